This is an optimization exercise on Yosys and OpenROAD, whose aim is small area, a short achievable clock period and few clock cycles per item, not a production implementation.
At most, simulation tests tie the RTL to the original design; equivalence was not proved.
Order is by start time. A run may have started before the one above it ended, and the first run may already hold edits.
The series may have gaps, and a smaller design here may also do less where the tests do not look.
Function not checked in runs 3 to 11, 15 to 27 and 34: the RTL went through the layout flow alone.
Power figures rest on the tool's default switching activity, not on a simulated workload.

**design.v**
```verilog
package ospfb_pkg;
  localparam int SAMPLE_W = 16;
  localparam int COEFF_W  = 8;
  localparam int ACC_W    = 24;
  localparam int OUT_W    = 18;
  typedef logic signed [SAMPLE_W-1:0] sample_t;
  typedef logic signed [COEFF_W-1:0]  coeff_t;
  typedef logic signed [ACC_W-1:0]    acc_t;
  typedef logic signed [OUT_W-1:0]    out_t;
  localparam int OUT_MAX = (1 << (OUT_W - 1)) - 1;
  localparam int OUT_MIN = -(1 << (OUT_W - 1));
  localparam logic COLLECT = 1'b0;
  localparam logic COMPUTE = 1'b1;
endpackage
`timescale 1ns/1ns
import ospfb_pkg::*;
module ospfb_ctrl #(
  parameter int FFT_LEN = 32,
  parameter int DEC_FAC = 24,
  localparam int BR_W   = $clog2(FFT_LEN),
  localparam int CNT_W  = $clog2(DEC_FAC + 1)
) (
  input  logic            clk,
  input  logic            rst_n,
  input  logic            in_valid,
  output logic            in_ready,
  output logic            shift_en,
  output logic            rd_valid,
  output logic [BR_W-1:0] rd_branch,
  output logic            rd_last,
  output logic            frame_start
);
  logic             state;
  logic [CNT_W-1:0] samp_cnt;
  logic [BR_W-1:0]  rot_shift;
  logic [BR_W-1:0]  rd_cnt;
  logic             accept;
  logic             frame_done;
  function automatic logic [BR_W-1:0] wrap_add(input logic [BR_W-1:0] a, input int b);
    logic [BR_W+1:0] sum;
    sum = {2'b00, a} + (BR_W+2)'(b);
    if (sum >= (BR_W+2)'(FFT_LEN)) begin
      sum = sum - (BR_W+2)'(FFT_LEN);
    end
    wrap_add = sum[BR_W-1:0];
  endfunction
  assign in_ready   = (state == COLLECT);
  assign accept     = in_valid && in_ready;
  assign shift_en   = accept;
  assign frame_done = accept && (samp_cnt == CNT_W'(DEC_FAC - 1));
  assign rd_valid = (state == COMPUTE);
  assign rd_last  = rd_valid && (rd_cnt == BR_W'(FFT_LEN - 1));
  always_ff @(posedge clk or negedge rst_n) begin
    if (!rst_n) begin
      state       <= COLLECT;
      samp_cnt    <= '0;
      rot_shift   <= '0;
      rd_cnt      <= '0;
      rd_branch   <= '0;
      frame_start <= 1'b0;
    end else begin
      frame_start <= 1'b0;
      case (state)
        COLLECT: begin
          if (frame_done) begin
            state       <= COMPUTE;
            samp_cnt    <= '0;
            rd_cnt      <= '0;
            rd_branch   <= rot_shift;
            frame_start <= 1'b1;
          end else if (accept) begin
            samp_cnt <= samp_cnt + 1'b1;
          end
        end
        COMPUTE: begin
          rd_cnt    <= rd_cnt + 1'b1;
          rd_branch <= wrap_add(rd_branch, 1);
          if (rd_last) begin
            state     <= COLLECT;
            rot_shift <= wrap_add(rot_shift, DEC_FAC);
          end
        end
        default: state <= COLLECT;
      endcase
    end
  end
endmodule
`timescale 1ns/1ns
import ospfb_pkg::*;
module pfb_delay_line #(
  parameter int FFT_LEN = 32,
  parameter int PTAPS   = 4,
  localparam int BR_W   = $clog2(FFT_LEN),
  localparam int HIST   = FFT_LEN * PTAPS
) (
  input  logic                      clk,
  input  logic                      rst_n,
  input  logic                      shift_en,
  input  ospfb_pkg::sample_t                   in_data,
  input  logic                      rd_valid,
  input  logic [BR_W-1:0]           rd_branch,
  input  logic                      rd_last,
  output logic                      taps_valid,
  output logic [BR_W-1:0]           taps_branch,
  output logic                      taps_last,
  output logic [PTAPS*SAMPLE_W-1:0] taps_data
);
  logic [SAMPLE_W-1:0] hist [HIST];
  always_ff @(posedge clk or negedge rst_n) begin
    if (!rst_n) begin
      for (int i = 0; i < HIST; i++) begin
        hist[i] <= '0;
      end
    end else if (shift_en) begin
      hist[0] <= in_data;
      for (int i = 1; i < HIST; i++) begin
        hist[i] <= hist[i-1];
      end
    end
  end
  always_ff @(posedge clk or negedge rst_n) begin
    if (!rst_n) begin
      taps_valid <= 1'b0;
      taps_last  <= 1'b0;
    end else begin
      taps_valid <= rd_valid;
      taps_last  <= rd_valid && rd_last;
    end
  end
  always_ff @(posedge clk) begin
    if (rd_valid) begin
      taps_branch <= rd_branch;
      for (int t = 0; t < PTAPS; t++) begin
        taps_data[t*SAMPLE_W +: SAMPLE_W] <= hist[t*FFT_LEN + rd_branch];
      end
    end
  end
endmodule
`timescale 1ns/1ns
import ospfb_pkg::*;
module pfb_mac #(
  parameter int FFT_LEN = 32,
  parameter int PTAPS   = 4,
  localparam int BR_W   = $clog2(FFT_LEN),
  localparam int NCOEF  = FFT_LEN * PTAPS
) (
  input  logic                      clk,
  input  logic                      rst_n,
  input  logic                      taps_valid,
  input  logic [BR_W-1:0]           taps_branch,
  input  logic                      taps_last,
  input  logic [PTAPS*SAMPLE_W-1:0] taps_data,
  output logic                      acc_valid,
  output ospfb_pkg::acc_t                      acc,
  output logic                      acc_last
);
  ospfb_pkg::coeff_t coef_tab [NCOEF];
  ospfb_pkg::acc_t   prod [PTAPS];
  ospfb_pkg::acc_t   sum;
  for (genvar k = 0; k < NCOEF; k++) begin : g_coef
    localparam int H = ((3 * k) % 11) - 5;
    assign coef_tab[k] = COEFF_W'(H);
  end
  always_comb begin
    for (int t = 0; t < PTAPS; t++) begin
      prod[t] = $signed(taps_data[t*SAMPLE_W +: SAMPLE_W]) * $signed(coef_tab[t*FFT_LEN + taps_branch]);
    end
  end
  always_comb begin
    sum = '0;
    for (int t = 0; t < PTAPS; t++) begin
      sum = sum + prod[t];
    end
  end
  always_ff @(posedge clk or negedge rst_n) begin
    if (!rst_n) begin
      acc_valid <= 1'b0;
      acc_last  <= 1'b0;
    end else begin
      acc_valid <= taps_valid;
      acc_last  <= taps_valid && taps_last;
    end
  end
  always_ff @(posedge clk) begin
    if (taps_valid) begin
      acc <= sum;
    end
  end
endmodule
`timescale 1ns/1ns
import ospfb_pkg::*;
module pfb_out_stage (
  input  logic clk,
  input  logic rst_n,
  input  logic acc_valid,
  input  ospfb_pkg::acc_t acc,
  input  logic acc_last,
  output logic out_valid,
  output ospfb_pkg::out_t out_data,
  output logic out_last,
  output logic out_sat
);
  logic clip_hi;
  logic clip_lo;
  assign clip_hi = (acc > $signed(ACC_W'(OUT_MAX)));
  assign clip_lo = (acc < $signed(ACC_W'(OUT_MIN)));
  always_ff @(posedge clk or negedge rst_n) begin
    if (!rst_n) begin
      out_valid <= 1'b0;
      out_last  <= 1'b0;
      out_sat   <= 1'b0;
    end else begin
      out_valid <= acc_valid;
      out_last  <= acc_valid && acc_last;
      out_sat   <= acc_valid && (clip_hi || clip_lo);
    end
  end
  always_ff @(posedge clk) begin
    if (acc_valid) begin
      if (clip_hi) out_data <= OUT_W'(OUT_MAX);
      else if (clip_lo) out_data <= OUT_W'(OUT_MIN);
      else out_data <= acc[OUT_W-1:0];
    end
  end
endmodule
`timescale 1ns/1ns
import ospfb_pkg::*;
module ospfb_top #(
  parameter int FFT_LEN = 32,
  parameter int DEC_FAC = 24,
  parameter int PTAPS   = 4,
  localparam int BR_W   = $clog2(FFT_LEN)
) (
  input  logic    clk,
  input  logic    rst_n,
  input  logic    in_valid,
  input  ospfb_pkg::sample_t in_data,
  output logic    in_ready,
  output logic    out_valid,
  output ospfb_pkg::out_t    out_data,
  output logic    out_last,
  output logic    out_sat,
  output logic    frame_start
);
  logic                      shift_en;
  logic                      rd_valid;
  logic [BR_W-1:0]           rd_branch;
  logic                      rd_last;
  logic                      acc_valid;
  ospfb_pkg::acc_t                      acc;
  logic                      acc_last;
  logic                      taps_valid;
  logic [BR_W-1:0]           taps_branch;
  logic                      taps_last;
  logic [PTAPS*SAMPLE_W-1:0] taps_data;
  ospfb_ctrl #(
    .FFT_LEN(FFT_LEN),
    .DEC_FAC(DEC_FAC)
  ) i_ctrl (
    .clk        (clk),
    .rst_n      (rst_n),
    .in_valid   (in_valid),
    .in_ready   (in_ready),
    .shift_en   (shift_en),
    .rd_valid   (rd_valid),
    .rd_branch  (rd_branch),
    .rd_last    (rd_last),
    .frame_start(frame_start)
  );
  pfb_delay_line #(
    .FFT_LEN(FFT_LEN),
    .PTAPS  (PTAPS)
  ) i_delay_line (
    .clk        (clk),
    .rst_n      (rst_n),
    .shift_en   (shift_en),
    .in_data    (in_data),
    .rd_valid   (rd_valid),
    .rd_branch  (rd_branch),
    .rd_last    (rd_last),
    .taps_valid (taps_valid),
    .taps_branch(taps_branch),
    .taps_last  (taps_last),
    .taps_data  (taps_data)
  );
  pfb_mac #(
    .FFT_LEN(FFT_LEN),
    .PTAPS  (PTAPS)
  ) i_mac (
    .clk        (clk),
    .rst_n      (rst_n),
    .taps_valid (taps_valid),
    .taps_branch(taps_branch),
    .taps_last  (taps_last),
    .taps_data  (taps_data),
    .acc_valid  (acc_valid),
    .acc        (acc),
    .acc_last   (acc_last)
  );
  pfb_out_stage i_out_stage (
    .clk      (clk),
    .rst_n    (rst_n),
    .acc_valid(acc_valid),
    .acc      (acc),
    .acc_last (acc_last),
    .out_valid(out_valid),
    .out_data (out_data),
    .out_last (out_last),
    .out_sat  (out_sat)
  );
endmodule
```
**run.sh**
```bash
#!/bin/bash
# synth_recipe.tcl (not shown) runs the flow's synth.tcl, then flattens the netlist and writes it again
# the make line also repeats each setting of config.mk as NAME=value (left out here)
make -C /OpenROAD-flow-scripts/flow DESIGN_CONFIG=/design/flow/config.mk WORK_HOME=/design/flow/orfs CLKGATE_MAP_FILE= SYNTH_SCRIPT=/design/flow/synth_recipe.tcl finish
```
**config.mk**
```make
export PLATFORM = sky130hd
export DESIGN_NAME = ospfb_top
export DESIGN_NICKNAME = ospfb_top
export VERILOG_FILES = /design/flow/design.v
export SDC_FILE = /design/flow/constraint.sdc
export NUM_CORES = 4
export LEC_CHECK = 0
export CAP_MARGIN = 20
export CORE_MARGIN = 2
export CORE_UTILIZATION = 40
export SLEW_MARGIN = 20
```
**constraint.sdc**
```tcl
create_clock -name core_clock -period 9.0 [get_ports {clk}]
set_input_delay 1.8000 -clock core_clock [delete_from_list [all_inputs] [get_ports {clk}]]
set_output_delay 1.8000 -clock core_clock [all_outputs]
set_load 0.01 [all_outputs]
```
==> qor.yml, run 1 <==
hold_class: "flop to flop"
hold_viol_final: 0
grt_use_total_pct: 28.4
die_w_um: 533
synth-edff-count: 111
period_needed_ns: 8.56
crit_path_end: "i_mac.acc[20]$_DFFE_PP_"
path_max_fanout: 17
gp_congestion: 0.902
fillers: 27165
worst_ep_arrival_time_ns: 9.14
crit_start: "i_delay_line.taps_branch[1]$_DFFE_PP_"
first_pass_iters: 7
fp.dieArea_sq_um: 284000
drtIter0Drc: 12664
synth_area_sq_um: 112000
clk_pin_slew_ns: 0.06
cp-end-kind: "flop"
viasPerCell: 5.51
finalSetupViolations: 0
multi_input_area_sq_um: 51500
grt_max_degree: 225
port_buffers: 41
core_sq_um: 279000
setup_tns_ns: 0
slew_violations: 0
final_cell_area_sq_um: 125000
drive_above_1_share_pct: 5.75
max_slew.worst_pin.slew_ns: 1.31
run_status: "complete, no violations"
regToRegSetupSlack_ns: 0.44
crit_slowest_cell: "fa_1"
synth_top_flop_cell: "dfrtp_1"
yosysSeqAreaShare_pct: 49.4
ant_nets: 0
wl_um: 407000
ys_ff_latch: 2185
slowest_delay_ns: 0.58
grt_pass1_wl_um: 601000
async_flop_share_pct: 94.9
globalRouteOverflowTotal: 0
finalClockSkew_ns: 0.103
yosys_warnings: 7
syn_avg_cell_area_sq_um: 8.75
regToRegEndpoint: "i_mac.acc[20]$_DFFE_PP_"
fmax_mhz: 117
drc: 0
regArea_sq_um: 55200
htree_levels: 4
timing.slew.headroom_pct: 10.3
grt_pass1_vias: 87210
synth_cell_type_count: 88
critical_path_class: "flop to flop"
clk_path_buf_depth: 3
fin_crit_sh_pct: 95.1
drv_cap: 0
vias: 90913
hpwl_um: 265000
reg2regPathDepth: 28
cts_root_buffer: "clkbuf_16"
nets: 13229
postSynthCellCount: 12777
cts_num_sinks: 2185
setup_slack_ns: 0.443
wire_per_inst_um: 24.7
cts_tree: "done"
num_io_pins: 42
crit_path_start_kind: "flop"
rows: 194
rsz0062_at_grt: "no"
mostFrequentLayoutCell: "nand2_1"
start_util_pct: 40.1
worstPathRequired_ns: 9.58
place_ws_ns: 0.386
antenna_found_initial: 39
fp.dieH_um: 533
rr_startpoint: "i_delay_line.taps_branch[1]$_DFFE_PP_"
dpl_cell_area_sq_um: 117000
critPathMostFrequentCell: "fa_1"
syn_nets: 13440
areaGrowthSynthToFinish_pct: 11.6
final_cell_mix: "6,484 x nand2_1, 2,069 x dfrtp_1, 656 x inv_1"
final_util_pct: 44.8
clkLatencyLatePin_ns: 0.92
cts_buffers: 229
[metal layers]
layer	GRT usage, %	vias to the layer above	routed length [um]
li1	-	40332	-
met1	39.5	45425	168000
met2	42.5	4224	179000
met3	5.77	904	39300
met4	13.1	28	21100
met5	0	-	188
[worst min-delay path by stage]
stage | start | endpoint | slack [ns] | depth (start not counted)
floorplan | i_ctrl.rd_branch[3]$_DFFE_PN0P_ | i_delay_line.taps_branch[3]$_DFFE_PP_ | 0.42 | 0
global placement | i_mac.acc_last$_DFF_PN0_ | i_out_stage.out_last$_DFF_PN0_ | 0.44 | 1
detailed placement | i_delay_line.taps_last$_DFF_PN0_ | i_mac.acc_last$_DFF_PN0_ | 0.44 | 1
CTS | i_delay_line.hist[88][3]$_DFFE_PN0P_ | i_delay_line.hist[89][3]$_DFFE_PN0P_ | 0.45 | 2
global route | i_mac.acc_last$_DFF_PN0_ | i_out_stage.out_last$_DFF_PN0_ | 0.47 | 1
finish | i_delay_line.hist[88][3]$_DFFE_PN0P_ | i_delay_line.hist[89][3]$_DFFE_PN0P_ | 0.45 | 2
[timing repair]
action                     4_1_cts  5_1_grt
setup buffers                    0        3
setup endpoints to repair        0        3
gates resized for setup          0        4
hold buffers                     0        0
[registers in the layout, indices dropped and copies added (netlist names)]
signal / flops
i_ctrl.frame_start: 1
i_ctrl.rd_branch: 5
i_ctrl.rd_cnt: 5
i_ctrl.rot_shift: 2
i_ctrl.samp_cnt: 5
i_ctrl.state: 1
i_delay_line.hist: 2048
i_delay_line.taps_branch: 5
i_delay_line.taps_data: 64
i_delay_line.taps_last: 1
i_delay_line.taps_valid: 1
i_mac.acc: 24
i_mac.acc_last: 1
i_mac.acc_valid: 1
i_out_stage.out_data: 18
i_out_stage.out_last: 1
i_out_stage.out_sat: 1
i_out_stage.out_valid: 1
[cells in the mapped netlist, drive strengths merged (5+ instances only)]
library cell | count | area [sq um]
xor2 | 9 | 78.8
o2111ai | 6 | 52.6
and2 | 107 | 669
o22ai | 94 | 588
a211o | 6 | 52.6
o21a | 5 | 37.5
ha | 130 | 1630
edfxtp | 111 | 3330
o22a | 10 | 87.6
fa | 514 | 10300
inv | 659 | 2470
dfrtp | 2074 | 51900
nor3 | 41 | 210
nand2 | 6491 | 24400
o221ai | 5 | 43.8
mux2 | 11 | 124
o2111a | 5 | 56.3
a22oi | 364 | 2740
a31oi | 9 | 56.3
a221oi | 135 | 1190
a2111oi | 25 | 226
nand4 | 82 | 513
a211oi | 15 | 118
nor2 | 175 | 672
o2bb2ai | 6 | 52.6
nand2b | 42 | 263
clkbuf | 572 | 2150
xnor2 | 44 | 385
nor2b | 55 | 344
o21ai | 118 | 591
a221o | 14 | 140
nand3 | 76 | 385
a21oi | 114 | 571
nor4 | 19 | 119
mux2i | 228 | 2280
buf | 161 | 886
o211ai | 10 | 75.1
a22o | 91 | 797
a222oi | 77 | 771
and3 | 9 | 56.3
[worst max-delay path, delay by kind of cell, from the launching register on]
kind            cells  cell delay, ns
compound gates      8            2.06
xor+xnor            1            0.08
fa+ha+maj           9            4.32
buf+inv             7            0.82
flops               1            0.41
simple gates        3            0.54
[stage by stage]
step	hold slack, ns	cells
floorplan	0.420	12777
global placement	0.435	16052
detailed placement	0.441	16053
CTS	0.445	16480
global route	0.474	16492
finish	0.446	16506
[cell families (layout without fill, tap and decap cells)]
| family | Yosys count | in the layout | share of synthesized area [%] |
|---|---|---|---|
| buffers and inverters | 1396 | 1381 | 4.94 |
| flip-flops | 2185 | 2185 | 49.4 |
| adder cells (fa/ha/maj) | 644 | 644 | 10.7 |
| AO/OA/AOI/OAI | 1142 | 1142 | 7.63 |
| XOR/XNOR | 53 | 53 | 0.415 |
| other | 0 | 20 | 0 |
| AND/OR/NAND/NOR | 7117 | 7117 | 24.8 |
| multiplexers | 240 | 240 | 2.17 |
[layout make-up]
cell class                 instances  share of cell area (%)
tap                             3724                    3.73
antenna                           20                  0.0401
clock inverter                   113                    1.29
timing repair buffer             291                    2.23
inverter                         663                    2.00
clock buffer                     314                    5.19
multi-input combinational       9196                    41.3
sequential                      2185                    44.3
Testbench counts, summed over its fixed seeds: cycles 21,528, items 12,288.
Power of run 1 is left out: the tool's default activity adds up to more than one toggle a clock period on the data nets, which glitch-free logic cannot reach.
==> inputs of run 2 (changes only) <==
==> design.v (replaced) <==
package ospfb_pkg;
  localparam int SAMPLE_W = 16;
  localparam int COEFF_W  = 8;
  localparam int ACC_W    = 21;
  localparam int OUT_W    = 18;
  typedef logic signed [SAMPLE_W-1:0] sample_t;
  typedef logic signed [COEFF_W-1:0]  coeff_t;
  typedef logic signed [ACC_W-1:0]    acc_t;
  typedef logic signed [OUT_W-1:0]    out_t;
  localparam int OUT_MAX = (1 << (OUT_W - 1)) - 1;
  localparam int OUT_MIN = -(1 << (OUT_W - 1));
  localparam int DIG_W = 5;
endpackage
`timescale 1ns/1ns
import ospfb_pkg::*;
module ospfb_ctrl #(
  parameter int FFT_LEN = 32,
  parameter int DEC_FAC = 24,
  parameter int PTAPS   = 4,
  localparam int BR_W   = $clog2(FFT_LEN)
) (
  input  logic                     clk,
  input  logic                     rst_n,
  input  logic                     in_valid,
  output logic                     in_ready,
  output logic [FFT_LEN-1:0]       wsel,
  output logic                     commit,
  output logic                     beat_valid,
  output logic                     beat_last,
  output logic [PTAPS*DIG_W-1:0]   beat_dig,
  output logic                     frame_start
);
  localparam int NCOEF = FFT_LEN * PTAPS;
  logic [DIG_W-1:0] dig_tab [NCOEF];
  for (genvar k = 0; k < NCOEF; k++) begin : g_coef
    localparam int H  = ((3 * k) % 11) - 5;
    localparam int B  = (H >= 3) ? 1 : ((H <= -3) ? -1 : 0);
    localparam int A  = H - 4 * B;
    assign dig_tab[k] = {A != 0, (A == 2) || (A == -2), A < 0, B != 0, B < 0};
  end
  logic [4:0]  koff;
  logic        rd_act;
  logic        ok;
  logic        fresh;
  logic [1:0]  g2;       
  logic [2:0]  gs;       
  logic [1:0]  fr2;      
  logic [2:0]  frs;      
  logic signed [6:0] dw;  
  logic signed [6:0] da;  
  logic [FFT_LEN-1:0] pv;
  logic [FFT_LEN-1:0] ptag;
  logic [4:0]  wres;
  logic [4:0]  ares;
  logic        inv;
  logic        accept;
  logic [4:0]  rres;
  logic        end_sw;
  logic [4:0]  p_prep;
  logic        chk;
  logic        start_rd;
  logic [4:0]  koff_n;
  logic [4:0]  rres_n;
  logic        rd_n;
  logic [1:0]  g2_n;
  logic [2:0]  gs_n;
  logic [1:0]  fr2_n;
  logic [2:0]  frs_n;
  logic [FFT_LEN-1:0] pv_n;
  logic [FFT_LEN-1:0] ptag_n;
  logic signed [6:0] dw_n;
  logic signed [6:0] da_0;
  logic signed [6:0] da_1;
  logic        commit_n;
  logic [FFT_LEN-1:0] free_n;
  logic        rdy_0;
  logic        rdy_1;
  logic [4:0]  p_n;
  logic [4:0]  wpos;
  logic [PTAPS*DIG_W-1:0] dig_n;
  assign accept = in_valid && in_ready;
  assign rres   = 5'(23 - koff);
  assign end_sw = (koff == 5'd31);
  assign p_prep = {2'(3 * g2), 3'b000} + koff;
  assign chk      = ($signed({dw[6], dw}) + $signed({3'b000, p_prep})) >= 0;
  assign start_rd = end_sw && ok && chk;
  assign koff_n = (fresh && accept) ? 5'd8 : koff + 5'd1;
  assign rres_n = 5'(23 - koff_n);
  assign rd_n   = end_sw ? start_rd : rd_act;
  assign g2_n   = g2 + 2'(start_rd);
  assign gs_n   = (start_rd && gs != 3'd5) ? gs + 3'd1 : gs;
  assign fr2_n  = start_rd ? g2 : fr2;
  assign frs_n  = start_rd ? gs : frs;
  always_comb begin
    pv_n   = pv;
    ptag_n = ptag;
    if (commit) pv_n[rres] = 1'b0;
    if (inv) begin
      pv_n[wres]   = 1'b1;
      ptag_n[wres] = g2[0] ^ ~dw[6];
    end
  end
  assign dw_n = dw + 7'(inv) - (start_rd ? 7'sd24 : 7'sd0);
  assign da_0 = da - (start_rd ? 7'sd24 : 7'sd0);
  assign da_1 = da_0 + 7'sd1;
  assign commit_n = pv_n[rres_n] && (ptag_n[rres_n] == g2_n[0]);
  assign free_n   = ~pv_n | (commit_n ? (FFT_LEN'(1) << rres_n) : '0);
  assign rdy_0 = free_n[ares] && (da_0 < 7'sd24);
  assign rdy_1 = free_n[5'(ares + 5'd1)] && (da_1 < 7'sd24);
  assign wpos = 5'(rres_n - 5'd1 - ares);
  assign p_n = {2'(3 * fr2_n), 3'b000} + koff_n;
  always_comb begin
    for (int t = 0; t < PTAPS; t++) begin
      if ((32 * t + int'(p_n)) >= 24 * (int'(frs_n) + 1))
        dig_n[t*DIG_W +: DIG_W] = '0;
      else
        dig_n[t*DIG_W +: DIG_W] = dig_tab[t*FFT_LEN + int'(p_n)];
    end
  end
  always_ff @(posedge clk or negedge rst_n) begin
    if (!rst_n) begin
      koff        <= '0;
      rd_act      <= 1'b0;
      ok          <= 1'b0;
      fresh       <= 1'b1;
      g2          <= '0;
      gs          <= '0;
      fr2         <= '0;
      frs         <= '0;
      dw          <= -7'sd24;
      da          <= -7'sd24;
      pv          <= '0;
      wres        <= '0;
      ares        <= '0;
      inv         <= 1'b0;
      in_ready    <= 1'b1;
      wsel        <= '0;
      commit      <= 1'b0;
      beat_valid  <= 1'b0;
      beat_last   <= 1'b0;
      frame_start <= 1'b0;
    end else begin
      koff     <= koff_n;
      rd_act   <= rd_n;
      ok       <= (fresh && accept) ? 1'b0 : (end_sw ? 1'b1 : (ok && chk));
      if (accept) fresh <= 1'b0;
      g2       <= g2_n;
      gs       <= gs_n;
      fr2      <= fr2_n;
      frs      <= frs_n;
      dw       <= dw_n;
      da       <= accept ? da_1 : da_0;
      pv       <= pv_n;
      wres     <= wres + 5'(inv);
      ares     <= ares + 5'(accept);
      inv      <= accept;
      in_ready <= accept ? rdy_1 : rdy_0;
      wsel     <= accept ? (FFT_LEN'(1) << wpos) : '0;
      commit   <= commit_n;
      beat_valid  <= rd_n;
      beat_last   <= rd_n && (koff_n == 5'd31);
      frame_start <= rd_n && (koff_n == 5'd0);
    end
  end
  always_ff @(posedge clk) begin
    ptag     <= ptag_n;
    beat_dig <= dig_n;
  end
endmodule
`timescale 1ns/1ns
import ospfb_pkg::*;
module pfb_delay_line #(
  parameter int FFT_LEN = 32,
  parameter int PTAPS   = 4
) (
  input  logic                      clk,
  input  logic [FFT_LEN-1:0]        wsel,      
  input  logic [SAMPLE_W-1:0]       wdata,
  input  logic                      commit,    
  output logic [PTAPS*SAMPLE_W-1:0] taps_data  
);
  localparam int CW = PTAPS * SAMPLE_W;
  localparam int SW = SAMPLE_W;
  logic [FFT_LEN*CW-1:0] tap;
  logic [FFT_LEN*SW-1:0] pend;
  always_ff @(posedge clk) begin
    for (int k = 0; k < FFT_LEN - 1; k++) begin
      tap[k*CW +: CW]  <= tap[(k+1)*CW +: CW];
      pend[k*SW +: SW] <= wsel[k] ? wdata : pend[(k+1)*SW +: SW];
    end
    tap[(FFT_LEN-1)*CW +: CW]  <= commit ? {tap[CW-SW-1:0], pend[SW-1:0]} : tap[CW-1:0];
    pend[(FFT_LEN-1)*SW +: SW] <= wsel[FFT_LEN-1] ? wdata : pend[SW-1:0];
  end
  assign taps_data = tap[CW-1:0];
endmodule
`timescale 1ns/1ns
import ospfb_pkg::*;
module pfb_mac #(
  parameter int PTAPS = 4
) (
  input  logic                      clk,
  input  logic                      rst_n,
  input  logic                      beat_valid,
  input  logic                      beat_last,
  input  logic [PTAPS*DIG_W-1:0]    beat_dig,
  input  logic [PTAPS*SAMPLE_W-1:0] taps_data,
  output logic                      acc_valid,
  output ospfb_pkg::acc_t           acc,
  output logic                      acc_last
);
  localparam int W = ACC_W;
  localparam int NV = 2 * PTAPS + 1;
  logic [W-1:0] v [NV];
  logic [2:0]   nb;
  always_comb begin
    nb = '0;
    for (int t = 0; t < PTAPS; t++) begin
      logic [SAMPLE_W-1:0] x;
      logic a_nz, a_two, a_neg, b_nz, b_neg;
      logic [W-1:0] ta, tb;
      x = taps_data[t*SAMPLE_W +: SAMPLE_W];
      {a_nz, a_two, a_neg, b_nz, b_neg} = beat_dig[t*DIG_W +: DIG_W];
      if (a_two)      ta = W'($signed({x, 1'b0}));
      else if (a_nz)  ta = W'($signed(x));
      else            ta = '0;
      ta = ta ^ {W{a_neg}};
      tb = b_nz ? W'($signed({x, 2'b00})) : '0;
      tb = tb ^ {{(W-2){b_neg}}, 2'b00};
      tb[0] = a_neg;
      v[2*t]   = ta;
      v[2*t+1] = tb;
      nb = nb + 3'(b_neg);
    end
    v[NV-1] = W'({nb, 2'b00});
  end
  function automatic logic [2*W-1:0] csa(input logic [W-1:0] a, input logic [W-1:0] b, input logic [W-1:0] c);
    logic [W-1:0] s, cy;
    s  = a ^ b ^ c;
    cy = ((a & b) | (a & c) | (b & c)) << 1;
    csa = {cy, s};
  endfunction
  logic [W-1:0] s1, c1, s2, c2, s3, c3, s4, c4, s5, c5, s6, c6, s7, c7;
  logic [W-1:0] sum;
  always_comb begin
    {c1, s1} = csa(v[0], v[1], v[2]);
    {c2, s2} = csa(v[3], v[4], v[5]);
    {c3, s3} = csa(v[6], v[7], v[8]);
    {c4, s4} = csa(s1, c1, s2);
    {c5, s5} = csa(c2, s3, c3);
    {c6, s6} = csa(s4, c4, s5);
    {c7, s7} = csa(s6, c6, c5);
    sum = s7 + c7;
  end
  always_ff @(posedge clk or negedge rst_n) begin
    if (!rst_n) begin
      acc_valid <= 1'b0;
      acc_last  <= 1'b0;
    end else begin
      acc_valid <= beat_valid;
      acc_last  <= beat_valid && beat_last;
    end
  end
  always_ff @(posedge clk) begin
    acc <= sum;
  end
endmodule
`timescale 1ns/1ns
import ospfb_pkg::*;
module pfb_out_stage (
  input  logic clk,
  input  logic rst_n,
  input  logic acc_valid,
  input  ospfb_pkg::acc_t acc,
  input  logic acc_last,
  output logic out_valid,
  output ospfb_pkg::out_t out_data,
  output logic out_last,
  output logic out_sat
);
  logic clip;
  assign clip = (acc[ACC_W-1:OUT_W-1] != '0) && (acc[ACC_W-1:OUT_W-1] != '1);
  always_ff @(posedge clk or negedge rst_n) begin
    if (!rst_n) begin
      out_valid <= 1'b0;
      out_last  <= 1'b0;
      out_sat   <= 1'b0;
    end else begin
      out_valid <= acc_valid;
      out_last  <= acc_valid && acc_last;
      out_sat   <= acc_valid && clip;
    end
  end
  always_ff @(posedge clk) begin
    if (clip) out_data <= acc[ACC_W-1] ? OUT_W'(OUT_MIN) : OUT_W'(OUT_MAX);
    else      out_data <= acc[OUT_W-1:0];
  end
endmodule
`timescale 1ns/1ns
import ospfb_pkg::*;
module ospfb_top #(
  parameter int FFT_LEN = 32,
  parameter int DEC_FAC = 24,
  parameter int PTAPS   = 4,
  localparam int BR_W   = $clog2(FFT_LEN)
) (
  input  logic    clk,
  input  logic    rst_n,
  input  logic    in_valid,
  input  ospfb_pkg::sample_t in_data,
  output logic    in_ready,
  output logic    out_valid,
  output ospfb_pkg::out_t    out_data,
  output logic    out_last,
  output logic    out_sat,
  output logic    frame_start
);
  logic [SAMPLE_W-1:0]       in_q;
  logic [FFT_LEN-1:0]        wsel;
  logic                      commit;
  logic                      beat_valid;
  logic                      beat_last;
  logic [PTAPS*DIG_W-1:0]    beat_dig;
  logic [PTAPS*SAMPLE_W-1:0] taps_data;
  logic                      acc_valid;
  ospfb_pkg::acc_t           acc;
  logic                      acc_last;
  always_ff @(posedge clk) begin
    in_q <= in_data;
  end
  ospfb_ctrl #(
    .FFT_LEN(FFT_LEN),
    .DEC_FAC(DEC_FAC),
    .PTAPS  (PTAPS)
  ) i_ctrl (
    .clk        (clk),
    .rst_n      (rst_n),
    .in_valid   (in_valid),
    .in_ready   (in_ready),
    .wsel       (wsel),
    .commit     (commit),
    .beat_valid (beat_valid),
    .beat_last  (beat_last),
    .beat_dig   (beat_dig),
    .frame_start(frame_start)
  );
  pfb_delay_line #(
    .FFT_LEN(FFT_LEN),
    .PTAPS  (PTAPS)
  ) i_delay_line (
    .clk      (clk),
    .wsel     (wsel),
    .wdata    (in_q),
    .commit   (commit),
    .taps_data(taps_data)
  );
  pfb_mac #(
    .PTAPS(PTAPS)
  ) i_mac (
    .clk       (clk),
    .rst_n     (rst_n),
    .beat_valid(beat_valid),
    .beat_last (beat_last),
    .beat_dig  (beat_dig),
    .taps_data (taps_data),
    .acc_valid (acc_valid),
    .acc       (acc),
    .acc_last  (acc_last)
  );
  pfb_out_stage i_out_stage (
    .clk      (clk),
    .rst_n    (rst_n),
    .acc_valid(acc_valid),
    .acc      (acc),
    .acc_last (acc_last),
    .out_valid(out_valid),
    .out_data (out_data),
    .out_last (out_last),
    .out_sat  (out_sat)
  );
endmodule
==> qor.yml, run 2 <==
crit_path_end: "i_mac.acc[20]$_DFF_P_"
setup_slack_ns: 1.63  # +1.19 ns
synth_top_area_share_pct: 70.5  # +24 points
drc: 0  # unchanged
wire_per_inst_um: 18.1  # -27%
num_io_pins: 42  # unchanged
wl_um: 147000  # -64%
ys_ff_latch: 2783  # +27%
regArea_sq_um: 56300  # +1.9%
worst_ep_arrival_time_ns: 8.12  # -1.02 ns
first_pass_iters: 5  # -2
instances_no_fill: 8117  # -51%
fp.dieArea_sq_um: 193000  # -32%
max_slew.worst_pin.slew_ns: 1.12  # -0.192 ns
dp.cells: 7640  # -52%
cp-end-kind: "flop"
viasPerCell: 4.54  # -18%
cts_root_buffer: "clkbuf_16"
synth_cell_type_count: 85  # -3.4%
vias: 36882  # -59%
yosysSeqAreaShare_pct: 74.3  # +25 points
cts_resized: 0  # unchanged
top_register: "i_delay_line.tap"
slew_violations: 0  # unchanged
critical_path_class: "flop to flop"
synth_top_cell_by_area: "dfxtp_1"
yosysMostFrequentCell: "dfxtp_1"
p_leak_nw: 36.0
port_buffers: 41  # unchanged
async_flop_share_pct: 4.17  # -91 points
synth_area_sq_um: 75800  # -32%
crit_path_start_kind: "flop"
setup_tns_ns: 0  # unchanged
clk_path_buf_depth: 4  # +1
drv_cap: 0  # unchanged
cts_buffers: 280  # +22%
mostFrequentLayoutCell: "dfxtp_1"
place_ws_ns: 1.65  # +1.27 ns
busiest_layer: "met2"
hold_viol_final: 0  # unchanged
syn_nets: 5483  # -59%
gp_congestion: 0.883  # -2.0%
multi_input_area_sq_um: 17900  # -65%
holdWs_ns: 0.285  # -0.162 ns
grt_pass1_vias: 37769  # -57%
yosys_warnings: 7  # unchanged
fillers: 16424  # -40%
fmax_mhz: 136  # +16%
final_util_pct: 46.8  # +2.0 points
postCtsSetupBuffers: 0  # unchanged
hpwl_um: 94800  # -64%
nets: 5645  # -57%
use_met2_pct: 24.0  # -19 points
reg.largest.list: "i_delay_line.tap: 2048 flops, i_delay_line.pend: 512 flops"
dpl_cell_area_sq_um: 78900  # -32%
grtUsageMet3_pct: 2.77  # -3.0 points
peakVddDrop_uv: 194
syn_avg_cell_area_sq_um: 14.4  # +64%
finalSetupViolations: 0  # unchanged
crit_start: "i_ctrl.beat_dig[10]$_SDFF_PP0_"
antenna_found_initial: 7  # -82%
final_cell_mix: "2,662 x dfxtp_1, 588 x mux2_2, 283 x clkbuf_16"
regToRegSetupSlack_ns: 1.63  # +1.19 ns
grt_util_met1_pct: 21.5  # -18 points
timing.slew.headroom_pct: 24.8  # +14 points
clkLatencyLatePin_ns: 0.89  # -0.03 ns
synth.area.top_cells: "dfxtp_1 70%, mux2_2 8.7%, dfrtp_1 3.6%, fa_1 2.9%, xnor2_1 1.6%"
worstPathRequired_ns: 9.75  # +0.17 ns
areaGrowthSynthToFinish_pct: 16.2
power_density_nw_per_um2: 321
path_max_fanout: 13  # -4
die_w_um: 439  # -18%
drtIter0Drc: 2334  # -82%
cts-hold-fix-buffers: 0  # unchanged
largest_reg_flops: 2048  # unchanged
fp.dieH_um: 439  # -18%
run_status: "complete, no violations"
grt_use_total_pct: 15.3  # -13 points
hold_class: "flop to flop"
ant_nets: 0  # unchanged
synth-edff-count: 0  # -100%
cts_tree: "done"
clk_pin_slew_ns: 0.07  # about the same
drive_above_1_share_pct: 19.7  # +14 points
synth_top_flop_cell: "dfxtp_1"
rsz0062_at_grt: "no"
reg2regPathDepth: 25  # -11%
globalRouteOverflowTotal: 0  # unchanged
grt_pass1_wl_um: 228000  # -62%
rows: 159  # -18%
final_cell_area_sq_um: 88000  # -29%
rr_startpoint: "i_ctrl.beat_dig[10]$_SDFF_PP0_"
core_sq_um: 188000  # -33%
regToRegEndpoint: "i_mac.acc[20]$_DFF_P_"
power_mw: 28.3
start_util_pct: 40.3  # +0.16 points
synth_commonest_cells: "2,667 x dfxtp_1, 588 x mux2_2, 214 x nand2_1"
postSynthCellCount: 5266  # -59%
cts_num_sinks: 2783  # +27%
period_needed_ns: 7.37  # -1.19 ns
htree_levels: 5  # +1
finalClockSkew_ns: 0.0528  # -0.0499 ns
fin_crit_sh_pct: 81.9  # -13 points
grt_max_degree: 69  # -69%
## run 2: cell count changes after synthesis, moves of 89 or more
cell	change
xnor2_1	+91
dfrtp_1	-1966
dfxtp_1	+2667
clkbuf_1	-386
inv_1	-464
and2_1	-92
mux2_2	+577
mux2i_1	-215
edfxtp_1	-111
a221oi_1	-129
nand2_1	-6275
fa_1	-403
a22o_1	-89
a22oi_1	-303
## run 2: routing by layer
layer | vias to the layer above | routed length, um
met5 | - | 0
met4 | 0 | 3710
met3 | 283 | 6050
met2 | 720 | 65800
met1 | 18102 | 71100
li1 | 17777 | -
## run 2: kinds of logic (layout without fill, tap and decap cells)
group           count (synthesis)  after routing  synth area share (%)
flops                        2783           2783                  74.3
compound gates                479            479                  4.37
buf+inv                       421            775                  2.14
mux                           603            603                  8.94
fa+ha+maj                     198            198                  4.37
simple gates                  579            579                  3.50
xor+xnor                      203            203                  2.37
other cells                     0              2                     0
## run 2: worst min-delay path by stage
stage                                   startpoint                        endpoint  slack [ns]  depth (start not counted)
global route        i_delay_line.tap[1922]$_DFF_P_  i_delay_line.tap[1858]$_DFF_P_        0.29                          0
global placement    i_delay_line.tap[1695]$_DFF_P_  i_delay_line.tap[1631]$_DFF_P_        0.31                          0
finish               i_delay_line.tap[785]$_DFF_P_   i_delay_line.tap[721]$_DFF_P_        0.28                          0
CTS                 i_delay_line.tap[1745]$_DFF_P_  i_delay_line.tap[1681]$_DFF_P_        0.28                          0
floorplan             i_delay_line.tap[64]$_DFF_P_     i_delay_line.tap[0]$_DFF_P_        0.31                          0
detailed placement   i_delay_line.tap[182]$_DFF_P_   i_delay_line.tap[118]$_DFF_P_        0.31                          0
## run 2: final cells by class
class | instances | share of cell area (%)
Clock inverter | 80 | 1.14
Timing Repair Buffer | 105 | 1.02
Sequential cell | 2783 | 64.0
Tap cell | 2495 | 3.55
Inverter | 196 | 0.836
Antenna cell | 2 | 0.00569
Clock buffer | 394 | 9.19
Multi-Input combinational cell | 2062 | 20.3
## run 2: critical path, stage by stage, from the launching register on
cell	delay (ns)
dfxtp_1	0.81
clkinv_1	0.47
fa_1	0.53
inv_1	0.06
ha_1	0.23
fa_1	0.38
fa_1	0.49
inv_1	0.05
fa_1	0.47
inv_1	0.06
fa_1	0.47
ha_1	0.33
nor2b_1	0.14
o21ai_0	0.21
a21boi_0	0.20
o21ai_0	0.25
a21boi_0	0.16
o21ai_0	0.26
a21boi_0	0.17
o21a_1	0.24
o21ai_0	0.16
nand2b_1	0.10
a31o_2	0.27
a41o_1	0.26
o41ai_1	0.34
xnor2_1	0.12
## run 2: where the power goes
part           total, mW  internal, mW  switching [mW]
Combinational       2.74          1.28            1.46
Sequential          14.3          13.7           0.566
Clock               11.3          6.81            4.47
Testbench counts for the RTL of run 2, summed over its fixed seeds: cycles 12,760, items 12,288.
==> inputs of run 3 (changes only) <==
--- a/design.v
+++ b/design.v
@@ -39,8 +39,11 @@
     assign dig_tab[k] = {A != 0, (A == 2) || (A == -2), A < 0, B != 0, B < 0};
   end
   logic [4:0]  koff;
+  logic [4:0]  rres;     
+  logic [4:0]  rres_m1;  
   logic        rd_act;
   logic        ok;
+  logic        chk_q;    
   logic        fresh;
   logic [1:0]  g2;       
   logic [2:0]  gs;       
@@ -52,12 +55,10 @@
   logic [FFT_LEN-1:0] ptag;
   logic [4:0]  wres;
   logic [4:0]  ares;
+  logic [4:0]  ares_p1;
   logic        inv;
   logic        accept;
-  logic [4:0]  rres;
   logic        end_sw;
-  logic [4:0]  p_prep;
-  logic        chk;
   logic        start_rd;
   logic [4:0]  koff_n;
   logic [4:0]  rres_n;
@@ -66,49 +67,42 @@
   logic [2:0]  gs_n;
   logic [1:0]  fr2_n;
   logic [2:0]  frs_n;
-  logic [FFT_LEN-1:0] pv_n;
-  logic [FFT_LEN-1:0] ptag_n;
-  logic signed [6:0] dw_n;
-  logic signed [6:0] da_0;
-  logic signed [6:0] da_1;
+  logic        tag_w;
+  logic        wr_next;    
+  logic        pv_nx;      
+  logic        pt_nx;
   logic        commit_n;
-  logic [FFT_LEN-1:0] free_n;
-  logic        rdy_0;
-  logic        rdy_1;
+  logic [7:0]  x0, x1;
+  logic        chk_n;
+  logic        free_0, free_1;
+  logic        rdy_0, rdy_1;
   logic [4:0]  p_n;
   logic [4:0]  wpos;
   logic [PTAPS*DIG_W-1:0] dig_n;
-  assign accept = in_valid && in_ready;
-  assign rres   = 5'(23 - koff);
-  assign end_sw = (koff == 5'd31);
-  assign p_prep = {2'(3 * g2), 3'b000} + koff;
-  assign chk      = ($signed({dw[6], dw}) + $signed({3'b000, p_prep})) >= 0;
-  assign start_rd = end_sw && ok && chk;
-  assign koff_n = (fresh && accept) ? 5'd8 : koff + 5'd1;
-  assign rres_n = 5'(23 - koff_n);
+  assign accept   = in_valid && in_ready;
+  assign end_sw   = (koff == 5'd31);
+  assign start_rd = end_sw && ok && chk_q;
+  assign koff_n = fresh ? 5'd8  : koff + 5'd1;
+  assign rres_n = fresh ? 5'd15 : rres_m1;
   assign rd_n   = end_sw ? start_rd : rd_act;
   assign g2_n   = g2 + 2'(start_rd);
   assign gs_n   = (start_rd && gs != 3'd5) ? gs + 3'd1 : gs;
   assign fr2_n  = start_rd ? g2 : fr2;
   assign frs_n  = start_rd ? gs : frs;
-  always_comb begin
-    pv_n   = pv;
-    ptag_n = ptag;
-    if (commit) pv_n[rres] = 1'b0;
-    if (inv) begin
-      pv_n[wres]   = 1'b1;
-      ptag_n[wres] = g2[0] ^ ~dw[6];
-    end
-  end
-  assign dw_n = dw + 7'(inv) - (start_rd ? 7'sd24 : 7'sd0);
-  assign da_0 = da - (start_rd ? 7'sd24 : 7'sd0);
-  assign da_1 = da_0 + 7'sd1;
-  assign commit_n = pv_n[rres_n] && (ptag_n[rres_n] == g2_n[0]);
-  assign free_n   = ~pv_n | (commit_n ? (FFT_LEN'(1) << rres_n) : '0);
-  assign rdy_0 = free_n[ares] && (da_0 < 7'sd24);
-  assign rdy_1 = free_n[5'(ares + 5'd1)] && (da_1 < 7'sd24);
+  assign tag_w = g2[0] ^ ~dw[6];
+  assign wr_next  = inv && (wres == rres_m1);
+  assign pv_nx    = pv[rres_m1] || wr_next;
+  assign pt_nx    = wr_next ? tag_w : ptag[rres_m1];
+  assign commit_n = !fresh && pv_nx && (pt_nx == g2_n[0]);
+  assign x0 = 8'(dw) + 8'(inv) + 8'(5'({2'(3 * g2), 3'b000} + koff + 5'd1));
+  assign x1 = 8'(dw) + 8'(inv) - 8'd24 + 8'({2'(3 * (g2 + 2'd1)), 3'b000});
+  assign chk_n = start_rd ? !x1[7] : !x0[7];
+  assign free_0 = !pv[ares]    || (commit && rres == ares)    || (commit_n && rres_n == ares);
+  assign free_1 = !pv[ares_p1] || (commit && rres == ares_p1) || (commit_n && rres_n == ares_p1);
+  assign rdy_0 = free_0 && (start_rd ? (da < 7'sd48) : (da < 7'sd24));
+  assign rdy_1 = free_1 && (start_rd ? (da < 7'sd47) : (da < 7'sd23));
   assign wpos = 5'(rres_n - 5'd1 - ares);
-  assign p_n = {2'(3 * fr2_n), 3'b000} + koff_n;
+  assign p_n = {2'(3 * fr2_n), 3'b000} + koff + 5'd1;
   always_comb begin
     for (int t = 0; t < PTAPS; t++) begin
       if ((32 * t + int'(p_n)) >= 24 * (int'(frs_n) + 1))
@@ -120,8 +114,11 @@
   always_ff @(posedge clk or negedge rst_n) begin
     if (!rst_n) begin
       koff        <= '0;
+      rres        <= 5'd23;
+      rres_m1     <= 5'd22;
       rd_act      <= 1'b0;
       ok          <= 1'b0;
+      chk_q       <= 1'b0;
       fresh       <= 1'b1;
       g2          <= '0;
       gs          <= '0;
@@ -132,6 +129,7 @@
       pv          <= '0;
       wres        <= '0;
       ares        <= '0;
+      ares_p1     <= 5'd1;
       inv         <= 1'b0;
       in_ready    <= 1'b1;
       wsel        <= '0;
@@ -141,18 +139,25 @@
       frame_start <= 1'b0;
     end else begin
       koff     <= koff_n;
+      rres     <= rres_n;
+      rres_m1  <= rres_n - 5'd1;
       rd_act   <= rd_n;
-      ok       <= (fresh && accept) ? 1'b0 : (end_sw ? 1'b1 : (ok && chk));
+      ok       <= fresh ? 1'b0 : (end_sw ? 1'b1 : (ok && chk_q));
+      chk_q    <= chk_n;
       if (accept) fresh <= 1'b0;
       g2       <= g2_n;
       gs       <= gs_n;
       fr2      <= fr2_n;
       frs      <= frs_n;
-      dw       <= dw_n;
-      da       <= accept ? da_1 : da_0;
-      pv       <= pv_n;
+      dw       <= dw + 7'(inv) - (start_rd ? 7'sd24 : 7'sd0);
+      da       <= da + 7'(accept) - (start_rd ? 7'sd24 : 7'sd0);
+      if (commit) pv[rres] <= 1'b0;
+      if (inv)    pv[wres] <= 1'b1;
       wres     <= wres + 5'(inv);
-      ares     <= ares + 5'(accept);
+      if (accept) begin
+        ares    <= ares_p1;
+        ares_p1 <= ares_p1 + 5'd1;
+      end
       inv      <= accept;
       in_ready <= accept ? rdy_1 : rdy_0;
       wsel     <= accept ? (FFT_LEN'(1) << wpos) : '0;
@@ -163,7 +168,7 @@
     end
   end
   always_ff @(posedge clk) begin
-    ptag     <= ptag_n;
+    if (inv) ptag[wres] <= tag_w;
     beat_dig <= dig_n;
   end
 endmodule
@@ -249,18 +254,26 @@
     {c5, s5} = csa(c2, s3, c3);
     {c6, s6} = csa(s4, c4, s5);
     {c7, s7} = csa(s6, c6, c5);
-    sum = s7 + c7;
   end
+  logic [W-1:0] s_q, c_q;
+  logic         v_q, l_q;
+  assign sum = s_q + c_q;
   always_ff @(posedge clk or negedge rst_n) begin
     if (!rst_n) begin
+      v_q       <= 1'b0;
+      l_q       <= 1'b0;
       acc_valid <= 1'b0;
       acc_last  <= 1'b0;
     end else begin
-      acc_valid <= beat_valid;
-      acc_last  <= beat_valid && beat_last;
+      v_q       <= beat_valid;
+      l_q       <= beat_valid && beat_last;
+      acc_valid <= v_q;
+      acc_last  <= l_q;
     end
   end
   always_ff @(posedge clk) begin
+    s_q <= s7;
+    c_q <= c7;
     acc <= sum;
   end
 endmodule
==> qor.yml, run 3 <==
fp.dieArea_sq_um: 195000  # +1.2%
synth-edff-count: 32  # +32
ys_ff_latch: 2841  # +2.1%
yosysSeqAreaShare_pct: 75.5  # +1.2 points
synth_cell_type_count: 78  # -8.2%
first_pass_iters: 5  # unchanged
setup_tns_ns: 0  # unchanged
cts_tree: "done"
start_util_pct: 40.3  # about the same
cts-hold-fix-buffers: 0  # unchanged
path_max_fanout: 19  # +6
grt_use_total_pct: 12.7  # -2.7 points
cts_resized: 0  # unchanged
wire_per_inst_um: 15.4  # -15%
run_status: "complete, no violations"
yosysMostFrequentCell: "dfxtp_1"
instances_no_fill: 7972  # -1.8%
reg.largest.list: "i_delay_line.tap: 2048 flops, i_delay_line.pend: 512 flops"
rsz0062_at_grt: "no"
setup_slack_ns: 4.12  # +2.50 ns
crit_path_start_kind: "flop"
vias: 34560  # -6.3%
worst_ep_arrival_time_ns: 5.63  # -2.49 ns
port_buffers: 41  # unchanged
place_ws_ns: 4.08  # +2.43 ns
fillers: 16422  # -0.012%
nets: 5488  # -2.8%
dp.cells: 7481  # -2.1%
synth_top_area_share_pct: 69.8  # -0.65 points
core_sq_um: 190000  # +1.3%
synth.area.top_cells: "dfxtp_1 70%, mux2_2 8.7%, dfrtp_1 3.8%, fa_1 2.9%, xnor2_1 1.7%"
ant_nets: 0  # unchanged
wl_um: 123000  # -16%
num_io_pins: 42  # unchanged
postCtsSetupBuffers: 0  # unchanged
slew_violations: 0  # unchanged
postSynthCellCount: 5112  # -2.9%
drtIter0Drc: 1677  # -28%
final_cell_mix: "2,673 x dfxtp_1, 594 x mux2_2, 292 x clkbuf_16"
rows: 160  # +0.63%
syn_nets: 5344  # -2.5%
yosys_warnings: 7  # unchanged
finalSetupViolations: 0  # unchanged
cts_buffers: 284  # +1.4%
clk_path_buf_depth: 4  # unchanged
critPathBufInv: 2  # -2
regArea_sq_um: 57900  # +2.8%
cp-end-kind: "flop"
viasPerCell: 4.34  # -4.6%
worstPathRequired_ns: 9.76  # about the same
gp_congestion: 0.789  # -11%
grt_pass1_vias: 35503  # -6.0%
drc: 0  # unchanged
timing.slew.headroom_pct: 26.5  # +1.7 points
final_util_pct: 46.7  # -0.14 points
syn_avg_cell_area_sq_um: 15.0  # +4.3%
finalClockSkew_ns: 0.0584  # +0.00565 ns
globalRouteOverflowTotal: 0  # unchanged
multi_input_area_sq_um: 17500  # -2.2%
power_mw: 28.2  # -0.16%
crit_slowest_cell: "dfrtp_1"
drv_cap: 0  # unchanged
synth_commonest_cells: "2,675 x dfxtp_1, 594 x mux2_2, 253 x nand2_1"
largest_reg_flops: 2048  # unchanged
power_density_nw_per_um2: 318  # -1.1%
fp.dieH_um: 442  # +0.61%
critical_path_class: "flop to flop"
path_delay_family: "simple AND/OR/NAND/NOR gates"
mostFrequentLayoutCell: "dfxtp_1"
synth_top_flop_cell: "dfxtp_1"
areaGrowthSynthToFinish_pct: 15.9
slowest_delay_ns: 0.52  # -0.29 ns
period_needed_ns: 4.88  # -2.50 ns
p_leak_nw: 36.1  # +0.13%
top_register: "i_delay_line.tap"
clk_pin_slew_ns: 0.06  # about the same
hold_class: "flop to flop"
drive_above_1_share_pct: 20.7  # +0.99 points
synth_area_sq_um: 76700  # +1.2%
fin_crit_sh_pct: 54.2  # -28 points
cts_num_sinks: 2841  # +2.1%
async_flop_share_pct: 4.72  # +0.55 points
path_cells: "ha_1 > and3_1 > ha_1 > nand3_2 > inv_2 > mux2i_1 > inv_1 > ha_1 > xnor2_1 > ha_1 > a21o_1 > nand2_1 > xnor2_1 > a211oi_2 > nand2_1 > nor3_1 > o31ai_1"
hold_viol_final: 0  # unchanged
cts_root_buffer: "clkbuf_16"
peakVddDrop_uv: 205  # +5.6%
antenna_found_initial: 8  # +1
hpwl_um: 72000  # -24%
max_slew.worst_pin.slew_ns: 1.10  # -0.0143 ns
grt_max_degree: 86  # +25%
fmax_mhz: 205  # +51%
clkLatencyLatePin_ns: 0.89  # about the same
htree_levels: 5  # unchanged
grt_pass1_wl_um: 199000  # -13%
synth_top_cell_by_area: "dfxtp_1"
die_w_um: 442  # +0.61%
critPathMostFrequentCell: "ha_1"
-- run 3: cell families after synthesis --
logic type	Yosys count	synth area share, %
muxes	646	10.1
DFF	2841	75.5
adders and majority gates	213	4.55
buffers and inverters	350	1.78
AOI/OAI and AO/OA	332	2.61
xor gates and xnor gates	238	2.74
and+or+nand+nor	492	2.80
-- run 3: through the flow --
stage | cell area, sq um | hold WS (ns)
2_1_floorplan | 76700 | 0.310
3_3_place_gp | 79600 | 0.310
3_5_place_dp | 79600 | 0.312
4_1_cts | 88900 | 0.295
5_1_grt | 88900 | 0.301
6_report | 88900 | 0.293
-- run 3: area by class of cell --
cell class                      count  share of cell area, %
Sequential cell                  2841                   65.1
Multi-Input combinational cell   1921                   19.6
Clock buffer                      405                   9.33
Tap cell                         2511                   3.53
Clock inverter                     82                   1.06
Timing Repair Buffer               67                  0.683
Inverter                          141                  0.595
Antenna cell                        4                 0.0113
-- run 3: path summary, 6_finish.rpt --
| path | start | endpoint | slack [ns] | cells after the start |
|---|---|---|---|---|
| worst max-delay path | i_ctrl.koff[0]$_DFF_PN0_ | i_ctrl.beat_dig[2]$_SDFF_PP0_ | 4.12 | 17 |
| worst min-delay path | i_delay_line.tap[1988]$_DFF_P_ | i_delay_line.tap[1924]$_DFF_P_ | 0.29 | 0 |
| worst max register to register | i_ctrl.koff[0]$_DFF_PN0_ | i_ctrl.beat_dig[2]$_SDFF_PP0_ | 4.12 | 17 |
| worst min register to register | i_delay_line.tap[1988]$_DFF_P_ | i_delay_line.tap[1924]$_DFF_P_ | 0.29 | 0 |
| max in group asynchronous | rst_n | i_ctrl.commit$_DFF_PN0_ | 6.69 | 2 |
| min in group asynchronous | rst_n | i_ctrl.pv[11]$_DFF_PN0_ | 0.98 | 1 |
-- run 3: power by group --
part	internal, mW	switching, mW
combinational	1.31	0.987
clock	6.90	4.56
sequential	13.9	0.577
-- run 3: metal layers --
layer	track usage [%]	part of all wire [%]
met1	17.8	50
met2	19.3	44
met3	2.66	3.9
met4	4.60	2.6
met5	0	0
==> inputs of run 4 (changes only) <==
--- a/config.mk
+++ b/config.mk
@@ -5,7 +5,9 @@
 export SDC_FILE = /design/flow/constraint.sdc
 export NUM_CORES = 4
 export LEC_CHECK = 0
+export ABC_CLOCK_PERIOD_IN_PS = 3000
 export CAP_MARGIN = 20
 export CORE_MARGIN = 2
 export CORE_UTILIZATION = 40
+export SETUP_SLACK_MARGIN = 5
 export SLEW_MARGIN = 20
==> qor.yml, run 4 <==
largest_reg_flops: 2048  # unchanged
regToRegEndpoint: "i_ctrl.beat_dig[16]$_SDFF_PP0_"
period_needed_ns: 3.83  # -1.05 ns
vias: 34631  # +0.21%
synth_comb_area_leader: "multiplexers"
final_util_pct: 46.7  # +0.055 points
critPathBufInv: 1  # -1
clkLatencyLatePin_ns: 0.89  # about the same
syn_avg_cell_area_sq_um: 15.0  # unchanged
ant_nets: 0  # unchanged
setup_tns_ns: 0  # unchanged
synth_xor_area_share_pct: 2.74  # unchanged
slew_violations: 0  # unchanged
viasPerCell: 4.34  # +0.19%
drv_cap: 0  # unchanged
hpwl_um: 72300  # +0.48%
dpl_cell_area_sq_um: 79700  # about the same
wire_per_inst_um: 15.3  # -0.42%
wl_um: 122000  # -0.40%
final_cell_mix: "2,669 x dfxtp_1, 594 x mux2_2, 296 x clkbuf_16"
fp.dieArea_sq_um: 195000  # unchanged
die_w_um: 442  # unchanged
yosysMostFrequentCell: "dfxtp_1"
nets: 5494  # +0.11%
cts_tree: "done"
core_sq_um: 190000  # unchanged
synth_top_flop_cell: "dfxtp_1"
reg.largest.list: "i_delay_line.tap: 2048 flops, i_delay_line.pend: 512 flops"
multi_input_area_sq_um: 17600  # +0.87%
max_slew.worst_pin.slew_ns: 1.07  # -0.0346 ns
grt_pass1_vias: 35316  # -0.53%
synthSimpleGateAreaFrac_pct: 2.80  # unchanged
p_leak_nw: 36.0  # about the same
hold_class: "flop to flop"
finalSetupViolations: 0  # unchanged
path_delay_family: "buffers and inverters"
top_register: "i_delay_line.tap"
fp.dieH_um: 442  # unchanged
grt_use_total_pct: 12.6  # -0.10 points
first_pass_iters: 5  # unchanged
worst_ep_arrival_time_ns: 2.03  # -3.60 ns
min_to: "i_delay_line.tap[1159]$_DFF_P_"
drtIter0Drc: 2033  # +21%
peakVddDrop_uv: 176  # -14%
clk_pin_slew_ns: 0.06  # about the same
cts_root_buffer: "clkbuf_16"
drc: 0  # unchanged
hold_viol_final: 0  # unchanged
reg2regPathDepth: 16  # -1
timing.slew.headroom_pct: 28.8  # +2.3 points
crit_slowest_cell: "clkdlybuf4s50_1"
port_buffers: 41  # unchanged
post_synth_fa_ha_maj_area_fraction_pct: 4.55  # unchanged
num_io_pins: 42  # unchanged
holdPathStages: 0  # unchanged
rows: 160  # unchanged
cts_buffers: 282  # -0.70%
yosys_warnings: 7  # unchanged
power_density_nw_per_um2: 316  # -0.48%
clk_path_buf_depth: 4  # unchanged
async_flop_share_pct: 4.72  # unchanged
synth.area.top_cells: "dfxtp_1 70%, mux2_2 8.7%, dfrtp_1 3.8%, fa_1 2.9%, xnor2_1 1.7%"
hold_start: "i_delay_line.tap[1223]$_DFF_P_"
finalClockSkew_ns: 0.0659  # +0.00747 ns
grt_max_degree: 73  # -15%
rr_startpoint: "i_ctrl.koff[0]$_DFF_PN0_"
cts_num_sinks: 2841  # unchanged
path_max_fanout: 3  # -16
drive_above_1_share_pct: 20.9  # +0.23 points
synth_top_area_share_pct: 69.8  # unchanged
critical_path_class: "flop to primary output"
ys_ff_latch: 2841  # unchanged
synth-edff-count: 32  # unchanged
path_cells: "clkdlybuf4s50_1"
antenna_found_initial: 8  # unchanged
htree_levels: 5  # unchanged
muxShareOfSynthArea_pct: 10.1  # unchanged
regArea_sq_um: 57900  # about the same
start_util_pct: 40.3  # unchanged
syn_nets: 5344  # unchanged
globalRouteOverflowTotal: 0  # unchanged
synth_area_sq_um: 76700  # unchanged
synth_cell_type_count: 78  # unchanged
cp-end-kind: "primary output"
run_status: "complete, no violations"
gp_congestion: 0.805  # +2.0%
crit_path_start_kind: "flop"
grt_pass1_wl_um: 197000  # -0.70%
fillers: 16384  # -0.23%
synth_compound_area_share_pct: 2.61  # unchanged
postSynthCellCount: 5112  # unchanged
worstPathRequired_ns: 7.20  # -2.56 ns
areaGrowthSynthToFinish_pct: 16.0
rsz0062_at_grt: "no"
yosysSeqAreaShare_pct: 75.5  # unchanged
synth_top_cell_by_area: "dfxtp_1"
slowest_delay_ns: 0.65  # +0.13 ns
fin_crit_sh_pct: 42.5  # -12 points
fmax_mhz: 261  # +27%
mostFrequentLayoutCell: "dfxtp_1"
synth_commonest_cells: "2,675 x dfxtp_1, 594 x mux2_2, 253 x nand2_1"
regToRegSetupSlack_ns: 5.22  # +1.10 ns
final_cell_area_sq_um: 89000  # +0.12%
## run 4: cell counts after synthesis
No cell type changed its count.
## run 4: per-layer routing
layer	routed length, um	vias up	global-route usage [%]
met2	52600	662	18.8
li1	-	16999	-
met1	60000	16667	17.6
met4	3670	4	4.84
met3	5860	299	3.03
met5	21	-	0
## run 4: power breakdown
group	total, mW	leakage (nW)	switching, mW	internal, mW
clock network	11.3	4.47	4.52	6.82
logic	2.31	7.90	0.996	1.31
registers	14.5	23.7	0.586	13.9
## run 4: cell families (layout without fill, tap and decap cells)
| group | after synthesis | after routing |
|---|---|---|
| compound gates | 332 | 332 |
| other cells | 0 | 4 |
| mux | 646 | 646 |
| buf+inv | 350 | 695 |
| flops | 2841 | 2841 |
| fa+ha+maj | 213 | 213 |
| xor+xnor | 238 | 239 |
| simple gates | 492 | 492 |
## run 4: repair_timing
action | in CTS | in global routing
endpoints found under the setup margin | 22 | 27
endpoints found under the hold margin | 0 | 0
hold buffers | 0 | 0
cloned | 1 | 0
setup buffers | 2 | 5
gates resized for setup | 11 | 8
pin swaps | 1 | 3
## run 4: area by class of cell
class                   instances  area share [%]
well taps                    2511            3.53
flip-flops and latches       2841            65.1
repair buffers                 74           0.749
clock inverters                75           0.945
diodes                          4          0.0112
clock buffers                 405            9.30
inverters                     141           0.598
multi-input cells            1922            19.8
## run 4: metrics by stage
step	instances	total power [mW]	hold slack, ns	setup slack, ns
after floorplan	5112	16.4	0.310	5.03
after global placement	7480	17.0	0.309	4.16
after detailed placement	7480	17.1	0.312	4.35
after CTS	7963	28.5	0.271	4.97
after global routing	7970	29.4	0.280	5.00
final	7973	28.1	0.275	5.17
## run 4: worst reg2reg max path, delay by kind of cell, from the launching register on
kind | cells | cell delay [ns]
flip-flops | 1 | 0.48
AND/OR/NAND/NOR | 4 | 0.54
adder cells (fa/ha/maj) | 4 | 1.12
AO/OA/AOI/OAI | 6 | 1.14
XOR/XNOR | 2 | 0.47
## run 4: how the worst max path moves through the flow
stage / start / cells after the start / endpoint
global route: i_ctrl.koff[0]$_DFF_PN0_ / 16 / i_ctrl.beat_dig[16]$_SDFF_PP0_
floorplan: i_ctrl.koff[1]$_DFF_PN0_ / 21 / i_ctrl.beat_dig[16]$_SDFF_PP0_
global placement: i_ctrl.koff[0]$_DFF_PN0_ / 15 / i_ctrl.beat_dig[5]$_SDFF_PP0_
finish: i_ctrl.in_ready$_DFF_PN1_ / 1 / in_ready
CTS: i_ctrl.koff[1]$_DFF_PN0_ / 17 / i_ctrl.beat_dig[16]$_SDFF_PP0_
detailed placement: i_ctrl.koff[0]$_DFF_PN0_ / 16 / i_ctrl.beat_dig[16]$_SDFF_PP0_
==> inputs of run 5 (changes only) <==
--- a/config.mk
+++ b/config.mk
@@ -9,5 +9,6 @@
 export CAP_MARGIN = 20
 export CORE_MARGIN = 2
 export CORE_UTILIZATION = 40
+export CTS_BUF_LIST = sky130_fd_sc_hd__clkbuf_8
 export SETUP_SLACK_MARGIN = 5
 export SLEW_MARGIN = 20
==> qor.yml, run 5 <==
run_status: "complete, no violations"
crit_path_start_kind: "flop"
synth_top_cell_by_area: "dfxtp_1"
holdPathStages: 0  # unchanged
globalRouteOverflowTotal: 0  # unchanged
crit_start: "i_out_stage.out_valid$_DFF_PN0_"
postSynthCellCount: 5112  # unchanged
fp.dieH_um: 442  # unchanged
reg.largest.list: "i_delay_line.tap: 2048 flops, i_delay_line.pend: 512 flops"
hold_viol_final: 0  # unchanged
worst_ep_arrival_time_ns: 1.97  # -0.06 ns
largest_reg_flops: 2048  # unchanged
hold_start: "i_delay_line.tap[1091]$_DFF_P_"
grt_pass1_wl_um: 200000  # +1.4%
grt_pass1_vias: 36808  # +4.2%
cts-hold-fix-buffers: 0  # unchanged
wire_per_inst_um: 15.0  # -2.3%
worstPathRequired_ns: 7.20  # about the same
viasPerCell: 4.32  # -0.63%
worst-path-stages: 1  # unchanged
finalSetupViolations: 0  # unchanged
clk_path_buf_depth: 4  # unchanged
cts_root_buffer: "clkbuf_8"
ys_ff_latch: 2841  # unchanged
reg2regPathDepth: 9  # -7
multi_input_area_sq_um: 17600  # unchanged
syn_avg_cell_area_sq_um: 15.0  # unchanged
port_buffers: 41  # unchanged
cts_num_sinks: 2841  # unchanged
path_max_fanout: 1  # -2
final_cell_mix: "2,669 x dfxtp_1, 594 x mux2_2, 526 x clkbuf_8"
timing.slew.headroom_pct: 28.7  # -0.12 points
slew_violations: 0  # unchanged
synth_top_area_share_pct: 69.8  # unchanged
yosysMostFrequentCell: "dfxtp_1"
htree_levels: 5  # unchanged
yosys_warnings: 7  # unchanged
finalClockSkew_ns: 0.111  # +0.0448 ns
fmax_mhz: 265  # +1.5%
power_density_nw_per_um2: 304  # -3.9%
core_sq_um: 190000  # unchanged
gp_congestion: 0.805  # unchanged
period_needed_ns: 3.77  # -0.0552 ns
grt_max_degree: 73  # unchanged
holdWs_ns: 0.241  # -0.0339 ns
path_cells: "clkdlybuf4s50_1"
peakVddDrop_uv: 136  # -23%
drive_above_1_share_pct: 23.0  # +2.2 points
slowest_delay_ns: 0.56  # -0.09 ns
final_cell_area_sq_um: 88300  # -0.81%
setup_tns_ns: 0  # unchanged
ant_nets: 0  # unchanged
areaGrowthSynthToFinish_pct: 15.1
hpwl_um: 72300  # unchanged
rr_startpoint: "i_ctrl.beat_dig[2]$_SDFF_PP0_"
dpl_cell_area_sq_um: 79700  # unchanged
grt_use_total_pct: 12.7  # +0.13 points
synth_commonest_cells: "2,675 x dfxtp_1, 594 x mux2_2, 253 x nand2_1"
path_delay_family: "buffers and inverters"
wl_um: 123000  # +0.64%
top_register: "i_delay_line.tap"
cts_buffers: 422  # +50%
critical_path_class: "flop to primary output"
rsz0062_at_grt: "no"
synth_area_sq_um: 76700  # unchanged
hold_class: "flop to flop"
nets: 5633  # +2.5%
synth-edff-count: 32  # unchanged
cp-end-kind: "primary output"
die_w_um: 442  # unchanged
critPathBufInv: 1  # unchanged
crit_slowest_cell: "clkdlybuf4s50_1"
rows: 160  # unchanged
yosysSeqAreaShare_pct: 75.5  # unchanged
drtIter0Drc: 1953  # -3.9%
cts_tree: "done"
antenna_found_initial: 5  # -3
min_to: "i_delay_line.tap[1027]$_DFF_P_"
first_pass_iters: 5  # unchanged
mostFrequentLayoutCell: "dfxtp_1"
start_util_pct: 40.3  # unchanged
p_leak_nw: 36.4  # +1.1%
syn_nets: 5344  # unchanged
fillers: 16578  # +1.2%
async_flop_share_pct: 4.72  # unchanged
regToRegEndpoint: "i_mac.s_q[17]$_DFF_P_"
synth.area.top_cells: "dfxtp_1 70%, mux2_2 8.7%, dfrtp_1 3.8%, fa_1 2.9%, xnor2_1 1.7%"
regToRegSetupSlack_ns: 5.23  # about the same
clk_pin_slew_ns: 0.06  # about the same
max_slew.worst_pin.slew_ns: 1.07  # +0.00184 ns
num_io_pins: 42  # unchanged
clkLatencyLatePin_ns: 1.02  # +0.13 ns
fp.dieArea_sq_um: 195000  # unchanged
drv_cap: 0  # unchanged
vias: 35462  # +2.4%
synth_cell_type_count: 78  # unchanged
regArea_sq_um: 57900  # unchanged
power_mw: 26.8  # -4.6%
drc: 0  # unchanged
synth_top_flop_cell: "dfxtp_1"
fin_crit_sh_pct: 41.9  # -0.61 points
==> run 5: final cells by class <==
cell class	instances	share of cell area, %
clock inverters	200	1.33
clock buffers	526	8.20
multi-input cells	1922	20.0
diodes	2	0.00567
inverters	141	0.602
flip-flops and latches	2841	65.6
well taps	2511	3.56
repair buffers	73	0.746
==> run 5: timing repair <==
item | in CTS | in global routing
endpoints found under the setup margin | 24 | 26
gates resized for setup | 13 | 7
cloned | 1 | 0
setup buffers | 3 | 3
pin swaps | 1 | 1
==> run 5: metrics by stage <==
step	util, %	instances	setup slack, ns
after floorplan	-	5112	5.03
after global placement	41.8	7480	4.16
after detailed placement	41.8	7480	4.35
after CTS	46.3	8210	5.02
after global routing	46.4	8215	5.01
final	46.4	8216	5.23
==> run 5: worst max-delay path by stage <==
stage                                endpoint  slack [ns]
5_1_grt                 i_mac.s_q[17]$_DFF_P_        5.01
2_1_floorplan  i_ctrl.beat_dig[16]$_SDFF_PP0_        5.03
3_5_place_dp   i_ctrl.beat_dig[16]$_SDFF_PP0_        4.35
6_report                            out_valid        5.23
3_3_place_gp    i_ctrl.beat_dig[5]$_SDFF_PP0_        4.16
4_1_cts        i_ctrl.beat_dig[16]$_SDFF_PP0_        5.02
==> run 5: cell families after synthesis <==
kind of cell	Yosys count	synth area share, %
AND/OR/NAND/NOR	492	2.80
adder cells (fa/ha/maj)	213	4.55
AO/OA/AOI/OAI	332	2.61
multiplexers	646	10.1
buffers and inverters	350	1.78
XOR/XNOR	238	2.74
flip-flops	2841	75.5
==> run 5: power breakdown <==
group          internal [mW]  switching [mW]
combinational           1.31           0.998
sequential              13.9           0.586
clock                   5.53            4.50
==> run 5: routing by layer <==
layer | track usage, % | routed length [um]
met1 | 17.4 | 59800
met2 | 19.1 | 54000
met3 | 3.34 | 5840
met4 | 5.18 | 3310
met5 | 0 | 0
==> inputs of run 6 (changes only) <==
--- a/config.mk
+++ b/config.mk
@@ -9,6 +9,7 @@
 export CAP_MARGIN = 20
 export CORE_MARGIN = 2
 export CORE_UTILIZATION = 40
-export CTS_BUF_LIST = sky130_fd_sc_hd__clkbuf_8
+export CTS_BUF_LIST = sky130_fd_sc_hd__clkbuf_4 sky130_fd_sc_hd__clkbuf_8
+export CTS_CLUSTER_SIZE = 30
 export SETUP_SLACK_MARGIN = 5
 export SLEW_MARGIN = 20
==> qor.yml, run 6 <==
worstPathRequired_ns: 7.20  # about the same
num_io_pins: 42  # unchanged
drc: 0  # unchanged
async_flop_share_pct: 4.72  # unchanged
rsz0062_at_grt: "no"
rr_startpoint: "i_ctrl.beat_dig[9]$_SDFF_PP0_"
ant_nets: 0  # unchanged
grt_max_degree: 73  # unchanged
clk_pin_slew_ns: 0.06  # about the same
synth_xor_area_share_pct: 2.74  # unchanged
reg2regPathDepth: 10  # +1
clkLatencyLatePin_ns: 1.03  # about the same
slowest_delay_ns: 0.56  # about the same
max_slew.worst_pin.slew_ns: 1.08  # +0.0124 ns
core_sq_um: 190000  # unchanged
cts_tree: "done"
syn_avg_cell_area_sq_um: 15.0  # unchanged
synth_area_sq_um: 76700  # unchanged
syn_nets: 5344  # unchanged
globalRouteOverflowTotal: 0  # unchanged
slew_violations: 0  # unchanged
viasPerCell: 4.32  # +0.17%
htree_levels: 5  # unchanged
drtIter0Drc: 1830  # -6.3%
wl_um: 123000  # +0.39%
cp-end-kind: "primary output"
synth-edff-count: 32  # unchanged
path_cells: "clkdlybuf4s50_1"
synth_compound_area_share_pct: 2.61  # unchanged
worst-path-stages: 1  # unchanged
critical_path_class: "flop to primary output"
synth.area.top_cells: "dfxtp_1 70%, mux2_2 8.7%, dfrtp_1 3.8%, fa_1 2.9%, xnor2_1 1.7%"
crit_path_start_kind: "flop"
first_pass_iters: 5  # unchanged
peakVddDrop_uv: 137  # +0.80%
top_register: "i_delay_line.tap"
fp.dieArea_sq_um: 195000  # unchanged
fp.dieH_um: 442  # unchanged
finalClockSkew_ns: 0.113  # +0.00220 ns
power_mw: 27.4  # +2.1%
synth_top_flop_cell: "dfxtp_1"
largest_reg_flops: 2048  # unchanged
yosys_warnings: 7  # unchanged
grt_pass1_wl_um: 200000  # +0.18%
synth_comb_area_leader: "multiplexers"
finalSetupViolations: 0  # unchanged
crit_path_end: "out_sat"
synth_top_area_share_pct: 69.8  # unchanged
mostFrequentLayoutCell: "dfxtp_1"
port_buffers: 41  # unchanged
cts_buffers: 422  # unchanged
die_w_um: 442  # unchanged
crit_slowest_cell: "clkdlybuf4s50_1"
cts_root_buffer: "clkbuf_8"
period_needed_ns: 3.78  # +0.00676 ns
setup_tns_ns: 0  # unchanged
run_status: "complete, no violations"
cts_num_sinks: 2841  # unchanged
wire_per_inst_um: 15.0  # +0.38%
path_max_fanout: 1  # unchanged
reg.largest.list: "i_delay_line.tap: 2048 flops, i_delay_line.pend: 512 flops"
postSynthCellCount: 5112  # unchanged
fin_crit_sh_pct: 42.0  # +0.075 points
regToRegSetupSlack_ns: 5.23  # about the same
crit_start: "i_out_stage.out_sat$_DFF_PN0_"
power_density_nw_per_um2: 309  # +1.5%
regToRegEndpoint: "i_mac.s_q[17]$_DFF_P_"
timing.slew.headroom_pct: 27.8  # -0.83 points
final_cell_mix: "2,669 x dfxtp_1, 594 x mux2_2, 526 x clkbuf_8"
yosysMostFrequentCell: "dfxtp_1"
clk_path_buf_depth: 4  # unchanged
p_leak_nw: 36.3  # -0.27%
synth_commonest_cells: "2,675 x dfxtp_1, 594 x mux2_2, 253 x nand2_1"
nets: 5633  # unchanged
ys_ff_latch: 2841  # unchanged
critPathBufInv: 1  # unchanged
fmax_mhz: 265  # -0.18%
muxShareOfSynthArea_pct: 10.1  # unchanged
gp_congestion: 0.805  # unchanged
synth_top_cell_by_area: "dfxtp_1"
antenna_found_initial: 5  # unchanged
post_synth_fa_ha_maj_area_fraction_pct: 4.55  # unchanged
grt_pass1_vias: 36836  # +0.076%
synth_cell_type_count: 78  # unchanged
synthSimpleGateAreaFrac_pct: 2.80  # unchanged
hpwl_um: 72300  # unchanged
hold_viol_final: 0  # unchanged
drive_above_1_share_pct: 25.4  # +2.4 points
areaGrowthSynthToFinish_pct: 15.7
yosysSeqAreaShare_pct: 75.5  # unchanged
worst_ep_arrival_time_ns: 1.98  # about the same
grt_use_total_pct: 12.7  # +0.028 points
drv_cap: 0  # unchanged
rows: 160  # unchanged
hold_class: "flop to flop"
vias: 35526  # +0.18%
path_delay_family: "buffers and inverters"
final_util_pct: 46.6  # +0.27 points
start_util_pct: 40.3  # unchanged
run 6: power breakdown:
part           internal, mW  switching, mW  leakage [nW]
sequential             13.9          0.586          23.7
clock                  6.09           4.51          4.77
combinational          1.31          0.999          7.90
total                  21.3           6.09          36.3
run 6: final cells by class:
class	count	area [sq um]
fillers	16531	102000
repair buffers	73	658
well taps	2511	3140
inverters	141	532
clock buffers	661	8250
diodes	3	7.51
multi-input cells	1922	17600
clock inverters	65	668
flip-flops and latches	2841	57900
run 6: worst min-delay path by stage:
stage	from	to	slack, ns	depth (start not counted)
global placement	i_delay_line.tap[239]$_DFF_P_	i_delay_line.tap[175]$_DFF_P_	0.31	0
global route	i_delay_line.tap[270]$_DFF_P_	i_delay_line.tap[206]$_DFF_P_	0.23	0
floorplan	i_delay_line.tap[64]$_DFF_P_	i_delay_line.tap[0]$_DFF_P_	0.31	0
finish	i_delay_line.tap[1091]$_DFF_P_	i_delay_line.tap[1027]$_DFF_P_	0.24	0
detailed placement	i_delay_line.tap[1259]$_DFF_P_	i_delay_line.tap[1195]$_DFF_P_	0.31	0
CTS	i_delay_line.tap[1091]$_DFF_P_	i_delay_line.tap[1027]$_DFF_P_	0.23	0
run 6: metal layers:
| layer | wire (um) | part of all wire (%) | track usage (%) |
|---|---|---|---|
| met1 | 59900 | 49 | 17.4 |
| met2 | 53900 | 44 | 19.1 |
| met3 | 6040 | 4.9 | 3.38 |
| met4 | 3540 | 2.9 | 5.33 |
| met5 | 0 | 0 | 0 |
run 6: cells by family (layout without fill, tap and decap cells):
logic type	after synthesis	in the layout
compound gates	332	332
xor+xnor	238	239
fa+ha+maj	213	213
buf+inv	350	940
flops	2841	2841
mux	646	646
other cells	0	3
simple gates	492	492
run 6: what timing repair did:
| item | 4_1_cts | 5_1_grt |
|---|---|---|
| resized for setup | 13 | 7 |
| endpoints found under the hold margin | 0 | 0 |
| cloned | 1 | 0 |
| setup endpoints to repair | 24 | 26 |
| hold buffers | 0 | 0 |
| pin swaps | 1 | 1 |
| setup buffers | 3 | 3 |
run 6: through the flow:
stage / cells / cell area (sq um) / hold slack, ns / setup WS (ns)
finish: 8217 / 88800 / 0.241 / 5.22
global route: 8215 / 88800 / 0.225 / 5.01
CTS: 8210 / 88700 / 0.227 / 5.01
detailed placement: 7480 / 79700 / 0.312 / 4.35
global placement: 7480 / 79700 / 0.309 / 4.16
floorplan: 5112 / 76800 / 0.310 / 5.03
==> inputs of run 7 (changes only) <==
--- a/design.v
+++ b/design.v
@@ -47,7 +47,7 @@
   logic        fresh;
   logic [1:0]  g2;       
   logic [2:0]  gs;       
-  logic [1:0]  fr2;      
+  logic [4:0]  prd;      
   logic [2:0]  frs;      
   logic signed [6:0] dw;  
   logic signed [6:0] da;  
@@ -65,7 +65,6 @@
   logic        rd_n;
   logic [1:0]  g2_n;
   logic [2:0]  gs_n;
-  logic [1:0]  fr2_n;
   logic [2:0]  frs_n;
   logic        tag_w;
   logic        wr_next;    
@@ -87,7 +86,6 @@
   assign rd_n   = end_sw ? start_rd : rd_act;
   assign g2_n   = g2 + 2'(start_rd);
   assign gs_n   = (start_rd && gs != 3'd5) ? gs + 3'd1 : gs;
-  assign fr2_n  = start_rd ? g2 : fr2;
   assign frs_n  = start_rd ? gs : frs;
   assign tag_w = g2[0] ^ ~dw[6];
   assign wr_next  = inv && (wres == rres_m1);
@@ -102,7 +100,7 @@
   assign rdy_0 = free_0 && (start_rd ? (da < 7'sd48) : (da < 7'sd24));
   assign rdy_1 = free_1 && (start_rd ? (da < 7'sd47) : (da < 7'sd23));
   assign wpos = 5'(rres_n - 5'd1 - ares);
-  assign p_n = {2'(3 * fr2_n), 3'b000} + koff + 5'd1;
+  assign p_n = start_rd ? {2'(3 * g2), 3'b000} : prd + 5'd1;
   always_comb begin
     for (int t = 0; t < PTAPS; t++) begin
       if ((32 * t + int'(p_n)) >= 24 * (int'(frs_n) + 1))
@@ -122,7 +120,7 @@
       fresh       <= 1'b1;
       g2          <= '0;
       gs          <= '0;
-      fr2         <= '0;
+      prd         <= '0;
       frs         <= '0;
       dw          <= -7'sd24;
       da          <= -7'sd24;
@@ -131,7 +129,7 @@
       ares        <= '0;
       ares_p1     <= 5'd1;
       inv         <= 1'b0;
-      in_ready    <= 1'b1;
+      in_ready    <= 1'b0;
       wsel        <= '0;
       commit      <= 1'b0;
       beat_valid  <= 1'b0;
@@ -147,7 +145,7 @@
       if (accept) fresh <= 1'b0;
       g2       <= g2_n;
       gs       <= gs_n;
-      fr2      <= fr2_n;
+      prd      <= p_n;
       frs      <= frs_n;
       dw       <= dw + 7'(inv) - (start_rd ? 7'sd24 : 7'sd0);
       da       <= da + 7'(accept) - (start_rd ? 7'sd24 : 7'sd0);
==> flow/run.sh (new file) <==
#!/bin/bash
# Layout flow: the standard flow (standard.sh, unchanged synthesis) with
# two repair settings changed: timing repair aims below the clock period
# (a larger setup margin), and ports are buffered with buf_4 cells.
# make's full output goes to run_make.log in the work folder.
set -euo pipefail
cd "$(dirname "$0")/.."
MARGIN=${MARGIN:-5.8}
bash standard.sh \
  "SETUP_SLACK_MARGIN=${MARGIN}" \
  "BUFFER_PORTS_ARGS=-buffer_cell sky130_fd_sc_hd__buf_4" \
  finish > run_make.log 2>&1
test -f out/final.def
==> standard.sh (new file) <==
#!/bin/bash
# synth_recipe.tcl (not shown) runs the flow's synth.tcl, then flattens the netlist and writes it again
# the make line also repeats each setting of config.mk as NAME=value (left out here)
make -C /OpenROAD-flow-scripts/flow DESIGN_CONFIG=/design/flow/config.mk WORK_HOME=/design/flow/orfs CLKGATE_MAP_FILE= SYNTH_SCRIPT=/design/flow/synth_recipe.tcl "${@:-finish}"
--- a/config.mk
+++ b/config.mk
@@ -9,7 +9,4 @@
 export CAP_MARGIN = 20
 export CORE_MARGIN = 2
 export CORE_UTILIZATION = 40
-export CTS_BUF_LIST = sky130_fd_sc_hd__clkbuf_4 sky130_fd_sc_hd__clkbuf_8
-export CTS_CLUSTER_SIZE = 30
-export SETUP_SLACK_MARGIN = 5
 export SLEW_MARGIN = 20
removed: run.sh
==> qor.yml, run 7 <==
run_status: "complete, no violations"
wire_per_inst_um: 15.8  # +5.1%
yosysSeqAreaShare_pct: 75.5  # about the same
start_util_pct: 40.3  # about the same
clkLatencyLatePin_ns: 0.91  # -0.12 ns
fin_crit_sh_pct: 36.6  # -5.4 points
top_register: "i_delay_line.tap"
dp.cells: 7518  # +0.51%
cts_root_buffer: "clkbuf_16"
hold_viol_final: 0  # unchanged
reg.largest.list: "i_delay_line.tap: 2048 flops, i_delay_line.pend: 512 flops"
grt_max_degree: 79  # +8.2%
drc: 0  # unchanged
setup_tns_ns: 0  # unchanged
slew_violations: 0  # unchanged
fmax_mhz: 304  # +15%
synth_cell_type_count: 68  # -13%
power_mw: 28.0  # +2.0%
synth_top_flop_cell: "dfxtp_1"
setup_slack_ns: 5.71  # +0.487 ns
top_layer_used: "met5"
synth_commonest_cells: "2,675 x dfxtp_1, 595 x mux2_2, 246 x nand2_1"
p_sw_mw: 6.11  # +0.26%
nets: 5595  # -0.67%
gp_congestion: 0.801  # -0.47%
mostFrequentLayoutCell: "dfxtp_1"
vias: 35669  # +0.40%
yosysMostFrequentCell: "dfxtp_1"
antenna_found_initial: 7  # +2
clk_path_buf_depth: 4  # unchanged
grt_use_total_pct: 13.1  # +0.38 points
fp.dieH_um: 442  # about the same
rsz0062_at_grt: "yes"
num_io_pins: 42  # unchanged
instances_no_fill: 8082  # -1.6%
drv_cap: 0  # unchanged
htree_levels: 5  # unchanged
synth.area.top_cells: "dfxtp_1 70%, mux2_2 8.7%, dfrtp_1 4.0%, fa_1 2.9%, xnor2_1 1.7%"
cts_tree: "done"
cp-end-kind: "flop"
first_pass_iters: 5  # unchanged
p_leak_nw: 36.6  # +0.84%
syn_nets: 5382  # +0.71%
rows: 160  # unchanged
viasPerCell: 4.41  # +2.1%
core_sq_um: 190000  # unchanged
fp.dieArea_sq_um: 195000  # about the same
port_buffers: 41  # unchanged
grt_pass1_wl_um: 206000  # +2.7%
yosys_warnings: 7  # unchanged
wl_met2_um: 56300  # +4.5%
max_slew.worst_pin.slew_ns: 1.09  # +0.00767 ns
hold_class: "flop to flop"
p_seq_share_pct: 51.3  # -1.6 points
globalRouteOverflowTotal: 0  # unchanged
die_w_um: 442  # about the same
period_needed_ns: 3.29  # -0.487 ns
cts_num_sinks: 2844  # +0.11%
largest_reg_flops: 2048  # unchanged
worst_ep_arrival_time_ns: 4.05  # +2.07 ns
synth_top_area_share_pct: 69.8  # about the same
num_antenna_cells: 0  # -3
p_int_mw: 21.8  # +2.5%
ys_ff_latch: 2844  # +0.11%
path_max_fanout: 2  # +1
synth_area_sq_um: 76800  # about the same
clk_pin_slew_ns: 0.06  # about the same
peakVddDrop_uv: 223  # +63%
critical_path_class: "flop to flop"
areaGrowthSynthToFinish_pct: 17.8
swShare_pct: 21.9  # -0.38 points
drtIter0Drc: 1839  # +0.49%
finalSetupViolations: 0  # unchanged
synth_top_cell_by_area: "dfxtp_1"
ant_nets: 0  # unchanged
syn_avg_cell_area_sq_um: 14.9  # -0.69%
postSynthCellCount: 5152  # +0.78%
clkPwrFrac_pct: 40.6  # +1.9 points
timing.slew.headroom_pct: 27.3  # -0.49 points
async_flop_share_pct: 4.82  # +0.10 points
synth-edff-count: 32  # unchanged
place_ws_ns: 4.73  # +0.387 ns
drive_above_1_share_pct: 24.6  # -0.76 points
met1_length_um: 62100  # +3.7%
combinationalPowerShare_pct: 8.1  # -0.3 points
cts_buffers: 288  # -32%
hpwl_um: 75100  # +3.8%
wl_um: 128000  # +3.4%
power_density_nw_per_um2: 309  # +0.11%
wl_met3_um: 5520  # -8.7%
worstPathRequired_ns: 9.76  # +2.56 ns
grt_pass1_vias: 36659  # -0.48%
crit_path_start_kind: "flop"
final_cell_mix: "2,623 x dfxtp_1, 594 x mux2_2, 293 x clkbuf_16"
finalClockSkew_ns: 0.0723  # -0.0406 ns
==> run 7: worst paths after layout <==
kind | from | to | slack, ns | cells after the start
min in group asynchronous | rst_n | i_ctrl.beat_last$_DFF_PN0_ | 0.95 | 1
setup / recovery | i_ctrl.beat_dig[5]$_SDFF_PP0_ | i_mac.s_q[4]$_DFF_P_ | 5.71 | 12
max in group asynchronous | rst_n | i_ctrl.commit$_DFF_PN0_ | 6.83 | 2
hold / removal | i_delay_line.tap[548]$_DFF_P_ | i_delay_line.tap[484]$_DFF_P_ | 0.27 | 0
setup reg to reg | i_ctrl.beat_dig[5]$_SDFF_PP0_ | i_mac.s_q[4]$_DFF_P_ | 5.71 | 12
hold reg to reg | i_delay_line.tap[548]$_DFF_P_ | i_delay_line.tap[484]$_DFF_P_ | 0.27 | 0
==> run 7: timing repair <==
item | CTS | global route
hold buffers | 0 | 0
gates resized for setup | 145 | 95
setup buffers | 37 | 27
pin swaps | 42 | 78
gates cloned | 3 | 1
endpoints found under the setup margin | 75 | 91
==> run 7: per-stage QoR <==
step | hold WS, ns | utilization [%] | area, sq um
floorplan | 0.310 | - | 77000
global placement | 0.310 | 41.9 | 79700
detailed placement | 0.312 | 41.9 | 79700
CTS | 0.272 | 47.2 | 89800
global route | 0.279 | 47.5 | 90400
finish | 0.271 | 47.5 | 90400
==> run 7: final cells by class <==
class	count	area, sq um
timing repair buffer	135	1330
multi-input combinational	1949	18100
inverter	146	567
tap	2511	3140
clock inverter	79	831
clock buffer	417	8330
sequential	2844	58100
fill	16306	99900
timing repair inverter	1	8.76
==> run 7: critical path, cell delays in order (launching register included) <==
cell     delay (ns)
dfxtp_2        0.33
buf_12         0.13
ha_4           0.26
inv_2          0.03
fa_2           0.32
inv_2          0.07
ha_4           0.12
inv_2          0.03
fa_2           0.51
fa_1           0.43
fa_1           0.50
inv_1          0.05
fa_1           0.42
==> run 7: power groups by stage <==
stage               clock network [mW]  logic, mW  registers (mW)
CTS                               11.7       2.28            14.3
floorplan                            0       1.87            14.3
finish                            11.4       2.26            14.3
detailed placement                   0       2.25            14.6
global placement                     0       2.23            14.6
global route                      12.2       2.52            14.5
==> run 7: routing by layer <==
layer / up-vias / global-route usage (%)
met1: 17388 / 18.3
met2: 668 / 20.1
met3: 296 / 2.75
met5: - / 0
li1: 17315 / -
met4: 2 / 4.87
==> run 7: logic make-up (layout without fill, tap and decap cells) <==
logic type | Yosys count | count (layout) | share of synthesized area [%]
adder cells (fa/ha/maj) | 211 | 211 | 4.51
AND/OR/NAND/NOR | 493 | 494 | 2.88
multiplexers | 638 | 638 | 9.77
AO/OA/AOI/OAI | 372 | 372 | 2.89
XOR/XNOR | 234 | 234 | 2.69
buffers and inverters | 360 | 778 | 1.77
flip-flops | 2844 | 2844 | 75.5
==> inputs of run 8 (changes only) <==
--- a/config.mk
+++ b/config.mk
@@ -9,4 +9,6 @@
 export CAP_MARGIN = 20
 export CORE_MARGIN = 2
 export CORE_UTILIZATION = 40
+export CTS_CLUSTER_DIAMETER = 150
+export CTS_CLUSTER_SIZE = 24
 export SLEW_MARGIN = 20
==> qor.yml, run 8 <==
peakVddDrop_uv: 211  # -5.3%
synth_area_sq_um: 76800  # unchanged
grt_max_degree: 79  # unchanged
cts_buffers: 136  # -53%
grt_pass1_wl_um: 199000  # -3.5%
fp.dieArea_sq_um: 195000  # unchanged
dpl_cell_area_sq_um: 79700  # unchanged
start_util_pct: 40.3  # unchanged
clkLatencyLatePin_ns: 0.81  # -0.10 ns
final_cell_mix: "2,634 x dfxtp_1, 594 x mux2_2, 238 x nand2_1"
worstPathRequired_ns: 9.67  # -0.09 ns
mostFrequentLayoutCell: "dfxtp_1"
wl_um: 124000  # -2.9%
power_mw: 23.1  # -17%
ant_nets: 0  # unchanged
clk_path_buf_depth: 3  # -1
cp-end-kind: "flop"
fp.dieH_um: 442  # unchanged
fin_crit_sh_pct: 37.0  # +0.41 points
final_util_pct: 44.7  # -2.8 points
largest_reg_flops: 2048  # unchanged
synth_cell_type_count: 68  # unchanged
die_w_um: 442  # unchanged
timing.slew.headroom_pct: 25.9  # -1.4 points
drc: 0  # unchanged
postSynthCellCount: 5152  # unchanged
critical_path_class: "flop to flop"
syn_avg_cell_area_sq_um: 14.9  # unchanged
finalClockSkew_ns: 0.0647  # -0.00761 ns
crit_slowest_cell: "fa_2"
synth_top_cell_by_area: "dfxtp_1"
cts_root_buffer: "clkbuf_16"
max_slew.worst_pin.slew_ns: 1.11  # +0.0212 ns
synth-edff-count: 32  # unchanged
grt_pass1_vias: 34827  # -5.0%
run_status: "complete, no violations"
rows: 160  # unchanged
yosysMostFrequentCell: "dfxtp_1"
clk_pin_slew_ns: 0.09  # +0.03 ns
hpwl_um: 75100  # unchanged
yosysSeqAreaShare_pct: 75.5  # unchanged
num_io_pins: 42  # unchanged
hold_class: "flop to flop"
drive_above_1_share_pct: 20.8  # -3.8 points
drv_cap: 0  # unchanged
cts_num_sinks: 2844  # unchanged
gp_congestion: 0.801  # unchanged
synth.area.top_cells: "dfxtp_1 70%, mux2_2 8.7%, dfrtp_1 4.0%, fa_1 2.9%, xnor2_1 1.7%"
slew_violations: 0  # unchanged
path_max_fanout: 2  # unchanged
vias: 34416  # -3.5%
grt_use_total_pct: 12.7  # -0.44 points
first_pass_iters: 5  # unchanged
areaGrowthSynthToFinish_pct: 10.8
syn_nets: 5382  # unchanged
port_buffers: 41  # unchanged
setup_tns_ns: 0  # unchanged
viasPerCell: 4.44  # +0.49%
finalSetupViolations: 0  # unchanged
wire_per_inst_um: 16.0  # +1.1%
rsz0062_at_grt: "yes"
hold_viol_final: 0  # unchanged
crit_path_start_kind: "flop"
yosys_warnings: 7  # unchanged
synth_top_area_share_pct: 69.8  # unchanged
synth_commonest_cells: "2,675 x dfxtp_1, 595 x mux2_2, 246 x nand2_1"
globalRouteOverflowTotal: 0  # unchanged
cts-hold-fix-buffers: 0  # unchanged
final_cell_area_sq_um: 85100  # -5.9%
slowest_delay_ns: 0.52  # about the same
cts_tree: "done"
reg.largest.list: "i_delay_line.tap: 2048 flops, i_delay_line.pend: 512 flops"
nets: 5443  # -2.7%
antenna_found_initial: 6  # -1
fmax_mhz: 300  # -1.1%
ys_ff_latch: 2844  # unchanged
core_sq_um: 190000  # unchanged
path_cells: "buf_12 > ha_4 > inv_2 > fa_2 > inv_2 > ha_4 > inv_2 > fa_2 > fa_1 > fa_1 > inv_1 > fa_1"
drtIter0Drc: 1909  # +3.8%
p_leak_nw: 34.0  # -7.3%
synth_top_flop_cell: "dfxtp_1"
worst_ep_arrival_time_ns: 4.00  # -0.05 ns
power_density_nw_per_um2: 272  # -12%
htree_levels: 4  # -1
async_flop_share_pct: 4.82  # unchanged
period_needed_ns: 3.33  # +0.0371 ns
top_register: "i_delay_line.tap"
==> run 8: cells by family (layout without fill, tap and decap cells) <==
kind of cell	Yosys count	count (layout)	share of synthesized area (%)
AO/OA/AOI/OAI	372	372	2.89
XOR/XNOR	234	234	2.69
adder cells (fa/ha/maj)	211	211	4.51
buffers and inverters	360	455	1.77
flip-flops	2844	2844	75.5
multiplexers	638	638	9.77
other	0	1	0
AND/OR/NAND/NOR	493	494	2.88
==> run 8: timing repair <==
item / 4_1_cts / 5_1_grt
setup buffers: 39 / 25
gates resized for setup: 143 / 91
setup endpoints to repair: 65 / 89
cloned: 4 / 0
pin swaps: 65 / 63
==> run 8: stage by stage <==
stage,setup slack (ns),hold slack [ns],std cells
floorplan,5.79,0.310,5152
global placement,4.73,0.310,7518
detailed placement,4.73,0.312,7518
CTS,5.62,0.287,7734
global route,5.63,0.298,7760
finish,5.67,0.294,7760
==> run 8: layout make-up <==
class,count,area (sq um)
tap,2511,3140
sequential,2844,58100
clock buffer,161,3580
timing repair buffer,135,1270
fill,16760,105000
multi-input combinational,1949,18200
clock inverter,12,201
timing repair inverter,1,8.76
inverter,146,569
antenna,1,2.50
==> run 8: final timing paths <==
| kind | from | to | slack, ns | cells past startpoint |
|---|---|---|---|---|
| setup / recovery | i_ctrl.beat_dig[0]$_SDFF_PP0_ | i_mac.s_q[4]$_DFF_P_ | 5.67 | 12 |
| hold / removal | i_delay_line.tap[1664]$_DFF_P_ | i_delay_line.tap[1600]$_DFF_P_ | 0.29 | 0 |
| setup reg to reg | i_ctrl.beat_dig[0]$_SDFF_PP0_ | i_mac.s_q[4]$_DFF_P_ | 5.67 | 12 |
| hold reg to reg | i_delay_line.tap[1664]$_DFF_P_ | i_delay_line.tap[1600]$_DFF_P_ | 0.29 | 0 |
| max in group asynchronous | rst_n | i_ctrl.commit$_DFF_PN0_ | 6.81 | 2 |
| min in group asynchronous | rst_n | i_ctrl.wres[2]$_DFF_PN0_ | 0.98 | 1 |
==> run 8: metal layers <==
layer | GRT usage, % | vias up | routed length (um)
met2 | 19.5 | 466 | 54500
met4 | 3.63 | 2 | 2750
met3 | 2.35 | 172 | 4530
met5 | 0 | - | 20
li1 | - | 16832 | -
met1 | 18.2 | 16944 | 62100
==> run 8: worst max-delay path: cells and delay by family, from the launching register on <==
kind | cells | cell delay, ns
adder cells (fa/ha/maj) | 7 | 2.56
flip-flops | 1 | 0.34
buffers and inverters | 5 | 0.31
==> run 8: power by group <==
part | switching, mW | internal (mW)
Clock | 3.70 | 2.86
Combinational | 1.02 | 1.24
Sequential | 0.551 | 13.8
==> inputs of run 9 (changes only) <==
--- a/flow/run.sh
+++ b/flow/run.sh
@@ -5,7 +5,7 @@
 # make's full output goes to run_make.log in the work folder.
 set -euo pipefail
 cd "$(dirname "$0")/.."
-MARGIN=${MARGIN:-5.8}
+MARGIN=${MARGIN:-5.9}
 bash standard.sh \
   "SETUP_SLACK_MARGIN=${MARGIN}" \
   "BUFFER_PORTS_ARGS=-buffer_cell sky130_fd_sc_hd__buf_4" \
==> qor.yml, run 9 <==
cts_tree: "done"
hold_viol_final: 0  # unchanged
dp.cells: 7519  # +0.013%
synth-edff-count: 32  # unchanged
p_sw_mw: 5.28  # +0.20%
cp-end-kind: "flop"
fin_crit_sh_pct: 37.0  # about the same
nets: 5439  # -0.073%
critical_path_class: "flop to flop"
wl_um: 124000  # +0.12%
yosysSeqAreaShare_pct: 75.5  # unchanged
swShare_pct: 22.8  # +0.060 points
viasPerCell: 4.43  # about the same
grt_max_degree: 84  # +6.3%
synth.area.top_cells: "dfxtp_1 70%, mux2_2 8.7%, dfrtp_1 4.0%, fa_1 2.9%, xnor2_1 1.7%"
worstPathRequired_ns: 9.67  # about the same
postSynthCellCount: 5152  # unchanged
synth_commonest_cells: "2,675 x dfxtp_1, 595 x mux2_2, 246 x nand2_1"
rows: 160  # unchanged
final_util_pct: 44.7  # +0.051 points
finalSetupViolations: 0  # unchanged
synth_top_area_share_pct: 69.8  # unchanged
grt_util_met1_pct: 18.2  # about the same
finalClockSkew_ns: 0.0466  # -0.0181 ns
yosys_warnings: 7  # unchanged
reg2regPathDepth: 12  # unchanged
rsz0062_at_grt: "yes"
min_to: "i_delay_line.tap[1948]$_DFF_P_"
die_w_um: 442  # unchanged
p_int_mw: 17.8  # -0.14%
areaGrowthSynthToFinish_pct: 10.9
ant_nets: 0  # unchanged
timing.slew.headroom_pct: 35.6  # +9.7 points
cts_num_sinks: 2844  # unchanged
final_cell_mix: "2,627 x dfxtp_1, 594 x mux2_2, 235 x nand2_1"
clk_pin_slew_ns: 0.10  # about the same
peakVddDrop_uv: 218  # +3.0%
crit_path_start_kind: "flop"
ys_ff_latch: 2844  # unchanged
num_io_pins: 42  # unchanged
instances_no_fill: 7758  # -0.026%
clkPwrFrac_pct: 28.3  # about the same
worst_ep_arrival_time_ns: 4.01  # about the same
mostFrequentLayoutCell: "dfxtp_1"
clk_path_buf_depth: 3  # unchanged
synth_area_sq_um: 76800  # unchanged
synth_cell_type_count: 68  # unchanged
max_slew.worst_pin.slew_ns: 0.962  # -0.148 ns
htree_levels: 4  # unchanged
clkLatencyLatePin_ns: 0.81  # about the same
core_sq_um: 190000  # unchanged
first_pass_iters: 5  # unchanged
fmax_mhz: 300  # -0.10%
hold_start: "i_delay_line.tap[2012]$_DFF_P_"
gp_congestion: 0.796  # -0.57%
holdPathStages: 0  # unchanged
port_buffers: 41  # unchanged
fp.dieArea_sq_um: 195000  # unchanged
cts_buffers: 137  # +0.74%
fillers: 16711  # -0.29%
path_max_fanout: 2  # unchanged
antenna_found_initial: 8  # +2
p_leak_nw: 33.9  # about the same
rr_startpoint: "i_ctrl.beat_dig[5]$_SDFF_PP0_"
drc: 0  # unchanged
drv_cap: 0  # unchanged
syn_avg_cell_area_sq_um: 14.9  # unchanged
period_needed_ns: 3.33  # +0.00333 ns
grtUsageMet3_pct: 2.33  # -0.020 points
async_flop_share_pct: 4.82  # unchanged
regToRegEndpoint: "i_mac.s_q[4]$_DFF_P_"
syn_nets: 5382  # unchanged
regToRegSetupSlack_ns: 5.67  # about the same
regArea_sq_um: 58100  # about the same
setup_tns_ns: 0  # unchanged
p_seq_share_pct: 61.8  # about the same
grt_pass1_wl_um: 199000  # +0.16%
yosysMostFrequentCell: "dfxtp_1"
reg.largest.list: "i_delay_line.tap: 2048 flops, i_delay_line.pend: 512 flops"
wire_per_inst_um: 16.0  # +0.15%
synth_top_flop_cell: "dfxtp_1"
cts_root_buffer: "clkbuf_16"
fp.dieH_um: 442  # unchanged
use_met2_pct: 19.5  # +0.035 points
hold_class: "flop to flop"
synth_top_cell_by_area: "dfxtp_1"
hpwl_um: 74600  # -0.70%
busiest_layer: "met2"
drive_above_1_share_pct: 21.0  # +0.21 points
globalRouteOverflowTotal: 0  # unchanged
grt_use_total_pct: 12.7  # +0.037 points
combinationalPowerShare_pct: 9.9  # about the same
start_util_pct: 40.3  # unchanged
multi_input_area_sq_um: 18300  # +0.12%
slew_violations: 0  # unchanged
top_register: "i_delay_line.tap"
power_density_nw_per_um2: 271  # -0.17%
run_status: "complete, no violations"
grt_pass1_vias: 34870  # +0.12%
drtIter0Drc: 1872  # -1.9%
vias: 34398  # -0.052%
largest_reg_flops: 2048  # unchanged
## run 9: cell counts after synthesis
Identical to the previous run, type by type.
## run 9: metal layers
metal  wire [um]  share of wire [%]
met5           0                  0
met1       61800                 50
met2       54700                 44
met3        4610                3.7
met4        2880                2.3
## run 9: logic make-up after synthesis
kind of cell / after synthesis / share of synthesized area (%)
AOI/OAI and AO/OA: 372 / 2.89
muxes: 638 / 9.77
xor gates and xnor gates: 234 / 2.69
buffers and inverters: 360 / 1.77
and+or+nand+nor: 493 / 2.88
adders and majority gates: 211 / 4.51
DFF: 2844 / 75.5
## run 9: cell type report
cell class,count,area share (%)
well taps,2511,3.69
repair buffers,130,1.58
clock inverters,16,0.286
multi-input cells,1949,21.4
diodes,3,0.00881
repair inverters,1,0.0103
clock buffers,158,4.14
flip-flops and latches,2844,68.2
inverters,146,0.667
## run 9: power groups by stage
| stage | logic, mW | clock network (mW) | registers, mW |
|---|---|---|---|
| 2_1_floorplan | 1.87 | 0 | 14.3 |
| 3_3_place_gp | 2.23 | 0 | 14.6 |
| 3_5_place_dp | 2.27 | 0 | 14.6 |
| 4_1_cts | 2.30 | 6.81 | 14.3 |
| 5_1_grt | 2.54 | 7.25 | 14.4 |
| 6_report | 2.29 | 6.54 | 14.3 |
## run 9: what timing repair did
item / CTS / global route
cloned: 3 / 3
setup buffers: 41 / 15
hold endpoints to repair: 0 / 0
resized for setup: 146 / 83
setup endpoints to repair: 100 / 106
pin swaps: 53 / 29
hold buffers: 0 / 0
## run 9: metrics by stage
step	total power, mW	hold WS, ns	instance area (sq um)	setup slack, ns
2_1_floorplan	16.2	0.310	77200	5.86
5_1_grt	24.2	0.310	85200	5.59
3_5_place_dp	16.9	0.312	79800	4.73
3_3_place_gp	16.8	0.310	79800	4.81
6_report	23.1	0.302	85200	5.67
4_1_cts	23.4	0.307	84600	5.57
## run 9: how the worst max path moves through the flow
stage                                   startpoint                              to  slack [ns]  depth (start not counted)
floorplan           i_ctrl.beat_dig[14]$_SDFF_PP0_           i_mac.s_q[19]$_DFF_P_        5.86                          9
global placement          i_ctrl.koff[0]$_DFF_PN0_  i_ctrl.beat_dig[18]$_SDFF_PP0_        4.81                         12
detailed placement        i_ctrl.koff[0]$_DFF_PN0_  i_ctrl.beat_dig[18]$_SDFF_PP0_        4.73                         12
CTS                  i_ctrl.beat_dig[0]$_SDFF_PP0_            i_mac.s_q[4]$_DFF_P_        5.57                         12
global route         i_ctrl.beat_dig[5]$_SDFF_PP0_            i_mac.s_q[4]$_DFF_P_        5.59                         12
finish               i_ctrl.beat_dig[5]$_SDFF_PP0_            i_mac.s_q[4]$_DFF_P_        5.67                         12
## run 9: worst max-delay path, cell delays in order, from the launching register on
cell	delay (ns)
dfxtp_2	0.35
buf_12	0.13
ha_4	0.26
inv_2	0.03
fa_2	0.32
inv_2	0.08
ha_4	0.13
inv_2	0.03
fa_1	0.49
fa_1	0.42
fa_1	0.51
inv_2	0.04
fa_1	0.42
==> inputs of run 10 (changes only) <==
--- a/design.v
+++ b/design.v
@@ -47,7 +47,7 @@
   logic        fresh;
   logic [1:0]  g2;       
   logic [2:0]  gs;       
-  logic [4:0]  prd;      
+  logic [4:0]  prd_p1;   
   logic [2:0]  frs;      
   logic signed [6:0] dw;  
   logic signed [6:0] da;  
@@ -100,7 +100,7 @@
   assign rdy_0 = free_0 && (start_rd ? (da < 7'sd48) : (da < 7'sd24));
   assign rdy_1 = free_1 && (start_rd ? (da < 7'sd47) : (da < 7'sd23));
   assign wpos = 5'(rres_n - 5'd1 - ares);
-  assign p_n = start_rd ? {2'(3 * g2), 3'b000} : prd + 5'd1;
+  assign p_n = start_rd ? {2'(3 * g2), 3'b000} : prd_p1;
   always_comb begin
     for (int t = 0; t < PTAPS; t++) begin
       if ((32 * t + int'(p_n)) >= 24 * (int'(frs_n) + 1))
@@ -120,7 +120,7 @@
       fresh       <= 1'b1;
       g2          <= '0;
       gs          <= '0;
-      prd         <= '0;
+      prd_p1      <= 5'd1;
       frs         <= '0;
       dw          <= -7'sd24;
       da          <= -7'sd24;
@@ -130,8 +130,6 @@
       ares_p1     <= 5'd1;
       inv         <= 1'b0;
       in_ready    <= 1'b0;
-      wsel        <= '0;
-      commit      <= 1'b0;
       beat_valid  <= 1'b0;
       beat_last   <= 1'b0;
       frame_start <= 1'b0;
@@ -145,7 +143,7 @@
       if (accept) fresh <= 1'b0;
       g2       <= g2_n;
       gs       <= gs_n;
-      prd      <= p_n;
+      prd_p1   <= p_n + 5'd1;
       frs      <= frs_n;
       dw       <= dw + 7'(inv) - (start_rd ? 7'sd24 : 7'sd0);
       da       <= da + 7'(accept) - (start_rd ? 7'sd24 : 7'sd0);
@@ -158,14 +156,16 @@
       end
       inv      <= accept;
       in_ready <= accept ? rdy_1 : rdy_0;
-      wsel     <= accept ? (FFT_LEN'(1) << wpos) : '0;
-      commit   <= commit_n;
       beat_valid  <= rd_n;
       beat_last   <= rd_n && (koff_n == 5'd31);
       frame_start <= rd_n && (koff_n == 5'd0);
     end
   end
   always_ff @(posedge clk) begin
+    wsel   <= accept ? (FFT_LEN'(1) << wpos) : '0;
+    commit <= commit_n;
+  end
+  always_ff @(posedge clk) begin
     if (inv) ptag[wres] <= tag_w;
     beat_dig <= dig_n;
   end
@@ -187,12 +187,13 @@
   logic [FFT_LEN*CW-1:0] tap;
   logic [FFT_LEN*SW-1:0] pend;
   always_ff @(posedge clk) begin
+    for (int k = 0; k < FFT_LEN; k++) begin
+      pend[k*SW +: SW] <= wsel[k] ? (wdata ^ {SW{k[0]}}) : ~pend[((k+1)%FFT_LEN)*SW +: SW];
+    end
     for (int k = 0; k < FFT_LEN - 1; k++) begin
       tap[k*CW +: CW]  <= tap[(k+1)*CW +: CW];
-      pend[k*SW +: SW] <= wsel[k] ? wdata : pend[(k+1)*SW +: SW];
     end
     tap[(FFT_LEN-1)*CW +: CW]  <= commit ? {tap[CW-SW-1:0], pend[SW-1:0]} : tap[CW-1:0];
-    pend[(FFT_LEN-1)*SW +: SW] <= wsel[FFT_LEN-1] ? wdata : pend[SW-1:0];
   end
   assign taps_data = tap[CW-1:0];
 endmodule
@@ -251,11 +252,13 @@
     {c4, s4} = csa(s1, c1, s2);
     {c5, s5} = csa(c2, s3, c3);
     {c6, s6} = csa(s4, c4, s5);
-    {c7, s7} = csa(s6, c6, c5);
   end
-  logic [W-1:0] s_q, c_q;
+  logic [W-1:0] s_q, c_q, e_q;
   logic         v_q, l_q;
-  assign sum = s_q + c_q;
+  always_comb begin
+    {c7, s7} = csa(s_q, c_q, e_q);
+    sum = s7 + c7;
+  end
   always_ff @(posedge clk or negedge rst_n) begin
     if (!rst_n) begin
       v_q       <= 1'b0;
@@ -270,8 +273,9 @@
     end
   end
   always_ff @(posedge clk) begin
-    s_q <= s7;
-    c_q <= c7;
+    s_q <= s6;
+    c_q <= c6;
+    e_q <= c5;
     acc <= sum;
   end
 endmodule
==> run.sh (new file) <==
#!/bin/bash
# synth_recipe.tcl (not shown) runs the flow's synth.tcl, then flattens the netlist and writes it again
# the make line also repeats each setting of config.mk as NAME=value (left out here)
make -C /OpenROAD-flow-scripts/flow DESIGN_CONFIG=/design/flow/config.mk WORK_HOME=/design/flow/orfs CLKGATE_MAP_FILE= SYNTH_SCRIPT=/design/flow/synth_recipe.tcl finish
--- a/config.mk
+++ b/config.mk
@@ -10,5 +10,5 @@
 export CORE_MARGIN = 2
 export CORE_UTILIZATION = 40
 export CTS_CLUSTER_DIAMETER = 150
-export CTS_CLUSTER_SIZE = 24
+export CTS_CLUSTER_SIZE = 28
 export SLEW_MARGIN = 20
removed: flow/run.sh
removed: standard.sh
==> qor.yml, run 10 <==
grt_pass1_wl_um: 187000  # -5.7%
fillers: 17078  # +2.2%
cts_root_buffer: "clkbuf_16"
hold_viol_final: 0  # unchanged
holdWs_ns: 0.278  # -0.0236 ns
cts_tree: "done"
hpwl_um: 73600  # -1.2%
vias: 33331  # -3.1%
max_slew.worst_pin.slew_ns: 1.08  # +0.122 ns
nets: 5388  # -0.94%
globalRouteOverflowTotal: 0  # unchanged
timing.slew.headroom_pct: 27.6  # -8.0 points
setup_tns_ns: 0  # unchanged
synth_top_area_share_pct: 71.3  # +1.5 points
yosys_warnings: 7  # unchanged
htree_levels: 3  # -1
worstPathRequired_ns: 9.71  # +0.04 ns
synth_top_cell_by_area: "dfxtp_1"
largest_reg_flops: 2048  # unchanged
synth_area_sq_um: 76500  # -0.34%
ant_nets: 0  # unchanged
finalSetupViolations: 0  # unchanged
final_cell_mix: "2,717 x dfxtp_1, 504 x mux2i_1, 267 x nand2_1"
port_buffers: 41  # unchanged
multi_input_area_sq_um: 16900  # -7.4%
cts_buffers: 112  # -18%
num_io_pins: 42  # unchanged
areaGrowthSynthToFinish_pct: 7.80
critical_path_class: "flop to flop"
ys_ff_latch: 2861  # +0.60%
regToRegEndpoint: "i_ctrl.beat_dig[9]$_SDFF_PP0_"
synth.area.top_cells: "dfxtp_1 71%, mux2i_1 6.6%, dfrtp_1 2.9%, fa_1 2.9%, ha_1 1.7%"
reg.largest.list: "i_delay_line.tap: 2048 flops, i_delay_line.pend: 512 flops"
synth_top_flop_cell: "dfxtp_1"
drv_cap: 0  # unchanged
fmax_mhz: 205  # -32%
cts_num_sinks: 2861  # +0.60%
top_register: "i_delay_line.tap"
cts_resized: 0  # -100%
crit_path_start_kind: "flop"
syn_avg_cell_area_sq_um: 14.7  # -1.1%
mostFrequentLayoutCell: "dfxtp_1"
holdPathStages: 0  # unchanged
dpl_cell_area_sq_um: 79400  # -0.52%
drtIter0Drc: 1626  # -13%
crit_start: "i_ctrl.koff[0]$_DFF_PN0_"
async_flop_share_pct: 3.64  # -1.2 points
clk_path_buf_depth: 3  # unchanged
run_status: "complete, no violations"
grt_max_degree: 63  # -25%
first_pass_iters: 6  # +1
wire_per_inst_um: 15.2  # -5.0%
power_mw: 22.6  # -2.4%
die_w_um: 441  # -0.17%
syn_nets: 5422  # +0.74%
regToRegSetupSlack_ns: 4.12  # -1.54 ns
gp_congestion: 0.817  # +2.6%
power_density_nw_per_um2: 274  # +0.79%
final_cell_area_sq_um: 82500  # -3.2%
path_max_fanout: 31  # +29
antenna_found_initial: 10  # +2
fp.dieArea_sq_um: 195000  # -0.34%
peakVddDrop_uv: 176  # -19%
clk_pin_slew_ns: 0.11  # about the same
postSynthCellCount: 5190  # +0.74%
hold_start: "i_delay_line.tap[525]$_DFF_P_"
rr_startpoint: "i_ctrl.koff[0]$_DFF_PN0_"
rows: 160  # unchanged
slew_violations: 0  # unchanged
synth_commonest_cells: "2,725 x dfxtp_1, 504 x mux2i_1, 267 x nand2_1"
period_needed_ns: 4.88  # +1.54 ns
worst_ep_arrival_time_ns: 5.59  # +1.58 ns
drc: 0  # unchanged
synth-edff-count: 32  # unchanged
start_util_pct: 40.2  # -0.096 points
fin_crit_sh_pct: 54.2  # +17 points
hold_class: "flop to flop"
wl_um: 117000  # -5.9%
drive_above_1_share_pct: 6.03  # -15 points
yosysMostFrequentCell: "dfxtp_1"
grt_pass1_vias: 33311  # -4.5%
viasPerCell: 4.34  # -2.2%
grt_use_total_pct: 12.0  # -0.69 points
yosysSeqAreaShare_pct: 76.0  # +0.49 points
cts-hold-fix-buffers: 0  # unchanged
clkLatencyLatePin_ns: 0.80  # about the same
fp.dieH_um: 441  # -0.17%
min_to: "i_delay_line.tap[461]$_DFF_P_"
regArea_sq_um: 58100  # +0.13%
reg2regPathDepth: 13  # +1
postCtsSetupBuffers: 0  # -100%
rsz0062_at_grt: "no"
finalClockSkew_ns: 0.0701  # +0.0235 ns
core_sq_um: 190000  # -0.11%
cp-end-kind: "flop"
p_leak_nw: 32.4  # -4.6%
synth_cell_type_count: 78  # +15%
-- run 10: changes by cell type after synthesis, sizes merged, moves of 21 or more --
cell	change
mux2	-511
mux2i	+494
dfxtp	+50
dfrtp	-34
inv	+29
nand2	+21
-- run 10: worst max-delay path by stage --
stage                                           to  slack, ns  cells after the start
finish               i_ctrl.beat_dig[9]$_SDFF_PP0_       4.12                     13
detailed placement   i_ctrl.beat_dig[9]$_SDFF_PP0_       4.16                     13
global route        i_ctrl.beat_dig[17]$_SDFF_PP0_       3.62                     13
global placement    i_ctrl.beat_dig[15]$_SDFF_PP0_       4.11                     13
CTS                  i_ctrl.beat_dig[9]$_SDFF_PP0_       4.12                     13
floorplan            i_ctrl.beat_dig[9]$_SDFF_PP0_       4.54                     17
-- run 10: power breakdown --
part           total [mW]  switching [mW]  internal [mW]
logic                2.03            1.04          0.987
registers            14.6           0.623           14.0
clock network        5.90            3.58           2.32
-- run 10: cell families (layout without fill, tap and decap cells) --
logic type / Yosys count / after routing / share of synthesized area, %
mux: 631 / 631 / 9.08
compound gates: 353 / 353 / 2.76
flops: 2861 / 2861 / 76.0
buf+inv: 386 / 368 / 1.93
simple gates: 519 / 519 / 3.06
other cells: 0 / 2 / 0
fa+ha+maj: 213 / 213 / 4.55
xor+xnor: 227 / 227 / 2.63
-- run 10: stage by stage --
step / setup WS [ns] / utilization [%] / std cells
2_1_floorplan: 4.54 / - / 5190
4_1_cts: 4.12 / 43.4 / 7682
6_report: 4.12 / 43.4 / 7685
3_3_place_gp: 4.11 / 41.7 / 7552
3_5_place_dp: 4.16 / 41.7 / 7552
5_1_grt: 3.62 / 43.4 / 7684
-- run 10: layer usage --
layer	wire [um]	GRT usage, %	vias to the layer above
li1	-	-	16673
met4	2620	3.07	0
met3	4300	2.12	166
met1	59200	17.2	16090
met5	0	0	-
met2	50700	18.9	402
-- run 10: critical path: stages (launching register included) --
cell,delay (ns)
dfrtp_1,0.43
ha_1,0.22
and3_1,0.18
ha_1,0.24
nand3_2,0.57
o21ai_0,0.72
ha_1,0.47
xnor3_1,0.42
ha_1,0.27
o31a_1,0.32
or2_2,0.33
nor3b_1,0.14
a32o_2,0.31
a41oi_1,0.18
-- run 10: final cells by class --
class	count	area share (%)
Sequential cell	2861	70.5
Timing Repair Buffer	62	0.683
Clock inverter	8	0.205
Multi-Input combinational cell	1943	20.5
Inverter	176	0.801
Antenna cell	2	0.00607
Clock buffer	122	3.50
Tap cell	2511	3.81
==> inputs of run 11 (changes only) <==
--- a/config.mk
+++ b/config.mk
@@ -10,5 +10,5 @@
 export CORE_MARGIN = 2
 export CORE_UTILIZATION = 40
 export CTS_CLUSTER_DIAMETER = 150
-export CTS_CLUSTER_SIZE = 28
+export CTS_CLUSTER_SIZE = 24
 export SLEW_MARGIN = 20
==> qor.yml, run 11 <==
critPathBufInv: 0  # unchanged
crit_slowest_cell: "o21ai_0"
wl_um: 117000  # +0.53%
peakVddDrop_uv: 187  # +6.3%
p_seq_share_pct: 62.8  # -2.1 points
top_register: "i_delay_line.tap"
syn_nets: 5422  # unchanged
cts_num_sinks: 2861  # unchanged
final_cell_mix: "2,717 x dfxtp_1, 504 x mux2i_1, 267 x nand2_1"
p_leak_nw: 32.8  # +1.2%
cts-hold-fix-buffers: 0  # unchanged
hpwl_um: 73600  # unchanged
setup_tns_ns: 0  # unchanged
fmax_mhz: 206  # +0.45%
finalSetupViolations: 0  # unchanged
path_delay_family: "compound AO/OA/AOI/OAI gates"
cts_root_buffer: "clkbuf_16"
yosysMostFrequentCell: "dfxtp_1"
post_synth_fa_ha_maj_area_fraction_pct: 4.55  # unchanged
grt_use_total_pct: 12.2  # +0.14 points
num_io_pins: 42  # unchanged
cts_buffers: 137  # +22%
vias: 33591  # +0.78%
rows: 160  # unchanged
period_needed_ns: 4.85  # -0.0217 ns
port_buffers: 41  # unchanged
synth_comb_area_leader: "multiplexers"
clk_path_buf_depth: 3  # unchanged
fillers: 17013  # -0.38%
path_max_fanout: 31  # unchanged
ant_nets: 0  # unchanged
combinationalPowerShare_pct: 8.7  # -0.3 points
path_cells: "ha_1 > and3_1 > ha_1 > nand3_2 > o21ai_0 > ha_1 > xnor3_1 > ha_1 > o31a_1 > or2_2 > nor3b_1 > a32o_2 > a41oi_1"
synth_xor_area_share_pct: 2.63  # unchanged
drc: 0  # unchanged
worstPathRequired_ns: 9.70  # about the same
synth_top_cell_by_area: "dfxtp_1"
swShare_pct: 23.4  # +0.12 points
die_w_um: 441  # unchanged
nets: 5413  # +0.46%
mostFrequentLayoutCell: "dfxtp_1"
critical_path_class: "flop to flop"
synth-edff-count: 32  # unchanged
max_slew.worst_pin.slew_ns: 1.09  # +0.00273 ns
grt_pass1_vias: 33618  # +0.92%
yosys_warnings: 7  # unchanged
fin_crit_sh_pct: 53.9  # -0.24 points
fp.dieH_um: 441  # unchanged
critPathMostFrequentCell: "ha_1"
start_util_pct: 40.2  # unchanged
drtIter0Drc: 1511  # -7.1%
clkPwrFrac_pct: 28.5  # +2.4 points
cp-end-kind: "flop"
reg.largest.list: "i_delay_line.tap: 2048 flops, i_delay_line.pend: 512 flops"
synth_compound_area_share_pct: 2.76  # unchanged
hold_class: "flop to flop"
viasPerCell: 4.35  # +0.32%
crit_path_start_kind: "flop"
synth.area.top_cells: "dfxtp_1 71%, mux2i_1 6.6%, dfrtp_1 2.9%, fa_1 2.9%, ha_1 1.7%"
run_status: "complete, no violations"
antenna_found_initial: 10  # unchanged
finalClockSkew_ns: 0.0586  # -0.0115 ns
setup_slack_ns: 4.15  # +0.0217 ns
slowest_delay_ns: 0.71  # about the same
async_flop_share_pct: 3.64  # unchanged
areaGrowthSynthToFinish_pct: 8.86
wire_per_inst_um: 15.2  # about the same
postCtsSetupBuffers: 0  # unchanged
p_int_mw: 17.9  # +3.1%
slew_violations: 0  # unchanged
synth_top_area_share_pct: 71.3  # unchanged
syn_avg_cell_area_sq_um: 14.7  # unchanged
place_ws_ns: 4.16  # unchanged
postSynthCellCount: 5190  # unchanged
ys_ff_latch: 2861  # unchanged
first_pass_iters: 5  # -1
synth_cell_type_count: 78  # unchanged
rsz0062_at_grt: "no"
grt_pass1_wl_um: 189000  # +0.74%
synth_area_sq_um: 76500  # unchanged
muxShareOfSynthArea_pct: 9.08  # unchanged
worst_ep_arrival_time_ns: 5.55  # -0.04 ns
synth_commonest_cells: "2,725 x dfxtp_1, 504 x mux2i_1, 267 x nand2_1"
cts_tree: "done"
htree_levels: 4  # +1
globalRouteOverflowTotal: 0  # unchanged
timing.slew.headroom_pct: 27.5  # -0.18 points
drv_cap: 0  # unchanged
yosysSeqAreaShare_pct: 76.0  # unchanged
gp_congestion: 0.817  # unchanged
largest_reg_flops: 2048  # unchanged
synth_top_flop_cell: "dfxtp_1"
cts_resized: 0  # unchanged
core_sq_um: 190000  # unchanged
fp.dieArea_sq_um: 195000  # unchanged
clk_pin_slew_ns: 0.10  # about the same
clkLatencyLatePin_ns: 0.83  # +0.03 ns
hold_viol_final: 0  # unchanged
synthSimpleGateAreaFrac_pct: 3.06  # unchanged
grt_max_degree: 63  # unchanged
power_density_nw_per_um2: 280  # +2.3%
drive_above_1_share_pct: 6.63  # +0.59 points
p_sw_mw: 5.45  # +3.8%
-- run 11: layout make-up --
type,instances,area [sq um],share of cell area [%]
flip-flops and latches,2861,58100,69.8
multi-input cells,1943,16900,20.3
clock buffers,146,3460,4.16
well taps,2511,3140,3.77
inverters,176,661,0.793
repair buffers,62,563,0.676
clock inverters,18,402,0.482
diodes,3,7.51,0.00901
-- run 11: routing by layer --
| metal | track usage [%] | share of wire [%] | up-vias |
|---|---|---|---|
| li1 | - | - | 16731 |
| met1 | 17.4 | 50 | 16257 |
| met2 | 18.9 | 44 | 441 |
| met3 | 2.37 | 3.8 | 162 |
| met4 | 3.46 | 2.2 | 0 |
| met5 | 0 | 0 | - |
-- run 11: worst reg2reg max path, stage by stage, from the launching register on --
cell	delay (ns)
dfrtp_1	0.42
ha_1	0.22
and3_1	0.18
ha_1	0.24
nand3_2	0.55
o21ai_0	0.71
ha_1	0.47
xnor3_1	0.42
ha_1	0.27
o31a_1	0.32
or2_2	0.32
nor3b_1	0.14
a32o_2	0.31
a41oi_1	0.18
-- run 11: logic make-up (layout without fill, tap and decap cells) --
group           Yosys count  count (layout)
compound gates          353             353
xor+xnor                227             227
fa+ha+maj               213             213
buf+inv                 386             402
flops                  2861            2861
mux                     631             631
other cells               0               3
simple gates            519             519
-- run 11: path summary, 6_finish.rpt --
check                                                    start                        endpoint  slack, ns  cells after the start
worst max-delay path                  i_ctrl.koff[0]$_DFF_PN0_   i_ctrl.beat_dig[9]$_SDFF_PP0_       4.15                     13
worst max register to register        i_ctrl.koff[0]$_DFF_PN0_   i_ctrl.beat_dig[9]$_SDFF_PP0_       4.15                     13
worst min register to register  i_delay_line.tap[1775]$_DFF_P_  i_delay_line.tap[1711]$_DFF_P_       0.27                      0
max in group asynchronous                                rst_n          i_ctrl.pv[9]$_DFF_PN0_       6.65                      2
worst min-delay path            i_delay_line.tap[1775]$_DFF_P_  i_delay_line.tap[1711]$_DFF_P_       0.27                      0
min in group asynchronous                                rst_n        i_ctrl.wres[0]$_DFF_PN0_       0.99                      1
-- run 11: power by group through the flow --
stage	registers, mW	logic (mW)	clock network [mW]
floorplan	14.6	1.69	0
global placement	14.9	1.98	0
detailed placement	14.9	2.03	0
CTS	14.7	2.05	6.90
global route	14.8	2.30	7.34
finish	14.6	2.03	6.64
-- run 11: metrics by stage --
step | instance area (sq um) | power, mW | instances | util (%) | hold slack, ns
3_5_place_dp | 79400 | 17.0 | 7552 | 41.7 | 0.312
4_1_cts | 83300 | 23.6 | 7716 | 43.8 | 0.274
3_3_place_gp | 79400 | 16.9 | 7552 | 41.7 | 0.309
2_1_floorplan | 76500 | 16.3 | 5190 | - | 0.310
6_report | 83300 | 23.3 | 7720 | 43.8 | 0.271
5_1_grt | 83300 | 24.4 | 7718 | 43.8 | 0.295
==> inputs of run 12 (changes only) <==
--- a/design.v
+++ b/design.v
@@ -42,6 +42,7 @@
   logic [4:0]  rres;     
   logic [4:0]  rres_m1;  
   logic        rd_act;
+  logic        end_q;    
   logic        ok;
   logic        chk_q;    
   logic        fresh;
@@ -77,9 +78,9 @@
   logic        rdy_0, rdy_1;
   logic [4:0]  p_n;
   logic [4:0]  wpos;
-  logic [PTAPS*DIG_W-1:0] dig_n;
+  logic [PTAPS*DIG_W-1:0] dig_n, dig_c, dig_s;
   assign accept   = in_valid && in_ready;
-  assign end_sw   = (koff == 5'd31);
+  assign end_sw   = end_q;
   assign start_rd = end_sw && ok && chk_q;
   assign koff_n = fresh ? 5'd8  : koff + 5'd1;
   assign rres_n = fresh ? 5'd15 : rres_m1;
@@ -100,21 +101,34 @@
   assign rdy_0 = free_0 && (start_rd ? (da < 7'sd48) : (da < 7'sd24));
   assign rdy_1 = free_1 && (start_rd ? (da < 7'sd47) : (da < 7'sd23));
   assign wpos = 5'(rres_n - 5'd1 - ares);
-  assign p_n = start_rd ? {2'(3 * g2), 3'b000} : prd_p1;
-  always_comb begin
+  function automatic logic [PTAPS*DIG_W-1:0] beat_digits(input logic [4:0] p, input logic [2:0] f);
+    logic [7:0] thr;
+    case (f)
+      3'd0:    thr = 8'd24;
+      3'd1:    thr = 8'd48;
+      3'd2:    thr = 8'd72;
+      3'd3:    thr = 8'd96;
+      3'd4:    thr = 8'd120;
+      default: thr = 8'd255;
+    endcase
     for (int t = 0; t < PTAPS; t++) begin
-      if ((32 * t + int'(p_n)) >= 24 * (int'(frs_n) + 1))
-        dig_n[t*DIG_W +: DIG_W] = '0;
+      if ((8'(32 * t) + 8'(p)) >= thr)
+        beat_digits[t*DIG_W +: DIG_W] = '0;
       else
-        dig_n[t*DIG_W +: DIG_W] = dig_tab[t*FFT_LEN + int'(p_n)];
+        beat_digits[t*DIG_W +: DIG_W] = dig_tab[t*FFT_LEN + int'(p)];
     end
-  end
+  endfunction
+  assign dig_c = beat_digits(prd_p1, frs);
+  assign dig_s = beat_digits({2'(3 * g2), 3'b000}, gs);
+  assign dig_n = start_rd ? dig_s : dig_c;
+  assign p_n   = start_rd ? {2'(3 * g2), 3'b000} : prd_p1;
   always_ff @(posedge clk or negedge rst_n) begin
     if (!rst_n) begin
       koff        <= '0;
       rres        <= 5'd23;
       rres_m1     <= 5'd22;
       rd_act      <= 1'b0;
+      end_q       <= 1'b0;
       ok          <= 1'b0;
       chk_q       <= 1'b0;
       fresh       <= 1'b1;
@@ -138,6 +152,7 @@
       rres     <= rres_n;
       rres_m1  <= rres_n - 5'd1;
       rd_act   <= rd_n;
+      end_q    <= (koff_n == 5'd31);
       ok       <= fresh ? 1'b0 : (end_sw ? 1'b1 : (ok && chk_q));
       chk_q    <= chk_n;
       if (accept) fresh <= 1'b0;
==> flow/run.sh (new file) <==
#!/bin/bash
# Layout flow: the standard flow (standard.sh, unchanged synthesis) with
# two repair settings changed: timing repair aims below the clock period
# (a larger setup margin), and ports are buffered with buf_4 cells.
# make's full output goes to run_make.log in the work folder.
set -euo pipefail
cd "$(dirname "$0")/.."
MARGIN=${MARGIN:-5.9}
bash standard.sh \
  "SETUP_SLACK_MARGIN=${MARGIN}" \
  "BUFFER_PORTS_ARGS=-buffer_cell sky130_fd_sc_hd__buf_4" \
  finish > run_make.log 2>&1
test -f out/final.def
==> standard.sh (new file) <==
#!/bin/bash
# synth_recipe.tcl (not shown) runs the flow's synth.tcl, then flattens the netlist and writes it again
# the make line also repeats each setting of config.mk as NAME=value (left out here)
make -C /OpenROAD-flow-scripts/flow DESIGN_CONFIG=/design/flow/config.mk WORK_HOME=/design/flow/orfs CLKGATE_MAP_FILE= SYNTH_SCRIPT=/design/flow/synth_recipe.tcl "${@:-finish}"
removed: run.sh
==> qor.yml, run 12 <==
run_status: "complete, no violations"
instances_no_fill: 7791  # +0.92%
regToRegEndpoint: "i_mac.s_q[3]$_DFF_P_"
drv_cap: 0  # unchanged
finalSetupViolations: 0  # unchanged
num_io_pins: 42  # unchanged
slew_violations: 0  # unchanged
mostFrequentLayoutCell: "dfxtp_1"
fp.dieArea_sq_um: 195000  # +0.11%
postSynthCellCount: 5244  # +1.0%
setup_tns_ns: 0  # unchanged
hold_viol_final: 0  # unchanged
rr_startpoint: "i_ctrl.beat_dig[10]$_DFF_P_"
p_leak_nw: 32.9  # +0.60%
max_slew.worst_pin.slew_ns: 1.14  # +0.0557 ns
globalRouteOverflowTotal: 0  # unchanged
reg2regPathDepth: 9  # -4
path_delay_family: "flip-flops"
crit_path_start_kind: "flop"
ys_ff_latch: 2862  # +0.035%
slowest_delay_ns: 0.47  # -0.24 ns
cts_root_buffer: "clkbuf_16"
final_cell_area_sq_um: 83700  # +0.55%
top_register: "i_delay_line.tap"
fin_crit_sh_pct: 35.7  # -18 points
yosysSeqAreaShare_pct: 75.9  # about the same
grt_use_total_pct: 12.6  # +0.37 points
wire_per_inst_um: 15.5  # +2.1%
finalClockSkew_ns: 0.0488  # -0.00982 ns
grtUsageMet3_pct: 2.24  # -0.13 points
multi_input_area_sq_um: 17200  # +1.7%
first_pass_iters: 6  # +1
synth_commonest_cells: "2,725 x dfxtp_1, 504 x mux2i_1, 285 x nand2_1"
cp-end-kind: "primary output"
synth-edff-count: 32  # unchanged
regToRegSetupSlack_ns: 6.01  # +1.86 ns
crit_path_end: "in_ready"
htree_levels: 4  # unchanged
worst_ep_arrival_time_ns: 1.41  # -4.14 ns
peakVddDrop_uv: 181  # -3.1%
synth.area.top_cells: "dfxtp_1 71%, mux2i_1 6.6%, dfrtp_1 2.9%, fa_1 2.8%, ha_1 1.8%"
die_w_um: 442  # about the same
start_util_pct: 40.3  # +0.044 points
regArea_sq_um: 58200  # +0.15%
synth_top_flop_cell: "dfxtp_1"
drive_above_1_share_pct: 8.76  # +2.1 points
grt_max_degree: 57  # -9.5%
ant_nets: 0  # unchanged
timing.slew.headroom_pct: 23.7  # -3.7 points
clk_pin_slew_ns: 0.11  # about the same
hpwl_um: 75600  # +2.6%
largest_reg_flops: 2048  # unchanged
hold_class: "flop to flop"
worstPathRequired_ns: 7.20  # -2.50 ns
crit_slowest_cell: "dfrtp_2"
dpl_cell_area_sq_um: 79500  # about the same
period_needed_ns: 3.21  # -1.64 ns
synth_top_area_share_pct: 71.2  # -0.078 points
cts_tree: "done"
synth_area_sq_um: 76600  # +0.11%
worst-path-stages: 1  # -12
fillers: 17013  # unchanged
cts_buffers: 137  # unchanged
fp.dieH_um: 442  # about the same
port_buffers: 41  # unchanged
gp_congestion: 0.819  # +0.23%
reg.largest.list: "i_delay_line.tap: 2048 flops, i_delay_line.pend: 512 flops"
syn_nets: 5481  # +1.1%
path_cells: "buf_6"
place_ws_ns: 5.36  # +1.20 ns
dp.cells: 7605  # +0.70%
synth_cell_type_count: 62  # -21%
busiest_layer: "met2"
wl_um: 121000  # +3.1%
cts_num_sinks: 2862  # +0.035%
critical_path_class: "flop to primary output"
rsz0062_at_grt: "yes"
viasPerCell: 4.38  # +0.58%
antenna_found_initial: 6  # -4
synth_top_cell_by_area: "dfxtp_1"
nets: 5488  # +1.4%
rows: 160  # unchanged
crit_start: "i_ctrl.in_ready$_DFF_PN0_"
core_sq_um: 190000  # unchanged
yosysMostFrequentCell: "dfxtp_1"
final_cell_mix: "2,689 x dfxtp_1, 504 x mux2i_1, 284 x nand2_1"
drc: 0  # unchanged
areaGrowthSynthToFinish_pct: 9.34
yosys_warnings: 7  # unchanged
syn_avg_cell_area_sq_um: 14.6  # -0.92%
drtIter0Drc: 1931  # +28%
cts-hold-fix-buffers: 0  # unchanged
path_max_fanout: 2  # -94%
setup_slack_ns: 5.79  # +1.64 ns
fmax_mhz: 311  # +51%
grt_pass1_vias: 33842  # +0.67%
clkLatencyLatePin_ns: 0.80  # -0.03 ns
grt_util_met1_pct: 18.0  # +0.62 points
async_flop_share_pct: 3.67  # +0.034 points
power_density_nw_per_um2: 278  # -0.77%
vias: 34095  # +1.5%
clk_path_buf_depth: 3  # unchanged
grt_pass1_wl_um: 194000  # +2.5%
critPathBufInv: 1  # +1
use_met2_pct: 19.6  # +0.75 points
==> run 12: final cells by class <==
type	count	area share, %
flip-flops and latches	2862	69.5
multi-input cells	2014	20.5
repair buffers	90	0.941
clock buffers	149	4.20
clock inverters	15	0.378
inverters	146	0.656
diodes	4	0.0120
well taps	2511	3.75
==> run 12: how the worst min path moves through the flow <==
stage	cells after the start	startpoint	to	slack, ns
3_3_place_gp	0	i_delay_line.tap[1702]$_DFF_P_	i_delay_line.tap[1638]$_DFF_P_	0.31
2_1_floorplan	0	i_delay_line.tap[64]$_DFF_P_	i_delay_line.tap[0]$_DFF_P_	0.31
6_report	0	i_delay_line.tap[239]$_DFF_P_	i_delay_line.tap[175]$_DFF_P_	0.30
5_1_grt	0	i_delay_line.tap[239]$_DFF_P_	i_delay_line.tap[175]$_DFF_P_	0.30
4_1_cts	0	i_delay_line.tap[239]$_DFF_P_	i_delay_line.tap[175]$_DFF_P_	0.29
3_5_place_dp	0	i_delay_line.tap[1677]$_DFF_P_	i_delay_line.tap[1613]$_DFF_P_	0.31
==> run 12: layer usage <==
layer | share of wire, % | vias up
met4 | 2.0 | 0
met1 | 50 | 16555
li1 | - | 16937
met5 | 0 | -
met3 | 3.5 | 162
met2 | 44 | 441
==> run 12: where the power goes <==
group          internal, mW  switching [mW]  leakage [nW]
Clock                  2.85            3.75          1.85
Combinational         0.976            1.06          7.34
Sequential             14.0           0.607          23.8
==> run 12: cells by family (layout without fill, tap and decap cells) <==
family / count (synthesis) / after routing / share of synthesized area [%]
flip-flops: 2862 / 2862 / 75.9
multiplexers: 627 / 627 / 9.00
AND/OR/NAND/NOR: 540 / 540 / 2.97
AO/OA/AOI/OAI: 402 / 402 / 3.05
buffers and inverters: 368 / 400 / 1.81
XOR/XNOR: 227 / 227 / 2.60
adder cells (fa/ha/maj): 218 / 218 / 4.63
other: 0 / 4 / 0
==> run 12: what timing repair did <==
action | in CTS | in global routing
setup buffers | 9 | 9
pin swaps | 2 | 13
cloned | 0 | 0
endpoints found under the hold margin | 0 | 0
gates resized for setup | 42 | 56
endpoints found under the setup margin | 78 | 98
==> run 12: through the flow <==
step	utilization, %	hold WS, ns	total power [mW]
6_report	44.0	0.304	23.3
5_1_grt	44.0	0.303	24.4
4_1_cts	43.9	0.295	23.5
3_5_place_dp	41.8	0.312	16.9
3_3_place_gp	41.8	0.310	16.9
2_1_floorplan	-	0.310	16.2
Testbench counts for the RTL of run 12, summed over its fixed seeds: cycles 12,768, items 12,288.
==> inputs of run 13 (changes only) <==
--- a/design.v
+++ b/design.v
@@ -53,7 +53,6 @@
   logic signed [6:0] dw;  
   logic signed [6:0] da;  
   logic [FFT_LEN-1:0] pv;
-  logic [FFT_LEN-1:0] ptag;
   logic [4:0]  wres;
   logic [4:0]  ares;
   logic [4:0]  ares_p1;
@@ -67,10 +66,10 @@
   logic [1:0]  g2_n;
   logic [2:0]  gs_n;
   logic [2:0]  frs_n;
-  logic        tag_w;
+  logic signed [6:0] dw_n;
+  logic [4:0]  age_nx;
   logic        wr_next;    
   logic        pv_nx;      
-  logic        pt_nx;
   logic        commit_n;
   logic [7:0]  x0, x1;
   logic        chk_n;
@@ -88,11 +87,11 @@
   assign g2_n   = g2 + 2'(start_rd);
   assign gs_n   = (start_rd && gs != 3'd5) ? gs + 3'd1 : gs;
   assign frs_n  = start_rd ? gs : frs;
-  assign tag_w = g2[0] ^ ~dw[6];
   assign wr_next  = inv && (wres == rres_m1);
   assign pv_nx    = pv[rres_m1] || wr_next;
-  assign pt_nx    = wr_next ? tag_w : ptag[rres_m1];
-  assign commit_n = !fresh && pv_nx && (pt_nx == g2_n[0]);
+  assign dw_n     = dw + 7'(inv) - (start_rd ? 7'sd24 : 7'sd0);
+  assign age_nx   = 5'(wres + 5'(inv) - 5'd1 - rres_m1);
+  assign commit_n = !fresh && pv_nx && (dw_n <= $signed({2'b00, age_nx}));
   assign x0 = 8'(dw) + 8'(inv) + 8'(5'({2'(3 * g2), 3'b000} + koff + 5'd1));
   assign x1 = 8'(dw) + 8'(inv) - 8'd24 + 8'({2'(3 * (g2 + 2'd1)), 3'b000});
   assign chk_n = start_rd ? !x1[7] : !x0[7];
@@ -160,7 +159,7 @@
       gs       <= gs_n;
       prd_p1   <= p_n + 5'd1;
       frs      <= frs_n;
-      dw       <= dw + 7'(inv) - (start_rd ? 7'sd24 : 7'sd0);
+      dw       <= dw_n;
       da       <= da + 7'(accept) - (start_rd ? 7'sd24 : 7'sd0);
       if (commit) pv[rres] <= 1'b0;
       if (inv)    pv[wres] <= 1'b1;
@@ -181,7 +180,6 @@
     commit <= commit_n;
   end
   always_ff @(posedge clk) begin
-    if (inv) ptag[wres] <= tag_w;
     beat_dig <= dig_n;
   end
 endmodule
--- a/config.mk
+++ b/config.mk
@@ -10,5 +10,5 @@
 export CORE_MARGIN = 2
 export CORE_UTILIZATION = 40
 export CTS_CLUSTER_DIAMETER = 150
-export CTS_CLUSTER_SIZE = 24
+export CTS_CLUSTER_SIZE = 28
 export SLEW_MARGIN = 20
==> qor.yml, run 13 <==
run_status: "complete, no violations"
max_slew.worst_pin.slew_ns: 0.941  # -0.201 ns
num_io_pins: 42  # unchanged
top_register: "i_delay_line.tap"
grt_use_total_pct: 12.7  # +0.10 points
synth_area_sq_um: 75300  # -1.7%
start_util_pct: 40.2  # -0.086 points
port_buffers: 41  # unchanged
synth_cell_type_count: 65  # +4.8%
period_needed_ns: 3.16  # -0.0554 ns
ant_nets: 0  # unchanged
swShare_pct: 22.9  # -0.38 points
clkPwrFrac_pct: 26.1  # -2.3 points
grt_pass1_wl_um: 192000  # -0.65%
finalSetupViolations: 0  # unchanged
yosysSeqAreaShare_pct: 75.9  # about the same
reg.largest.list: "i_delay_line.tap: 2048 flops, i_delay_line.pend: 512 flops"
grt_max_degree: 59  # +3.5%
die_w_um: 438  # -0.83%
crit_slowest_cell: "dfrtp_2"
fmax_mhz: 317  # +1.8%
p_leak_nw: 32.5  # -1.3%
critPathBufInv: 1  # unchanged
ys_ff_latch: 2830  # -1.1%
hpwl_um: 77300  # +2.2%
clkLatencyLatePin_ns: 0.78  # -0.02 ns
setup_tns_ns: 0  # unchanged
cts_root_buffer: "clkbuf_16"
path_max_fanout: 2  # unchanged
wl_um: 122000  # +0.91%
final_util_pct: 43.6  # -0.43 points
cts_buffers: 111  # -19%
worst_ep_arrival_time_ns: 1.36  # -0.05 ns
rsz0062_at_grt: "yes"
power_density_nw_per_um2: 272  # -2.0%
fillers: 16783  # -1.4%
peakVddDrop_uv: 207  # +14%
crit_path_start_kind: "flop"
p_sw_mw: 5.09  # -5.9%
drtIter0Drc: 1855  # -3.9%
postSynthCellCount: 5172  # -1.4%
yosysMostFrequentCell: "dfxtp_1"
p_seq_share_pct: 65.3  # +2.4 points
final_cell_mix: "2,687 x dfxtp_1, 513 x mux2i_1, 276 x nand2_1"
areaGrowthSynthToFinish_pct: 8.50
slowest_delay_ns: 0.46  # about the same
vias: 33546  # -1.6%
gp_congestion: 0.815  # -0.54%
synth_top_cell_by_area: "dfxtp_1"
first_pass_iters: 5  # -1
cts_tree: "done"
clk_path_buf_depth: 3  # unchanged
viasPerCell: 4.36  # -0.29%
timing.slew.headroom_pct: 37.2  # +13 points
combinationalPowerShare_pct: 8.6  # -0.2 points
setup_slack_ns: 5.84  # +0.0554 ns
cts-hold-fix-buffers: 0  # unchanged
path_delay_family: "flip-flops"
drc: 0  # unchanged
synth_commonest_cells: "2,725 x dfxtp_1, 513 x mux2i_1, 277 x nand2_1"
synth_top_area_share_pct: 72.4  # +1.2 points
synth.area.top_cells: "dfxtp_1 72%, mux2i_1 6.8%, dfrtp_1 3.0%, fa_1 2.9%, ha_1 1.9%"
core_sq_um: 187000  # -1.5%
synth_top_flop_cell: "dfxtp_1"
worstPathRequired_ns: 7.20  # about the same
globalRouteOverflowTotal: 0  # unchanged
fp.dieArea_sq_um: 192000  # -1.7%
syn_nets: 5418  # -1.1%
mostFrequentLayoutCell: "dfxtp_1"
drv_cap: 0  # unchanged
slew_violations: 0  # unchanged
syn_avg_cell_area_sq_um: 14.6  # -0.30%
htree_levels: 3  # -1
cp-end-kind: "primary output"
yosys_warnings: 7  # unchanged
place_ws_ns: 5.33  # -0.0297 ns
hold_viol_final: 0  # unchanged
finalClockSkew_ns: 0.0595  # +0.0108 ns
antenna_found_initial: 7  # +1
cts_num_sinks: 2830  # -1.1%
wire_per_inst_um: 15.9  # +2.3%
rows: 159  # -0.63%
nets: 5418  # -1.3%
hold_class: "flop to flop"
drive_above_1_share_pct: 8.03  # -0.72 points
holdWs_ns: 0.294  # -0.00996 ns
grt_pass1_vias: 33191  # -1.9%
fp.dieH_um: 438  # -0.83%
critical_path_class: "flop to primary output"
async_flop_share_pct: 3.71  # +0.041 points
largest_reg_flops: 2048  # unchanged
p_int_mw: 17.1  # -3.9%
path_cells: "buf_6"
clk_pin_slew_ns: 0.11  # about the same
fin_crit_sh_pct: 35.1  # -0.62 points
synth-edff-count: 0  # -100%
## run 13: cell types whose count changed after synthesis, sizes merged, moves of 7 or more
cell,delta
a22o,+7
edfxtp,-32
ha,+8
inv,+36
mux2,-15
mux2i,+9
mux4,-13
nand2,-8
nand4,+9
nor2,-47
o21ai,-54
xor2,+9
## run 13: path summary, 6_finish.rpt
| check | from | to | slack [ns] | depth (start not counted) |
|---|---|---|---|---|
| max | i_ctrl.in_ready$_DFF_PN0_ | in_ready | 5.84 | 1 |
| min | i_delay_line.tap[990]$_DFF_P_ | i_delay_line.tap[926]$_DFF_P_ | 0.29 | 0 |
| max reg2reg | i_ctrl.inv$_DFF_PN0_ | i_ctrl.in_ready$_DFF_PN0_ | 6.02 | 13 |
| min reg2reg | i_delay_line.tap[990]$_DFF_P_ | i_delay_line.tap[926]$_DFF_P_ | 0.29 | 0 |
| max in group asynchronous | rst_n | i_ctrl.in_ready$_DFF_PN0_ | 6.70 | 2 |
| min in group asynchronous | rst_n | i_ctrl.pv[28]$_DFF_PN0_ | 1.03 | 1 |
## run 13: stage by stage
step / cells / cell area (sq um) / power [mW]
finish: 7688 / 81700 / 22.2
global route: 7686 / 81700 / 23.3
CTS: 7662 / 81400 / 22.5
detailed placement: 7526 / 78200 / 16.7
global placement: 7526 / 78200 / 16.6
floorplan: 5172 / 75400 / 16.1
## run 13: final cells by class
type                    count  area (sq um)  share of cell area (%)
well taps                2495          3120                    3.82
multi-input cells        1937         16700                    20.4
diodes                      2          5.00                 0.00612
flip-flops and latches   2830         57300                    70.1
clock buffers             125          2850                    3.49
inverters                 184           698                   0.854
repair buffers            108           907                    1.11
clock inverters             7           159                   0.194
## run 13: kinds of logic after synthesis
group	count (synthesis)	synth area share (%)
flip-flops	2830	75.9
multiplexers	608	8.63
AO/OA/AOI/OAI	365	2.89
AND/OR/NAND/NOR	507	2.95
XOR/XNOR	230	2.67
buffers and inverters	405	2.04
adder cells (fa/ha/maj)	227	4.87
## run 13: power groups by stage
stage / Sequential (mW) / Combinational, mW / Clock [mW]
final: 14.5 / 1.91 / 5.80
after floorplan: 14.5 / 1.61 / 0
after global routing: 14.7 / 2.16 / 6.47
after global placement: 14.8 / 1.82 / 0
after detailed placement: 14.8 / 1.87 / 0
after CTS: 14.5 / 1.90 / 6.05
## run 13: layer usage
| metal | share of wire (%) | track usage (%) |
|---|---|---|
| met3 | 3.4 | 1.87 |
| met4 | 2.1 | 3.20 |
| met2 | 44 | 19.7 |
| met1 | 51 | 18.4 |
| met5 | 0 | 0 |
## run 13: timing repair
item / CTS / global route
gates resized for setup: 54 / 31
pin swaps: 0 / 18
setup buffers: 4 / 24
setup endpoints to repair: 69 / 58
Testbench counts for the RTL of run 13, summed over its fixed seeds: cycles 12,768, items 12,288.
==> inputs of run 14 (changes only) <==
--- a/design.v
+++ b/design.v
@@ -53,6 +53,7 @@
   logic signed [6:0] dw;  
   logic signed [6:0] da;  
   logic [FFT_LEN-1:0] pv;
+  logic [FFT_LEN-1:0] ptag;
   logic [4:0]  wres;
   logic [4:0]  ares;
   logic [4:0]  ares_p1;
@@ -66,10 +67,10 @@
   logic [1:0]  g2_n;
   logic [2:0]  gs_n;
   logic [2:0]  frs_n;
-  logic signed [6:0] dw_n;
-  logic [4:0]  age_nx;
+  logic        tag_w;
   logic        wr_next;    
   logic        pv_nx;      
+  logic        pt_nx;
   logic        commit_n;
   logic [7:0]  x0, x1;
   logic        chk_n;
@@ -87,11 +88,11 @@
   assign g2_n   = g2 + 2'(start_rd);
   assign gs_n   = (start_rd && gs != 3'd5) ? gs + 3'd1 : gs;
   assign frs_n  = start_rd ? gs : frs;
+  assign tag_w = g2[0] ^ ~dw[6];
   assign wr_next  = inv && (wres == rres_m1);
   assign pv_nx    = pv[rres_m1] || wr_next;
-  assign dw_n     = dw + 7'(inv) - (start_rd ? 7'sd24 : 7'sd0);
-  assign age_nx   = 5'(wres + 5'(inv) - 5'd1 - rres_m1);
-  assign commit_n = !fresh && pv_nx && (dw_n <= $signed({2'b00, age_nx}));
+  assign pt_nx    = wr_next ? tag_w : ptag[rres_m1];
+  assign commit_n = !fresh && pv_nx && (pt_nx == g2_n[0]);
   assign x0 = 8'(dw) + 8'(inv) + 8'(5'({2'(3 * g2), 3'b000} + koff + 5'd1));
   assign x1 = 8'(dw) + 8'(inv) - 8'd24 + 8'({2'(3 * (g2 + 2'd1)), 3'b000});
   assign chk_n = start_rd ? !x1[7] : !x0[7];
@@ -159,7 +160,7 @@
       gs       <= gs_n;
       prd_p1   <= p_n + 5'd1;
       frs      <= frs_n;
-      dw       <= dw_n;
+      dw       <= dw + 7'(inv) - (start_rd ? 7'sd24 : 7'sd0);
       da       <= da + 7'(accept) - (start_rd ? 7'sd24 : 7'sd0);
       if (commit) pv[rres] <= 1'b0;
       if (inv)    pv[wres] <= 1'b1;
@@ -180,6 +181,7 @@
     commit <= commit_n;
   end
   always_ff @(posedge clk) begin
+    if (inv) ptag[wres] <= tag_w;
     beat_dig <= dig_n;
   end
 endmodule
==> qor.yml, run 14 <==
run_status: "complete, no violations"
grt_max_degree: 57  # -3.4%
place_ws_ns: 5.36  # +0.0297 ns
cp-end-kind: "primary output"
viasPerCell: 4.37  # about the same
num_io_pins: 42  # unchanged
slowest_delay_ns: 0.48  # +0.02 ns
slew_violations: 0  # unchanged
first_pass_iters: 5  # unchanged
cts_num_sinks: 2862  # +1.1%
ys_ff_latch: 2862  # +1.1%
fin_crit_sh_pct: 35.6  # +0.54 points
hold_viol_final: 0  # unchanged
yosys_warnings: 7  # unchanged
areaGrowthSynthToFinish_pct: 8.29
fp.dieArea_sq_um: 195000  # +1.7%
drv_cap: 0  # unchanged
drive_above_1_share_pct: 8.20  # +0.16 points
synth_top_area_share_pct: 71.2  # -1.2 points
port_buffers: 41  # unchanged
reg.largest.list: "i_delay_line.tap: 2048 flops, i_delay_line.pend: 512 flops"
vias: 33878  # +0.99%
wl_um: 120000  # -1.6%
clkLatencyLatePin_ns: 0.79  # about the same
cts_buffers: 112  # +0.90%
antenna_found_initial: 5  # -2
htree_levels: 3  # unchanged
top_layer_used: "met4"
clk_pin_slew_ns: 0.12  # about the same
power_density_nw_per_um2: 272  # -0.18%
grt_pass1_wl_um: 192000  # -0.14%
path_delay_family: "flip-flops"
cts-hold-fix-buffers: 0  # unchanged
largest_reg_flops: 2048  # unchanged
wire_per_inst_um: 15.5  # -2.5%
core_sq_um: 190000  # +1.5%
grt_pass1_vias: 33402  # +0.64%
max_slew.worst_pin.slew_ns: 1.11  # +0.173 ns
holdPathStages: 0  # unchanged
finalSetupViolations: 0  # unchanged
peakVddDrop_uv: 158  # -24%
die_w_um: 442  # +0.84%
regToRegEndpoint: "i_mac.s_q[3]$_DFF_P_"
path_cells: "buf_6"
globalRouteOverflowTotal: 0  # unchanged
yosysSeqAreaShare_pct: 75.9  # about the same
rr_startpoint: "i_ctrl.beat_dig[15]$_DFF_P_"
synth_top_flop_cell: "dfxtp_1"
met1_length_um: 61000  # -1.5%
hold_class: "flop to flop"
drtIter0Drc: 2038  # +9.9%
fp.dieH_um: 442  # +0.84%
setup_slack_ns: 5.80  # -0.0490 ns
hpwl_um: 75600  # -2.2%
min_to: "i_delay_line.tap[517]$_DFF_P_"
crit_start: "i_ctrl.in_ready$_DFF_PN0_"
drc: 0  # unchanged
fmax_mhz: 312  # -1.5%
synth_top_cell_by_area: "dfxtp_1"
cts_tree: "done"
rows: 160  # +0.63%
setup_tns_ns: 0  # unchanged
synth_commonest_cells: "2,725 x dfxtp_1, 504 x mux2i_1, 285 x nand2_1"
critPathBufInv: 1  # unchanged
crit_slowest_cell: "dfrtp_2"
hold_start: "i_delay_line.tap[581]$_DFF_P_"
postSynthCellCount: 5244  # +1.4%
power_mw: 22.5  # +1.3%
async_flop_share_pct: 3.67  # -0.041 points
mostFrequentLayoutCell: "dfxtp_1"
final_cell_mix: "2,690 x dfxtp_1, 504 x mux2i_1, 284 x nand2_1"
synth_cell_type_count: 62  # -4.6%
synth.area.top_cells: "dfxtp_1 71%, mux2i_1 6.6%, dfrtp_1 2.9%, fa_1 2.8%, ha_1 1.8%"
start_util_pct: 40.3  # +0.086 points
grt_use_total_pct: 12.4  # -0.24 points
crit_path_start_kind: "flop"
rsz0062_at_grt: "yes"
worst_ep_arrival_time_ns: 1.40  # +0.04 ns
regToRegSetupSlack_ns: 6.01  # about the same
cts_root_buffer: "clkbuf_16"
path_max_fanout: 2  # unchanged
period_needed_ns: 3.20  # +0.0490 ns
yosysMostFrequentCell: "dfxtp_1"
reg2regPathDepth: 10  # -3
synth_area_sq_um: 76600  # +1.7%
timing.slew.headroom_pct: 25.6  # -12 points
clk_path_buf_depth: 3  # unchanged
gp_congestion: 0.819  # +0.54%
syn_avg_cell_area_sq_um: 14.6  # +0.30%
top_register: "i_delay_line.tap"
ant_nets: 0  # unchanged
worstPathRequired_ns: 7.20  # about the same
synth-edff-count: 32  # +32
finalClockSkew_ns: 0.0537  # -0.00578 ns
wl_met2_um: 52800  # -1.3%
p_leak_nw: 32.6  # +0.16%
critical_path_class: "flop to primary output"
wl_met3_um: 3520  # -15%
syn_nets: 5481  # +1.2%
nets: 5465  # +0.87%
[run 14: logic make-up (layout without fill, tap and decap cells)]
family,Yosys count,after routing,share of synthesized area (%)
simple gates,540,540,2.97
xor+xnor,227,227,2.60
compound gates,402,402,3.05
mux,627,627,9.00
flops,2862,2862,75.9
other cells,0,3,0
fa+ha+maj,218,218,4.63
buf+inv,368,370,1.81
[run 14: final cells by class]
type	count	area, sq um
Inverter	146	549
Clock buffer	125	2890
Fill cell	17052	107000
Clock inverter	7	144
Sequential cell	2862	58200
Multi-Input combinational cell	2014	17200
Tap cell	2511	3140
Antenna cell	3	7.51
Timing Repair Buffer	92	792
[run 14: power breakdown]
group          switching (mW)  internal [mW]  leakage (nW)  total [mW]
logic                    1.06          0.977          7.34        2.04
registers               0.608           14.0          23.8        14.6
clock network            3.55           2.32          1.48        5.87
total                    5.22           17.3          32.6        22.5
[run 14: per-stage QoR]
step	cells	utilization [%]	hold WS [ns]	area (sq um)
floorplan	5244	-	0.310	76600
global placement	7605	41.8	0.310	79500
detailed placement	7605	41.8	0.312	79500
CTS	7745	43.5	0.286	82700
global route	7757	43.6	0.308	82900
finish	7760	43.6	0.302	82900
[run 14: worst max-delay path by stage]
stage / slack, ns / to / depth (start not counted)
2_1_floorplan: 5.85 / i_ctrl.da[6]$_DFF_PN1_ / 11
3_3_place_gp: 5.36 / i_mac.s_q[3]$_DFF_P_ / 9
3_5_place_dp: 5.36 / i_mac.s_q[3]$_DFF_P_ / 9
4_1_cts: 5.68 / in_ready / 1
5_1_grt: 5.72 / in_ready / 1
6_report: 5.80 / in_ready / 1
[run 14: layer usage]
layer | global-route usage, % | up-vias
li1 | - | 16886
met1 | 17.9 | 16453
met2 | 19.5 | 377
met3 | 1.80 | 162
met4 | 3.37 | 0
met5 | 0 | -
[run 14: what timing repair did]
action / in CTS / in global routing
resized for setup: 52 / 43
setup endpoints to repair: 85 / 94
hold endpoints to repair: 0 / 0
setup buffers: 8 / 12
pin swaps: 2 / 7
Testbench counts for the RTL of run 14, summed over its fixed seeds: cycles 12,768, items 12,288.
==> inputs of run 15 (changes only) <==
--- a/design.v
+++ b/design.v
@@ -53,11 +53,11 @@
   logic signed [6:0] dw;  
   logic signed [6:0] da;  
   logic [FFT_LEN-1:0] pv;
-  logic [FFT_LEN-1:0] ptag;
   logic [4:0]  wres;
   logic [4:0]  ares;
   logic [4:0]  ares_p1;
   logic        inv;
+  logic        rdy_q;    
   logic        accept;
   logic        end_sw;
   logic        start_rd;
@@ -67,10 +67,10 @@
   logic [1:0]  g2_n;
   logic [2:0]  gs_n;
   logic [2:0]  frs_n;
-  logic        tag_w;
+  logic signed [6:0] dw_n;
+  logic [4:0]  age_nx;
   logic        wr_next;    
   logic        pv_nx;      
-  logic        pt_nx;
   logic        commit_n;
   logic [7:0]  x0, x1;
   logic        chk_n;
@@ -79,7 +79,7 @@
   logic [4:0]  p_n;
   logic [4:0]  wpos;
   logic [PTAPS*DIG_W-1:0] dig_n, dig_c, dig_s;
-  assign accept   = in_valid && in_ready;
+  assign accept   = in_valid && rdy_q;
   assign end_sw   = end_q;
   assign start_rd = end_sw && ok && chk_q;
   assign koff_n = fresh ? 5'd8  : koff + 5'd1;
@@ -88,11 +88,11 @@
   assign g2_n   = g2 + 2'(start_rd);
   assign gs_n   = (start_rd && gs != 3'd5) ? gs + 3'd1 : gs;
   assign frs_n  = start_rd ? gs : frs;
-  assign tag_w = g2[0] ^ ~dw[6];
   assign wr_next  = inv && (wres == rres_m1);
   assign pv_nx    = pv[rres_m1] || wr_next;
-  assign pt_nx    = wr_next ? tag_w : ptag[rres_m1];
-  assign commit_n = !fresh && pv_nx && (pt_nx == g2_n[0]);
+  assign dw_n     = dw + 7'(inv) - (start_rd ? 7'sd24 : 7'sd0);
+  assign age_nx   = 5'(wres + 5'(inv) - 5'd1 - rres_m1);
+  assign commit_n = !fresh && pv_nx && (dw_n <= $signed({2'b00, age_nx}));
   assign x0 = 8'(dw) + 8'(inv) + 8'(5'({2'(3 * g2), 3'b000} + koff + 5'd1));
   assign x1 = 8'(dw) + 8'(inv) - 8'd24 + 8'({2'(3 * (g2 + 2'd1)), 3'b000});
   assign chk_n = start_rd ? !x1[7] : !x0[7];
@@ -100,7 +100,8 @@
   assign free_1 = !pv[ares_p1] || (commit && rres == ares_p1) || (commit_n && rres_n == ares_p1);
   assign rdy_0 = free_0 && (start_rd ? (da < 7'sd48) : (da < 7'sd24));
   assign rdy_1 = free_1 && (start_rd ? (da < 7'sd47) : (da < 7'sd23));
-  assign wpos = 5'(rres_n - 5'd1 - ares);
+  assign wpos = 5'(rres_m1 - wres);
+  assign wsel = inv ? (FFT_LEN'(1) << wpos) : '0;
   function automatic logic [PTAPS*DIG_W-1:0] beat_digits(input logic [4:0] p, input logic [2:0] f);
     logic [7:0] thr;
     case (f)
@@ -124,9 +125,6 @@
   assign p_n   = start_rd ? {2'(3 * g2), 3'b000} : prd_p1;
   always_ff @(posedge clk or negedge rst_n) begin
     if (!rst_n) begin
-      koff        <= '0;
-      rres        <= 5'd23;
-      rres_m1     <= 5'd22;
       rd_act      <= 1'b0;
       end_q       <= 1'b0;
       ok          <= 1'b0;
@@ -134,8 +132,6 @@
       fresh       <= 1'b1;
       g2          <= '0;
       gs          <= '0;
-      prd_p1      <= 5'd1;
-      frs         <= '0;
       dw          <= -7'sd24;
       da          <= -7'sd24;
       pv          <= '0;
@@ -144,13 +140,11 @@
       ares_p1     <= 5'd1;
       inv         <= 1'b0;
       in_ready    <= 1'b0;
+      rdy_q       <= 1'b0;
       beat_valid  <= 1'b0;
       beat_last   <= 1'b0;
       frame_start <= 1'b0;
     end else begin
-      koff     <= koff_n;
-      rres     <= rres_n;
-      rres_m1  <= rres_n - 5'd1;
       rd_act   <= rd_n;
       end_q    <= (koff_n == 5'd31);
       ok       <= fresh ? 1'b0 : (end_sw ? 1'b1 : (ok && chk_q));
@@ -158,9 +152,7 @@
       if (accept) fresh <= 1'b0;
       g2       <= g2_n;
       gs       <= gs_n;
-      prd_p1   <= p_n + 5'd1;
-      frs      <= frs_n;
-      dw       <= dw + 7'(inv) - (start_rd ? 7'sd24 : 7'sd0);
+      dw       <= dw_n;
       da       <= da + 7'(accept) - (start_rd ? 7'sd24 : 7'sd0);
       if (commit) pv[rres] <= 1'b0;
       if (inv)    pv[wres] <= 1'b1;
@@ -170,18 +162,22 @@
         ares_p1 <= ares_p1 + 5'd1;
       end
       inv      <= accept;
-      in_ready <= accept ? rdy_1 : rdy_0;
+      in_ready <= (in_valid && in_ready) ? rdy_1 : rdy_0;
+      rdy_q    <= accept ? rdy_1 : rdy_0;
       beat_valid  <= rd_n;
       beat_last   <= rd_n && (koff_n == 5'd31);
       frame_start <= rd_n && (koff_n == 5'd0);
     end
   end
   always_ff @(posedge clk) begin
-    wsel   <= accept ? (FFT_LEN'(1) << wpos) : '0;
-    commit <= commit_n;
+    koff    <= koff_n;
+    rres    <= rres_n;
+    rres_m1 <= rres_n - 5'd1;
+    prd_p1  <= p_n + 5'd1;
+    frs     <= frs_n;
+    commit  <= commit_n;
   end
   always_ff @(posedge clk) begin
-    if (inv) ptag[wres] <= tag_w;
     beat_dig <= dig_n;
   end
 endmodule
--- a/config.mk
+++ b/config.mk
@@ -8,7 +8,7 @@
 export ABC_CLOCK_PERIOD_IN_PS = 3000
 export CAP_MARGIN = 20
 export CORE_MARGIN = 2
-export CORE_UTILIZATION = 40
+export CORE_UTILIZATION = 60
 export CTS_CLUSTER_DIAMETER = 150
 export CTS_CLUSTER_SIZE = 28
 export SLEW_MARGIN = 20
==> qor.yml, run 15 <==
max_slew.worst_pin.slew_ns: 0.905  # -0.210 ns
hpwl_um: 73900  # -2.2%
crit_start: "i_ctrl.wres[0]$_DFF_PN0_"
wl_met3_um: 2950  # -16%
finalSetupViolations: 0  # unchanged
final_cell_mix: "2,692 x dfxtp_1, 314 x nand2_1, 314 x nor2_1"
synth-edff-count: 3  # -91%
synth_top_flop_cell: "dfxtp_1"
ant_nets: 0  # unchanged
yosysSeqAreaShare_pct: 75.9  # about the same
wl_met2_um: 51500  # -2.4%
hold_viol_final: 0  # unchanged
globalRouteOverflowTotal: 0  # unchanged
finalClockSkew_ns: 0.0498  # -0.00390 ns
drc: 0  # unchanged
holdWs_ns: 0.308  # +0.00589 ns
areaGrowthSynthToFinish_pct: 7.24
critical_path_class: "flop to flop"
clkLatencyLatePin_ns: 0.77  # -0.02 ns
port_buffers: 41  # unchanged
p_leak_nw: 32.7  # +0.44%
drive_above_1_share_pct: 7.79  # -0.40 points
postSynthCellCount: 5370  # +2.4%
worst_ep_arrival_time_ns: 3.81  # +2.41 ns
place_ws_ns: 5.04  # -0.316 ns
fp.dieH_um: 356  # -19%
path_max_fanout: 4  # +2
antenna_found_initial: 8  # +3
viasPerCell: 4.81  # +10%
synth_area_sq_um: 74400  # -2.8%
cp-end-kind: "flop"
hold_start: "i_delay_line.tap[1093]$_DFF_P_"
clk_pin_slew_ns: 0.11  # about the same
crit_path_start_kind: "flop"
cts_buffers: 109  # -2.7%
fmax_mhz: 314  # +0.77%
async_flop_share_pct: 2.97  # -0.70 points
grt_max_degree: 46  # -19%
drtIter0Drc: 2073  # +1.7%
syn_nets: 5616  # +2.5%
largest_reg_flops: 2048  # unchanged
timing.slew.headroom_pct: 39.7  # +14 points
first_pass_iters: 5  # unchanged
instances_no_fill: 7030  # -9.4%
synth_commonest_cells: "2,713 x dfxtp_1, 317 x nand2_1, 316 x nor2_1"
dpl_cell_area_sq_um: 76200  # -4.1%
cts-hold-fix-buffers: 0  # unchanged
wl_um: 115000  # -4.1%
synth_top_cell_by_area: "dfxtp_1"
grt_pass1_vias: 33354  # -0.14%
period_needed_ns: 3.18  # -0.0244 ns
cts_root_buffer: "clkbuf_16"
reg.largest.list: "i_delay_line.tap: 2048 flops, i_delay_line.pend: 512 flops, i_ctrl.pv: 32 flops"
top_layer_used: "met4"
hold_class: "flop to flop"
fin_crit_sh_pct: 35.3  # -0.27 points
setup_tns_ns: 0  # unchanged
ys_ff_latch: 2799  # -2.2%
clk_path_buf_depth: 3  # unchanged
setup_slack_ns: 5.82  # +0.0244 ns
power_density_nw_per_um2: 295  # +8.8%
final_cell_area_sq_um: 79800  # -3.8%
gp_congestion: 0.818  # -0.13%
top_register: "i_delay_line.tap"
synth_top_area_share_pct: 73.0  # +1.8 points
run_status: "complete, no violations"
drv_cap: 0  # unchanged
vias: 33810  # -0.20%
peakVddDrop_uv: 222  # +40%
rows: 129  # -19%
worstPathRequired_ns: 9.63  # +2.43 ns
fp.dieArea_sq_um: 127000  # -35%
dp.cells: 6863  # -9.8%
rr_startpoint: "i_ctrl.wres[0]$_DFF_PN0_"
grt_use_total_pct: 18.4  # +6.0 points
mostFrequentLayoutCell: "dfxtp_1"
cts_num_sinks: 2799  # -2.2%
cts_tree: "done"
nets: 5618  # +2.8%
yosys_warnings: 7  # unchanged
syn_avg_cell_area_sq_um: 13.9  # -5.1%
core_sq_um: 123000  # -35%
slew_violations: 0  # unchanged
htree_levels: 3  # unchanged
synth_cell_type_count: 73  # +18%
die_w_um: 356  # -19%
yosysMostFrequentCell: "dfxtp_1"
wire_per_inst_um: 16.4  # +5.8%
rsz0062_at_grt: "yes"
met1_length_um: 58100  # -4.8%
synth.area.top_cells: "dfxtp_1 73%, mux2i_1 3.6%, fa_1 3.0%, dfrtp_1 2.5%, a21oi_1 2.0%"
start_util_pct: 60.3  # +20 points
num_io_pins: 42  # unchanged
grt_pass1_wl_um: 185000  # -3.8%
-- run 15: cell types whose count changed after synthesis, moves of 13 or more --
cell | previous run | this run
clkbuf_1 | 199 | 180
o21ai_0 | 221 | 115
mux2_2 | 84 | 70
dfrtp_1 | 89 | 75
inv_1 | 145 | 161
mux2i_1 | 504 | 267
a21oi_1 | 61 | 301
nor2_1 | 141 | 316
edfxtp_1 | 32 | 3
nand4_1 | 4 | 20
nand2_1 | 285 | 317
o21ai_1 | 0 | 23
xnor2_1 | 139 | 126
-- run 15: layout make-up --
cell class | instances | area (sq um)
inverter | 163 | 614
fill | 9264 | 43500
multi-input combinational | 2186 | 16600
antenna | 4 | 10.0
clock buffer | 122 | 2800
sequential | 2799 | 56500
tap | 1637 | 2050
timing repair buffer | 113 | 1060
clock inverter | 6 | 129
-- run 15: layer usage --
metal | track usage (%) | vias to the layer above
met4 | 4.74 | 0
li1 | - | 17216
met2 | 29.2 | 331
met3 | 2.59 | 157
met1 | 26.7 | 16106
met5 | 0 | -
-- run 15: path summary, 6_finish.rpt --
kind,to,slack (ns),cells past startpoint
max,i_ctrl.in_ready$_DFF_PN0_,5.82,14
min,i_delay_line.tap[1029]$_DFF_P_,0.31,0
max reg2reg,i_ctrl.in_ready$_DFF_PN0_,5.82,14
min reg2reg,i_delay_line.tap[1029]$_DFF_P_,0.31,0
max in group asynchronous,i_ctrl.g2[0]$_DFF_PN0_,6.90,2
min in group asynchronous,i_ctrl.pv[18]$_DFF_PN0_,1.01,1
-- run 15: what timing repair did --
action / in CTS / in global routing
setup buffers: 28 / 6
gates cloned: 0 / 1
resized for setup: 53 / 25
pin swaps: 30 / 5
endpoints found under the setup margin: 508 / 278
-- run 15: logic make-up (layout without fill, tap and decap cells) --
family	count (synthesis)	after routing	synth area share [%]
simple gates	795	796	4.62
mux	364	364	5.47
xor+xnor	224	224	2.64
compound gates	575	575	4.36
other cells	0	4	0
flops	2799	2799	75.9
buf+inv	386	404	2.07
fa+ha+maj	227	227	4.93
-- run 15: power breakdown --
part	internal, mW	switching [mW]
Combinational	1.44	1.61
Clock	2.24	3.43
Sequential	14.0	0.845
-- run 15: worst max-delay path, cell delays in order (launching register included) --
cell      delay (ns)
dfrtp_2         0.44
ha_4            0.26
ha_4            0.16
fa_2            0.39
a21o_1          0.20
a21oi_2         0.13
xor2_1          0.19
xnor2_1         0.14
ha_1            0.26
nand2_1         0.06
o22ai_1         0.07
o21bai_1        0.19
a211oi_2        0.09
buf_4           0.17
a221o_1         0.31
-- run 15: through the flow --
| stage | util (%) | power (mW) |
|---|---|---|
| floorplan | - | 17.0 |
| global placement | 61.7 | 18.1 |
| detailed placement | 61.8 | 18.1 |
| CTS | 64.6 | 23.8 |
| global route | 64.7 | 24.8 |
| finish | 64.7 | 23.6 |
==> inputs of run 16 (changes only) <==
--- a/config.mk
+++ b/config.mk
@@ -8,7 +8,8 @@
 export ABC_CLOCK_PERIOD_IN_PS = 3000
 export CAP_MARGIN = 20
 export CORE_MARGIN = 2
-export CORE_UTILIZATION = 60
+export CORE_UTILIZATION = 70
 export CTS_CLUSTER_DIAMETER = 150
 export CTS_CLUSTER_SIZE = 28
+export PLACE_DENSITY = 0.75
 export SLEW_MARGIN = 20
==> qor.yml, run 16 <==
hpwl_um: 74600  # +0.91%
finalClockSkew_ns: 0.0804  # +0.0306 ns
regToRegEndpoint: "i_ctrl.in_ready$_DFF_PN0_"
synth-edff-count: 3  # unchanged
num_io_pins: 42  # unchanged
rows: 119  # -7.8%
drive_above_1_share_pct: 8.13  # +0.33 points
period_needed_ns: 3.20  # +0.0227 ns
cts_root_buffer: "clkbuf_16"
fp.dieH_um: 330  # -7.3%
htree_levels: 3  # unchanged
top_register: "i_delay_line.tap"
worstPathRequired_ns: 9.62  # about the same
core_sq_um: 105000  # -15%
synth.area.top_cells: "dfxtp_1 73%, mux2i_1 3.6%, fa_1 3.0%, dfrtp_1 2.5%, a21oi_1 2.0%"
ys_ff_latch: 2799  # unchanged
port_buffers: 41  # unchanged
slowest_delay_ns: 0.45  # about the same
grt_pass1_wl_um: 194000  # +5.3%
hold_viol_final: 0  # unchanged
swShare_pct: 25.4  # +0.43 points
synth_top_area_share_pct: 73.0  # unchanged
syn_avg_cell_area_sq_um: 13.9  # unchanged
critical_path_class: "flop to flop"
critPathMostFrequentCell: "ha_4"
holdPathStages: 0  # unchanged
crit_slowest_cell: "dfrtp_2"
fp.dieArea_sq_um: 109000  # -14%
rsz0062_at_grt: "yes"
rr_startpoint: "i_ctrl.wres[0]$_DFF_PN0_"
max_slew.worst_pin.slew_ns: 0.980  # +0.0748 ns
p_seq_share_pct: 62.7  # -0.3 points
dp.cells: 6613  # -3.6%
path_cells: "ha_4 > ha_4 > fa_2 > a21o_1 > a21oi_2 > xor2_1 > xnor2_1 > ha_1 > nand2_1 > o22ai_1 > o21bai_1 > a211oi_2 > buf_4 > a221o_1"
muxShareOfSynthArea_pct: 5.47  # unchanged
finalSetupViolations: 0  # unchanged
die_w_um: 330  # -7.3%
largest_reg_flops: 2048  # unchanged
postSynthCellCount: 5370  # unchanged
post_synth_fa_ha_maj_area_fraction_pct: 4.93  # unchanged
areaGrowthSynthToFinish_pct: 7.08
cp-end-kind: "flop"
antenna_found_initial: 4  # -4
num_antenna_cells: 0  # -4
yosys_warnings: 7  # unchanged
clk_path_buf_depth: 3  # unchanged
hold_class: "flop to flop"
synth_commonest_cells: "2,713 x dfxtp_1, 317 x nand2_1, 316 x nor2_1"
p_leak_nw: 32.8  # +0.21%
mostFrequentLayoutCell: "dfxtp_1"
fin_crit_sh_pct: 35.6  # +0.25 points
run_status: "complete, no violations"
final_cell_area_sq_um: 79700  # -0.15%
grt_use_total_pct: 23.0  # +4.6 points
synth_area_sq_um: 74400  # unchanged
fmax_mhz: 312  # -0.71%
crit_path_start_kind: "flop"
peakVddDrop_uv: 255  # +15%
instances_no_fill: 6794  # -3.4%
combinationalPowerShare_pct: 13.3  # +0.3 points
cts_num_sinks: 2799  # unchanged
nets: 5633  # +0.27%
wire_per_inst_um: 18.3  # +12%
path_delay_family: "adder cells"
synth_xor_area_share_pct: 2.64  # unchanged
reg2regPathDepth: 14  # unchanged
power_density_nw_per_um2: 298  # +0.88%
async_flop_share_pct: 2.97  # unchanged
p_int_mw: 17.7  # +0.15%
final_cell_mix: "2,690 x dfxtp_1, 314 x nand2_1, 314 x nor2_1"
hold_start: "i_delay_line.tap[1981]$_DFF_P_"
clkPwrFrac_pct: 24.0  # about the same
p_sw_mw: 6.03  # +2.5%
critPathBufInv: 1  # unchanged
synth_cell_type_count: 73  # unchanged
ant_nets: 0  # unchanged
start_util_pct: 70.6  # +10 points
synthSimpleGateAreaFrac_pct: 4.62  # unchanged
grt_pass1_vias: 35209  # +5.6%
first_pass_iters: 18  # +13
final_util_pct: 75.6  # +11 points
worst_ep_arrival_time_ns: 3.82  # about the same
vias: 34770  # +2.8%
globalRouteOverflowTotal: 0  # unchanged
cts_buffers: 109  # unchanged
gp_congestion: 0.860  # +5.1%
slew_violations: 0  # unchanged
timing.slew.headroom_pct: 33.8  # -5.8 points
syn_nets: 5616  # unchanged
cts_tree: "done"
yosysMostFrequentCell: "dfxtp_1"
drv_cap: 0  # unchanged
setup_tns_ns: 0  # unchanged
dpl_cell_area_sq_um: 75800  # -0.46%
drc: 0  # unchanged
clk_pin_slew_ns: 0.11  # about the same
path_max_fanout: 4  # unchanged
drtIter0Drc: 2258  # +8.9%
synth_compound_area_share_pct: 4.36  # unchanged
synth_comb_area_leader: "multiplexers"
synth_top_cell_by_area: "dfxtp_1"
regToRegSetupSlack_ns: 5.80  # -0.02 ns
min_to: "i_delay_line.tap[1917]$_DFF_P_"
grt_max_degree: 71  # +54%
synth_top_flop_cell: "dfxtp_1"
reg.largest.list: "i_delay_line.tap: 2048 flops, i_delay_line.pend: 512 flops, i_ctrl.pv: 32 flops"
wl_um: 124000  # +7.8%
clkLatencyLatePin_ns: 0.80  # +0.03 ns
yosysSeqAreaShare_pct: 75.9  # unchanged
viasPerCell: 5.12  # +6.4%
==> run 16: cell types whose count changed in the layout (fill, tap and decap cells not counted), sizes merged <==
cell,before,now
nand4,20,22
clkinvlp,0,1
diode,4,0
buf,113,125
clkbuf,122,120
nand3,31,32
==> run 16: cell type report <==
class                      count  area [sq um]
sequential                  2799         56500
fill                        6344         25700
multi-input combinational   2189         16600
clock buffer                 120          2770
tap                         1391          1740
timing repair buffer         125          1180
inverter                     163           617
clock inverter                 7           189
==> run 16: worst reg2reg max path: stages (launching register included) <==
cell	delay (ns)
dfrtp_2	0.45
ha_4	0.26
ha_4	0.17
fa_2	0.40
a21o_1	0.18
a21oi_2	0.13
xor2_1	0.18
xnor2_1	0.15
ha_1	0.27
nand2_1	0.07
o22ai_1	0.07
o21bai_1	0.18
a211oi_2	0.09
buf_4	0.16
a221o_1	0.32
==> run 16: worst max-delay path by stage <==
stage               depth (start not counted)                              to  slack, ns                 startpoint
detailed placement                          8  i_delay_line.pend[323]$_DFF_P_       5.07  i_ctrl.rres_m1[0]$_DFF_P_
floorplan                                  13          i_ctrl.rdy_q$_DFF_PN0_       5.89   i_ctrl.wres[0]$_DFF_PN0_
finish                                     14       i_ctrl.in_ready$_DFF_PN0_       5.80   i_ctrl.wres[0]$_DFF_PN0_
global route                               14       i_ctrl.in_ready$_DFF_PN0_       5.69   i_ctrl.wres[0]$_DFF_PN0_
CTS                                        14       i_ctrl.in_ready$_DFF_PN0_       5.81       i_ctrl.inv$_DFF_PN0_
global placement                            8   i_delay_line.pend[64]$_DFF_P_       5.21  i_ctrl.rres_m1[0]$_DFF_P_
==> run 16: metal layers <==
layer / vias up / routed length (um) / track usage, % / part of all wire (%)
li1: 17241 / - / - / -
met1: 16732 / 57400 / 31.5 / 46
met2: 571 / 58900 / 38.4 / 47
met3: 224 / 4110 / 2.97 / 3.3
met4: 2 / 3760 / 7.73 / 3.0
met5: - / 13 / 0 / 0.010
==> run 16: logic make-up (layout without fill, tap and decap cells) <==
kind of cell / count (synthesis) / after routing
simple gates: 795 / 799
buf+inv: 386 / 415
fa+ha+maj: 227 / 227
flops: 2799 / 2799
compound gates: 575 / 575
xor+xnor: 224 / 224
mux: 364 / 364
==> run 16: per-stage QoR <==
| stage | hold WS (ns) | total power, mW | setup slack [ns] |
|---|---|---|---|
| finish | 0.268 | 23.8 | 5.80 |
| global route | 0.286 | 24.8 | 5.69 |
| CTS | 0.266 | 23.8 | 5.81 |
| detailed placement | 0.312 | 18.1 | 5.07 |
| global placement | 0.310 | 18.0 | 5.21 |
| floorplan | 0.310 | 17.0 | 5.89 |
==> run 16: timing repair <==
item / in CTS / in global routing
hold buffers: 0 / 0
setup buffers: 32 / 18
gates resized for setup: 52 / 38
cloned: 3 / 1
pin swaps: 20 / 15
setup endpoints to repair: 491 / 133
==> run 16: power by group through the flow <==
stage | combinational, mW | sequential, mW | clock [mW]
2_1_floorplan | 2.33 | 14.7 | 0
3_3_place_gp | 2.86 | 15.1 | 0
3_5_place_dp | 2.99 | 15.1 | 0
4_1_cts | 3.10 | 14.9 | 5.85
5_1_grt | 3.55 | 15.0 | 6.24
6_report | 3.15 | 14.9 | 5.71
==> inputs of run 17 (changes only) <==
--- a/design.v
+++ b/design.v
@@ -227,26 +227,26 @@
   localparam int NV = 2 * PTAPS + 1;
   logic [W-1:0] v [NV];
   logic [2:0]   nb;
+  localparam logic [W-1:0] K_SIGN = W'(-(PTAPS * (1 << (SAMPLE_W)) + PTAPS * (1 << (SAMPLE_W + 1))));
   always_comb begin
     nb = '0;
     for (int t = 0; t < PTAPS; t++) begin
       logic [SAMPLE_W-1:0] x;
       logic a_nz, a_two, a_neg, b_nz, b_neg;
-      logic [W-1:0] ta, tb;
+      logic [SAMPLE_W:0]   ma;
+      logic [SAMPLE_W-1:0] mb;
       x = taps_data[t*SAMPLE_W +: SAMPLE_W];
       {a_nz, a_two, a_neg, b_nz, b_neg} = beat_dig[t*DIG_W +: DIG_W];
-      if (a_two)      ta = W'($signed({x, 1'b0}));
-      else if (a_nz)  ta = W'($signed(x));
-      else            ta = '0;
-      ta = ta ^ {W{a_neg}};
-      tb = b_nz ? W'($signed({x, 2'b00})) : '0;
-      tb = tb ^ {{(W-2){b_neg}}, 2'b00};
-      tb[0] = a_neg;
-      v[2*t]   = ta;
-      v[2*t+1] = tb;
+      if (a_two)      ma = {x, 1'b0};
+      else if (a_nz)  ma = {x[SAMPLE_W-1], x};
+      else            ma = '0;
+      ma = ma ^ {(SAMPLE_W+1){a_neg}};
+      mb = (b_nz ? x : '0) ^ {SAMPLE_W{b_neg}};
+      v[2*t]   = W'({~ma[SAMPLE_W], ma[SAMPLE_W-1:0]});
+      v[2*t+1] = W'({~mb[SAMPLE_W-1], mb[SAMPLE_W-2:0], 1'b0, a_neg});
       nb = nb + 3'(b_neg);
     end
-    v[NV-1] = W'({nb, 2'b00});
+    v[NV-1] = K_SIGN | W'({nb, 2'b00});
   end
   function automatic logic [2*W-1:0] csa(input logic [W-1:0] a, input logic [W-1:0] b, input logic [W-1:0] c);
     logic [W-1:0] s, cy;
--- a/config.mk
+++ b/config.mk
@@ -8,8 +8,7 @@
 export ABC_CLOCK_PERIOD_IN_PS = 3000
 export CAP_MARGIN = 20
 export CORE_MARGIN = 2
-export CORE_UTILIZATION = 70
+export CORE_UTILIZATION = 40
 export CTS_CLUSTER_DIAMETER = 150
 export CTS_CLUSTER_SIZE = 28
-export PLACE_DENSITY = 0.75
 export SLEW_MARGIN = 20
==> qor.yml, run 17 <==
core_sq_um: 185000  # +76%
mostFrequentLayoutCell: "dfxtp_1"
setup_tns_ns: 0  # unchanged
clk_path_buf_depth: 3  # unchanged
async_flop_share_pct: 2.97  # about the same
path_max_fanout: 2  # -2
fin_crit_sh_pct: 34.9  # -0.73 points
ys_ff_latch: 2797  # -0.071%
clkLatencyLatePin_ns: 0.78  # -0.02 ns
synth_top_cell_by_area: "dfxtp_1"
crit_start: "i_ctrl.in_ready$_DFF_PN0_"
ant_nets: 0  # unchanged
viasPerCell: 4.37  # -15%
cts-hold-fix-buffers: 0  # unchanged
crit_slowest_cell: "dfrtp_1"
hold_class: "flop to flop"
syn_nets: 5644  # +0.50%
hpwl_um: 72800  # -2.3%
worstPathRequired_ns: 7.20  # -2.42 ns
top_register: "i_delay_line.tap"
synth_top_area_share_pct: 72.8  # -0.17 points
power_mw: 22.1  # -7.1%
areaGrowthSynthToFinish_pct: 9.33
cts_buffers: 111  # +1.8%
antenna_found_initial: 3  # -1
first_pass_iters: 5  # -13
final_util_pct: 44.0  # -32 points
wire_per_inst_um: 14.7  # -19%
gp_congestion: 0.800  # -6.9%
syn_avg_cell_area_sq_um: 13.8  # -0.40%
yosysMostFrequentCell: "dfxtp_1"
rows: 158  # +33%
fp.dieArea_sq_um: 190000  # +74%
drive_above_1_share_pct: 8.93  # +0.80 points
critical_path_class: "flop to primary output"
grt_use_total_pct: 12.1  # -11 points
critPathBufInv: 1  # unchanged
reg.largest.list: "i_delay_line.tap: 2048 flops, i_delay_line.pend: 512 flops, i_ctrl.pv: 32 flops"
crit_path_start_kind: "flop"
die_w_um: 436  # +32%
synth-edff-count: 3  # unchanged
p_leak_nw: 34.3  # +4.6%
slew_violations: 0  # unchanged
htree_levels: 3  # unchanged
slowest_delay_ns: 0.45  # about the same
grt_max_degree: 47  # -34%
postSynthCellCount: 5400  # +0.56%
power_density_nw_per_um2: 271  # -9.2%
clk_pin_slew_ns: 0.11  # about the same
cts_root_buffer: "clkbuf_16"
cts_num_sinks: 2797  # -0.071%
regToRegSetupSlack_ns: 5.95  # +0.15 ns
timing.slew.headroom_pct: 33.1  # -0.75 points
worst_ep_arrival_time_ns: 1.34  # -2.48 ns
drtIter0Drc: 1960  # -13%
drc: 0  # unchanged
wl_um: 117000  # -6.2%
yosysSeqAreaShare_pct: 75.7  # -0.17 points
nets: 5658  # +0.44%
cp-end-kind: "primary output"
synth_commonest_cells: "2,711 x dfxtp_1, 309 x nor2_1, 305 x nand2_1"
rr_startpoint: "i_ctrl.rres_m1[0]$_DFF_P_"
final_cell_mix: "2,678 x dfxtp_1, 302 x nor2_1, 291 x nand2_1"
path_delay_family: "flip-flops"
yosys_warnings: 7  # unchanged
port_buffers: 41  # unchanged
fmax_mhz: 319  # +2.1%
grt_pass1_vias: 34433  # -2.2%
path_cells: "buf_6"
holdWs_ns: 0.291  # +0.0229 ns
drv_cap: 0  # unchanged
finalSetupViolations: 0  # unchanged
vias: 34564  # -0.59%
max_slew.worst_pin.slew_ns: 1.00  # +0.0230 ns
synth_top_flop_cell: "dfxtp_1"
hold_viol_final: 0  # unchanged
rsz0062_at_grt: "yes"
hold_start: "i_delay_line.tap[896]$_DFF_P_"
period_needed_ns: 3.14  # -0.0655 ns
synth_area_sq_um: 74500  # +0.16%
largest_reg_flops: 2048  # unchanged
synth_cell_type_count: 79  # +8.2%
run_status: "complete, no violations"
fillers: 16597  # +160%
start_util_pct: 40.2  # -30 points
synth.area.top_cells: "dfxtp_1 73%, mux2i_1 3.6%, fa_1 2.8%, dfrtp_1 2.5%, ha_1 2.0%"
grt_pass1_wl_um: 187000  # -3.6%
num_io_pins: 42  # unchanged
finalClockSkew_ns: 0.0505  # -0.0299 ns
cts_tree: "done"
globalRouteOverflowTotal: 0  # unchanged
peakVddDrop_uv: 203  # -20%
fp.dieH_um: 436  # +32%
==> run 17: cell count changes after synthesis, moves of 11 or more <==
cell     before  now
buf_2        12   32
nand2_1     317  305
inv_1       161  145
o21ai_0     115  192
o21ai_1      23    0
xnor2_1     126  115
==> run 17: kinds of logic after synthesis <==
group                      Yosys count  synth area share (%)
DFF                               2797                  75.7
and+or+nand+nor                    789                  4.59
AOI/OAI and AO/OA                  638                  4.88
buffers and inverters              379                  2.04
muxes                              362                  5.43
xor gates and xnor gates           210                  2.51
adders and majority gates          225                  4.81
==> run 17: where the power goes <==
| group | total, mW | internal, mW | switching, mW |
|---|---|---|---|
| clock network | 5.79 | 2.30 | 3.50 |
| logic | 1.99 | 0.962 | 1.03 |
| registers | 14.3 | 13.7 | 0.607 |
==> run 17: layout make-up <==
class | count | area [sq um] | share of cell area [%]
multi-input cells | 2230 | 17100 | 21.0
inverters | 149 | 561 | 0.688
repair buffers | 125 | 1140 | 1.40
well taps | 2480 | 3100 | 3.81
clock inverters | 9 | 225 | 0.276
diodes | 2 | 5.00 | 0.00614
flip-flops and latches | 2797 | 56500 | 69.4
clock buffers | 123 | 2840 | 3.49
==> run 17: routing by layer <==
layer  track usage [%]  up-vias  share of wire [%]
met3              1.78      157                2.9
met5                 0        -                  0
met4              3.33        0                2.1
met1              17.5    16605                 51
met2              18.7      396                 44
li1                  -    17406                  -
==> run 17: final timing paths <==
path                                                       end  cells past startpoint
worst min-delay path             i_delay_line.tap[832]$_DFF_P_                      0
worst max register to register  i_delay_line.pend[478]$_DFF_P_                     13
worst min register to register   i_delay_line.tap[832]$_DFF_P_                      0
worst max-delay path                                  in_ready                      1
min in group asynchronous               i_ctrl.pv[5]$_DFF_PN0_                      1
max in group asynchronous                 i_ctrl.inv$_DFF_PN0_                      2
==> run 17: stage by stage <==
| step | setup slack [ns] | std cells | cell area [sq um] |
|---|---|---|---|
| after floorplan | 5.80 | 5400 | 74500 |
| after global placement | 4.88 | 7710 | 77100 |
| after detailed placement | 5.07 | 7715 | 77200 |
| after CTS | 5.76 | 7878 | 80900 |
| after global routing | 5.78 | 7913 | 81500 |
| final | 5.86 | 7915 | 81500 |
==> run 17: what timing repair did <==
| action | in CTS | in global routing |
|---|---|---|
| setup endpoints to repair | 583 | 532 |
| cloned | 2 | 6 |
| hold endpoints to repair | 0 | 0 |
| pin swaps | 13 | 14 |
| resized for setup | 99 | 73 |
| setup buffers | 29 | 29 |
==> inputs of run 18 (changes only) <==
--- a/design.v
+++ b/design.v
@@ -52,7 +52,8 @@
   logic [2:0]  frs;      
   logic signed [6:0] dw;  
   logic signed [6:0] da;  
-  logic [FFT_LEN-1:0] pv;
+  logic [FFT_LEN-1:0] pvr;     
+  logic [4:0]  apos;     
   logic [4:0]  wres;
   logic [4:0]  ares;
   logic [4:0]  ares_p1;
@@ -69,7 +70,6 @@
   logic [2:0]  frs_n;
   logic signed [6:0] dw_n;
   logic [4:0]  age_nx;
-  logic        wr_next;    
   logic        pv_nx;      
   logic        commit_n;
   logic [7:0]  x0, x1;
@@ -88,16 +88,15 @@
   assign g2_n   = g2 + 2'(start_rd);
   assign gs_n   = (start_rd && gs != 3'd5) ? gs + 3'd1 : gs;
   assign frs_n  = start_rd ? gs : frs;
-  assign wr_next  = inv && (wres == rres_m1);
-  assign pv_nx    = pv[rres_m1] || wr_next;
+  assign pv_nx    = pvr[1] || wsel[0];
   assign dw_n     = dw + 7'(inv) - (start_rd ? 7'sd24 : 7'sd0);
   assign age_nx   = 5'(wres + 5'(inv) - 5'd1 - rres_m1);
   assign commit_n = !fresh && pv_nx && (dw_n <= $signed({2'b00, age_nx}));
   assign x0 = 8'(dw) + 8'(inv) + 8'(5'({2'(3 * g2), 3'b000} + koff + 5'd1));
   assign x1 = 8'(dw) + 8'(inv) - 8'd24 + 8'({2'(3 * (g2 + 2'd1)), 3'b000});
   assign chk_n = start_rd ? !x1[7] : !x0[7];
-  assign free_0 = !pv[ares]    || (commit && rres == ares)    || (commit_n && rres_n == ares);
-  assign free_1 = !pv[ares_p1] || (commit && rres == ares_p1) || (commit_n && rres_n == ares_p1);
+  assign free_0 = !pvr[apos] || (commit && apos == 5'd0) || (commit_n && apos == 5'd1);
+  assign free_1 = !pvr[5'(apos - 5'd1)] || (commit && apos == 5'd1) || (commit_n && apos == 5'd2);
   assign rdy_0 = free_0 && (start_rd ? (da < 7'sd48) : (da < 7'sd24));
   assign rdy_1 = free_1 && (start_rd ? (da < 7'sd47) : (da < 7'sd23));
   assign wpos = 5'(rres_m1 - wres);
@@ -134,7 +133,8 @@
       gs          <= '0;
       dw          <= -7'sd24;
       da          <= -7'sd24;
-      pv          <= '0;
+      pvr         <= '0;
+      apos        <= 5'd15;
       wres        <= '0;
       ares        <= '0;
       ares_p1     <= 5'd1;
@@ -154,8 +154,8 @@
       gs       <= gs_n;
       dw       <= dw_n;
       da       <= da + 7'(accept) - (start_rd ? 7'sd24 : 7'sd0);
-      if (commit) pv[rres] <= 1'b0;
-      if (inv)    pv[wres] <= 1'b1;
+      pvr      <= wsel | {pvr[0] && !commit, pvr[FFT_LEN-1:1]};
+      apos     <= 5'((fresh ? 5'd16 : apos) - 5'd1 - 5'(accept));
       wres     <= wres + 5'(inv);
       if (accept) begin
         ares    <= ares_p1;
==> qor.yml, run 18 <==
die_w_um: 432  # -0.85%
fp.dieArea_sq_um: 187000  # -1.7%
rsz0062_at_grt: "yes"
wire_per_inst_um: 15.3  # +3.8%
grt_max_degree: 56  # +19%
multi_input_area_sq_um: 15900  # -7.1%
rows: 157  # -0.63%
cts_buffers: 110  # -0.90%
fillers: 16244  # -2.1%
ys_ff_latch: 2787  # -0.36%
ant_nets: 0  # unchanged
cp-end-kind: "flop"
htree_levels: 3  # unchanged
core_sq_um: 182000  # -1.5%
setup_tns_ns: 0  # unchanged
viasPerCell: 4.37  # +0.13%
largest_reg_flops: 2048  # unchanged
top_register: "i_delay_line.tap"
finalSetupViolations: 0  # unchanged
fmax_mhz: 309  # -3.1%
cts_root_buffer: "clkbuf_16"
clk_path_buf_depth: 3  # unchanged
first_pass_iters: 5  # unchanged
slew_violations: 0  # unchanged
synth-edff-count: 3  # unchanged
final_cell_mix: "2,681 x dfxtp_1, 319 x nor2_1, 305 x a21oi_1"
worstPathRequired_ns: 9.66  # +2.46 ns
finalClockSkew_ns: 0.0731  # +0.0226 ns
clk_pin_slew_ns: 0.12  # about the same
drive_above_1_share_pct: 8.41  # -0.51 points
vias: 33357  # -3.5%
critical_path_class: "flop to flop"
yosysSeqAreaShare_pct: 76.8  # +1.0 points
power_mw: 23.8  # +8.0%
worst_ep_arrival_time_ns: 3.89  # +2.55 ns
synth_commonest_cells: "2,706 x dfxtp_1, 321 x nor2_1, 311 x a21oi_1"
synth_area_sq_um: 73300  # -1.7%
syn_nets: 5445  # -3.5%
clkLatencyLatePin_ns: 0.80  # +0.02 ns
syn_avg_cell_area_sq_um: 14.1  # +2.0%
gp_congestion: 0.825  # +3.1%
synth_top_area_share_pct: 73.9  # +1.1 points
crit_path_start_kind: "flop"
nets: 5464  # -3.4%
postSynthCellCount: 5204  # -3.6%
drv_cap: 0  # unchanged
drc: 0  # unchanged
start_util_pct: 40.1  # -0.094 points
timing.slew.headroom_pct: 35.0  # +1.9 points
period_needed_ns: 3.24  # +0.0995 ns
synth_cell_type_count: 78  # -1.3%
grt_use_total_pct: 12.5  # +0.41 points
synth_top_flop_cell: "dfxtp_1"
peakVddDrop_uv: 196  # -3.4%
antenna_found_initial: 9  # +6
reg.largest.list: "i_delay_line.tap: 2048 flops, i_delay_line.pend: 512 flops, i_ctrl.pvr: 32 flops"
regArea_sq_um: 56300  # -0.45%
areaGrowthSynthToFinish_pct: 8.94
hold_class: "flop to flop"
hpwl_um: 71600  # -1.6%
grt_pass1_vias: 33257  # -3.4%
run_status: "complete, no violations"
cts_num_sinks: 2787  # -0.36%
yosysMostFrequentCell: "dfxtp_1"
globalRouteOverflowTotal: 0  # unchanged
synth.area.top_cells: "dfxtp_1 74%, mux2i_1 3.6%, fa_1 2.8%, dfrtp_1 2.3%, a21oi_1 2.1%"
synth_top_cell_by_area: "dfxtp_1"
drtIter0Drc: 1954  # -0.31%
cts_tree: "done"
port_buffers: 41  # unchanged
p_leak_nw: 33.3  # -3.0%
max_slew.worst_pin.slew_ns: 0.962  # -0.0406 ns
grt_pass1_wl_um: 186000  # -0.95%
hold_viol_final: 0  # unchanged
path_max_fanout: 3  # +1
mostFrequentLayoutCell: "dfxtp_1"
fin_crit_sh_pct: 36.0  # +1.1 points
async_flop_share_pct: 2.80  # -0.17 points
num_io_pins: 42  # unchanged
wl_um: 117000  # about the same
yosys_warnings: 7  # unchanged
fp.dieH_um: 432  # -0.85%
power_density_nw_per_um2: 298  # +10%
==> run 18: cell types whose count changed after synthesis, moves of 10 or more <==
cell,before,now
a21oi_1,293,311
nand2_1,305,241
buf_6,4,20
mux4_2,27,17
nand2b_1,13,37
buf_2,32,6
o21ai_0,192,105
nor3_1,29,13
clkbuf_1,174,158
nor2_1,309,321
==> run 18: repair_timing <==
action                     4_1_cts  5_1_grt
pin swaps                       21       12
setup buffers                   17       15
resized for setup               74       48
cloned                           2        3
setup endpoints to repair      305      356
hold buffers                     0        0
==> run 18: layer usage <==
layer | global-route usage [%] | share of wire [%] | up-vias
met4 | 4.18 | 2.7 | 0
li1 | - | - | 16682
met2 | 19.6 | 44 | 450
met5 | 0 | 0 | -
met3 | 1.79 | 3.4 | 164
met1 | 17.7 | 50 | 16061
==> run 18: cells by family after synthesis <==
| family | synth area share (%) |
|---|---|
| DFF | 76.8 |
| and+or+nand+nor | 4.40 |
| AOI/OAI and AO/OA | 4.41 |
| buffers and inverters | 2.10 |
| muxes | 5.20 |
| adders and majority gates | 4.85 |
| xor gates and xnor gates | 2.28 |
==> run 18: path summary, 6_finish.rpt <==
path	from	slack [ns]	end	cells past startpoint
max	i_ctrl.inv$_DFF_PN0_	5.76	i_ctrl.rdy_q$_DFF_PN0_	15
min	i_delay_line.tap[528]$_DFF_P_	0.27	i_delay_line.tap[464]$_DFF_P_	0
max reg2reg	i_ctrl.inv$_DFF_PN0_	5.76	i_ctrl.rdy_q$_DFF_PN0_	15
min reg2reg	i_delay_line.tap[528]$_DFF_P_	0.27	i_delay_line.tap[464]$_DFF_P_	0
max in group asynchronous	rst_n	6.91	i_ctrl.end_q$_DFF_PN0_	2
min in group asynchronous	rst_n	0.91	i_ctrl.pvr[7]$_DFF_PN0_	1
==> run 18: cell type report <==
type / count / share of cell area (%)
sequential: 2787 / 70.5
tap: 2385 / 3.74
clock buffer: 121 / 3.50
inverter: 149 / 0.712
antenna: 2 / 0.00627
multi-input combinational: 2061 / 19.9
clock inverter: 10 / 0.290
timing repair buffer: 114 / 1.36
==> run 18: power by group <==
group          switching, mW  internal (mW)
clock                   3.50           2.28
combinational           1.64           1.54
sequential             0.754           14.1
total                   5.89           17.9
==> run 18: worst max-delay path, stage by stage, from the launching register on <==
cell and delay (ns):
dfrtp_2 0.47, ha_4 0.24, ha_4 0.16, fa_2 0.40, a21o_1 0.20, a21oi_2 0.13
xor2_1 0.18, ha_1 0.27, buf_4 0.15, a21oi_2 0.12, o31a_1 0.16, o21a_2 0.20
buf_6 0.12, a2111oi_4 0.03, o211ai_1 0.21, o21ai_2 0.08
==> run 18: through the flow <==
step                      cells  util, %  cell area (sq um)  setup slack (ns)  hold WS (ns)
after floorplan            5204        -              73300              5.90         0.310
after global placement     7459     41.6              75900              5.13         0.310
after detailed placement   7459     41.6              75900              5.11         0.312
after CTS                  7609     43.5              79400              5.65         0.253
after global routing       7628     43.7              79800              5.60         0.283
final                      7629     43.7              79800              5.76         0.268
==> inputs of run 19 (changes only) <==
--- a/config.mk
+++ b/config.mk
@@ -8,7 +8,7 @@
 export ABC_CLOCK_PERIOD_IN_PS = 3000
 export CAP_MARGIN = 20
 export CORE_MARGIN = 2
-export CORE_UTILIZATION = 40
+export CORE_UTILIZATION = 50
 export CTS_CLUSTER_DIAMETER = 150
 export CTS_CLUSTER_SIZE = 28
 export SLEW_MARGIN = 20
==> qor.yml, run 19 <==
run_status: "complete, no violations"
cts_num_sinks: 2787  # unchanged
hold_viol_final: 0  # unchanged
fp.dieArea_sq_um: 150000  # -20%
clkLatencyLatePin_ns: 0.76  # -0.04 ns
critical_path_class: "flop to flop"
path_max_fanout: 3  # unchanged
largest_reg_flops: 2048  # unchanged
num_io_pins: 42  # unchanged
timing.slew.headroom_pct: 39.9  # +4.9 points
peakVddDrop_uv: 168  # -14%
yosys_warnings: 7  # unchanged
final_util_pct: 54.3  # +11 points
synth_area_sq_um: 73300  # unchanged
grt_pass1_vias: 31988  # -3.8%
max_slew.worst_pin.slew_ns: 0.890  # -0.0719 ns
worst_ep_arrival_time_ns: 3.84  # -0.05 ns
first_pass_iters: 5  # unchanged
busiest_layer: "met2"
syn_avg_cell_area_sq_um: 14.1  # unchanged
postSynthCellCount: 5204  # unchanged
reg.largest.list: "i_delay_line.tap: 2048 flops, i_delay_line.pend: 512 flops, i_ctrl.pvr: 32 flops"
nets: 5452  # -0.22%
power_mw: 23.6  # -0.74%
use_met2_pct: 23.4  # +3.8 points
crit_slowest_cell: "dfrtp_2"
hpwl_um: 69900  # -2.5%
grt_use_total_pct: 15.1  # +2.6 points
htree_levels: 3  # unchanged
syn_nets: 5445  # unchanged
finalClockSkew_ns: 0.0379  # -0.0352 ns
grt_util_met1_pct: 22.0  # +4.3 points
fin_crit_sh_pct: 35.2  # -0.78 points
rows: 140  # -11%
rsz0062_at_grt: "yes"
synth-edff-count: 3  # unchanged
drive_above_1_share_pct: 8.09  # -0.32 points
grt_max_degree: 78  # +39%
synth_cell_type_count: 78  # unchanged
cts_root_buffer: "clkbuf_16"
die_w_um: 387  # -10%
viasPerCell: 4.63  # +5.8%
slowest_delay_ns: 0.45  # -0.02 ns
clk_pin_slew_ns: 0.11  # about the same
instances_no_fill: 7150  # -6.3%
drv_cap: 0  # unchanged
synth_top_cell_by_area: "dfxtp_1"
fmax_mhz: 316  # +2.2%
yosysSeqAreaShare_pct: 76.8  # unchanged
path_cells: "ha_4 > ha_4 > fa_2 > a21o_1 > a21oi_2 > xor2_1 > ha_1 > nor2_2 > a21oi_1 > o31a_1 > o21a_4 > a2111oi_4 > o22ai_2 > o21ai_1"
critPathBufInv: 0  # -2
start_util_pct: 50.3  # +10 points
hold_class: "flop to flop"
cts_buffers: 109  # -0.91%
cts_tree: "done"
async_flop_share_pct: 2.80  # unchanged
mostFrequentLayoutCell: "dfxtp_1"
core_sq_um: 146000  # -20%
synth_commonest_cells: "2,706 x dfxtp_1, 321 x nor2_1, 311 x a21oi_1"
yosysMostFrequentCell: "dfxtp_1"
p_leak_nw: 33.2  # -0.34%
globalRouteOverflowTotal: 0  # unchanged
clk_path_buf_depth: 3  # unchanged
grt_pass1_wl_um: 180000  # -3.1%
worstPathRequired_ns: 9.68  # +0.02 ns
gp_congestion: 0.801  # -2.9%
synth_top_area_share_pct: 73.9  # unchanged
critPathMostFrequentCell: "ha_4"
setup_tns_ns: 0  # unchanged
final_cell_mix: "2,688 x dfxtp_1, 319 x nor2_1, 306 x a21oi_1"
top_register: "i_delay_line.tap"
synth_top_flop_cell: "dfxtp_1"
drc: 0  # unchanged
port_buffers: 41  # unchanged
areaGrowthSynthToFinish_pct: 7.88
fp.dieH_um: 387  # -10%
wire_per_inst_um: 15.9  # +4.2%
cp-end-kind: "flop"
vias: 33080  # -0.83%
grtUsageMet3_pct: 2.12  # +0.33 points
drtIter0Drc: 1658  # -15%
synth.area.top_cells: "dfxtp_1 74%, mux2i_1 3.6%, fa_1 2.8%, dfrtp_1 2.3%, a21oi_1 2.1%"
ys_ff_latch: 2787  # unchanged
crit_path_start_kind: "flop"
dp.cells: 6983  # -6.4%
wl_um: 114000  # -2.3%
power_density_nw_per_um2: 299  # +0.23%
ant_nets: 0  # unchanged
antenna_found_initial: 4  # -5
slew_violations: 0  # unchanged
path_delay_family: "compound AO/OA/AOI/OAI gates"
period_needed_ns: 3.17  # -0.0705 ns
finalSetupViolations: 0  # unchanged
run 19: cell families after synthesis:
group	synth area share (%)
AND/OR/NAND/NOR	4.40
multiplexers	5.20
XOR/XNOR	2.28
AO/OA/AOI/OAI	4.41
buffers and inverters	2.10
flip-flops	76.8
adder cells (fa/ha/maj)	4.85
run 19: what timing repair did:
item                                    4_1_cts  5_1_grt
endpoints found under the setup margin      340      439
hold buffers                                  0        0
setup buffers                                11       17
resized for setup                            34       69
cloned                                        0        6
pin swaps                                     7       22
run 19: per-stage QoR:
step           instance area (sq um)  setup slack (ns)  hold slack [ns]
6_report                       79000              5.83            0.308
5_1_grt                        79000              5.66            0.311
4_1_cts                        78500              5.67            0.306
3_5_place_dp                   75300              5.15            0.312
3_3_place_gp                   75300              5.14            0.309
2_1_floorplan                  73300              5.90            0.310
run 19: cell type report:
type                            count  area (sq um)
Timing Repair Buffer              101           928
Antenna cell                        4          10.0
Multi-Input combinational cell   2063         15900
Tap cell                         1917          2400
Inverter                          149           569
Clock inverter                      7           163
Fill cell                       11962         66500
Clock buffer                      122          2800
Sequential cell                  2787         56300
run 19: path summary, 6_finish.rpt:
path / startpoint / endpoint / slack [ns] / cells past startpoint
worst max-delay path: i_ctrl.inv$_DFF_PN0_ / i_ctrl.in_ready$_DFF_PN0_ / 5.83 / 14
worst min-delay path: i_delay_line.tap[239]$_DFF_P_ / i_delay_line.tap[175]$_DFF_P_ / 0.31 / 0
worst max register to register: i_ctrl.inv$_DFF_PN0_ / i_ctrl.in_ready$_DFF_PN0_ / 5.83 / 14
worst min register to register: i_delay_line.tap[239]$_DFF_P_ / i_delay_line.tap[175]$_DFF_P_ / 0.31 / 0
max in group asynchronous: rst_n / i_ctrl.end_q$_DFF_PN0_ / 7.19 / 2
min in group asynchronous: rst_n / i_ctrl.pvr[10]$_DFF_PN0_ / 0.83 / 1
run 19: power by group:
group | internal [mW] | switching (mW)
Clock | 2.24 | 3.44
Combinational | 1.48 | 1.61
Sequential | 14.1 | 0.775
Total | 17.8 | 5.82
run 19: per-layer routing:
layer  up-vias  wire length, um  share of wire [%]
met5         -                0                  0
met4         0             2420                2.1
met3       143             3550                3.1
met2       375            49700                 44
met1     15872            58200                 51
li1      16690                -                  -
==> inputs of run 20 (changes only) <==
--- a/design.v
+++ b/design.v
@@ -25,6 +25,7 @@
   output logic                     in_ready,
   output logic [FFT_LEN-1:0]       wsel,
   output logic                     commit,
+  output logic                     late,
   output logic                     beat_valid,
   output logic                     beat_last,
   output logic [PTAPS*DIG_W-1:0]   beat_dig,
@@ -70,6 +71,8 @@
   logic [2:0]  frs_n;
   logic signed [6:0] dw_n;
   logic [4:0]  age_nx;
+  logic [7:0]  dw_f;
+  logic [4:0]  age_1;
   logic        pv_nx;      
   logic        commit_n;
   logic [7:0]  x0, x1;
@@ -81,22 +84,25 @@
   logic [PTAPS*DIG_W-1:0] dig_n, dig_c, dig_s;
   assign accept   = in_valid && rdy_q;
   assign end_sw   = end_q;
-  assign start_rd = end_sw && ok && chk_q;
-  assign koff_n = fresh ? 5'd8  : koff + 5'd1;
-  assign rres_n = fresh ? 5'd15 : rres_m1;
+  assign start_rd = end_sw && ((ok && chk_q) || (!dw[6] && gs < 3'd2));
+  assign koff_n = fresh ? 5'd7  : koff + 5'd1;
+  assign rres_n = fresh ? 5'd16 : rres_m1;
   assign rd_n   = end_sw ? start_rd : rd_act;
   assign g2_n   = g2 + 2'(start_rd);
   assign gs_n   = (start_rd && gs != 3'd5) ? gs + 3'd1 : gs;
   assign frs_n  = start_rd ? gs : frs;
-  assign pv_nx    = pvr[1] || wsel[0];
+  assign dw_f     = start_rd ? 8'(dw) : 8'(dw) + 8'd24;
+  assign age_1    = 5'(wres - 5'd1 - rres_m1);
+  assign late     = rd_n && pvr[1] && ($signed(dw_f) <= $signed({3'b000, age_1}));
+  assign pv_nx    = (pvr[1] && !late) || wsel[0];
   assign dw_n     = dw + 7'(inv) - (start_rd ? 7'sd24 : 7'sd0);
   assign age_nx   = 5'(wres + 5'(inv) - 5'd1 - rres_m1);
   assign commit_n = !fresh && pv_nx && (dw_n <= $signed({2'b00, age_nx}));
   assign x0 = 8'(dw) + 8'(inv) + 8'(5'({2'(3 * g2), 3'b000} + koff + 5'd1));
   assign x1 = 8'(dw) + 8'(inv) - 8'd24 + 8'({2'(3 * (g2 + 2'd1)), 3'b000});
   assign chk_n = start_rd ? !x1[7] : !x0[7];
-  assign free_0 = !pvr[apos] || (commit && apos == 5'd0) || (commit_n && apos == 5'd1);
-  assign free_1 = !pvr[5'(apos - 5'd1)] || (commit && apos == 5'd1) || (commit_n && apos == 5'd2);
+  assign free_0 = !pvr[apos] || (commit && apos == 5'd0) || ((late || commit_n) && apos == 5'd1);
+  assign free_1 = !pvr[5'(apos - 5'd1)] || (commit && apos == 5'd1) || ((late || commit_n) && apos == 5'd2);
   assign rdy_0 = free_0 && (start_rd ? (da < 7'sd48) : (da < 7'sd24));
   assign rdy_1 = free_1 && (start_rd ? (da < 7'sd47) : (da < 7'sd23));
   assign wpos = 5'(rres_m1 - wres);
@@ -134,7 +140,7 @@
       dw          <= -7'sd24;
       da          <= -7'sd24;
       pvr         <= '0;
-      apos        <= 5'd15;
+      apos        <= 5'd16;
       wres        <= '0;
       ares        <= '0;
       ares_p1     <= 5'd1;
@@ -154,8 +160,8 @@
       gs       <= gs_n;
       dw       <= dw_n;
       da       <= da + 7'(accept) - (start_rd ? 7'sd24 : 7'sd0);
-      pvr      <= wsel | {pvr[0] && !commit, pvr[FFT_LEN-1:1]};
-      apos     <= 5'((fresh ? 5'd16 : apos) - 5'd1 - 5'(accept));
+      pvr      <= wsel | {pvr[0] && !commit, pvr[FFT_LEN-1:2], pvr[1] && !late};
+      apos     <= 5'((fresh ? 5'd17 : apos) - 5'd1 - 5'(accept));
       wres     <= wres + 5'(inv);
       if (accept) begin
         ares    <= ares_p1;
@@ -191,6 +197,7 @@
   input  logic [FFT_LEN-1:0]        wsel,      
   input  logic [SAMPLE_W-1:0]       wdata,
   input  logic                      commit,    
+  input  logic                      late,      
   output logic [PTAPS*SAMPLE_W-1:0] taps_data  
 );
   localparam int CW = PTAPS * SAMPLE_W;
@@ -201,9 +208,11 @@
     for (int k = 0; k < FFT_LEN; k++) begin
       pend[k*SW +: SW] <= wsel[k] ? (wdata ^ {SW{k[0]}}) : ~pend[((k+1)%FFT_LEN)*SW +: SW];
     end
-    for (int k = 0; k < FFT_LEN - 1; k++) begin
+    for (int k = 1; k < FFT_LEN - 1; k++) begin
       tap[k*CW +: CW]  <= tap[(k+1)*CW +: CW];
     end
+    tap[CW-1:2*SW] <= tap[CW+CW-1:CW+2*SW];
+    tap[2*SW-1:0]  <= late ? {tap[CW+SW-1:CW], ~pend[SW+SW-1:SW]} : tap[CW+2*SW-1:CW];
     tap[(FFT_LEN-1)*CW +: CW]  <= commit ? {tap[CW-SW-1:0], pend[SW-1:0]} : tap[CW-1:0];
   end
   assign taps_data = tap[CW-1:0];
@@ -343,6 +352,7 @@
   logic [SAMPLE_W-1:0]       in_q;
   logic [FFT_LEN-1:0]        wsel;
   logic                      commit;
+  logic                      late;
   logic                      beat_valid;
   logic                      beat_last;
   logic [PTAPS*DIG_W-1:0]    beat_dig;
@@ -364,6 +374,7 @@
     .in_ready   (in_ready),
     .wsel       (wsel),
     .commit     (commit),
+    .late       (late),
     .beat_valid (beat_valid),
     .beat_last  (beat_last),
     .beat_dig   (beat_dig),
@@ -377,6 +388,7 @@
     .wsel     (wsel),
     .wdata    (in_q),
     .commit   (commit),
+    .late     (late),
     .taps_data(taps_data)
   );
   pfb_mac #(
--- a/config.mk
+++ b/config.mk
@@ -8,7 +8,7 @@
 export ABC_CLOCK_PERIOD_IN_PS = 3000
 export CAP_MARGIN = 20
 export CORE_MARGIN = 2
-export CORE_UTILIZATION = 50
+export CORE_UTILIZATION = 40
 export CTS_CLUSTER_DIAMETER = 150
 export CTS_CLUSTER_SIZE = 28
 export SLEW_MARGIN = 20
==> qor.yml, run 20 <==
clk_pin_slew_ns: 0.12  # about the same
crit_path_start_kind: "flop"
yosysMostFrequentCell: "dfxtp_1"
grt_max_degree: 56  # -28%
worst_ep_arrival_time_ns: 3.82  # -0.02 ns
ys_ff_latch: 2787  # unchanged
htree_levels: 3  # unchanged
clk_path_buf_depth: 3  # unchanged
vias: 34075  # +3.0%
swShare_pct: 31.4  # +6.7 points
syn_nets: 5531  # +1.6%
cts_tree: "done"
p_leak_nw: 33.8  # +2.0%
async_flop_share_pct: 2.80  # unchanged
nets: 5555  # +1.9%
clkLatencyLatePin_ns: 0.79  # +0.03 ns
power_density_nw_per_um2: 370  # +24%
port_buffers: 41  # unchanged
fp.dieArea_sq_um: 187000  # +25%
cts_buffers: 109  # unchanged
num_io_pins: 42  # unchanged
rsz0062_at_grt: "yes"
p_seq_share_pct: 53.2  # -9.7 points
fmax_mhz: 316  # +0.11%
finalSetupViolations: 0  # unchanged
path_delay_family: "adder cells"
holdWs_ns: 0.290  # -0.0181 ns
critical_path_class: "flop to flop"
synth_top_cell_by_area: "dfxtp_1"
path_max_fanout: 6  # +3
setup_tns_ns: 0  # unchanged
reg.largest.list: "i_delay_line.tap: 2048 flops, i_delay_line.pend: 512 flops, i_ctrl.pvr: 32 flops"
drc: 0  # unchanged
hpwl_um: 76700  # +9.8%
synth_commonest_cells: "2,706 x dfxtp_1, 325 x nor2_1, 315 x a21oi_1"
p_int_mw: 20.6  # +15%
synth_top_flop_cell: "dfxtp_1"
drive_above_1_share_pct: 9.62  # +1.5 points
gp_congestion: 0.837  # +4.5%
cts_root_buffer: "clkbuf_16"
yosysSeqAreaShare_pct: 76.4  # -0.37 points
mostFrequentLayoutCell: "dfxtp_1"
synth_area_sq_um: 73600  # +0.48%
fin_crit_sh_pct: 35.1  # -0.040 points
wl_um: 123000  # +8.3%
slew_violations: 0  # unchanged
synth_top_area_share_pct: 73.6  # -0.35 points
synth-edff-count: 3  # unchanged
grt_pass1_wl_um: 191000  # +6.2%
cts_num_sinks: 2787  # unchanged
largest_reg_flops: 2048  # unchanged
start_util_pct: 40.2  # -10 points
fp.dieH_um: 433  # +12%
drv_cap: 0  # unchanged
p_sw_mw: 9.39  # +61%
grt_pass1_vias: 33480  # +4.7%
slowest_delay_ns: 0.46  # about the same
power_mw: 30.0  # +27%
run_status: "complete, no violations"
core_sq_um: 183000  # +26%
areaGrowthSynthToFinish_pct: 10.1
clkPwrFrac_pct: 19.0  # -5.0 points
critPathBufInv: 3  # +3
antenna_found_initial: 4  # unchanged
top_register: "i_delay_line.tap"
rows: 157  # +12%
final_cell_mix: "2,666 x dfxtp_1, 319 x nor2_1, 307 x a21oi_1"
cp-end-kind: "flop"
max_slew.worst_pin.slew_ns: 0.906  # +0.0157 ns
path_cells: "ha_4 > fa_2 > a21o_1 > a21oi_2 > xor2_1 > ha_1 > nand2_1 > o22ai_2 > a2bb2oi_1 > o211ai_1 > buf_6 > buf_12 > buf_16 > mux2_4"
viasPerCell: 4.38  # -5.4%
final_util_pct: 44.3  # -10 points
worstPathRequired_ns: 9.65  # -0.03 ns
first_pass_iters: 5  # unchanged
grt_use_total_pct: 12.9  # -2.1 points
drtIter0Drc: 1811  # +9.2%
timing.slew.headroom_pct: 39.6  # -0.27 points
crit_slowest_cell: "dfrtp_2"
synth.area.top_cells: "dfxtp_1 74%, mux2i_1 3.5%, fa_1 2.8%, dfrtp_1 2.4%, ha_1 2.2%"
globalRouteOverflowTotal: 0  # unchanged
die_w_um: 433  # +12%
hold_class: "flop to flop"
postSynthCellCount: 5280  # +1.5%
ant_nets: 0  # unchanged
hold_viol_final: 0  # unchanged
peakVddDrop_uv: 193  # +14%
combinationalPowerShare_pct: 27.8  # +15 points
fillers: 16237  # +36%
wire_per_inst_um: 15.8  # -0.59%
synth_cell_type_count: 82  # +5.1%
finalClockSkew_ns: 0.0661  # +0.0282 ns
yosys_warnings: 7  # unchanged
syn_avg_cell_area_sq_um: 13.9  # -0.97%
period_needed_ns: 3.16  # -0.00363 ns
-- run 20: final timing paths --
kind	startpoint	end	cells after the start	slack, ns
max	i_ctrl.wres[0]$_DFF_PN0_	i_delay_line.tap[28]$_DFF_P_	14	5.84
min	i_delay_line.tap[1197]$_DFF_P_	i_delay_line.tap[1133]$_DFF_P_	0	0.29
max reg2reg	i_ctrl.wres[0]$_DFF_PN0_	i_delay_line.tap[28]$_DFF_P_	14	5.84
min reg2reg	i_delay_line.tap[1197]$_DFF_P_	i_delay_line.tap[1133]$_DFF_P_	0	0.29
max in group asynchronous	rst_n	i_ctrl.g2[0]$_DFF_PN0_	2	6.94
min in group asynchronous	rst_n	i_ctrl.pvr[18]$_DFF_PN0_	1	0.91
-- run 20: area by class of cell --
cell class	count	area (sq um)	share of cell area (%)
inverter	152	576	0.710
tap	2464	3080	3.80
multi-input combinational	2134	16800	20.7
sequential	2787	56300	69.5
timing repair buffer	120	1350	1.67
clock inverter	8	153	0.188
antenna	1	2.50	0.00309
clock buffer	121	2770	3.42
-- run 20: per-stage QoR --
step                      instances  cell area, sq um  setup slack, ns
after floorplan                5280             73700             5.88
after global placement         7593             76300             5.00
after detailed placement       7595             76400             4.90
after CTS                      7756             80200             5.79
after global routing           7787             81000             5.70
final                          7787             81000             5.84
-- run 20: power by group through the flow --
stage | Combinational [mW] | Sequential, mW | Clock, mW
3_5_place_dp | 7.43 | 16.2 | 0
4_1_cts | 7.90 | 16.0 | 5.92
2_1_floorplan | 5.68 | 15.5 | 0
3_3_place_gp | 7.31 | 16.2 | 0
6_report | 8.32 | 15.9 | 5.69
5_1_grt | 9.37 | 16.2 | 6.34
-- run 20: logic make-up after synthesis --
group                      synth area share, %
adders and majority gates                 5.00
DFF                                       76.4
muxes                                     5.43
xor gates and xnor gates                  2.34
AOI/OAI and AO/OA                         4.47
and+or+nand+nor                           4.35
buffers and inverters                     2.01
-- run 20: timing repair --
item | CTS | global route
hold buffers | 0 | 0
endpoints found under the setup margin | 589 | 558
setup buffers | 28 | 21
gates cloned | 4 | 9
pin swaps | 29 | 16
resized for setup | 140 | 113
-- run 20: per-layer routing --
layer	track usage [%]	part of all wire, %	wire length (um)
met1	18.5	50	62100
met2	19.9	43	53600
met3	2.10	3.0	3740
met4	4.24	3.1	3810
met5	0	0	0
==> inputs of run 21 (changes only) <==
--- a/design.v
+++ b/design.v
@@ -70,9 +70,10 @@
   logic [2:0]  gs_n;
   logic [2:0]  frs_n;
   logic signed [6:0] dw_n;
-  logic [4:0]  age_nx;
-  logic [7:0]  dw_f;
-  logic [4:0]  age_1;
+  logic [4:0]  age0;
+  logic        le_0, le_24, le_m24;
+  logic        wr_next;
+  logic [4:0]  wpos_q;   
   logic        pv_nx;      
   logic        commit_n;
   logic [7:0]  x0, x1;
@@ -91,13 +92,16 @@
   assign g2_n   = g2 + 2'(start_rd);
   assign gs_n   = (start_rd && gs != 3'd5) ? gs + 3'd1 : gs;
   assign frs_n  = start_rd ? gs : frs;
-  assign dw_f     = start_rd ? 8'(dw) : 8'(dw) + 8'd24;
-  assign age_1    = 5'(wres - 5'd1 - rres_m1);
-  assign late     = rd_n && pvr[1] && ($signed(dw_f) <= $signed({3'b000, age_1}));
+  assign age0     = 5'(wres - 5'd1 - rres_m1);
+  assign le_0     = $signed({dw[6], dw}) <= $signed({3'b000, age0});
+  assign le_24    = ($signed({dw[6], dw}) - 8'sd24) <= $signed({3'b000, age0});
+  assign le_m24   = ($signed({dw[6], dw}) + 8'sd24) <= $signed({3'b000, age0});
+  assign late     = rd_n && pvr[1] && (start_rd ? le_0 : le_m24);
   assign pv_nx    = (pvr[1] && !late) || wsel[0];
   assign dw_n     = dw + 7'(inv) - (start_rd ? 7'sd24 : 7'sd0);
-  assign age_nx   = 5'(wres + 5'(inv) - 5'd1 - rres_m1);
-  assign commit_n = !fresh && pv_nx && (dw_n <= $signed({2'b00, age_nx}));
+  assign wr_next  = inv && (wres == rres_m1);
+  assign commit_n = !fresh && pv_nx &&
+                    (wr_next ? (start_rd ? (dw < 7'sd24) : dw[6]) : (start_rd ? le_24 : le_0));
   assign x0 = 8'(dw) + 8'(inv) + 8'(5'({2'(3 * g2), 3'b000} + koff + 5'd1));
   assign x1 = 8'(dw) + 8'(inv) - 8'd24 + 8'({2'(3 * (g2 + 2'd1)), 3'b000});
   assign chk_n = start_rd ? !x1[7] : !x0[7];
@@ -105,8 +109,8 @@
   assign free_1 = !pvr[5'(apos - 5'd1)] || (commit && apos == 5'd1) || ((late || commit_n) && apos == 5'd2);
   assign rdy_0 = free_0 && (start_rd ? (da < 7'sd48) : (da < 7'sd24));
   assign rdy_1 = free_1 && (start_rd ? (da < 7'sd47) : (da < 7'sd23));
-  assign wpos = 5'(rres_m1 - wres);
-  assign wsel = inv ? (FFT_LEN'(1) << wpos) : '0;
+  assign wpos = 5'(rres_n - 5'd1 - ares);
+  assign wsel = inv ? (FFT_LEN'(1) << wpos_q) : '0;
   function automatic logic [PTAPS*DIG_W-1:0] beat_digits(input logic [4:0] p, input logic [2:0] f);
     logic [7:0] thr;
     case (f)
@@ -177,6 +181,7 @@
   end
   always_ff @(posedge clk) begin
     koff    <= koff_n;
+    wpos_q  <= wpos;
     rres    <= rres_n;
     rres_m1 <= rres_n - 5'd1;
     prd_p1  <= p_n + 5'd1;
==> qor.yml, run 21 <==
cts_root_buffer: "clkbuf_16"
grt_use_total_pct: 13.0  # +0.13 points
cts-hold-fix-buffers: 0  # unchanged
synth.area.top_cells: "dfxtp_1 73%, mux2i_1 3.5%, fa_1 2.8%, dfrtp_1 2.7%, a21oi_1 2.1%"
die_w_um: 434  # +0.22%
path_cells: "ha_4 > inv_2 > fa_2 > xor2_1 > ha_1 > a21oi_2 > nand2_2 > o311a_1 > or3b_4 > a2111o_1 > a22oi_4 > buf_12 > buf_8 > buf_16 > mux2_4"
finalClockSkew_ns: 0.0546  # -0.0115 ns
rsz0062_at_grt: "yes"
synth_commonest_cells: "2,711 x dfxtp_1, 326 x nor2_1, 312 x a21oi_1"
slew_violations: 0  # unchanged
fp.dieArea_sq_um: 188000  # +0.43%
synth_xor_area_share_pct: 2.45  # +0.10 points
min_to: "i_delay_line.tap[94]$_DFF_P_"
holdPathStages: 0  # unchanged
synth_top_cell_by_area: "dfxtp_1"
core_sq_um: 183000  # +0.21%
synth_top_flop_cell: "dfxtp_1"
crit_start: "i_ctrl.wres[0]$_DFF_PN0_"
worst_ep_arrival_time_ns: 4.47  # +0.65 ns
largest_reg_flops: 2048  # unchanged
path_max_fanout: 6  # unchanged
max_slew.worst_pin.slew_ns: 1.06  # +0.153 ns
hold_class: "flop to flop"
run_status: "complete, no violations"
grt_pass1_vias: 33535  # +0.16%
setup_tns_ns: 0  # unchanged
p_leak_nw: 33.1  # -2.2%
synth_compound_area_share_pct: 4.41  # -0.055 points
first_pass_iters: 5  # unchanged
ys_ff_latch: 2802  # +0.54%
synth-edff-count: 3  # unchanged
nets: 5591  # +0.65%
critical_path_class: "flop to flop"
yosysSeqAreaShare_pct: 76.5  # +0.14 points
gp_congestion: 0.811  # -3.1%
grt_max_degree: 51  # -8.9%
cts_buffers: 110  # +0.92%
crit_path_start_kind: "flop"
synth_cell_type_count: 70  # -15%
vias: 33978  # -0.28%
critPathBufInv: 4  # +1
wire_per_inst_um: 15.6  # -1.2%
post_synth_fa_ha_maj_area_fraction_pct: 4.87  # -0.13 points
finalSetupViolations: 0  # unchanged
holdWs_ns: 0.286  # -0.00449 ns
dp.cells: 7665  # +0.92%
hold_start: "i_delay_line.tap[158]$_DFF_P_"
cts_tree: "done"
syn_avg_cell_area_sq_um: 13.9  # -0.24%
port_buffers: 41  # unchanged
rows: 157  # unchanged
peakVddDrop_uv: 209  # +8.3%
reg.largest.list: "i_delay_line.tap: 2048 flops, i_delay_line.pend: 512 flops, i_ctrl.pvr: 32 flops"
yosys_warnings: 7  # unchanged
hpwl_um: 76600  # -0.19%
instances_no_fill: 7827  # +0.51%
fp.dieH_um: 434  # +0.22%
drive_above_1_share_pct: 8.92  # -0.70 points
start_util_pct: 40.3  # +0.089 points
ant_nets: 0  # unchanged
yosysMostFrequentCell: "dfxtp_1"
cts_num_sinks: 2802  # +0.54%
synth_top_area_share_pct: 73.4  # -0.18 points
clkLatencyLatePin_ns: 0.81  # +0.02 ns
antenna_found_initial: 2  # -2
path_delay_family: "compound AO/OA/AOI/OAI gates"
mostFrequentLayoutCell: "dfxtp_1"
cp-end-kind: "flop"
period_needed_ns: 3.81  # +0.646 ns
top_register: "i_delay_line.tap"
clk_pin_slew_ns: 0.12  # about the same
wl_um: 122000  # -0.67%
num_io_pins: 42  # unchanged
globalRouteOverflowTotal: 0  # unchanged
regToRegSetupSlack_ns: 5.19  # -0.65 ns
muxShareOfSynthArea_pct: 5.34  # -0.095 points
viasPerCell: 4.34  # -0.79%
clk_path_buf_depth: 3  # unchanged
regToRegEndpoint: "i_delay_line.tap[16]$_DFF_P_"
drv_cap: 0  # unchanged
fin_crit_sh_pct: 42.3  # +7.2 points
reg2regPathDepth: 15  # +1
slowest_delay_ns: 0.42  # -0.04 ns
areaGrowthSynthToFinish_pct: 9.38
postSynthCellCount: 5316  # +0.68%
synth_area_sq_um: 73900  # +0.44%
synthSimpleGateAreaFrac_pct: 4.53  # +0.18 points
grt_pass1_wl_um: 192000  # +0.81%
power_density_nw_per_um2: 354  # -4.3%
drc: 0  # unchanged
timing.slew.headroom_pct: 29.2  # -10 points
synth_comb_area_leader: "multiplexers"
async_flop_share_pct: 3.14  # +0.34 points
rr_startpoint: "i_ctrl.wres[0]$_DFF_PN0_"
hold_viol_final: 0  # unchanged
syn_nets: 5561  # +0.54%
worstPathRequired_ns: 9.66  # about the same
final_cell_mix: "2,675 x dfxtp_1, 307 x nor2_1, 303 x a21oi_1"
fmax_mhz: 263  # -17%
crit_slowest_cell: "dfrtp_1"
htree_levels: 3  # unchanged
drtIter0Drc: 1995  # +10%
## run 21: changes by cell type after synthesis, moves of 16 or more
cell and change:
o21ai_0 +27, mux2_2 +17, mux2_1 -16, buf_2 -16, clkbuf_1 +33, o21ai_1 -19
## run 21: worst max path at each step
stage / cells after the start / slack, ns / end
after floorplan: 13 / 5.44 / i_delay_line.tap[16]$_DFF_P_
after global placement: 15 / 4.62 / i_delay_line.tap[28]$_DFF_P_
after detailed placement: 15 / 4.62 / i_delay_line.tap[31]$_DFF_P_
after CTS: 15 / 5.20 / i_delay_line.tap[16]$_DFF_P_
after global routing: 16 / 5.06 / i_delay_line.tap[15]$_DFF_P_
final: 15 / 5.19 / i_delay_line.tap[16]$_DFF_P_
## run 21: layout make-up
class	count	area, sq um
repair buffers	126	1260
well taps	2464	3080
fillers	16375	102000
clock inverters	7	176
inverters	154	582
clock buffers	120	2790
flip-flops and latches	2802	56600
multi-input cells	2152	16300
diodes	2	5.00
## run 21: cell families (layout without fill, tap and decap cells)
logic type               after synthesis  in the layout
flip-flops                          2802           2802
AND/OR/NAND/NOR                      787            787
AO/OA/AOI/OAI                        575            575
buffers and inverters                362            407
multiplexers                         359            359
adder cells (fa/ha/maj)              226            226
XOR/XNOR                             205            205
other                                  0              2
## run 21: metrics by stage
step	utilization, %	power, mW	area (sq um)	worst slack, ns
2_1_floorplan	-	20.6	74000	5.44
3_3_place_gp	42.0	22.5	77100	4.62
3_5_place_dp	42.0	22.7	77100	4.62
4_1_cts	44.0	28.9	80600	5.20
5_1_grt	44.1	30.5	80900	5.06
6_report	44.1	28.6	80900	5.19
## run 21: what timing repair did
action	4_1_cts	5_1_grt
setup endpoints to repair	103	104
gates cloned	5	1
pin swaps	17	6
setup buffers	17	10
resized for setup	89	37
## run 21: report_power, final
part	leakage [nW]	total, mW	switching (mW)	internal (mW)
Combinational	8.42	6.58	3.50	3.08
Sequential	23.3	16.3	1.21	15.1
Clock	1.44	5.75	3.50	2.25
Total	33.1	28.6	8.22	20.4
## run 21: per-layer routing
layer,vias up,global-route usage (%),wire [um]
met4,0,3.79,2800
met3,160,1.89,3930
met5,-,0,0
li1,17057,-,-
met2,378,20.8,54600
met1,16383,18.4,61100
==> inputs of run 22 (changes only) <==
--- a/design.v
+++ b/design.v
@@ -96,7 +96,7 @@
   assign le_0     = $signed({dw[6], dw}) <= $signed({3'b000, age0});
   assign le_24    = ($signed({dw[6], dw}) - 8'sd24) <= $signed({3'b000, age0});
   assign le_m24   = ($signed({dw[6], dw}) + 8'sd24) <= $signed({3'b000, age0});
-  assign late     = rd_n && pvr[1] && (start_rd ? le_0 : le_m24);
+  assign late     = pvr[1] && ((end_sw || !rd_act) ? (le_0 && gs <= 3'd1) : (le_m24 && gs <= 3'd2));
   assign pv_nx    = (pvr[1] && !late) || wsel[0];
   assign dw_n     = dw + 7'(inv) - (start_rd ? 7'sd24 : 7'sd0);
   assign wr_next  = inv && (wres == rres_m1);
==> qor.yml, run 22 <==
synth_commonest_cells: "2,711 x dfxtp_1, 322 x nor2_1, 303 x nand2_1"
rsz0062_at_grt: "yes"
async_flop_share_pct: 3.14  # unchanged
fin_crit_sh_pct: 40.2  # -2.1 points
htree_levels: 3  # unchanged
die_w_um: 434  # +0.13%
finalSetupViolations: 0  # unchanged
synth.area.top_cells: "dfxtp_1 73%, mux2i_1 3.5%, fa_1 2.8%, dfrtp_1 2.7%, ha_1 2.1%"
start_util_pct: 40.1  # -0.23 points
reg2regPathDepth: 17  # +2
yosysMostFrequentCell: "dfxtp_1"
synth_top_cell_by_area: "dfxtp_1"
gp_congestion: 0.823  # +1.5%
post_synth_fa_ha_maj_area_fraction_pct: 4.86  # -0.013 points
drtIter0Drc: 2064  # +3.5%
syn_nets: 5575  # +0.25%
worst_ep_arrival_time_ns: 4.27  # -0.20 ns
yosysSeqAreaShare_pct: 76.3  # -0.21 points
hold_viol_final: 0  # unchanged
drive_above_1_share_pct: 8.98  # +0.068 points
antenna_found_initial: 6  # +4
drc: 0  # unchanged
critical_path_class: "flop to flop"
cp-end-kind: "flop"
wl_um: 120000  # -1.7%
grt_pass1_wl_um: 190000  # -1.0%
max_slew.worst_pin.slew_ns: 0.973  # -0.0863 ns
drv_cap: 0  # unchanged
cts_num_sinks: 2802  # unchanged
cts_tree: "done"
slew_violations: 0  # unchanged
peakVddDrop_uv: 221  # +5.8%
yosys_warnings: 7  # unchanged
ant_nets: 0  # unchanged
viasPerCell: 4.35  # +0.20%
min_to: "i_delay_line.tap[1877]$_DFF_P_"
final_cell_mix: "2,678 x dfxtp_1, 314 x nor2_1, 294 x a21oi_1"
grt_max_degree: 48  # -5.9%
clk_pin_slew_ns: 0.12  # about the same
syn_avg_cell_area_sq_um: 13.9  # about the same
setup_tns_ns: 0  # unchanged
postSynthCellCount: 5330  # +0.26%
wire_per_inst_um: 15.4  # -1.9%
nets: 5581  # -0.18%
finalClockSkew_ns: 0.0410  # -0.0136 ns
hpwl_um: 75100  # -1.9%
largest_reg_flops: 2048  # unchanged
power_density_nw_per_um2: 356  # +0.59%
fp.dieH_um: 434  # +0.13%
worstPathRequired_ns: 9.65  # about the same
crit_path_start_kind: "flop"
ys_ff_latch: 2802  # unchanged
synth-edff-count: 3  # unchanged
regToRegEndpoint: "i_delay_line.tap[20]$_DFF_P_"
p_leak_nw: 33.3  # +0.71%
mostFrequentLayoutCell: "dfxtp_1"
rr_startpoint: "i_ctrl.wres[0]$_DFF_PN0_"
areaGrowthSynthToFinish_pct: 8.88
clkLatencyLatePin_ns: 0.78  # -0.03 ns
path_max_fanout: 12  # +6
holdWs_ns: 0.308  # +0.0226 ns
grt_pass1_vias: 33334  # -0.60%
vias: 34084  # +0.31%
cts-hold-fix-buffers: 0  # unchanged
top_register: "i_delay_line.tap"
num_io_pins: 42  # unchanged
period_needed_ns: 3.62  # -0.191 ns
reg.largest.list: "i_delay_line.tap: 2048 flops, i_delay_line.pend: 512 flops, i_ctrl.pvr: 32 flops"
synth_cell_type_count: 77  # +10%
hold_class: "flop to flop"
cts_buffers: 110  # unchanged
synth_comb_area_leader: "multiplexers"
run_status: "complete, no violations"
fmax_mhz: 276  # +5.3%
holdPathStages: 0  # unchanged
port_buffers: 41  # unchanged
timing.slew.headroom_pct: 35.0  # +5.8 points
first_pass_iters: 5  # unchanged
synth_top_area_share_pct: 73.2  # -0.20 points
fp.dieArea_sq_um: 189000  # +0.27%
cts_root_buffer: "clkbuf_16"
clk_path_buf_depth: 3  # unchanged
synth_compound_area_share_pct: 4.37  # -0.046 points
muxShareOfSynthArea_pct: 5.52  # +0.18 points
rows: 158  # +0.64%
regToRegSetupSlack_ns: 5.38  # +0.19 ns
synthSimpleGateAreaFrac_pct: 4.57  # +0.042 points
core_sq_um: 185000  # +0.85%
synth_xor_area_share_pct: 2.42  # -0.030 points
globalRouteOverflowTotal: 0  # unchanged
hold_start: "i_delay_line.tap[1941]$_DFF_P_"
synth_top_flop_cell: "dfxtp_1"
grt_use_total_pct: 12.8  # -0.25 points
synth_area_sq_um: 74100  # +0.27%
-- run 22: critical path, cell delays in order (launching register included) --
cell and delay [ns]:
dfrtp_1 0.41, ha_4 0.15, inv_2 0.04, fa_2 0.39
inv_2 0.05, a21o_1 0.11, a21oi_2 0.06, xnor2_2 0.20
ha_4 0.24, and3b_1 0.17, a311oi_2 0.21, o221a_2 0.25
o311ai_4 0.10, mux2i_1 0.15, a22oi_2 0.24, nand2b_4 0.18
buf_12 0.18, mux2_4 0.31
-- run 22: where the power goes --
part	total, mW	switching [mW]	internal, mW
clock	5.75	3.48	2.27
sequential	16.0	1.24	14.7
combinational	6.99	3.81	3.17
total	28.7	8.53	20.2
-- run 22: how the worst max path moves through the flow --
stage	slack, ns	start	endpoint	cells past startpoint
after floorplan	5.53	i_ctrl.wres[0]$_DFF_PN0_	i_delay_line.tap[16]$_DFF_P_	17
after global routing	5.19	i_ctrl.wres[0]$_DFF_PN0_	i_delay_line.tap[25]$_DFF_P_	17
after CTS	5.33	i_ctrl.wres[0]$_DFF_PN0_	i_delay_line.tap[19]$_DFF_P_	17
after detailed placement	4.76	i_ctrl.rres_m1[0]$_DFF_P_	i_delay_line.tap[19]$_DFF_P_	17
final	5.38	i_ctrl.wres[0]$_DFF_PN0_	i_delay_line.tap[20]$_DFF_P_	17
after global placement	4.83	i_ctrl.rres_m1[0]$_DFF_P_	i_delay_line.tap[25]$_DFF_P_	17
-- run 22: layout make-up --
| type | count | area, sq um |
|---|---|---|
| sequential | 2802 | 56600 |
| tap | 2480 | 3100 |
| clock inverter | 7 | 124 |
| antenna | 2 | 5.00 |
| multi-input combinational | 2166 | 16500 |
| fill | 16561 | 104000 |
| timing repair buffer | 104 | 885 |
| inverter | 152 | 572 |
| clock buffer | 123 | 2840 |
-- run 22: timing repair --
| action | in CTS | in global routing |
|---|---|---|
| gates resized for setup | 56 | 52 |
| pin swaps | 16 | 17 |
| setup buffers | 11 | 15 |
| cloned | 5 | 0 |
| setup endpoints to repair | 86 | 91 |
-- run 22: routing by layer --
metal	track usage, %	wire (um)
met1	18.8	62100
met2	19.2	50400
met3	2.23	4310
met4	3.96	3520
met5	0	0
-- run 22: metrics by stage --
step	setup slack [ns]	instances	instance area, sq um	total power [mW]	utilization [%]
CTS	5.33	7816	80300	28.9	43.5
detailed placement	4.76	7670	77000	22.9	41.7
floorplan	5.53	5330	74200	20.6	-
global placement	4.83	7670	77000	22.7	41.7
global route	5.19	7835	80700	30.6	43.7
finish	5.38	7836	80700	28.7	43.7
-- run 22: logic make-up (layout without fill, tap and decap cells) --
kind of cell	Yosys count	count (layout)
muxes	367	367
adders and majority gates	226	226
and+or+nand+nor	791	796
other	0	2
DFF	2802	2802
AOI/OAI and AO/OA	574	574
buffers and inverters	367	386
xor gates and xnor gates	203	203
==> inputs of run 23 (changes only) <==
--- a/config.mk
+++ b/config.mk
@@ -8,7 +8,7 @@
 export ABC_CLOCK_PERIOD_IN_PS = 3000
 export CAP_MARGIN = 20
 export CORE_MARGIN = 2
-export CORE_UTILIZATION = 40
+export CORE_UTILIZATION = 50
 export CTS_CLUSTER_DIAMETER = 150
 export CTS_CLUSTER_SIZE = 28
 export SLEW_MARGIN = 20
==> qor.yml, run 23 <==
async_flop_share_pct: 3.14  # unchanged
htree_levels: 3  # unchanged
hpwl_um: 74600  # -0.66%
grt_pass1_wl_um: 188000  # -1.4%
reg.largest.list: "i_delay_line.tap: 2048 flops, i_delay_line.pend: 512 flops, i_ctrl.pvr: 32 flops"
clkPwrFrac_pct: 20.1  # about the same
ant_nets: 0  # unchanged
start_util_pct: 50.3  # +10 points
fp.dieArea_sq_um: 151000  # -20%
port_buffers: 41  # unchanged
synth-edff-count: 3  # unchanged
fp.dieH_um: 389  # -10%
postSynthCellCount: 5330  # unchanged
syn_nets: 5575  # unchanged
cts_tree: "done"
first_pass_iters: 5  # unchanged
nets: 5582  # +0.018%
peakVddDrop_uv: 211  # -4.3%
timing.slew.headroom_pct: 27.9  # -7.1 points
p_leak_nw: 33.3  # -0.16%
yosysMostFrequentCell: "dfxtp_1"
grt_max_degree: 82  # +71%
synth_top_cell_by_area: "dfxtp_1"
final_cell_mix: "2,689 x dfxtp_1, 315 x nor2_1, 297 x nand2_1"
core_sq_um: 147000  # -20%
clk_pin_slew_ns: 0.11  # about the same
yosys_warnings: 7  # unchanged
run_status: "complete, no violations"
multi_input_area_sq_um: 16300  # -1.3%
fillers: 12146  # -27%
synth_comb_area_leader: "multiplexers"
wire_per_inst_um: 16.2  # +5.3%
synth_commonest_cells: "2,711 x dfxtp_1, 322 x nor2_1, 303 x nand2_1"
setup_tns_ns: 0  # unchanged
regArea_sq_um: 56600  # about the same
drc: 0  # unchanged
grt_use_total_pct: 15.6  # +2.8 points
drv_cap: 0  # unchanged
hold_viol_final: 0  # unchanged
hold_class: "flop to flop"
cts_num_sinks: 2802  # unchanged
num_io_pins: 42  # unchanged
yosysSeqAreaShare_pct: 76.3  # unchanged
finalSetupViolations: 0  # unchanged
synth.area.top_cells: "dfxtp_1 73%, mux2i_1 3.5%, fa_1 2.8%, dfrtp_1 2.7%, ha_1 2.1%"
synth_compound_area_share_pct: 4.37  # unchanged
p_sw_mw: 8.32  # -2.4%
clkLatencyLatePin_ns: 0.76  # -0.02 ns
clk_path_buf_depth: 3  # unchanged
syn_avg_cell_area_sq_um: 13.9  # unchanged
synth_area_sq_um: 74100  # unchanged
path_max_fanout: 11  # -1
gp_congestion: 0.847  # +2.9%
synth_xor_area_share_pct: 2.42  # unchanged
synthSimpleGateAreaFrac_pct: 4.57  # unchanged
combinationalPowerShare_pct: 23.8  # -0.5 points
critical_path_class: "flop to flop"
fin_crit_sh_pct: 40.5  # +0.29 points
synth_top_flop_cell: "dfxtp_1"
power_mw: 28.4  # -1.2%
fmax_mhz: 274  # -0.71%
antenna_found_initial: 6  # unchanged
rows: 141  # -11%
vias: 33820  # -0.77%
power_density_nw_per_um2: 356  # about the same
worstPathRequired_ns: 9.64  # about the same
swShare_pct: 29.3  # -0.37 points
wl_um: 118000  # -2.0%
grt_pass1_vias: 33152  # -0.55%
cts_root_buffer: "clkbuf_16"
cts_buffers: 110  # unchanged
crit_path_start_kind: "flop"
max_slew.worst_pin.slew_ns: 1.08  # +0.106 ns
period_needed_ns: 3.64  # +0.0259 ns
globalRouteOverflowTotal: 0  # unchanged
ys_ff_latch: 2802  # unchanged
top_register: "i_delay_line.tap"
post_synth_fa_ha_maj_area_fraction_pct: 4.86  # unchanged
cp-end-kind: "flop"
slew_violations: 0  # unchanged
p_seq_share_pct: 56.2  # +0.6 points
worst_ep_arrival_time_ns: 4.28  # about the same
die_w_um: 389  # -10%
largest_reg_flops: 2048  # unchanged
p_int_mw: 20.0  # -0.69%
drtIter0Drc: 1692  # -18%
rsz0062_at_grt: "yes"
areaGrowthSynthToFinish_pct: 7.64
synth_cell_type_count: 77  # unchanged
synth_top_area_share_pct: 73.2  # unchanged
drive_above_1_share_pct: 8.11  # -0.88 points
muxShareOfSynthArea_pct: 5.52  # unchanged
mostFrequentLayoutCell: "dfxtp_1"
finalClockSkew_ns: 0.0329  # -0.00808 ns
viasPerCell: 4.64  # +6.7%
-- run 23: power groups by stage --
stage	combinational, mW	clock (mW)	sequential [mW]
floorplan	5.04	0	15.5
global placement	6.34	0	16.3
detailed placement	6.53	0	16.3
CTS	6.70	5.95	16.0
global route	7.77	6.36	16.2
finish	6.74	5.70	15.9
-- run 23: area by class of cell --
cell class | count | area share (%)
Clock inverter | 6 | 0.165
Sequential cell | 2802 | 71.0
Inverter | 152 | 0.717
Antenna cell | 4 | 0.0125
Multi-Input combinational cell | 2163 | 20.5
Tap cell | 1930 | 3.03
Timing Repair Buffer | 108 | 1.13
Clock buffer | 122 | 3.53
-- run 23: worst paths after layout --
kind / start / endpoint / slack, ns / cells past startpoint
hold / removal: i_delay_line.tap[1867]$_DFF_P_ / i_delay_line.tap[1803]$_DFF_P_ / 0.31 / 0
setup reg to reg: i_ctrl.wres[0]$_DFF_PN0_ / i_delay_line.tap[24]$_DFF_P_ / 5.36 / 18
hold reg to reg: i_delay_line.tap[1867]$_DFF_P_ / i_delay_line.tap[1803]$_DFF_P_ / 0.31 / 0
min in group asynchronous: rst_n / i_ctrl.ares_p1[2]$_DFFE_PN0P_ / 0.84 / 1
max in group asynchronous: rst_n / i_ctrl.end_q$_DFF_PN0_ / 7.18 / 2
setup / recovery: i_ctrl.wres[0]$_DFF_PN0_ / i_delay_line.tap[24]$_DFF_P_ / 5.36 / 18
-- run 23: routing by layer --
metal	part of all wire, %	GRT usage (%)	up-vias
met5	0	0	-
met4	2.5	4.65	0
met3	3.2	2.14	186
met2	42	23.6	421
met1	52	23.4	16129
li1	-	-	17084
-- run 23: through the flow --
stage                     instance area (sq um)  cells  hold WS, ns  setup WS [ns]  util [%]
final                                     79800   7287        0.308           5.36      54.1
after global routing                      79800   7283        0.317           5.15      54.1
after CTS                                 79600   7271        0.309           5.39      54.0
after detailed placement                  76400   7129        0.312           4.84      51.8
after global placement                    76400   7127        0.310           4.86      51.8
after floorplan                           74200   5330        0.310           5.53         -
-- run 23: kinds of logic (layout without fill, tap and decap cells) --
group / Yosys count / count (layout)
compound gates: 574 / 574
other cells: 0 / 4
flops: 2802 / 2802
xor+xnor: 203 / 203
fa+ha+maj: 226 / 226
mux: 367 / 367
simple gates: 791 / 793
buf+inv: 367 / 388
-- run 23: critical path, cell delays in order (launching register included) --
cell and delay [ns]:
dfrtp_1 0.40, ha_4 0.15, inv_2 0.04, fa_2 0.40, inv_2 0.05, a21o_1 0.11
a21oi_2 0.06, xnor2_2 0.20, ha_4 0.24, and3b_1 0.17, a311oi_2 0.20, o221a_2 0.24
o311ai_4 0.10, mux2i_2 0.17, a22oi_2 0.18, buf_4 0.15, nand2b_4 0.14, buf_12 0.17
mux2_4 0.31
-- run 23: repair_timing --
action,4_1_cts,5_1_grt
setup buffers,12,10
hold buffers,0,0
pin swaps,8,5
endpoints found under the setup margin,81,93
gates cloned,2,0
resized for setup,29,23
==> inputs of run 24 (changes only) <==
--- a/design.v
+++ b/design.v
@@ -72,6 +72,9 @@
   logic signed [6:0] dw_n;
   logic [4:0]  age0;
   logic        le_0, le_24, le_m24;
+  logic        pv1_n, le_a, le_b, late_s, late_c, late_n;
+  logic signed [7:0] dwi;
+  logic [4:0]  age1_n;
   logic        wr_next;
   logic [4:0]  wpos_q;   
   logic        pv_nx;      
@@ -96,7 +99,14 @@
   assign le_0     = $signed({dw[6], dw}) <= $signed({3'b000, age0});
   assign le_24    = ($signed({dw[6], dw}) - 8'sd24) <= $signed({3'b000, age0});
   assign le_m24   = ($signed({dw[6], dw}) + 8'sd24) <= $signed({3'b000, age0});
-  assign late     = pvr[1] && ((end_sw || !rd_act) ? (le_0 && gs <= 3'd1) : (le_m24 && gs <= 3'd2));
+  assign pv1_n    = pvr[2] || wsel[1];
+  assign dwi      = $signed({dw[6], dw}) + $signed({7'b0, inv});
+  assign age1_n   = 5'(wres + 5'(inv) - rres_n);
+  assign le_a     = dwi <= $signed({3'b000, age1_n});
+  assign le_b     = (dwi + 8'sd24) <= $signed({3'b000, age1_n});
+  assign late_s   = pv1_n && le_a && gs <= 3'd1;
+  assign late_c   = pv1_n && (((koff_n == 5'd31) || end_sw || !rd_act) ? (le_a && gs <= 3'd1) : (le_b && gs <= 3'd2));
+  assign late_n   = start_rd ? late_s : late_c;
   assign pv_nx    = (pvr[1] && !late) || wsel[0];
   assign dw_n     = dw + 7'(inv) - (start_rd ? 7'sd24 : 7'sd0);
   assign wr_next  = inv && (wres == rres_m1);
@@ -144,6 +154,7 @@
       dw          <= -7'sd24;
       da          <= -7'sd24;
       pvr         <= '0;
+      late        <= 1'b0;
       apos        <= 5'd16;
       wres        <= '0;
       ares        <= '0;
@@ -165,6 +176,7 @@
       dw       <= dw_n;
       da       <= da + 7'(accept) - (start_rd ? 7'sd24 : 7'sd0);
       pvr      <= wsel | {pvr[0] && !commit, pvr[FFT_LEN-1:2], pvr[1] && !late};
+      late     <= late_n;
       apos     <= 5'((fresh ? 5'd17 : apos) - 5'd1 - 5'(accept));
       wres     <= wres + 5'(inv);
       if (accept) begin
--- a/config.mk
+++ b/config.mk
@@ -8,7 +8,7 @@
 export ABC_CLOCK_PERIOD_IN_PS = 3000
 export CAP_MARGIN = 20
 export CORE_MARGIN = 2
-export CORE_UTILIZATION = 50
+export CORE_UTILIZATION = 40
 export CTS_CLUSTER_DIAMETER = 150
 export CTS_CLUSTER_SIZE = 28
 export SLEW_MARGIN = 20
==> qor.yml, run 24 <==
cts_num_sinks: 2803  # +0.036%
final_cell_area_sq_um: 81000  # +1.6%
synth-edff-count: 3  # unchanged
rows: 158  # +12%
clk_pin_slew_ns: 0.12  # about the same
synth_top_flop_cell: "dfxtp_1"
run_status: "complete, no violations"
crit_path_start_kind: "flop"
dpl_cell_area_sq_um: 77300  # +1.2%
rr_startpoint: "i_ctrl.wres[0]$_DFF_PN0_"
yosysMostFrequentCell: "dfxtp_1"
path_max_fanout: 2  # -9
mostFrequentLayoutCell: "dfxtp_1"
finalSetupViolations: 0  # unchanged
hold_start: "i_delay_line.tap[1602]$_DFF_P_"
fillers: 16692  # +37%
core_sq_um: 185000  # +25%
peakVddDrop_uv: 207  # -1.8%
wl_um: 122000  # +3.3%
gp_congestion: 0.821  # -3.2%
async_flop_share_pct: 3.18  # +0.035 points
cts_root_buffer: "clkbuf_16"
postSynthCellCount: 5365  # +0.66%
max_slew.worst_pin.slew_ns: 0.988  # -0.0904 ns
synth_cell_type_count: 81  # +5.2%
synth_top_area_share_pct: 73.0  # -0.24 points
num_io_pins: 42  # unchanged
largest_reg_flops: 2048  # unchanged
final_cell_mix: "2,675 x dfxtp_1, 304 x nor2_1, 296 x nand2_1"
crit_slowest_cell: "dfrtp_2"
grt_pass1_wl_um: 194000  # +3.1%
path_cells: "buf_6"
fin_crit_sh_pct: 35.8  # -4.7 points
synth_commonest_cells: "2,711 x dfxtp_1, 310 x nand2_1, 310 x nor2_1"
hold_class: "flop to flop"
grt_pass1_vias: 34018  # +2.6%
vias: 34268  # +1.3%
cp-end-kind: "primary output"
globalRouteOverflowTotal: 0  # unchanged
period_needed_ns: 3.22  # -0.422 ns
antenna_found_initial: 7  # +1
synth.area.top_cells: "dfxtp_1 73%, mux2i_1 3.5%, fa_1 2.8%, dfrtp_1 2.7%, ha_1 2.3%"
path_delay_family: "flip-flops"
slowest_delay_ns: 0.47  # +0.07 ns
drv_cap: 0  # unchanged
drive_above_1_share_pct: 8.83  # +0.73 points
htree_levels: 3  # unchanged
syn_nets: 5623  # +0.86%
cts_buffers: 110  # unchanged
die_w_um: 435  # +12%
synth_area_sq_um: 74400  # +0.33%
start_util_pct: 40.2  # -10 points
yosysSeqAreaShare_pct: 76.1  # -0.21 points
clk_path_buf_depth: 3  # unchanged
p_leak_nw: 33.4  # +0.42%
finalClockSkew_ns: 0.0773  # +0.0444 ns
clkLatencyLatePin_ns: 0.82  # +0.06 ns
viasPerCell: 4.35  # -6.3%
setup_tns_ns: 0  # unchanged
drtIter0Drc: 1934  # +14%
hold_viol_final: 0  # unchanged
wire_per_inst_um: 15.5  # -4.5%
top_register: "i_delay_line.tap"
areaGrowthSynthToFinish_pct: 8.98
yosys_warnings: 7  # unchanged
reg.largest.list: "i_delay_line.tap: 2048 flops, i_delay_line.pend: 512 flops, i_ctrl.pvr: 32 flops"
worst_ep_arrival_time_ns: 1.42  # -2.86 ns
syn_avg_cell_area_sq_um: 13.9  # -0.33%
worstPathRequired_ns: 7.20  # -2.44 ns
power_density_nw_per_um2: 352  # -1.1%
ys_ff_latch: 2803  # +0.036%
fmax_mhz: 310  # +13%
ant_nets: 0  # unchanged
timing.slew.headroom_pct: 33.9  # +6.0 points
port_buffers: 41  # unchanged
fp.dieH_um: 435  # +12%
nets: 5626  # +0.79%
first_pass_iters: 5  # unchanged
fp.dieArea_sq_um: 189000  # +25%
hpwl_um: 77400  # +3.7%
drc: 0  # unchanged
crit_start: "i_ctrl.in_ready$_DFF_PN0_"
grt_use_total_pct: 12.8  # -2.8 points
cts_tree: "done"
critPathBufInv: 1  # -3
grt_max_degree: 51  # -38%
rsz0062_at_grt: "yes"
slew_violations: 0  # unchanged
synth_top_cell_by_area: "dfxtp_1"
critical_path_class: "flop to primary output"
run 24: worst paths after layout:
| kind | end | slack, ns | depth (start not counted) |
|---|---|---|---|
| min in group asynchronous | i_ctrl.ares_p1[1]$_DFFE_PN0P_ | 0.98 | 1 |
| max in group asynchronous | i_ctrl.ok$_DFF_PN0_ | 6.80 | 2 |
| setup / recovery | in_ready | 5.78 | 1 |
| setup reg to reg | i_ctrl.late$_DFF_PN0_ | 5.87 | 16 |
| hold reg to reg | i_delay_line.tap[1538]$_DFF_P_ | 0.28 | 0 |
| hold / removal | i_delay_line.tap[1538]$_DFF_P_ | 0.28 | 0 |
run 24: cell type report:
class	count	area, sq um	area share [%]
flip-flops and latches	2803	56700	69.9
multi-input cells	2187	16700	20.6
well taps	2480	3100	3.83
clock buffers	125	2850	3.52
repair buffers	103	895	1.10
inverters	163	626	0.772
clock inverters	8	195	0.241
diodes	7	17.5	0.0216
run 24: kinds of logic after synthesis:
logic type	share of synthesized area, %
DFF	76.1
xor gates and xnor gates	2.46
buffers and inverters	1.95
adders and majority gates	5.08
and+or+nand+nor	4.44
muxes	5.40
AOI/OAI and AO/OA	4.56
run 24: power by group:
group | leakage [nW] | internal (mW) | total, mW | switching, mW
clock network | 1.47 | 2.29 | 5.81 | 3.52
logic | 8.70 | 3.16 | 7.02 | 3.86
registers | 23.3 | 14.5 | 15.7 | 1.13
total | 33.4 | 20.0 | 28.5 | 8.51
run 24: worst reg2reg max path: stages, from the launching register on:
cell	delay, ns
dfrtp_1	0.43
buf_4	0.15
ha_2	0.32
inv_1	0.05
ha_2	0.19
fa_2	0.37
inv_2	0.05
a21o_1	0.11
a21oi_1	0.07
xnor2_1	0.23
ha_1	0.27
and3_4	0.15
o21ai_2	0.05
and3_4	0.20
xor2_2	0.15
a21oi_2	0.06
a21o_1	0.18
run 24: stage by stage:
stage               power (mW)  setup WS (ns)  utilization (%)  std cells  hold slack, ns
detailed placement        22.6           5.34             41.8       7713           0.312
global route              30.3           5.65             43.8       7870           0.289
floorplan                 20.4           5.91                -       5365           0.310
CTS                       28.7           5.68             43.7       7860           0.275
finish                    28.5           5.78             43.8       7876           0.284
global placement          22.4           5.27             41.8       7712           0.310
run 24: per-layer routing:
metal / wire length, um / up-vias / global-route usage (%)
met1: 62700 / 16542 / 18.7
met3: 3940 / 125 / 1.86
met2: 52800 / 403 / 19.7
met5: 0 / - / 0
met4: 2260 / 0 / 3.41
li1: - / 17198 / -
run 24: timing repair:
item,CTS,global route
resized for setup,85,39
pin swaps,25,26
hold buffers,0,0
endpoints found under the setup margin,74,51
setup buffers,14,7
gates cloned,0,1
==> inputs of run 25 (changes only) <==
--- a/config.mk
+++ b/config.mk
@@ -8,7 +8,7 @@
 export ABC_CLOCK_PERIOD_IN_PS = 3000
 export CAP_MARGIN = 20
 export CORE_MARGIN = 2
-export CORE_UTILIZATION = 40
+export CORE_UTILIZATION = 50
 export CTS_CLUSTER_DIAMETER = 150
 export CTS_CLUSTER_SIZE = 28
 export SLEW_MARGIN = 20
==> qor.yml, run 25 <==
synth_commonest_cells: "2,711 x dfxtp_1, 310 x nand2_1, 310 x nor2_1"
finalSetupViolations: 0  # unchanged
finalClockSkew_ns: 0.0423  # -0.0351 ns
gp_congestion: 0.818  # -0.33%
place_ws_ns: 5.32  # -0.0258 ns
setup_slack_ns: 5.80  # +0.0264 ns
syn_nets: 5623  # unchanged
period_needed_ns: 3.20  # -0.0264 ns
worst_ep_arrival_time_ns: 3.89  # +2.47 ns
peakVddDrop_uv: 179  # -14%
fin_crit_sh_pct: 35.5  # -0.29 points
clkLatencyLatePin_ns: 0.76  # -0.06 ns
regToRegEndpoint: "i_ctrl.in_ready$_DFF_PN0_"
rr_startpoint: "i_ctrl.wres[0]$_DFF_PN0_"
syn_avg_cell_area_sq_um: 13.9  # unchanged
postSynthCellCount: 5365  # unchanged
reg.largest.list: "i_delay_line.tap: 2048 flops, i_delay_line.pend: 512 flops, i_ctrl.pvr: 32 flops"
yosys_warnings: 7  # unchanged
timing.slew.headroom_pct: 25.4  # -8.5 points
power_density_nw_per_um2: 352  # +0.23%
drv_cap: 0  # unchanged
cts_num_sinks: 2803  # unchanged
synth_top_flop_cell: "dfxtp_1"
regArea_sq_um: 56600  # about the same
cts-hold-fix-buffers: 0  # unchanged
grt_pass1_wl_um: 190000  # -2.0%
max_slew.worst_pin.slew_ns: 1.12  # +0.128 ns
path_max_fanout: 2  # unchanged
setup_tns_ns: 0  # unchanged
drive_above_1_share_pct: 8.72  # -0.12 points
run_status: "complete, no violations"
crit_start: "i_ctrl.wres[0]$_DFF_PN0_"
globalRouteOverflowTotal: 0  # unchanged
critical_path_class: "flop to flop"
fmax_mhz: 313  # +0.83%
wl_um: 119000  # -2.0%
cts_tree: "done"
cp-end-kind: "flop"
fp.dieH_um: 390  # -10%
viasPerCell: 4.68  # +7.6%
synth.area.top_cells: "dfxtp_1 73%, mux2i_1 3.5%, fa_1 2.8%, dfrtp_1 2.7%, ha_1 2.3%"
first_pass_iters: 6  # +1
crit_path_end: "i_ctrl.in_ready$_DFF_PN0_"
crit_path_start_kind: "flop"
final_cell_area_sq_um: 80300  # -0.93%
die_w_um: 390  # -10%
fp.dieArea_sq_um: 152000  # -20%
rsz0062_at_grt: "yes"
instances_no_fill: 7338  # -6.8%
htree_levels: 3  # unchanged
synth_top_area_share_pct: 73.0  # unchanged
synth_area_sq_um: 74400  # unchanged
grt_pass1_vias: 33804  # -0.63%
async_flop_share_pct: 3.18  # unchanged
final_cell_mix: "2,691 x dfxtp_1, 303 x nor2_1, 298 x nand2_1"
ant_nets: 0  # unchanged
num_io_pins: 42  # unchanged
clk_path_buf_depth: 3  # unchanged
nets: 5642  # +0.28%
dp.cells: 7168  # -7.1%
yosysSeqAreaShare_pct: 76.1  # unchanged
start_util_pct: 50.4  # +10 points
vias: 34344  # +0.22%
synth_cell_type_count: 81  # unchanged
hold_class: "flop to flop"
regToRegSetupSlack_ns: 5.80  # -0.07 ns
mostFrequentLayoutCell: "dfxtp_1"
slew_violations: 0  # unchanged
fillers: 12147  # -27%
wire_per_inst_um: 16.2  # +5.1%
hpwl_um: 75700  # -2.1%
cts_root_buffer: "clkbuf_16"
areaGrowthSynthToFinish_pct: 7.96
top_register: "i_delay_line.tap"
worstPathRequired_ns: 9.70  # +2.50 ns
largest_reg_flops: 2048  # unchanged
grt_max_degree: 51  # unchanged
drtIter0Drc: 1823  # -5.7%
ys_ff_latch: 2803  # unchanged
core_sq_um: 148000  # -20%
synth_top_cell_by_area: "dfxtp_1"
yosysMostFrequentCell: "dfxtp_1"
clk_pin_slew_ns: 0.11  # about the same
antenna_found_initial: 1  # -6
final_util_pct: 54.4  # +11 points
rows: 141  # -11%
grt_use_total_pct: 15.8  # +3.0 points
dpl_cell_area_sq_um: 76700  # -0.85%
drc: 0  # unchanged
synth-edff-count: 3  # unchanged
port_buffers: 41  # unchanged
reg2regPathDepth: 16  # unchanged
multi_input_area_sq_um: 16700  # about the same
cts_buffers: 110  # unchanged
hold_viol_final: 0  # unchanged
p_leak_nw: 33.5  # about the same
-- run 25: cell type report --
type / instances / share of cell area, %
tap: 1930 / 3.01
clock inverter: 6 / 0.161
multi-input combinational: 2186 / 20.8
sequential: 2803 / 70.5
clock buffer: 126 / 3.53
timing repair buffer: 120 / 1.18
antenna: 4 / 0.0125
inverter: 163 / 0.779
-- run 25: worst min-delay path by stage --
stage                     cells past startpoint                      startpoint  slack, ns                        endpoint
after global placement                        0  i_delay_line.tap[1093]$_DFF_P_       0.31  i_delay_line.tap[1029]$_DFF_P_
after global routing                          0  i_delay_line.tap[1965]$_DFF_P_       0.32  i_delay_line.tap[1901]$_DFF_P_
after detailed placement                      0  i_delay_line.tap[1458]$_DFF_P_       0.31  i_delay_line.tap[1394]$_DFF_P_
final                                         0  i_delay_line.tap[1965]$_DFF_P_       0.31  i_delay_line.tap[1901]$_DFF_P_
after CTS                                     0  i_delay_line.tap[1965]$_DFF_P_       0.32  i_delay_line.tap[1901]$_DFF_P_
after floorplan                               0  i_delay_line.tap[1064]$_DFF_P_       0.31  i_delay_line.tap[1000]$_DFF_P_
-- run 25: cells by family (layout without fill, tap and decap cells) --
family,Yosys count,after routing,share of synthesized area [%]
muxes,366,366,5.40
adders and majority gates,240,240,5.08
other,0,4,0
AOI/OAI and AO/OA,595,595,4.56
and+or+nand+nor,778,778,4.44
DFF,2803,2803,76.1
buffers and inverters,376,415,1.95
xor gates and xnor gates,207,207,2.46
-- run 25: worst max-delay path: stages (launching register included) --
cell,delay [ns]
dfrtp_1,0.41
ha_2,0.19
inv_2,0.06
fa_2,0.22
inv_2,0.03
a21o_1,0.15
a21oi_2,0.17
xor2_2,0.23
ha_4,0.24
and3b_1,0.15
a311o_1,0.27
a311oi_2,0.19
nand3_1,0.13
mux2i_1,0.15
a31oi_2,0.28
a211oi_2,0.12
o21ai_1,0.13
-- run 25: through the flow --
step / hold WS, ns / power (mW)
4_1_cts: 0.315 / 28.4
5_1_grt: 0.321 / 30.2
2_1_floorplan: 0.310 / 20.4
6_report: 0.313 / 28.3
3_3_place_gp: 0.310 / 22.3
3_5_place_dp: 0.312 / 22.5
-- run 25: where the power goes --
group | internal (mW) | switching [mW] | leakage [nW]
Combinational | 3.18 | 3.73 | 8.76
Clock | 2.26 | 3.46 | 1.44
Sequential | 14.5 | 1.14 | 23.3
-- run 25: timing repair --
item | CTS | global route
setup endpoints to repair | 52 | 51
pin swaps | 25 | 38
gates resized for setup | 41 | 51
setup buffers | 10 | 24
-- run 25: per-layer routing --
layer  vias up  share of wire, %  GRT usage, %
met5         -                 0             0
met4         0               2.4          4.24
met3       150               3.3          2.37
met2       436                43          24.3
met1     16513                51          23.3
li1      17245                 -             -
==> inputs of run 26 (changes only) <==
--- a/design.v
+++ b/design.v
@@ -89,8 +89,8 @@
   assign accept   = in_valid && rdy_q;
   assign end_sw   = end_q;
   assign start_rd = end_sw && ((ok && chk_q) || (!dw[6] && gs < 3'd2));
-  assign koff_n = fresh ? 5'd7  : koff + 5'd1;
-  assign rres_n = fresh ? 5'd16 : rres_m1;
+  assign koff_n = fresh ? 5'd6  : koff + 5'd1;
+  assign rres_n = fresh ? 5'd17 : rres_m1;
   assign rd_n   = end_sw ? start_rd : rd_act;
   assign g2_n   = g2 + 2'(start_rd);
   assign gs_n   = (start_rd && gs != 3'd5) ? gs + 3'd1 : gs;
@@ -117,8 +117,8 @@
   assign chk_n = start_rd ? !x1[7] : !x0[7];
   assign free_0 = !pvr[apos] || (commit && apos == 5'd0) || ((late || commit_n) && apos == 5'd1);
   assign free_1 = !pvr[5'(apos - 5'd1)] || (commit && apos == 5'd1) || ((late || commit_n) && apos == 5'd2);
-  assign rdy_0 = free_0 && (start_rd ? (da < 7'sd48) : (da < 7'sd24));
-  assign rdy_1 = free_1 && (start_rd ? (da < 7'sd47) : (da < 7'sd23));
+  assign rdy_0 = free_0 && (fresh || apos[0])  && (start_rd ? (da < 7'sd48) : (da < 7'sd24));
+  assign rdy_1 = free_1 && (fresh || !apos[0]) && (start_rd ? (da < 7'sd47) : (da < 7'sd23));
   assign wpos = 5'(rres_n - 5'd1 - ares);
   assign wsel = inv ? (FFT_LEN'(1) << wpos_q) : '0;
   function automatic logic [PTAPS*DIG_W-1:0] beat_digits(input logic [4:0] p, input logic [2:0] f);
@@ -155,7 +155,7 @@
       da          <= -7'sd24;
       pvr         <= '0;
       late        <= 1'b0;
-      apos        <= 5'd16;
+      apos        <= 5'd17;
       wres        <= '0;
       ares        <= '0;
       ares_p1     <= 5'd1;
@@ -177,7 +177,7 @@
       da       <= da + 7'(accept) - (start_rd ? 7'sd24 : 7'sd0);
       pvr      <= wsel | {pvr[0] && !commit, pvr[FFT_LEN-1:2], pvr[1] && !late};
       late     <= late_n;
-      apos     <= 5'((fresh ? 5'd17 : apos) - 5'd1 - 5'(accept));
+      apos     <= 5'((fresh ? 5'd18 : apos) - 5'd1 - 5'(accept));
       wres     <= wres + 5'(inv);
       if (accept) begin
         ares    <= ares_p1;
@@ -222,8 +222,11 @@
   logic [FFT_LEN*CW-1:0] tap;
   logic [FFT_LEN*SW-1:0] pend;
   always_ff @(posedge clk) begin
-    for (int k = 0; k < FFT_LEN; k++) begin
-      pend[k*SW +: SW] <= wsel[k] ? (wdata ^ {SW{k[0]}}) : ~pend[((k+1)%FFT_LEN)*SW +: SW];
+    for (int k = 0; k < FFT_LEN; k += 2) begin
+      logic pol;
+      pol = ((k + 1) >> 1) & 1;
+      pend[k*SW +: SW]     <= wsel[k] ? (wdata ^ {SW{pol}}) : ~pend[(k+1)*SW +: SW];
+      pend[(k+1)*SW +: SW] <= pend[((k+2)%FFT_LEN)*SW +: SW];
     end
     for (int k = 1; k < FFT_LEN - 1; k++) begin
       tap[k*CW +: CW]  <= tap[(k+1)*CW +: CW];
--- a/config.mk
+++ b/config.mk
@@ -8,7 +8,7 @@
 export ABC_CLOCK_PERIOD_IN_PS = 3000
 export CAP_MARGIN = 20
 export CORE_MARGIN = 2
-export CORE_UTILIZATION = 50
+export CORE_UTILIZATION = 45
 export CTS_CLUSTER_DIAMETER = 150
 export CTS_CLUSTER_SIZE = 28
 export SLEW_MARGIN = 20
==> qor.yml, run 26 <==
largest_reg_flops: 2048  # unchanged
cts_root_buffer: "clkbuf_16"
period_needed_ns: 3.15  # -0.0447 ns
syn_avg_cell_area_sq_um: 14.6  # +5.1%
areaGrowthSynthToFinish_pct: 8.19
slowest_delay_ns: 0.38  # -0.03 ns
yosys_warnings: 7  # unchanged
port_buffers: 41  # unchanged
holdPathStages: 0  # unchanged
grt_pass1_wl_um: 170000  # -11%
min_to: "i_delay_line.tap[772]$_DFF_P_"
grt_use_total_pct: 13.1  # -2.7 points
rows: 146  # +3.5%
critical_path_class: "flop to flop"
synth_area_sq_um: 71700  # -3.6%
fin_crit_sh_pct: 35.0  # -0.50 points
crit_slowest_cell: "dfrtp_1"
drtIter0Drc: 1847  # +1.3%
synth.area.top_cells: "dfxtp_1 76%, fa_1 2.9%, dfrtp_1 2.8%, ha_1 2.4%, mux2i_1 1.8%"
wire_per_inst_um: 15.1  # -7.1%
postSynthCellCount: 4921  # -8.3%
use_met2_pct: 19.2  # -5.2 points
peakVddDrop_uv: 196  # +10%
num_io_pins: 42  # unchanged
top_register: "i_delay_line.tap"
ys_ff_latch: 2803  # unchanged
worst_ep_arrival_time_ns: 3.84  # -0.05 ns
async_flop_share_pct: 3.18  # unchanged
hold_viol_final: 0  # unchanged
slew_violations: 0  # unchanged
power_mw: 27.0  # -4.5%
rr_startpoint: "i_ctrl.wres[0]$_DFF_PN0_"
power_density_nw_per_um2: 348  # -1.1%
synth-edff-count: 3  # unchanged
cts-hold-fix-buffers: 0  # unchanged
finalClockSkew_ns: 0.0446  # +0.00229 ns
hold_start: "i_delay_line.tap[836]$_DFF_P_"
core_sq_um: 158000  # +7.1%
grtUsageMet3_pct: 2.30  # -0.069 points
ant_nets: 0  # unchanged
regToRegSetupSlack_ns: 5.85  # +0.04 ns
cp-end-kind: "flop"
final_cell_mix: "2,695 x dfxtp_1, 298 x nand2_1, 188 x nor2_1"
path_max_fanout: 2  # unchanged
regToRegEndpoint: "i_ctrl.rdy_q$_DFF_PN0_"
grt_max_degree: 55  # +7.8%
clk_pin_slew_ns: 0.12  # about the same
drc: 0  # unchanged
reg.largest.list: "i_delay_line.tap: 2048 flops, i_delay_line.pend: 512 flops, i_ctrl.pvr: 32 flops"
synth_top_area_share_pct: 75.7  # +2.7 points
nets: 5214  # -7.6%
hpwl_um: 68700  # -9.3%
cts_buffers: 110  # unchanged
setup_tns_ns: 0  # unchanged
worstPathRequired_ns: 9.69  # about the same
drv_cap: 0  # unchanged
finalSetupViolations: 0  # unchanged
first_pass_iters: 5  # -1
synth_cell_type_count: 72  # -11%
crit_start: "i_ctrl.wres[0]$_DFF_PN0_"
fp.dieArea_sq_um: 162000  # +7.0%
final_util_pct: 49.0  # -5.4 points
viasPerCell: 4.46  # -4.7%
clkLatencyLatePin_ns: 0.76  # about the same
run_status: "complete, no violations"
timing.slew.headroom_pct: 29.7  # +4.3 points
dp.cells: 6893  # -3.8%
cts_num_sinks: 2803  # unchanged
die_w_um: 403  # +3.4%
synth_commonest_cells: "2,711 x dfxtp_1, 301 x nand2_1, 189 x nor2_1"
rsz0062_at_grt: "yes"
wl_um: 106000  # -11%
gp_congestion: 0.827  # +1.1%
clk_path_buf_depth: 3  # unchanged
hold_class: "flop to flop"
crit_path_start_kind: "flop"
mostFrequentLayoutCell: "dfxtp_1"
drive_above_1_share_pct: 7.74  # -0.97 points
yosysMostFrequentCell: "dfxtp_1"
syn_nets: 5179  # -7.9%
instances_no_fill: 7046  # -4.0%
busiest_layer: "met1"
globalRouteOverflowTotal: 0  # unchanged
yosysSeqAreaShare_pct: 79.0  # +2.9 points
grt_util_met1_pct: 19.9  # -3.4 points
start_util_pct: 45.3  # -5.1 points
critPathMostFrequentCell: "inv_2"
fmax_mhz: 317  # +1.4%
cts_tree: "done"
path_delay_family: "compound AO/OA/AOI/OAI gates"
reg2regPathDepth: 14  # -2
path_cells: "ha_2 > inv_2 > fa_2 > inv_2 > a21o_1 > a21oi_2 > xor2_2 > ha_1 > a311oi_2 > o21ai_1 > mux2i_1 > nand4b_1 > a2111oi_4 > a211o_1"
p_leak_nw: 31.9  # -4.6%
antenna_found_initial: 7  # +6
fp.dieH_um: 403  # +3.4%
max_slew.worst_pin.slew_ns: 1.05  # -0.0637 ns
synth_top_cell_by_area: "dfxtp_1"
critPathBufInv: 2  # unchanged
htree_levels: 3  # unchanged
grt_pass1_vias: 30520  # -9.7%
vias: 31435  # -8.5%
synth_top_flop_cell: "dfxtp_1"
fillers: 13591  # +12%
==> run 26: changes by cell type in the layout (fill, tap and decap cells not counted), sizes merged, moves of 9 or more <==
cell,delta
mux2i,-128
o21bai,+11
a21oi,-124
nand2,-9
nor2,-122
buf,-36
==> run 26: layer usage <==
metal,wire (um),vias to the layer above,share of wire (%)
met1,55600,15091,52
met5,0,-,0
met4,2620,0,2.5
met2,44100,441,41
met3,4040,165,3.8
li1,-,15738,-
==> run 26: worst max path at each step <==
stage,end,slack (ns),cells past startpoint
2_1_floorplan,i_ctrl.late$_DFF_PN0_,5.88,15
3_3_place_gp,i_mac.s_q[3]$_DFF_P_,5.27,9
3_5_place_dp,i_mac.s_q[3]$_DFF_P_,5.31,9
4_1_cts,in_ready,5.77,1
5_1_grt,i_ctrl.rdy_q$_DFF_PN0_,5.63,14
6_report,i_ctrl.rdy_q$_DFF_PN0_,5.85,14
==> run 26: cell type report <==
cell class / instances / area (sq um) / share of cell area (%)
sequential: 2803 / 56600 / 73.0
inverter: 166 / 627 / 0.808
antenna: 1 / 2.50 / 0.00323
clock buffer: 126 / 2900 / 3.74
clock inverter: 3 / 66.3 / 0.0855
timing repair buffer: 84 / 696 / 0.897
tap: 2072 / 2590 / 3.34
multi-input combinational: 1791 / 14000 / 18.1
==> run 26: power by group <==
group | internal [mW] | leakage [nW] | switching (mW)
Combinational | 2.77 | 7.10 | 3.36
Sequential | 14.1 | 23.4 | 1.06
Clock | 2.30 | 1.45 | 3.41
Total | 19.2 | 31.9 | 7.82
==> run 26: kinds of logic (layout without fill, tap and decap cells) <==
group,after synthesis,count (layout),share of synthesized area (%)
AO/OA/AOI/OAI,486,486,4.02
XOR/XNOR,204,204,2.51
adder cells (fa/ha/maj),239,239,5.26
buffers and inverters,327,379,1.75
flip-flops,2803,2803,79.0
multiplexers,233,233,3.74
other,0,1,0
AND/OR/NAND/NOR,629,629,3.74
==> run 26: worst reg2reg max path, cell delays in order (launching register included) <==
cell and delay (ns):
dfrtp_1 0.38, ha_2 0.20, inv_2 0.04, fa_2 0.37, inv_2 0.06, a21o_1 0.12, a21oi_2 0.07, xor2_2 0.15
ha_1 0.36, a311oi_2 0.28, o21ai_1 0.12, mux2i_1 0.22, nand4b_1 0.18, a2111oi_4 0.38, a211o_1 0.18
==> run 26: through the flow <==
stage	hold WS [ns]	cell area, sq um	worst slack, ns
6_report	0.308	77500	5.85
2_1_floorplan	0.310	71700	5.88
5_1_grt	0.303	77500	5.63
3_3_place_gp	0.310	74100	5.27
3_5_place_dp	0.312	74200	5.31
4_1_cts	0.298	77300	5.77
==> run 26: repair_timing <==
item                                    in CTS  in global routing
pin swaps                                   13                 13
gates resized for setup                     34                 33
setup buffers                               13                  7
endpoints found under the setup margin      49                 55
==> inputs of run 27 (changes only) <==
--- a/config.mk
+++ b/config.mk
@@ -8,7 +8,7 @@
 export ABC_CLOCK_PERIOD_IN_PS = 3000
 export CAP_MARGIN = 20
 export CORE_MARGIN = 2
-export CORE_UTILIZATION = 45
+export CORE_UTILIZATION = 40
 export CTS_CLUSTER_DIAMETER = 150
 export CTS_CLUSTER_SIZE = 28
 export SLEW_MARGIN = 20
==> qor.yml, run 27 <==
cts_root_buffer: "clkbuf_16"
hold_viol_final: 0  # unchanged
fmax_mhz: 311  # -2.1%
place_ws_ns: 5.53  # +0.224 ns
max_slew.worst_pin.slew_ns: 1.07  # +0.0157 ns
top_register: "i_delay_line.tap"
fillers: 15790  # +16%
timing.slew.headroom_pct: 28.6  # -1.0 points
grt_use_total_pct: 12.1  # -1.0 points
holdWs_ns: 0.314  # +0.00593 ns
p_leak_nw: 32.0  # +0.20%
syn_avg_cell_area_sq_um: 14.6  # unchanged
first_pass_iters: 5  # unchanged
hold_class: "flop to flop"
fp.dieArea_sq_um: 183000  # +12%
p_seq_share_pct: 56.1  # about the same
regArea_sq_um: 56600  # about the same
worstPathRequired_ns: 9.72  # +0.03 ns
nets: 5226  # +0.23%
p_int_mw: 19.2  # about the same
yosys_warnings: 7  # unchanged
path_max_fanout: 3  # +1
cts-hold-fix-buffers: 0  # unchanged
num_io_pins: 42  # unchanged
largest_reg_flops: 2048  # unchanged
drv_cap: 0  # unchanged
clkPwrFrac_pct: 21.1  # about the same
grt_pass1_vias: 30568  # +0.16%
grt_pass1_wl_um: 174000  # +2.3%
clk_pin_slew_ns: 0.11  # about the same
drtIter0Drc: 1761  # -4.7%
grt_max_degree: 62  # +13%
finalSetupViolations: 0  # unchanged
path_cells: "ha_2 > inv_2 > fa_2 > xor2_1 > ha_1 > a21oi_2 > nand2_2 > a311oi_2 > o21ai_1 > mux2i_1 > nand4b_1 > a2111oi_4 > a211o_1"
globalRouteOverflowTotal: 0  # unchanged
gp_congestion: 0.817  # -1.2%
cp-end-kind: "flop"
peakVddDrop_uv: 233  # +19%
critical_path_class: "flop to flop"
period_needed_ns: 3.22  # +0.0688 ns
finalClockSkew_ns: 0.0368  # -0.00772 ns
die_w_um: 427  # +6.0%
slew_violations: 0  # unchanged
hold_start: "i_delay_line.tap[1432]$_DFF_P_"
postSynthCellCount: 4921  # unchanged
synth.area.top_cells: "dfxtp_1 76%, fa_1 2.9%, dfrtp_1 2.8%, ha_1 2.4%, mux2i_1 1.8%"
rows: 155  # +6.2%
drc: 0  # unchanged
final_cell_area_sq_um: 78000  # +0.64%
viasPerCell: 4.24  # -4.9%
hpwl_um: 70500  # +2.6%
fp.dieH_um: 427  # +6.0%
run_status: "complete, no violations"
wl_um: 109000  # +2.7%
crit_slowest_cell: "dfrtp_1"
clkLatencyLatePin_ns: 0.77  # about the same
areaGrowthSynthToFinish_pct: 8.89
synth-edff-count: 3  # unchanged
power_density_nw_per_um2: 347  # -0.50%
core_sq_um: 178000  # +13%
cts_tree: "done"
syn_nets: 5179  # unchanged
swShare_pct: 29.1  # +0.11 points
clk_path_buf_depth: 3  # unchanged
combinationalPowerShare_pct: 22.7  # about the same
crit_start: "i_ctrl.wres[0]$_DFF_PN0_"
synth_commonest_cells: "2,711 x dfxtp_1, 301 x nand2_1, 189 x nor2_1"
drive_above_1_share_pct: 8.20  # +0.46 points
power_mw: 27.1  # +0.14%
multi_input_area_sq_um: 14000  # about the same
final_cell_mix: "2,692 x dfxtp_1, 296 x nand2_1, 188 x nor2_1"
rsz0062_at_grt: "yes"
fin_crit_sh_pct: 35.8  # +0.76 points
synth_top_flop_cell: "dfxtp_1"
start_util_pct: 40.2  # -5.1 points
cts_buffers: 110  # unchanged
p_sw_mw: 7.86  # +0.50%
yosysMostFrequentCell: "dfxtp_1"
reg.largest.list: "i_delay_line.tap: 2048 flops, i_delay_line.pend: 512 flops, i_ctrl.pvr: 32 flops"
port_buffers: 41  # unchanged
setup_slack_ns: 5.78  # -0.0688 ns
ant_nets: 0  # unchanged
dpl_cell_area_sq_um: 74500  # +0.51%
wire_per_inst_um: 14.9  # -1.5%
cts_num_sinks: 2803  # unchanged
async_flop_share_pct: 3.18  # unchanged
synth_cell_type_count: 72  # unchanged
ys_ff_latch: 2803  # unchanged
synth_area_sq_um: 71700  # unchanged
mostFrequentLayoutCell: "dfxtp_1"
worst_ep_arrival_time_ns: 3.94  # +0.10 ns
yosysSeqAreaShare_pct: 79.0  # unchanged
vias: 31167  # -0.85%
synth_top_area_share_pct: 75.7  # unchanged
slowest_delay_ns: 0.39  # about the same
rr_startpoint: "i_ctrl.wres[0]$_DFF_PN0_"
htree_levels: 3  # unchanged
crit_path_start_kind: "flop"
synth_top_cell_by_area: "dfxtp_1"
setup_tns_ns: 0  # unchanged
antenna_found_initial: 7  # unchanged
run 27: layout make-up:
class | instances | share of cell area [%]
timing repair buffer | 96 | 1.06
clock inverter | 5 | 0.0898
tap | 2355 | 3.78
clock buffer | 127 | 3.70
multi-input combinational | 1791 | 18.0
inverter | 166 | 0.811
sequential | 2803 | 72.6
antenna | 5 | 0.0160
run 27: timing repair:
item | CTS | global route
hold endpoints to repair | 0 | 0
setup endpoints to repair | 56 | 52
gates resized for setup | 46 | 37
pin swaps | 12 | 16
setup buffers | 11 | 19
cloned | 0 | 0
run 27: worst paths after layout:
kind                                                   to  slack, ns  depth (start not counted)
hold reg to reg            i_delay_line.tap[1368]$_DFF_P_       0.31                          0
setup / recovery                i_ctrl.in_ready$_DFF_PN0_       5.78                         13
setup reg to reg                i_ctrl.in_ready$_DFF_PN0_       5.78                         13
max in group asynchronous   i_out_stage.out_sat$_DFF_PN0_       6.80                          2
hold / removal             i_delay_line.tap[1368]$_DFF_P_       0.31                          0
min in group asynchronous        i_ctrl.pvr[31]$_DFF_PN0_       1.12                          1
run 27: power groups by stage:
stage	Sequential, mW	Clock (mW)	Combinational (mW)
final	15.2	5.72	6.15
after floorplan	14.8	0	4.63
after global placement	15.4	0	5.88
after detailed placement	15.5	0	6.04
after CTS	15.2	5.97	6.13
after global routing	15.4	6.40	7.12
run 27: layer usage:
metal | up-vias | wire length [um] | track usage, %
met5 | - | 0 | 0
met2 | 406 | 45500 | 18.0
met4 | 0 | 2700 | 3.60
met1 | 14872 | 57200 | 17.9
met3 | 140 | 3870 | 2.07
li1 | 15749 | - | -
run 27: cells by family after synthesis:
family                   synth area share, %
AO/OA/AOI/OAI                           4.02
XOR/XNOR                                2.51
adder cells (fa/ha/maj)                 5.26
buffers and inverters                   1.75
flip-flops                              79.0
multiplexers                            3.74
AND/OR/NAND/NOR                         3.74
run 27: critical path: cells and delay by family, from the launching register on:
family          cells  cell delay [ns]
compound gates      5             1.10
fa+ha+maj           3             0.89
flops               1             0.39
simple gates        2             0.32
mux                 1             0.28
xor+xnor            1             0.15
buf+inv             1             0.04
run 27: metrics by stage:
stage | util [%] | cells
floorplan | - | 4921
global placement | 41.8 | 7180
detailed placement | 41.8 | 7180
CTS | 43.6 | 7323
global route | 43.8 | 7346
finish | 43.8 | 7348
==> inputs of run 28 (changes only) <==
--- a/design.v
+++ b/design.v
@@ -59,7 +59,7 @@
   logic [4:0]  ares;
   logic [4:0]  ares_p1;
   logic        inv;
-  logic        rdy_q;    
+  logic        nrdy_q;   
   logic        accept;
   logic        end_sw;
   logic        start_rd;
@@ -70,7 +70,7 @@
   logic [2:0]  gs_n;
   logic [2:0]  frs_n;
   logic signed [6:0] dw_n;
-  logic [4:0]  age0;
+  logic [4:0]  age0;     
   logic        le_0, le_24, le_m24;
   logic        pv1_n, le_a, le_b, late_s, late_c, late_n;
   logic signed [7:0] dwi;
@@ -86,7 +86,7 @@
   logic [4:0]  p_n;
   logic [4:0]  wpos;
   logic [PTAPS*DIG_W-1:0] dig_n, dig_c, dig_s;
-  assign accept   = in_valid && rdy_q;
+  assign accept   = in_valid && !nrdy_q;
   assign end_sw   = end_q;
   assign start_rd = end_sw && ((ok && chk_q) || (!dw[6] && gs < 3'd2));
   assign koff_n = fresh ? 5'd6  : koff + 5'd1;
@@ -95,13 +95,12 @@
   assign g2_n   = g2 + 2'(start_rd);
   assign gs_n   = (start_rd && gs != 3'd5) ? gs + 3'd1 : gs;
   assign frs_n  = start_rd ? gs : frs;
-  assign age0     = 5'(wres - 5'd1 - rres_m1);
   assign le_0     = $signed({dw[6], dw}) <= $signed({3'b000, age0});
   assign le_24    = ($signed({dw[6], dw}) - 8'sd24) <= $signed({3'b000, age0});
   assign le_m24   = ($signed({dw[6], dw}) + 8'sd24) <= $signed({3'b000, age0});
   assign pv1_n    = pvr[2] || wsel[1];
   assign dwi      = $signed({dw[6], dw}) + $signed({7'b0, inv});
-  assign age1_n   = 5'(wres + 5'(inv) - rres_n);
+  assign age1_n   = fresh ? 5'(5'd15 + 5'(inv)) : 5'(age0 + 5'd1 + 5'(inv));
   assign le_a     = dwi <= $signed({3'b000, age1_n});
   assign le_b     = (dwi + 8'sd24) <= $signed({3'b000, age1_n});
   assign late_s   = pv1_n && le_a && gs <= 3'd1;
@@ -109,7 +108,7 @@
   assign late_n   = start_rd ? late_s : late_c;
   assign pv_nx    = (pvr[1] && !late) || wsel[0];
   assign dw_n     = dw + 7'(inv) - (start_rd ? 7'sd24 : 7'sd0);
-  assign wr_next  = inv && (wres == rres_m1);
+  assign wr_next  = inv && (age0 == 5'd31);
   assign commit_n = !fresh && pv_nx &&
                     (wr_next ? (start_rd ? (dw < 7'sd24) : dw[6]) : (start_rd ? le_24 : le_0));
   assign x0 = 8'(dw) + 8'(inv) + 8'(5'({2'(3 * g2), 3'b000} + koff + 5'd1));
@@ -156,12 +155,13 @@
       pvr         <= '0;
       late        <= 1'b0;
       apos        <= 5'd17;
+      age0        <= 5'd15;
       wres        <= '0;
       ares        <= '0;
       ares_p1     <= 5'd1;
       inv         <= 1'b0;
       in_ready    <= 1'b0;
-      rdy_q       <= 1'b0;
+      nrdy_q      <= 1'b1;
       beat_valid  <= 1'b0;
       beat_last   <= 1'b0;
       frame_start <= 1'b0;
@@ -177,6 +177,7 @@
       da       <= da + 7'(accept) - (start_rd ? 7'sd24 : 7'sd0);
       pvr      <= wsel | {pvr[0] && !commit, pvr[FFT_LEN-1:2], pvr[1] && !late};
       late     <= late_n;
+      age0     <= age1_n;
       apos     <= 5'((fresh ? 5'd18 : apos) - 5'd1 - 5'(accept));
       wres     <= wres + 5'(inv);
       if (accept) begin
@@ -184,8 +185,8 @@
         ares_p1 <= ares_p1 + 5'd1;
       end
       inv      <= accept;
-      in_ready <= (in_valid && in_ready) ? rdy_1 : rdy_0;
-      rdy_q    <= accept ? rdy_1 : rdy_0;
+      in_ready <= accept ? rdy_1 : rdy_0;
+      nrdy_q   <= !(accept ? rdy_1 : rdy_0);
       beat_valid  <= rd_n;
       beat_last   <= rd_n && (koff_n == 5'd31);
       frame_start <= rd_n && (koff_n == 5'd0);
==> qor.yml, run 28 <==
wl_um: 107000  # -1.7%
setup_tns_ns: 0  # unchanged
antenna_found_initial: 5  # -2
path_cells: "buf_6"
fin_crit_sh_pct: 34.5  # -1.2 points
mostFrequentLayoutCell: "dfxtp_1"
syn_nets: 5159  # -0.39%
cp-end-kind: "primary output"
synth_commonest_cells: "2,711 x dfxtp_1, 283 x nand2_1, 202 x nor2_1"
worstPathRequired_ns: 7.20  # -2.52 ns
crit_path_start_kind: "flop"
max_slew.worst_pin.slew_ns: 1.08  # +0.0126 ns
reg.largest.list: "i_delay_line.tap: 2048 flops, i_delay_line.pend: 512 flops, i_ctrl.pvr: 32 flops"
yosysSeqAreaShare_pct: 79.1  # +0.12 points
place_ws_ns: 5.34  # -0.195 ns
gp_congestion: 0.823  # +0.77%
hold_class: "flop to flop"
nets: 5184  # -0.80%
ys_ff_latch: 2803  # unchanged
synth.area.top_cells: "dfxtp_1 76%, fa_1 2.9%, dfrtp_1 2.6%, ha_1 2.2%, mux2i_1 1.9%"
dp.cells: 7155  # -0.35%
fmax_mhz: 322  # +3.6%
syn_avg_cell_area_sq_um: 14.6  # about the same
num_io_pins: 42  # unchanged
path_max_fanout: 1  # -2
drive_above_1_share_pct: 7.57  # -0.63 points
cts_tree: "done"
run_status: "complete, no violations"
first_pass_iters: 7  # +2
crit_slowest_cell: "dfrtp_1"
rows: 155  # unchanged
grt_use_total_pct: 11.9  # -0.18 points
synth_top_flop_cell: "dfxtp_1"
core_sq_um: 178000  # -0.11%
hold_viol_final: 0  # unchanged
grt_max_degree: 61  # -1.6%
fillers: 15823  # +0.21%
finalClockSkew_ns: 0.0705  # +0.0337 ns
start_util_pct: 40.2  # about the same
synth_top_area_share_pct: 75.8  # +0.11 points
instances_no_fill: 7309  # -0.53%
final_cell_mix: "2,689 x dfxtp_1, 280 x nand2_1, 201 x nor2_1"
period_needed_ns: 3.11  # -0.111 ns
critical_path_class: "flop to primary output"
ant_nets: 0  # unchanged
largest_reg_flops: 2048  # unchanged
clk_pin_slew_ns: 0.12  # about the same
timing.slew.headroom_pct: 27.8  # -0.84 points
synth_top_cell_by_area: "dfxtp_1"
die_w_um: 427  # about the same
slowest_delay_ns: 0.42  # +0.03 ns
viasPerCell: 4.26  # +0.40%
slew_violations: 0  # unchanged
synth-edff-count: 3  # unchanged
yosysMostFrequentCell: "dfxtp_1"
async_flop_share_pct: 3.18  # unchanged
p_leak_nw: 32.0  # +0.17%
synth_cell_type_count: 80  # +11%
drv_cap: 0  # unchanged
fp.dieH_um: 427  # about the same
peakVddDrop_uv: 267  # +14%
port_buffers: 41  # unchanged
grt_pass1_wl_um: 173000  # -0.66%
top_register: "i_delay_line.tap"
postSynthCellCount: 4910  # -0.22%
hpwl_um: 69500  # -1.3%
power_density_nw_per_um2: 359  # +3.5%
areaGrowthSynthToFinish_pct: 8.39
cts_root_buffer: "clkbuf_16"
grt_pass1_vias: 30780  # +0.69%
htree_levels: 3  # unchanged
globalRouteOverflowTotal: 0  # unchanged
clkLatencyLatePin_ns: 0.80  # +0.03 ns
yosys_warnings: 7  # unchanged
fp.dieArea_sq_um: 182000  # -0.15%
worst_ep_arrival_time_ns: 1.31  # -2.63 ns
drtIter0Drc: 1802  # +2.3%
path_delay_family: "flip-flops"
cts_num_sinks: 2803  # unchanged
synth_area_sq_um: 71600  # -0.15%
setup_slack_ns: 5.89  # +0.111 ns
finalSetupViolations: 0  # unchanged
cts_buffers: 110  # unchanged
critPathBufInv: 1  # unchanged
drc: 0  # unchanged
vias: 31127  # -0.13%
clk_path_buf_depth: 3  # unchanged
rsz0062_at_grt: "yes"
wire_per_inst_um: 14.7  # -1.2%
-- run 28: timing repair --
| action | 4_1_cts | 5_1_grt |
|---|---|---|
| pin swaps | 0 | 2 |
| endpoints found under the setup margin | 44 | 44 |
| gates resized for setup | 29 | 18 |
| setup buffers | 0 | 23 |
| hold buffers | 0 | 0 |
-- run 28: area by class of cell --
cell class | count | area, sq um | share of cell area, %
flip-flops and latches | 2803 | 56700 | 73.0
inverters | 164 | 627 | 0.808
repair buffers | 80 | 638 | 0.823
clock buffers | 122 | 2820 | 3.63
clock inverters | 8 | 121 | 0.156
multi-input cells | 1776 | 13800 | 17.7
diodes | 1 | 2.50 | 0.00323
well taps | 2355 | 2950 | 3.80
-- run 28: logic make-up after synthesis --
kind of cell	share of synthesized area [%]
adders and majority gates	5.09
DFF	79.1
xor gates and xnor gates	2.41
muxes	3.74
AOI/OAI and AO/OA	4.06
buffers and inverters	1.78
and+or+nand+nor	3.82
-- run 28: per-stage QoR --
| stage | cell area [sq um] | total power [mW] | hold slack (ns) | utilization (%) |
|---|---|---|---|---|
| after global placement | 74300 | 22.2 | 0.310 | 41.7 |
| final | 77600 | 27.8 | 0.284 | 43.6 |
| after CTS | 77300 | 28.1 | 0.275 | 43.4 |
| after floorplan | 71600 | 20.3 | 0.310 | - |
| after global routing | 77600 | 29.7 | 0.289 | 43.6 |
| after detailed placement | 74300 | 22.4 | 0.312 | 41.8 |
-- run 28: layer usage --
layer,vias up,GRT usage (%),part of all wire (%)
met5,-,0,0
met4,0,3.42,2.5
met3,157,1.98,3.3
met2,360,17.5,41
met1,14936,18.0,53
li1,15674,-,-
-- run 28: report_power, final --
group / switching, mW / internal [mW]
clock network: 3.44 / 2.26
logic: 3.49 / 2.73
registers: 1.15 / 14.8
total: 8.09 / 19.8
-- run 28: worst reg2reg max path: stages (launching register included) --
cell and delay, ns:
dfxtp_1 0.32, buf_4 0.33, clkinvlp_4 0.15, buf_4 0.19, ha_1 0.27, nand2b_1 0.14
a21o_1 0.18, a21o_1 0.19, a211o_1 0.31, nand3b_1 0.08, a22oi_1 0.21, o32ai_1 0.55
-- run 28: worst paths after layout --
| check | to | from | depth (start not counted) | slack [ns] |
|---|---|---|---|---|
| worst max register to register | i_ctrl.beat_dig[16]$_DFF_P_ | i_ctrl.prd_p1[0]$_DFF_P_ | 11 | 5.97 |
| min in group asynchronous | i_ctrl.ares_p1[3]$_DFFE_PN0P_ | rst_n | 1 | 0.95 |
| worst min-delay path | i_delay_line.tap[979]$_DFF_P_ | i_delay_line.tap[1043]$_DFF_P_ | 0 | 0.28 |
| worst min register to register | i_delay_line.tap[979]$_DFF_P_ | i_delay_line.tap[1043]$_DFF_P_ | 0 | 0.28 |
| worst max-delay path | in_ready | i_ctrl.in_ready$_DFF_PN0_ | 1 | 5.89 |
| max in group asynchronous | i_ctrl.late$_DFF_PN0_ | rst_n | 2 | 6.76 |
Testbench counts for the RTL of run 28, summed over its fixed seeds: cycles 12,528, items 12,288.
==> inputs of run 29 (changes only) <==
--- a/config.mk
+++ b/config.mk
@@ -8,7 +8,7 @@
 export ABC_CLOCK_PERIOD_IN_PS = 3000
 export CAP_MARGIN = 20
 export CORE_MARGIN = 2
-export CORE_UTILIZATION = 40
+export CORE_UTILIZATION = 45
 export CTS_CLUSTER_DIAMETER = 150
 export CTS_CLUSTER_SIZE = 28
 export SLEW_MARGIN = 20
==> qor.yml, run 29 <==
timing.slew.headroom_pct: 30.1  # +2.3 points
drc: 0  # unchanged
yosysSeqAreaShare_pct: 79.1  # unchanged
port_buffers: 41  # unchanged
crit_path_end: "in_ready"
synth_area_sq_um: 71600  # unchanged
gp_congestion: 0.827  # +0.46%
num_io_pins: 42  # unchanged
syn_avg_cell_area_sq_um: 14.6  # unchanged
setup_slack_ns: 5.92  # +0.0315 ns
fin_crit_sh_pct: 34.2  # -0.35 points
ys_ff_latch: 2803  # unchanged
fillers: 13558  # -14%
path_cells: "buf_6"
rr_startpoint: "i_ctrl.beat_dig[12]$_DFF_P_"
ant_nets: 0  # unchanged
final_cell_mix: "2,695 x dfxtp_1, 281 x nand2_1, 202 x nor2_1"
max_slew.worst_pin.slew_ns: 1.05  # -0.0351 ns
synth_top_flop_cell: "dfxtp_1"
regToRegSetupSlack_ns: 6.01  # +0.04 ns
synth_comb_area_leader: "adder cells"
wl_um: 105000  # -2.6%
fp.dieArea_sq_um: 162000  # -11%
drv_cap: 0  # unchanged
die_w_um: 403  # -5.7%
largest_reg_flops: 2048  # unchanged
yosysMostFrequentCell: "dfxtp_1"
finalClockSkew_ns: 0.0312  # -0.0393 ns
path_delay_family: "flip-flops"
hold_class: "flop to flop"
postSynthCellCount: 4910  # unchanged
regToRegEndpoint: "i_mac.s_q[11]$_DFF_P_"
critical_path_class: "flop to primary output"
synth_cell_type_count: 80  # unchanged
vias: 31021  # -0.34%
critPathBufInv: 1  # unchanged
rsz0062_at_grt: "yes"
run_status: "complete, no violations"
core_sq_um: 158000  # -11%
crit_slowest_cell: "dfrtp_1"
reg2regPathDepth: 6  # -5
mostFrequentLayoutCell: "dfxtp_1"
synth_xor_area_share_pct: 2.41  # unchanged
grt_pass1_wl_um: 168000  # -2.8%
start_util_pct: 45.2  # +5.0 points
yosys_warnings: 7  # unchanged
slowest_delay_ns: 0.41  # about the same
peakVddDrop_uv: 193  # -28%
synth_compound_area_share_pct: 4.06  # unchanged
synth_commonest_cells: "2,711 x dfxtp_1, 283 x nand2_1, 202 x nor2_1"
regArea_sq_um: 56700  # about the same
worstPathRequired_ns: 7.20  # about the same
hold_viol_final: 0  # unchanged
path_max_fanout: 1  # unchanged
synth_top_cell_by_area: "dfxtp_1"
drive_above_1_share_pct: 7.12  # -0.45 points
hpwl_um: 67600  # -2.8%
cts_num_sinks: 2803  # unchanged
worst_ep_arrival_time_ns: 1.28  # -0.03 ns
setup_tns_ns: 0  # unchanged
p_leak_nw: 32.0  # -0.18%
cts_tree: "done"
cts_root_buffer: "clkbuf_16"
clkLatencyLatePin_ns: 0.74  # -0.06 ns
cp-end-kind: "primary output"
synth_top_area_share_pct: 75.8  # unchanged
synthSimpleGateAreaFrac_pct: 3.82  # unchanged
synth-edff-count: 3  # unchanged
synth.area.top_cells: "dfxtp_1 76%, fa_1 2.9%, dfrtp_1 2.6%, ha_1 2.2%, mux2i_1 1.9%"
wire_per_inst_um: 14.9  # +1.5%
muxShareOfSynthArea_pct: 3.74  # unchanged
grt_pass1_vias: 29981  # -2.6%
slew_violations: 0  # unchanged
drtIter0Drc: 1814  # +0.67%
antenna_found_initial: 4  # -1
htree_levels: 3  # unchanged
period_needed_ns: 3.08  # -0.0315 ns
post_synth_fa_ha_maj_area_fraction_pct: 5.09  # unchanged
viasPerCell: 4.42  # +3.8%
areaGrowthSynthToFinish_pct: 7.74
clk_pin_slew_ns: 0.11  # about the same
syn_nets: 5159  # unchanged
multi_input_area_sq_um: 13800  # about the same
first_pass_iters: 5  # -2
grt_use_total_pct: 12.9  # +1.0 points
globalRouteOverflowTotal: 0  # unchanged
cts-hold-fix-buffers: 0  # unchanged
reg.largest.list: "i_delay_line.tap: 2048 flops, i_delay_line.pend: 512 flops, i_ctrl.pvr: 32 flops"
worst-path-stages: 1  # unchanged
crit_start: "i_ctrl.in_ready$_DFF_PN0_"
top_register: "i_delay_line.tap"
place_ws_ns: 5.46  # +0.119 ns
fp.dieH_um: 403  # -5.7%
rows: 146  # -5.8%
cts_buffers: 110  # unchanged
nets: 5170  # -0.27%
crit_path_start_kind: "flop"
finalSetupViolations: 0  # unchanged
fmax_mhz: 325  # +1.0%
power_density_nw_per_um2: 359  # +0.10%
async_flop_share_pct: 3.18  # unchanged
grt_max_degree: 54  # -11%
clk_path_buf_depth: 3  # unchanged
==> run 29: cell count changes in the layout (fill, tap and decap cells not counted), sizes merged <==
cell | previous run | this run
inv | 164 | 165
buf | 80 | 66
clkinvlp | 2 | 1
clkbuf | 122 | 128
clkinv | 6 | 3
==> run 29: through the flow <==
| stage | util (%) | instances | power, mW | hold slack [ns] | area (sq um) |
|---|---|---|---|---|---|
| final | 48.7 | 7015 | 27.7 | 0.311 | 77100 |
| after detailed placement | 46.8 | 6872 | 22.3 | 0.312 | 74000 |
| after global routing | 48.7 | 7014 | 29.5 | 0.310 | 77100 |
| after CTS | 48.7 | 7005 | 28.0 | 0.307 | 77000 |
| after floorplan | - | 4910 | 20.3 | 0.310 | 71600 |
| after global placement | 46.8 | 6872 | 22.1 | 0.309 | 74000 |
==> run 29: logic make-up after synthesis <==
family / after synthesis
AOI/OAI and AO/OA: 485
adders and majority gates: 230
buffers and inverters: 331
DFF: 2803
xor gates and xnor gates: 197
and+or+nand+nor: 631
muxes: 233
==> run 29: area by class of cell <==
type,count,share of cell area (%)
flip-flops and latches,2803,73.5
multi-input cells,1776,17.8
clock buffers,128,3.75
well taps,2072,3.36
inverters,164,0.808
repair buffers,66,0.677
clock inverters,5,0.0844
diodes,1,0.00325
==> run 29: where the power goes <==
| group | internal [mW] | switching [mW] | total (mW) |
|---|---|---|---|
| Sequential | 14.8 | 1.13 | 15.9 |
| Clock | 2.29 | 3.39 | 5.68 |
| Combinational | 2.69 | 3.44 | 6.13 |
==> run 29: worst min-delay path by stage <==
| stage | end | cells after the start | start |
|---|---|---|---|
| after floorplan | i_delay_line.pend[112]$_DFF_P_ | 0 | i_delay_line.pend[128]$_DFF_P_ |
| after global placement | i_delay_line.tap[714]$_DFF_P_ | 0 | i_delay_line.tap[778]$_DFF_P_ |
| after detailed placement | i_delay_line.pend[405]$_DFF_P_ | 0 | i_delay_line.pend[421]$_DFF_P_ |
| after CTS | i_delay_line.tap[396]$_DFF_P_ | 0 | i_delay_line.tap[460]$_DFF_P_ |
| after global routing | i_delay_line.pend[368]$_DFF_P_ | 0 | i_delay_line.pend[384]$_DFF_P_ |
| final | i_delay_line.pend[368]$_DFF_P_ | 0 | i_delay_line.pend[384]$_DFF_P_ |
==> run 29: what timing repair did <==
item / in CTS / in global routing
endpoints found under the hold margin: 0 / 0
resized for setup: 18 / 18
setup endpoints to repair: 39 / 38
setup buffers: 0 / 7
==> run 29: layer usage <==
layer	share of wire, %	wire (um)	vias to the layer above	track usage [%]
met2	40	42200	387	18.5
met5	0	0	-	0
li1	-	-	15667	-
met4	2.6	2730	0	3.88
met3	3.7	3910	160	2.33
met1	53	55700	14807	19.8
==> inputs of run 30 (changes only) <==
--- a/config.mk
+++ b/config.mk
@@ -9,6 +9,7 @@
 export CAP_MARGIN = 20
 export CORE_MARGIN = 2
 export CORE_UTILIZATION = 45
+export CTS_BUF_LIST = sky130_fd_sc_hd__clkbuf_8 sky130_fd_sc_hd__clkbuf_16
 export CTS_CLUSTER_DIAMETER = 150
 export CTS_CLUSTER_SIZE = 28
 export SLEW_MARGIN = 20
==> qor.yml, run 30 <==
crit_path_start_kind: "flop"
period_needed_ns: 3.08  # +0.00236 ns
peakVddDrop_uv: 193  # unchanged
regArea_sq_um: 56700  # unchanged
grt_pass1_wl_um: 168000  # unchanged
slew_violations: 0  # unchanged
dpl_cell_area_sq_um: 74000  # unchanged
final_cell_area_sq_um: 77100  # about the same
core_sq_um: 158000  # unchanged
clk_path_buf_depth: 3  # unchanged
p_sw_mw: 7.96  # about the same
postSynthCellCount: 4910  # unchanged
syn_avg_cell_area_sq_um: 14.6  # unchanged
clkLatencyLatePin_ns: 0.74  # about the same
wl_um: 104000  # about the same
slowest_delay_ns: 0.41  # about the same
cts_root_buffer: "clkbuf_16"
cts_num_sinks: 2803  # unchanged
critPathBufInv: 1  # unchanged
yosys_warnings: 7  # unchanged
synth_top_cell_by_area: "dfxtp_1"
synth-edff-count: 3  # unchanged
gp_congestion: 0.827  # unchanged
drv_cap: 0  # unchanged
grt_max_degree: 54  # unchanged
die_w_um: 403  # unchanged
cp-end-kind: "primary output"
setup_tns_ns: 0  # unchanged
cts_buffers: 110  # unchanged
timing.slew.headroom_pct: 30.3  # +0.13 points
synth_cell_type_count: 80  # unchanged
htree_levels: 3  # unchanged
areaGrowthSynthToFinish_pct: 7.74  # about the same
cts_tree: "done"
multi_input_area_sq_um: 13800  # unchanged
finalClockSkew_ns: 0.0313  # +0.0000639 ns
cts-hold-fix-buffers: 0  # unchanged
p_seq_share_pct: 57.4  # about the same
synth.area.top_cells: "dfxtp_1 76%, fa_1 2.9%, dfrtp_1 2.6%, ha_1 2.2%, mux2i_1 1.9%"
antenna_found_initial: 4  # unchanged
grt_use_total_pct: 12.9  # unchanged
globalRouteOverflowTotal: 0  # unchanged
yosysMostFrequentCell: "dfxtp_1"
wire_per_inst_um: 14.9  # about the same
fin_crit_sh_pct: 34.2  # about the same
nets: 5170  # unchanged
path_delay_family: "flip-flops"
run_status: "complete, no violations"
power_mw: 27.7  # about the same
path_cells: "buf_6"
hold_class: "flop to flop"
synth_top_flop_cell: "dfxtp_1"
fmax_mhz: 325  # about the same
grt_pass1_vias: 29981  # unchanged
syn_nets: 5159  # unchanged
drtIter0Drc: 1831  # +0.94%
fp.dieArea_sq_um: 162000  # unchanged
first_pass_iters: 5  # unchanged
max_slew.worst_pin.slew_ns: 1.04  # -0.00194 ns
async_flop_share_pct: 3.18  # unchanged
fillers: 13558  # unchanged
mostFrequentLayoutCell: "dfxtp_1"
combinationalPowerShare_pct: 22.1  # about the same
hold_viol_final: 0  # unchanged
rows: 146  # unchanged
drc: 0  # unchanged
rsz0062_at_grt: "yes"
path_max_fanout: 1  # unchanged
synth_top_area_share_pct: 75.8  # unchanged
clk_pin_slew_ns: 0.11  # about the same
critical_path_class: "flop to primary output"
largest_reg_flops: 2048  # unchanged
top_register: "i_delay_line.tap"
synth_commonest_cells: "2,711 x dfxtp_1, 283 x nand2_1, 202 x nor2_1"
swShare_pct: 28.7  # about the same
final_cell_mix: "2,695 x dfxtp_1, 281 x nand2_1, 202 x nor2_1"
synth_area_sq_um: 71600  # unchanged
start_util_pct: 45.2  # unchanged
num_io_pins: 42  # unchanged
clkPwrFrac_pct: 20.5  # about the same
crit_slowest_cell: "dfrtp_1"
vias: 31024  # +0.0097%
reg.largest.list: "i_delay_line.tap: 2048 flops, i_delay_line.pend: 512 flops, i_ctrl.pvr: 32 flops"
ys_ff_latch: 2803  # unchanged
regToRegSetupSlack_ns: 6.01  # about the same
p_leak_nw: 32.0  # +0.18%
fp.dieH_um: 403  # unchanged
viasPerCell: 4.42  # about the same
port_buffers: 41  # unchanged
hpwl_um: 67600  # unchanged
ant_nets: 0  # unchanged
p_int_mw: 19.7  # about the same
power_density_nw_per_um2: 359  # about the same
yosysSeqAreaShare_pct: 79.1  # unchanged
finalSetupViolations: 0  # unchanged
worst_ep_arrival_time_ns: 1.28  # about the same
drive_above_1_share_pct: 7.12  # unchanged
worstPathRequired_ns: 7.20  # about the same
run 30: routing by layer:
metal  wire length (um)  GRT usage (%)  up-vias
met2              42200           18.5      391
met4               2730           3.88        0
met1              55700           19.8    14806
met3               3870           2.33      159
met5                  0              0        -
li1                   -              -    15668
run 30: repair_timing:
action                     CTS  global route
setup endpoints to repair   39            38
setup buffers                0             7
gates resized for setup     18            18
run 30: metrics by stage:
step / std cells / hold slack, ns / utilization (%) / worst slack, ns
final: 7016 / 0.311 / 48.7 / 5.92
after global routing: 7014 / 0.310 / 48.7 / 5.83
after CTS: 7005 / 0.307 / 48.7 / 5.83
after detailed placement: 6872 / 0.312 / 46.8 / 5.46
after global placement: 6872 / 0.309 / 46.8 / 5.38
after floorplan: 4910 / 0.310 / - / 5.86
run 30: cell type report:
cell class	instances	share of cell area [%]
antenna	2	0.00649
clock buffer	114	3.68
clock inverter	19	0.153
inverter	164	0.808
multi-input combinational	1776	17.8
sequential	2803	73.5
tap	2072	3.36
timing repair buffer	66	0.677
run 30: power groups by stage:
stage               Combinational (mW)  Clock [mW]  Sequential [mW]
global placement                  5.94           0             16.2
finish                            6.12        5.67             15.9
floorplan                         4.75           0             15.5
global route                      7.03        6.34             16.1
detailed placement                6.09           0             16.2
CTS                               6.12        5.91             16.0
run 30: cells by family (layout without fill, tap and decap cells):
family / after synthesis / count (layout) / synth area share (%)
xor gates and xnor gates: 197 / 197 / 2.41
buffers and inverters: 331 / 363 / 1.78
adders and majority gates: 230 / 230 / 5.09
DFF: 2803 / 2803 / 79.1
muxes: 233 / 233 / 3.74
AOI/OAI and AO/OA: 485 / 485 / 4.06
other: 0 / 2 / 0
and+or+nand+nor: 631 / 631 / 3.82
run 30: final timing paths:
path                                                startpoint  depth (start not counted)                        endpoint
worst max-delay path                 i_ctrl.in_ready$_DFF_PN0_                          1                        in_ready
worst min-delay path            i_delay_line.pend[384]$_DFF_P_                          0  i_delay_line.pend[368]$_DFF_P_
worst max register to register     i_ctrl.beat_dig[12]$_DFF_P_                          6           i_mac.s_q[11]$_DFF_P_
worst min register to register  i_delay_line.pend[384]$_DFF_P_                          0  i_delay_line.pend[368]$_DFF_P_
max in group asynchronous                                rst_n                          2  i_out_stage.out_last$_DFF_PN0_
min in group asynchronous                                rst_n                          1        i_ctrl.pvr[26]$_DFF_PN0_
==> inputs of run 31 (changes only) <==
--- a/config.mk
+++ b/config.mk
@@ -8,8 +8,7 @@
 export ABC_CLOCK_PERIOD_IN_PS = 3000
 export CAP_MARGIN = 20
 export CORE_MARGIN = 2
-export CORE_UTILIZATION = 45
-export CTS_BUF_LIST = sky130_fd_sc_hd__clkbuf_8 sky130_fd_sc_hd__clkbuf_16
+export CORE_UTILIZATION = 55
 export CTS_CLUSTER_DIAMETER = 150
 export CTS_CLUSTER_SIZE = 28
 export SLEW_MARGIN = 20
==> qor.yml, run 31 <==
run_status: "complete, no violations"
first_pass_iters: 5  # unchanged
postSynthCellCount: 4910  # unchanged
p_sw_mw: 7.99  # +0.38%
wl_met3_um: 3360  # -13%
mostFrequentLayoutCell: "dfxtp_1"
combinationalPowerShare_pct: 22.1  # about the same
cts_buffers: 110  # unchanged
slew_violations: 0  # unchanged
hpwl_um: 67900  # +0.44%
top_layer_used: "met4"
hold_class: "flop to flop"
path_cells: "buf_6"
syn_avg_cell_area_sq_um: 14.6  # unchanged
critPathBufInv: 1  # unchanged
slowest_delay_ns: 0.40  # about the same
drv_cap: 0  # unchanged
reg.largest.list: "i_delay_line.tap: 2048 flops, i_delay_line.pend: 512 flops, i_ctrl.pvr: 32 flops"
met1_length_um: 56600  # +1.7%
clkPwrFrac_pct: 20.7  # +0.2 points
start_util_pct: 55.3  # +10 points
p_int_mw: 19.7  # about the same
top_register: "i_delay_line.tap"
fp.dieH_um: 365  # -9.5%
viasPerCell: 4.64  # +4.9%
finalSetupViolations: 0  # unchanged
grt_pass1_vias: 30101  # +0.40%
crit_path_start_kind: "flop"
synth_top_area_share_pct: 75.8  # unchanged
peakVddDrop_uv: 247  # +28%
gp_congestion: 0.829  # +0.25%
synth_commonest_cells: "2,711 x dfxtp_1, 283 x nand2_1, 202 x nor2_1"
period_needed_ns: 3.09  # +0.0123 ns
rsz0062_at_grt: "yes"
max_slew.worst_pin.slew_ns: 0.973  # -0.0704 ns
cts_root_buffer: "clkbuf_16"
holdWs_ns: 0.291  # -0.0200 ns
yosysMostFrequentCell: "dfxtp_1"
synth_top_cell_by_area: "dfxtp_1"
die_w_um: 365  # -9.5%
cts_num_sinks: 2803  # unchanged
p_seq_share_pct: 57.3  # about the same
setup_tns_ns: 0  # unchanged
p_leak_nw: 32.1  # about the same
regArea_sq_um: 56700  # about the same
htree_levels: 3  # unchanged
vias: 31062  # +0.12%
wl_um: 106000  # +1.2%
ys_ff_latch: 2803  # unchanged
synth_top_flop_cell: "dfxtp_1"
fin_crit_sh_pct: 34.4  # +0.14 points
multi_input_area_sq_um: 13800  # about the same
grt_max_degree: 49  # -9.3%
crit_slowest_cell: "dfrtp_1"
areaGrowthSynthToFinish_pct: 7.37
async_flop_share_pct: 3.18  # unchanged
yosysSeqAreaShare_pct: 79.1  # unchanged
timing.slew.headroom_pct: 35.1  # +4.9 points
port_buffers: 41  # unchanged
path_max_fanout: 1  # unchanged
synth_cell_type_count: 80  # unchanged
grt_pass1_wl_um: 169000  # +0.64%
fillers: 10132  # -25%
globalRouteOverflowTotal: 0  # unchanged
power_density_nw_per_um2: 361  # +0.51%
hold_viol_final: 0  # unchanged
ant_nets: 0  # unchanged
syn_nets: 5159  # unchanged
cts_tree: "done"
critical_path_class: "flop to primary output"
yosys_warnings: 7  # unchanged
drc: 0  # unchanged
clk_path_buf_depth: 3  # unchanged
nets: 5180  # +0.19%
cp-end-kind: "primary output"
antenna_found_initial: 1  # -3
final_cell_mix: "2,696 x dfxtp_1, 280 x nand2_1, 201 x nor2_1"
core_sq_um: 129000  # -18%
finalClockSkew_ns: 0.0450  # +0.0137 ns
fp.dieArea_sq_um: 133000  # -18%
rows: 132  # -9.6%
synth_area_sq_um: 71600  # unchanged
fmax_mhz: 323  # -0.40%
clkLatencyLatePin_ns: 0.76  # +0.02 ns
synth.area.top_cells: "dfxtp_1 76%, fa_1 2.9%, dfrtp_1 2.6%, ha_1 2.2%, mux2i_1 1.9%"
largest_reg_flops: 2048  # unchanged
grt_use_total_pct: 16.1  # +3.2 points
worstPathRequired_ns: 7.20  # about the same
path_delay_family: "flip-flops"
drtIter0Drc: 1756  # -4.1%
cts-hold-fix-buffers: 0  # unchanged
wl_met2_um: 43100  # +2.0%
wire_per_inst_um: 15.8  # +6.0%
num_io_pins: 42  # unchanged
clk_pin_slew_ns: 0.12  # about the same
synth-edff-count: 3  # unchanged
worst_ep_arrival_time_ns: 1.29  # about the same
swShare_pct: 28.8  # +0.061 points
drive_above_1_share_pct: 7.35  # +0.23 points
run 31: layout make-up:
class / instances / area share (%)
multi-input cells: 1776 / 17.9
clock buffers: 126 / 3.72
flip-flops and latches: 2803 / 73.7
repair buffers: 76 / 0.786
well taps: 1742 / 2.84
inverters: 164 / 0.814
diodes: 2 / 0.00651
clock inverters: 7 / 0.205
run 31: timing repair:
item / 4_1_cts / 5_1_grt
pin swaps: 0 / 0
endpoints found under the hold margin: 0 / 0
setup endpoints to repair: 38 / 40
resized for setup: 23 / 14
setup buffers: 4 / 9
run 31: stage by stage:
step | util (%) | instance area [sq um] | total power, mW | setup WS (ns) | instances
6_report | 59.4 | 76800 | 27.7 | 5.91 | 6696
5_1_grt | 59.4 | 76800 | 29.6 | 5.82 | 6694
4_1_cts | 59.3 | 76700 | 28.0 | 5.82 | 6685
3_5_place_dp | 56.9 | 73600 | 22.3 | 5.27 | 6548
3_3_place_gp | 56.9 | 73600 | 22.1 | 5.27 | 6546
2_1_floorplan | - | 71600 | 20.3 | 5.86 | 4910
run 31: cell families (layout without fill, tap and decap cells):
group	count (synthesis)	count (layout)	synth area share, %
AOI/OAI and AO/OA	485	485	4.06
xor gates and xnor gates	197	197	2.41
adders and majority gates	230	230	5.09
buffers and inverters	331	373	1.78
DFF	2803	2803	79.1
muxes	233	233	3.74
other	0	2	0
and+or+nand+nor	631	631	3.82
run 31: power by group through the flow:
| stage | Sequential (mW) | Clock, mW | Combinational (mW) |
|---|---|---|---|
| final | 15.9 | 5.73 | 6.12 |
| after global routing | 16.1 | 6.40 | 7.07 |
| after CTS | 15.9 | 5.96 | 6.12 |
| after detailed placement | 16.2 | 0 | 6.08 |
| after global placement | 16.2 | 0 | 5.91 |
| after floorplan | 15.5 | 0 | 4.75 |
run 31: layer usage:
metal | vias to the layer above | GRT usage, %
li1 | 15682 | -
met1 | 14847 | 24.9
met2 | 377 | 23.6
met3 | 156 | 2.39
met4 | 0 | 4.62
met5 | - | 0
run 31: path summary, 6_finish.rpt:
kind	startpoint	to	slack [ns]	depth (start not counted)
setup / recovery	i_ctrl.in_ready$_DFF_PN0_	in_ready	5.91	1
hold / removal	i_delay_line.tap[360]$_DFF_P_	i_delay_line.tap[296]$_DFF_P_	0.29	0
setup reg to reg	i_ctrl.beat_dig[15]$_DFF_P_	i_mac.s_q[3]$_DFF_P_	6.03	9
hold reg to reg	i_delay_line.tap[360]$_DFF_P_	i_delay_line.tap[296]$_DFF_P_	0.29	0
max in group asynchronous	rst_n	i_mac.acc_last$_DFF_PN0_	6.76	2
min in group asynchronous	rst_n	i_ctrl.pvr[16]$_DFF_PN0_	1.05	1
==> inputs of run 32 (changes only) <==
--- a/config.mk
+++ b/config.mk
@@ -5,10 +5,10 @@
 export SDC_FILE = /design/flow/constraint.sdc
 export NUM_CORES = 4
 export LEC_CHECK = 0
-export ABC_CLOCK_PERIOD_IN_PS = 3000
+export ABC_AREA = 1
 export CAP_MARGIN = 20
 export CORE_MARGIN = 2
-export CORE_UTILIZATION = 55
+export CORE_UTILIZATION = 45
 export CTS_CLUSTER_DIAMETER = 150
 export CTS_CLUSTER_SIZE = 28
 export SLEW_MARGIN = 20
==> qor.yml, run 32 <==
yosysSeqAreaShare_pct: 79.3  # +0.19 points
reg2regPathDepth: 8  # -1
globalRouteOverflowTotal: 0  # unchanged
ant_nets: 0  # unchanged
yosysMostFrequentCell: "dfxtp_1"
synth_area_sq_um: 71400  # -0.24%
synth_top_cell_by_area: "dfxtp_1"
yosys_warnings: 7  # unchanged
grt_pass1_wl_um: 173000  # +2.3%
async_flop_share_pct: 3.18  # unchanged
start_util_pct: 45.2  # -10 points
viasPerCell: 4.35  # -6.2%
fin_crit_sh_pct: 34.6  # +0.29 points
max_slew.worst_pin.slew_ns: 0.975  # +0.00226 ns
synth_cell_type_count: 50  # -38%
nets: 5695  # +9.9%
fmax_mhz: 321  # -0.82%
grt_max_degree: 82  # +67%
clk_path_buf_depth: 3  # unchanged
critPathBufInv: 1  # unchanged
crit_path_start_kind: "flop"
finalSetupViolations: 0  # unchanged
ys_ff_latch: 2803  # unchanged
worst_ep_arrival_time_ns: 1.32  # +0.03 ns
hold_class: "flop to flop"
vias: 32790  # +5.6%
cts_root_buffer: "clkbuf_16"
crit_slowest_cell: "dfrtp_1"
slowest_delay_ns: 0.41  # about the same
largest_reg_flops: 2048  # unchanged
synth_top_flop_cell: "dfxtp_1"
path_delay_family: "flip-flops"
htree_levels: 3  # unchanged
cts_buffers: 110  # unchanged
synth.area.top_cells: "dfxtp_1 76%, nand2_1 3.0%, fa_1 2.9%, dfrtp_1 2.6%, o21ai_0 2.6%"
postSynthCellCount: 5407  # +10%
gp_congestion: 0.810  # -2.3%
fp.dieH_um: 402  # +10%
holdPathStages: 0  # unchanged
rsz0062_at_grt: "yes"
finalClockSkew_ns: 0.0516  # +0.00662 ns
areaGrowthSynthToFinish_pct: 7.98
final_cell_mix: "2,696 x dfxtp_1, 562 x nand2_1, 398 x inv_1"
antenna_found_initial: 4  # +3
synth_commonest_cells: "2,711 x dfxtp_1, 566 x nand2_1, 403 x inv_1"
path_cells: "buf_6"
reg.largest.list: "i_delay_line.tap: 2048 flops, i_delay_line.pend: 512 flops, i_ctrl.pvr: 32 flops"
wire_per_inst_um: 14.3  # -9.2%
first_pass_iters: 5  # unchanged
port_buffers: 41  # unchanged
die_w_um: 402  # +10%
grt_pass1_vias: 31666  # +5.2%
path_max_fanout: 1  # unchanged
drc: 0  # unchanged
drv_cap: 0  # unchanged
worst-path-stages: 1  # unchanged
run_status: "complete, no violations"
cp-end-kind: "primary output"
worstPathRequired_ns: 7.20  # about the same
core_sq_um: 158000  # +22%
hold_viol_final: 0  # unchanged
syn_avg_cell_area_sq_um: 13.2  # -9.4%
cts_num_sinks: 2803  # unchanged
period_needed_ns: 3.12  # +0.0257 ns
synth_top_area_share_pct: 76.0  # +0.19 points
synth-edff-count: 3  # unchanged
syn_nets: 5656  # +9.6%
cts_tree: "done"
place_ws_ns: 5.49  # +0.217 ns
rows: 146  # +11%
wl_um: 108000  # +2.2%
critical_path_class: "flop to primary output"
slew_violations: 0  # unchanged
timing.slew.headroom_pct: 34.9  # -0.22 points
hpwl_um: 72900  # +7.4%
grt_use_total_pct: 13.4  # -2.7 points
num_io_pins: 42  # unchanged
drtIter0Drc: 1930  # +9.9%
clkLatencyLatePin_ns: 0.79  # +0.03 ns
fp.dieArea_sq_um: 162000  # +22%
holdWs_ns: 0.298  # +0.00741 ns
drive_above_1_share_pct: 5.13  # -2.2 points
setup_tns_ns: 0  # unchanged
setup_slack_ns: 5.88  # -0.0257 ns
top_register: "i_delay_line.tap"
clk_pin_slew_ns: 0.12  # about the same
mostFrequentLayoutCell: "dfxtp_1"
fillers: 13784  # +36%
## run 32: cell count changes after synthesis, sizes merged, moves of 82 or more
cell   previous run  this run
nand2           283       571
inv             162       417
o21ai           131       384
mux2i           133         0
nand3            19       127
xnor2           116        10
xor2             81       182
mux2             83         1
## run 32: cell type report
cell class              count  area [sq um]  share of cell area [%]
multi-input cells        2032         12700                    16.4
flip-flops and latches   2803         56600                    73.5
well taps                2072          2590                    3.36
inverters                 422          1610                    2.08
repair inverters            4          27.5                  0.0357
clock buffers             119          2810                    3.64
clock inverters             8           174                   0.226
repair buffers             73           571                   0.740
diodes                      1          2.50                 0.00325
## run 32: what timing repair did
action / CTS / global route
setup endpoints to repair: 30 / 38
gates resized for setup: 26 / 18
hold buffers: 0 / 0
gates cloned: 4 / 0
setup buffers: 2 / 15
pin swaps: 0 / 0
## run 32: worst paths after layout
kind                                                start                              to  slack [ns]
hold / removal             i_delay_line.tap[2041]$_DFF_P_  i_delay_line.tap[1977]$_DFF_P_        0.30
setup / recovery                i_ctrl.in_ready$_DFF_PN0_                        in_ready        5.88
min in group asynchronous                           rst_n        i_ctrl.pvr[14]$_DFF_PN0_        0.95
setup reg to reg           i_ctrl.beat_dig[18]$_SDFF_PP0_            i_mac.s_q[3]$_DFF_P_        6.05
hold reg to reg            i_delay_line.tap[2041]$_DFF_P_  i_delay_line.tap[1977]$_DFF_P_        0.30
max in group asynchronous                           rst_n            i_ctrl.inv$_DFF_PN0_        6.90
## run 32: metrics by stage
stage | cell area (sq um) | std cells | util (%)
6_report | 77100 | 7534 | 48.8
5_1_grt | 77100 | 7533 | 48.8
4_1_cts | 76900 | 7518 | 48.7
3_5_place_dp | 73800 | 7385 | 46.7
3_3_place_gp | 73800 | 7385 | 46.7
2_1_floorplan | 71400 | 5407 | -
## run 32: metal layers
| metal | global-route usage [%] | part of all wire [%] | vias up |
|---|---|---|---|
| met4 | 3.29 | 2.1 | 0 |
| li1 | - | - | 16817 |
| met5 | 0 | 0 | - |
| met3 | 2.47 | 3.5 | 147 |
| met1 | 19.8 | 52 | 15464 |
| met2 | 20.3 | 42 | 362 |
## run 32: cell families after synthesis
| kind of cell | after synthesis | share of synthesized area (%) |
|---|---|---|
| multiplexers | 1 | 0.0158 |
| buffers and inverters | 572 | 3.06 |
| AO/OA/AOI/OAI | 642 | 4.69 |
| flip-flops | 2803 | 79.3 |
| AND/OR/NAND/NOR | 967 | 5.48 |
| XOR/XNOR | 192 | 2.37 |
| adder cells (fa/ha/maj) | 230 | 5.10 |
Power of run 32 is not shown: the default activity estimate is doubtful for this run.
==> inputs of run 33 (changes only) <==
--- a/config.mk
+++ b/config.mk
@@ -5,7 +5,7 @@
 export SDC_FILE = /design/flow/constraint.sdc
 export NUM_CORES = 4
 export LEC_CHECK = 0
-export ABC_AREA = 1
+export ABC_CLOCK_PERIOD_IN_PS = 2500
 export CAP_MARGIN = 20
 export CORE_MARGIN = 2
 export CORE_UTILIZATION = 45
==> qor.yml, run 33 <==
slowest_delay_ns: 0.41  # about the same
start_util_pct: 45.2  # +0.059 points
postSynthCellCount: 4910  # -9.2%
crit_slowest_cell: "dfrtp_1"
clkLatencyLatePin_ns: 0.74  # -0.05 ns
largest_reg_flops: 2048  # unchanged
wl_um: 105000  # -3.2%
rsz0062_at_grt: "yes"
top_register: "i_delay_line.tap"
power_density_nw_per_um2: 359
dpl_cell_area_sq_um: 74000  # +0.18%
finalSetupViolations: 0  # unchanged
slew_violations: 0  # unchanged
fmax_mhz: 325  # +1.3%
final_cell_area_sq_um: 77100  # about the same
port_buffers: 41  # unchanged
setup_tns_ns: 0  # unchanged
drive_above_1_share_pct: 7.12  # +2.0 points
gp_congestion: 0.827  # +2.1%
drv_cap: 0  # unchanged
antenna_found_initial: 4  # unchanged
synth_area_sq_um: 71600  # +0.25%
max_slew.worst_pin.slew_ns: 1.05  # +0.0701 ns
async_flop_share_pct: 3.18  # unchanged
fillers: 13558  # -1.6%
cts_buffers: 110  # unchanged
synth_top_flop_cell: "dfxtp_1"
core_sq_um: 158000  # +0.12%
period_needed_ns: 3.08  # -0.0403 ns
worstPathRequired_ns: 7.20  # about the same
fin_crit_sh_pct: 34.2  # -0.45 points
grt_pass1_wl_um: 168000  # -2.9%
crit_path_start_kind: "flop"
viasPerCell: 4.42  # +1.6%
ant_nets: 0  # unchanged
areaGrowthSynthToFinish_pct: 7.74
vias: 31021  # -5.4%
hold_viol_final: 0  # unchanged
holdWs_ns: 0.311  # +0.0126 ns
yosys_warnings: 7  # unchanged
mostFrequentLayoutCell: "dfxtp_1"
ys_ff_latch: 2803  # unchanged
cts-hold-fix-buffers: 0  # unchanged
cp-end-kind: "primary output"
cts_tree: "done"
hold_class: "flop to flop"
grt_pass1_vias: 29981  # -5.3%
reg.largest.list: "i_delay_line.tap: 2048 flops, i_delay_line.pend: 512 flops, i_ctrl.pvr: 32 flops"
yosysMostFrequentCell: "dfxtp_1"
grt_max_degree: 54  # -34%
nets: 5170  # -9.2%
cts_num_sinks: 2803  # unchanged
run_status: "complete, no violations"
rows: 146  # unchanged
critical_path_class: "flop to primary output"
setup_slack_ns: 5.92  # +0.0403 ns
grt_use_total_pct: 12.9  # -0.46 points
syn_avg_cell_area_sq_um: 14.6  # +10%
path_cells: "buf_6"
final_cell_mix: "2,695 x dfxtp_1, 281 x nand2_1, 202 x nor2_1"
synth.area.top_cells: "dfxtp_1 76%, fa_1 2.9%, dfrtp_1 2.6%, ha_1 2.2%, mux2i_1 1.9%"
place_ws_ns: 5.46  # -0.0329 ns
htree_levels: 3  # unchanged
clk_path_buf_depth: 3  # unchanged
synth_cell_type_count: 80  # +60%
num_io_pins: 42  # unchanged
synth_top_area_share_pct: 75.8  # -0.19 points
fp.dieArea_sq_um: 162000  # +0.24%
wire_per_inst_um: 14.9  # +3.9%
finalClockSkew_ns: 0.0312  # -0.0203 ns
worst_ep_arrival_time_ns: 1.28  # -0.04 ns
peakVddDrop_uv: 193
synth_top_cell_by_area: "dfxtp_1"
hpwl_um: 67600  # -7.3%
yosysSeqAreaShare_pct: 79.1  # -0.19 points
synth-edff-count: 3  # unchanged
critPathBufInv: 1  # unchanged
cts_root_buffer: "clkbuf_16"
syn_nets: 5159  # -8.8%
timing.slew.headroom_pct: 30.1  # -4.8 points
drc: 0  # unchanged
path_max_fanout: 1  # unchanged
first_pass_iters: 5  # unchanged
drtIter0Drc: 1814  # -6.0%
clk_pin_slew_ns: 0.11  # about the same
globalRouteOverflowTotal: 0  # unchanged
p_leak_nw: 32.0
synth_commonest_cells: "2,711 x dfxtp_1, 283 x nand2_1, 202 x nor2_1"
path_delay_family: "flip-flops"
die_w_um: 403  # +0.12%
fp.dieH_um: 403  # +0.12%
## run 33: cell count changes after synthesis, moves of 100 or more
cell / change
nand3_1: -107
xor2_1: -100
inv_1: -242
nand2_1: -283
o21ai_0: -240
mux2i_1: +133
xnor2_1: +106
## run 33: metal layers
layer / vias up / track usage (%) / routed length [um]
met5: - / 0 / 0
met4: 0 / 3.88 / 2730
met3: 160 / 2.33 / 3910
met2: 387 / 18.5 / 42200
met1: 14807 / 19.8 / 55700
li1: 15667 / - / -
## run 33: layout make-up
type	instances	area (sq um)	share of cell area [%]
flip-flops and latches	2803	56700	73.5
multi-input cells	1776	13800	17.8
clock buffers	128	2890	3.75
well taps	2072	2590	3.36
inverters	164	623	0.808
repair buffers	66	522	0.677
clock inverters	5	65.1	0.0844
diodes	1	2.50	0.00325
## run 33: what timing repair did
item	in CTS	in global routing
setup endpoints to repair	39	38
setup buffers	0	7
resized for setup	18	18
## run 33: cell families (layout without fill, tap and decap cells)
family / Yosys count / in the layout / share of synthesized area, %
xor gates and xnor gates: 197 / 197 / 2.41
muxes: 233 / 233 / 3.74
buffers and inverters: 331 / 363 / 1.78
AOI/OAI and AO/OA: 485 / 485 / 4.06
adders and majority gates: 230 / 230 / 5.09
other: 0 / 1 / 0
DFF: 2803 / 2803 / 79.1
and+or+nand+nor: 631 / 631 / 3.82
## run 33: path summary, 6_finish.rpt
path,slack (ns),cells after the start,startpoint,to
hold reg to reg,0.31,0,i_delay_line.pend[384]$_DFF_P_,i_delay_line.pend[368]$_DFF_P_
max in group asynchronous,6.78,2,rst_n,i_out_stage.out_last$_DFF_PN0_
setup / recovery,5.92,1,i_ctrl.in_ready$_DFF_PN0_,in_ready
setup reg to reg,6.01,6,i_ctrl.beat_dig[12]$_DFF_P_,i_mac.s_q[11]$_DFF_P_
min in group asynchronous,1.08,1,rst_n,i_ctrl.pvr[26]$_DFF_PN0_
hold / removal,0.31,0,i_delay_line.pend[384]$_DFF_P_,i_delay_line.pend[368]$_DFF_P_
## run 33: per-stage QoR
step	util [%]	total power, mW	cells
4_1_cts	48.7	28.0	7005
6_report	48.7	27.7	7015
3_3_place_gp	46.8	22.1	6872
2_1_floorplan	-	20.3	4910
3_5_place_dp	46.8	22.3	6872
5_1_grt	48.7	29.5	7014
## run 33: power by group
part           switching (mW)  internal [mW]  leakage [nW]  total [mW]
clock network            3.39           2.29          1.45        5.68
logic                    3.44           2.69          7.13        6.13
registers                1.13           14.8          23.4        15.9
total                    7.96           19.7          32.0        27.7
==> inputs of run 34 (changes only) <==
--- a/design.v
+++ b/design.v
@@ -293,13 +293,11 @@
     {c4, s4} = csa(s1, c1, s2);
     {c5, s5} = csa(c2, s3, c3);
     {c6, s6} = csa(s4, c4, s5);
+    {c7, s7} = csa(s6, c6, c5);
   end
-  logic [W-1:0] s_q, c_q, e_q;
+  logic [W-1:0] s_q, c_q;
   logic         v_q, l_q;
-  always_comb begin
-    {c7, s7} = csa(s_q, c_q, e_q);
-    sum = s7 + c7;
-  end
+  assign sum = s_q + c_q;
   always_ff @(posedge clk or negedge rst_n) begin
     if (!rst_n) begin
       v_q       <= 1'b0;
@@ -314,9 +312,8 @@
     end
   end
   always_ff @(posedge clk) begin
-    s_q <= s6;
-    c_q <= c6;
-    e_q <= c5;
+    s_q <= s7;
+    c_q <= c7;
     acc <= sum;
   end
 endmodule
--- a/config.mk
+++ b/config.mk
@@ -5,7 +5,7 @@
 export SDC_FILE = /design/flow/constraint.sdc
 export NUM_CORES = 4
 export LEC_CHECK = 0
-export ABC_CLOCK_PERIOD_IN_PS = 2500
+export ABC_CLOCK_PERIOD_IN_PS = 3000
 export CAP_MARGIN = 20
 export CORE_MARGIN = 2
 export CORE_UTILIZATION = 45
==> qor.yml, run 34 <==
vias: 31160  # +0.45%
synth_top_area_share_pct: 75.9  # about the same
clkLatencyLatePin_ns: 0.76  # +0.02 ns
hold_class: "flop to flop"
fp.dieArea_sq_um: 161000  # -0.66%
reg.largest.list: "i_delay_line.tap: 2048 flops, i_delay_line.pend: 512 flops, i_ctrl.pvr: 32 flops"
period_needed_ns: 3.29  # +0.210 ns
power_density_nw_per_um2: 376  # +4.8%
timing.slew.headroom_pct: 29.5  # -0.61 points
fin_crit_sh_pct: 36.5  # +2.3 points
p_leak_nw: 31.4  # -1.8%
crit_start: "i_ctrl.beat_dig[0]$_DFF_P_"
holdPathStages: 0  # unchanged
dp.cells: 6823  # -0.71%
cts_root_buffer: "clkbuf_16"
grt_pass1_vias: 30532  # +1.8%
grt_use_total_pct: 13.3  # +0.33 points
run_status: "complete, no violations"
drtIter0Drc: 1987  # +9.5%
instances_no_fill: 6984  # -0.44%
rows: 145  # -0.68%
regToRegSetupSlack_ns: 5.71  # -0.30 ns
nets: 5154  # -0.31%
yosysMostFrequentCell: "dfxtp_1"
path_max_fanout: 2  # +1
synth-edff-count: 3  # unchanged
ant_nets: 0  # unchanged
areaGrowthSynthToFinish_pct: 8.56
grt_max_degree: 61  # +13%
synth.area.top_cells: "dfxtp_1 76%, fa_1 2.9%, dfrtp_1 2.6%, ha_1 2.3%, mux2i_1 2.0%"
first_pass_iters: 7  # +2
syn_nets: 5123  # -0.70%
crit_path_end: "i_mac.s_q[4]$_DFF_P_"
finalClockSkew_ns: 0.0355  # +0.00428 ns
fp.dieH_um: 401  # -0.33%
setup_tns_ns: 0  # unchanged
drv_cap: 0  # unchanged
synth_cell_type_count: 72  # -10%
clk_pin_slew_ns: 0.11  # about the same
worst_ep_arrival_time_ns: 3.97  # +2.69 ns
cts_tree: "done"
hpwl_um: 67400  # -0.38%
cts_buffers: 109  # -0.91%
rsz0062_at_grt: "yes"
multi_input_area_sq_um: 13900  # +0.69%
viasPerCell: 4.46  # +0.89%
ys_ff_latch: 2787  # -0.57%
regToRegEndpoint: "i_mac.s_q[4]$_DFF_P_"
slew_violations: 0  # unchanged
num_io_pins: 42  # unchanged
cp-end-kind: "flop"
synth_top_cell_by_area: "dfxtp_1"
top_register: "i_delay_line.tap"
peakVddDrop_uv: 214  # +11%
final_cell_mix: "2,639 x dfxtp_1, 272 x nand2_1, 202 x nor2_1"
start_util_pct: 45.4  # +0.17 points
gp_congestion: 0.819  # -0.98%
synth_area_sq_um: 71100  # -0.66%
syn_avg_cell_area_sq_um: 14.6  # about the same
finalSetupViolations: 0  # unchanged
largest_reg_flops: 2048  # unchanged
wl_um: 107000  # +2.3%
grt_pass1_wl_um: 170000  # +1.5%
die_w_um: 401  # -0.33%
hold_viol_final: 0  # unchanged
reg2regPathDepth: 11  # +5
drive_above_1_share_pct: 9.32  # +2.2 points
drc: 0  # unchanged
fillers: 13253  # -2.2%
critical_path_class: "flop to flop"
fmax_mhz: 304  # -6.4%
crit_path_start_kind: "flop"
synth_commonest_cells: "2,695 x dfxtp_1, 278 x nand2_1, 207 x nor2_1"
max_slew.worst_pin.slew_ns: 1.06  # +0.0106 ns
postSynthCellCount: 4874  # -0.73%
async_flop_share_pct: 3.19  # +0.018 points
yosys_warnings: 7  # unchanged
yosysSeqAreaShare_pct: 79.2  # about the same
worstPathRequired_ns: 9.68  # +2.48 ns
globalRouteOverflowTotal: 0  # unchanged
wire_per_inst_um: 15.3  # +2.7%
cts_num_sinks: 2787  # -0.57%
clk_path_buf_depth: 3  # unchanged
synth_top_flop_cell: "dfxtp_1"
port_buffers: 41  # unchanged
mostFrequentLayoutCell: "dfxtp_1"
rr_startpoint: "i_ctrl.beat_dig[0]$_DFF_P_"
antenna_found_initial: 3  # -1
htree_levels: 3  # unchanged
core_sq_um: 157000  # -1.0%
regArea_sq_um: 56400  # -0.40%
==> run 34: timing repair <==
action	CTS	global route
gates resized for setup	98	67
endpoints found under the setup margin	65	44
setup buffers	24	3
pin swaps	8	26
endpoints found under the hold margin	0	0
hold buffers	0	0
gates cloned	0	1
==> run 34: area by class of cell <==
type	instances	area share (%)
inverters	161	0.799
clock buffers	124	3.63
diodes	1	0.00324
well taps	2058	3.34
multi-input cells	1761	18.0
flip-flops and latches	2787	73.1
repair buffers	85	1.08
clock inverters	7	0.0875
==> run 34: how the worst min path moves through the flow <==
stage,end,slack [ns],from
after floorplan,i_delay_line.pend[112]$_DFF_P_,0.31,i_delay_line.pend[128]$_DFF_P_
after global placement,i_delay_line.pend[122]$_DFF_P_,0.31,i_delay_line.pend[138]$_DFF_P_
after detailed placement,i_delay_line.pend[407]$_DFF_P_,0.31,i_delay_line.pend[423]$_DFF_P_
after CTS,i_delay_line.tap[324]$_DFF_P_,0.32,i_delay_line.tap[388]$_DFF_P_
after global routing,i_delay_line.tap[580]$_DFF_P_,0.32,i_delay_line.tap[644]$_DFF_P_
final,i_delay_line.tap[324]$_DFF_P_,0.32,i_delay_line.tap[388]$_DFF_P_
==> run 34: where the power goes <==
group | internal, mW | leakage (nW) | total [mW] | switching [mW]
logic | 3.41 | 6.69 | 7.57 | 4.16
registers | 14.7 | 23.3 | 15.9 | 1.13
clock network | 2.23 | 1.41 | 5.62 | 3.39
==> run 34: cell families after synthesis <==
group / Yosys count / share of synthesized area, %
flops: 2787 / 79.2
simple gates: 618 / 3.71
compound gates: 473 / 3.94
buf+inv: 326 / 1.75
mux: 242 / 3.87
fa+ha+maj: 230 / 5.12
xor+xnor: 198 / 2.44
==> run 34: critical path, stage by stage (launching register included) <==
cell and delay, ns:
dfxtp_4 0.38, ha_4 0.26, inv_2 0.03, fa_2 0.33, inv_2 0.07, ha_4 0.12, inv_2 0.03, fa_1 0.49
fa_1 0.43, fa_1 0.50, inv_2 0.04, fa_2 0.54
==> run 34: per-stage QoR <==
step | utilization [%] | hold slack, ns | setup slack, ns | total power, mW | cell area (sq um)
CTS | 49.1 | 0.317 | 5.71 | 29.3 | 76900
global placement | 47.0 | 0.310 | 4.97 | 23.1 | 73500
global route | 49.3 | 0.325 | 5.64 | 31.2 | 77200
finish | 49.3 | 0.321 | 5.71 | 29.1 | 77200
detailed placement | 47.0 | 0.312 | 5.01 | 23.4 | 73500
floorplan | - | 0.310 | 5.84 | 21.1 | 71200
==> run 34: layer usage <==
layer,up-vias,share of wire (%),routed length (um),GRT usage [%]
li1,15595,-,-,-
met1,15002,52,56100,20.1
met2,408,42,44700,19.6
met3,155,3.4,3650,2.08
met4,0,2.4,2520,3.66
met5,-,0,0,0
==> inputs of run 35 (changes only) <==
--- a/design.v
+++ b/design.v
@@ -293,11 +293,13 @@
     {c4, s4} = csa(s1, c1, s2);
     {c5, s5} = csa(c2, s3, c3);
     {c6, s6} = csa(s4, c4, s5);
-    {c7, s7} = csa(s6, c6, c5);
   end
-  logic [W-1:0] s_q, c_q;
+  logic [W-1:0] s_q, c_q, e_q;
   logic         v_q, l_q;
-  assign sum = s_q + c_q;
+  always_comb begin
+    {c7, s7} = csa(s_q, c_q, e_q);
+    sum = s7 + c7;
+  end
   always_ff @(posedge clk or negedge rst_n) begin
     if (!rst_n) begin
       v_q       <= 1'b0;
@@ -312,8 +314,9 @@
     end
   end
   always_ff @(posedge clk) begin
-    s_q <= s7;
-    c_q <= c7;
+    s_q <= s6;
+    c_q <= c6;
+    e_q <= c5;
     acc <= sum;
   end
 endmodule
--- a/flow/run.sh
+++ b/flow/run.sh
@@ -5,7 +5,7 @@
 # make's full output goes to run_make.log in the work folder.
 set -euo pipefail
 cd "$(dirname "$0")/.."
-MARGIN=${MARGIN:-5.9}
+MARGIN=${MARGIN:-6.2}
 bash standard.sh \
   "SETUP_SLACK_MARGIN=${MARGIN}" \
   "BUFFER_PORTS_ARGS=-buffer_cell sky130_fd_sc_hd__buf_4" \
==> qor.yml, run 35 <==
run_status: "complete, no violations"
slew_violations: 0  # unchanged
synth-edff-count: 3  # unchanged
cts_tree: "done"
antenna_found_initial: 3  # unchanged
synth_area_sq_um: 71600  # +0.67%
reg2regPathDepth: 9  # -2
clk_path_buf_depth: 3  # unchanged
viasPerCell: 4.44  # -0.55%
critical_path_class: "flop to primary output"
grt_max_degree: 65  # +6.6%
finalSetupViolations: 0  # unchanged
final_cell_mix: "2,650 x dfxtp_1, 280 x nand2_1, 201 x nor2_1"
vias: 31212  # +0.17%
grt_pass1_wl_um: 168000  # -1.3%
wire_per_inst_um: 15.0  # -2.0%
postSynthCellCount: 4910  # +0.74%
cts_root_buffer: "clkbuf_16"
worstPathRequired_ns: 7.20  # -2.48 ns
setup_tns_ns: 0  # unchanged
syn_nets: 5159  # +0.70%
grt_use_total_pct: 13.0  # -0.31 points
crit_slowest_cell: "dfrtp_1"
ant_nets: 0  # unchanged
peakVddDrop_uv: 271  # +27%
finalClockSkew_ns: 0.0436  # +0.00805 ns
path_delay_family: "flip-flops"
p_leak_nw: 32.1  # +2.3%
max_slew.worst_pin.slew_ns: 1.08  # +0.0242 ns
fp.dieH_um: 403  # +0.33%
cp-end-kind: "primary output"
die_w_um: 403  # +0.33%
top_register: "i_delay_line.tap"
num_io_pins: 42  # unchanged
worst-path-stages: 1  # -10
holdPathStages: 0  # unchanged
path_max_fanout: 1  # -1
mostFrequentLayoutCell: "dfxtp_1"
wl_um: 106000  # -1.3%
globalRouteOverflowTotal: 0  # unchanged
hpwl_um: 68200  # +1.2%
port_buffers: 41  # unchanged
hold_class: "flop to flop"
wl_met2_um: 43300  # -2.9%
synth.area.top_cells: "dfxtp_1 76%, fa_1 2.9%, dfrtp_1 2.6%, ha_1 2.2%, mux2i_1 1.9%"
fp.dieArea_sq_um: 162000  # +0.66%
wl_met3_um: 3240  # -11%
synth_top_area_share_pct: 75.8  # about the same
cts_num_sinks: 2803  # +0.57%
crit_path_start_kind: "flop"
drc: 0  # unchanged
cts-hold-fix-buffers: 0  # unchanged
htree_levels: 3  # unchanged
ys_ff_latch: 2803  # +0.57%
regToRegSetupSlack_ns: 6.13  # +0.42 ns
clkLatencyLatePin_ns: 0.75  # about the same
slowest_delay_ns: 0.41  # -0.13 ns
regArea_sq_um: 56700  # +0.56%
hold_viol_final: 0  # unchanged
core_sq_um: 158000  # +1.0%
start_util_pct: 45.2  # -0.17 points
fmax_mhz: 325  # +6.8%
first_pass_iters: 5  # -2
yosysSeqAreaShare_pct: 79.1  # about the same
fillers: 13536  # +2.1%
final_util_pct: 49.1  # -0.22 points
largest_reg_flops: 2048  # unchanged
rows: 146  # +0.69%
period_needed_ns: 3.08  # -0.210 ns
cts_buffers: 110  # +0.92%
timing.slew.headroom_pct: 28.0  # -1.5 points
rsz0062_at_grt: "yes"
reg.largest.list: "i_delay_line.tap: 2048 flops, i_delay_line.pend: 512 flops, i_ctrl.pvr: 32 flops"
async_flop_share_pct: 3.18  # -0.018 points
synth_top_cell_by_area: "dfxtp_1"
worst_ep_arrival_time_ns: 1.28  # -2.69 ns
syn_avg_cell_area_sq_um: 14.6  # about the same
multi_input_area_sq_um: 14000  # +0.73%
drv_cap: 0  # unchanged
critPathBufInv: 1  # -3
yosys_warnings: 7  # unchanged
path_cells: "buf_6"
holdWs_ns: 0.319  # -0.00205 ns
synth_commonest_cells: "2,711 x dfxtp_1, 283 x nand2_1, 202 x nor2_1"
areaGrowthSynthToFinish_pct: 8.46  # about the same
yosysMostFrequentCell: "dfxtp_1"
grt_pass1_vias: 30013  # -1.7%
power_density_nw_per_um2: 360  # -4.4%
met1_length_um: 56600  # +0.81%
drive_above_1_share_pct: 9.17  # -0.15 points
nets: 5191  # +0.72%
drtIter0Drc: 2008  # +1.1%
synth_top_flop_cell: "dfxtp_1"
synth_cell_type_count: 80  # +11%
fin_crit_sh_pct: 34.2  # -2.3 points
gp_congestion: 0.811  # -0.99%
clk_pin_slew_ns: 0.11  # about the same
top_layer_used: "met4"
## run 35: changes by cell type in the layout (fill, tap and decap cells not counted), moves of 7 or more
cell,change
o21ai_0,+23
buf_6,+18
o21a_1,-17
xor2_1,+16
a21o_1,+15
o21ai_2,-14
dfxtp_1,+11
dfxtp_2,+11
xnor2_1,-11
mux4_2,-9
mux4_1,+8
nand2_1,+8
a21oi_1,-7
## run 35: cell type report
cell class                      instances  share of cell area (%)
Inverter                              164                   0.808
Timing Repair Buffer                   87                    1.03
Antenna cell                            1                 0.00322
Multi-Input combinational cell       1776                    18.0
Tap cell                             2072                    3.34
Clock inverter                          2                  0.0355
Clock buffer                          129                    3.72
Sequential cell                      2803                    73.1
## run 35: layer usage
metal	GRT usage, %	up-vias
met3	2.20	144
met5	0	-
li1	-	15722
met1	20.0	14984
met2	18.7	362
met4	3.39	0
## run 35: power breakdown
group	internal, mW	switching [mW]	leakage [nW]
registers	14.8	1.08	23.4
clock network	2.28	3.40	1.42
logic	2.83	3.58	7.27
## run 35: timing repair
item,CTS,global route
gates resized for setup,84,85
setup buffers,10,18
endpoints found under the setup margin,83,78
pin swaps,2,20
## run 35: path summary, 6_finish.rpt
path / startpoint / endpoint
worst max-delay path: i_ctrl.in_ready$_DFF_PN0_ / in_ready
worst min-delay path: i_delay_line.tap[668]$_DFF_P_ / i_delay_line.tap[604]$_DFF_P_
worst max register to register: i_mac.e_q[4]$_DFF_P_ / i_mac.acc[20]$_DFF_P_
worst min register to register: i_delay_line.tap[668]$_DFF_P_ / i_delay_line.tap[604]$_DFF_P_
max in group asynchronous: rst_n / i_ctrl.gs[1]$_DFFE_PN0P_
min in group asynchronous: rst_n / i_ctrl.ares_p1[4]$_DFFE_PN0P_
## run 35: through the flow
step | setup WS [ns] | total power [mW] | instance area, sq um | std cells
2_1_floorplan | 5.86 | 20.3 | 71600 | 4910
3_3_place_gp | 5.43 | 22.1 | 74000 | 6874
3_5_place_dp | 5.47 | 22.3 | 74000 | 6874
4_1_cts | 5.83 | 28.1 | 77200 | 7015
5_1_grt | 5.85 | 29.8 | 77600 | 7033
6_report | 5.92 | 27.9 | 77600 | 7034
## run 35: kinds of logic after synthesis
| family | Yosys count | share of synthesized area, % |
|---|---|---|
| flops | 2803 | 79.1 |
| buf+inv | 331 | 1.78 |
| compound gates | 485 | 4.06 |
| fa+ha+maj | 230 | 5.09 |
| simple gates | 631 | 3.82 |
| mux | 233 | 3.74 |
| xor+xnor | 197 | 2.41 |
Testbench counts for the RTL of run 35, summed over its fixed seeds: cycles 12,528, items 12,288.
==> inputs of run 36 (changes only) <==
--- a/design.v
+++ b/design.v
@@ -52,13 +52,10 @@
   logic [4:0]  prd_p1;   
   logic [2:0]  frs;      
   logic signed [6:0] dw;  
-  logic signed [6:0] da;  
   logic [FFT_LEN-1:0] pvr;     
   logic [4:0]  apos;     
-  logic [4:0]  wres;
   logic [4:0]  ares;
   logic [4:0]  ares_p1;
-  logic        inv;
   logic        nrdy_q;   
   logic        accept;
   logic        end_sw;
@@ -71,13 +68,14 @@
   logic [2:0]  frs_n;
   logic signed [6:0] dw_n;
   logic [4:0]  age0;     
-  logic        le_0, le_24, le_m24;
-  logic        pv1_n, le_a, le_b, late_s, late_c, late_n;
-  logic signed [7:0] dwi;
+  logic        le_0, le_24;
+  logic        late_0, late_1, late_n;
+  logic signed [7:0] dwi0, dwi1;
+  logic [4:0]  age1_0, age1_1;
+  logic [FFT_LEN-1:0] wsel0;
+  logic        pv_nx0, cm_old, cm_new, commit_0, commit_1;
+  logic [7:0]  x0p, x1p;
   logic [4:0]  age1_n;
-  logic        wr_next;
-  logic [4:0]  wpos_q;   
-  logic        pv_nx;      
   logic        commit_n;
   logic [7:0]  x0, x1;
   logic        chk_n;
@@ -89,37 +87,52 @@
   assign accept   = in_valid && !nrdy_q;
   assign end_sw   = end_q;
   assign start_rd = end_sw && ((ok && chk_q) || (!dw[6] && gs < 3'd2));
-  assign koff_n = fresh ? 5'd6  : koff + 5'd1;
-  assign rres_n = fresh ? 5'd17 : rres_m1;
+  assign koff_n = fresh ? 5'd7  : koff + 5'd1;
+  assign rres_n = fresh ? 5'd16 : rres_m1;
   assign rd_n   = end_sw ? start_rd : rd_act;
   assign g2_n   = g2 + 2'(start_rd);
   assign gs_n   = (start_rd && gs != 3'd5) ? gs + 3'd1 : gs;
   assign frs_n  = start_rd ? gs : frs;
+  assign wpos  = fresh ? 5'd16 : 5'(apos - 5'd1);
+  assign wsel0 = FFT_LEN'(1) << wpos;
+  assign wsel  = accept ? wsel0 : '0;
   assign le_0     = $signed({dw[6], dw}) <= $signed({3'b000, age0});
   assign le_24    = ($signed({dw[6], dw}) - 8'sd24) <= $signed({3'b000, age0});
-  assign le_m24   = ($signed({dw[6], dw}) + 8'sd24) <= $signed({3'b000, age0});
-  assign pv1_n    = pvr[2] || wsel[1];
-  assign dwi      = $signed({dw[6], dw}) + $signed({7'b0, inv});
-  assign age1_n   = fresh ? 5'(5'd15 + 5'(inv)) : 5'(age0 + 5'd1 + 5'(inv));
-  assign le_a     = dwi <= $signed({3'b000, age1_n});
-  assign le_b     = (dwi + 8'sd24) <= $signed({3'b000, age1_n});
-  assign late_s   = pv1_n && le_a && gs <= 3'd1;
-  assign late_c   = pv1_n && (((koff_n == 5'd31) || end_sw || !rd_act) ? (le_a && gs <= 3'd1) : (le_b && gs <= 3'd2));
-  assign late_n   = start_rd ? late_s : late_c;
-  assign pv_nx    = (pvr[1] && !late) || wsel[0];
-  assign dw_n     = dw + 7'(inv) - (start_rd ? 7'sd24 : 7'sd0);
-  assign wr_next  = inv && (age0 == 5'd31);
-  assign commit_n = !fresh && pv_nx &&
-                    (wr_next ? (start_rd ? (dw < 7'sd24) : dw[6]) : (start_rd ? le_24 : le_0));
-  assign x0 = 8'(dw) + 8'(inv) + 8'(5'({2'(3 * g2), 3'b000} + koff + 5'd1));
-  assign x1 = 8'(dw) + 8'(inv) - 8'd24 + 8'({2'(3 * (g2 + 2'd1)), 3'b000});
-  assign chk_n = start_rd ? !x1[7] : !x0[7];
-  assign free_0 = !pvr[apos] || (commit && apos == 5'd0) || ((late || commit_n) && apos == 5'd1);
-  assign free_1 = !pvr[5'(apos - 5'd1)] || (commit && apos == 5'd1) || ((late || commit_n) && apos == 5'd2);
-  assign rdy_0 = free_0 && (fresh || apos[0])  && (start_rd ? (da < 7'sd48) : (da < 7'sd24));
-  assign rdy_1 = free_1 && (fresh || !apos[0]) && (start_rd ? (da < 7'sd47) : (da < 7'sd23));
-  assign wpos = 5'(rres_n - 5'd1 - ares);
-  assign wsel = inv ? (FFT_LEN'(1) << wpos_q) : '0;
+  assign dwi0     = $signed({dw[6], dw});
+  assign dwi1     = $signed({dw[6], dw}) + 8'sd1;
+  assign age1_0   = fresh ? 5'd16 : 5'(age0 + 5'd1);
+  assign age1_1   = fresh ? 5'd17 : 5'(age0 + 5'd2);
+  assign late_0   = late_dec(pvr[2],             dwi0, age1_0);
+  assign late_1   = late_dec(pvr[2] || wsel0[1], dwi1, age1_1);
+  assign late_n   = accept ? late_1 : late_0;
+  assign age1_n   = accept ? age1_1 : age1_0;
+  function automatic logic late_dec(input logic pv, input logic signed [7:0] d, input logic [4:0] ag);
+    logic la, lb;
+    la = d <= $signed({3'b000, ag});
+    lb = (d + 8'sd24) <= $signed({3'b000, ag});
+    if (start_rd)
+      late_dec = pv && la && gs <= 3'd1;
+    else if ((koff_n == 5'd31) || end_sw || !rd_act)
+      late_dec = pv && la && gs <= 3'd1;
+    else
+      late_dec = pv && lb && gs <= 3'd2;
+  endfunction
+  assign pv_nx0   = pvr[1] && !late;
+  assign cm_old   = start_rd ? le_24 : le_0;
+  assign cm_new   = start_rd ? (dw < 7'sd24) : (dw < 7'sd0);
+  assign commit_0 = !fresh && pv_nx0 && cm_old;
+  assign commit_1 = !fresh && (wsel0[0] ? cm_new : (pv_nx0 && cm_old));
+  assign commit_n = accept ? commit_1 : commit_0;
+  assign dw_n     = dw + 7'(accept) - (start_rd ? 7'sd24 : 7'sd0);
+  assign x0 = 8'(dw) + 8'(5'({2'(3 * g2), 3'b000} + koff + 5'd1));
+  assign x1 = 8'(dw) - 8'd24 + 8'({2'(3 * (g2 + 2'd1)), 3'b000});
+  assign chk_n = accept ? (start_rd ? !x1p[7] : !x0p[7]) : (start_rd ? !x1[7] : !x0[7]);
+  assign x0p = x0 + 8'd1;
+  assign x1p = x1 + 8'd1;
+  assign free_0 = !pvr[apos] || (commit && apos == 5'd0) || (late && apos == 5'd1);
+  assign free_1 = !pvr[5'(apos - 5'd1)] || (commit && apos == 5'd1) || (late && apos == 5'd2);
+  assign rdy_0 = free_0 && (fresh || !apos[0]) && (start_rd ? (dw < 7'sd48) : (dw < 7'sd24));
+  assign rdy_1 = free_1 && (fresh || apos[0])  && (start_rd ? (dw < 7'sd47) : (dw < 7'sd23));
   function automatic logic [PTAPS*DIG_W-1:0] beat_digits(input logic [4:0] p, input logic [2:0] f);
     logic [7:0] thr;
     case (f)
@@ -151,15 +164,12 @@
       g2          <= '0;
       gs          <= '0;
       dw          <= -7'sd24;
-      da          <= -7'sd24;
       pvr         <= '0;
       late        <= 1'b0;
-      apos        <= 5'd17;
-      age0        <= 5'd15;
-      wres        <= '0;
+      apos        <= 5'd16;
+      age0        <= 5'd16;
       ares        <= '0;
       ares_p1     <= 5'd1;
-      inv         <= 1'b0;
       in_ready    <= 1'b0;
       nrdy_q      <= 1'b1;
       beat_valid  <= 1'b0;
@@ -174,17 +184,14 @@
       g2       <= g2_n;
       gs       <= gs_n;
       dw       <= dw_n;
-      da       <= da + 7'(accept) - (start_rd ? 7'sd24 : 7'sd0);
       pvr      <= wsel | {pvr[0] && !commit, pvr[FFT_LEN-1:2], pvr[1] && !late};
       late     <= late_n;
       age0     <= age1_n;
-      apos     <= 5'((fresh ? 5'd18 : apos) - 5'd1 - 5'(accept));
-      wres     <= wres + 5'(inv);
+      apos     <= 5'((fresh ? 5'd17 : apos) - 5'd1 - 5'(accept));
       if (accept) begin
         ares    <= ares_p1;
         ares_p1 <= ares_p1 + 5'd1;
       end
-      inv      <= accept;
       in_ready <= accept ? rdy_1 : rdy_0;
       nrdy_q   <= !(accept ? rdy_1 : rdy_0);
       beat_valid  <= rd_n;
@@ -194,7 +201,6 @@
   end
   always_ff @(posedge clk) begin
     koff    <= koff_n;
-    wpos_q  <= wpos;
     rres    <= rres_n;
     rres_m1 <= rres_n - 5'd1;
     prd_p1  <= p_n + 5'd1;
@@ -370,7 +376,6 @@
   output logic    out_sat,
   output logic    frame_start
 );
-  logic [SAMPLE_W-1:0]       in_q;
   logic [FFT_LEN-1:0]        wsel;
   logic                      commit;
   logic                      late;
@@ -381,9 +386,6 @@
   logic                      acc_valid;
   ospfb_pkg::acc_t           acc;
   logic                      acc_last;
-  always_ff @(posedge clk) begin
-    in_q <= in_data;
-  end
   ospfb_ctrl #(
     .FFT_LEN(FFT_LEN),
     .DEC_FAC(DEC_FAC),
@@ -407,7 +409,7 @@
   ) i_delay_line (
     .clk      (clk),
     .wsel     (wsel),
-    .wdata    (in_q),
+    .wdata    (in_data),
     .commit   (commit),
     .late     (late),
     .taps_data(taps_data)
--- a/flow/run.sh
+++ b/flow/run.sh
@@ -5,7 +5,7 @@
 # make's full output goes to run_make.log in the work folder.
 set -euo pipefail
 cd "$(dirname "$0")/.."
-MARGIN=${MARGIN:-6.2}
+MARGIN=${MARGIN:-5.9}
 bash standard.sh \
   "SETUP_SLACK_MARGIN=${MARGIN}" \
   "BUFFER_PORTS_ARGS=-buffer_cell sky130_fd_sc_hd__buf_4" \
==> qor.yml, run 36 <==
run_status: "complete, no violations"
synth_top_area_share_pct: 76.1  # +0.26 points
path_delay_family: "flip-flops"
synth_cell_type_count: 81  # +1.3%
synth-edff-count: 3  # unchanged
drc: 0  # unchanged
fillers: 13372  # -1.2%
worst-path-stages: 1  # unchanged
nets: 5131  # -1.2%
slowest_delay_ns: 0.47  # +0.06 ns
fp.dieH_um: 400  # -0.64%
postSynthCellCount: 4868  # -0.86%
synth_top_flop_cell: "dfxtp_1"
worstPathRequired_ns: 7.20  # about the same
grt_max_degree: 72  # +11%
holdPathStages: 0  # unchanged
globalRouteOverflowTotal: 0  # unchanged
cts-hold-fix-buffers: 0  # unchanged
cp-end-kind: "primary output"
finalClockSkew_ns: 0.0369  # -0.00670 ns
wl_um: 110000  # +4.4%
hold_start: "i_delay_line.pend[206]$_DFF_P_"
synth_top_cell_by_area: "dfxtp_1"
syn_nets: 5111  # -0.93%
min_to: "i_delay_line.pend[190]$_DFF_P_"
clkLatencyLatePin_ns: 0.76  # about the same
power_density_nw_per_um2: 363  # +0.73%
slew_violations: 0  # unchanged
clk_path_buf_depth: 3  # unchanged
max_slew.worst_pin.slew_ns: 1.01  # -0.0733 ns
areaGrowthSynthToFinish_pct: 8.09
final_cell_mix: "2,667 x dfxtp_1, 273 x nand2_1, 205 x nor2_1"
drtIter0Drc: 1776  # -12%
regToRegEndpoint: "i_ctrl.late$_DFF_PN0_"
dp.cells: 6808  # -0.96%
core_sq_um: 156000  # -1.4%
setup_tns_ns: 0  # unchanged
yosysSeqAreaShare_pct: 78.7  # -0.35 points
rsz0062_at_grt: "yes"
reg.largest.list: "i_delay_line.tap: 2048 flops, i_delay_line.pend: 512 flops, i_ctrl.pvr: 32 flops"
start_util_pct: 45.3  # about the same
rows: 145  # -0.68%
cts_tree: "done"
cts_root_buffer: "clkbuf_16"
first_pass_iters: 5  # unchanged
yosysMostFrequentCell: "dfxtp_1"
critical_path_class: "flop to primary output"
clk_pin_slew_ns: 0.11  # about the same
cts_buffers: 109  # -0.91%
ys_ff_latch: 2759  # -1.6%
antenna_found_initial: 2  # -1
mostFrequentLayoutCell: "dfxtp_1"
instances_no_fill: 6964  # -1.0%
final_cell_area_sq_um: 76400  # -1.6%
syn_avg_cell_area_sq_um: 14.5  # -0.44%
grt_pass1_vias: 30231  # +0.73%
cts_num_sinks: 2759  # -1.6%
rr_startpoint: "i_ctrl.apos[0]$_DFF_PN0_"
hpwl_um: 69900  # +2.6%
fp.dieArea_sq_um: 160000  # -1.3%
synth_area_sq_um: 70600  # -1.3%
worst_ep_arrival_time_ns: 1.37  # +0.09 ns
largest_reg_flops: 2048  # unchanged
final_util_pct: 48.9  # -0.13 points
viasPerCell: 4.47  # +0.69%
yosys_warnings: 6  # -1
regToRegSetupSlack_ns: 5.98  # -0.15 ns
period_needed_ns: 3.17  # +0.0929 ns
crit_slowest_cell: "dfrtp_2"
finalSetupViolations: 0  # unchanged
timing.slew.headroom_pct: 32.8  # +4.8 points
peakVddDrop_uv: 204  # -25%
drv_cap: 0  # unchanged
num_io_pins: 42  # unchanged
wire_per_inst_um: 15.8  # +5.5%
fmax_mhz: 315  # -2.9%
gp_congestion: 0.809  # -0.26%
power_mw: 27.7  # -0.91%
top_register: "i_delay_line.tap"
reg2regPathDepth: 8  # -1
hold_viol_final: 0  # unchanged
dpl_cell_area_sq_um: 73000  # -1.4%
path_max_fanout: 1  # unchanged
async_flop_share_pct: 2.57  # -0.60 points
path_cells: "buf_6"
crit_path_start_kind: "flop"
critPathBufInv: 1  # unchanged
port_buffers: 41  # unchanged
vias: 31116  # -0.31%
synth.area.top_cells: "dfxtp_1 76%, fa_1 2.9%, dfrtp_1 2.3%, ha_1 2.1%, mux2i_1 2.0%"
ant_nets: 0  # unchanged
p_leak_nw: 31.9  # -0.59%
die_w_um: 400  # -0.64%
hold_class: "flop to flop"
htree_levels: 3  # unchanged
grt_use_total_pct: 13.7  # +0.78 points
fin_crit_sh_pct: 35.2  # +1.0 points
grt_pass1_wl_um: 175000  # +3.9%
synth_commonest_cells: "2,685 x dfxtp_1, 276 x nand2_1, 207 x nor2_1"
drive_above_1_share_pct: 7.93  # -1.2 points
-- run 36: kinds of logic (layout without fill, tap and decap cells) --
group	count (synthesis)	after routing	synth area share, %
DFF	2759	2759	78.7
and+or+nand+nor	643	643	3.99
AOI/OAI and AO/OA	492	492	4.16
buffers and inverters	328	365	1.88
muxes	240	240	3.91
adders and majority gates	224	224	5.06
xor gates and xnor gates	182	182	2.26
other	0	1	0
-- run 36: final cells by class --
| type | instances | area [sq um] | area share, % |
|---|---|---|---|
| Multi-Input combinational cell | 1781 | 13900 | 18.2 |
| Timing Repair inverter | 1 | 5.00 | 0.00655 |
| Sequential cell | 2759 | 55700 | 72.9 |
| Inverter | 151 | 586 | 0.767 |
| Tap cell | 2058 | 2570 | 3.37 |
| Clock buffer | 122 | 2840 | 3.72 |
| Clock inverter | 6 | 95.1 | 0.125 |
| Timing Repair Buffer | 85 | 681 | 0.891 |
| Antenna cell | 1 | 2.50 | 0.00328 |
-- run 36: timing repair --
| item | in CTS | in global routing |
|---|---|---|
| gates cloned | 1 | 0 |
| resized for setup | 44 | 29 |
| pin swaps | 2 | 3 |
| setup buffers | 3 | 23 |
| endpoints found under the hold margin | 0 | 0 |
| endpoints found under the setup margin | 176 | 181 |
-- run 36: metal layers --
metal	up-vias	part of all wire (%)	global-route usage (%)
met5	-	0	0
met4	0	2.7	4.06
met3	186	3.5	2.16
met2	433	41	20.0
met1	14911	53	21.0
li1	15586	-	-
-- run 36: metrics by stage --
stage | hold slack (ns) | worst slack (ns)
after floorplan | 0.310 | 5.84
after global placement | 0.310 | 5.10
after detailed placement | 0.312 | 5.08
after CTS | 0.305 | 5.75
after global routing | 0.300 | 5.74
final | 0.305 | 5.83
-- run 36: how the worst max path moves through the flow --
stage | endpoint | start
global placement | i_delay_line.pend[137]$_DFF_P_ | in_valid
global route | out_sat | i_out_stage.out_sat$_DFF_PN0_
floorplan | i_delay_line.pend[100]$_DFF_P_ | in_valid
detailed placement | i_delay_line.pend[300]$_DFF_P_ | in_valid
CTS | out_sat | i_out_stage.out_sat$_DFF_PN0_
finish | out_sat | i_out_stage.out_sat$_DFF_PN0_
-- run 36: worst register-to-register path: stages, from the launching register on --
cell and delay (ns):
dfrtp_1 0.34, buf_4 0.32, inv_1 0.22, ha_1 0.32
xor2_1 0.24, nor4_4 0.51, a31oi_1 0.28, or4_1 0.57
o32ai_1 0.12
-- run 36: power breakdown --
group / switching (mW) / internal [mW] / total [mW]
registers: 1.13 / 14.5 / 15.7
clock network: 3.37 / 2.26 / 5.63
logic: 3.66 / 2.73 / 6.39
Testbench counts for the RTL of run 36, summed over its fixed seeds: cycles 12,520, items 12,288.
==> inputs of run 37 (changes only) <==
--- a/config.mk
+++ b/config.mk
@@ -8,7 +8,7 @@
 export ABC_CLOCK_PERIOD_IN_PS = 3000
 export CAP_MARGIN = 20
 export CORE_MARGIN = 2
-export CORE_UTILIZATION = 45
+export CORE_UTILIZATION = 40
 export CTS_CLUSTER_DIAMETER = 150
 export CTS_CLUSTER_SIZE = 28
 export SLEW_MARGIN = 20
==> qor.yml, run 37 <==
cts-hold-fix-buffers: 0  # unchanged
vias: 31307  # +0.61%
syn_avg_cell_area_sq_um: 14.5  # unchanged
antenna_found_initial: 6  # +4
synth_cell_type_count: 81  # unchanged
hold_class: "flop to flop"
cts_buffers: 108  # -0.92%
grt_max_degree: 72  # unchanged
worst_ep_arrival_time_ns: 1.33  # -0.04 ns
synth_top_cell_by_area: "dfxtp_1"
synth_top_flop_cell: "dfxtp_1"
grt_use_total_pct: 12.2  # -1.5 points
slew_violations: 0  # unchanged
critPathBufInv: 1  # unchanged
core_sq_um: 176000  # +13%
largest_reg_flops: 2048  # unchanged
drc: 0  # unchanged
power_density_nw_per_um2: 361  # -0.36%
drtIter0Drc: 1705  # -4.0%
finalSetupViolations: 0  # unchanged
postSynthCellCount: 4868  # unchanged
hold_viol_final: 0  # unchanged
instances_no_fill: 7248  # +4.1%
yosysMostFrequentCell: "dfxtp_1"
fin_crit_sh_pct: 34.8  # -0.40 points
synth_area_sq_um: 70600  # unchanged
path_max_fanout: 1  # unchanged
dp.cells: 7088  # +4.1%
synth-edff-count: 3  # unchanged
syn_nets: 5111  # unchanged
nets: 5131  # unchanged
peakVddDrop_uv: 191  # -6.3%
synth_top_area_share_pct: 76.1  # unchanged
async_flop_share_pct: 2.57  # unchanged
cts_tree: "done"
num_io_pins: 42  # unchanged
gp_congestion: 0.803  # -0.75%
cp-end-kind: "primary output"
first_pass_iters: 5  # unchanged
yosys_warnings: 6  # unchanged
synth.area.top_cells: "dfxtp_1 76%, fa_1 2.9%, dfrtp_1 2.3%, ha_1 2.1%, mux2i_1 2.0%"
clkLatencyLatePin_ns: 0.78  # +0.02 ns
multi_input_area_sq_um: 14000  # +0.41%
holdPathStages: 0  # unchanged
rsz0062_at_grt: "yes"
worst-path-stages: 1  # unchanged
die_w_um: 424  # +6.0%
ys_ff_latch: 2759  # unchanged
globalRouteOverflowTotal: 0  # unchanged
timing.slew.headroom_pct: 35.4  # +2.6 points
reg2regPathDepth: 13  # +5
max_slew.worst_pin.slew_ns: 0.970  # -0.0373 ns
start_util_pct: 40.2  # -5.1 points
run_status: "complete, no violations"
areaGrowthSynthToFinish_pct: 8.64
cts_num_sinks: 2759  # unchanged
viasPerCell: 4.32  # -3.3%
fp.dieH_um: 424  # +6.0%
crit_slowest_cell: "dfrtp_1"
grt_pass1_vias: 30551  # +1.1%
critical_path_class: "flop to primary output"
path_cells: "buf_6"
final_cell_mix: "2,666 x dfxtp_1, 273 x nand2_1, 204 x nor2_1"
p_leak_nw: 31.9  # about the same
drv_cap: 0  # unchanged
fp.dieArea_sq_um: 180000  # +12%
yosysSeqAreaShare_pct: 78.7  # unchanged
setup_tns_ns: 0  # unchanged
crit_path_start_kind: "flop"
fmax_mhz: 319  # +1.1%
drive_above_1_share_pct: 8.11  # +0.18 points
cts_root_buffer: "clkbuf_16"
htree_levels: 3  # unchanged
finalClockSkew_ns: 0.0380  # +0.00116 ns
worstPathRequired_ns: 7.20  # about the same
top_register: "i_delay_line.tap"
slowest_delay_ns: 0.43  # -0.04 ns
hpwl_um: 70100  # +0.15%
clk_path_buf_depth: 3  # unchanged
clk_pin_slew_ns: 0.10  # about the same
wire_per_inst_um: 15.2  # -4.1%
mostFrequentLayoutCell: "dfxtp_1"
port_buffers: 41  # unchanged
rows: 154  # +6.2%
wl_um: 110000  # -0.18%
path_delay_family: "flip-flops"
reg.largest.list: "i_delay_line.tap: 2048 flops, i_delay_line.pend: 512 flops, i_ctrl.pvr: 32 flops"
period_needed_ns: 3.13  # -0.0358 ns
synth_commonest_cells: "2,685 x dfxtp_1, 276 x nand2_1, 207 x nor2_1"
regArea_sq_um: 55700  # about the same
fillers: 15783  # +18%
grt_pass1_wl_um: 174000  # -0.28%
ant_nets: 0  # unchanged
-- run 37: layout make-up --
type | instances | area share [%]
diodes | 2 | 0.00652
clock buffers | 121 | 3.61
clock inverters | 7 | 0.157
inverters | 151 | 0.770
multi-input cells | 1781 | 18.2
flip-flops and latches | 2759 | 72.6
well taps | 2340 | 3.81
repair buffers | 86 | 0.892
repair inverters | 1 | 0.00652
-- run 37: logic make-up after synthesis --
family	after synthesis	synth area share (%)
xor gates and xnor gates	182	2.26
buffers and inverters	328	1.88
DFF	2759	78.7
adders and majority gates	224	5.06
and+or+nand+nor	643	3.99
muxes	240	3.91
AOI/OAI and AO/OA	492	4.16
-- run 37: repair_timing --
item	CTS	global route
cloned	1	0
setup endpoints to repair	179	198
setup buffers	8	21
pin swaps	0	4
gates resized for setup	50	35
-- run 37: per-layer routing --
layer	track usage [%]	wire length (um)	share of wire [%]	up-vias
met4	3.51	2850	2.6	0
met2	17.7	44800	41	418
met1	18.5	58500	53	15135
met3	2.21	3800	3.5	158
li1	-	-	-	15596
met5	0	0	0	-
-- run 37: path summary, 6_finish.rpt --
kind / from / to / slack (ns)
setup / recovery: i_ctrl.frame_start$_DFF_PN0_ / frame_start / 5.87
hold / removal: i_delay_line.pend[174]$_DFF_P_ / i_delay_line.pend[158]$_DFF_P_ / 0.31
setup reg to reg: i_ctrl.dw[3]$_DFF_PN1_ / i_ctrl.chk_q$_DFF_PN0_ / 6.02
hold reg to reg: i_delay_line.pend[174]$_DFF_P_ / i_delay_line.pend[158]$_DFF_P_ / 0.31
max in group asynchronous: rst_n / i_ctrl.g2[1]$_DFF_PN0_ / 7.11
min in group asynchronous: rst_n / i_ctrl.pvr[11]$_DFF_PN0_ / 1.16
-- run 37: power by group --
part	internal, mW	switching [mW]
clock network	2.22	3.37
registers	14.5	1.12
logic	2.77	3.71
-- run 37: through the flow --
step	power [mW]	instance area [sq um]	hold slack [ns]	util [%]	setup slack [ns]
floorplan	20.1	70800	0.310	-	5.84
global placement	22.1	73300	0.310	41.7	4.84
detailed placement	22.3	73300	0.312	41.7	5.06
CTS	27.9	76400	0.297	43.5	5.77
global route	29.5	76700	0.316	43.7	5.77
finish	27.7	76700	0.311	43.7	5.87
==> inputs of run 38 (changes only) <==
--- a/config.mk
+++ b/config.mk
@@ -9,6 +9,6 @@
 export CAP_MARGIN = 20
 export CORE_MARGIN = 2
 export CORE_UTILIZATION = 40
-export CTS_CLUSTER_DIAMETER = 150
+export CTS_CLUSTER_DIAMETER = 100
 export CTS_CLUSTER_SIZE = 28
 export SLEW_MARGIN = 20
==> qor.yml, run 38 <==
path_max_fanout: 1  # unchanged
wl_met2_um: 44900  # +0.15%
grt_max_degree: 72  # unchanged
hpwl_um: 70100  # unchanged
setup_slack_ns: 5.86  # -0.00655 ns
areaGrowthSynthToFinish_pct: 8.89
hold_class: "flop to flop"
crit_slowest_cell: "dfrtp_1"
hold_viol_final: 0  # unchanged
fp.dieArea_sq_um: 180000  # unchanged
swShare_pct: 29.6  # +0.047 points
largest_reg_flops: 2048  # unchanged
ys_ff_latch: 2759  # unchanged
fp.dieH_um: 424  # unchanged
gp_congestion: 0.803  # unchanged
rsz0062_at_grt: "yes"
power_density_nw_per_um2: 362  # +0.32%
final_util_pct: 43.8  # +0.10 points
synth-edff-count: 3  # unchanged
mostFrequentLayoutCell: "dfxtp_1"
wl_met3_um: 3870  # +1.6%
reg.largest.list: "i_delay_line.tap: 2048 flops, i_delay_line.pend: 512 flops, i_ctrl.pvr: 32 flops"
drv_cap: 0  # unchanged
synth_cell_type_count: 81  # unchanged
slowest_delay_ns: 0.42  # about the same
syn_avg_cell_area_sq_um: 14.5  # unchanged
timing.slew.headroom_pct: 35.8  # +0.42 points
slew_violations: 0  # unchanged
cts_num_sinks: 2759  # unchanged
power_mw: 27.9  # +0.55%
synth_top_flop_cell: "dfxtp_1"
final_cell_mix: "2,663 x dfxtp_1, 273 x nand2_1, 204 x nor2_1"
combinationalPowerShare_pct: 23.3  # about the same
yosys_warnings: 6  # unchanged
run_status: "complete, no violations"
crit_start: "i_ctrl.frame_start$_DFF_PN0_"
synth_commonest_cells: "2,685 x dfxtp_1, 276 x nand2_1, 207 x nor2_1"
clk_pin_slew_ns: 0.10  # about the same
p_int_mw: 19.6  # +0.48%
synth_area_sq_um: 70600  # unchanged
max_slew.worst_pin.slew_ns: 0.963  # -0.00635 ns
yosysSeqAreaShare_pct: 78.7  # unchanged
htree_levels: 3  # unchanged
antenna_found_initial: 7  # +1
clkPwrFrac_pct: 20.5  # +0.4 points
critical_path_class: "flop to primary output"
cts_root_buffer: "clkbuf_16"
rows: 154  # unchanged
postSynthCellCount: 4868  # unchanged
core_sq_um: 176000  # unchanged
synth.area.top_cells: "dfxtp_1 76%, fa_1 2.9%, dfrtp_1 2.3%, ha_1 2.1%, mux2i_1 2.0%"
top_register: "i_delay_line.tap"
async_flop_share_pct: 2.57  # unchanged
met1_length_um: 58600  # +0.18%
first_pass_iters: 5  # unchanged
place_ws_ns: 5.06  # unchanged
finalSetupViolations: 0  # unchanged
vias: 31360  # +0.17%
worst_ep_arrival_time_ns: 1.34  # about the same
globalRouteOverflowTotal: 0  # unchanged
period_needed_ns: 3.14  # +0.00655 ns
hold_start: "i_delay_line.tap[1523]$_DFF_P_"
viasPerCell: 4.32  # about the same
p_leak_nw: 32.0  # +0.26%
synth_top_area_share_pct: 76.1  # unchanged
path_cells: "buf_6"
num_io_pins: 42  # unchanged
grt_pass1_vias: 30623  # +0.24%
fmax_mhz: 318  # -0.21%
wire_per_inst_um: 15.2  # +0.36%
clk_path_buf_depth: 3  # unchanged
drtIter0Drc: 1698  # -0.41%
clkLatencyLatePin_ns: 0.78  # about the same
grt_pass1_wl_um: 174000  # about the same
dp.cells: 7088  # unchanged
rr_startpoint: "i_ctrl.dw[2]$_DFF_PN0_"
yosysMostFrequentCell: "dfxtp_1"
top_layer_used: "met4"
grt_use_total_pct: 12.2  # +0.013 points
worstPathRequired_ns: 7.20  # about the same
wl_um: 111000  # +0.50%
setup_tns_ns: 0  # unchanged
nets: 5136  # +0.097%
start_util_pct: 40.2  # unchanged
drc: 0  # unchanged
p_sw_mw: 8.26  # +0.70%
port_buffers: 41  # unchanged
instances_no_fill: 7258  # +0.14%
cts_buffers: 110  # +1.9%
synth_top_cell_by_area: "dfxtp_1"
drive_above_1_share_pct: 8.46  # +0.35 points
critPathBufInv: 1  # unchanged
fin_crit_sh_pct: 34.9  # +0.073 points
ant_nets: 0  # unchanged
p_seq_share_pct: 56.2  # -0.3 points
cts_tree: "done"
syn_nets: 5111  # unchanged
peakVddDrop_uv: 182  # -4.8%
cts-hold-fix-buffers: 0  # unchanged
cp-end-kind: "primary output"
path_delay_family: "flip-flops"
die_w_um: 424  # unchanged
finalClockSkew_ns: 0.0382  # +0.000188 ns
crit_path_start_kind: "flop"
[run 38: power by group through the flow]
| stage | logic (mW) | registers [mW] | clock network [mW] |
|---|---|---|---|
| 5_1_grt | 7.38 | 15.9 | 6.37 |
| 2_1_floorplan | 4.79 | 15.3 | 0 |
| 3_5_place_dp | 6.27 | 16.0 | 0 |
| 4_1_cts | 6.33 | 15.7 | 5.96 |
| 6_report | 6.49 | 15.7 | 5.72 |
| 3_3_place_gp | 6.17 | 16.0 | 0 |
[run 38: cell families (layout without fill, tap and decap cells)]
| kind of cell | after synthesis | count (layout) | synth area share (%) |
|---|---|---|---|
| AOI/OAI and AO/OA | 492 | 492 | 4.16 |
| xor gates and xnor gates | 182 | 182 | 2.26 |
| adders and majority gates | 224 | 224 | 5.06 |
| buffers and inverters | 328 | 375 | 1.88 |
| DFF | 2759 | 2759 | 78.7 |
| muxes | 240 | 240 | 3.91 |
| other | 0 | 3 | 0 |
| and+or+nand+nor | 643 | 643 | 3.99 |
[run 38: worst paths after layout]
kind | end | slack, ns | cells after the start
worst max-delay path | frame_start | 5.86 | 1
max in group asynchronous | i_ctrl.g2[1]$_DFF_PN0_ | 7.13 | 1
worst max register to register | i_ctrl.late$_DFF_PN0_ | 6.02 | 13
worst min register to register | i_delay_line.tap[1459]$_DFF_P_ | 0.31 | 0
min in group asynchronous | i_ctrl.pvr[11]$_DFF_PN0_ | 1.16 | 1
worst min-delay path | i_delay_line.tap[1459]$_DFF_P_ | 0.31 | 0
[run 38: per-layer routing]
layer	global-route usage [%]	vias to the layer above
li1	-	15596
met1	18.5	15169
met3	2.12	177
met4	3.91	0
met5	0	-
met2	17.6	418
[run 38: per-stage QoR]
step / hold WS, ns / instance area, sq um
floorplan: 0.310 / 70800
global placement: 0.310 / 73300
detailed placement: 0.312 / 73300
CTS: 0.295 / 76500
global route: 0.312 / 76900
finish: 0.309 / 76900
[run 38: repair_timing]
action	in CTS	in global routing
setup buffers	5	27
pin swaps	2	3
endpoints found under the setup margin	177	218
cloned	1	0
gates resized for setup	44	45
hold endpoints to repair	0	0
[run 38: layout make-up]
cell class                      count  area [sq um]
Tap cell                         2340          2930
Timing Repair Buffer               89           712
Sequential cell                  2759         55700
Multi-Input combinational cell   1781         14000
Fill cell                       15788         98800
Inverter                          151           589
Timing Repair inverter              1          5.00
Clock inverter                     12           174
Antenna cell                        3          7.51
Clock buffer                      122          2860
==> inputs of run 39 (changes only) <==
--- a/config.mk
+++ b/config.mk
@@ -9,6 +9,6 @@
 export CAP_MARGIN = 20
 export CORE_MARGIN = 2
 export CORE_UTILIZATION = 40
-export CTS_CLUSTER_DIAMETER = 100
-export CTS_CLUSTER_SIZE = 28
+export CTS_CLUSTER_DIAMETER = 80
+export CTS_CLUSTER_SIZE = 20
 export SLEW_MARGIN = 20
==> qor.yml, run 39 <==
nets: 5180  # +0.86%
path_cells: "buf_6"
wl_um: 112000  # +0.95%
drc: 0  # unchanged
syn_avg_cell_area_sq_um: 14.5  # unchanged
cts_num_sinks: 2759  # unchanged
num_io_pins: 42  # unchanged
fin_crit_sh_pct: 35.2  # +0.26 points
start_util_pct: 40.2  # unchanged
hpwl_um: 70100  # unchanged
drtIter0Drc: 1849  # +8.9%
syn_nets: 5111  # unchanged
htree_levels: 4  # +1
place_ws_ns: 5.06  # unchanged
antenna_found_initial: 6  # -1
clk_pin_slew_ns: 0.08  # -0.02 ns
fillers: 15616  # -1.1%
wl_met2_um: 45800  # +2.0%
cts_tree: "done"
worstPathRequired_ns: 7.20  # about the same
reg.largest.list: "i_delay_line.tap: 2048 flops, i_delay_line.pend: 512 flops, i_ctrl.pvr: 32 flops"
final_util_pct: 44.7  # +0.92 points
yosysSeqAreaShare_pct: 78.7  # unchanged
slew_violations: 0  # unchanged
globalRouteOverflowTotal: 0  # unchanged
hold_class: "flop to flop"
dp.cells: 7088  # unchanged
synth_top_flop_cell: "dfxtp_1"
crit_slowest_cell: "dfrtp_1"
fp.dieH_um: 424  # unchanged
run_status: "complete, no violations"
power_density_nw_per_um2: 373  # +3.0%
finalSetupViolations: 0  # unchanged
yosysMostFrequentCell: "dfxtp_1"
largest_reg_flops: 2048  # unchanged
final_cell_mix: "2,650 x dfxtp_1, 273 x nand2_1, 204 x nor2_1"
viasPerCell: 4.32  # about the same
grt_use_total_pct: 12.5  # +0.23 points
top_register: "i_delay_line.tap"
synth_cell_type_count: 81  # unchanged
wire_per_inst_um: 15.2  # +0.12%
drv_cap: 0  # unchanged
timing.slew.headroom_pct: 34.7  # -1.1 points
grt_pass1_wl_um: 177000  # +1.6%
yosys_warnings: 6  # unchanged
synth_top_area_share_pct: 76.1  # unchanged
synth_commonest_cells: "2,685 x dfxtp_1, 276 x nand2_1, 207 x nor2_1"
wl_met3_um: 4330  # +12%
mostFrequentLayoutCell: "dfxtp_1"
drive_above_1_share_pct: 9.77  # +1.3 points
p_leak_nw: 32.7  # +2.3%
vias: 31625  # +0.85%
port_buffers: 41  # unchanged
path_max_fanout: 1  # unchanged
rsz0062_at_grt: "yes"
first_pass_iters: 5  # unchanged
hold_viol_final: 0  # unchanged
cts-hold-fix-buffers: 0  # unchanged
fp.dieArea_sq_um: 180000  # unchanged
worst_ep_arrival_time_ns: 1.36  # +0.02 ns
rows: 154  # unchanged
critical_path_class: "flop to primary output"
cts_buffers: 162  # +47%
met1_length_um: 58500  # -0.18%
period_needed_ns: 3.16  # +0.0234 ns
ys_ff_latch: 2759  # unchanged
setup_slack_ns: 5.84  # -0.0234 ns
finalClockSkew_ns: 0.0325  # -0.00574 ns
critPathBufInv: 1  # unchanged
areaGrowthSynthToFinish_pct: 11.2
synth_area_sq_um: 70600  # unchanged
ant_nets: 0  # unchanged
core_sq_um: 176000  # unchanged
clkLatencyLatePin_ns: 0.82  # +0.04 ns
cp-end-kind: "primary output"
synth_top_cell_by_area: "dfxtp_1"
instances_no_fill: 7318  # +0.83%
synth-edff-count: 3  # unchanged
power_mw: 29.3  # +5.1%
clk_path_buf_depth: 3  # unchanged
async_flop_share_pct: 2.57  # unchanged
slowest_delay_ns: 0.42  # about the same
gp_congestion: 0.803  # unchanged
postSynthCellCount: 4868  # unchanged
die_w_um: 424  # unchanged
synth.area.top_cells: "dfxtp_1 76%, fa_1 2.9%, dfrtp_1 2.3%, ha_1 2.1%, mux2i_1 2.0%"
grt_pass1_vias: 31279  # +2.1%
setup_tns_ns: 0  # unchanged
crit_path_start_kind: "flop"
path_delay_family: "flip-flops"
cts_root_buffer: "clkbuf_16"
top_layer_used: "met4"
max_slew.worst_pin.slew_ns: 0.980  # +0.0164 ns
grt_max_degree: 72  # unchanged
peakVddDrop_uv: 208  # +15%
fmax_mhz: 316  # -0.74%
run 39: changes by cell type in the layout (fill, tap and decap cells not counted), sizes merged:
cell / change
inv: +9
buf: -8
clkinv: +7
clkbuf: +49
diode: +1
clkinvlp: +1
bufinv: +1
run 39: report_power, final:
part / internal, mW / leakage [nW] / switching [mW]
sequential: 14.5 / 22.8 / 1.17
combinational: 2.77 / 7.69 / 3.67
clock: 3.36 / 2.24 / 3.80
run 39: per-layer routing:
metal  global-route usage, %  vias up
li1                        -    15730
met1                    18.6    15258
met2                    17.9      452
met3                    2.48      185
met4                    4.27        0
met5                       0        -
run 39: what timing repair did:
| item | 4_1_cts | 5_1_grt |
|---|---|---|
| pin swaps | 2 | 4 |
| endpoints found under the hold margin | 0 | 0 |
| gates resized for setup | 76 | 41 |
| setup buffers | 10 | 14 |
| gates cloned | 1 | 0 |
| setup endpoints to repair | 193 | 231 |
run 39: path summary, 6_finish.rpt:
check                                              start                       endpoint  slack (ns)  cells after the start
max                         i_ctrl.frame_start$_DFF_PN0_                    frame_start        5.84                      1
min                        i_delay_line.tap[912]$_DFF_P_  i_delay_line.tap[848]$_DFF_P_        0.31                      0
max reg2reg                   i_ctrl.beat_dig[0]$_DFF_P_           i_mac.s_q[3]$_DFF_P_        6.02                     10
min reg2reg                i_delay_line.tap[912]$_DFF_P_  i_delay_line.tap[848]$_DFF_P_        0.31                      0
max in group asynchronous                          rst_n         i_ctrl.g2[0]$_DFF_PN0_        7.15                      1
min in group asynchronous                          rst_n       i_ctrl.pvr[13]$_DFF_PN0_        1.15                      1
run 39: cells by family (layout without fill, tap and decap cells):
logic type	count (synthesis)	after routing	share of synthesized area (%)
mux	240	240	3.91
other cells	0	4	0
xor+xnor	182	182	2.26
simple gates	643	643	3.99
buf+inv	328	434	1.88
compound gates	492	492	4.16
flops	2759	2759	78.7
fa+ha+maj	224	224	5.06
run 39: metrics by stage:
| step | hold WS (ns) | instance area [sq um] |
|---|---|---|
| after floorplan | 0.310 | 70800 |
| after global placement | 0.310 | 73300 |
| after detailed placement | 0.312 | 73300 |
| after CTS | 0.298 | 78200 |
| after global routing | 0.308 | 78500 |
| final | 0.309 | 78500 |
run 39: cell type report:
class | instances | area (sq um) | share of cell area, %
Sequential cell | 2759 | 55700 | 70.9
Tap cell | 2340 | 2930 | 3.73
Clock inverter | 30 | 541 | 0.688
Multi-Input combinational cell | 1781 | 14000 | 17.8
Timing Repair Buffer | 81 | 711 | 0.905
Antenna cell | 4 | 10.0 | 0.0127
Clock buffer | 171 | 4090 | 5.20
Inverter | 151 | 591 | 0.752
Timing Repair inverter | 1 | 5.00 | 0.00637
==> inputs of run 40 (changes only) <==
--- a/flow/run.sh
+++ b/flow/run.sh
@@ -5,7 +5,7 @@
 # make's full output goes to run_make.log in the work folder.
 set -euo pipefail
 cd "$(dirname "$0")/.."
-MARGIN=${MARGIN:-5.9}
+MARGIN=${MARGIN:-5.8}
 bash standard.sh \
   "SETUP_SLACK_MARGIN=${MARGIN}" \
   "BUFFER_PORTS_ARGS=-buffer_cell sky130_fd_sc_hd__buf_4" \
--- a/config.mk
+++ b/config.mk
@@ -9,6 +9,6 @@
 export CAP_MARGIN = 20
 export CORE_MARGIN = 2
 export CORE_UTILIZATION = 40
-export CTS_CLUSTER_DIAMETER = 80
-export CTS_CLUSTER_SIZE = 20
+export CTS_CLUSTER_DIAMETER = 150
+export CTS_CLUSTER_SIZE = 28
 export SLEW_MARGIN = 20
==> qor.yml, run 40 <==
run_status: "complete, no violations"
hpwl_um: 69600  # -0.69%
period_needed_ns: 3.11  # -0.0502 ns
path_delay_family: "flip-flops"
multi_input_area_sq_um: 13900  # -0.65%
postSynthCellCount: 4868  # unchanged
grt_max_degree: 72  # unchanged
nets: 5115  # -1.3%
synth-edff-count: 3  # unchanged
gp_congestion: 0.778  # -3.1%
clk_path_buf_depth: 3  # unchanged
p_sw_mw: 8.13  # -5.9%
critical_path_class: "flop to primary output"
place_ws_ns: 4.90  # -0.163 ns
finalClockSkew_ns: 0.0494  # +0.0170 ns
yosys_warnings: 6  # unchanged
final_util_pct: 43.5  # -1.2 points
rr_startpoint: "i_ctrl.g2[0]$_DFF_PN0_"
crit_start: "i_ctrl.frame_start$_DFF_PN0_"
path_cells: "buf_6"
fillers: 15832  # +1.4%
p_leak_nw: 31.8  # -2.8%
syn_avg_cell_area_sq_um: 14.5  # unchanged
ys_ff_latch: 2759  # unchanged
crit_path_start_kind: "flop"
viasPerCell: 4.31  # -0.24%
power_mw: 27.6  # -5.8%
max_slew.worst_pin.slew_ns: 1.06  # +0.0794 ns
dpl_cell_area_sq_um: 73300  # about the same
cts_num_sinks: 2759  # unchanged
slowest_delay_ns: 0.41  # about the same
core_sq_um: 176000  # unchanged
top_register: "i_delay_line.tap"
synth_area_sq_um: 70600  # unchanged
fp.dieArea_sq_um: 180000  # unchanged
combinationalPowerShare_pct: 22.9  # +0.9 points
synth_top_area_share_pct: 76.1  # unchanged
htree_levels: 3  # -1
instances_no_fill: 7231  # -1.2%
synth_cell_type_count: 81  # unchanged
critPathBufInv: 1  # unchanged
wire_per_inst_um: 15.1  # -0.66%
p_seq_share_pct: 56.8  # +3.2 points
mostFrequentLayoutCell: "dfxtp_1"
dp.cells: 7090  # +0.028%
first_pass_iters: 7  # +2
fp.dieH_um: 424  # unchanged
synth_commonest_cells: "2,685 x dfxtp_1, 276 x nand2_1, 207 x nor2_1"
fin_crit_sh_pct: 34.6  # -0.56 points
clkPwrFrac_pct: 20.3  # -4.1 points
antenna_found_initial: 6  # unchanged
cp-end-kind: "primary output"
setup_tns_ns: 0  # unchanged
start_util_pct: 40.2  # unchanged
fmax_mhz: 321  # +1.6%
drv_cap: 0  # unchanged
globalRouteOverflowTotal: 0  # unchanged
drtIter0Drc: 1687  # -8.8%
drc: 0  # unchanged
die_w_um: 424  # unchanged
synth.area.top_cells: "dfxtp_1 76%, fa_1 2.9%, dfrtp_1 2.3%, ha_1 2.1%, mux2i_1 2.0%"
path_max_fanout: 1  # unchanged
port_buffers: 41  # unchanged
clk_pin_slew_ns: 0.10  # +0.02 ns
reg.largest.list: "i_delay_line.tap: 2048 flops, i_delay_line.pend: 512 flops, i_ctrl.pvr: 32 flops"
p_int_mw: 19.5  # -5.7%
areaGrowthSynthToFinish_pct: 8.30
power_density_nw_per_um2: 361  # -3.3%
timing.slew.headroom_pct: 29.3  # -5.4 points
synth_top_flop_cell: "dfxtp_1"
setup_slack_ns: 5.89  # +0.0502 ns
cts_buffers: 108  # -33%
largest_reg_flops: 2048  # unchanged
drive_above_1_share_pct: 7.49  # -2.3 points
yosysSeqAreaShare_pct: 78.7  # unchanged
async_flop_share_pct: 2.57  # unchanged
vias: 31174  # -1.4%
finalSetupViolations: 0  # unchanged
yosysMostFrequentCell: "dfxtp_1"
slew_violations: 0  # unchanged
num_io_pins: 42  # unchanged
cts_root_buffer: "clkbuf_16"
hold_class: "flop to flop"
regArea_sq_um: 55700  # about the same
syn_nets: 5111  # unchanged
synth_top_cell_by_area: "dfxtp_1"
grt_use_total_pct: 12.2  # -0.28 points
final_cell_area_sq_um: 76500  # -2.6%
rows: 154  # unchanged
grt_pass1_vias: 30751  # -1.7%
hold_start: "i_delay_line.tap[1843]$_DFF_P_"
worst_ep_arrival_time_ns: 1.31  # -0.05 ns
peakVddDrop_uv: 175  # -16%
hold_viol_final: 0  # unchanged
grt_pass1_wl_um: 174000  # -1.5%
swShare_pct: 29.4  # about the same
worstPathRequired_ns: 7.20  # about the same
clkLatencyLatePin_ns: 0.78  # -0.04 ns
wl_um: 110000  # -1.8%
crit_slowest_cell: "dfrtp_1"
ant_nets: 0  # unchanged
cts_tree: "done"
holdWs_ns: 0.307  # -0.00287 ns
final_cell_mix: "2,670 x dfxtp_1, 274 x nand2_1, 204 x nor2_1"
rsz0062_at_grt: "yes"
-- run 40: cell count changes in the layout (fill, tap and decap cells not counted), moves of 4 or more --
cell       before   now
buf_4          56    67
buf_6          24     3
clkbuf_16     162   110
clkinv_16       6     0
clkinv_8        6     1
dfxtp_1      2650  2670
dfxtp_2        29    10
ha_1          115   119
ha_4            4     0
inv_1         143   148
inv_16          7     1
-- run 40: kinds of logic (layout without fill, tap and decap cells) --
kind of cell	after synthesis	after routing	synth area share (%)
mux	240	240	3.91
xor+xnor	182	182	2.26
flops	2759	2759	78.7
buf+inv	328	346	1.88
fa+ha+maj	224	224	5.06
simple gates	643	643	3.99
other cells	0	5	0
compound gates	492	492	4.16
-- run 40: power groups by stage --
| stage | clock (mW) | combinational [mW] | sequential (mW) |
|---|---|---|---|
| 6_report | 5.61 | 6.33 | 15.7 |
| 3_3_place_gp | 0 | 6.17 | 16.0 |
| 3_5_place_dp | 0 | 6.24 | 16.0 |
| 5_1_grt | 6.27 | 7.21 | 15.9 |
| 2_1_floorplan | 0 | 4.78 | 15.3 |
| 4_1_cts | 5.85 | 6.29 | 15.7 |
-- run 40: area by class of cell --
type	instances	area share (%)
Clock buffer	118	3.65
Sequential cell	2759	72.8
Clock inverter	6	0.121
Antenna cell	5	0.0164
Tap cell	2340	3.83
Timing Repair Buffer	71	0.728
Inverter	151	0.760
Multi-Input combinational cell	1781	18.1
-- run 40: final timing paths --
check | endpoint | slack, ns | cells after the start
setup / recovery | frame_start | 5.89 | 1
hold / removal | i_delay_line.tap[1779]$_DFF_P_ | 0.31 | 0
setup reg to reg | i_ctrl.chk_q$_DFF_PN0_ | 5.90 | 13
hold reg to reg | i_delay_line.tap[1779]$_DFF_P_ | 0.31 | 0
max in group asynchronous | i_ctrl.g2[0]$_DFF_PN0_ | 7.15 | 1
min in group asynchronous | i_ctrl.apos[3]$_DFF_PN0_ | 1.17 | 1
-- run 40: metal layers --
| metal | vias to the layer above | global-route usage (%) | wire length, um |
|---|---|---|---|
| met3 | 185 | 2.09 | 3810 |
| met2 | 389 | 17.9 | 45000 |
| met1 | 15039 | 18.3 | 57900 |
| li1 | 15561 | - | - |
| met5 | - | 0 | 0 |
| met4 | 0 | 3.68 | 2830 |
-- run 40: repair_timing --
| item | CTS | global route |
|---|---|---|
| setup endpoints to repair | 137 | 142 |
| setup buffers | 4 | 8 |
| resized for setup | 28 | 29 |
| hold buffers | 0 | 0 |
| pin swaps | 0 | 3 |
==> inputs of run 41 (changes only) <==
--- a/flow/run.sh
+++ b/flow/run.sh
@@ -5,7 +5,7 @@
 # make's full output goes to run_make.log in the work folder.
 set -euo pipefail
 cd "$(dirname "$0")/.."
-MARGIN=${MARGIN:-5.8}
+MARGIN=${MARGIN:-6.0}
 bash standard.sh \
   "SETUP_SLACK_MARGIN=${MARGIN}" \
   "BUFFER_PORTS_ARGS=-buffer_cell sky130_fd_sc_hd__buf_4" \
==> qor.yml, run 41 <==
reg2regPathDepth: 13  # unchanged
instances_no_fill: 7252  # +0.29%
rows: 154  # unchanged
setup_tns_ns: 0  # unchanged
drv_cap: 0  # unchanged
final_util_pct: 43.8  # +0.26 points
yosysMostFrequentCell: "dfxtp_1"
cts_num_sinks: 2759  # unchanged
postSynthCellCount: 4868  # unchanged
grt_pass1_vias: 30830  # +0.26%
hpwl_um: 69900  # +0.44%
final_cell_mix: "2,641 x dfxtp_1, 272 x nand2_1, 203 x nor2_1"
core_sq_um: 176000  # unchanged
clkLatencyLatePin_ns: 0.79  # about the same
ys_ff_latch: 2759  # unchanged
holdWs_ns: 0.303  # -0.00325 ns
num_io_pins: 42  # unchanged
synth_top_cell_by_area: "dfxtp_1"
first_pass_iters: 5  # -2
power_density_nw_per_um2: 361  # +0.11%
path_delay_family: "flip-flops"
critPathBufInv: 1  # unchanged
timing.slew.headroom_pct: 33.3  # +4.0 points
peakVddDrop_uv: 191  # +9.2%
clk_path_buf_depth: 3  # unchanged
fin_crit_sh_pct: 34.9  # +0.35 points
path_max_fanout: 1  # unchanged
finalClockSkew_ns: 0.0546  # +0.00512 ns
port_buffers: 41  # unchanged
crit_slowest_cell: "dfrtp_1"
period_needed_ns: 3.15  # +0.0311 ns
ant_nets: 0  # unchanged
drtIter0Drc: 1754  # +4.0%
yosysSeqAreaShare_pct: 78.7  # unchanged
cts_tree: "done"
p_leak_nw: 31.9  # +0.43%
fillers: 15745  # -0.55%
max_slew.worst_pin.slew_ns: 1.00  # -0.0586 ns
holdPathStages: 0  # unchanged
synth.area.top_cells: "dfxtp_1 76%, fa_1 2.9%, dfrtp_1 2.3%, ha_1 2.1%, mux2i_1 2.0%"
hold_start: "i_delay_line.tap[1649]$_DFF_P_"
largest_reg_flops: 2048  # unchanged
drc: 0  # unchanged
regToRegSetupSlack_ns: 5.99  # +0.09 ns
hold_class: "flop to flop"
die_w_um: 424  # unchanged
synth_commonest_cells: "2,685 x dfxtp_1, 276 x nand2_1, 207 x nor2_1"
async_flop_share_pct: 2.57  # unchanged
htree_levels: 3  # unchanged
worst_ep_arrival_time_ns: 1.35  # +0.04 ns
start_util_pct: 40.2  # unchanged
grt_use_total_pct: 12.3  # +0.12 points
slew_violations: 0  # unchanged
critical_path_class: "flop to primary output"
fmax_mhz: 318  # -0.99%
regToRegEndpoint: "i_ctrl.late$_DFF_PN0_"
crit_path_start_kind: "flop"
globalRouteOverflowTotal: 0  # unchanged
wl_um: 111000  # +1.0%
min_to: "i_delay_line.tap[1585]$_DFF_P_"
synth_top_flop_cell: "dfxtp_1"
slowest_delay_ns: 0.43  # +0.02 ns
syn_nets: 5111  # unchanged
synth_top_area_share_pct: 76.1  # unchanged
rsz0062_at_grt: "yes"
worstPathRequired_ns: 7.20  # about the same
viasPerCell: 4.29  # -0.43%
hold_viol_final: 0  # unchanged
finalSetupViolations: 0  # unchanged
wire_per_inst_um: 15.3  # +0.75%
final_cell_area_sq_um: 77000  # +0.60%
synth_area_sq_um: 70600  # unchanged
cts_buffers: 109  # +0.93%
grt_pass1_wl_um: 175000  # +0.75%
cts_root_buffer: "clkbuf_16"
vias: 31129  # -0.14%
path_cells: "buf_6"
run_status: "complete, no violations"
syn_avg_cell_area_sq_um: 14.5  # unchanged
mostFrequentLayoutCell: "dfxtp_1"
dp.cells: 7089  # -0.014%
dpl_cell_area_sq_um: 73300  # about the same
nets: 5133  # +0.35%
clk_pin_slew_ns: 0.10  # about the same
gp_congestion: 0.795  # +2.1%
antenna_found_initial: 8  # +2
rr_startpoint: "i_ctrl.dw[1]$_DFF_PN0_"
yosys_warnings: 6  # unchanged
drive_above_1_share_pct: 8.84  # +1.4 points
top_register: "i_delay_line.tap"
areaGrowthSynthToFinish_pct: 8.95
grt_max_degree: 72  # unchanged
cp-end-kind: "primary output"
fp.dieH_um: 424  # unchanged
synth-edff-count: 3  # unchanged
reg.largest.list: "i_delay_line.tap: 2048 flops, i_delay_line.pend: 512 flops, i_ctrl.pvr: 32 flops"
fp.dieArea_sq_um: 180000  # unchanged
synth_cell_type_count: 81  # unchanged
-- run 41: metrics by stage --
| stage | setup slack, ns | power (mW) |
|---|---|---|
| after floorplan | 5.84 | 20.1 |
| after global placement | 4.86 | 22.1 |
| after detailed placement | 5.01 | 22.2 |
| after CTS | 5.76 | 28.0 |
| after global routing | 5.76 | 29.6 |
| final | 5.85 | 27.8 |
-- run 41: power by group --
part           internal [mW]  switching (mW)
clock                   2.25            3.43
sequential              14.5            1.12
combinational           2.79            3.69
-- run 41: per-layer routing --
metal | vias up | part of all wire, % | track usage [%] | wire [um]
li1 | 15595 | - | - | -
met1 | 14994 | 53 | 18.8 | 59100
met2 | 400 | 41 | 17.8 | 45300
met3 | 140 | 3.3 | 2.00 | 3660
met4 | 0 | 2.3 | 3.63 | 2570
met5 | - | 0 | 0 | 0
-- run 41: how the worst max path moves through the flow --
stage | startpoint | endpoint | slack [ns] | cells after the start
after floorplan | in_valid | i_delay_line.pend[100]$_DFF_P_ | 5.84 | 9
after global placement | in_valid | i_delay_line.pend[325]$_DFF_P_ | 4.86 | 8
after detailed placement | in_valid | i_delay_line.pend[449]$_DFF_P_ | 5.01 | 8
after CTS | i_ctrl.frame_start$_DFF_PN0_ | frame_start | 5.76 | 1
after global routing | i_ctrl.frame_start$_DFF_PN0_ | frame_start | 5.76 | 1
final | i_ctrl.frame_start$_DFF_PN0_ | frame_start | 5.85 | 1
-- run 41: cell families (layout without fill, tap and decap cells) --
group | after synthesis | after routing | share of synthesized area [%]
multiplexers | 240 | 240 | 3.91
other | 0 | 4 | 0
AO/OA/AOI/OAI | 492 | 492 | 4.16
adder cells (fa/ha/maj) | 224 | 224 | 5.06
AND/OR/NAND/NOR | 643 | 644 | 3.99
flip-flops | 2759 | 2759 | 78.7
XOR/XNOR | 182 | 182 | 2.26
buffers and inverters | 328 | 367 | 1.88
-- run 41: layout make-up --
| type | count | area, sq um | area share [%] |
|---|---|---|---|
| timing repair inverter | 1 | 5.00 | 0.00650 |
| multi-input combinational | 1782 | 14000 | 18.2 |
| timing repair buffer | 86 | 747 | 0.971 |
| sequential | 2759 | 55700 | 72.4 |
| tap | 2340 | 2930 | 3.80 |
| antenna | 4 | 10.0 | 0.0130 |
| clock buffer | 119 | 2800 | 3.63 |
| clock inverter | 10 | 144 | 0.187 |
| inverter | 151 | 593 | 0.771 |
-- run 41: timing repair --
action                                  4_1_cts  5_1_grt
endpoints found under the hold margin         0        0
pin swaps                                     3       12
gates resized for setup                      84       57
hold buffers                                  0        0
gates cloned                                  1        1
setup buffers                                 4       24
endpoints found under the setup margin      236      240

separate check: timing with driven ports:
The results above use ideal ports. As a check the final layouts listed here were re-extracted and re-timed, cells and wires unchanged. Step 1, drivers: a clkbuf_16 drives clk and a buf_2 each remaining input, both assumed. Step 2 adds t to the input delays and takes it off the output delays; t is the mean of the earliest and latest rising clock arrival at the registers after step 1. Input paths then give back, and output paths get back, about the clock's delay inside the block. a / b / c = ideal ports / drivers / drivers and shift; a / b = the first two.
| run | t, ns | slack for setup (ns) | worst setup path after step 2 |
|---|---|---|---|
| run 1 | 0.967 | 0.443 / 0.443 / 0.443 | register to register |
| run 2 | 0.951 | 1.628 / 1.628 / 1.628 | register to register |
| run 3 | 0.939 | 4.124 / 4.124 / 4.124 | register to register |
| run 4 | 0.930 | 5.171 / 5.092 / 4.819 | input to register |
| run 5 | 1.046 | 5.226 / 5.150 / 4.837 | input to register |
| run 6 | 1.050 | 5.220 / 5.143 / 4.838 | input to register |
| run 7 | 0.956 | 5.707 / 5.664 / 5.455 | input to register |
| run 8 | 0.857 | 5.669 / 5.669 / 5.517 | input to register |
| run 9 | 0.859 | 5.666 / 5.666 / 5.666 | register to register |
| run 10 | 0.833 | 4.125 / 4.125 / 4.125 | register to register |
| run 11 | 0.865 | 4.146 / 4.146 / 4.146 | register to register |
| run 12 | 0.856 | 5.789 / 5.710 / 5.589 | input to register |
| run 13 | 0.822 | 5.844 / 5.769 / 5.730 | input to register |
| run 14 | 0.840 | 5.795 / 5.717 / 5.619 | input to register |
| run 15 | 0.813 | 5.819 / 5.819 / 5.496 | input to register |
| run 16 | 0.824 | 5.797 / 5.797 / 5.559 | input to register |
| run 17 | 0.832 | 5.862 / 5.785 / 5.454 | input to register |
| run 18 | 0.837 | 5.763 / 5.763 / 5.539 | input to register |
| run 19 | 0.815 | 5.833 / 5.824 / 5.510 | input to register |
| run 20 | 0.831 | 5.837 / 5.809 / 5.506 | input to register |
| run 21 | 0.865 | 5.191 / 5.191 / 5.191 | register to register |
| run 22 | 0.843 | 5.382 / 5.382 / 5.382 | register to register |
| run 23 | 0.820 | 5.356 / 5.356 / 5.356 | register to register |
| run 24 | 0.856 | 5.778 / 5.698 / 5.659 | input to register |
| run 25 | 0.815 | 5.805 / 5.744 / 5.653 | input to register |
| run 26 | 0.818 | 5.849 / 5.769 / 5.595 | input to register |
| run 27 | 0.834 | 5.781 / 5.773 / 5.662 | input to register |
| run 28 | 0.835 | 5.891 / 5.818 / 5.760 | input to register |
| run 29 | 0.803 | 5.923 / 5.848 / 5.788 | input to register |
| run 30 | 0.803 | 5.921 / 5.846 / 5.789 | input to register |
| run 31 | 0.805 | 5.908 / 5.839 / 5.802 | input to register |
| run 32 | 0.840 | 5.883 / 5.806 / 5.669 | input to register |
| run 33 | 0.803 | 5.923 / 5.848 / 5.788 | input to register |
| run 34 | 0.808 | 5.713 / 5.713 / 5.678 | input to register |
| run 35 | 0.802 | 5.923 / 5.851 / 5.771 | input to register |
| run 36 | 0.816 | 5.830 / 5.757 / 5.480 | input to register |
| run 37 | 0.833 | 5.866 / 5.790 / 5.533 | input to register |
| run 38 | 0.837 | 5.859 / 5.783 / 5.518 | input to register |
| run 39 | 0.877 | 5.836 / 5.756 / 5.510 | input to register |
| run 40 | 0.825 | 5.886 / 5.812 / 5.529 | input to register |
| run 41 | 0.841 | 5.855 / 5.781 / 5.519 | input to register |
After both steps setup and hold are still met in every run listed. The setup slack of run 17, which loses most, moves by -0.077 ns with the drivers and by -0.408 ns with both steps.
